Context: an optimization exercise on an open-source flow, tuned for small area, a short achievable clock period and few clock cycles per item. The choices shown serve that exercise and are no tape-out recipe. At most, simulation tests tie the RTL to the original design; equivalence was not proved. Order is by start time. A run may have started before the one above it ended, and the first run may already hold edits. Not every run is shown, and edits may drop behaviour that the tests do not exercise. Only the layout flow was run in runs 1, 2, 6 to 9, 16, 18, 19 and 22; the RTL was not checked for function there. Power is estimated from default activity; no workload was simulated.

===== flow/design.v =====
module tone_ref_lookup (
    input  logic [6:0]        q,
    output logic signed [8:0] dref
);
    always_comb begin
        case (q)
            7'd0: dref = 9'sd0;
            7'd1: dref = -9'sd3;
            7'd2: dref = -9'sd6;
            7'd3: dref = -9'sd10;
            7'd4: dref = -9'sd13;
            7'd5: dref = -9'sd15;
            7'd6: dref = -9'sd18;
            7'd7: dref = -9'sd21;
            7'd8: dref = -9'sd24;
            7'd9: dref = -9'sd26;
            7'd10: dref = -9'sd29;
            7'd11: dref = -9'sd31;
            7'd12: dref = -9'sd34;
            7'd13: dref = -9'sd36;
            7'd14: dref = -9'sd38;
            7'd15: dref = -9'sd39;
            7'd16: dref = -9'sd41;
            7'd17: dref = -9'sd43;
            7'd18: dref = -9'sd44;
            7'd19: dref = -9'sd45;
            7'd20: dref = -9'sd46;
            7'd21: dref = -9'sd46;
            7'd22: dref = -9'sd47;
            7'd23: dref = -9'sd47;
            7'd24: dref = -9'sd46;
            7'd25: dref = -9'sd47;
            7'd26: dref = -9'sd46;
            7'd27: dref = -9'sd45;
            7'd28: dref = -9'sd44;
            7'd29: dref = -9'sd43;
            7'd30: dref = -9'sd41;
            7'd31: dref = -9'sd39;
            7'd32: dref = -9'sd37;
            7'd33: dref = -9'sd35;
            7'd34: dref = -9'sd32;
            7'd35: dref = -9'sd30;
            7'd36: dref = -9'sd27;
            7'd37: dref = -9'sd23;
            7'd38: dref = -9'sd20;
            7'd39: dref = -9'sd16;
            7'd40: dref = -9'sd11;
            7'd41: dref = -9'sd8;
            7'd42: dref = -9'sd3;
            7'd43: dref = 9'sd2;
            7'd44: dref = 9'sd6;
            7'd45: dref = 9'sd11;
            7'd46: dref = 9'sd17;
            7'd47: dref = 9'sd22;
            7'd48: dref = 9'sd27;
            7'd49: dref = 9'sd33;
            7'd50: dref = 9'sd39;
            7'd51: dref = 9'sd45;
            7'd52: dref = 9'sd51;
            7'd53: dref = 9'sd57;
            7'd54: dref = 9'sd63;
            7'd55: dref = 9'sd70;
            7'd56: dref = 9'sd76;
            7'd57: dref = 9'sd82;
            7'd58: dref = 9'sd89;
            7'd59: dref = 9'sd95;
            7'd60: dref = 9'sd101;
            7'd61: dref = 9'sd108;
            7'd62: dref = 9'sd115;
            7'd63: dref = 9'sd121;
            7'd64: dref = 9'sd127;
            7'd65: dref = 9'sd133;
            7'd66: dref = 9'sd139;
            7'd67: dref = 9'sd146;
            7'd68: dref = 9'sd151;
            7'd69: dref = 9'sd157;
            7'd70: dref = 9'sd163;
            7'd71: dref = 9'sd168;
            7'd72: dref = 9'sd174;
            7'd73: dref = 9'sd178;
            7'd74: dref = 9'sd183;
            7'd75: dref = 9'sd187;
            7'd76: dref = 9'sd193;
            7'd77: dref = 9'sd197;
            7'd78: dref = 9'sd201;
            7'd79: dref = 9'sd203;
            7'd80: dref = 9'sd207;
            7'd81: dref = 9'sd210;
            7'd82: dref = 9'sd213;
            7'd83: dref = 9'sd215;
            7'd84: dref = 9'sd218;
            7'd85: dref = 9'sd220;
            7'd86: dref = 9'sd221;
            7'd87: dref = 9'sd222;
            7'd88: dref = 9'sd223;
            7'd89: dref = 9'sd224;
            7'd90: dref = 9'sd224;
            7'd91: dref = 9'sd223;
            7'd92: dref = 9'sd223;
            7'd93: dref = 9'sd222;
            7'd94: dref = 9'sd220;
            7'd95: dref = 9'sd219;
            7'd96: dref = 9'sd217;
            7'd97: dref = 9'sd215;
            7'd98: dref = 9'sd211;
            7'd99: dref = 9'sd209;
            7'd100: dref = 9'sd206;
            7'd101: dref = 9'sd201;
            7'd102: dref = 9'sd198;
            7'd103: dref = 9'sd193;
            7'd104: dref = 9'sd188;
            7'd105: dref = 9'sd183;
            7'd106: dref = 9'sd177;
            7'd107: dref = 9'sd172;
            7'd108: dref = 9'sd166;
            7'd109: dref = 9'sd159;
            7'd110: dref = 9'sd152;
            7'd111: dref = 9'sd145;
            7'd112: dref = 9'sd139;
            7'd113: dref = 9'sd131;
            7'd114: dref = 9'sd124;
            7'd115: dref = 9'sd116;
            7'd116: dref = 9'sd108;
            7'd117: dref = 9'sd99;
            7'd118: dref = 9'sd91;
            7'd119: dref = 9'sd82;
            7'd120: dref = 9'sd74;
            7'd121: dref = 9'sd65;
            7'd122: dref = 9'sd56;
            7'd123: dref = 9'sd47;
            7'd124: dref = 9'sd37;
            7'd125: dref = 9'sd28;
            7'd126: dref = 9'sd18;
            7'd127: dref = 9'sd9;
            default: dref = 9'sd0;
        endcase
    end
endmodule
module fsk_mul (
    input  logic [3:0]  neg,
    input  logic [3:0]  one,
    input  logic [3:0]  two,
    input  logic [8:0]  d,
    output logic [23:0] pr0,
    output logic [23:0] pr1
);
    logic pp1, pp2, pp3, pp4, pp5, pp6, pp7, pp8, pp9, pp10, pp11, pp12, pp13, pp14, pp15, pp16;
    logic pp17, pp18, pp19, pp20, pp21, pp22, pp23, pp24, pp25, pp26, pp27, pp28, pp29, pp30, pp31, pp32;
    logic pp33, pp34, pp35, pp36, pp37, pp38, pp39, pp40, hs41, hc42, hs43, hc44, hs45, hc46, fs47, fc48;
    logic hs49, hc50, hs51, hc52, hs53, hc54, fs55, fc56, fs57, fc58, fs59, fc60, fs61, fc62, fs63, fc64;
    logic fs65, fc66, hs67, hc68, hs69, hc70, hs71, hc72, fs73, fc74, fs75, fc76, fs77, fc78, fs79, fc80;
    logic fs81, fc82, fs83, fc84, fs85, fc86, fs87, fc88, fs89, fc90, fs91, fc92, hs93, hc94;
    assign pp1 = (one[0] & d[0]) ^ neg[0];
    assign pp2 = ((one[0] & d[1]) | (two[0] & d[0])) ^ neg[0];
    assign pp3 = ((one[0] & d[2]) | (two[0] & d[1])) ^ neg[0];
    assign pp4 = ((one[0] & d[3]) | (two[0] & d[2])) ^ neg[0];
    assign pp5 = ((one[0] & d[4]) | (two[0] & d[3])) ^ neg[0];
    assign pp6 = ((one[0] & d[5]) | (two[0] & d[4])) ^ neg[0];
    assign pp7 = ((one[0] & d[6]) | (two[0] & d[5])) ^ neg[0];
    assign pp8 = ((one[0] & d[7]) | (two[0] & d[6])) ^ neg[0];
    assign pp9 = ((one[0] & d[8]) | (two[0] & d[7])) ^ neg[0];
    assign pp10 = ~(((one[0] & d[8]) | (two[0] & d[8])) ^ neg[0]);
    assign pp11 = (one[1] & d[0]) ^ neg[1];
    assign pp12 = ((one[1] & d[1]) | (two[1] & d[0])) ^ neg[1];
    assign pp13 = ((one[1] & d[2]) | (two[1] & d[1])) ^ neg[1];
    assign pp14 = ((one[1] & d[3]) | (two[1] & d[2])) ^ neg[1];
    assign pp15 = ((one[1] & d[4]) | (two[1] & d[3])) ^ neg[1];
    assign pp16 = ((one[1] & d[5]) | (two[1] & d[4])) ^ neg[1];
    assign pp17 = ((one[1] & d[6]) | (two[1] & d[5])) ^ neg[1];
    assign pp18 = ((one[1] & d[7]) | (two[1] & d[6])) ^ neg[1];
    assign pp19 = ((one[1] & d[8]) | (two[1] & d[7])) ^ neg[1];
    assign pp20 = ~(((one[1] & d[8]) | (two[1] & d[8])) ^ neg[1]);
    assign pp21 = (one[2] & d[0]) ^ neg[2];
    assign pp22 = ((one[2] & d[1]) | (two[2] & d[0])) ^ neg[2];
    assign pp23 = ((one[2] & d[2]) | (two[2] & d[1])) ^ neg[2];
    assign pp24 = ((one[2] & d[3]) | (two[2] & d[2])) ^ neg[2];
    assign pp25 = ((one[2] & d[4]) | (two[2] & d[3])) ^ neg[2];
    assign pp26 = ((one[2] & d[5]) | (two[2] & d[4])) ^ neg[2];
    assign pp27 = ((one[2] & d[6]) | (two[2] & d[5])) ^ neg[2];
    assign pp28 = ((one[2] & d[7]) | (two[2] & d[6])) ^ neg[2];
    assign pp29 = ((one[2] & d[8]) | (two[2] & d[7])) ^ neg[2];
    assign pp30 = ~(((one[2] & d[8]) | (two[2] & d[8])) ^ neg[2]);
    assign pp31 = (one[3] & d[0]) ^ neg[3];
    assign pp32 = ((one[3] & d[1]) | (two[3] & d[0])) ^ neg[3];
    assign pp33 = ((one[3] & d[2]) | (two[3] & d[1])) ^ neg[3];
    assign pp34 = ((one[3] & d[3]) | (two[3] & d[2])) ^ neg[3];
    assign pp35 = ((one[3] & d[4]) | (two[3] & d[3])) ^ neg[3];
    assign pp36 = ((one[3] & d[5]) | (two[3] & d[4])) ^ neg[3];
    assign pp37 = ((one[3] & d[6]) | (two[3] & d[5])) ^ neg[3];
    assign pp38 = ((one[3] & d[7]) | (two[3] & d[6])) ^ neg[3];
    assign pp39 = ((one[3] & d[8]) | (two[3] & d[7])) ^ neg[3];
    assign pp40 = ~(((one[3] & d[8]) | (two[3] & d[8])) ^ neg[3]);
    assign hs41 = pp7 ^ pp15;
    assign hc42 = pp7 & pp15;
    assign hs43 = pp8 ^ pp16;
    assign hc44 = pp8 & pp16;
    assign hs45 = pp9 ^ pp17;
    assign hc46 = pp9 & pp17;
    assign fs47 = pp10 ^ pp18 ^ pp26;
    assign fc48 = (pp10 & pp18) | (pp10 & pp26) | (pp18 & pp26);
    assign hs49 = pp19 ^ pp27;
    assign hc50 = pp19 & pp27;
    assign hs51 = pp5 ^ pp13;
    assign hc52 = pp5 & pp13;
    assign hs53 = pp6 ^ pp14;
    assign hc54 = pp6 & pp14;
    assign fs55 = hs41 ^ pp23 ^ pp31;
    assign fc56 = (hs41 & pp23) | (hs41 & pp31) | (pp23 & pp31);
    assign fs57 = hs43 ^ pp24 ^ pp32;
    assign fc58 = (hs43 & pp24) | (hs43 & pp32) | (pp24 & pp32);
    assign fs59 = hs45 ^ pp25 ^ pp33;
    assign fc60 = (hs45 & pp25) | (hs45 & pp33) | (pp25 & pp33);
    assign fs61 = fs47 ^ pp34 ^ 1'b1;
    assign fc62 = (fs47 & pp34) | (fs47 & 1'b1) | (pp34 & 1'b1);
    assign fs63 = hs49 ^ pp35 ^ 1'b1;
    assign fc64 = (hs49 & pp35) | (hs49 & 1'b1) | (pp35 & 1'b1);
    assign fs65 = pp20 ^ pp28 ^ pp36;
    assign fc66 = (pp20 & pp28) | (pp20 & pp36) | (pp28 & pp36);
    assign hs67 = pp29 ^ pp37;
    assign hc68 = pp29 & pp37;
    assign hs69 = pp3 ^ pp11;
    assign hc70 = pp3 & pp11;
    assign hs71 = pp4 ^ pp12;
    assign hc72 = pp4 & pp12;
    assign fs73 = hs51 ^ pp21 ^ neg[2];
    assign fc74 = (hs51 & pp21) | (hs51 & neg[2]) | (pp21 & neg[2]);
    assign fs75 = hs53 ^ pp22 ^ hc52;
    assign fc76 = (hs53 & pp22) | (hs53 & hc52) | (pp22 & hc52);
    assign fs77 = fs55 ^ neg[3] ^ hc54;
    assign fc78 = (fs55 & neg[3]) | (fs55 & hc54) | (neg[3] & hc54);
    assign fs79 = fs57 ^ hc42 ^ fc56;
    assign fc80 = (fs57 & hc42) | (fs57 & fc56) | (hc42 & fc56);
    assign fs81 = fs59 ^ hc44 ^ fc58;
    assign fc82 = (fs59 & hc44) | (fs59 & fc58) | (hc44 & fc58);
    assign fs83 = fs61 ^ hc46 ^ fc60;
    assign fc84 = (fs61 & hc46) | (fs61 & fc60) | (hc46 & fc60);
    assign fs85 = fs63 ^ fc48 ^ fc62;
    assign fc86 = (fs63 & fc48) | (fs63 & fc62) | (fc48 & fc62);
    assign fs87 = fs65 ^ hc50 ^ fc64;
    assign fc88 = (fs65 & hc50) | (fs65 & fc64) | (hc50 & fc64);
    assign fs89 = hs67 ^ 1'b1 ^ fc66;
    assign fc90 = (hs67 & 1'b1) | (hs67 & fc66) | (1'b1 & fc66);
    assign fs91 = pp30 ^ pp38 ^ hc68;
    assign fc92 = (pp30 & pp38) | (pp30 & hc68) | (pp38 & hc68);
    assign hs93 = pp39 ^ 1'b1;
    assign hc94 = pp39 & 1'b1;
    assign pr0[0] = pp1;
    assign pr0[1] = pp2;
    assign pr0[2] = hs69;
    assign pr0[3] = hs71;
    assign pr0[4] = fs73;
    assign pr0[5] = fs75;
    assign pr0[6] = fs77;
    assign pr0[7] = fs79;
    assign pr0[8] = fs81;
    assign pr0[9] = fs83;
    assign pr0[10] = fs85;
    assign pr0[11] = fs87;
    assign pr0[12] = fs89;
    assign pr0[13] = fs91;
    assign pr0[14] = hs93;
    assign pr0[15] = pp40;
    assign pr0[16] = 1'b0;
    assign pr0[17] = 1'b0;
    assign pr0[18] = 1'b0;
    assign pr0[19] = 1'b0;
    assign pr0[20] = 1'b0;
    assign pr0[21] = 1'b0;
    assign pr0[22] = 1'b0;
    assign pr0[23] = 1'b0;
    assign pr1[0] = neg[0];
    assign pr1[1] = 1'b0;
    assign pr1[2] = neg[1];
    assign pr1[3] = hc70;
    assign pr1[4] = hc72;
    assign pr1[5] = fc74;
    assign pr1[6] = fc76;
    assign pr1[7] = fc78;
    assign pr1[8] = fc80;
    assign pr1[9] = fc82;
    assign pr1[10] = fc84;
    assign pr1[11] = fc86;
    assign pr1[12] = fc88;
    assign pr1[13] = fc90;
    assign pr1[14] = fc92;
    assign pr1[15] = hc94;
    assign pr1[16] = 1'b0;
    assign pr1[17] = 1'b0;
    assign pr1[18] = 1'b0;
    assign pr1[19] = 1'b0;
    assign pr1[20] = 1'b0;
    assign pr1[21] = 1'b0;
    assign pr1[22] = 1'b0;
    assign pr1[23] = 1'b0;
endmodule
module fsk_acc (
    input  logic [23:0] pr0,
    input  logic [23:0] pr1,
    input  logic [23:0] sm,
    input  logic [23:0] cm,
    output logic [23:0] nx0,
    output logic [23:0] nx1
);
    logic hs1, hc2, hs3, hc4, fs5, fc6, fs7, fc8, fs9, fc10, fs11, fc12, fs13, fc14, fs15, fc16;
    logic fs17, fc18, fs19, fc20, fs21, fc22, fs23, fc24, fs25, fc26, fs27, fc28, fs29, fc30, fs31, fc32;
    logic hs33, hc34, hs35, hc36, hs37, hc38, hs39, hc40, hs41, hc42, hs43, hc44, hs45, hc46, hs47, hc48;
    logic hs49, hc50, fs51, fc52, fs53, fc54, fs55, fc56, fs57, fc58, fs59, fc60, fs61, fc62, fs63, fc64;
    logic fs65, fc66, fs67, fc68, fs69, fc70, fs71, fc72, fs73, fc74, fs75, fc76, fs77, fc78, fs79, fc80;
    logic fs81, fc82, fs83, fc84, fs85, fc86, fs87, fc88, fs89, fc90, fs91, fc92, fs93, fc94, fs95, fc96;
    assign hs1 = cm[0] ^ sm[0];
    assign hc2 = cm[0] & sm[0];
    assign hs3 = cm[1] ^ sm[1];
    assign hc4 = cm[1] & sm[1];
    assign fs5 = cm[2] ^ sm[2] ^ pr0[2];
    assign fc6 = (cm[2] & sm[2]) | (cm[2] & pr0[2]) | (sm[2] & pr0[2]);
    assign fs7 = cm[3] ^ sm[3] ^ pr0[3];
    assign fc8 = (cm[3] & sm[3]) | (cm[3] & pr0[3]) | (sm[3] & pr0[3]);
    assign fs9 = cm[4] ^ sm[4] ^ pr0[4];
    assign fc10 = (cm[4] & sm[4]) | (cm[4] & pr0[4]) | (sm[4] & pr0[4]);
    assign fs11 = cm[5] ^ sm[5] ^ pr0[5];
    assign fc12 = (cm[5] & sm[5]) | (cm[5] & pr0[5]) | (sm[5] & pr0[5]);
    assign fs13 = cm[6] ^ sm[6] ^ pr0[6];
    assign fc14 = (cm[6] & sm[6]) | (cm[6] & pr0[6]) | (sm[6] & pr0[6]);
    assign fs15 = cm[7] ^ sm[7] ^ pr0[7];
    assign fc16 = (cm[7] & sm[7]) | (cm[7] & pr0[7]) | (sm[7] & pr0[7]);
    assign fs17 = cm[8] ^ sm[8] ^ pr0[8];
    assign fc18 = (cm[8] & sm[8]) | (cm[8] & pr0[8]) | (sm[8] & pr0[8]);
    assign fs19 = cm[9] ^ sm[9] ^ pr0[9];
    assign fc20 = (cm[9] & sm[9]) | (cm[9] & pr0[9]) | (sm[9] & pr0[9]);
    assign fs21 = cm[10] ^ sm[10] ^ pr0[10];
    assign fc22 = (cm[10] & sm[10]) | (cm[10] & pr0[10]) | (sm[10] & pr0[10]);
    assign fs23 = cm[11] ^ sm[11] ^ pr0[11];
    assign fc24 = (cm[11] & sm[11]) | (cm[11] & pr0[11]) | (sm[11] & pr0[11]);
    assign fs25 = cm[12] ^ sm[12] ^ pr0[12];
    assign fc26 = (cm[12] & sm[12]) | (cm[12] & pr0[12]) | (sm[12] & pr0[12]);
    assign fs27 = cm[13] ^ sm[13] ^ pr0[13];
    assign fc28 = (cm[13] & sm[13]) | (cm[13] & pr0[13]) | (sm[13] & pr0[13]);
    assign fs29 = cm[14] ^ sm[14] ^ pr0[14];
    assign fc30 = (cm[14] & sm[14]) | (cm[14] & pr0[14]) | (sm[14] & pr0[14]);
    assign fs31 = cm[15] ^ sm[15] ^ pr0[15];
    assign fc32 = (cm[15] & sm[15]) | (cm[15] & pr0[15]) | (sm[15] & pr0[15]);
    assign hs33 = cm[16] ^ sm[16];
    assign hc34 = cm[16] & sm[16];
    assign hs35 = cm[17] ^ sm[17];
    assign hc36 = cm[17] & sm[17];
    assign hs37 = cm[18] ^ sm[18];
    assign hc38 = cm[18] & sm[18];
    assign hs39 = cm[19] ^ sm[19];
    assign hc40 = cm[19] & sm[19];
    assign hs41 = cm[20] ^ sm[20];
    assign hc42 = cm[20] & sm[20];
    assign hs43 = cm[21] ^ sm[21];
    assign hc44 = cm[21] & sm[21];
    assign hs45 = cm[22] ^ sm[22];
    assign hc46 = cm[22] & sm[22];
    assign hs47 = cm[23] ^ sm[23];
    assign hc48 = cm[23] & sm[23];
    assign hs49 = hs1 ^ pr0[0];
    assign hc50 = hs1 & pr0[0];
    assign fs51 = hs3 ^ pr0[1] ^ hc2;
    assign fc52 = (hs3 & pr0[1]) | (hs3 & hc2) | (pr0[1] & hc2);
    assign fs53 = fs5 ^ pr1[2] ^ hc4;
    assign fc54 = (fs5 & pr1[2]) | (fs5 & hc4) | (pr1[2] & hc4);
    assign fs55 = fs7 ^ pr1[3] ^ fc6;
    assign fc56 = (fs7 & pr1[3]) | (fs7 & fc6) | (pr1[3] & fc6);
    assign fs57 = fs9 ^ pr1[4] ^ fc8;
    assign fc58 = (fs9 & pr1[4]) | (fs9 & fc8) | (pr1[4] & fc8);
    assign fs59 = fs11 ^ pr1[5] ^ fc10;
    assign fc60 = (fs11 & pr1[5]) | (fs11 & fc10) | (pr1[5] & fc10);
    assign fs61 = fs13 ^ pr1[6] ^ fc12;
    assign fc62 = (fs13 & pr1[6]) | (fs13 & fc12) | (pr1[6] & fc12);
    assign fs63 = fs15 ^ pr1[7] ^ fc14;
    assign fc64 = (fs15 & pr1[7]) | (fs15 & fc14) | (pr1[7] & fc14);
    assign fs65 = fs17 ^ pr1[8] ^ fc16;
    assign fc66 = (fs17 & pr1[8]) | (fs17 & fc16) | (pr1[8] & fc16);
    assign fs67 = fs19 ^ pr1[9] ^ fc18;
    assign fc68 = (fs19 & pr1[9]) | (fs19 & fc18) | (pr1[9] & fc18);
    assign fs69 = fs21 ^ pr1[10] ^ fc20;
    assign fc70 = (fs21 & pr1[10]) | (fs21 & fc20) | (pr1[10] & fc20);
    assign fs71 = fs23 ^ pr1[11] ^ fc22;
    assign fc72 = (fs23 & pr1[11]) | (fs23 & fc22) | (pr1[11] & fc22);
    assign fs73 = fs25 ^ pr1[12] ^ fc24;
    assign fc74 = (fs25 & pr1[12]) | (fs25 & fc24) | (pr1[12] & fc24);
    assign fs75 = fs27 ^ pr1[13] ^ fc26;
    assign fc76 = (fs27 & pr1[13]) | (fs27 & fc26) | (pr1[13] & fc26);
    assign fs77 = fs29 ^ pr1[14] ^ fc28;
    assign fc78 = (fs29 & pr1[14]) | (fs29 & fc28) | (pr1[14] & fc28);
    assign fs79 = fs31 ^ pr1[15] ^ fc30;
    assign fc80 = (fs31 & pr1[15]) | (fs31 & fc30) | (pr1[15] & fc30);
    assign fs81 = hs33 ^ 1'b1 ^ fc32;
    assign fc82 = (hs33 & 1'b1) | (hs33 & fc32) | (1'b1 & fc32);
    assign fs83 = hs35 ^ 1'b1 ^ hc34;
    assign fc84 = (hs35 & 1'b1) | (hs35 & hc34) | (1'b1 & hc34);
    assign fs85 = hs37 ^ 1'b1 ^ hc36;
    assign fc86 = (hs37 & 1'b1) | (hs37 & hc36) | (1'b1 & hc36);
    assign fs87 = hs39 ^ 1'b1 ^ hc38;
    assign fc88 = (hs39 & 1'b1) | (hs39 & hc38) | (1'b1 & hc38);
    assign fs89 = hs41 ^ 1'b1 ^ hc40;
    assign fc90 = (hs41 & 1'b1) | (hs41 & hc40) | (1'b1 & hc40);
    assign fs91 = hs43 ^ 1'b1 ^ hc42;
    assign fc92 = (hs43 & 1'b1) | (hs43 & hc42) | (1'b1 & hc42);
    assign fs93 = hs45 ^ 1'b1 ^ hc44;
    assign fc94 = (hs45 & 1'b1) | (hs45 & hc44) | (1'b1 & hc44);
    assign fs95 = hs47 ^ 1'b1 ^ hc46;
    assign fc96 = (hs47 & 1'b1) | (hs47 & hc46) | (1'b1 & hc46);
    assign nx0[0] = hs49;
    assign nx0[1] = fs51;
    assign nx0[2] = fs53;
    assign nx0[3] = fs55;
    assign nx0[4] = fs57;
    assign nx0[5] = fs59;
    assign nx0[6] = fs61;
    assign nx0[7] = fs63;
    assign nx0[8] = fs65;
    assign nx0[9] = fs67;
    assign nx0[10] = fs69;
    assign nx0[11] = fs71;
    assign nx0[12] = fs73;
    assign nx0[13] = fs75;
    assign nx0[14] = fs77;
    assign nx0[15] = fs79;
    assign nx0[16] = fs81;
    assign nx0[17] = fs83;
    assign nx0[18] = fs85;
    assign nx0[19] = fs87;
    assign nx0[20] = fs89;
    assign nx0[21] = fs91;
    assign nx0[22] = fs93;
    assign nx0[23] = fs95;
    assign nx1[0] = pr1[0];
    assign nx1[1] = hc50;
    assign nx1[2] = fc52;
    assign nx1[3] = fc54;
    assign nx1[4] = fc56;
    assign nx1[5] = fc58;
    assign nx1[6] = fc60;
    assign nx1[7] = fc62;
    assign nx1[8] = fc64;
    assign nx1[9] = fc66;
    assign nx1[10] = fc68;
    assign nx1[11] = fc70;
    assign nx1[12] = fc72;
    assign nx1[13] = fc74;
    assign nx1[14] = fc76;
    assign nx1[15] = fc78;
    assign nx1[16] = fc80;
    assign nx1[17] = fc82;
    assign nx1[18] = fc84;
    assign nx1[19] = fc86;
    assign nx1[20] = fc88;
    assign nx1[21] = fc90;
    assign nx1[22] = fc92;
    assign nx1[23] = fc94;
endmodule
module symbol_decider (
    input  logic        sys_clk,
    input  logic        rst_n,
    input  logic        push,
    input  logic        push_bit,
    output logic [2:0]  qv,
    output logic        symbol,
    output logic        symbol_valid,
    input  logic        symbol_ready
);
    logic [2:0] qd;
    logic [2:0] nv;
    logic [2:0] nd;
    logic       pop;
    assign pop          = qv[0] && symbol_ready;
    assign symbol       = qd[0];
    assign symbol_valid = qv[0];
    always_comb begin
        nv = pop ? {1'b0, qv[2:1]} : qv;
        nd = pop ? {qd[2], qd[2:1]} : qd;
        if (push) begin
            if (!nv[0])      nd[0] = push_bit;
            else if (!nv[1]) nd[1] = push_bit;
            else             nd[2] = push_bit;
            nv = {nv[1:0], 1'b1};
        end
    end
    always_ff @(posedge sys_clk or negedge rst_n) begin
        if (!rst_n) qv <= '0;
        else        qv <= nv;
    end
    always_ff @(posedge sys_clk) begin
        qd <= nd;
    end
endmodule
module fsk_demod (
    input  logic         sys_clk,
    input  logic         rst_n,
    input  logic [15:0]  sample_in,       
    input  logic         sample_valid,
    output logic         sample_ready,
    output logic         symbol,          
    output logic         symbol_valid,
    input  logic         symbol_ready
);
    localparam int W = 24;
    logic       rdy;
    logic       take;
    logic [7:0] ph1;
    logic [7:0] s1;
    logic       l1;
    assign sample_ready = rdy;
    assign take         = sample_valid && rdy;
    always_ff @(posedge sys_clk) begin
        ph1 <= sample_in[15:8];
        s1  <= sample_in[7:0] & {8{take}};
    end
    always_ff @(posedge sys_clk or negedge rst_n) begin
        if (!rst_n) l1 <= 1'b0;
        else        l1 <= take && (sample_in[15:8] == 8'hFF);
    end
    logic [7:0]        fold;       
    logic signed [8:0] dhalf;
    logic [8:0]        se;
    logic [3:0]        neg_n, one_n, two_n;
    logic [3:0]        neg2, one2, two2;
    logic [8:0]        d2;
    logic              l2;
    assign fold = ph1[7] ? 8'd0 - ph1 : ph1;
    tone_ref_lookup u_lookup (.q(fold[6:0]), .dref(dhalf));
    always_comb begin
        se = {s1, 1'b0};
        for (int i = 0; i < 4; i++) begin
            neg_n[i] = se[2*i+2];
            one_n[i] = se[2*i+1] ^ se[2*i];
            two_n[i] = (se[2*i+2] & ~se[2*i+1] & ~se[2*i]) | (~se[2*i+2] & se[2*i+1] & se[2*i]);
        end
    end
    always_ff @(posedge sys_clk) begin
        d2   <= fold[7] ? 9'd0 : dhalf;     
        neg2 <= neg_n ^ {4{ph1[7]}};
        one2 <= one_n;
        two2 <= two_n;
    end
    logic [W-1:0] pr0, pr1, pr0_n, pr1_n;
    logic         l3;
    fsk_mul u_mul (.neg(neg2), .one(one2), .two(two2), .d(d2), .pr0(pr0_n), .pr1(pr1_n));
    always_ff @(posedge sys_clk) begin
        pr0 <= pr0_n;
        pr1 <= pr1_n;
    end
    logic [W-1:0] acc_s, acc_c;
    logic [W-1:0] nx_s, nx_c;
    logic         restart;    
    logic         l4;         
    logic [1:0]   flush;      
    fsk_acc u_acc (
        .pr0 (pr0),
        .pr1 (pr1),
        .sm  (acc_s | {W{restart}}),
        .cm  (acc_c & ~{W{restart}}),
        .nx0 (nx_s),
        .nx1 (nx_c)
    );
    always_ff @(posedge sys_clk) begin
        acc_s <= nx_s;
        acc_c <= nx_c;
    end
    always_ff @(posedge sys_clk or negedge rst_n) begin
        if (!rst_n) begin
            l2      <= 1'b0;
            l3      <= 1'b0;
            l4      <= 1'b0;
            flush   <= 2'b11;
            restart <= 1'b1;
        end else begin
            l2      <= l1;
            l3      <= l2;
            l4      <= l3;
            flush   <= {flush[0], 1'b0};
            restart <= l3 || flush[1];
        end
    end
    logic [W-1:0] total;
    logic         dec;        
    logic         l5;
    assign total = acc_s + acc_c;
    always_ff @(posedge sys_clk) begin
        dec <= !total[W-1];
    end
    always_ff @(posedge sys_clk or negedge rst_n) begin
        if (!rst_n) l5 <= 1'b0;
        else        l5 <= l4;
    end
    logic [2:0] qv;
    symbol_decider u_queue (
        .sys_clk      (sys_clk),
        .rst_n        (rst_n),
        .push         (l5),
        .push_bit     (dec),
        .qv           (qv),
        .symbol       (symbol),
        .symbol_valid (symbol_valid),
        .symbol_ready (symbol_ready)
    );
    logic [5:0] ends;
    logic       at_most_one;
    assign ends = {qv[0], l1, l2, l3, l4, l5};
    always_comb begin
        at_most_one = 1'b1;
        for (int i = 0; i < 6; i++)
            for (int j = i + 1; j < 6; j++)
                if (ends[i] && ends[j]) at_most_one = 1'b0;
    end
    always_ff @(posedge sys_clk or negedge rst_n) begin
        if (!rst_n) rdy <= 1'b0;
        else        rdy <= !qv[1] && at_most_one;
    end
endmodule

===== flow/flow/abc_deep.script =====
strash
&get -n
&deepsyn -T 45 -S 1
&put
dch -f
map -a
topo
stime -c
buffer -c
upsize -c
dnsize -c

===== flow/flow/regcmp.py =====
# regcmp.py STD.v NEW.v: exit 0 when both netlists hold the same registers
# (same instance names, same cell types, drive strength aside).
import re, sys

def regs(path):
    txt = open(path).read()
    out = {}
    for typ, name in re.findall(r'^\s*(sky130_fd_sc_hd__\w+)\s+(\S+)\s*\(', txt, re.M):
        base = typ.replace('sky130_fd_sc_hd__', '')
        if re.match(r'(e?df|dl|sdf|sedf)', base):
            out[name] = re.sub(r'_\d+$', '', base)
    return out

a, b = regs(sys.argv[1]), regs(sys.argv[2])
if a != b or not a:
    print("register mismatch:", len(a), len(b))
    for k in sorted(set(a) | set(b)):
        if a.get(k) != b.get(k):
            print("  ", k, a.get(k), b.get(k))
    sys.exit(1)
print("registers match:", len(a))

===== flow/config.mk =====
export PLATFORM = sky130hd
export DESIGN_NAME = fsk_demod
export DESIGN_NICKNAME = fsk_demod
export VERILOG_FILES = /design/flow/design.v
export SDC_FILE = /design/flow/constraint.sdc
export NUM_CORES = 4
export LEC_CHECK = 0
export CAP_MARGIN = 20
export CORE_MARGIN = 2
export CORE_UTILIZATION = 40
export SETUP_SLACK_MARGIN = 3.4
export SLEW_MARGIN = 20

===== flow/standard.sh =====
#!/bin/bash
# synth_recipe.tcl (not shown) runs the flow's synth.tcl, then flattens the netlist and writes it again
# the make line also repeats each setting of config.mk as NAME=value (left out here)
make -C /OpenROAD-flow-scripts/flow DESIGN_CONFIG=/design/flow/config.mk WORK_HOME=/design/flow/orfs CLKGATE_MAP_FILE= SYNTH_SCRIPT=/design/flow/synth_recipe.tcl "${@:-finish}"

===== flow/constraint.sdc =====
create_clock -name core_clock -period 6.0 [get_ports {sys_clk}]
set_input_delay 1.2000 -clock core_clock [delete_from_list [all_inputs] [get_ports {sys_clk}]]
set_output_delay 1.2000 -clock core_clock [all_outputs]
set_load 0.01 [all_outputs]

===== flow/flow/run.sh =====
#!/bin/bash
# Own flow: the standard layout, with two changes.
#  1. Synthesis: the standard script, except that synth's "fine" step skips its quick abc
#     (so extract_fa sees the RTL's adders unscrambled) and the final abc uses an area
#     script with deepsyn (flow/abc_deep.script). The result is used only when it holds
#     exactly the standard synthesis's registers (names and cell types); otherwise the
#     standard synthesis is kept.
#  2. Port buffers are plain buffers (BUFFER_PORTS_ARGS) instead of the delay cells the
#     resizer picks by default.
# Every tool's output goes to a log file of its own in this folder.
set -u
W=$PWD
F=$W/flow
R=$W/orfs/results/$FLOW_PLATFORM/fsk_demod/base
PORTS='BUFFER_PORTS_ARGS=-buffer_cell sky130_fd_sc_hd__buf_4'

bash standard.sh synth > $W/log_standard_synth.txt 2>&1 || { echo "standard synth failed"; exit 1; }
cp $R/1_2_yosys.v $W/standard_1_2_yosys.v

# modified copy of ORFS's synth.tcl and of the standard flow's synthesis script
mkdir -p $W/mysynth
sed -e 's|^\(\s*synth -top $::env(DESIGN_NAME) -run fine: {\*}$synth_full_args\)|\1 -noabc|' \
    -e "s|^source \$::env(SCRIPTS_DIR)/synth_preamble.tcl|&\nset abc_args [lreplace \$abc_args 1 1 $F/abc_deep.script]|" \
    $FLOW_HOME/scripts/synth.tcl > $W/mysynth/synth.tcl
sed "s|source \$::env(SCRIPTS_DIR)/synth.tcl|source $W/mysynth/synth.tcl|" $W/synth_recipe.tcl > $W/mysynth/synth_recipe.tcl

if make -C $FLOW_HOME DESIGN_CONFIG=$W/config.mk WORK_HOME=$W/mysynth/orfs CLKGATE_MAP_FILE= \
     SYNTH_SCRIPT=$W/mysynth/synth_recipe.tcl synth > $W/log_my_synth.txt 2>&1; then
  M=$W/mysynth/orfs/results/$FLOW_PLATFORM/fsk_demod/base/1_2_yosys.v
  if python3 $F/regcmp.py $W/standard_1_2_yosys.v $M > $W/log_regcmp.txt 2>&1; then
    cp $M $R/1_2_yosys.v
    rm -f $R/1_synth.odb $R/1_synth.sdc
    echo "using the modified synthesis"
  else
    echo "registers differ: keeping the standard synthesis"
  fi
else
  echo "modified synthesis failed: keeping the standard synthesis"
fi

bash standard.sh "$PORTS" finish > $W/log_standard_finish.txt 2>&1 || { echo "layout failed"; exit 1; }
test -f $W/out/final.def

==> impl_metrics.env, run 1 <==
export IMPL_routed_wl_um=14400
export IMPL_die_h_um=138
export IMPL_clock_path_buffers=2
export IMPL_drive_gt1_share_pct=17.9
export IMPL_tightestPinTransition_ps=772
export IMPL_critPathKind="reg2reg"
export IMPL_clock_latency_ps=420
export IMPL_r2r_setup_slack_ps=3550
export IMPL_num_fill_cells=1721
export IMPL_die_area_um2=19100
export IMPL_rows=49
export IMPL_antenna_left=0
export IMPL_placed_area_um2=7590
export IMPL_diodes=0
export IMPL_hold_viol=0
export IMPL_coreArea_um2=17800
export IMPL_status="no timing/DRC/antenna violations"
export IMPL_synth_nets=909
export IMPL_hpwl_um=11000
export IMPL_setup_worst_path_end_class="flop"
export IMPL_cts_made_buffers=17
export IMPL_yosysWarnings=3
export IMPL_power_mw=3.96
export IMPL_grt_max_degree=48
export IMPL_area_delta_synth_final_pct=16.4
export IMPL_required_ps=6290
export IMPL_finalCriticalPeriod_ps=2450
export IMPL_viasPerCell=4.87
export IMPL_cts_clk_slew_worst_paths_ps=60
export IMPL_clock_sinks=132
export IMPL_arrival_ps=2740
export IMPL_timing_final_crit_share_pct=40.9
export IMPL_peakVddDrop_mv=0.255
export IMPL_hp_class="reg2reg"
export IMPL_routedWlPerCell_um=13.5
export IMPL_setup_viol=0
export IMPL_cts_hold_buf=0
export IMPL_power_density_nw_per_um2=471
export IMPL_clockRootBuffer="clkbuf_16"
export IMPL_gr_total_overflow=0
export IMPL_first_pass_iters=6
export IMPL_die_w_um=138
export IMPL_cts_tree="built"
export IMPL_drc=0
export IMPL_antenna_found_initial=0
export IMPL_p_leak_nw=3.88
export IMPL_slew_violations=0
export IMPL_rsz0062_at_grt="no"
export IMPL_grt_util_all_layers_pct=15.6
export IMPL_drt_iter0_markers=443
export IMPL_globalplace_congestion=0.948
export IMPL_final_area_um2=8410
export IMPL_portBuffers=22
export IMPL_setup_tns_ps=0
export IMPL_synth_cells=792
export IMPL_grt_pass1_vias=5071
export IMPL_syn_area_per_cell_um2=9.12
export IMPL_h_tree_depth=4
export IMPL_crit_fanout=7
export IMPL_fmaxAchievable_mhz=407
export IMPL_drv_cap=0
export IMPL_netlist_area_um2=7220
export IMPL_grt_pass1_wl_um=24000
export IMPL_clock_skew_ps=7.38
export IMPL_start_kind="flop"
export IMPL_vias=5196
export IMPL_io_pins=23
export IMPL_nets=943
export IMPL_slew_headroom_pct=48.5
export IMPL_start_util_pct=40.5
## sequential cells by signal (all words and copies together), names as in the netlist, 3 cells and up
signal,flops
u_queue.qd,3
pr0,16
d2,9
acc_s,24
pr1,14
two2,4
one2,4
ph1,8
neg2,4
s1,8
u_queue.qv,3
acc_c,24
## layout make-up
cell class	count	area, µm²	area share, %
clock buffers	21	470	5.59
clock inverters	11	174	2.07
inverters	152	582	6.92
multi-input cells	491	3930	46.7
flip-flops and latches	132	2730	32.4
well taps	229	287	3.41
repair buffers	32	240	2.86
## cell usage in the layout, fill, tap and decap left out, types with 3 or more instances in the layout
cell / count
inv_1: 135
dfxtp_1: 114
nor2_1: 101
ha_1: 54
fa_1: 43
xor2_1: 40
nand2_1: 34
o22ai_1: 33
buf_4: 32
or2_2: 24
o21ai_0: 22
a21oi_1: 20
clkbuf_16: 17
nor3_1: 14
o21ai_1: 13
inv_2: 12
nor2_2: 11
dfrtp_1: 9
a31oi_1: 7
nor2_4: 6
xnor2_1: 6
nand4_1: 5
nand3_1: 5
clkinvlp_4: 4
o21ai_2: 4
a221oi_1: 4
bufinv_16: 4
a21oi_2: 3
inv_4: 3
o31ai_1: 3
o21a_1: 3
clkbuf_8: 3
dfstp_2: 3
dfxtp_2: 3
## power breakdown
part           total [mW]  internal [mW]  switching (mW)  leakage [nW]
Clock                1.10          0.730           0.374         0.306
Combinational        1.45          0.651           0.801          2.41
Sequential           1.41           1.22           0.186          1.16
## path summary, 6_finish.rpt
kind                              start  endpoint  cells after the start
worst min register to register  nx_c[0]  acc_c[0]                      0
worst min-delay path            nx_c[0]  acc_c[0]                      0
worst max register to register   ph1[0]     d2[1]                     16
max in group asynchronous         rst_n   restart                      1
worst max-delay path             ph1[0]     d2[1]                     16
min in group asynchronous         rst_n       rdy                      1
## per-stage QoR
step | setup slack (ps) | utilization [%] | std cells | hold slack (ps)
floorplan | 3540 | - | 792 | 310
global placement | 3000 | 42.6 | 1027 | 313
detailed placement | 2990 | 42.6 | 1027 | 323
CTS | 3400 | 46.4 | 1062 | 335
global route | 3390 | 47.1 | 1068 | 339
finish | 3550 | 47.1 | 1068 | 332
## timing repair
| action | CTS | global route |
|---|---|---|
| setup buffers | 3 | 6 |
| endpoints found under the setup margin | 9 | 11 |
| endpoints found under the hold margin | 0 | 0 |
| resized for setup | 8 | 25 |
| pin swaps | 0 | 5 |
## per-layer routing
layer  GRT usage [%]  routed length [µm]  part of all wire [%]
met5               0                   0                     0
met4            7.95                 444                   3.1
met3            3.91                 741                   5.1
met2            24.5                6690                    46
met1            20.0                6540                    45
## worst max-delay path, stage by stage, from the launching register on
cell        delay, ps
dfxtp_4           380
clkinvlp_4         90
ha_1              240
nor3b_4           290
nor2_8             80
nor2_4            120
inv_2              80
a21oi_4           200
inv_2              70
nor2_2            140
a21oi_2            60
inv_2              80
a21oi_1            60
o21ai_1           150
nand2_1            70
a21oi_1           130
o32ai_1            90
==> run 2: changes to the inputs <==
--- a/flow/config.mk
+++ b/flow/config.mk
@@ -9,4 +9,4 @@
 export CORE_MARGIN = 2
 export CORE_UTILIZATION = 40
-export SETUP_SLACK_MARGIN = 3.4
+export SETUP_SLACK_MARGIN = 3.7
 export SLEW_MARGIN = 20
==> run 2 against run 1 <==
Against the previous run:
- flip-flop and latch count unchanged
- clock power barely moved
- power increased by 2.7%
- first-iteration DRC count decreased by 33%
- combinational power rose by 9%
- die area did not move
- highest routed layer unchanged
- largest cell class unchanged
- clock skew is essentially flat
- maximum frequency increased by 3.7%
- still clean
==> impl_metrics.env, run 2 <==
export IMPL_cpPeakStageDelay_ps=400
export IMPL_grt_pass1_vias=5250
export IMPL_slew_headroom_pct=60.1
export IMPL_drc=0
export IMPL_drive_gt1_share_pct=28.4
export IMPL_critPathKind="reg2reg"
export IMPL_netlist_area_um2=7220
export IMPL_p_seq_share_pct=34.8
export IMPL_fmaxAchievable_mhz=422
export IMPL_hold_viol=0
export IMPL_clock_path_buffers=2
export IMPL_crit_fanout=6
export IMPL_h_tree_depth=4
export IMPL_setup_ws_ps=3630
export IMPL_nets=983
export IMPL_power_mw=4.07
export IMPL_slew_violations=0
export IMPL_drt_iter0_markers=297
export IMPL_setup_viol=0
export IMPL_r2r_setup_slack_ps=3630
export IMPL_gr_total_overflow=0
export IMPL_tightestPinTransition_ps=593
export IMPL_diodes=0
export IMPL_routed_wl_um=15400
export IMPL_synth_cells=792
export IMPL_setup_tns_ps=0
export IMPL_reg2reg_depth=14
export IMPL_viasPerCell=4.88
export IMPL_power_density_nw_per_um2=451
export IMPL_clkPwrFrac_pct=26.3
export IMPL_antenna_left=0
export IMPL_synth_nets=909
export IMPL_cp_top_family="simple AND/OR/NAND/NOR gates"
export IMPL_clock_sinks=132
export IMPL_rr_endpoint="d2[0]"
export IMPL_die_w_um=138
export IMPL_arrival_ps=2670
export IMPL_p_leak_nw=4.09
export IMPL_coreArea_um2=17800
export IMPL_timing_final_crit_share_pct=39.5
export IMPL_grt_pass1_wl_um=24500
export IMPL_required_ps=6300
export IMPL_power_switching_mw=1.43
export IMPL_status="no timing/DRC/antenna violations"
export IMPL_peakVddDrop_mv=0.221
export IMPL_start_kind="flop"
export IMPL_slowest_stage="or3_4"
export IMPL_finalCriticalPeriod_ps=2370
export IMPL_portBuffers=22
export IMPL_antenna_found_initial=0
export IMPL_cts_tree="built"
export IMPL_first_pass_iters=4
export IMPL_grt_util_all_layers_pct=15.7
export IMPL_post_place_ws_ps=3060
export IMPL_routedWlPerCell_um=13.9
export IMPL_clock_skew_ps=7.45
export IMPL_reg_top3="acc_c x24, acc_s x24, pr0 x16"
export IMPL_final_common_cell="inv_1"
export IMPL_crit_reg2reg_launch="ph1[0]"
export IMPL_area_delta_synth_final_pct=24.9
export IMPL_yosysWarnings=3
export IMPL_cp_cell_sequence="inv_8 > ha_4 > nor3b_4 > nor2_8 > buf_6 > nor2_4 > nor2_4 > nor2_2 > nor2_2 > or3_4 > o311ai_4 > o31ai_1 > o21ai_1 > a21oi_1"
export IMPL_grt_max_degree=48
export IMPL_io_pins=23
export IMPL_vias=5410
export IMPL_stdcell_count=1108
export IMPL_hp_class="reg2reg"
export IMPL_path_buf_inv=2
export IMPL_intPower_mw=2.64
export IMPL_drv_cap=0
export IMPL_rows=49
export IMPL_die_h_um=138
export IMPL_hold_depth=0
export IMPL_cts_clk_slew_worst_paths_ps=60
export IMPL_syn_area_per_cell_um2=9.12
export IMPL_min_from="nx_c[0]"
export IMPL_clock_latency_ps=420
export IMPL_rsz0062_at_grt="yes"
export IMPL_die_area_um2=19100
export IMPL_globalplace_congestion=0.930
export IMPL_post_place_cells=1027
export IMPL_p_sw_share_pct=35.1
export IMPL_whs_endpoint="acc_c[0]"
export IMPL_layout_common_cells="118 x inv_1, 106 x dfxtp_1, 89 x nor2_1"
export IMPL_cts_made_buffers=17
export IMPL_hpwl_um=10800
export IMPL_start_util_pct=40.5
export IMPL_clockRootBuffer="clkbuf_16"
export IMPL_setup_worst_path_end_class="flop"
export IMPL_power_share_combinational_pct=39.0
## run 2: through the flow
step,hold slack [ps],area (µm²),utilization [%]
5_1_grt,330,9020,50.6
3_3_place_gp,312,7600,42.6
4_1_cts,327,8450,47.4
2_1_floorplan,310,7230,-
6_report,319,9020,50.6
3_5_place_dp,315,7600,42.6
## run 2: per-layer routing
metal	wire [µm]	global-route usage [%]	up-vias	share of wire, %
met3	688	3.78	50	4.5
li1	-	-	2688	-
met4	544	7.84	0	3.5
met2	7360	25.0	152	48
met5	0	0	-	0
met1	6780	20.0	2520	44
## run 2: power by group through the flow
stage | clock network, mW | logic, mW | registers, mW
3_5_place_dp | 0 | 1.42 | 1.43
5_1_grt | 1.13 | 1.89 | 1.45
2_1_floorplan | 0 | 1.11 | 1.36
4_1_cts | 1.09 | 1.48 | 1.42
3_3_place_gp | 0 | 1.39 | 1.43
6_report | 1.07 | 1.58 | 1.41
## run 2: area by class of cell
cell class / instances / area (µm²)
clock buffer: 18 / 429
clock inverter: 14 / 185
fill: 1618 / 8820
inverter: 152 / 603
multi-input combinational: 491 / 4230
sequential: 132 / 2740
tap: 229 / 287
timing repair buffer: 72 / 549
## run 2: worst max-delay path by stage
stage / startpoint / endpoint / slack (ps) / depth (start not counted)
2_1_floorplan: neg2[2] / pr0[9] / 3690 / 7
3_3_place_gp: ph1[0] / d2[0] / 3090 / 12
5_1_grt: ph1[0] / d2[0] / 3500 / 14
4_1_cts: acc_s[1] / dec / 3550 / 11
6_report: ph1[0] / d2[0] / 3630 / 14
3_5_place_dp: ph1[0] / d2[0] / 3060 / 12
## run 2: what timing repair did
action / 4_1_cts / 5_1_grt
endpoints found under the setup margin: 35 / 16
gates resized for setup: 55 / 75
endpoints found under the hold margin: 0 / 0
setup buffers: 12 / 35
gates cloned: 0 / 2
hold buffers: 0 / 0
pin swaps: 14 / 40
==> run 3: changes to the inputs <==
==> flow/design.v (replaced) <==
module tone_ref_lookup (
    input  logic [6:0]        q,
    output logic signed [8:0] dref
);
    always_comb begin
        case (q)
            7'd0: dref = 9'sd0;
            7'd1: dref = -9'sd3;
            7'd2: dref = -9'sd6;
            7'd3: dref = -9'sd10;
            7'd4: dref = -9'sd13;
            7'd5: dref = -9'sd15;
            7'd6: dref = -9'sd18;
            7'd7: dref = -9'sd21;
            7'd8: dref = -9'sd24;
            7'd9: dref = -9'sd26;
            7'd10: dref = -9'sd29;
            7'd11: dref = -9'sd31;
            7'd12: dref = -9'sd34;
            7'd13: dref = -9'sd36;
            7'd14: dref = -9'sd38;
            7'd15: dref = -9'sd39;
            7'd16: dref = -9'sd41;
            7'd17: dref = -9'sd43;
            7'd18: dref = -9'sd44;
            7'd19: dref = -9'sd45;
            7'd20: dref = -9'sd46;
            7'd21: dref = -9'sd46;
            7'd22: dref = -9'sd47;
            7'd23: dref = -9'sd47;
            7'd24: dref = -9'sd46;
            7'd25: dref = -9'sd47;
            7'd26: dref = -9'sd46;
            7'd27: dref = -9'sd45;
            7'd28: dref = -9'sd44;
            7'd29: dref = -9'sd43;
            7'd30: dref = -9'sd41;
            7'd31: dref = -9'sd39;
            7'd32: dref = -9'sd37;
            7'd33: dref = -9'sd35;
            7'd34: dref = -9'sd32;
            7'd35: dref = -9'sd30;
            7'd36: dref = -9'sd27;
            7'd37: dref = -9'sd23;
            7'd38: dref = -9'sd20;
            7'd39: dref = -9'sd16;
            7'd40: dref = -9'sd11;
            7'd41: dref = -9'sd8;
            7'd42: dref = -9'sd3;
            7'd43: dref = 9'sd2;
            7'd44: dref = 9'sd6;
            7'd45: dref = 9'sd11;
            7'd46: dref = 9'sd17;
            7'd47: dref = 9'sd22;
            7'd48: dref = 9'sd27;
            7'd49: dref = 9'sd33;
            7'd50: dref = 9'sd39;
            7'd51: dref = 9'sd45;
            7'd52: dref = 9'sd51;
            7'd53: dref = 9'sd57;
            7'd54: dref = 9'sd63;
            7'd55: dref = 9'sd70;
            7'd56: dref = 9'sd76;
            7'd57: dref = 9'sd82;
            7'd58: dref = 9'sd89;
            7'd59: dref = 9'sd95;
            7'd60: dref = 9'sd101;
            7'd61: dref = 9'sd108;
            7'd62: dref = 9'sd115;
            7'd63: dref = 9'sd121;
            7'd64: dref = 9'sd127;
            7'd65: dref = 9'sd133;
            7'd66: dref = 9'sd139;
            7'd67: dref = 9'sd146;
            7'd68: dref = 9'sd151;
            7'd69: dref = 9'sd157;
            7'd70: dref = 9'sd163;
            7'd71: dref = 9'sd168;
            7'd72: dref = 9'sd174;
            7'd73: dref = 9'sd178;
            7'd74: dref = 9'sd183;
            7'd75: dref = 9'sd187;
            7'd76: dref = 9'sd193;
            7'd77: dref = 9'sd197;
            7'd78: dref = 9'sd201;
            7'd79: dref = 9'sd203;
            7'd80: dref = 9'sd207;
            7'd81: dref = 9'sd210;
            7'd82: dref = 9'sd213;
            7'd83: dref = 9'sd215;
            7'd84: dref = 9'sd218;
            7'd85: dref = 9'sd220;
            7'd86: dref = 9'sd221;
            7'd87: dref = 9'sd222;
            7'd88: dref = 9'sd223;
            7'd89: dref = 9'sd224;
            7'd90: dref = 9'sd224;
            7'd91: dref = 9'sd223;
            7'd92: dref = 9'sd223;
            7'd93: dref = 9'sd222;
            7'd94: dref = 9'sd220;
            7'd95: dref = 9'sd219;
            7'd96: dref = 9'sd217;
            7'd97: dref = 9'sd215;
            7'd98: dref = 9'sd211;
            7'd99: dref = 9'sd209;
            7'd100: dref = 9'sd206;
            7'd101: dref = 9'sd201;
            7'd102: dref = 9'sd198;
            7'd103: dref = 9'sd193;
            7'd104: dref = 9'sd188;
            7'd105: dref = 9'sd183;
            7'd106: dref = 9'sd177;
            7'd107: dref = 9'sd172;
            7'd108: dref = 9'sd166;
            7'd109: dref = 9'sd159;
            7'd110: dref = 9'sd152;
            7'd111: dref = 9'sd145;
            7'd112: dref = 9'sd139;
            7'd113: dref = 9'sd131;
            7'd114: dref = 9'sd124;
            7'd115: dref = 9'sd116;
            7'd116: dref = 9'sd108;
            7'd117: dref = 9'sd99;
            7'd118: dref = 9'sd91;
            7'd119: dref = 9'sd82;
            7'd120: dref = 9'sd74;
            7'd121: dref = 9'sd65;
            7'd122: dref = 9'sd56;
            7'd123: dref = 9'sd47;
            7'd124: dref = 9'sd37;
            7'd125: dref = 9'sd28;
            7'd126: dref = 9'sd18;
            7'd127: dref = 9'sd9;
            default: dref = 9'sd0;
        endcase
    end
endmodule
module fsk_mac (
    input  logic [3:0]  neg,
    input  logic [3:0]  one,
    input  logic [3:0]  two,
    input  logic [8:0]  d,
    input  logic [23:0] sm,
    input  logic [23:0] cm,
    output logic [23:0] nx0,
    output logic [23:0] nx1
);
    logic pp1, pp2, pp3, pp4, pp5, pp6, pp7, pp8, pp9, pp10, pp11, pp12, pp13, pp14, pp15, pp16;
    logic pp17, pp18, pp19, pp20, pp21, pp22, pp23, pp24, pp25, pp26, pp27, pp28, pp29, pp30, pp31, pp32;
    logic pp33, pp34, pp35, pp36, pp37, pp38, pp39, pp40, hs41, hc42, hs43, hc44, hs45, hc46, fs47, fc48;
    logic hs49, hc50, hs51, hc52, hs53, hc54, fs55, fc56, hs57, hc58, fs59, fc60, hs61, hc62, fs63, fc64;
    logic fs65, fc66, fs67, fc68, fs69, fc70, fs71, fc72, fs73, fc74, fs75, fc76, fs77, fc78, fs79, fc80;
    logic fs81, fc82, fs83, fc84, fs85, fc86, fs87, fc88, hs89, hc90, fs91, fc92, hs93, hc94, hs95, hc96;
    logic hs97, hc98, fs99, fc100, fs101, fc102, fs103, fc104, fs105, fc106, fs107, fc108, fs109, fc110, fs111, fc112;
    logic fs113, fc114, fs115, fc116, fs117, fc118, fs119, fc120, fs121, fc122, fs123, fc124, fs125, fc126, hs127, hc128;
    logic hs129, hc130, hs131, hc132, hs133, hc134, hs135, hc136, hs137, hc138, hs139, hc140, hs141, hc142, hs143, hc144;
    logic fs145, fc146, fs147, fc148, fs149, fc150, fs151, fc152, fs153, fc154, fs155, fc156, fs157, fc158, fs159, fc160;
    logic fs161, fc162, fs163, fc164, fs165, fc166, fs167, fc168, fs169, fc170, fs171, fc172, fs173, fc174, fs175, fc176;
    logic fs177, fc178, fs179, fc180, fs181, fc182, fs183, fc184, fs185, fc186, fs187, fc188, fs189, fc190;
    assign pp1 = (one[0] & d[0]) ^ neg[0];
    assign pp2 = ((one[0] & d[1]) | (two[0] & d[0])) ^ neg[0];
    assign pp3 = ((one[0] & d[2]) | (two[0] & d[1])) ^ neg[0];
    assign pp4 = ((one[0] & d[3]) | (two[0] & d[2])) ^ neg[0];
    assign pp5 = ((one[0] & d[4]) | (two[0] & d[3])) ^ neg[0];
    assign pp6 = ((one[0] & d[5]) | (two[0] & d[4])) ^ neg[0];
    assign pp7 = ((one[0] & d[6]) | (two[0] & d[5])) ^ neg[0];
    assign pp8 = ((one[0] & d[7]) | (two[0] & d[6])) ^ neg[0];
    assign pp9 = ((one[0] & d[8]) | (two[0] & d[7])) ^ neg[0];
    assign pp10 = ~(((one[0] & d[8]) | (two[0] & d[8])) ^ neg[0]);
    assign pp11 = (one[1] & d[0]) ^ neg[1];
    assign pp12 = ((one[1] & d[1]) | (two[1] & d[0])) ^ neg[1];
    assign pp13 = ((one[1] & d[2]) | (two[1] & d[1])) ^ neg[1];
    assign pp14 = ((one[1] & d[3]) | (two[1] & d[2])) ^ neg[1];
    assign pp15 = ((one[1] & d[4]) | (two[1] & d[3])) ^ neg[1];
    assign pp16 = ((one[1] & d[5]) | (two[1] & d[4])) ^ neg[1];
    assign pp17 = ((one[1] & d[6]) | (two[1] & d[5])) ^ neg[1];
    assign pp18 = ((one[1] & d[7]) | (two[1] & d[6])) ^ neg[1];
    assign pp19 = ((one[1] & d[8]) | (two[1] & d[7])) ^ neg[1];
    assign pp20 = ~(((one[1] & d[8]) | (two[1] & d[8])) ^ neg[1]);
    assign pp21 = (one[2] & d[0]) ^ neg[2];
    assign pp22 = ((one[2] & d[1]) | (two[2] & d[0])) ^ neg[2];
    assign pp23 = ((one[2] & d[2]) | (two[2] & d[1])) ^ neg[2];
    assign pp24 = ((one[2] & d[3]) | (two[2] & d[2])) ^ neg[2];
    assign pp25 = ((one[2] & d[4]) | (two[2] & d[3])) ^ neg[2];
    assign pp26 = ((one[2] & d[5]) | (two[2] & d[4])) ^ neg[2];
    assign pp27 = ((one[2] & d[6]) | (two[2] & d[5])) ^ neg[2];
    assign pp28 = ((one[2] & d[7]) | (two[2] & d[6])) ^ neg[2];
    assign pp29 = ((one[2] & d[8]) | (two[2] & d[7])) ^ neg[2];
    assign pp30 = ~(((one[2] & d[8]) | (two[2] & d[8])) ^ neg[2]);
    assign pp31 = (one[3] & d[0]) ^ neg[3];
    assign pp32 = ((one[3] & d[1]) | (two[3] & d[0])) ^ neg[3];
    assign pp33 = ((one[3] & d[2]) | (two[3] & d[1])) ^ neg[3];
    assign pp34 = ((one[3] & d[3]) | (two[3] & d[2])) ^ neg[3];
    assign pp35 = ((one[3] & d[4]) | (two[3] & d[3])) ^ neg[3];
    assign pp36 = ((one[3] & d[5]) | (two[3] & d[4])) ^ neg[3];
    assign pp37 = ((one[3] & d[6]) | (two[3] & d[5])) ^ neg[3];
    assign pp38 = ((one[3] & d[7]) | (two[3] & d[6])) ^ neg[3];
    assign pp39 = ((one[3] & d[8]) | (two[3] & d[7])) ^ neg[3];
    assign pp40 = ~(((one[3] & d[8]) | (two[3] & d[8])) ^ neg[3]);
    assign hs41 = cm[6] ^ sm[6];
    assign hc42 = cm[6] & sm[6];
    assign hs43 = cm[7] ^ sm[7];
    assign hc44 = cm[7] & sm[7];
    assign hs45 = cm[8] ^ sm[8];
    assign hc46 = cm[8] & sm[8];
    assign fs47 = cm[9] ^ sm[9] ^ pp10;
    assign fc48 = (cm[9] & sm[9]) | (cm[9] & pp10) | (sm[9] & pp10);
    assign hs49 = cm[10] ^ sm[10];
    assign hc50 = cm[10] & sm[10];
    assign hs51 = cm[2] ^ sm[2];
    assign hc52 = cm[2] & sm[2];
    assign hs53 = cm[3] ^ sm[3];
    assign hc54 = cm[3] & sm[3];
    assign fs55 = cm[4] ^ sm[4] ^ pp5;
    assign fc56 = (cm[4] & sm[4]) | (cm[4] & pp5) | (sm[4] & pp5);
    assign hs57 = pp13 ^ pp21;
    assign hc58 = pp13 & pp21;
    assign fs59 = cm[5] ^ sm[5] ^ pp6;
    assign fc60 = (cm[5] & sm[5]) | (cm[5] & pp6) | (sm[5] & pp6);
    assign hs61 = pp14 ^ pp22;
    assign hc62 = pp14 & pp22;
    assign fs63 = hs41 ^ pp7 ^ pp15;
    assign fc64 = (hs41 & pp7) | (hs41 & pp15) | (pp7 & pp15);
    assign fs65 = pp23 ^ pp31 ^ neg[3];
    assign fc66 = (pp23 & pp31) | (pp23 & neg[3]) | (pp31 & neg[3]);
    assign fs67 = hs43 ^ pp8 ^ pp16;
    assign fc68 = (hs43 & pp8) | (hs43 & pp16) | (pp8 & pp16);
    assign fs69 = pp24 ^ pp32 ^ hc42;
    assign fc70 = (pp24 & pp32) | (pp24 & hc42) | (pp32 & hc42);
    assign fs71 = hs45 ^ pp9 ^ pp17;
    assign fc72 = (hs45 & pp9) | (hs45 & pp17) | (pp9 & pp17);
    assign fs73 = pp25 ^ pp33 ^ hc44;
    assign fc74 = (pp25 & pp33) | (pp25 & hc44) | (pp33 & hc44);
    assign fs75 = fs47 ^ pp18 ^ pp26;
    assign fc76 = (fs47 & pp18) | (fs47 & pp26) | (pp18 & pp26);
    assign fs77 = pp34 ^ 1'b1 ^ hc46;
    assign fc78 = (pp34 & 1'b1) | (pp34 & hc46) | (1'b1 & hc46);
    assign fs79 = hs49 ^ pp19 ^ pp27;
    assign fc80 = (hs49 & pp19) | (hs49 & pp27) | (pp19 & pp27);
    assign fs81 = pp35 ^ 1'b1 ^ fc48;
    assign fc82 = (pp35 & 1'b1) | (pp35 & fc48) | (1'b1 & fc48);
    assign fs83 = cm[11] ^ sm[11] ^ pp20;
    assign fc84 = (cm[11] & sm[11]) | (cm[11] & pp20) | (sm[11] & pp20);
    assign fs85 = pp28 ^ pp36 ^ hc50;
    assign fc86 = (pp28 & pp36) | (pp28 & hc50) | (pp36 & hc50);
    assign fs87 = cm[12] ^ sm[12] ^ pp29;
    assign fc88 = (cm[12] & sm[12]) | (cm[12] & pp29) | (sm[12] & pp29);
    assign hs89 = pp37 ^ 1'b1;
    assign hc90 = pp37 & 1'b1;
    assign fs91 = cm[13] ^ sm[13] ^ pp30;
    assign fc92 = (cm[13] & sm[13]) | (cm[13] & pp30) | (sm[13] & pp30);
    assign hs93 = cm[14] ^ sm[14];
    assign hc94 = cm[14] & sm[14];
    assign hs95 = cm[0] ^ sm[0];
    assign hc96 = cm[0] & sm[0];
    assign hs97 = cm[1] ^ sm[1];
    assign hc98 = cm[1] & sm[1];
    assign fs99 = hs51 ^ pp3 ^ pp11;
    assign fc100 = (hs51 & pp3) | (hs51 & pp11) | (pp3 & pp11);
    assign fs101 = hs53 ^ pp4 ^ pp12;
    assign fc102 = (hs53 & pp4) | (hs53 & pp12) | (pp4 & pp12);
    assign fs103 = fs55 ^ hs57 ^ neg[2];
    assign fc104 = (fs55 & hs57) | (fs55 & neg[2]) | (hs57 & neg[2]);
    assign fs105 = fs59 ^ hs61 ^ fc56;
    assign fc106 = (fs59 & hs61) | (fs59 & fc56) | (hs61 & fc56);
    assign fs107 = fs63 ^ fs65 ^ fc60;
    assign fc108 = (fs63 & fs65) | (fs63 & fc60) | (fs65 & fc60);
    assign fs109 = fs67 ^ fs69 ^ fc64;
    assign fc110 = (fs67 & fs69) | (fs67 & fc64) | (fs69 & fc64);
    assign fs111 = fs71 ^ fs73 ^ fc68;
    assign fc112 = (fs71 & fs73) | (fs71 & fc68) | (fs73 & fc68);
    assign fs113 = fs75 ^ fs77 ^ fc72;
    assign fc114 = (fs75 & fs77) | (fs75 & fc72) | (fs77 & fc72);
    assign fs115 = fs79 ^ fs81 ^ fc76;
    assign fc116 = (fs79 & fs81) | (fs79 & fc76) | (fs81 & fc76);
    assign fs117 = fs83 ^ fs85 ^ fc80;
    assign fc118 = (fs83 & fs85) | (fs83 & fc80) | (fs85 & fc80);
    assign fs119 = fs87 ^ hs89 ^ fc84;
    assign fc120 = (fs87 & hs89) | (fs87 & fc84) | (hs89 & fc84);
    assign fs121 = fs91 ^ pp38 ^ fc88;
    assign fc122 = (fs91 & pp38) | (fs91 & fc88) | (pp38 & fc88);
    assign fs123 = hs93 ^ pp39 ^ 1'b1;
    assign fc124 = (hs93 & pp39) | (hs93 & 1'b1) | (pp39 & 1'b1);
    assign fs125 = cm[15] ^ sm[15] ^ pp40;
    assign fc126 = (cm[15] & sm[15]) | (cm[15] & pp40) | (sm[15] & pp40);
    assign hs127 = cm[16] ^ sm[16];
    assign hc128 = cm[16] & sm[16];
    assign hs129 = cm[17] ^ sm[17];
    assign hc130 = cm[17] & sm[17];
    assign hs131 = cm[18] ^ sm[18];
    assign hc132 = cm[18] & sm[18];
    assign hs133 = cm[19] ^ sm[19];
    assign hc134 = cm[19] & sm[19];
    assign hs135 = cm[20] ^ sm[20];
    assign hc136 = cm[20] & sm[20];
    assign hs137 = cm[21] ^ sm[21];
    assign hc138 = cm[21] & sm[21];
    assign hs139 = cm[22] ^ sm[22];
    assign hc140 = cm[22] & sm[22];
    assign hs141 = cm[23] ^ sm[23];
    assign hc142 = cm[23] & sm[23];
    assign hs143 = hs95 ^ pp1;
    assign hc144 = hs95 & pp1;
    assign fs145 = hs97 ^ pp2 ^ hc96;
    assign fc146 = (hs97 & pp2) | (hs97 & hc96) | (pp2 & hc96);
    assign fs147 = fs99 ^ neg[1] ^ hc98;
    assign fc148 = (fs99 & neg[1]) | (fs99 & hc98) | (neg[1] & hc98);
    assign fs149 = fs101 ^ hc52 ^ fc100;
    assign fc150 = (fs101 & hc52) | (fs101 & fc100) | (hc52 & fc100);
    assign fs151 = fs103 ^ hc54 ^ fc102;
    assign fc152 = (fs103 & hc54) | (fs103 & fc102) | (hc54 & fc102);
    assign fs153 = fs105 ^ hc58 ^ fc104;
    assign fc154 = (fs105 & hc58) | (fs105 & fc104) | (hc58 & fc104);
    assign fs155 = fs107 ^ hc62 ^ fc106;
    assign fc156 = (fs107 & hc62) | (fs107 & fc106) | (hc62 & fc106);
    assign fs157 = fs109 ^ fc66 ^ fc108;
    assign fc158 = (fs109 & fc66) | (fs109 & fc108) | (fc66 & fc108);
    assign fs159 = fs111 ^ fc70 ^ fc110;
    assign fc160 = (fs111 & fc70) | (fs111 & fc110) | (fc70 & fc110);
    assign fs161 = fs113 ^ fc74 ^ fc112;
    assign fc162 = (fs113 & fc74) | (fs113 & fc112) | (fc74 & fc112);
    assign fs163 = fs115 ^ fc78 ^ fc114;
    assign fc164 = (fs115 & fc78) | (fs115 & fc114) | (fc78 & fc114);
    assign fs165 = fs117 ^ fc82 ^ fc116;
    assign fc166 = (fs117 & fc82) | (fs117 & fc116) | (fc82 & fc116);
    assign fs167 = fs119 ^ fc86 ^ fc118;
    assign fc168 = (fs119 & fc86) | (fs119 & fc118) | (fc86 & fc118);
    assign fs169 = fs121 ^ hc90 ^ fc120;
    assign fc170 = (fs121 & hc90) | (fs121 & fc120) | (hc90 & fc120);
    assign fs171 = fs123 ^ fc92 ^ fc122;
    assign fc172 = (fs123 & fc92) | (fs123 & fc122) | (fc92 & fc122);
    assign fs173 = fs125 ^ hc94 ^ fc124;
    assign fc174 = (fs125 & hc94) | (fs125 & fc124) | (hc94 & fc124);
    assign fs175 = hs127 ^ 1'b1 ^ fc126;
    assign fc176 = (hs127 & 1'b1) | (hs127 & fc126) | (1'b1 & fc126);
    assign fs177 = hs129 ^ 1'b1 ^ hc128;
    assign fc178 = (hs129 & 1'b1) | (hs129 & hc128) | (1'b1 & hc128);
    assign fs179 = hs131 ^ 1'b1 ^ hc130;
    assign fc180 = (hs131 & 1'b1) | (hs131 & hc130) | (1'b1 & hc130);
    assign fs181 = hs133 ^ 1'b1 ^ hc132;
    assign fc182 = (hs133 & 1'b1) | (hs133 & hc132) | (1'b1 & hc132);
    assign fs183 = hs135 ^ 1'b1 ^ hc134;
    assign fc184 = (hs135 & 1'b1) | (hs135 & hc134) | (1'b1 & hc134);
    assign fs185 = hs137 ^ 1'b1 ^ hc136;
    assign fc186 = (hs137 & 1'b1) | (hs137 & hc136) | (1'b1 & hc136);
    assign fs187 = hs139 ^ 1'b1 ^ hc138;
    assign fc188 = (hs139 & 1'b1) | (hs139 & hc138) | (1'b1 & hc138);
    assign fs189 = hs141 ^ 1'b1 ^ hc140;
    assign fc190 = (hs141 & 1'b1) | (hs141 & hc140) | (1'b1 & hc140);
    assign nx0[0] = hs143;
    assign nx0[1] = fs145;
    assign nx0[2] = fs147;
    assign nx0[3] = fs149;
    assign nx0[4] = fs151;
    assign nx0[5] = fs153;
    assign nx0[6] = fs155;
    assign nx0[7] = fs157;
    assign nx0[8] = fs159;
    assign nx0[9] = fs161;
    assign nx0[10] = fs163;
    assign nx0[11] = fs165;
    assign nx0[12] = fs167;
    assign nx0[13] = fs169;
    assign nx0[14] = fs171;
    assign nx0[15] = fs173;
    assign nx0[16] = fs175;
    assign nx0[17] = fs177;
    assign nx0[18] = fs179;
    assign nx0[19] = fs181;
    assign nx0[20] = fs183;
    assign nx0[21] = fs185;
    assign nx0[22] = fs187;
    assign nx0[23] = fs189;
    assign nx1[0] = neg[0];
    assign nx1[1] = hc144;
    assign nx1[2] = fc146;
    assign nx1[3] = fc148;
    assign nx1[4] = fc150;
    assign nx1[5] = fc152;
    assign nx1[6] = fc154;
    assign nx1[7] = fc156;
    assign nx1[8] = fc158;
    assign nx1[9] = fc160;
    assign nx1[10] = fc162;
    assign nx1[11] = fc164;
    assign nx1[12] = fc166;
    assign nx1[13] = fc168;
    assign nx1[14] = fc170;
    assign nx1[15] = fc172;
    assign nx1[16] = fc174;
    assign nx1[17] = fc176;
    assign nx1[18] = fc178;
    assign nx1[19] = fc180;
    assign nx1[20] = fc182;
    assign nx1[21] = fc184;
    assign nx1[22] = fc186;
    assign nx1[23] = fc188;
endmodule
module symbol_decider (
    input  logic        sys_clk,
    input  logic        rst_n,
    input  logic        push,
    input  logic        push_bit,
    output logic [2:0]  qv,
    output logic        symbol,
    output logic        symbol_valid,
    input  logic        symbol_ready
);
    logic [2:0] qd;
    logic [2:0] nv;
    logic [2:0] nd;
    logic       pop;
    assign pop          = qv[0] && symbol_ready;
    assign symbol       = qd[0];
    assign symbol_valid = qv[0];
    always_comb begin
        nv = pop ? {1'b0, qv[2:1]} : qv;
        nd = pop ? {qd[2], qd[2:1]} : qd;
        if (push) begin
            if (!nv[0])      nd[0] = push_bit;
            else if (!nv[1]) nd[1] = push_bit;
            else             nd[2] = push_bit;
            nv = {nv[1:0], 1'b1};
        end
    end
    always_ff @(posedge sys_clk or negedge rst_n) begin
        if (!rst_n) qv <= '0;
        else        qv <= nv;
    end
    always_ff @(posedge sys_clk) begin
        qd <= nd;
    end
endmodule
module fsk_demod (
    input  logic         sys_clk,
    input  logic         rst_n,
    input  logic [15:0]  sample_in,       
    input  logic         sample_valid,
    output logic         sample_ready,
    output logic         symbol,          
    output logic         symbol_valid,
    input  logic         symbol_ready
);
    localparam int W = 24;
    logic       rdy;
    logic       take;
    logic [7:0] ph1;
    logic [7:0] s1;
    logic       l1;
    assign sample_ready = rdy;
    assign take         = sample_valid && rdy;
    always_ff @(posedge sys_clk) begin
        ph1 <= sample_in[15:8];
        s1  <= sample_in[7:0] & {8{take}};
    end
    always_ff @(posedge sys_clk or negedge rst_n) begin
        if (!rst_n) l1 <= 1'b0;
        else        l1 <= take && (sample_in[15:8] == 8'hFF);
    end
    logic [7:0]        fold;       
    logic signed [8:0] dhalf;
    logic [8:0]        se;
    logic [3:0]        neg_n, one_n, two_n;
    logic [3:0]        neg2, one2, two2;
    logic [8:0]        d2;
    logic              l2;
    assign fold = ph1[7] ? 8'd0 - ph1 : ph1;
    tone_ref_lookup u_lookup (.q(fold[6:0]), .dref(dhalf));
    always_comb begin
        se = {s1, 1'b0};
        for (int i = 0; i < 4; i++) begin
            neg_n[i] = se[2*i+2];
            one_n[i] = se[2*i+1] ^ se[2*i];
            two_n[i] = (se[2*i+2] & ~se[2*i+1] & ~se[2*i]) | (~se[2*i+2] & se[2*i+1] & se[2*i]);
        end
    end
    always_ff @(posedge sys_clk) begin
        d2   <= fold[7] ? 9'd0 : dhalf;     
        neg2 <= neg_n ^ {4{ph1[7]}};
        one2 <= one_n;
        two2 <= two_n;
    end
    logic [W-1:0] acc_s, acc_c;
    logic [W-1:0] nx_s, nx_c;
    logic         restart;    
    logic         l3;         
    logic         flush;      
    fsk_mac u_mac (
        .neg (neg2),
        .one (one2),
        .two (two2),
        .d   (d2),
        .sm  (acc_s | {W{restart}}),
        .cm  (acc_c & ~{W{restart}}),
        .nx0 (nx_s),
        .nx1 (nx_c)
    );
    always_ff @(posedge sys_clk) begin
        acc_s <= nx_s;
        acc_c <= nx_c;
    end
    always_ff @(posedge sys_clk or negedge rst_n) begin
        if (!rst_n) begin
            l2      <= 1'b0;
            l3      <= 1'b0;
            flush   <= 1'b1;
            restart <= 1'b1;
        end else begin
            l2      <= l1;
            l3      <= l2;
            flush   <= 1'b0;
            restart <= l2 || flush;
        end
    end
    logic [W-1:0] total;
    logic         dec;        
    logic         l4;
    assign total = acc_s + acc_c;
    always_ff @(posedge sys_clk) begin
        dec <= !total[W-1];
    end
    always_ff @(posedge sys_clk or negedge rst_n) begin
        if (!rst_n) l4 <= 1'b0;
        else        l4 <= l3;
    end
    logic [2:0] qv;
    symbol_decider u_queue (
        .sys_clk      (sys_clk),
        .rst_n        (rst_n),
        .push         (l4),
        .push_bit     (dec),
        .qv           (qv),
        .symbol       (symbol),
        .symbol_valid (symbol_valid),
        .symbol_ready (symbol_ready)
    );
    logic [4:0] ends;
    logic       at_most_one;
    assign ends = {qv[0], l1, l2, l3, l4};
    always_comb begin
        at_most_one = 1'b1;
        for (int i = 0; i < 5; i++)
            for (int j = i + 1; j < 5; j++)
                if (ends[i] && ends[j]) at_most_one = 1'b0;
    end
    always_ff @(posedge sys_clk or negedge rst_n) begin
        if (!rst_n) rdy <= 1'b0;
        else        rdy <= !qv[1] && at_most_one;
    end
endmodule
--- a/flow/config.mk
+++ b/flow/config.mk
@@ -9,4 +9,4 @@
 export CORE_MARGIN = 2
 export CORE_UTILIZATION = 40
-export SETUP_SLACK_MARGIN = 3.7
+export SETUP_SLACK_MARGIN = 3.45
 export SLEW_MARGIN = 20
==> run 3 against run 2 <==
Against the previous run:
- die area decreased by 9.3%
- count of clock-buffer cells in the layout decreased by 7
- critical endpoint is now acc_s[9]
- critical path type unchanged
- register-to-register slack got worse by 440 ps
- highest routed layer unchanged
- clock power decreased by 45%
- setup slack got worse by 440 ps
==> impl_metrics.env, run 3 <==
export IMPL_cp_top_family="adder cells"
export IMPL_critPathKind="reg2reg"
export IMPL_hpwl_um=10100
export IMPL_h_tree_depth=3
export IMPL_antenna_left=0
export IMPL_regArea_um2=2060
export IMPL_antenna_found_initial=0
export IMPL_routedWlPerCell_um=14.0
export IMPL_gr_total_overflow=0
export IMPL_post_place_ws_ps=2640
export IMPL_start_util_pct=41.0
export IMPL_finalCriticalPeriod_ps=2810
export IMPL_multi_input_area_um2=4140
export IMPL_io_pins=23
export IMPL_power_mw=3.40
export IMPL_final_area_um2=7850
export IMPL_final_common_cell="inv_1"
export IMPL_rsz0062_at_grt="yes"
export IMPL_power_switching_mw=1.34
export IMPL_placed_area_um2=6870
export IMPL_num_fill_cells=1516
export IMPL_status="no timing/DRC/antenna violations"
export IMPL_fmaxAchievable_mhz=356
export IMPL_cts_tree="built"
export IMPL_required_ps=6230
export IMPL_worst_hold_slack_ps=367
export IMPL_setup_tns_ps=0
export IMPL_p_leak_nw=3.54
export IMPL_syn_area_per_cell_um2=8.71
export IMPL_coreArea_um2=15900
export IMPL_cts_clk_slew_worst_paths_ps=70
export IMPL_yosysWarnings=3
export IMPL_grt_max_degree=22
export IMPL_rows=46
export IMPL_clock_path_buffers=2
export IMPL_cpPeakStageDelay_ps=700
export IMPL_reg_top3="acc_c x24, acc_s x24, d2 x9"
export IMPL_arrival_ps=3030
export IMPL_drc=0
export IMPL_path_buf_inv=2
export IMPL_clkPwrFrac_pct=17.3
export IMPL_intPower_mw=2.07
export IMPL_diodes=0
export IMPL_die_h_um=132
export IMPL_slowest_stage="dfstp_4"
export IMPL_layout_common_cells="122 x inv_1, 89 x nor2_1, 82 x dfxtp_1"
export IMPL_netlist_area_um2=6530
export IMPL_hp_class="reg2reg"
export IMPL_tightestPinTransition_ps=488
export IMPL_drv_cap=0
export IMPL_drt_iter0_markers=397
export IMPL_cts_hold_buf=0
export IMPL_synth_nets=867
export IMPL_peakVddDrop_mv=0.211
export IMPL_setup_viol=0
export IMPL_p_seq_share_pct=30.9
export IMPL_die_w_um=132
export IMPL_cp_cell_sequence="inv_6 > nand2_2 > fa_1 > inv_1 > fa_2 > fa_2 > fa_1"
export IMPL_slew_headroom_pct=67.1
export IMPL_power_share_combinational_pct=51.9
export IMPL_clockRootBuffer="clkbuf_16"
export IMPL_area_delta_synth_final_pct=20.1
export IMPL_routed_wl_um=14300
export IMPL_clock_sinks=99
export IMPL_setup_worst_path_end_class="flop"
export IMPL_vias=5060
export IMPL_die_area_um2=17400
export IMPL_slew_violations=0
export IMPL_timing_final_crit_share_pct=46.8
export IMPL_cts_made_buffers=9
export IMPL_crit_fanout=5
export IMPL_viasPerCell=4.97
export IMPL_clock_skew_ps=9.59
export IMPL_grt_util_all_layers_pct=16.5
export IMPL_setup_ws_ps=3190
export IMPL_hold_viol=0
export IMPL_clock_latency_ps=340
export IMPL_first_pass_iters=6
export IMPL_nets=914
export IMPL_power_density_nw_per_um2=434
export IMPL_synth_cells=750
export IMPL_start_kind="flop"
export IMPL_grt_pass1_wl_um=23300
export IMPL_portBuffers=22
export IMPL_globalplace_congestion=0.982
export IMPL_p_sw_share_pct=39.3
export IMPL_grt_pass1_vias=4932
export IMPL_drive_gt1_share_pct=24.3
-- run 3: per-layer routing --
layer  wire, µm  up-vias  global-route usage, %  share of wire (%)
li1           -     2522                      -                  -
met1       6200     2319                   21.1                 43
met2       6870      176                   28.0                 48
met3        693       43                   2.77                4.9
met4        500        0                   6.10                3.5
met5          0        -                      0                  0
-- run 3: metrics by stage --
step	utilization, %	std cells
global placement	43.1	969
CTS	46.8	1006
floorplan	-	750
detailed placement	43.1	969
finish	49.2	1018
global route	49.2	1018
-- run 3: final cells by class --
| cell class | instances | area share [%] |
|---|---|---|
| Clock buffer | 11 | 3.09 |
| Clock inverter | 5 | 0.765 |
| Inverter | 142 | 7.18 |
| Multi-Input combinational cell | 491 | 52.8 |
| Sequential cell | 99 | 26.3 |
| Tap cell | 216 | 3.44 |
| Timing Repair Buffer | 53 | 6.39 |
| Timing Repair inverter | 1 | 0.0638 |
-- run 3: worst register-to-register path, cell delays in order, from the launching register on --
cell and delay [ps]:
dfstp_4 700, inv_6 60, nand2_2 70, fa_1 410, inv_1 80, fa_2 440
fa_2 540, fa_1 400
-- run 3: power groups by stage --
stage                     clock (mW)  combinational [mW]  sequential, mW
after floorplan                    0                1.29            1.00
after global placement             0                1.60            1.06
after detailed placement           0                1.62            1.06
after CTS                      0.609                1.68            1.05
after global routing           0.632                2.09            1.08
final                          0.587                1.77            1.05
-- run 3: final timing paths --
check	startpoint	endpoint	slack [ps]	cells past startpoint
hold / removal	s1[0]	one2[0]	370	0
max in group asynchronous	rst_n	flush	5100	1
hold reg to reg	s1[0]	one2[0]	370	0
setup reg to reg	restart	acc_s[9]	3190	7
setup / recovery	restart	acc_s[9]	3190	7
min in group asynchronous	rst_n	l1	680	1
-- run 3: what timing repair did --
item                                    CTS  global route
cloned                                    3             0
endpoints found under the setup margin   34            35
gates resized for setup                  32            65
pin swaps                                19            32
setup buffers                            18            12
Testbench counts for the RTL of run 3, summed over its fixed seeds: cycles 65,576, items 65,536.
==> run 4: changes to the inputs <==
--- a/flow/config.mk
+++ b/flow/config.mk
@@ -9,4 +9,4 @@
 export CORE_MARGIN = 2
 export CORE_UTILIZATION = 40
-export SETUP_SLACK_MARGIN = 3.45
+export SETUP_SLACK_MARGIN = 3.2
 export SLEW_MARGIN = 20
==> run 4 against run 3 <==
Against the previous run:
- hold slack worse by 12 ps
- cell count fell by 1.9%
- register-to-register slack lost 20 ps
- clock power fell by 6.8%
- cell area down 6.0%
- count of clock-buffer cells in the layout is the same
- synthesized area stayed put
- setup slack got worse by 21 ps
- utilization fell by 2.9 points
- critical path depth shrank 1
- sequential power about the same
- critical endpoint unchanged
- largest cell class unchanged
==> impl_metrics.env, run 4 <==
export IMPL_status="no timing/DRC/antenna violations"
export IMPL_final_common_cell="inv_1"
export IMPL_required_ps=6230
export IMPL_whs_endpoint="one2[0]"
export IMPL_hold_depth=0
export IMPL_hold_viol=0
export IMPL_synth_nets=867
export IMPL_grt_util_all_layers_pct=16.7
export IMPL_arrival_ps=3060
export IMPL_clock_latency_ps=350
export IMPL_power_share_combinational_pct=51.0
export IMPL_cts_clk_slew_worst_paths_ps=70
export IMPL_p_sw_share_pct=40.1
export IMPL_crit_reg2reg_launch="restart"
export IMPL_setup_worst_path_end_class="flop"
export IMPL_antenna_left=0
export IMPL_drv_cap=0
export IMPL_hpwl_um=10500
export IMPL_slew_violations=0
export IMPL_routed_wl_um=14100
export IMPL_synth_cells=750
export IMPL_diodes=0
export IMPL_netlist_area_um2=6530
export IMPL_p_leak_nw=3.41
export IMPL_r2r_setup_slack_ps=3170
export IMPL_grt_max_degree=22
export IMPL_die_w_um=132
export IMPL_power_switching_mw=1.31
export IMPL_antenna_found_initial=0
export IMPL_start_util_pct=41.0
export IMPL_cts_tree="built"
export IMPL_rr_endpoint="acc_s[9]"
export IMPL_timing_final_crit_share_pct=47.1
export IMPL_intPower_mw=1.96
export IMPL_finish_utilization_pct=46.3
export IMPL_fmaxAchievable_mhz=354
export IMPL_rows=46
export IMPL_clock_path_buffers=2
export IMPL_die_area_um2=17400
export IMPL_reg_top3="acc_c x24, acc_s x24, d2 x9"
export IMPL_coreArea_um2=15900
export IMPL_drc=0
export IMPL_portBuffers=22
export IMPL_syn_area_per_cell_um2=8.71
export IMPL_clock_sinks=99
export IMPL_num_fill_cells=1556
export IMPL_viasPerCell=4.90
export IMPL_drt_iter0_markers=312
export IMPL_setup_ws_ps=3170
export IMPL_nets=895
export IMPL_area_delta_synth_final_pct=13.0
export IMPL_routedWlPerCell_um=14.1
export IMPL_layout_common_cells="126 x inv_1, 97 x nor2_1, 81 x dfxtp_1"
export IMPL_globalplace_congestion=0.955
export IMPL_drive_gt1_share_pct=17.6
export IMPL_yosysWarnings=3
export IMPL_cts_hold_buf=0
export IMPL_power_density_nw_per_um2=442
export IMPL_start_kind="flop"
export IMPL_gr_total_overflow=0
export IMPL_io_pins=23
export IMPL_clock_skew_ps=7.58
export IMPL_grt_pass1_vias=4801
export IMPL_cts_made_buffers=9
export IMPL_peakVddDrop_mv=0.184
export IMPL_clockRootBuffer="clkbuf_16"
export IMPL_reg2reg_depth=6
export IMPL_p_seq_share_pct=32.3
export IMPL_slew_headroom_pct=62.7
export IMPL_tightestPinTransition_ps=552
export IMPL_finalCriticalPeriod_ps=2830
export IMPL_min_from="s1[0]"
export IMPL_power_mw=3.26
export IMPL_setup_viol=0
export IMPL_worst_hold_slack_ps=355
export IMPL_critPathKind="reg2reg"
export IMPL_grt_pass1_wl_um=23500
export IMPL_hp_class="reg2reg"
export IMPL_setup_tns_ps=0
export IMPL_crit_fanout=7
export IMPL_post_place_ws_ps=2640
export IMPL_h_tree_depth=3
export IMPL_first_pass_iters=5
export IMPL_vias=4899
export IMPL_die_h_um=132
export IMPL_clkPwrFrac_pct=16.7
export IMPL_rsz0062_at_grt="yes"
-- run 4: cell type report --
type / instances / area [µm²] / area share (%)
Timing Repair Buffer: 35 / 287 / 3.88
Sequential cell: 99 / 2060 / 28.0
Multi-Input combinational cell: 491 / 3920 / 53.1
Clock buffer: 11 / 243 / 3.29
Tap cell: 216 / 270 / 3.66
Clock inverter: 5 / 36.3 / 0.492
Inverter: 142 / 557 / 7.55
-- run 4: worst max-delay path by stage --
| stage | start | end | slack [ps] | cells after the start |
|---|---|---|---|---|
| floorplan | restart | acc_s[10] | 3180 | 6 |
| global placement | restart | acc_s[9] | 2710 | 7 |
| detailed placement | restart | acc_s[9] | 2640 | 7 |
| CTS | restart | acc_s[9] | 3110 | 7 |
| global route | restart | acc_s[9] | 3120 | 6 |
| finish | restart | acc_s[9] | 3170 | 6 |
-- run 4: critical path, cell delays in order (launching register included) --
cell     delay, ps
dfstp_4        690
nor2_2          60
fa_1           490
inv_2           40
fa_2           570
fa_1           430
fa_1           430
-- run 4: repair_timing --
item	CTS	global route
pin swaps	1	14
gates resized for setup	7	29
gates cloned	0	1
setup buffers	7	5
setup endpoints to repair	26	20
-- run 4: routing by layer --
metal  vias to the layer above  part of all wire, %  track usage, %  wire, µm
li1                       2469                    -               -         -
met3                        29                  4.5            2.61       639
met1                      2241                   46            22.5      6520
met4                         0                  2.4            6.28       338
met2                       160                   47            27.3      6570
met5                         -                    0               0         0
-- run 4: power by group through the flow --
| stage | clock [mW] | combinational (mW) | sequential (mW) |
|---|---|---|---|
| 6_report | 0.547 | 1.66 | 1.05 |
| 5_1_grt | 0.591 | 1.97 | 1.08 |
| 4_1_cts | 0.566 | 1.68 | 1.05 |
| 3_5_place_dp | 0 | 1.64 | 1.06 |
| 3_3_place_gp | 0 | 1.60 | 1.07 |
| 2_1_floorplan | 0 | 1.29 | 1.00 |
-- run 4: metrics by stage --
step,cells,instance area (µm²)
2_1_floorplan,750,6550
3_3_place_gp,970,6880
3_5_place_dp,970,6880
4_1_cts,993,7240
5_1_grt,999,7380
6_report,999,7380
==> run 5: changes to the inputs <==
--- a/flow/flow/run.sh
+++ b/flow/flow/run.sh
@@ -3,5 +3,5 @@
 #  1. Synthesis: the standard script, except that synth's "fine" step skips its quick abc
 #     (so extract_fa sees the RTL's adders unscrambled) and the final abc uses an area
-#     script with deepsyn (flow/abc_deep.script). The result is used only when it holds
+#     script with deepsyn (flow/abc.script). The result is used only when it holds
 #     exactly the standard synthesis's registers (names and cell types); otherwise the
 #     standard synthesis is kept.
@@ -13,5 +13,5 @@
 F=$W/flow
 R=$W/orfs/results/$FLOW_PLATFORM/fsk_demod/base
-PORTS='BUFFER_PORTS_ARGS=-buffer_cell sky130_fd_sc_hd__buf_4'
+PORTS='BUFFER_PORTS_ARGS=-buffer_cell sky130_fd_sc_hd__buf_2'
 
 bash standard.sh synth > $W/log_standard_synth.txt 2>&1 || { echo "standard synth failed"; exit 1; }
@@ -21,5 +21,5 @@
 mkdir -p $W/mysynth
 sed -e 's|^\(\s*synth -top $::env(DESIGN_NAME) -run fine: {\*}$synth_full_args\)|\1 -noabc|' \
-    -e "s|^source \$::env(SCRIPTS_DIR)/synth_preamble.tcl|&\nset abc_args [lreplace \$abc_args 1 1 $F/abc_deep.script]|" \
+    -e "s|^source \$::env(SCRIPTS_DIR)/synth_preamble.tcl|&\nset abc_args [lreplace \$abc_args 1 1 $F/abc.script]|" \
     $FLOW_HOME/scripts/synth.tcl > $W/mysynth/synth.tcl
 sed "s|source \$::env(SCRIPTS_DIR)/synth.tcl|source $W/mysynth/synth.tcl|" $W/synth_recipe.tcl > $W/mysynth/synth_recipe.tcl
==> flow/flow/abc.script (new file) <==
strash
&get -n
&deepsyn -T 45 -S 1
&put
dch -f
amap
topo
stime -c
buffer -c
upsize -c
dnsize -c
--- a/flow/config.mk
+++ b/flow/config.mk
@@ -9,4 +9,5 @@
 export CORE_MARGIN = 2
 export CORE_UTILIZATION = 40
+export CTS_BUF_LIST = sky130_fd_sc_hd__clkbuf_4 sky130_fd_sc_hd__clkbuf_8
 export SETUP_SLACK_MARGIN = 3.2
 export SLEW_MARGIN = 20
removed: flow/flow/abc_deep.script
==> run 5 against run 4 <==
Against the previous run:
- power fell by 11%
- die area fell by 2.5%
- clock skew rose by 5.4 ps
- sequential power fell by 4%
- non-clock buffer count rose by 19
- combinational power fell by about 10%
- via count rose by 6.7%
- critical path depth did not move
- maximum frequency rose by 0.83%
- largest cell class unchanged
==> impl_metrics.env, run 5 <==
export IMPL_cts_clk_slew_worst_paths_ps=100
export IMPL_drt_iter0_markers=419
export IMPL_critPathKind="reg2reg"
export IMPL_final_common_cell="nor2_1"
export IMPL_regArea_um2=2070
export IMPL_p_sw_share_pct=40.7
export IMPL_grt_pass1_vias=5092
export IMPL_slowest_stage="dfstp_4"
export IMPL_fmaxAchievable_mhz=357
export IMPL_cp_top_family="adder cells"
export IMPL_die_h_um=130
export IMPL_slew_violations=0
export IMPL_finalCriticalPeriod_ps=2800
export IMPL_hold_depth=0
export IMPL_start_kind="flop"
export IMPL_reg_top3="acc_c x24, acc_s x24, d2 x9"
export IMPL_setup_tns_ps=0
export IMPL_clock_skew_ps=13.0
export IMPL_setup_worst_path_end_class="flop"
export IMPL_arrival_ps=3120
export IMPL_cp_common_cell="fa_1"
export IMPL_first_pass_iters=5
export IMPL_portBuffers=22
export IMPL_routedWlPerCell_um=15.3
export IMPL_cp_cell_sequence="nor2_1 > fa_1 > inv_1 > fa_1 > fa_1 > fa_1"
export IMPL_die_w_um=130
export IMPL_drive_gt1_share_pct=20.6
export IMPL_tightestPinTransition_ps=545
export IMPL_area_delta_synth_final_pct=15.2
export IMPL_grt_max_degree=24
export IMPL_start_util_pct=40.5
export IMPL_syn_area_per_cell_um2=8.73
export IMPL_intPower_mw=1.73
export IMPL_slew_headroom_pct=63.3
export IMPL_viasPerCell=5.26
export IMPL_globalplace_congestion=0.955
export IMPL_io_pins=23
export IMPL_netlist_area_um2=6370
export IMPL_cp_depth=6
export IMPL_clkPwrFrac_pct=14.4
export IMPL_power_mw=2.91
export IMPL_cts_made_buffers=9
export IMPL_coreArea_um2=15700
export IMPL_worst_hold_slack_ps=359
export IMPL_rsz0062_at_grt="yes"
export IMPL_antenna_found_initial=0
export IMPL_required_ps=6320
export IMPL_synth_cells=729
export IMPL_gr_total_overflow=0
export IMPL_timing_final_crit_share_pct=46.7
export IMPL_vias=5228
export IMPL_clock_latency_ps=380
export IMPL_hpwl_um=11200
export IMPL_power_share_combinational_pct=51.0
export IMPL_reg2reg_depth=6
export IMPL_drv_cap=0
export IMPL_hp_class="reg2reg"
export IMPL_p_leak_nw=3.16
export IMPL_cts_tree="built"
export IMPL_rows=46
export IMPL_synth_nets=846
export IMPL_layout_common_cells="98 x nor2_1, 82 x inv_1, 80 x dfxtp_1"
export IMPL_h_tree_depth=3
export IMPL_p_seq_share_pct=34.6
export IMPL_drc=0
export IMPL_nets=888
export IMPL_power_switching_mw=1.19
export IMPL_die_area_um2=16900
export IMPL_setup_viol=0
export IMPL_cts_hold_buf=0
export IMPL_crit_fanout=4
export IMPL_routed_wl_um=15200
export IMPL_peakVddDrop_mv=0.148
export IMPL_grt_pass1_wl_um=24800
export IMPL_cpPeakStageDelay_ps=660
export IMPL_clock_sinks=99
export IMPL_yosysWarnings=3
export IMPL_antenna_left=0
export IMPL_path_buf_inv=1
export IMPL_multi_input_area_um2=4040
export IMPL_clock_path_buffers=2
export IMPL_num_fill_cells=1541
export IMPL_power_density_nw_per_um2=397
export IMPL_grt_util_all_layers_pct=18.5
export IMPL_clockRootBuffer="clkbuf_8"
export IMPL_hold_viol=0
export IMPL_status="no timing/DRC/antenna violations"
==> run 5: power by group through the flow <==
stage / logic, mW / clock network, mW / registers, mW
2_1_floorplan: 1.12 / 0 / 0.974
3_3_place_gp: 1.37 / 0 / 1.02
3_5_place_dp: 1.44 / 0 / 1.02
4_1_cts: 1.49 / 0.439 / 1.01
5_1_grt: 1.76 / 0.463 / 1.03
6_report: 1.49 / 0.419 / 1.01
==> run 5: metrics by stage <==
stage / cells / cell area, µm² / util [%] / setup WS, ps
6_report: 993 / 7330 / 46.7 / 3200
5_1_grt: 992 / 7330 / 46.7 / 3130
4_1_cts: 978 / 7120 / 45.3 / 3190
3_5_place_dp: 946 / 6700 / 42.6 / 2560
3_3_place_gp: 946 / 6700 / 42.6 / 2600
2_1_floorplan: 729 / 6450 / - / 3190
==> run 5: worst reg2reg max path, stage by stage (launching register included) <==
cell and delay, ps:
dfstp_4 660, nor2_1 70, fa_1 490, inv_1 50, fa_1 500, fa_1 450
fa_1 540
==> run 5: path summary, 6_finish.rpt <==
path,to,startpoint,slack (ps)
max in group asynchronous,flush,rst_n,5080
max,acc_s[9],restart,3200
max reg2reg,acc_s[9],restart,3200
min in group asynchronous,l4,rst_n,650
min,one2[0],s1[0],360
min reg2reg,one2[0],s1[0],360
==> run 5: what timing repair did <==
action	4_1_cts	5_1_grt
pin swaps	6	14
resized for setup	28	27
endpoints found under the setup margin	29	23
setup buffers	16	13
gates cloned	0	1
==> run 5: final cells by class <==
cell class / count / area share [%]
Timing Repair Buffer: 54 / 5.07
Tap cell: 216 / 3.68
Multi-Input combinational cell: 510 / 55.0
Inverter: 97 / 5.41
Antenna cell: 1 / 0.0341
Sequential cell: 99 / 28.2
Clock buffer: 10 / 1.79
Clock inverter: 6 / 0.785
==> run 5: metal layers <==
metal  global-route usage (%)  wire, µm  up-vias
met5                        0         0        -
met1                     25.4      7170     2445
met2                     30.3      7030      171
met4                     6.58       334        0
met3                     2.34       685       37
li1                         -         -     2575
==> run 6: changes to the inputs <==
--- a/flow/design.v
+++ b/flow/design.v
@@ -199,154 +199,154 @@
     assign pp39 = ((one[3] & d[8]) | (two[3] & d[7])) ^ neg[3];
     assign pp40 = ~(((one[3] & d[8]) | (two[3] & d[8])) ^ neg[3]);
-    assign hs41 = cm[6] ^ sm[6];
-    assign hc42 = cm[6] & sm[6];
+    assign hs41 = neg[3] ^ cm[6];
+    assign hc42 = neg[3] & cm[6];
     assign hs43 = cm[7] ^ sm[7];
     assign hc44 = cm[7] & sm[7];
     assign hs45 = cm[8] ^ sm[8];
     assign hc46 = cm[8] & sm[8];
-    assign fs47 = cm[9] ^ sm[9] ^ pp10;
-    assign fc48 = (cm[9] & sm[9]) | (cm[9] & pp10) | (sm[9] & pp10);
-    assign hs49 = cm[10] ^ sm[10];
-    assign hc50 = cm[10] & sm[10];
-    assign hs51 = cm[2] ^ sm[2];
-    assign hc52 = cm[2] & sm[2];
+    assign fs47 = 1'b1 ^ cm[9] ^ sm[9];
+    assign fc48 = (1'b1 & cm[9]) | (1'b1 & sm[9]) | (cm[9] & sm[9]);
+    assign hs49 = 1'b1 ^ cm[10];
+    assign hc50 = 1'b1 & cm[10];
+    assign hs51 = neg[1] ^ cm[2];
+    assign hc52 = neg[1] & cm[2];
     assign hs53 = cm[3] ^ sm[3];
     assign hc54 = cm[3] & sm[3];
-    assign fs55 = cm[4] ^ sm[4] ^ pp5;
-    assign fc56 = (cm[4] & sm[4]) | (cm[4] & pp5) | (sm[4] & pp5);
-    assign hs57 = pp13 ^ pp21;
-    assign hc58 = pp13 & pp21;
+    assign fs55 = neg[2] ^ cm[4] ^ sm[4];
+    assign fc56 = (neg[2] & cm[4]) | (neg[2] & sm[4]) | (cm[4] & sm[4]);
+    assign hs57 = pp5 ^ pp13;
+    assign hc58 = pp5 & pp13;
     assign fs59 = cm[5] ^ sm[5] ^ pp6;
     assign fc60 = (cm[5] & sm[5]) | (cm[5] & pp6) | (sm[5] & pp6);
     assign hs61 = pp14 ^ pp22;
     assign hc62 = pp14 & pp22;
-    assign fs63 = hs41 ^ pp7 ^ pp15;
-    assign fc64 = (hs41 & pp7) | (hs41 & pp15) | (pp7 & pp15);
-    assign fs65 = pp23 ^ pp31 ^ neg[3];
-    assign fc66 = (pp23 & pp31) | (pp23 & neg[3]) | (pp31 & neg[3]);
-    assign fs67 = hs43 ^ pp8 ^ pp16;
-    assign fc68 = (hs43 & pp8) | (hs43 & pp16) | (pp8 & pp16);
-    assign fs69 = pp24 ^ pp32 ^ hc42;
-    assign fc70 = (pp24 & pp32) | (pp24 & hc42) | (pp32 & hc42);
-    assign fs71 = hs45 ^ pp9 ^ pp17;
-    assign fc72 = (hs45 & pp9) | (hs45 & pp17) | (pp9 & pp17);
-    assign fs73 = pp25 ^ pp33 ^ hc44;
-    assign fc74 = (pp25 & pp33) | (pp25 & hc44) | (pp33 & hc44);
-    assign fs75 = fs47 ^ pp18 ^ pp26;
-    assign fc76 = (fs47 & pp18) | (fs47 & pp26) | (pp18 & pp26);
-    assign fs77 = pp34 ^ 1'b1 ^ hc46;
-    assign fc78 = (pp34 & 1'b1) | (pp34 & hc46) | (1'b1 & hc46);
-    assign fs79 = hs49 ^ pp19 ^ pp27;
-    assign fc80 = (hs49 & pp19) | (hs49 & pp27) | (pp19 & pp27);
-    assign fs81 = pp35 ^ 1'b1 ^ fc48;
-    assign fc82 = (pp35 & 1'b1) | (pp35 & fc48) | (1'b1 & fc48);
+    assign fs63 = sm[6] ^ pp7 ^ pp15;
+    assign fc64 = (sm[6] & pp7) | (sm[6] & pp15) | (pp7 & pp15);
+    assign fs65 = pp23 ^ pp31 ^ hs41;
+    assign fc66 = (pp23 & pp31) | (pp23 & hs41) | (pp31 & hs41);
+    assign fs67 = pp8 ^ pp16 ^ pp24;
+    assign fc68 = (pp8 & pp16) | (pp8 & pp24) | (pp16 & pp24);
+    assign fs69 = pp32 ^ hs43 ^ hc42;
+    assign fc70 = (pp32 & hs43) | (pp32 & hc42) | (hs43 & hc42);
+    assign fs71 = pp9 ^ pp17 ^ pp25;
+    assign fc72 = (pp9 & pp17) | (pp9 & pp25) | (pp17 & pp25);
+    assign fs73 = pp33 ^ hs45 ^ hc44;
+    assign fc74 = (pp33 & hs45) | (pp33 & hc44) | (hs45 & hc44);
+    assign fs75 = pp10 ^ pp18 ^ pp26;
+    assign fc76 = (pp10 & pp18) | (pp10 & pp26) | (pp18 & pp26);
+    assign fs77 = pp34 ^ hc46 ^ fs47;
+    assign fc78 = (pp34 & hc46) | (pp34 & fs47) | (hc46 & fs47);
+    assign fs79 = sm[10] ^ pp19 ^ pp27;
+    assign fc80 = (sm[10] & pp19) | (sm[10] & pp27) | (pp19 & pp27);
+    assign fs81 = pp35 ^ hs49 ^ fc48;
+    assign fc82 = (pp35 & hs49) | (pp35 & fc48) | (hs49 & fc48);
     assign fs83 = cm[11] ^ sm[11] ^ pp20;
     assign fc84 = (cm[11] & sm[11]) | (cm[11] & pp20) | (sm[11] & pp20);
     assign fs85 = pp28 ^ pp36 ^ hc50;
     assign fc86 = (pp28 & pp36) | (pp28 & hc50) | (pp36 & hc50);
-    assign fs87 = cm[12] ^ sm[12] ^ pp29;
-    assign fc88 = (cm[12] & sm[12]) | (cm[12] & pp29) | (sm[12] & pp29);
-    assign hs89 = pp37 ^ 1'b1;
-    assign hc90 = pp37 & 1'b1;
+    assign fs87 = 1'b1 ^ cm[12] ^ sm[12];
+    assign fc88 = (1'b1 & cm[12]) | (1'b1 & sm[12]) | (cm[12] & sm[12]);
+    assign hs89 = pp29 ^ pp37;
+    assign hc90 = pp29 & pp37;
     assign fs91 = cm[13] ^ sm[13] ^ pp30;
     assign fc92 = (cm[13] & sm[13]) | (cm[13] & pp30) | (sm[13] & pp30);
-    assign hs93 = cm[14] ^ sm[14];
-    assign hc94 = cm[14] & sm[14];
-    assign hs95 = cm[0] ^ sm[0];
-    assign hc96 = cm[0] & sm[0];
+    assign hs93 = 1'b1 ^ cm[14];
+    assign hc94 = 1'b1 & cm[14];
+    assign hs95 = neg[0] ^ cm[0];
+    assign hc96 = neg[0] & cm[0];
     assign hs97 = cm[1] ^ sm[1];
     assign hc98 = cm[1] & sm[1];
-    assign fs99 = hs51 ^ pp3 ^ pp11;
-    assign fc100 = (hs51 & pp3) | (hs51 & pp11) | (pp3 & pp11);
-    assign fs101 = hs53 ^ pp4 ^ pp12;
-    assign fc102 = (hs53 & pp4) | (hs53 & pp12) | (pp4 & pp12);
-    assign fs103 = fs55 ^ hs57 ^ neg[2];
-    assign fc104 = (fs55 & hs57) | (fs55 & neg[2]) | (hs57 & neg[2]);
-    assign fs105 = fs59 ^ hs61 ^ fc56;
-    assign fc106 = (fs59 & hs61) | (fs59 & fc56) | (hs61 & fc56);
-    assign fs107 = fs63 ^ fs65 ^ fc60;
-    assign fc108 = (fs63 & fs65) | (fs63 & fc60) | (fs65 & fc60);
-    assign fs109 = fs67 ^ fs69 ^ fc64;
-    assign fc110 = (fs67 & fs69) | (fs67 & fc64) | (fs69 & fc64);
-    assign fs111 = fs71 ^ fs73 ^ fc68;
-    assign fc112 = (fs71 & fs73) | (fs71 & fc68) | (fs73 & fc68);
-    assign fs113 = fs75 ^ fs77 ^ fc72;
-    assign fc114 = (fs75 & fs77) | (fs75 & fc72) | (fs77 & fc72);
-    assign fs115 = fs79 ^ fs81 ^ fc76;
-    assign fc116 = (fs79 & fs81) | (fs79 & fc76) | (fs81 & fc76);
-    assign fs117 = fs83 ^ fs85 ^ fc80;
-    assign fc118 = (fs83 & fs85) | (fs83 & fc80) | (fs85 & fc80);
+    assign fs99 = sm[2] ^ pp3 ^ pp11;
+    assign fc100 = (sm[2] & pp3) | (sm[2] & pp11) | (pp3 & pp11);
+    assign fs101 = pp4 ^ pp12 ^ hs53;
+    assign fc102 = (pp4 & pp12) | (pp4 & hs53) | (pp12 & hs53);
+    assign fs103 = pp21 ^ hc54 ^ fs55;
+    assign fc104 = (pp21 & hc54) | (pp21 & fs55) | (hc54 & fs55);
+    assign fs105 = fc56 ^ hs61 ^ hc58;
+    assign fc106 = (fc56 & hs61) | (fc56 & hc58) | (hs61 & hc58);
+    assign fs107 = hc62 ^ fc60 ^ fs63;
+    assign fc108 = (hc62 & fc60) | (hc62 & fs63) | (fc60 & fs63);
+    assign fs109 = fc64 ^ fc66 ^ fs67;
+    assign fc110 = (fc64 & fc66) | (fc64 & fs67) | (fc66 & fs67);
+    assign fs111 = fc68 ^ fc70 ^ fs71;
+    assign fc112 = (fc68 & fc70) | (fc68 & fs71) | (fc70 & fs71);
+    assign fs113 = fc72 ^ fc74 ^ fs75;
+    assign fc114 = (fc72 & fc74) | (fc72 & fs75) | (fc74 & fs75);
+    assign fs115 = fc76 ^ fs79 ^ fs81;
+    assign fc116 = (fc76 & fs79) | (fc76 & fs81) | (fs79 & fs81);
+    assign fs117 = fc80 ^ fs83 ^ fs85;
+    assign fc118 = (fc80 & fs83) | (fc80 & fs85) | (fs83 & fs85);
     assign fs119 = fs87 ^ hs89 ^ fc84;
     assign fc120 = (fs87 & hs89) | (fs87 & fc84) | (hs89 & fc84);
-    assign fs121 = fs91 ^ pp38 ^ fc88;
-    assign fc122 = (fs91 & pp38) | (fs91 & fc88) | (pp38 & fc88);
-    assign fs123 = hs93 ^ pp39 ^ 1'b1;
-    assign fc124 = (hs93 & pp39) | (hs93 & 1'b1) | (pp39 & 1'b1);
+    assign fs121 = pp38 ^ fc88 ^ hc90;
+    assign fc122 = (pp38 & fc88) | (pp38 & hc90) | (fc88 & hc90);
+    assign fs123 = sm[14] ^ pp39 ^ hs93;
+    assign fc124 = (sm[14] & pp39) | (sm[14] & hs93) | (pp39 & hs93);
     assign fs125 = cm[15] ^ sm[15] ^ pp40;
     assign fc126 = (cm[15] & sm[15]) | (cm[15] & pp40) | (sm[15] & pp40);
-    assign hs127 = cm[16] ^ sm[16];
-    assign hc128 = cm[16] & sm[16];
-    assign hs129 = cm[17] ^ sm[17];
-    assign hc130 = cm[17] & sm[17];
-    assign hs131 = cm[18] ^ sm[18];
-    assign hc132 = cm[18] & sm[18];
-    assign hs133 = cm[19] ^ sm[19];
-    assign hc134 = cm[19] & sm[19];
-    assign hs135 = cm[20] ^ sm[20];
-    assign hc136 = cm[20] & sm[20];
-    assign hs137 = cm[21] ^ sm[21];
-    assign hc138 = cm[21] & sm[21];
-    assign hs139 = cm[22] ^ sm[22];
-    assign hc140 = cm[22] & sm[22];
-    assign hs141 = cm[23] ^ sm[23];
-    assign hc142 = cm[23] & sm[23];
-    assign hs143 = hs95 ^ pp1;
-    assign hc144 = hs95 & pp1;
-    assign fs145 = hs97 ^ pp2 ^ hc96;
-    assign fc146 = (hs97 & pp2) | (hs97 & hc96) | (pp2 & hc96);
-    assign fs147 = fs99 ^ neg[1] ^ hc98;
-    assign fc148 = (fs99 & neg[1]) | (fs99 & hc98) | (neg[1] & hc98);
-    assign fs149 = fs101 ^ hc52 ^ fc100;
-    assign fc150 = (fs101 & hc52) | (fs101 & fc100) | (hc52 & fc100);
-    assign fs151 = fs103 ^ hc54 ^ fc102;
-    assign fc152 = (fs103 & hc54) | (fs103 & fc102) | (hc54 & fc102);
-    assign fs153 = fs105 ^ hc58 ^ fc104;
-    assign fc154 = (fs105 & hc58) | (fs105 & fc104) | (hc58 & fc104);
-    assign fs155 = fs107 ^ hc62 ^ fc106;
-    assign fc156 = (fs107 & hc62) | (fs107 & fc106) | (hc62 & fc106);
-    assign fs157 = fs109 ^ fc66 ^ fc108;
-    assign fc158 = (fs109 & fc66) | (fs109 & fc108) | (fc66 & fc108);
-    assign fs159 = fs111 ^ fc70 ^ fc110;
-    assign fc160 = (fs111 & fc70) | (fs111 & fc110) | (fc70 & fc110);
-    assign fs161 = fs113 ^ fc74 ^ fc112;
-    assign fc162 = (fs113 & fc74) | (fs113 & fc112) | (fc74 & fc112);
-    assign fs163 = fs115 ^ fc78 ^ fc114;
-    assign fc164 = (fs115 & fc78) | (fs115 & fc114) | (fc78 & fc114);
-    assign fs165 = fs117 ^ fc82 ^ fc116;
-    assign fc166 = (fs117 & fc82) | (fs117 & fc116) | (fc82 & fc116);
-    assign fs167 = fs119 ^ fc86 ^ fc118;
-    assign fc168 = (fs119 & fc86) | (fs119 & fc118) | (fc86 & fc118);
-    assign fs169 = fs121 ^ hc90 ^ fc120;
-    assign fc170 = (fs121 & hc90) | (fs121 & fc120) | (hc90 & fc120);
-    assign fs171 = fs123 ^ fc92 ^ fc122;
-    assign fc172 = (fs123 & fc92) | (fs123 & fc122) | (fc92 & fc122);
-    assign fs173 = fs125 ^ hc94 ^ fc124;
-    assign fc174 = (fs125 & hc94) | (fs125 & fc124) | (hc94 & fc124);
-    assign fs175 = hs127 ^ 1'b1 ^ fc126;
-    assign fc176 = (hs127 & 1'b1) | (hs127 & fc126) | (1'b1 & fc126);
-    assign fs177 = hs129 ^ 1'b1 ^ hc128;
-    assign fc178 = (hs129 & 1'b1) | (hs129 & hc128) | (1'b1 & hc128);
-    assign fs179 = hs131 ^ 1'b1 ^ hc130;
-    assign fc180 = (hs131 & 1'b1) | (hs131 & hc130) | (1'b1 & hc130);
-    assign fs181 = hs133 ^ 1'b1 ^ hc132;
-    assign fc182 = (hs133 & 1'b1) | (hs133 & hc132) | (1'b1 & hc132);
-    assign fs183 = hs135 ^ 1'b1 ^ hc134;
-    assign fc184 = (hs135 & 1'b1) | (hs135 & hc134) | (1'b1 & hc134);
-    assign fs185 = hs137 ^ 1'b1 ^ hc136;
-    assign fc186 = (hs137 & 1'b1) | (hs137 & hc136) | (1'b1 & hc136);
-    assign fs187 = hs139 ^ 1'b1 ^ hc138;
-    assign fc188 = (hs139 & 1'b1) | (hs139 & hc138) | (1'b1 & hc138);
-    assign fs189 = hs141 ^ 1'b1 ^ hc140;
-    assign fc190 = (hs141 & 1'b1) | (hs141 & hc140) | (1'b1 & hc140);
+    assign hs127 = 1'b1 ^ cm[16];
+    assign hc128 = 1'b1 & cm[16];
+    assign hs129 = 1'b1 ^ cm[17];
+    assign hc130 = 1'b1 & cm[17];
+    assign hs131 = 1'b1 ^ cm[18];
+    assign hc132 = 1'b1 & cm[18];
+    assign hs133 = 1'b1 ^ cm[19];
+    assign hc134 = 1'b1 & cm[19];
+    assign hs135 = 1'b1 ^ cm[20];
+    assign hc136 = 1'b1 & cm[20];
+    assign hs137 = 1'b1 ^ cm[21];
+    assign hc138 = 1'b1 & cm[21];
+    assign hs139 = 1'b1 ^ cm[22];
+    assign hc140 = 1'b1 & cm[22];
+    assign hs141 = 1'b1 ^ cm[23];
+    assign hc142 = 1'b1 & cm[23];
+    assign hs143 = sm[0] ^ pp1;
+    assign hc144 = sm[0] & pp1;
+    assign fs145 = pp2 ^ hs97 ^ hc96;
+    assign fc146 = (pp2 & hs97) | (pp2 & hc96) | (hs97 & hc96);
+    assign fs147 = hs51 ^ hc98 ^ fs99;
+    assign fc148 = (hs51 & hc98) | (hs51 & fs99) | (hc98 & fs99);
+    assign fs149 = hc52 ^ fc100 ^ fs101;
+    assign fc150 = (hc52 & fc100) | (hc52 & fs101) | (fc100 & fs101);
+    assign fs151 = hs57 ^ fc102 ^ fs103;
+    assign fc152 = (hs57 & fc102) | (hs57 & fs103) | (fc102 & fs103);
+    assign fs153 = fs59 ^ fc104 ^ fs105;
+    assign fc154 = (fs59 & fc104) | (fs59 & fs105) | (fc104 & fs105);
+    assign fs155 = fs65 ^ fc106 ^ fs107;
+    assign fc156 = (fs65 & fc106) | (fs65 & fs107) | (fc106 & fs107);
+    assign fs157 = fs69 ^ fc108 ^ fs109;
+    assign fc158 = (fs69 & fc108) | (fs69 & fs109) | (fc108 & fs109);
+    assign fs159 = fs73 ^ fc110 ^ fs111;
+    assign fc160 = (fs73 & fc110) | (fs73 & fs111) | (fc110 & fs111);
+    assign fs161 = fs77 ^ fc112 ^ fs113;
+    assign fc162 = (fs77 & fc112) | (fs77 & fs113) | (fc112 & fs113);
+    assign fs163 = fc78 ^ fc114 ^ fs115;
+    assign fc164 = (fc78 & fc114) | (fc78 & fs115) | (fc114 & fs115);
+    assign fs165 = fc82 ^ fs117 ^ fc116;
+    assign fc166 = (fc82 & fs117) | (fc82 & fc116) | (fs117 & fc116);
+    assign fs167 = fc86 ^ fs119 ^ fc118;
+    assign fc168 = (fc86 & fs119) | (fc86 & fc118) | (fs119 & fc118);
+    assign fs169 = fs91 ^ fs121 ^ fc120;
+    assign fc170 = (fs91 & fs121) | (fs91 & fc120) | (fs121 & fc120);
+    assign fs171 = fc92 ^ fs123 ^ fc122;
+    assign fc172 = (fc92 & fs123) | (fc92 & fc122) | (fs123 & fc122);
+    assign fs173 = hc94 ^ fc124 ^ fs125;
+    assign fc174 = (hc94 & fc124) | (hc94 & fs125) | (fc124 & fs125);
+    assign fs175 = sm[16] ^ hs127 ^ fc126;
+    assign fc176 = (sm[16] & hs127) | (sm[16] & fc126) | (hs127 & fc126);
+    assign fs177 = sm[17] ^ hs129 ^ hc128;
+    assign fc178 = (sm[17] & hs129) | (sm[17] & hc128) | (hs129 & hc128);
+    assign fs179 = sm[18] ^ hs131 ^ hc130;
+    assign fc180 = (sm[18] & hs131) | (sm[18] & hc130) | (hs131 & hc130);
+    assign fs181 = sm[19] ^ hs133 ^ hc132;
+    assign fc182 = (sm[19] & hs133) | (sm[19] & hc132) | (hs133 & hc132);
+    assign fs183 = sm[20] ^ hs135 ^ hc134;
+    assign fc184 = (sm[20] & hs135) | (sm[20] & hc134) | (hs135 & hc134);
+    assign fs185 = sm[21] ^ hs137 ^ hc136;
+    assign fc186 = (sm[21] & hs137) | (sm[21] & hc136) | (hs137 & hc136);
+    assign fs187 = sm[22] ^ hs139 ^ hc138;
+    assign fc188 = (sm[22] & hs139) | (sm[22] & hc138) | (hs139 & hc138);
+    assign fs189 = sm[23] ^ hs141 ^ hc140;
+    assign fc190 = (sm[23] & hs141) | (sm[23] & hc140) | (hs141 & hc140);
     assign nx0[0] = hs143;
     assign nx0[1] = fs145;
@@ -373,5 +373,5 @@
     assign nx0[22] = fs187;
     assign nx0[23] = fs189;
-    assign nx1[0] = neg[0];
+    assign nx1[0] = hs95;
     assign nx1[1] = hc144;
     assign nx1[2] = fc146;
--- a/flow/flow/run.sh
+++ b/flow/flow/run.sh
@@ -3,5 +3,5 @@
 #  1. Synthesis: the standard script, except that synth's "fine" step skips its quick abc
 #     (so extract_fa sees the RTL's adders unscrambled) and the final abc uses an area
-#     script with deepsyn (flow/abc.script). The result is used only when it holds
+#     script with deepsyn (flow/abc_deep.script). The result is used only when it holds
 #     exactly the standard synthesis's registers (names and cell types); otherwise the
 #     standard synthesis is kept.
@@ -13,5 +13,5 @@
 F=$W/flow
 R=$W/orfs/results/$FLOW_PLATFORM/fsk_demod/base
-PORTS='BUFFER_PORTS_ARGS=-buffer_cell sky130_fd_sc_hd__buf_2'
+PORTS='BUFFER_PORTS_ARGS=-buffer_cell sky130_fd_sc_hd__buf_4'
 
 bash standard.sh synth > $W/log_standard_synth.txt 2>&1 || { echo "standard synth failed"; exit 1; }
@@ -21,5 +21,5 @@
 mkdir -p $W/mysynth
 sed -e 's|^\(\s*synth -top $::env(DESIGN_NAME) -run fine: {\*}$synth_full_args\)|\1 -noabc|' \
-    -e "s|^source \$::env(SCRIPTS_DIR)/synth_preamble.tcl|&\nset abc_args [lreplace \$abc_args 1 1 $F/abc.script]|" \
+    -e "s|^source \$::env(SCRIPTS_DIR)/synth_preamble.tcl|&\nset abc_args [lreplace \$abc_args 1 1 $F/abc_deep.script]|" \
     $FLOW_HOME/scripts/synth.tcl > $W/mysynth/synth.tcl
 sed "s|source \$::env(SCRIPTS_DIR)/synth.tcl|source $W/mysynth/synth.tcl|" $W/synth_recipe.tcl > $W/mysynth/synth_recipe.tcl
==> flow/flow/abc_deep.script (new file) <==
strash
&get -n
&deepsyn -T 45 -S 1
&put
dch -f
map -a
topo
stime -c
buffer -c
upsize -c
dnsize -c
--- a/flow/config.mk
+++ b/flow/config.mk
@@ -9,5 +9,4 @@
 export CORE_MARGIN = 2
 export CORE_UTILIZATION = 40
-export CTS_BUF_LIST = sky130_fd_sc_hd__clkbuf_4 sky130_fd_sc_hd__clkbuf_8
-export SETUP_SLACK_MARGIN = 3.2
+export SETUP_SLACK_MARGIN = 3.5
 export SLEW_MARGIN = 20
removed: flow/flow/abc.script
==> run 6 against run 5 <==
Against the previous run:
- still clean on timing, DRC and antenna
- cell count up 0.40%
- die area down 0.46%
- hold slack better by 22 ps
- clock power up 36%
- sequential share of layout area down 1.1 points
- critical endpoint is now acc_s[7]
==> impl_metrics.env, run 6 <==
export IMPL_status="no timing/DRC/antenna violations"
export IMPL_synth_cells=718
export IMPL_required_ps=6230
export IMPL_drive_gt1_share_pct=23.0
export IMPL_start_util_pct=40.5
export IMPL_cts_hold_buf=0
export IMPL_hpwl_um=11200
export IMPL_final_common_cell="inv_1"
export IMPL_p_seq_share_pct=32.8
export IMPL_p_sw_share_pct=40.1
export IMPL_drt_iter0_markers=468
export IMPL_grt_pass1_vias=5117
export IMPL_grt_max_degree=20
export IMPL_cpPeakStageDelay_ps=680
export IMPL_intPower_mw=1.87
export IMPL_die_area_um2=16900
export IMPL_clockRootBuffer="clkbuf_16"
export IMPL_timing_final_crit_share_pct=43.7
export IMPL_io_pins=23
export IMPL_setup_viol=0
export IMPL_rsz0062_at_grt="yes"
export IMPL_multi_input_area_um2=3980
export IMPL_rr_endpoint="acc_s[7]"
export IMPL_min_from="s1[0]"
export IMPL_netlist_area_um2=6340
export IMPL_r2r_setup_slack_ps=3380
export IMPL_hold_viol=0
export IMPL_vias=5045
export IMPL_crit_fanout=5
export IMPL_cts_clk_slew_worst_paths_ps=70
export IMPL_diodes=0
export IMPL_viasPerCell=5.06
export IMPL_clock_skew_ps=10.8
export IMPL_gr_total_overflow=0
export IMPL_first_pass_iters=5
export IMPL_portBuffers=22
export IMPL_nets=884
export IMPL_drv_cap=0
export IMPL_setup_tns_ps=0
export IMPL_routed_wl_um=15000
export IMPL_peakVddDrop_mv=0.173
export IMPL_worst_hold_slack_ps=381
export IMPL_fmaxAchievable_mhz=382
export IMPL_clock_latency_ps=350
export IMPL_clkPwrFrac_pct=18.3
export IMPL_clock_path_buffers=2
export IMPL_power_switching_mw=1.25
export IMPL_cts_made_buffers=9
export IMPL_antenna_found_initial=0
export IMPL_whs_endpoint="one2[0]"
export IMPL_die_w_um=130
export IMPL_regArea_um2=2060
export IMPL_reg_top3="acc_c x24, acc_s x24, d2 x9"
export IMPL_layout_common_cells="103 x inv_1, 87 x nor2_1, 80 x dfxtp_1"
export IMPL_coreArea_um2=15700
export IMPL_num_fill_cells=1478
export IMPL_power_density_nw_per_um2=411
export IMPL_synth_nets=826
export IMPL_grt_util_all_layers_pct=19.1
export IMPL_routedWlPerCell_um=15.1
export IMPL_syn_area_per_cell_um2=8.82
export IMPL_h_tree_depth=3
export IMPL_area_delta_synth_final_pct=20.0
export IMPL_p_leak_nw=3.41
export IMPL_finalCriticalPeriod_ps=2620
export IMPL_grt_pass1_wl_um=25200
export IMPL_hold_depth=0
export IMPL_arrival_ps=2850
export IMPL_reg2reg_depth=6
export IMPL_cp_common_cell="fa_2"
export IMPL_antenna_left=0
export IMPL_rows=46
export IMPL_yosysWarnings=3
export IMPL_cts_tree="built"
export IMPL_power_share_combinational_pct=48.9
export IMPL_clock_sinks=99
export IMPL_setup_worst_path_end_class="flop"
export IMPL_globalplace_congestion=0.902
export IMPL_drc=0
export IMPL_power_mw=3.13
export IMPL_die_h_um=130
export IMPL_hp_class="reg2reg"
export IMPL_start_kind="flop"
export IMPL_cp_cell_sequence="buf_8 > nor2_1 > ha_1 > fa_2 > fa_2 > fa_2"
export IMPL_slowest_stage="dfstp_4"
export IMPL_critPathKind="reg2reg"
export IMPL_slew_violations=0
export IMPL_crit_reg2reg_launch="restart"
[run 6: what timing repair did]
item,4_1_cts,5_1_grt
setup buffers,24,16
gates resized for setup,35,42
endpoints found under the setup margin,34,22
pin swaps,13,21
[run 6: worst max-delay path: cells and delay by family (launching register included)]
kind	cells	cell delay [ps]
fa+ha+maj	4	1620
buf+inv	1	140
flops	1	680
simple gates	1	50
[run 6: power groups by stage]
stage          clock network [mW]  logic (mW)  registers (mW)
6_report                    0.571        1.53            1.03
5_1_grt                     0.616        1.80            1.05
4_1_cts                     0.589        1.50            1.03
3_5_place_dp                    0        1.45            1.04
3_3_place_gp                    0        1.41            1.03
2_1_floorplan                   0        1.12           0.986
[run 6: through the flow]
stage,instances,util [%],cell area (µm²),setup slack (ps)
floorplan,718,-,6430,3490
CTS,981,47.0,7360,3410
detailed placement,941,43.1,6750,2730
global placement,941,43.1,6750,2830
finish,997,48.6,7600,3380
global route,997,48.6,7600,3320
[run 6: final cells by class]
class | instances | area share (%)
clock buffers | 9 | 2.96
clock inverters | 7 | 0.905
inverters | 122 | 6.40
multi-input cells | 480 | 52.4
flip-flops and latches | 99 | 27.1
well taps | 216 | 3.56
repair buffers | 64 | 6.67
[run 6: worst max-delay path by stage]
stage	to	depth (start not counted)	slack (ps)	startpoint
2_1_floorplan	acc_s[10]	8	3490	restart
3_3_place_gp	d2[0]	13	2830	ph1[0]
3_5_place_dp	d2[0]	12	2730	ph1[0]
4_1_cts	acc_s[10]	7	3410	restart
5_1_grt	acc_s[10]	7	3320	restart
6_report	acc_s[7]	6	3380	restart
[run 6: routing by layer]
metal	global-route usage [%]	part of all wire [%]	vias up
li1	-	-	2457
met1	24.7	45	2414
met2	31.4	47	139
met3	5.17	5.2	35
met4	6.14	2.7	0
met5	0	0	-
==> run 7: changes to the inputs <==
--- a/flow/config.mk
+++ b/flow/config.mk
@@ -9,4 +9,4 @@
 export CORE_MARGIN = 2
 export CORE_UTILIZATION = 40
-export SETUP_SLACK_MARGIN = 3.5
+export SETUP_SLACK_MARGIN = 3.3
 export SLEW_MARGIN = 20
==> run 7 against run 6 <==
Against the previous run:
- still clean on timing, DRC and antenna
- maximum frequency decreased by 1.8%
- sequential share of layout area increased by 0.78 points
- register-to-register slack got worse by 50 ps
- critical endpoint is now d2[0]
- largest cell class unchanged
==> impl_metrics.env, run 7 <==
export IMPL_status="no timing/DRC/antenna violations"
export IMPL_netlist_area_um2=6340
export IMPL_die_h_um=130
export IMPL_routed_wl_um=14600
export IMPL_yosysWarnings=3
export IMPL_power_density_nw_per_um2=425
export IMPL_routedWlPerCell_um=14.9
export IMPL_fmaxAchievable_mhz=375
export IMPL_die_area_um2=16900
export IMPL_min_from="s1[0]"
export IMPL_h_tree_depth=3
export IMPL_antenna_left=0
export IMPL_setup_worst_path_end_class="flop"
export IMPL_cts_tree="built"
export IMPL_die_w_um=130
export IMPL_p_sw_share_pct=39.6
export IMPL_syn_area_per_cell_um2=8.82
export IMPL_globalplace_congestion=0.974
export IMPL_grt_pass1_vias=4930
export IMPL_power_switching_mw=1.24
export IMPL_cp_cell_sequence="inv_6 > ha_2 > nand2_2 > o21ai_4 > inv_2 > nor2_4 > nor2_4 > inv_2 > nor2_4 > nor2_4 > inv_2 > nand2_1 > a21oi_4 > o21ai_2 > a32o_1 > a21oi_2 > a221oi_2"
export IMPL_cp_common_cell="nor2_4"
export IMPL_viasPerCell=5.11
export IMPL_drive_gt1_share_pct=18.7
export IMPL_drc=0
export IMPL_power_share_combinational_pct=47.8
export IMPL_intPower_mw=1.89
export IMPL_stdcell_count=975
export IMPL_first_pass_iters=5
export IMPL_cts_clk_slew_worst_paths_ps=70
export IMPL_whs_endpoint="one2[0]"
export IMPL_crit_reg2reg_launch="ph1[0]"
export IMPL_reg2reg_depth=17
export IMPL_hold_viol=0
export IMPL_r2r_setup_slack_ps=3330
export IMPL_rsz0062_at_grt="yes"
export IMPL_path_buf_inv=4
export IMPL_slowest_stage="dfxtp_4"
export IMPL_tightestPinTransition_ps=592
export IMPL_reg_top3="acc_c x24, acc_s x24, d2 x9"
export IMPL_start_kind="flop"
export IMPL_peakVddDrop_mv=0.187
export IMPL_start_util_pct=40.5
export IMPL_clockRootBuffer="clkbuf_16"
export IMPL_required_ps=6220
export IMPL_rows=46
export IMPL_worst_hold_slack_ps=350
export IMPL_slew_violations=0
export IMPL_critPathKind="reg2reg"
export IMPL_coreArea_um2=15700
export IMPL_hp_class="reg2reg"
export IMPL_synth_cells=718
export IMPL_clkPwrFrac_pct=19.8
export IMPL_setup_tns_ps=0
export IMPL_drv_cap=0
export IMPL_clock_latency_ps=350
export IMPL_timing_final_crit_share_pct=44.5
export IMPL_p_seq_share_pct=32.5
export IMPL_post_place_ws_ps=2760
export IMPL_portBuffers=22
export IMPL_setup_viol=0
export IMPL_cts_made_buffers=9
export IMPL_clock_sinks=99
export IMPL_io_pins=23
export IMPL_clock_path_buffers=2
export IMPL_crit_fanout=7
export IMPL_setup_ws_ps=3330
export IMPL_diodes=0
export IMPL_post_place_cells=941
export IMPL_p_leak_nw=3.31
export IMPL_cts_hold_buf=0
export IMPL_finalCriticalPeriod_ps=2670
export IMPL_grt_pass1_wl_um=23800
export IMPL_drt_iter0_markers=288
export IMPL_area_delta_synth_final_pct=16.4
export IMPL_final_common_cell="inv_1"
export IMPL_cpPeakStageDelay_ps=380
export IMPL_arrival_ps=2890
export IMPL_slew_headroom_pct=60.5
export IMPL_grt_util_all_layers_pct=18.0
export IMPL_clock_skew_ps=10.3
export IMPL_grt_max_degree=21
export IMPL_rr_endpoint="d2[0]"
export IMPL_nets=862
export IMPL_hold_depth=0
export IMPL_hpwl_um=11000
export IMPL_power_mw=3.13
export IMPL_vias=4981
export IMPL_gr_total_overflow=0
export IMPL_layout_common_cells="108 x inv_1, 92 x nor2_1, 82 x dfxtp_1"
export IMPL_antenna_found_initial=0
export IMPL_cp_top_family="compound AO/OA/AOI/OAI gates"
export IMPL_synth_nets=826
[run 7: area by class of cell]
cell class	count	area, µm²
Inverter	122	477
Multi-Input combinational cell	480	3910
Clock inverter	7	103
Sequential cell	99	2060
Timing Repair Buffer	42	327
Fill cell	1537	8280
Tap cell	216	270
Clock buffer	9	225
[run 7: power by group through the flow]
stage                     clock (mW)  sequential, mW  combinational, mW
after floorplan                    0           0.984               1.11
after global routing           0.665            1.04               1.75
final                          0.619            1.02               1.50
after global placement             0            1.03               1.40
after CTS                      0.637            1.02               1.48
after detailed placement           0            1.03               1.45
[run 7: repair_timing]
action	4_1_cts	5_1_grt
gates resized for setup	13	39
setup buffers	11	7
pin swaps	5	15
endpoints found under the setup margin	29	16
[run 7: per-stage QoR]
step / util (%) / cell area (µm²)
2_1_floorplan: - / 6350
3_3_place_gp: 42.8 / 6710
3_5_place_dp: 42.8 / 6710
4_1_cts: 45.8 / 7160
5_1_grt: 47.1 / 7370
6_report: 47.1 / 7370
[run 7: worst max path at each step]
stage / from / to / slack [ps] / depth (start not counted)
2_1_floorplan: restart / acc_s[8] / 3290 / 7
3_3_place_gp: ph1[0] / d2[0] / 2830 / 13
3_5_place_dp: restart / acc_s[10] / 2760 / 7
4_1_cts: neg2[3] / acc_s[10] / 3280 / 6
5_1_grt: ph1[0] / d2[0] / 3240 / 17
6_report: ph1[0] / d2[0] / 3330 / 17
[run 7: layer usage]
metal	global-route usage [%]	vias up	wire, µm
met5	0	-	0
met4	8.92	0	590
met3	3.36	50	662
met2	30.2	167	7110
met1	22.3	2360	6190
li1	-	2404	-
==> run 8: changes to the inputs <==
==> flow/design.v (replaced) <==
module tone_ref_lookup (
    input  logic [6:0]        q,
    output logic signed [8:0] dref
);
    always_comb begin
        case (q)
            7'd0: dref = 9'sd0;
            7'd1: dref = -9'sd3;
            7'd2: dref = -9'sd6;
            7'd3: dref = -9'sd10;
            7'd4: dref = -9'sd13;
            7'd5: dref = -9'sd15;
            7'd6: dref = -9'sd18;
            7'd7: dref = -9'sd21;
            7'd8: dref = -9'sd24;
            7'd9: dref = -9'sd26;
            7'd10: dref = -9'sd29;
            7'd11: dref = -9'sd31;
            7'd12: dref = -9'sd34;
            7'd13: dref = -9'sd36;
            7'd14: dref = -9'sd38;
            7'd15: dref = -9'sd39;
            7'd16: dref = -9'sd41;
            7'd17: dref = -9'sd43;
            7'd18: dref = -9'sd44;
            7'd19: dref = -9'sd45;
            7'd20: dref = -9'sd46;
            7'd21: dref = -9'sd46;
            7'd22: dref = -9'sd47;
            7'd23: dref = -9'sd47;
            7'd24: dref = -9'sd46;
            7'd25: dref = -9'sd47;
            7'd26: dref = -9'sd46;
            7'd27: dref = -9'sd45;
            7'd28: dref = -9'sd44;
            7'd29: dref = -9'sd43;
            7'd30: dref = -9'sd41;
            7'd31: dref = -9'sd39;
            7'd32: dref = -9'sd37;
            7'd33: dref = -9'sd35;
            7'd34: dref = -9'sd32;
            7'd35: dref = -9'sd30;
            7'd36: dref = -9'sd27;
            7'd37: dref = -9'sd23;
            7'd38: dref = -9'sd20;
            7'd39: dref = -9'sd16;
            7'd40: dref = -9'sd11;
            7'd41: dref = -9'sd8;
            7'd42: dref = -9'sd3;
            7'd43: dref = 9'sd2;
            7'd44: dref = 9'sd6;
            7'd45: dref = 9'sd11;
            7'd46: dref = 9'sd17;
            7'd47: dref = 9'sd22;
            7'd48: dref = 9'sd27;
            7'd49: dref = 9'sd33;
            7'd50: dref = 9'sd39;
            7'd51: dref = 9'sd45;
            7'd52: dref = 9'sd51;
            7'd53: dref = 9'sd57;
            7'd54: dref = 9'sd63;
            7'd55: dref = 9'sd70;
            7'd56: dref = 9'sd76;
            7'd57: dref = 9'sd82;
            7'd58: dref = 9'sd89;
            7'd59: dref = 9'sd95;
            7'd60: dref = 9'sd101;
            7'd61: dref = 9'sd108;
            7'd62: dref = 9'sd115;
            7'd63: dref = 9'sd121;
            7'd64: dref = 9'sd127;
            7'd65: dref = 9'sd133;
            7'd66: dref = 9'sd139;
            7'd67: dref = 9'sd146;
            7'd68: dref = 9'sd151;
            7'd69: dref = 9'sd157;
            7'd70: dref = 9'sd163;
            7'd71: dref = 9'sd168;
            7'd72: dref = 9'sd174;
            7'd73: dref = 9'sd178;
            7'd74: dref = 9'sd183;
            7'd75: dref = 9'sd187;
            7'd76: dref = 9'sd193;
            7'd77: dref = 9'sd197;
            7'd78: dref = 9'sd201;
            7'd79: dref = 9'sd203;
            7'd80: dref = 9'sd207;
            7'd81: dref = 9'sd210;
            7'd82: dref = 9'sd213;
            7'd83: dref = 9'sd215;
            7'd84: dref = 9'sd218;
            7'd85: dref = 9'sd220;
            7'd86: dref = 9'sd221;
            7'd87: dref = 9'sd222;
            7'd88: dref = 9'sd223;
            7'd89: dref = 9'sd224;
            7'd90: dref = 9'sd224;
            7'd91: dref = 9'sd223;
            7'd92: dref = 9'sd223;
            7'd93: dref = 9'sd222;
            7'd94: dref = 9'sd220;
            7'd95: dref = 9'sd219;
            7'd96: dref = 9'sd217;
            7'd97: dref = 9'sd215;
            7'd98: dref = 9'sd211;
            7'd99: dref = 9'sd209;
            7'd100: dref = 9'sd206;
            7'd101: dref = 9'sd201;
            7'd102: dref = 9'sd198;
            7'd103: dref = 9'sd193;
            7'd104: dref = 9'sd188;
            7'd105: dref = 9'sd183;
            7'd106: dref = 9'sd177;
            7'd107: dref = 9'sd172;
            7'd108: dref = 9'sd166;
            7'd109: dref = 9'sd159;
            7'd110: dref = 9'sd152;
            7'd111: dref = 9'sd145;
            7'd112: dref = 9'sd139;
            7'd113: dref = 9'sd131;
            7'd114: dref = 9'sd124;
            7'd115: dref = 9'sd116;
            7'd116: dref = 9'sd108;
            7'd117: dref = 9'sd99;
            7'd118: dref = 9'sd91;
            7'd119: dref = 9'sd82;
            7'd120: dref = 9'sd74;
            7'd121: dref = 9'sd65;
            7'd122: dref = 9'sd56;
            7'd123: dref = 9'sd47;
            7'd124: dref = 9'sd37;
            7'd125: dref = 9'sd28;
            7'd126: dref = 9'sd18;
            7'd127: dref = 9'sd9;
            default: dref = 9'sd0;
        endcase
    end
endmodule
module fsk_mac (
    input  logic [3:0]  neg,
    input  logic [3:0]  one,
    input  logic [3:0]  two,
    input  logic [8:0]  d,
    input  logic [23:0] sm,
    input  logic [23:0] cm,
    output logic [23:0] nx0,
    output logic [23:0] nx1
);
    logic pp1, pp2, pp3, pp4, pp5, pp6, pp7, pp8, pp9, pp10, pp11, pp12, pp13, pp14, pp15, pp16;
    logic pp17, pp18, pp19, pp20, pp21, pp22, pp23, pp24, pp25, pp26, pp27, pp28, pp29, pp30, pp31, pp32;
    logic pp33, pp34, pp35, pp36, pp37, pp38, pp39, pp40, pp41, hs42, hc43, hs44, hc45, hs46, hc47, hs48;
    logic hc49, hs50, hc51, hs52, hc53, hs54, hc55, hs56, hc57, fs58, fc59, hs60, hc61, fs62, fc63, hs64;
    logic hc65, fs66, fc67, fs68, fc69, fs70, fc71, fs72, fc73, fs74, fc75, fs76, fc77, fs78, fc79, fs80;
    logic fc81, fs82, fc83, fs84, fc85, fs86, fc87, fs88, fc89, fs90, fc91, fs92, fc93, fs94, fc95, hs96;
    logic hc97, hs98, hc99, hs100, hc101, fs102, fc103, fs104, fc105, fs106, fc107, fs108, fc109, fs110, fc111, fs112;
    logic fc113, fs114, fc115, fs116, fc117, fs118, fc119, fs120, fc121, fs122, fc123, fs124, fc125, fs126, fc127, fs128;
    logic fc129, hs130, hc131, hs132, hc133, hs134, hc135, hs136, hc137, hs138, hc139, hs140, hc141, hs142, hc143, hs144;
    logic hc145, hs146, hc147, fs148, fc149, fs150, fc151, fs152, fc153, fs154, fc155, fs156, fc157, fs158, fc159, fs160;
    logic fc161, fs162, fc163, fs164, fc165, fs166, fc167, fs168, fc169, fs170, fc171, fs172, fc173, fs174, fc175, fs176;
    logic fc177, fs178, fc179, fs180, fc181, fs182, fc183, fs184, fc185, fs186, fc187, fs188, fc189, fs190, fc191, fs192;
    logic fc193;
    assign pp1 = (one[0] & d[0]) ^ neg[0];
    assign pp2 = ((one[0] & d[1]) | (two[0] & d[0])) ^ neg[0];
    assign pp3 = ((one[0] & d[2]) | (two[0] & d[1])) ^ neg[0];
    assign pp4 = ((one[0] & d[3]) | (two[0] & d[2])) ^ neg[0];
    assign pp5 = ((one[0] & d[4]) | (two[0] & d[3])) ^ neg[0];
    assign pp6 = ((one[0] & d[5]) | (two[0] & d[4])) ^ neg[0];
    assign pp7 = ((one[0] & d[6]) | (two[0] & d[5])) ^ neg[0];
    assign pp8 = ((one[0] & d[7]) | (two[0] & d[6])) ^ neg[0];
    assign pp9 = ((one[0] & d[8]) | (two[0] & d[7])) ^ neg[0];
    assign pp10 = ((one[0] & d[8]) | (two[0] & d[8])) ^ neg[0];
    assign pp11 = ~pp10;
    assign pp12 = (one[1] & d[0]) ^ neg[1];
    assign pp13 = ((one[1] & d[1]) | (two[1] & d[0])) ^ neg[1];
    assign pp14 = ((one[1] & d[2]) | (two[1] & d[1])) ^ neg[1];
    assign pp15 = ((one[1] & d[3]) | (two[1] & d[2])) ^ neg[1];
    assign pp16 = ((one[1] & d[4]) | (two[1] & d[3])) ^ neg[1];
    assign pp17 = ((one[1] & d[5]) | (two[1] & d[4])) ^ neg[1];
    assign pp18 = ((one[1] & d[6]) | (two[1] & d[5])) ^ neg[1];
    assign pp19 = ((one[1] & d[7]) | (two[1] & d[6])) ^ neg[1];
    assign pp20 = ((one[1] & d[8]) | (two[1] & d[7])) ^ neg[1];
    assign pp21 = ~(((one[1] & d[8]) | (two[1] & d[8])) ^ neg[1]);
    assign pp22 = (one[2] & d[0]) ^ neg[2];
    assign pp23 = ((one[2] & d[1]) | (two[2] & d[0])) ^ neg[2];
    assign pp24 = ((one[2] & d[2]) | (two[2] & d[1])) ^ neg[2];
    assign pp25 = ((one[2] & d[3]) | (two[2] & d[2])) ^ neg[2];
    assign pp26 = ((one[2] & d[4]) | (two[2] & d[3])) ^ neg[2];
    assign pp27 = ((one[2] & d[5]) | (two[2] & d[4])) ^ neg[2];
    assign pp28 = ((one[2] & d[6]) | (two[2] & d[5])) ^ neg[2];
    assign pp29 = ((one[2] & d[7]) | (two[2] & d[6])) ^ neg[2];
    assign pp30 = ((one[2] & d[8]) | (two[2] & d[7])) ^ neg[2];
    assign pp31 = ~(((one[2] & d[8]) | (two[2] & d[8])) ^ neg[2]);
    assign pp32 = (one[3] & d[0]) ^ neg[3];
    assign pp33 = ((one[3] & d[1]) | (two[3] & d[0])) ^ neg[3];
    assign pp34 = ((one[3] & d[2]) | (two[3] & d[1])) ^ neg[3];
    assign pp35 = ((one[3] & d[3]) | (two[3] & d[2])) ^ neg[3];
    assign pp36 = ((one[3] & d[4]) | (two[3] & d[3])) ^ neg[3];
    assign pp37 = ((one[3] & d[5]) | (two[3] & d[4])) ^ neg[3];
    assign pp38 = ((one[3] & d[6]) | (two[3] & d[5])) ^ neg[3];
    assign pp39 = ((one[3] & d[7]) | (two[3] & d[6])) ^ neg[3];
    assign pp40 = ((one[3] & d[8]) | (two[3] & d[7])) ^ neg[3];
    assign pp41 = ~(((one[3] & d[8]) | (two[3] & d[8])) ^ neg[3]);
    assign hs42 = neg[3] ^ cm[6];
    assign hc43 = neg[3] & cm[6];
    assign hs44 = cm[7] ^ sm[7];
    assign hc45 = cm[7] & sm[7];
    assign hs46 = cm[8] ^ sm[8];
    assign hc47 = cm[8] & sm[8];
    assign hs48 = cm[9] ^ sm[9];
    assign hc49 = cm[9] & sm[9];
    assign hs50 = cm[10] ^ sm[10];
    assign hc51 = cm[10] & sm[10];
    assign hs52 = cm[11] ^ sm[11];
    assign hc53 = cm[11] & sm[11];
    assign hs54 = neg[1] ^ cm[2];
    assign hc55 = neg[1] & cm[2];
    assign hs56 = cm[3] ^ sm[3];
    assign hc57 = cm[3] & sm[3];
    assign fs58 = neg[2] ^ cm[4] ^ sm[4];
    assign fc59 = (neg[2] & cm[4]) | (neg[2] & sm[4]) | (cm[4] & sm[4]);
    assign hs60 = pp5 ^ pp14;
    assign hc61 = pp5 & pp14;
    assign fs62 = cm[5] ^ sm[5] ^ pp6;
    assign fc63 = (cm[5] & sm[5]) | (cm[5] & pp6) | (sm[5] & pp6);
    assign hs64 = pp15 ^ pp23;
    assign hc65 = pp15 & pp23;
    assign fs66 = sm[6] ^ pp7 ^ pp16;
    assign fc67 = (sm[6] & pp7) | (sm[6] & pp16) | (pp7 & pp16);
    assign fs68 = pp24 ^ pp32 ^ hs42;
    assign fc69 = (pp24 & pp32) | (pp24 & hs42) | (pp32 & hs42);
    assign fs70 = pp8 ^ pp17 ^ pp25;
    assign fc71 = (pp8 & pp17) | (pp8 & pp25) | (pp17 & pp25);
    assign fs72 = pp33 ^ hs44 ^ hc43;
    assign fc73 = (pp33 & hs44) | (pp33 & hc43) | (hs44 & hc43);
    assign fs74 = pp9 ^ pp18 ^ pp26;
    assign fc75 = (pp9 & pp18) | (pp9 & pp26) | (pp18 & pp26);
    assign fs76 = pp34 ^ hs46 ^ hc45;
    assign fc77 = (pp34 & hs46) | (pp34 & hc45) | (hs46 & hc45);
    assign fs78 = pp10 ^ pp19 ^ pp27;
    assign fc79 = (pp10 & pp19) | (pp10 & pp27) | (pp19 & pp27);
    assign fs80 = pp35 ^ hs48 ^ hc47;
    assign fc81 = (pp35 & hs48) | (pp35 & hc47) | (hs48 & hc47);
    assign fs82 = pp10 ^ pp20 ^ pp28;
    assign fc83 = (pp10 & pp20) | (pp10 & pp28) | (pp20 & pp28);
    assign fs84 = pp36 ^ hs50 ^ hc49;
    assign fc85 = (pp36 & hs50) | (pp36 & hc49) | (hs50 & hc49);
    assign fs86 = pp21 ^ pp29 ^ pp37;
    assign fc87 = (pp21 & pp29) | (pp21 & pp37) | (pp29 & pp37);
    assign fs88 = pp11 ^ hs52 ^ hc51;
    assign fc89 = (pp11 & hs52) | (pp11 & hc51) | (hs52 & hc51);
    assign fs90 = 1'b1 ^ cm[12] ^ sm[12];
    assign fc91 = (1'b1 & cm[12]) | (1'b1 & sm[12]) | (cm[12] & sm[12]);
    assign fs92 = pp30 ^ pp38 ^ hc53;
    assign fc93 = (pp30 & pp38) | (pp30 & hc53) | (pp38 & hc53);
    assign fs94 = cm[13] ^ sm[13] ^ pp31;
    assign fc95 = (cm[13] & sm[13]) | (cm[13] & pp31) | (sm[13] & pp31);
    assign hs96 = 1'b1 ^ cm[14];
    assign hc97 = 1'b1 & cm[14];
    assign hs98 = neg[0] ^ cm[0];
    assign hc99 = neg[0] & cm[0];
    assign hs100 = cm[1] ^ sm[1];
    assign hc101 = cm[1] & sm[1];
    assign fs102 = sm[2] ^ pp3 ^ pp12;
    assign fc103 = (sm[2] & pp3) | (sm[2] & pp12) | (pp3 & pp12);
    assign fs104 = pp4 ^ pp13 ^ hs56;
    assign fc105 = (pp4 & pp13) | (pp4 & hs56) | (pp13 & hs56);
    assign fs106 = pp22 ^ hc57 ^ hs60;
    assign fc107 = (pp22 & hc57) | (pp22 & hs60) | (hc57 & hs60);
    assign fs108 = hs64 ^ fc59 ^ hc61;
    assign fc109 = (hs64 & fc59) | (hs64 & hc61) | (fc59 & hc61);
    assign fs110 = hc65 ^ fc63 ^ fs66;
    assign fc111 = (hc65 & fc63) | (hc65 & fs66) | (fc63 & fs66);
    assign fs112 = fc67 ^ fs70 ^ fc69;
    assign fc113 = (fc67 & fs70) | (fc67 & fc69) | (fs70 & fc69);
    assign fs114 = fc71 ^ fs74 ^ fc73;
    assign fc115 = (fc71 & fs74) | (fc71 & fc73) | (fs74 & fc73);
    assign fs116 = fc75 ^ fs78 ^ fc77;
    assign fc117 = (fc75 & fs78) | (fc75 & fc77) | (fs78 & fc77);
    assign fs118 = fc79 ^ fs82 ^ fc81;
    assign fc119 = (fc79 & fs82) | (fc79 & fc81) | (fs82 & fc81);
    assign fs120 = fc83 ^ fs86 ^ fc85;
    assign fc121 = (fc83 & fs86) | (fc83 & fc85) | (fs86 & fc85);
    assign fs122 = fs90 ^ fc87 ^ fc89;
    assign fc123 = (fs90 & fc87) | (fs90 & fc89) | (fc87 & fc89);
    assign fs124 = pp39 ^ fc91 ^ fs94;
    assign fc125 = (pp39 & fc91) | (pp39 & fs94) | (fc91 & fs94);
    assign fs126 = sm[14] ^ pp40 ^ hs96;
    assign fc127 = (sm[14] & pp40) | (sm[14] & hs96) | (pp40 & hs96);
    assign fs128 = cm[15] ^ sm[15] ^ pp41;
    assign fc129 = (cm[15] & sm[15]) | (cm[15] & pp41) | (sm[15] & pp41);
    assign hs130 = 1'b1 ^ cm[16];
    assign hc131 = 1'b1 & cm[16];
    assign hs132 = 1'b1 ^ cm[17];
    assign hc133 = 1'b1 & cm[17];
    assign hs134 = 1'b1 ^ cm[18];
    assign hc135 = 1'b1 & cm[18];
    assign hs136 = 1'b1 ^ cm[19];
    assign hc137 = 1'b1 & cm[19];
    assign hs138 = 1'b1 ^ cm[20];
    assign hc139 = 1'b1 & cm[20];
    assign hs140 = 1'b1 ^ cm[21];
    assign hc141 = 1'b1 & cm[21];
    assign hs142 = 1'b1 ^ cm[22];
    assign hc143 = 1'b1 & cm[22];
    assign hs144 = 1'b1 ^ cm[23];
    assign hc145 = 1'b1 & cm[23];
    assign hs146 = sm[0] ^ pp1;
    assign hc147 = sm[0] & pp1;
    assign fs148 = pp2 ^ hs100 ^ hc99;
    assign fc149 = (pp2 & hs100) | (pp2 & hc99) | (hs100 & hc99);
    assign fs150 = hs54 ^ hc101 ^ fs102;
    assign fc151 = (hs54 & hc101) | (hs54 & fs102) | (hc101 & fs102);
    assign fs152 = hc55 ^ fc103 ^ fs104;
    assign fc153 = (hc55 & fc103) | (hc55 & fs104) | (fc103 & fs104);
    assign fs154 = fs58 ^ fc105 ^ fs106;
    assign fc155 = (fs58 & fc105) | (fs58 & fs106) | (fc105 & fs106);
    assign fs156 = fs62 ^ fc107 ^ fs108;
    assign fc157 = (fs62 & fc107) | (fs62 & fs108) | (fc107 & fs108);
    assign fs158 = fs68 ^ fc109 ^ fs110;
    assign fc159 = (fs68 & fc109) | (fs68 & fs110) | (fc109 & fs110);
    assign fs160 = fs72 ^ fc111 ^ fs112;
    assign fc161 = (fs72 & fc111) | (fs72 & fs112) | (fc111 & fs112);
    assign fs162 = fs76 ^ fc113 ^ fs114;
    assign fc163 = (fs76 & fc113) | (fs76 & fs114) | (fc113 & fs114);
    assign fs164 = fs80 ^ fc115 ^ fs116;
    assign fc165 = (fs80 & fc115) | (fs80 & fs116) | (fc115 & fs116);
    assign fs166 = fs84 ^ fc117 ^ fs118;
    assign fc167 = (fs84 & fc117) | (fs84 & fs118) | (fc117 & fs118);
    assign fs168 = fs88 ^ fc119 ^ fs120;
    assign fc169 = (fs88 & fc119) | (fs88 & fs120) | (fc119 & fs120);
    assign fs170 = fs92 ^ fc121 ^ fs122;
    assign fc171 = (fs92 & fc121) | (fs92 & fs122) | (fc121 & fs122);
    assign fs172 = fc93 ^ fs124 ^ fc123;
    assign fc173 = (fc93 & fs124) | (fc93 & fc123) | (fs124 & fc123);
    assign fs174 = fc95 ^ fs126 ^ fc125;
    assign fc175 = (fc95 & fs126) | (fc95 & fc125) | (fs126 & fc125);
    assign fs176 = hc97 ^ fs128 ^ fc127;
    assign fc177 = (hc97 & fs128) | (hc97 & fc127) | (fs128 & fc127);
    assign fs178 = sm[16] ^ hs130 ^ fc129;
    assign fc179 = (sm[16] & hs130) | (sm[16] & fc129) | (hs130 & fc129);
    assign fs180 = sm[17] ^ hs132 ^ hc131;
    assign fc181 = (sm[17] & hs132) | (sm[17] & hc131) | (hs132 & hc131);
    assign fs182 = sm[18] ^ hs134 ^ hc133;
    assign fc183 = (sm[18] & hs134) | (sm[18] & hc133) | (hs134 & hc133);
    assign fs184 = sm[19] ^ hs136 ^ hc135;
    assign fc185 = (sm[19] & hs136) | (sm[19] & hc135) | (hs136 & hc135);
    assign fs186 = sm[20] ^ hs138 ^ hc137;
    assign fc187 = (sm[20] & hs138) | (sm[20] & hc137) | (hs138 & hc137);
    assign fs188 = sm[21] ^ hs140 ^ hc139;
    assign fc189 = (sm[21] & hs140) | (sm[21] & hc139) | (hs140 & hc139);
    assign fs190 = sm[22] ^ hs142 ^ hc141;
    assign fc191 = (sm[22] & hs142) | (sm[22] & hc141) | (hs142 & hc141);
    assign fs192 = sm[23] ^ hs144 ^ hc143;
    assign fc193 = (sm[23] & hs144) | (sm[23] & hc143) | (hs144 & hc143);
    assign nx0[0] = hs146;
    assign nx0[1] = fs148;
    assign nx0[2] = fs150;
    assign nx0[3] = fs152;
    assign nx0[4] = fs154;
    assign nx0[5] = fs156;
    assign nx0[6] = fs158;
    assign nx0[7] = fs160;
    assign nx0[8] = fs162;
    assign nx0[9] = fs164;
    assign nx0[10] = fs166;
    assign nx0[11] = fs168;
    assign nx0[12] = fs170;
    assign nx0[13] = fs172;
    assign nx0[14] = fs174;
    assign nx0[15] = fs176;
    assign nx0[16] = fs178;
    assign nx0[17] = fs180;
    assign nx0[18] = fs182;
    assign nx0[19] = fs184;
    assign nx0[20] = fs186;
    assign nx0[21] = fs188;
    assign nx0[22] = fs190;
    assign nx0[23] = fs192;
    assign nx1[0] = hs98;
    assign nx1[1] = hc147;
    assign nx1[2] = fc149;
    assign nx1[3] = fc151;
    assign nx1[4] = fc153;
    assign nx1[5] = fc155;
    assign nx1[6] = fc157;
    assign nx1[7] = fc159;
    assign nx1[8] = fc161;
    assign nx1[9] = fc163;
    assign nx1[10] = fc165;
    assign nx1[11] = fc167;
    assign nx1[12] = fc169;
    assign nx1[13] = fc171;
    assign nx1[14] = fc173;
    assign nx1[15] = fc175;
    assign nx1[16] = fc177;
    assign nx1[17] = fc179;
    assign nx1[18] = fc181;
    assign nx1[19] = fc183;
    assign nx1[20] = fc185;
    assign nx1[21] = fc187;
    assign nx1[22] = fc189;
    assign nx1[23] = fc191;
endmodule
module symbol_decider (
    input  logic        sys_clk,
    input  logic        rst_n,
    input  logic        push,
    input  logic        push_bit,
    output logic [2:0]  qv,
    output logic        symbol,
    output logic        symbol_valid,
    input  logic        symbol_ready
);
    logic [2:0] qd;
    logic [2:0] nv;
    logic [2:0] nd;
    logic       pop;
    assign pop          = qv[0] && symbol_ready;
    assign symbol       = qd[0];
    assign symbol_valid = qv[0];
    always_comb begin
        nv = pop ? {1'b0, qv[2:1]} : qv;
        nd = pop ? {qd[2], qd[2:1]} : qd;
        if (push) begin
            if (!nv[0])      nd[0] = push_bit;
            else if (!nv[1]) nd[1] = push_bit;
            else             nd[2] = push_bit;
            nv = {nv[1:0], 1'b1};
        end
    end
    always_ff @(posedge sys_clk or negedge rst_n) begin
        if (!rst_n) qv <= '0;
        else        qv <= nv;
    end
    always_ff @(posedge sys_clk) begin
        qd <= nd;
    end
endmodule
module fsk_demod (
    input  logic         sys_clk,
    input  logic         rst_n,
    input  logic [15:0]  sample_in,       
    input  logic         sample_valid,
    output logic         sample_ready,
    output logic         symbol,          
    output logic         symbol_valid,
    input  logic         symbol_ready
);
    localparam int W = 24;
    logic       rdy;
    logic       take;
    logic [7:0] ph1;
    logic [7:0] s1;
    logic       l1;
    assign sample_ready = rdy;
    assign take         = sample_valid && rdy;
    always_ff @(posedge sys_clk) begin
        ph1 <= sample_in[15:8];
        s1  <= sample_in[7:0] & {8{take}};
    end
    always_ff @(posedge sys_clk or negedge rst_n) begin
        if (!rst_n) l1 <= 1'b0;
        else        l1 <= take && (sample_in[15:8] == 8'hFF);
    end
    logic [7:0]        fold;       
    logic signed [8:0] dhalf;
    logic [8:0]        se;
    logic [3:0]        neg_n, one_n, two_n;
    logic [3:0]        neg2, one2, two2;
    logic [8:0]        d2;
    logic              l2;
    assign fold = ph1[7] ? 8'd0 - ph1 : ph1;
    tone_ref_lookup u_lookup (.q(fold[6:0]), .dref(dhalf));
    always_comb begin
        se = {s1, 1'b0};
        for (int i = 0; i < 4; i++) begin
            neg_n[i] = se[2*i+2];
            one_n[i] = se[2*i+1] ^ se[2*i];
            two_n[i] = (se[2*i+2] & ~se[2*i+1] & ~se[2*i]) | (~se[2*i+2] & se[2*i+1] & se[2*i]);
        end
    end
    always_ff @(posedge sys_clk) begin
        d2   <= fold[7] ? 9'd0 : dhalf;     
        neg2 <= neg_n ^ {4{ph1[7]}};
        one2 <= one_n;
        two2 <= two_n;
    end
    logic [W-1:0] acc_s, acc_c;
    logic [W-1:0] nx_s, nx_c;
    logic         run;        
    logic         l3;         
    logic         flush;      
    fsk_mac u_mac (
        .neg (neg2),
        .one (one2),
        .two (two2),
        .d   (d2),
        .sm  (acc_s | ~{W{run}}),
        .cm  (acc_c & {W{run}}),
        .nx0 (nx_s),
        .nx1 (nx_c)
    );
    always_ff @(posedge sys_clk) begin
        acc_s <= nx_s;
        acc_c <= nx_c;
    end
    always_ff @(posedge sys_clk or negedge rst_n) begin
        if (!rst_n) begin
            l2      <= 1'b0;
            l3      <= 1'b0;
            flush   <= 1'b1;
            run     <= 1'b0;
        end else begin
            l2      <= l1;
            l3      <= l2;
            flush   <= 1'b0;
            run     <= !(l2 || flush);
        end
    end
    logic [W-1:0] total;
    logic         dec;        
    logic         l4;
    assign total = acc_s + acc_c;
    always_ff @(posedge sys_clk) begin
        dec <= !total[W-1];
    end
    always_ff @(posedge sys_clk or negedge rst_n) begin
        if (!rst_n) l4 <= 1'b0;
        else        l4 <= l3;
    end
    logic [2:0] qv;
    symbol_decider u_queue (
        .sys_clk      (sys_clk),
        .rst_n        (rst_n),
        .push         (l4),
        .push_bit     (dec),
        .qv           (qv),
        .symbol       (symbol),
        .symbol_valid (symbol_valid),
        .symbol_ready (symbol_ready)
    );
    logic [4:0] ends;
    logic       at_most_one;
    assign ends = {qv[0], l1, l2, l3, l4};
    always_comb begin
        at_most_one = 1'b1;
        for (int i = 0; i < 5; i++)
            for (int j = i + 1; j < 5; j++)
                if (ends[i] && ends[j]) at_most_one = 1'b0;
    end
    always_ff @(posedge sys_clk or negedge rst_n) begin
        if (!rst_n) rdy <= 1'b0;
        else        rdy <= !qv[1] && at_most_one;
    end
endmodule
--- a/flow/config.mk
+++ b/flow/config.mk
@@ -9,4 +9,4 @@
 export CORE_MARGIN = 2
 export CORE_UTILIZATION = 40
-export SETUP_SLACK_MARGIN = 3.3
+export SETUP_SLACK_MARGIN = 3.5
 export SLEW_MARGIN = 20
==> run 8 against run 7 <==
Against the previous run:
- still clean on timing, DRC and antenna
- largest power group unchanged
- combinational power up 9%
- count of clock-buffer cells in the layout up 1
- clock skew up 6.1 ps
- critical path type unchanged
- maximum frequency up 7.6%
- hold slack better by 5.6 ps
- first-iteration DRC count up 15%
- critical path depth down 9
- synthesized area up 0.45%
==> impl_metrics.env, run 8 <==
export IMPL_status="no timing/DRC/antenna violations"
export IMPL_cts_tree="built"
export IMPL_setup_worst_path_end_class="flop"
export IMPL_slowest_stage="dfrtp_2"
export IMPL_clock_sinks=99
export IMPL_nets=882
export IMPL_critPathKind="reg2reg"
export IMPL_h_tree_depth=3
export IMPL_routedWlPerCell_um=14.2
export IMPL_cts_hold_buf=0
export IMPL_power_switching_mw=1.29
export IMPL_cp_common_cell="fa_1"
export IMPL_required_ps=6230
export IMPL_coreArea_um2=15700
export IMPL_clockRootBuffer="clkbuf_16"
export IMPL_power_share_combinational_pct=50.5
export IMPL_hp_class="reg2reg"
export IMPL_power_density_nw_per_um2=424
export IMPL_finalCriticalPeriod_ps=2480
export IMPL_grt_max_degree=20
export IMPL_clock_skew_ps=16.3
export IMPL_drt_iter0_markers=331
export IMPL_die_w_um=130
export IMPL_routed_wl_um=14100
export IMPL_globalplace_congestion=0.925
export IMPL_setup_viol=0
export IMPL_cts_made_buffers=9
export IMPL_rows=46
export IMPL_arrival_ps=2710
export IMPL_p_leak_nw=3.39
export IMPL_synth_nets=839
export IMPL_layout_common_cells="96 x inv_1, 93 x nor2_1, 74 x dfxtp_1"
export IMPL_area_delta_synth_final_pct=19.8
export IMPL_timing_final_crit_share_pct=41.3
export IMPL_reg2reg_depth=8
export IMPL_yosysWarnings=3
export IMPL_portBuffers=22
export IMPL_die_h_um=130
export IMPL_p_sw_share_pct=40.0
export IMPL_antenna_found_initial=0
export IMPL_cpPeakStageDelay_ps=480
export IMPL_rr_endpoint="acc_s[12]"
export IMPL_whs_endpoint="one2[0]"
export IMPL_drc=0
export IMPL_viasPerCell=4.99
export IMPL_synth_cells=729
export IMPL_drv_cap=0
export IMPL_syn_area_per_cell_um2=8.73
export IMPL_vias=4959
export IMPL_drive_gt1_share_pct=25.7
export IMPL_cp_cell_sequence="inv_12 > or2_4 > ha_4 > inv_1 > fa_2 > inv_2 > fa_1 > fa_1"
export IMPL_hpwl_um=10600
export IMPL_hold_depth=0
export IMPL_gr_total_overflow=0
export IMPL_peakVddDrop_mv=0.248
export IMPL_tightestPinTransition_ps=730
export IMPL_grt_util_all_layers_pct=17.7
export IMPL_finish_utilization_pct=48.5
export IMPL_min_from="s1[0]"
export IMPL_crit_reg2reg_launch="run"
export IMPL_clock_path_buffers=2
export IMPL_intPower_mw=1.94
export IMPL_diodes=0
export IMPL_clock_latency_ps=350
export IMPL_reg_top3="acc_c x24, acc_s x24, d2 x9"
export IMPL_netlist_area_um2=6360
export IMPL_fmaxAchievable_mhz=403
export IMPL_slew_headroom_pct=50.9
export IMPL_rsz0062_at_grt="yes"
export IMPL_setup_ws_ps=3520
export IMPL_hold_viol=0
export IMPL_post_place_ws_ps=3040
export IMPL_final_common_cell="inv_1"
export IMPL_r2r_setup_slack_ps=3520
export IMPL_start_kind="flop"
export IMPL_clkPwrFrac_pct=17.1
export IMPL_first_pass_iters=5
export IMPL_die_area_um2=16900
export IMPL_start_util_pct=40.5
export IMPL_antenna_left=0
export IMPL_cts_clk_slew_worst_paths_ps=70
export IMPL_grt_pass1_vias=4989
export IMPL_p_seq_share_pct=32.5
export IMPL_grt_pass1_wl_um=23700
export IMPL_setup_tns_ps=0
export IMPL_io_pins=23
export IMPL_crit_fanout=16
export IMPL_slew_violations=0
-- run 8: how the worst max path moves through the flow --
stage                       from  slack, ps         to  cells past startpoint
after floorplan              run       3490  acc_s[12]                     10
after global placement    ph1[0]       3080      d2[5]                     19
after detailed placement  ph1[0]       3040      d2[5]                     19
after CTS                  d2[4]       3500  acc_s[11]                      7
after global routing      ph1[0]       3420      d2[0]                     16
final                        run       3520  acc_s[12]                      8
-- run 8: metrics by stage --
stage	cell area, µm²	power (mW)	hold slack [ps]	instances
3_5_place_dp	6840	2.63	357	950
6_report	7620	3.23	356	993
5_1_grt	7620	3.63	368	993
3_3_place_gp	6840	2.59	354	950
2_1_floorplan	6560	2.23	331	729
4_1_cts	7260	3.22	358	976
-- run 8: repair_timing --
| action | 4_1_cts | 5_1_grt |
|---|---|---|
| resized for setup | 23 | 68 |
| pin swaps | 3 | 24 |
| setup endpoints to repair | 33 | 24 |
| gates cloned | 1 | 0 |
| setup buffers | 9 | 17 |
-- run 8: worst max-delay path: cells and delay by family, from the launching register on --
family,cells,cell delay (ps)
adder cells (fa/ha/maj),4,1450
flip-flops,1,480
AND/OR/NAND/NOR,1,240
buffers and inverters,3,180
-- run 8: layout make-up --
type	count	area, µm²
timing repair buffer	48	364
multi-input combinational	482	4100
clock buffer	10	229
timing repair inverter	1	8.76
inverter	131	519
tap	216	270
sequential	99	2070
fill	1490	8090
clock inverter	6	58.8
-- run 8: metal layers --
metal	track usage [%]	wire length, µm	part of all wire [%]
met1	23.7	6530	46
met2	28.3	6750	48
met3	3.53	547	3.9
met4	6.70	283	2.0
met5	0	0	0
-- run 8: power groups by stage --
stage / logic (mW) / clock network, mW / registers [mW]
2_1_floorplan: 1.23 / 0 / 1.00
3_3_place_gp: 1.54 / 0 / 1.05
3_5_place_dp: 1.57 / 0 / 1.06
4_1_cts: 1.60 / 0.573 / 1.05
5_1_grt: 1.96 / 0.597 / 1.08
6_report: 1.63 / 0.551 / 1.05
==> run 9: changes to the inputs <==
--- a/flow/config.mk
+++ b/flow/config.mk
@@ -9,4 +9,4 @@
 export CORE_MARGIN = 2
 export CORE_UTILIZATION = 40
-export SETUP_SLACK_MARGIN = 3.5
+export SETUP_SLACK_MARGIN = 3.7
 export SLEW_MARGIN = 20
==> run 9 against run 8 <==
Against the previous run:
- register-to-register slack about the same
- combinational power increased by 9.8%
- die area unchanged
- cell area increased by 7.8%
- count of clock-buffer cells in the layout decreased by 1
- via count increased by 3.0%
==> impl_metrics.env, run 9 <==
export IMPL_antenna_found_initial=0
export IMPL_worst_hold_slack_ps=363
export IMPL_hold_viol=0
export IMPL_finalCriticalPeriod_ps=2470
export IMPL_antenna_left=0
export IMPL_critPathKind="reg2reg"
export IMPL_hp_class="reg2reg"
export IMPL_layout_common_cells="92 x inv_1, 87 x nor2_1, 69 x dfxtp_1"
export IMPL_cts_hold_buf=0
export IMPL_netlist_area_um2=6360
export IMPL_clock_skew_ps=12.9
export IMPL_start_kind="flop"
export IMPL_cts_tree="built"
export IMPL_globalplace_congestion=0.952
export IMPL_syn_area_per_cell_um2=8.73
export IMPL_critPathLaunch="run"
export IMPL_num_fill_cells=1376
export IMPL_vias=5106
export IMPL_setup_viol=0
export IMPL_synth_nets=839
export IMPL_area_delta_synth_final_pct=29.1
export IMPL_gr_total_overflow=0
export IMPL_start_util_pct=40.5
export IMPL_hpwl_um=10500
export IMPL_crit_fanout=11
export IMPL_drc=0
export IMPL_drt_iter0_markers=273
export IMPL_stdcell_count=1011
export IMPL_grt_max_degree=20
export IMPL_post_place_ws_ps=3050
export IMPL_endpoint="acc_s[6]"
export IMPL_setup_ws_ps=3530
export IMPL_io_pins=23
export IMPL_final_common_cell="inv_1"
export IMPL_h_tree_depth=3
export IMPL_rr_endpoint="acc_s[6]"
export IMPL_coreArea_um2=15700
export IMPL_setup_tns_ps=0
export IMPL_arrival_ps=2770
export IMPL_finish_utilization_pct=52.3
export IMPL_power_density_nw_per_um2=426
export IMPL_nets=900
export IMPL_grt_util_all_layers_pct=17.6
export IMPL_portBuffers=22
export IMPL_drive_gt1_share_pct=33.6
export IMPL_viasPerCell=5.05
export IMPL_fmaxAchievable_mhz=405
export IMPL_synth_cells=729
export IMPL_slew_headroom_pct=65.2
export IMPL_rows=46
export IMPL_clockRootBuffer="clkbuf_16"
export IMPL_r2r_setup_slack_ps=3530
export IMPL_yosysWarnings=3
export IMPL_routed_wl_um=14700
export IMPL_cts_clk_slew_worst_paths_ps=80
export IMPL_post_place_cells=950
export IMPL_p_leak_nw=3.57
export IMPL_reg_top3="acc_c x24, acc_s x24, d2 x9"
export IMPL_first_pass_iters=5
export IMPL_timing_final_crit_share_pct=41.2
export IMPL_tightestPinTransition_ps=518
export IMPL_die_area_um2=16900
export IMPL_die_h_um=130
export IMPL_required_ps=6300
export IMPL_min_from="s1[0]"
export IMPL_routedWlPerCell_um=14.5
export IMPL_clock_path_buffers=2
export IMPL_peakVddDrop_mv=0.182
export IMPL_die_w_um=130
export IMPL_crit_reg2reg_launch="run"
export IMPL_setup_worst_path_end_class="flop"
export IMPL_clock_latency_ps=350
export IMPL_slew_violations=0
export IMPL_rsz0062_at_grt="yes"
export IMPL_grt_pass1_wl_um=23600
export IMPL_reg2reg_depth=6
export IMPL_diodes=0
export IMPL_clock_sinks=99
export IMPL_drv_cap=0
export IMPL_grt_pass1_vias=5011
export IMPL_status="no timing/DRC/antenna violations"
export IMPL_cts_made_buffers=9
## run 9: layer usage
layer  wire length [µm]  share of wire (%)  global-route usage (%)  vias to the layer above
met5                  0                  0                       0                        -
met4                456                3.1                    6.64                        0
met3                699                4.8                    3.85                       43
met2               7030                 48                    28.9                      166
met1               6500                 44                    22.8                     2426
li1                   -                  -                       -                     2471
## run 9: worst min-delay path by stage
stage          depth (start not counted)       to
6_report                               0  one2[0]
5_1_grt                                0  one2[0]
4_1_cts                                0  one2[0]
3_5_place_dp                           0  one2[0]
3_3_place_gp                           0  one2[0]
2_1_floorplan                          0  one2[0]
## run 9: metrics by stage
stage	power [mW]	cell area, µm²
2_1_floorplan	2.25	6600
3_3_place_gp	2.61	6870
3_5_place_dp	2.68	6870
4_1_cts	3.42	7690
5_1_grt	3.86	8220
6_report	3.50	8220
## run 9: timing repair
action	CTS	global route
gates cloned	1	1
setup endpoints to repair	36	28
setup buffers	25	18
gates resized for setup	88	91
pin swaps	32	42
## run 9: layout make-up
type                            count  area, µm²  share of cell area (%)
Timing Repair Buffer               65        537                    6.53
Inverter                          131        554                    6.74
Tap cell                          216        270                    3.29
Clock buffer                        9        225                    2.74
Timing Repair inverter              1       8.76                   0.107
Sequential cell                    99       2090                    25.4
Clock inverter                      7        116                    1.42
Multi-Input combinational cell    483       4420                    53.8
## run 9: report_power, final
group,internal (mW),total [mW],switching (mW)
sequential,0.910,1.06,0.146
clock,0.378,0.653,0.275
combinational,0.827,1.79,0.961
## run 9: worst max-delay path, cell delays in order, from the launching register on
cell	delay (ps)
dfrtp_2	480
inv_12	60
buf_12	140
or2_4	230
fa_2	530
fa_2	440
fa_2	520
==> run 10: changes to the inputs <==
--- a/flow/design.v
+++ b/flow/design.v
@@ -450,12 +450,16 @@
     logic       rdy;
     logic       take;
-    logic [7:0] ph1;
+    logic [7:0] phase;
+    logic [7:0] q1;           
+    logic       p7;           
     logic [7:0] s1;
     logic       l1;
     assign sample_ready = rdy;
     assign take         = sample_valid && rdy;
+    assign phase = sample_in[15:8];
     always_ff @(posedge sys_clk) begin
-        ph1 <= sample_in[15:8];
-        s1  <= sample_in[7:0] & {8{take}};
+        q1 <= phase[7] ? 8'd0 - phase : phase;
+        p7 <= phase[7];
+        s1 <= sample_in[7:0] & {8{take}};
     end
     always_ff @(posedge sys_clk or negedge rst_n) begin
@@ -463,5 +467,4 @@
         else        l1 <= take && (sample_in[15:8] == 8'hFF);
     end
-    logic [7:0]        fold;       
     logic signed [8:0] dhalf;
     logic [8:0]        se;
@@ -470,6 +473,5 @@
     logic [8:0]        d2;
     logic              l2;
-    assign fold = ph1[7] ? 8'd0 - ph1 : ph1;
-    tone_ref_lookup u_lookup (.q(fold[6:0]), .dref(dhalf));
+    tone_ref_lookup u_lookup (.q(q1[6:0]), .dref(dhalf));
     always_comb begin
         se = {s1, 1'b0};
@@ -481,6 +483,6 @@
     end
     always_ff @(posedge sys_clk) begin
-        d2   <= fold[7] ? 9'd0 : dhalf;     
-        neg2 <= neg_n ^ {4{ph1[7]}};
+        d2   <= q1[7] ? 9'd0 : dhalf;       
+        neg2 <= neg_n ^ {4{p7}};
         one2 <= one_n;
         two2 <= two_n;
--- a/flow/config.mk
+++ b/flow/config.mk
@@ -9,4 +9,4 @@
 export CORE_MARGIN = 2
 export CORE_UTILIZATION = 40
-export SETUP_SLACK_MARGIN = 3.7
+export SETUP_SLACK_MARGIN = 3.5
 export SLEW_MARGIN = 20
==> run 10 against run 9 <==
Against the previous run:
- largest power group unchanged
- still clean
- clock power decreased by 14%
- maximum frequency fell by 2.1%
- die area grew 0.45%
- routed wire length decreased by 4.9%
- critical endpoint is now acc_s[12]
- setup slack got worse by 53 ps
- largest cell class unchanged
==> impl_metrics.env, run 10 <==
export IMPL_setup_worst_path_end_class="flop"
export IMPL_cts_made_buffers=9
export IMPL_clock_skew_ps=8.93
export IMPL_cts_tree="built"
export IMPL_slew_violations=0
export IMPL_required_ps=6220
export IMPL_arrival_ps=2740
export IMPL_fmaxAchievable_mhz=396
export IMPL_min_from="s1[0]"
export IMPL_syn_area_per_cell_um2=8.71
export IMPL_clock_latency_ps=350
export IMPL_grt_pass1_vias=4947
export IMPL_cts_clk_slew_worst_paths_ps=70
export IMPL_grt_util_all_layers_pct=17.5
export IMPL_hold_viol=0
export IMPL_synth_nets=844
export IMPL_num_fill_cells=1520
export IMPL_first_pass_iters=5
export IMPL_globalplace_congestion=0.888
export IMPL_power_density_nw_per_um2=447
export IMPL_hold_depth=0
export IMPL_portBuffers=22
export IMPL_crit_fanout=15
export IMPL_final_common_cell="inv_1"
export IMPL_crit_reg2reg_launch="run"
export IMPL_drv_cap=0
export IMPL_yosysWarnings=3
export IMPL_diodes=0
export IMPL_rows=46
export IMPL_drive_gt1_share_pct=20.1
export IMPL_p_leak_nw=3.30
export IMPL_critPathKind="reg2reg"
export IMPL_critPathLaunch="run"
export IMPL_h_tree_depth=3
export IMPL_drc=0
export IMPL_timing_final_crit_share_pct=42.1
export IMPL_multi_input_area_um2=3980
export IMPL_regArea_um2=2080
export IMPL_die_h_um=130
export IMPL_status="no timing/DRC/antenna violations"
export IMPL_start_kind="flop"
export IMPL_reg_top3="acc_c x24, acc_s x24, d2 x9"
export IMPL_clockRootBuffer="clkbuf_16"
export IMPL_hpwl_um=10800
export IMPL_finalCriticalPeriod_ps=2520
export IMPL_antenna_left=0
export IMPL_stdcell_count=976
export IMPL_antenna_found_initial=0
export IMPL_peakVddDrop_mv=0.182
export IMPL_tightestPinTransition_ps=586
export IMPL_gr_total_overflow=0
export IMPL_rr_endpoint="acc_s[12]"
export IMPL_slew_headroom_pct=60.9
export IMPL_vias=4907
export IMPL_start_util_pct=40.6
export IMPL_rsz0062_at_grt="yes"
export IMPL_whs_endpoint="one2[0]"
export IMPL_viasPerCell=5.03
export IMPL_clock_sinks=100
export IMPL_r2r_setup_slack_ps=3480
export IMPL_setup_ws_ps=3480
export IMPL_reg2reg_depth=8
export IMPL_clock_path_buffers=2
export IMPL_grt_max_degree=39
export IMPL_routedWlPerCell_um=14.3
export IMPL_nets=865
export IMPL_post_place_cells=951
export IMPL_netlist_area_um2=6390
export IMPL_drt_iter0_markers=375
export IMPL_io_pins=23
export IMPL_routed_wl_um=14000
export IMPL_setup_tns_ps=0
export IMPL_layout_common_cells="102 x inv_1, 99 x nor2_1, 77 x dfxtp_1"
export IMPL_die_w_um=130
export IMPL_coreArea_um2=15800
export IMPL_die_area_um2=17000
export IMPL_grt_pass1_wl_um=23700
export IMPL_synth_cells=734
export IMPL_setup_viol=0
export IMPL_area_delta_synth_final_pct=15.0
export IMPL_hp_class="reg2reg"
export IMPL_post_place_ws_ps=2970
==> run 10: how the worst max path moves through the flow <==
stage / endpoint / slack [ps] / cells after the start
2_1_floorplan: acc_s[12] / 3480 / 10
3_3_place_gp: acc_s[12] / 3050 / 8
3_5_place_dp: acc_s[12] / 2970 / 8
4_1_cts: acc_s[12] / 3480 / 8
5_1_grt: acc_s[12] / 3390 / 8
6_report: acc_s[12] / 3480 / 8
==> run 10: cell type report <==
cell class	count	share of cell area (%)
repair inverters	1	0.119
well taps	216	3.67
repair buffers	30	3.06
multi-input cells	485	54.0
flip-flops and latches	100	28.3
clock buffers	9	3.06
inverters	128	6.77
clock inverters	7	0.936
==> run 10: critical path, cell delays in order, from the launching register on <==
cell	delay [ps]
dfrtp_2	450
clkinv_8	110
or2_4	250
ha_4	260
inv_1	40
fa_2	350
inv_2	60
fa_1	430
fa_1	440
==> run 10: per-stage QoR <==
step	util (%)	power, mW	hold WS (ps)	cell area [µm²]
after floorplan	-	2.29	331	6580
after global placement	43.4	2.62	364	6850
after detailed placement	43.4	2.74	359	6850
after CTS	45.6	3.31	366	7190
after global routing	46.6	3.66	377	7360
final	46.6	3.29	368	7360
==> run 10: metal layers <==
metal / up-vias / share of wire, % / track usage, %
met2: 155 / 49 / 29.7
met4: 0 / 1.2 / 4.51
met5: - / 0 / 0
li1: 2408 / - / -
met1: 2329 / 46 / 23.3
met3: 15 / 4.6 / 3.05
==> run 10: power by group <==
part	internal [mW]	total [mW]	switching, mW
logic	0.741	1.65	0.908
clock network	0.292	0.561	0.269
registers	0.919	1.08	0.162
total	1.95	3.29	1.34
==> run 10: timing repair <==
item                                    in CTS  in global routing
resized for setup                           17                 38
hold buffers                                 0                  0
pin swaps                                    2                  6
endpoints found under the setup margin      24                 25
gates cloned                                 0                  1
setup buffers                                1                  7
Testbench counts for the RTL of run 10, summed over its fixed seeds: cycles 65,576, items 65,536.
==> run 11: changes to the inputs <==
--- a/flow/flow/run.sh
+++ b/flow/flow/run.sh
@@ -3,5 +3,5 @@
 #  1. Synthesis: the standard script, except that synth's "fine" step skips its quick abc
 #     (so extract_fa sees the RTL's adders unscrambled) and the final abc uses an area
-#     script with deepsyn (flow/abc_deep.script). The result is used only when it holds
+#     script with deepsyn (flow/abc.script). The result is used only when it holds
 #     exactly the standard synthesis's registers (names and cell types); otherwise the
 #     standard synthesis is kept.
@@ -13,5 +13,5 @@
 F=$W/flow
 R=$W/orfs/results/$FLOW_PLATFORM/fsk_demod/base
-PORTS='BUFFER_PORTS_ARGS=-buffer_cell sky130_fd_sc_hd__buf_4'
+PORTS='BUFFER_PORTS_ARGS=-buffer_cell sky130_fd_sc_hd__buf_2'
 
 bash standard.sh synth > $W/log_standard_synth.txt 2>&1 || { echo "standard synth failed"; exit 1; }
@@ -21,5 +21,5 @@
 mkdir -p $W/mysynth
 sed -e 's|^\(\s*synth -top $::env(DESIGN_NAME) -run fine: {\*}$synth_full_args\)|\1 -noabc|' \
-    -e "s|^source \$::env(SCRIPTS_DIR)/synth_preamble.tcl|&\nset abc_args [lreplace \$abc_args 1 1 $F/abc_deep.script]|" \
+    -e "s|^source \$::env(SCRIPTS_DIR)/synth_preamble.tcl|&\nset abc_args [lreplace \$abc_args 1 1 $F/abc.script]|" \
     $FLOW_HOME/scripts/synth.tcl > $W/mysynth/synth.tcl
 sed "s|source \$::env(SCRIPTS_DIR)/synth.tcl|source $W/mysynth/synth.tcl|" $W/synth_recipe.tcl > $W/mysynth/synth_recipe.tcl
==> flow/flow/abc.script (new file) <==
strash
&get -n
&deepsyn -T 45 -S 1
&put
dch -f
amap
topo
stime -c
buffer -c
upsize -c
dnsize -c
removed: flow/flow/abc_deep.script
==> run 11 against run 10 <==
Against the previous run:
- register-to-register slack worse by 60 ps
- hold slack improved by 14 ps
- cell count fell by 2.7%
- critical endpoint is now acc_s[8]
- maximum frequency decreased by 2.3%
- critical path depth shrank 1
- highest routed layer unchanged
- flip-flop and latch count stayed put
- setup slack got worse by 60 ps
- synthesized cell count did not move
- global-route usage grew 0.79 points
- still clean
- power is 3.0% higher
- sequential share of layout area up 0.50 points
==> impl_metrics.env, run 11 <==
export IMPL_syn_area_per_cell_um2=8.49
export IMPL_setup_worst_path_end_class="flop"
export IMPL_worst_hold_slack_ps=382
export IMPL_crit_fanout=7
export IMPL_yosysWarnings=3
export IMPL_arrival_ps=2800
export IMPL_fmaxAchievable_mhz=387
export IMPL_cts_made_buffers=9
export IMPL_antenna_found_initial=0
export IMPL_first_pass_iters=5
export IMPL_hold_depth=0
export IMPL_nets=867
export IMPL_min_from="s1[0]"
export IMPL_cp_common_cell="fa_2"
export IMPL_grt_pass1_vias=4941
export IMPL_clock_sinks=100
export IMPL_peakVddDrop_mv=0.218
export IMPL_r2r_setup_slack_ps=3420
export IMPL_rsz0062_at_grt="yes"
export IMPL_routedWlPerCell_um=15.1
export IMPL_hp_class="reg2reg"
export IMPL_clock_latency_ps=350
export IMPL_clock_path_buffers=2
export IMPL_cp_top_family="adder cells"
export IMPL_area_delta_synth_final_pct=16.2
export IMPL_p_leak_nw=3.02
export IMPL_portBuffers=22
export IMPL_critPathKind="reg2reg"
export IMPL_cts_clk_slew_worst_paths_ps=80
export IMPL_die_w_um=129
export IMPL_reg2reg_depth=7
export IMPL_timing_final_crit_share_pct=43.1
export IMPL_finish_utilization_pct=47.7
export IMPL_gr_total_overflow=0
export IMPL_finalCriticalPeriod_ps=2580
export IMPL_path_buf_inv=2
export IMPL_reg_top3="acc_c x24, acc_s x24, d2 x9"
export IMPL_post_place_ws_ps=3170
export IMPL_tightestPinTransition_ps=625
export IMPL_required_ps=6220
export IMPL_cts_tree="built"
export IMPL_netlist_area_um2=6230
export IMPL_status="no timing/DRC/antenna violations"
export IMPL_cp_cell_sequence="inv_8 > buf_6 > or2_4 > ha_4 > fa_2 > fa_1 > fa_2"
export IMPL_grt_util_all_layers_pct=18.3
export IMPL_synth_cells=734
export IMPL_drv_cap=0
export IMPL_diodes=0
export IMPL_antenna_left=0
export IMPL_vias=5140
export IMPL_setup_ws_ps=3420
export IMPL_power_density_nw_per_um2=468
export IMPL_cts_hold_buf=0
export IMPL_grt_pass1_wl_um=24100
export IMPL_layout_common_cells="118 x nor2_1, 77 x dfxtp_1, 67 x inv_1"
export IMPL_routed_wl_um=14400
export IMPL_die_h_um=129
export IMPL_drc=0
export IMPL_die_area_um2=16600
export IMPL_coreArea_um2=15200
export IMPL_clockRootBuffer="clkbuf_16"
export IMPL_h_tree_depth=3
export IMPL_setup_tns_ps=0
export IMPL_final_common_cell="nor2_1"
export IMPL_slew_headroom_pct=58.3
export IMPL_rr_endpoint="acc_s[8]"
export IMPL_hpwl_um=10600
export IMPL_drive_gt1_share_pct=21.0
export IMPL_synth_nets=844
export IMPL_rows=45
export IMPL_clock_skew_ps=12.4
export IMPL_cpPeakStageDelay_ps=510
export IMPL_hold_viol=0
export IMPL_start_kind="flop"
export IMPL_whs_endpoint="one2[0]"
export IMPL_crit_reg2reg_launch="run"
export IMPL_slowest_stage="fa_1"
export IMPL_drt_iter0_markers=359
export IMPL_slew_violations=0
export IMPL_grt_max_degree=22
export IMPL_start_util_pct=41.0
export IMPL_globalplace_congestion=0.892
export IMPL_setup_viol=0
export IMPL_viasPerCell=5.41
export IMPL_io_pins=23
==> run 11: cell count changes in the layout (fill, tap and decap cells not counted), sizes merged, moves of 5 or more <==
cell and delta:
a21oi +20, o22ai +11, xnor2 -7, nor2 +9, xor2 -44, nor2b +21, clkinvlp +5, o21ai +5
nor3 +11, inv -40
==> run 11: worst max-delay path by stage <==
stage	startpoint	endpoint	cells after the start
2_1_floorplan	run	acc_s[10]	8
3_3_place_gp	neg2[0]	acc_s[10]	4
3_5_place_dp	run	acc_s[10]	6
4_1_cts	d2[8]	acc_s[10]	7
5_1_grt	run	acc_s[10]	6
6_report	run	acc_s[8]	7
==> run 11: layout make-up <==
type	instances	area, µm²
clock buffer	10	229
clock inverter	6	56.3
fill	1450	7960
inverter	92	372
multi-input combinational	519	4060
sequential	100	2090
tap	188	235
timing repair buffer	30	174
timing repair inverter	5	32.5
==> run 11: timing repair <==
action,4_1_cts,5_1_grt
pin swaps,7,17
endpoints found under the setup margin,29,24
setup buffers,2,6
resized for setup,36,56
cloned,3,2
==> run 11: stage by stage <==
step                instances  instance area (µm²)  power, mW
global route              950                 7240       3.75
global placement          921                 6590       2.65
CTS                       942                 7000       3.36
finish                    950                 7240       3.39
floorplan                 734                 6380       2.30
detailed placement        921                 6590       2.73
==> run 11: report_power, final <==
part	switching [mW]	internal [mW]
Clock	0.266	0.290
Combinational	0.947	0.783
Sequential	0.168	0.934
==> run 11: per-layer routing <==
metal	part of all wire, %	routed length (µm)	global-route usage (%)
met5	0	0	0
met4	2.3	337	6.91
met3	6.3	909	3.66
met2	45	6480	28.1
met1	46	6640	25.5
==> run 11: worst register-to-register path: stages (launching register included) <==
cell     delay (ps)
dfrtp_2         490
inv_8            70
buf_6           120
or2_4           230
ha_4            220
fa_2            380
fa_1            510
fa_2            430
==> run 12: changes to the inputs <==
--- a/flow/flow/run.sh
+++ b/flow/flow/run.sh
@@ -13,5 +13,5 @@
 F=$W/flow
 R=$W/orfs/results/$FLOW_PLATFORM/fsk_demod/base
-PORTS='BUFFER_PORTS_ARGS=-buffer_cell sky130_fd_sc_hd__buf_2'
+PORTS='BUFFER_PORTS_ARGS=-buffer_cell sky130_fd_sc_hd__buf_4'
 
 bash standard.sh synth > $W/log_standard_synth.txt 2>&1 || { echo "standard synth failed"; exit 1; }
==> flow/flow/abc.script (replaced) <==
strash
&get -n
&deepsyn -T 45 -S 1
&put
dch -f
map -a
topo
stime -c
buffer -c
upsize -c
dnsize -c
--- a/flow/config.mk
+++ b/flow/config.mk
@@ -8,5 +8,5 @@
 export CAP_MARGIN = 20
 export CORE_MARGIN = 2
-export CORE_UTILIZATION = 40
+export CORE_UTILIZATION = 55
 export SETUP_SLACK_MARGIN = 3.5
 export SLEW_MARGIN = 20
==> run 12 against run 11 <==
Against the previous run:
- power down 2.7%
- cell area up 0.21%
- die area down 25%
- synthesized area up 2.6%
- flip-flop and latch count unchanged
- hold slack worse by 36 ps
- sequential share of layout area down 0.11 points
- synthesized cell count unchanged
- critical endpoint is now acc_s[12]
==> impl_metrics.env, run 12 <==
export IMPL_multi_input_area_um2=3980
export IMPL_cts_made_buffers=9
export IMPL_required_ps=6230
export IMPL_slew_headroom_pct=62.1
export IMPL_h_tree_depth=3
export IMPL_routed_wl_um=13800
export IMPL_power_density_nw_per_um2=454
export IMPL_drc=0
export IMPL_die_h_um=112
export IMPL_netlist_area_um2=6390
export IMPL_clockRootBuffer="clkbuf_16"
export IMPL_drv_cap=0
export IMPL_clock_latency_ps=360
export IMPL_yosysWarnings=3
export IMPL_drive_gt1_share_pct=19.5
export IMPL_grt_pass1_wl_um=23600
export IMPL_slew_violations=0
export IMPL_final_common_cell="inv_1"
export IMPL_first_pass_iters=6
export IMPL_area_delta_synth_final_pct=13.5
export IMPL_regArea_um2=2090
export IMPL_cts_clk_slew_worst_paths_ps=70
export IMPL_peakVddDrop_mv=0.397
export IMPL_portBuffers=22
export IMPL_post_place_cells=878
export IMPL_setup_ws_ps=3520
export IMPL_tightestPinTransition_ps=568
export IMPL_fmaxAchievable_mhz=403
export IMPL_die_w_um=112
export IMPL_setup_viol=0
export IMPL_synth_nets=844
export IMPL_clock_skew_ps=8.37
export IMPL_timing_final_crit_share_pct=41.4
export IMPL_p_leak_nw=3.29
export IMPL_drt_iter0_markers=222
export IMPL_io_pins=23
export IMPL_cts_tree="built"
export IMPL_critPathKind="reg2reg"
export IMPL_rows=39
export IMPL_hold_viol=0
export IMPL_setup_worst_path_end_class="flop"
export IMPL_globalplace_congestion=0.981
export IMPL_vias=4875
export IMPL_power_mw=3.30
export IMPL_antenna_left=0
export IMPL_clock_sinks=100
export IMPL_hp_class="reg2reg"
export IMPL_gr_total_overflow=0
export IMPL_r2r_setup_slack_ps=3520
export IMPL_cts_hold_buf=0
export IMPL_synth_cells=734
export IMPL_die_area_um2=12500
export IMPL_crit_fanout=15
export IMPL_syn_area_per_cell_um2=8.71
export IMPL_grt_pass1_vias=4960
export IMPL_reg_top3="acc_c x24, acc_s x24, d2 x9"
export IMPL_antenna_found_initial=0
export IMPL_clock_path_buffers=2
export IMPL_grt_max_degree=39
export IMPL_nets=864
export IMPL_start_kind="flop"
export IMPL_hpwl_um=10500
export IMPL_grt_util_all_layers_pct=23.2
export IMPL_rsz0062_at_grt="yes"
export IMPL_coreArea_um2=11400
export IMPL_setup_tns_ps=0
export IMPL_viasPerCell=5.40
export IMPL_start_util_pct=56.2
export IMPL_stdcell_count=902
export IMPL_finalCriticalPeriod_ps=2480
export IMPL_status="no timing/DRC/antenna violations"
export IMPL_num_fill_cells=982
export IMPL_layout_common_cells="103 x inv_1, 100 x nor2_1, 78 x dfxtp_1"
export IMPL_arrival_ps=2720
export IMPL_post_place_ws_ps=2980
export IMPL_routedWlPerCell_um=15.3
export IMPL_diodes=0
==> run 12: final cells by class <==
class / instances / area share [%]
Clock inverter: 7 / 0.931
Timing Repair inverter: 1 / 0.121
Multi-Input combinational cell: 485 / 54.8
Sequential cell: 100 / 28.7
Clock buffer: 9 / 3.10
Tap cell: 143 / 2.46
Timing Repair Buffer: 29 / 3.00
Inverter: 128 / 6.86
==> run 12: worst paths after layout <==
check	end	cells after the start	start
min reg2reg	one2[0]	0	s1[0]
max	acc_s[12]	8	run
max in group asynchronous	flush	1	rst_n
min in group asynchronous	u_queue.qv[0]	1	rst_n
max reg2reg	acc_s[12]	8	run
min	one2[0]	0	s1[0]
==> run 12: layer usage <==
layer | vias up | routed length [µm] | GRT usage (%)
met1 | 2296 | 6160 | 29.8
met5 | - | 0 | 0
met4 | 0 | 207 | 7.65
met2 | 148 | 6600 | 38.4
li1 | 2412 | - | -
met3 | 19 | 810 | 5.88
==> run 12: worst max-delay path, cell delays in order, from the launching register on <==
cell      delay, ps
dfrtp_2         450
clkinv_8        110
or2_4           250
ha_4            260
inv_1            40
fa_2            350
inv_2            60
fa_1            410
fa_1            430
==> run 12: where the power goes <==
part / leakage [nW] / internal (mW) / switching (mW)
Sequential: 0.887 / 0.918 / 0.157
Clock: 0.141 / 0.292 / 0.281
Combinational: 2.26 / 0.737 / 0.912
==> run 12: repair_timing <==
item	CTS	global route
endpoints found under the setup margin	24	20
gates resized for setup	14	38
pin swaps	0	3
cloned	0	1
setup buffers	1	6
==> run 12: stage by stage <==
stage,hold slack (ps),utilization [%],cell area (µm²)
floorplan,331,-,6580
global placement,343,59.4,6750
detailed placement,339,59.4,6750
CTS,344,62.3,7080
global route,362,63.8,7260
finish,346,63.8,7260
==> run 13: changes to the inputs <==
--- a/flow/design.v
+++ b/flow/design.v
@@ -407,24 +407,23 @@
     input  logic        push,
     input  logic        push_bit,
-    output logic [2:0]  qv,
+    output logic [1:0]  qv,
+    output logic        pop,
     output logic        symbol,
     output logic        symbol_valid,
     input  logic        symbol_ready
 );
-    logic [2:0] qd;
-    logic [2:0] nv;
-    logic [2:0] nd;
-    logic       pop;
+    logic [1:0] qd;
+    logic [1:0] nv;
+    logic [1:0] nd;
     assign pop          = qv[0] && symbol_ready;
     assign symbol       = qd[0];
     assign symbol_valid = qv[0];
     always_comb begin
-        nv = pop ? {1'b0, qv[2:1]} : qv;
-        nd = pop ? {qd[2], qd[2:1]} : qd;
+        nv = pop ? {1'b0, qv[1]} : qv;
+        nd = pop ? {qd[1], qd[1]} : qd;
         if (push) begin
-            if (!nv[0])      nd[0] = push_bit;
-            else if (!nv[1]) nd[1] = push_bit;
-            else             nd[2] = push_bit;
-            nv = {nv[1:0], 1'b1};
+            if (!nv[0]) nd[0] = push_bit;
+            else        nd[1] = push_bit;
+            nv = {nv[0], 1'b1};
         end
     end
@@ -463,7 +462,9 @@
         s1 <= sample_in[7:0] & {8{take}};
     end
+    logic       newlast;      
+    assign newlast = take && (phase == 8'hFF);
     always_ff @(posedge sys_clk or negedge rst_n) begin
         if (!rst_n) l1 <= 1'b0;
-        else        l1 <= take && (sample_in[15:8] == 8'hFF);
+        else        l1 <= newlast;
     end
     logic signed [8:0] dhalf;
@@ -531,5 +532,6 @@
         else        l4 <= l3;
     end
-    logic [2:0] qv;
+    logic [1:0] qv;
+    logic       pop;
     symbol_decider u_queue (
         .sys_clk      (sys_clk),
@@ -538,20 +540,21 @@
         .push_bit     (dec),
         .qv           (qv),
+        .pop          (pop),
         .symbol       (symbol),
         .symbol_valid (symbol_valid),
         .symbol_ready (symbol_ready)
     );
-    logic [4:0] ends;
+    logic [5:0] ends;
     logic       at_most_one;
-    assign ends = {qv[0], l1, l2, l3, l4};
+    assign ends = {newlast, l1, l2, l3, l4, pop ? qv[1] : qv[0]};
     always_comb begin
         at_most_one = 1'b1;
-        for (int i = 0; i < 5; i++)
-            for (int j = i + 1; j < 5; j++)
+        for (int i = 0; i < 6; i++)
+            for (int j = i + 1; j < 6; j++)
                 if (ends[i] && ends[j]) at_most_one = 1'b0;
     end
     always_ff @(posedge sys_clk or negedge rst_n) begin
         if (!rst_n) rdy <= 1'b0;
-        else        rdy <= !qv[1] && at_most_one;
+        else        rdy <= (pop || !qv[1]) && at_most_one;
     end
 endmodule
--- a/flow/flow/run.sh
+++ b/flow/flow/run.sh
@@ -3,5 +3,5 @@
 #  1. Synthesis: the standard script, except that synth's "fine" step skips its quick abc
 #     (so extract_fa sees the RTL's adders unscrambled) and the final abc uses an area
-#     script with deepsyn (flow/abc.script). The result is used only when it holds
+#     script with deepsyn (flow/abc_deep.script). The result is used only when it holds
 #     exactly the standard synthesis's registers (names and cell types); otherwise the
 #     standard synthesis is kept.
@@ -21,5 +21,5 @@
 mkdir -p $W/mysynth
 sed -e 's|^\(\s*synth -top $::env(DESIGN_NAME) -run fine: {\*}$synth_full_args\)|\1 -noabc|' \
-    -e "s|^source \$::env(SCRIPTS_DIR)/synth_preamble.tcl|&\nset abc_args [lreplace \$abc_args 1 1 $F/abc.script]|" \
+    -e "s|^source \$::env(SCRIPTS_DIR)/synth_preamble.tcl|&\nset abc_args [lreplace \$abc_args 1 1 $F/abc_deep.script]|" \
     $FLOW_HOME/scripts/synth.tcl > $W/mysynth/synth.tcl
 sed "s|source \$::env(SCRIPTS_DIR)/synth.tcl|source $W/mysynth/synth.tcl|" $W/synth_recipe.tcl > $W/mysynth/synth_recipe.tcl
==> flow/flow/abc_deep.script (new file) <==
strash
&get -n
&deepsyn -T 45 -S 1
&put
dch -f
map -a
topo
stime -c
buffer -c
upsize -c
dnsize -c
--- a/flow/config.mk
+++ b/flow/config.mk
@@ -8,5 +8,5 @@
 export CAP_MARGIN = 20
 export CORE_MARGIN = 2
-export CORE_UTILIZATION = 55
+export CORE_UTILIZATION = 60
 export SETUP_SLACK_MARGIN = 3.5
 export SLEW_MARGIN = 20
removed: flow/flow/abc.script
==> run 13 against run 12 <==
Against the previous run:
- largest cell class unchanged
- still clean on timing, DRC and antenna
- clock power shrank 19%
- hold slack better by 15 ps
- sequential share of layout area increased by 0.50 points
- via count up 0.62%
- power down 7.5%
==> impl_metrics.env, run 13 <==
export IMPL_clock_latency_ps=390
export IMPL_slew_violations=0
export IMPL_reg2reg_depth=6
export IMPL_nets=849
export IMPL_power_mw=3.05
export IMPL_yosysWarnings=3
export IMPL_hpwl_um=10900
export IMPL_gr_total_overflow=0
export IMPL_clockRootBuffer="clkbuf_8"
export IMPL_p_sw_share_pct=41.5
export IMPL_synth_nets=831
export IMPL_slew_headroom_pct=57.8
export IMPL_antenna_found_initial=0
export IMPL_portBuffers=22
export IMPL_rr_endpoint="acc_s[9]"
export IMPL_crit_fanout=8
export IMPL_p_seq_share_pct=34.0
export IMPL_tightestPinTransition_ps=632
export IMPL_coreArea_um2=10200
export IMPL_setup_worst_path_end_class="flop"
export IMPL_syn_area_per_cell_um2=8.69
export IMPL_reg_top3="acc_c x24, acc_s x24, d2 x9"
export IMPL_peakVddDrop_mv=0.220
export IMPL_start_kind="flop"
export IMPL_timing_final_crit_share_pct=42.3
export IMPL_p_leak_nw=3.21
export IMPL_io_pins=23
export IMPL_finalCriticalPeriod_ps=2540
export IMPL_area_delta_synth_final_pct=11.1
export IMPL_drc=0
export IMPL_globalplace_congestion=0.951
export IMPL_grt_pass1_wl_um=22800
export IMPL_die_w_um=106
export IMPL_endpoint="acc_s[9]"
export IMPL_netlist_area_um2=6260
export IMPL_grt_max_degree=39
export IMPL_clock_path_buffers=2
export IMPL_critPathLaunch="one2[2]"
export IMPL_routed_wl_um=13800
export IMPL_r2r_setup_slack_ps=3460
export IMPL_required_ps=6260
export IMPL_vias=4905
export IMPL_die_area_um2=11300
export IMPL_rsz0062_at_grt="yes"
export IMPL_clock_skew_ps=15.0
export IMPL_diodes=0
export IMPL_grt_pass1_vias=4876
export IMPL_grt_util_all_layers_pct=25.8
export IMPL_power_share_combinational_pct=50.8
export IMPL_cts_clk_slew_worst_paths_ps=100
export IMPL_start_util_pct=61.2
export IMPL_intPower_mw=1.79
export IMPL_synth_cells=721
export IMPL_clkPwrFrac_pct=15.1
export IMPL_first_pass_iters=5
export IMPL_viasPerCell=5.57
export IMPL_arrival_ps=2800
export IMPL_setup_viol=0
export IMPL_die_h_um=106
export IMPL_hp_class="reg2reg"
export IMPL_crit_reg2reg_launch="one2[2]"
export IMPL_drt_iter0_markers=227
export IMPL_drv_cap=0
export IMPL_drive_gt1_share_pct=16.4
export IMPL_status="no timing/DRC/antenna violations"
export IMPL_power_density_nw_per_um2=438
export IMPL_clock_sinks=98
export IMPL_critPathKind="reg2reg"
export IMPL_cts_made_buffers=9
export IMPL_hold_viol=0
export IMPL_cts_tree="built"
export IMPL_fmaxAchievable_mhz=394
export IMPL_h_tree_depth=3
export IMPL_layout_common_cells="101 x inv_1, 94 x nor2_1, 79 x dfxtp_1"
export IMPL_rows=37
export IMPL_power_switching_mw=1.27
export IMPL_routedWlPerCell_um=15.7
export IMPL_setup_tns_ps=0
export IMPL_antenna_left=0
export IMPL_final_common_cell="inv_1"
## run 13: worst min-delay path by stage
stage	start	end	slack [ps]	cells past startpoint
2_1_floorplan	s1[0]	one2[0]	330	0
3_5_place_dp	s1[0]	one2[0]	350	0
5_1_grt	s1[0]	one2[0]	380	0
3_3_place_gp	s1[0]	one2[0]	340	0
4_1_cts	s1[0]	one2[0]	360	0
6_report	s1[0]	one2[0]	360	0
## run 13: repair_timing
action / 4_1_cts / 5_1_grt
gates cloned: 0 / 0
hold buffers: 0 / 0
gates resized for setup: 17 / 16
endpoints found under the setup margin: 24 / 25
setup buffers: 1 / 4
hold endpoints to repair: 0 / 0
pin swaps: 1 / 4
## run 13: worst max-delay path: stages (launching register included)
cell and delay (ps):
dfxtp_2 360, inv_1 240, o22ai_1 130, xor2_1 170, fa_1 510, fa_1 570, fa_1 430
## run 13: final cells by class
type                    instances  area [µm²]
multi-input cells             482        3860
fillers                       809        3270
repair buffers                 27         203
flip-flops and latches         98        2040
inverters                     121         478
clock inverters                 7        92.6
well taps                     136         170
clock buffers                   9         124
## run 13: power by group through the flow
stage,clock (mW),sequential (mW),combinational (mW)
floorplan,0,0.983,1.19
finish,0.462,1.04,1.55
global placement,0,1.04,1.42
CTS,0.472,1.04,1.56
detailed placement,0,1.05,1.54
global route,0.495,1.06,1.80
## run 13: metal layers
| layer | routed length [µm] | track usage (%) |
|---|---|---|
| met5 | 0 | 0 |
| met4 | 426 | 9.87 |
| met2 | 6530 | 42.8 |
| met3 | 766 | 5.27 |
| met1 | 6050 | 33.3 |
## run 13: per-stage QoR
step / setup WS, ps / std cells / area [µm²] / hold WS, ps / utilization, %
after floorplan: 3480 / 721 / 6440 / 331 / -
after global placement: 3100 / 859 / 6630 / 341 / 64.8
after detailed placement: 3000 / 859 / 6630 / 353 / 64.8
after CTS: 3460 / 876 / 6890 / 365 / 67.3
after global routing: 3390 / 880 / 6960 / 381 / 68.1
final: 3460 / 880 / 6960 / 362 / 68.1
Testbench counts for the RTL of run 13, summed over its fixed seeds: cycles 65,576, items 65,536.
==> run 14: changes to the inputs <==
--- a/flow/config.mk
+++ b/flow/config.mk
@@ -8,5 +8,5 @@
 export CAP_MARGIN = 20
 export CORE_MARGIN = 2
-export CORE_UTILIZATION = 60
+export CORE_UTILIZATION = 40
 export SETUP_SLACK_MARGIN = 3.5
 export SLEW_MARGIN = 20
==> run 14 against run 13 <==
Against the previous run:
- cell count is 9.0% higher
- synthesized cell count stayed put
- hold slack got worse by 8.0 ps
- die area rose by 48%
- sequential share of layout area is 1.0 points lower
- critical endpoint is now acc_s[12]
- largest cell class unchanged
- highest routed layer unchanged
==> impl_metrics.env, run 14 <==
export IMPL_stdcell_count=959
export IMPL_hpwl_um=10800
export IMPL_coreArea_um2=15300
export IMPL_reg2reg_depth=8
export IMPL_hp_class="reg2reg"
export IMPL_netlist_area_um2=6260
export IMPL_cts_tree="built"
export IMPL_tightestPinTransition_ps=638
export IMPL_setup_worst_path_end_class="flop"
export IMPL_area_delta_synth_final_pct=15.3
export IMPL_clock_latency_ps=350
export IMPL_vias=4787
export IMPL_clock_sinks=98
export IMPL_antenna_left=0
export IMPL_grt_pass1_vias=4991
export IMPL_peakVddDrop_mv=0.151
export IMPL_slew_violations=0
export IMPL_layout_common_cells="96 x inv_1, 94 x nor2_1, 79 x dfxtp_1"
export IMPL_portBuffers=22
export IMPL_drv_cap=0
export IMPL_h_tree_depth=3
export IMPL_rows=45
export IMPL_slew_headroom_pct=57.4
export IMPL_setup_viol=0
export IMPL_clockRootBuffer="clkbuf_16"
export IMPL_cts_made_buffers=9
export IMPL_power_density_nw_per_um2=432
export IMPL_io_pins=23
export IMPL_final_area_um2=7220
export IMPL_finalCriticalPeriod_ps=2470
export IMPL_syn_area_per_cell_um2=8.69
export IMPL_die_h_um=129
export IMPL_r2r_setup_slack_ps=3530
export IMPL_critPathKind="reg2reg"
export IMPL_viasPerCell=4.99
export IMPL_post_place_cells=934
export IMPL_die_w_um=129
export IMPL_diodes=0
export IMPL_routed_wl_um=13800
export IMPL_setup_tns_ps=0
export IMPL_drt_iter0_markers=269
export IMPL_start_kind="flop"
export IMPL_crit_fanout=19
export IMPL_grt_pass1_wl_um=23600
export IMPL_die_area_um2=16700
export IMPL_fmaxAchievable_mhz=405
export IMPL_grt_max_degree=21
export IMPL_required_ps=6230
export IMPL_clock_skew_ps=7.34
export IMPL_synth_cells=721
export IMPL_gr_total_overflow=0
export IMPL_num_fill_cells=1452
export IMPL_hold_viol=0
export IMPL_p_leak_nw=3.28
export IMPL_drc=0
export IMPL_hold_depth=0
export IMPL_timing_final_crit_share_pct=41.2
export IMPL_routedWlPerCell_um=14.4
export IMPL_grt_util_all_layers_pct=17.9
export IMPL_globalplace_congestion=0.966
export IMPL_clock_path_buffers=2
export IMPL_start_util_pct=41.1
export IMPL_arrival_ps=2700
export IMPL_antenna_found_initial=0
export IMPL_reg_top3="acc_c x24, acc_s x24, d2 x9"
export IMPL_placed_area_um2=6730
export IMPL_first_pass_iters=5
export IMPL_yosysWarnings=3
export IMPL_rsz0062_at_grt="yes"
export IMPL_synth_nets=831
export IMPL_status="no timing/DRC/antenna violations"
export IMPL_drive_gt1_share_pct=18.9
export IMPL_nets=853
export IMPL_final_common_cell="inv_1"
export IMPL_cts_clk_slew_worst_paths_ps=70
## run 14: cell type report
class                   count  area [µm²]  area share (%)
inverters                 121         475            6.58
multi-input cells         482        3940            54.5
clock inverters             3        25.0           0.346
well taps                 211         264            3.65
flip-flops and latches     98        2040            28.2
repair inverters            1        6.26          0.0866
clock buffers              13         250            3.46
repair buffers             30         225            3.12
## run 14: per-stage QoR
stage / hold slack, ps / util (%) / worst slack (ps) / total power, mW
after floorplan: 331 / - / 3480 / 2.18
after global placement: 357 / 44.1 / 3090 / 2.49
after detailed placement: 365 / 44.1 / 2990 / 2.58
after CTS: 371 / 46.3 / 3500 / 3.14
after global routing: 367 / 47.3 / 3450 / 3.49
final: 354 / 47.3 / 3530 / 3.12
## run 14: routing by layer
metal	share of wire (%)	wire [µm]	vias up	GRT usage, %
li1	-	-	2373	-
met1	45	6180	2269	22.5
met2	48	6690	113	29.7
met3	3.6	498	32	3.43
met4	3.1	429	0	8.38
met5	0	0	-	0
## run 14: where the power goes
| part | internal [mW] | switching, mW | total [mW] |
|---|---|---|---|
| logic | 0.699 | 0.845 | 1.54 |
| clock network | 0.294 | 0.242 | 0.536 |
| registers | 0.892 | 0.146 | 1.04 |
| total | 1.88 | 1.23 | 3.12 |
## run 14: repair_timing
| action | in CTS | in global routing |
|---|---|---|
| setup buffers | 2 | 6 |
| resized for setup | 16 | 38 |
| pin swaps | 3 | 6 |
| hold endpoints to repair | 0 | 0 |
| endpoints found under the setup margin | 29 | 17 |
| hold buffers | 0 | 0 |
| cloned | 1 | 0 |
## run 14: final timing paths
check                      startpoint       endpoint
setup / recovery                  run      acc_s[12]
hold / removal                  s1[0]        one2[0]
setup reg to reg                  run      acc_s[12]
hold reg to reg                 s1[0]        one2[0]
max in group asynchronous       rst_n          flush
min in group asynchronous       rst_n  u_queue.qv[1]
## run 14: critical path, stage by stage, from the launching register on
cell and delay (ps):
dfrtp_2 440, inv_8 90, or2_4 240, ha_4 250
inv_1 40, fa_2 350, inv_2 60, fa_1 440
fa_1 440
==> run 15: changes to the inputs <==
--- a/flow/config.mk
+++ b/flow/config.mk
@@ -8,5 +8,5 @@
 export CAP_MARGIN = 20
 export CORE_MARGIN = 2
-export CORE_UTILIZATION = 40
-export SETUP_SLACK_MARGIN = 3.5
+export CORE_UTILIZATION = 50
+export SETUP_SLACK_MARGIN = 3.6
 export SLEW_MARGIN = 20
==> run 15 against run 14 <==
Against the previous run:
- highest routed layer unchanged
- routed wire length fell by 0.42%
- first-iteration DRC count fell by 29%
- largest power group unchanged
- count of clock-buffer cells in the layout fell by 4
- setup slack improved by 13 ps
- cell count fell by 3.8%
- non-clock buffer count rose by 7
- sequential power barely moved
- combinational power rose by 3%
- critical path type unchanged
- sequential share of layout area fell by 0.26 points
- still clean on timing, DRC and antenna
- global-route usage rose by 4.7 points
- largest cell class unchanged
- critical endpoint is now acc_s[8]
- critical path depth fell by 2
==> impl_metrics.env, run 15 <==
export IMPL_status="no timing/DRC/antenna violations"
export IMPL_start_kind="flop"
export IMPL_viasPerCell=5.18
export IMPL_min_from="s1[0]"
export IMPL_timing_final_crit_share_pct=40.9
export IMPL_hp_class="reg2reg"
export IMPL_setup_tns_ps=0
export IMPL_required_ps=6230
export IMPL_drive_gt1_share_pct=21.2
export IMPL_multi_input_area_um2=3970
export IMPL_crit_fanout=13
export IMPL_hpwl_um=10700
export IMPL_setup_worst_path_end_class="flop"
export IMPL_grt_pass1_vias=4939
export IMPL_setup_viol=0
export IMPL_p_sw_share_pct=39.5
export IMPL_power_share_combinational_pct=49.5
export IMPL_nets=860
export IMPL_gr_total_overflow=0
export IMPL_area_delta_synth_final_pct=16.8
export IMPL_hold_viol=0
export IMPL_drc=0
export IMPL_reg_top3="acc_c x24, acc_s x24, d2 x9"
export IMPL_netlist_area_um2=6260
export IMPL_routed_wl_um=13700
export IMPL_die_area_um2=13400
export IMPL_tightestPinTransition_ps=615
export IMPL_worst_hold_slack_ps=355
export IMPL_critPathLaunch="run"
export IMPL_r2r_setup_slack_ps=3540
export IMPL_cts_made_buffers=9
export IMPL_cp_common_cell="fa_2"
export IMPL_final_common_cell="inv_1"
export IMPL_hold_depth=0
export IMPL_routedWlPerCell_um=14.9
export IMPL_clock_path_buffers=2
export IMPL_layout_common_cells="94 x inv_1, 92 x nor2_1, 75 x dfxtp_1"
export IMPL_h_tree_depth=3
export IMPL_grt_util_all_layers_pct=22.5
export IMPL_num_fill_cells=1104
export IMPL_start_util_pct=51.7
export IMPL_crit_reg2reg_launch="run"
export IMPL_regArea_um2=2050
export IMPL_die_h_um=116
export IMPL_intPower_mw=1.93
export IMPL_clkPwrFrac_pct=17.8
export IMPL_power_mw=3.20
export IMPL_power_density_nw_per_um2=437
export IMPL_cts_tree="built"
export IMPL_synth_cells=721
export IMPL_diodes=0
export IMPL_syn_area_per_cell_um2=8.69
export IMPL_rsz0062_at_grt="yes"
export IMPL_fmaxAchievable_mhz=407
export IMPL_whs_endpoint="one2[0]"
export IMPL_die_w_um=116
export IMPL_p_seq_share_pct=32.7
export IMPL_antenna_found_initial=0
export IMPL_vias=4784
export IMPL_clock_sinks=98
export IMPL_cp_cell_sequence="inv_8 > or2_4 > ha_4 > fa_2 > fa_2 > fa_1"
export IMPL_clock_skew_ps=7.15
export IMPL_synth_nets=831
export IMPL_grt_max_degree=21
export IMPL_slew_headroom_pct=58.9
export IMPL_finish_utilization_pct=60.4
export IMPL_reg2reg_depth=6
export IMPL_slowest_stage="fa_2"
export IMPL_arrival_ps=2690
export IMPL_slew_violations=0
export IMPL_io_pins=23
export IMPL_coreArea_um2=12100
export IMPL_globalplace_congestion=0.931
export IMPL_drv_cap=0
export IMPL_critPathKind="reg2reg"
export IMPL_clock_latency_ps=350
export IMPL_cts_hold_buf=0
export IMPL_yosysWarnings=3
export IMPL_p_leak_nw=3.32
export IMPL_rows=40
export IMPL_placed_area_um2=6680
export IMPL_finalCriticalPeriod_ps=2460
export IMPL_cpPeakStageDelay_ps=580
export IMPL_clockRootBuffer="clkbuf_16"
export IMPL_portBuffers=22
export IMPL_grt_pass1_wl_um=23600
export IMPL_first_pass_iters=5
export IMPL_rr_endpoint="acc_s[8]"
export IMPL_peakVddDrop_mv=0.155
export IMPL_drt_iter0_markers=190
export IMPL_final_area_um2=7320
export IMPL_cts_clk_slew_worst_paths_ps=70
export IMPL_power_switching_mw=1.26
export IMPL_antenna_left=0
==> run 15: how the worst max path moves through the flow <==
stage and to:
5_1_grt acc_s[8], 2_1_floorplan acc_s[12], 3_5_place_dp acc_s[12], 6_report acc_s[8]
3_3_place_gp acc_s[12], 4_1_cts acc_s[12]
==> run 15: metal layers <==
metal / up-vias / GRT usage [%] / wire length (µm)
li1: 2384 / - / -
met5: - / 0 / 0
met1: 2266 / 28.0 / 6080
met2: 105 / 38.4 / 6790
met4: 0 / 10.2 / 462
met3: 29 / 3.77 / 416
==> run 15: through the flow <==
stage	setup WS [ps]	instances
final	3540	923
after global routing	3460	923
after CTS	3530	916
after detailed placement	3000	891
after global placement	3080	891
after floorplan	3490	721
==> run 15: timing repair <==
item                                    4_1_cts  5_1_grt
endpoints found under the setup margin       31       27
setup buffers                                 8        7
gates cloned                                  1        0
pin swaps                                     6       18
resized for setup                            40       41
==> run 15: critical path: cells and delay by family (launching register included) <==
family,cells,cell delay (ps)
adder cells (fa/ha/maj),4,1570
flip-flops,1,450
AND/OR/NAND/NOR,1,240
buffers and inverters,1,70
==> run 15: cell type report <==
cell class | count | share of cell area (%)
repair buffers | 37 | 4.07
clock inverters | 7 | 0.923
repair inverters | 1 | 0.154
inverters | 121 | 6.77
flip-flops and latches | 98 | 27.9
multi-input cells | 482 | 54.2
clock buffers | 9 | 3.08
well taps | 168 | 2.87
==> run 15: power by group through the flow <==
stage | Clock, mW | Sequential, mW | Combinational [mW]
floorplan | 0 | 0.983 | 1.19
finish | 0.570 | 1.04 | 1.58
global route | 0.612 | 1.07 | 1.86
CTS | 0.586 | 1.04 | 1.57
global placement | 0 | 1.05 | 1.45
detailed placement | 0 | 1.05 | 1.52
==> run 16: changes to the inputs <==
--- a/flow/design.v
+++ b/flow/design.v
@@ -201,6 +201,6 @@
     assign pp40 = ((one[3] & d[8]) | (two[3] & d[7])) ^ neg[3];
     assign pp41 = ~(((one[3] & d[8]) | (two[3] & d[8])) ^ neg[3]);
-    assign hs42 = neg[3] ^ cm[6];
-    assign hc43 = neg[3] & cm[6];
+    assign hs42 = cm[6] ^ neg[3];
+    assign hc43 = cm[6] & neg[3];
     assign hs44 = cm[7] ^ sm[7];
     assign hc45 = cm[7] & sm[7];
@@ -213,10 +213,10 @@
     assign hs52 = cm[11] ^ sm[11];
     assign hc53 = cm[11] & sm[11];
-    assign hs54 = neg[1] ^ cm[2];
-    assign hc55 = neg[1] & cm[2];
+    assign hs54 = cm[2] ^ neg[1];
+    assign hc55 = cm[2] & neg[1];
     assign hs56 = cm[3] ^ sm[3];
     assign hc57 = cm[3] & sm[3];
-    assign fs58 = neg[2] ^ cm[4] ^ sm[4];
-    assign fc59 = (neg[2] & cm[4]) | (neg[2] & sm[4]) | (cm[4] & sm[4]);
+    assign fs58 = cm[4] ^ neg[2] ^ sm[4];
+    assign fc59 = (cm[4] & neg[2]) | (cm[4] & sm[4]) | (neg[2] & sm[4]);
     assign hs60 = pp5 ^ pp14;
     assign hc61 = pp5 & pp14;
@@ -225,12 +225,12 @@
     assign hs64 = pp15 ^ pp23;
     assign hc65 = pp15 & pp23;
-    assign fs66 = sm[6] ^ pp7 ^ pp16;
-    assign fc67 = (sm[6] & pp7) | (sm[6] & pp16) | (pp7 & pp16);
-    assign fs68 = pp24 ^ pp32 ^ hs42;
-    assign fc69 = (pp24 & pp32) | (pp24 & hs42) | (pp32 & hs42);
-    assign fs70 = pp8 ^ pp17 ^ pp25;
-    assign fc71 = (pp8 & pp17) | (pp8 & pp25) | (pp17 & pp25);
-    assign fs72 = pp33 ^ hs44 ^ hc43;
-    assign fc73 = (pp33 & hs44) | (pp33 & hc43) | (hs44 & hc43);
+    assign fs66 = hs42 ^ sm[6] ^ pp7;
+    assign fc67 = (hs42 & sm[6]) | (hs42 & pp7) | (sm[6] & pp7);
+    assign fs68 = pp16 ^ pp24 ^ pp32;
+    assign fc69 = (pp16 & pp24) | (pp16 & pp32) | (pp24 & pp32);
+    assign fs70 = hc43 ^ pp8 ^ pp17;
+    assign fc71 = (hc43 & pp8) | (hc43 & pp17) | (pp8 & pp17);
+    assign fs72 = pp25 ^ pp33 ^ hs44;
+    assign fc73 = (pp25 & pp33) | (pp25 & hs44) | (pp33 & hs44);
     assign fs74 = pp9 ^ pp18 ^ pp26;
     assign fc75 = (pp9 & pp18) | (pp9 & pp26) | (pp18 & pp26);
@@ -249,28 +249,28 @@
     assign fs88 = pp11 ^ hs52 ^ hc51;
     assign fc89 = (pp11 & hs52) | (pp11 & hc51) | (hs52 & hc51);
-    assign fs90 = 1'b1 ^ cm[12] ^ sm[12];
-    assign fc91 = (1'b1 & cm[12]) | (1'b1 & sm[12]) | (cm[12] & sm[12]);
+    assign fs90 = cm[12] ^ 1'b1 ^ sm[12];
+    assign fc91 = (cm[12] & 1'b1) | (cm[12] & sm[12]) | (1'b1 & sm[12]);
     assign fs92 = pp30 ^ pp38 ^ hc53;
     assign fc93 = (pp30 & pp38) | (pp30 & hc53) | (pp38 & hc53);
     assign fs94 = cm[13] ^ sm[13] ^ pp31;
     assign fc95 = (cm[13] & sm[13]) | (cm[13] & pp31) | (sm[13] & pp31);
-    assign hs96 = 1'b1 ^ cm[14];
-    assign hc97 = 1'b1 & cm[14];
-    assign hs98 = neg[0] ^ cm[0];
-    assign hc99 = neg[0] & cm[0];
+    assign hs96 = cm[14] ^ 1'b1;
+    assign hc97 = cm[14] & 1'b1;
+    assign hs98 = cm[0] ^ neg[0];
+    assign hc99 = cm[0] & neg[0];
     assign hs100 = cm[1] ^ sm[1];
     assign hc101 = cm[1] & sm[1];
-    assign fs102 = sm[2] ^ pp3 ^ pp12;
-    assign fc103 = (sm[2] & pp3) | (sm[2] & pp12) | (pp3 & pp12);
-    assign fs104 = pp4 ^ pp13 ^ hs56;
-    assign fc105 = (pp4 & pp13) | (pp4 & hs56) | (pp13 & hs56);
-    assign fs106 = pp22 ^ hc57 ^ hs60;
-    assign fc107 = (pp22 & hc57) | (pp22 & hs60) | (hc57 & hs60);
-    assign fs108 = hs64 ^ fc59 ^ hc61;
-    assign fc109 = (hs64 & fc59) | (hs64 & hc61) | (fc59 & hc61);
+    assign fs102 = hs54 ^ sm[2] ^ pp3;
+    assign fc103 = (hs54 & sm[2]) | (hs54 & pp3) | (sm[2] & pp3);
+    assign fs104 = hc55 ^ pp4 ^ pp13;
+    assign fc105 = (hc55 & pp4) | (hc55 & pp13) | (pp4 & pp13);
+    assign fs106 = pp22 ^ hc57 ^ fs58;
+    assign fc107 = (pp22 & hc57) | (pp22 & fs58) | (hc57 & fs58);
+    assign fs108 = fc59 ^ hs64 ^ hc61;
+    assign fc109 = (fc59 & hs64) | (fc59 & hc61) | (hs64 & hc61);
     assign fs110 = hc65 ^ fc63 ^ fs66;
     assign fc111 = (hc65 & fc63) | (hc65 & fs66) | (fc63 & fs66);
-    assign fs112 = fc67 ^ fs70 ^ fc69;
-    assign fc113 = (fc67 & fs70) | (fc67 & fc69) | (fs70 & fc69);
+    assign fs112 = fc67 ^ fc69 ^ fs70;
+    assign fc113 = (fc67 & fc69) | (fc67 & fs70) | (fc69 & fs70);
     assign fs114 = fc71 ^ fs74 ^ fc73;
     assign fc115 = (fc71 & fs74) | (fc71 & fc73) | (fs74 & fc73);
@@ -285,34 +285,34 @@
     assign fs124 = pp39 ^ fc91 ^ fs94;
     assign fc125 = (pp39 & fc91) | (pp39 & fs94) | (fc91 & fs94);
-    assign fs126 = sm[14] ^ pp40 ^ hs96;
-    assign fc127 = (sm[14] & pp40) | (sm[14] & hs96) | (pp40 & hs96);
-    assign fs128 = cm[15] ^ sm[15] ^ pp41;
-    assign fc129 = (cm[15] & sm[15]) | (cm[15] & pp41) | (sm[15] & pp41);
-    assign hs130 = 1'b1 ^ cm[16];
-    assign hc131 = 1'b1 & cm[16];
-    assign hs132 = 1'b1 ^ cm[17];
-    assign hc133 = 1'b1 & cm[17];
-    assign hs134 = 1'b1 ^ cm[18];
-    assign hc135 = 1'b1 & cm[18];
-    assign hs136 = 1'b1 ^ cm[19];
-    assign hc137 = 1'b1 & cm[19];
-    assign hs138 = 1'b1 ^ cm[20];
-    assign hc139 = 1'b1 & cm[20];
-    assign hs140 = 1'b1 ^ cm[21];
-    assign hc141 = 1'b1 & cm[21];
-    assign hs142 = 1'b1 ^ cm[22];
-    assign hc143 = 1'b1 & cm[22];
-    assign hs144 = 1'b1 ^ cm[23];
-    assign hc145 = 1'b1 & cm[23];
-    assign hs146 = sm[0] ^ pp1;
-    assign hc147 = sm[0] & pp1;
-    assign fs148 = pp2 ^ hs100 ^ hc99;
-    assign fc149 = (pp2 & hs100) | (pp2 & hc99) | (hs100 & hc99);
-    assign fs150 = hs54 ^ hc101 ^ fs102;
-    assign fc151 = (hs54 & hc101) | (hs54 & fs102) | (hc101 & fs102);
-    assign fs152 = hc55 ^ fc103 ^ fs104;
-    assign fc153 = (hc55 & fc103) | (hc55 & fs104) | (fc103 & fs104);
-    assign fs154 = fs58 ^ fc105 ^ fs106;
-    assign fc155 = (fs58 & fc105) | (fs58 & fs106) | (fc105 & fs106);
+    assign fs126 = hs96 ^ sm[14] ^ pp40;
+    assign fc127 = (hs96 & sm[14]) | (hs96 & pp40) | (sm[14] & pp40);
+    assign fs128 = cm[15] ^ sm[15] ^ hc97;
+    assign fc129 = (cm[15] & sm[15]) | (cm[15] & hc97) | (sm[15] & hc97);
+    assign hs130 = cm[16] ^ 1'b1;
+    assign hc131 = cm[16] & 1'b1;
+    assign hs132 = cm[17] ^ 1'b1;
+    assign hc133 = cm[17] & 1'b1;
+    assign hs134 = cm[18] ^ 1'b1;
+    assign hc135 = cm[18] & 1'b1;
+    assign hs136 = cm[19] ^ 1'b1;
+    assign hc137 = cm[19] & 1'b1;
+    assign hs138 = cm[20] ^ 1'b1;
+    assign hc139 = cm[20] & 1'b1;
+    assign hs140 = cm[21] ^ 1'b1;
+    assign hc141 = cm[21] & 1'b1;
+    assign hs142 = cm[22] ^ 1'b1;
+    assign hc143 = cm[22] & 1'b1;
+    assign hs144 = cm[23] ^ 1'b1;
+    assign hc145 = cm[23] & 1'b1;
+    assign hs146 = hs98 ^ sm[0];
+    assign hc147 = hs98 & sm[0];
+    assign fs148 = hc99 ^ pp2 ^ hs100;
+    assign fc149 = (hc99 & pp2) | (hc99 & hs100) | (pp2 & hs100);
+    assign fs150 = pp12 ^ hc101 ^ fs102;
+    assign fc151 = (pp12 & hc101) | (pp12 & fs102) | (hc101 & fs102);
+    assign fs152 = hs56 ^ fc103 ^ fs104;
+    assign fc153 = (hs56 & fc103) | (hs56 & fs104) | (fc103 & fs104);
+    assign fs154 = hs60 ^ fc105 ^ fs106;
+    assign fc155 = (hs60 & fc105) | (hs60 & fs106) | (fc105 & fs106);
     assign fs156 = fs62 ^ fc107 ^ fs108;
     assign fc157 = (fs62 & fc107) | (fs62 & fs108) | (fc107 & fs108);
@@ -335,22 +335,22 @@
     assign fs174 = fc95 ^ fs126 ^ fc125;
     assign fc175 = (fc95 & fs126) | (fc95 & fc125) | (fs126 & fc125);
-    assign fs176 = hc97 ^ fs128 ^ fc127;
-    assign fc177 = (hc97 & fs128) | (hc97 & fc127) | (fs128 & fc127);
-    assign fs178 = sm[16] ^ hs130 ^ fc129;
-    assign fc179 = (sm[16] & hs130) | (sm[16] & fc129) | (hs130 & fc129);
-    assign fs180 = sm[17] ^ hs132 ^ hc131;
-    assign fc181 = (sm[17] & hs132) | (sm[17] & hc131) | (hs132 & hc131);
-    assign fs182 = sm[18] ^ hs134 ^ hc133;
-    assign fc183 = (sm[18] & hs134) | (sm[18] & hc133) | (hs134 & hc133);
-    assign fs184 = sm[19] ^ hs136 ^ hc135;
-    assign fc185 = (sm[19] & hs136) | (sm[19] & hc135) | (hs136 & hc135);
-    assign fs186 = sm[20] ^ hs138 ^ hc137;
-    assign fc187 = (sm[20] & hs138) | (sm[20] & hc137) | (hs138 & hc137);
-    assign fs188 = sm[21] ^ hs140 ^ hc139;
-    assign fc189 = (sm[21] & hs140) | (sm[21] & hc139) | (hs140 & hc139);
-    assign fs190 = sm[22] ^ hs142 ^ hc141;
-    assign fc191 = (sm[22] & hs142) | (sm[22] & hc141) | (hs142 & hc141);
-    assign fs192 = sm[23] ^ hs144 ^ hc143;
-    assign fc193 = (sm[23] & hs144) | (sm[23] & hc143) | (hs144 & hc143);
+    assign fs176 = pp41 ^ fs128 ^ fc127;
+    assign fc177 = (pp41 & fs128) | (pp41 & fc127) | (fs128 & fc127);
+    assign fs178 = hs130 ^ sm[16] ^ fc129;
+    assign fc179 = (hs130 & sm[16]) | (hs130 & fc129) | (sm[16] & fc129);
+    assign fs180 = hs132 ^ sm[17] ^ hc131;
+    assign fc181 = (hs132 & sm[17]) | (hs132 & hc131) | (sm[17] & hc131);
+    assign fs182 = hs134 ^ sm[18] ^ hc133;
+    assign fc183 = (hs134 & sm[18]) | (hs134 & hc133) | (sm[18] & hc133);
+    assign fs184 = hs136 ^ sm[19] ^ hc135;
+    assign fc185 = (hs136 & sm[19]) | (hs136 & hc135) | (sm[19] & hc135);
+    assign fs186 = hs138 ^ sm[20] ^ hc137;
+    assign fc187 = (hs138 & sm[20]) | (hs138 & hc137) | (sm[20] & hc137);
+    assign fs188 = hs140 ^ sm[21] ^ hc139;
+    assign fc189 = (hs140 & sm[21]) | (hs140 & hc139) | (sm[21] & hc139);
+    assign fs190 = hs142 ^ sm[22] ^ hc141;
+    assign fc191 = (hs142 & sm[22]) | (hs142 & hc141) | (sm[22] & hc141);
+    assign fs192 = hs144 ^ sm[23] ^ hc143;
+    assign fc193 = (hs144 & sm[23]) | (hs144 & hc143) | (sm[23] & hc143);
     assign nx0[0] = hs146;
     assign nx0[1] = fs148;
@@ -377,5 +377,5 @@
     assign nx0[22] = fs190;
     assign nx0[23] = fs192;
-    assign nx1[0] = hs98;
+    assign nx1[0] = pp1;
     assign nx1[1] = hc147;
     assign nx1[2] = fc149;
@@ -499,6 +499,6 @@
         .two (two2),
         .d   (d2),
-        .sm  (acc_s | ~{W{run}}),
-        .cm  (acc_c & {W{run}}),
+        .sm  (run ? acc_s : ~acc_c),    
+        .cm  (acc_c),
         .nx0 (nx_s),
         .nx1 (nx_c)
--- a/flow/config.mk
+++ b/flow/config.mk
@@ -9,4 +9,4 @@
 export CORE_MARGIN = 2
 export CORE_UTILIZATION = 50
-export SETUP_SLACK_MARGIN = 3.6
+export SETUP_SLACK_MARGIN = 3.5
 export SLEW_MARGIN = 20
==> run 16 against run 15 <==
Against the previous run:
- cell count fell by 0.98%
- flip-flop and latch count unchanged
- cell area up 1.5%
- global-route usage rose by 1.8 points
- largest power group unchanged
- non-clock buffer count rose by 19
- synthesized area fell by 1.5%
- setup slack lost 430 ps
- hold slack improved by 40 ps
- sequential power is 9% higher
- count of clock-buffer cells in the layout is the same
- clock skew up 1.7 ps
- still clean
==> impl_metrics.env, run 16 <==
export IMPL_yosysWarnings=3
export IMPL_multi_input_area_um2=3900
export IMPL_rows=40
export IMPL_regArea_um2=2050
export IMPL_timing_final_crit_share_pct=48.1
export IMPL_final_common_cell="inv_1"
export IMPL_viasPerCell=5.49
export IMPL_setup_viol=0
export IMPL_clock_path_buffers=2
export IMPL_cts_hold_buf=0
export IMPL_drive_gt1_share_pct=21.0
export IMPL_arrival_ps=3130
export IMPL_start_util_pct=51.4
export IMPL_cp_common_cell="o21a_1"
export IMPL_required_ps=6240
export IMPL_slew_violations=0
export IMPL_start_kind="flop"
export IMPL_drc=0
export IMPL_routed_wl_um=15300
export IMPL_num_fill_cells=1005
export IMPL_slew_headroom_pct=51.8
export IMPL_area_delta_synth_final_pct=20.4
export IMPL_placed_area_um2=6470
export IMPL_grt_pass1_vias=5127
export IMPL_fmaxAchievable_mhz=346
export IMPL_cts_made_buffers=9
export IMPL_die_h_um=115
export IMPL_peakVddDrop_mv=0.178
export IMPL_crit_fanout=2
export IMPL_diodes=0
export IMPL_reg_top3="acc_c x24, acc_s x24, d2 x9"
export IMPL_gr_total_overflow=0
export IMPL_grt_util_all_layers_pct=24.3
export IMPL_globalplace_congestion=0.905
export IMPL_synth_nets=825
export IMPL_cts_tree="built"
export IMPL_setup_worst_path_end_class="flop"
export IMPL_tightestPinTransition_ps=721
export IMPL_path_buf_inv=0
export IMPL_drt_iter0_markers=388
export IMPL_vias=5022
export IMPL_power_mw=3.62
export IMPL_critPathKind="reg2reg"
export IMPL_die_w_um=115
export IMPL_setup_tns_ps=0
export IMPL_routedWlPerCell_um=16.7
export IMPL_clock_skew_ps=8.88
export IMPL_drv_cap=0
export IMPL_grt_max_degree=20
export IMPL_cpPeakStageDelay_ps=340
export IMPL_coreArea_um2=12000
export IMPL_netlist_area_um2=6170
export IMPL_clock_latency_ps=350
export IMPL_rsz0062_at_grt="yes"
export IMPL_die_area_um2=13200
export IMPL_cts_clk_slew_worst_paths_ps=80
export IMPL_cp_cell_sequence="ha_4 > a31oi_1 > nor2_1 > o21a_1 > o21a_1 > o21a_1 > o21a_1 > o21a_1 > o21a_1 > o21a_1 > o21a_1 > o21bai_1 > a21oi_2 > o31ai_1 > nand2_1 > xor2_1"
export IMPL_finalCriticalPeriod_ps=2890
export IMPL_final_area_um2=7430
export IMPL_hpwl_um=11200
export IMPL_synth_cells=715
export IMPL_antenna_found_initial=0
export IMPL_status="no timing/DRC/antenna violations"
export IMPL_io_pins=23
export IMPL_grt_pass1_wl_um=25200
export IMPL_h_tree_depth=3
export IMPL_slowest_stage="dfxtp_2"
export IMPL_hold_viol=0
export IMPL_cp_top_family="compound AO/OA/AOI/OAI gates"
export IMPL_antenna_left=0
export IMPL_nets=872
export IMPL_hp_class="reg2reg"
export IMPL_clock_sinks=98
export IMPL_first_pass_iters=6
export IMPL_syn_area_per_cell_um2=8.63
export IMPL_clockRootBuffer="clkbuf_16"
export IMPL_portBuffers=22
export IMPL_layout_common_cells="95 x inv_1, 88 x nor2_1, 73 x dfxtp_1"
export IMPL_power_density_nw_per_um2=487
export IMPL_p_leak_nw=3.33
## run 16: layout make-up
type,instances,share of cell area (%)
clock buffers,9,3.03
inverters,115,6.06
flip-flops and latches,98,27.6
repair buffers,56,7.09
well taps,147,2.48
clock inverters,7,1.26
multi-input cells,482,52.4
## run 16: repair_timing
action,CTS,global route
pin swaps,16,23
resized for setup,48,62
cloned,1,0
setup buffers,10,22
endpoints found under the setup margin,27,23
## run 16: report_power, final
| group | internal [mW] | switching, mW |
|---|---|---|
| registers | 0.923 | 0.207 |
| logic | 0.868 | 1.01 |
| clock network | 0.335 | 0.280 |
| total | 2.13 | 1.49 |
## run 16: per-layer routing
| metal | up-vias | track usage, % | wire length (µm) |
|---|---|---|---|
| met2 | 204 | 39.8 | 7170 |
| met5 | - | 0 | 0 |
| met3 | 55 | 4.16 | 876 |
| met1 | 2324 | 32.4 | 6770 |
| met4 | 0 | 9.16 | 450 |
| li1 | 2439 | - | - |
## run 16: per-stage QoR
step	cells	hold slack [ps]	worst slack [ps]	util (%)
2_1_floorplan	715	331	3340	-
3_3_place_gp	865	359	3010	53.8
3_5_place_dp	865	379	2940	53.8
4_1_cts	892	385	3080	58.4
5_1_grt	914	408	2970	61.9
6_report	914	395	3110	61.9
## run 16: worst paths after layout
path / cells after the start / slack (ps) / endpoint / start
worst max-delay path: 16 / 3110 / dec / acc_s[1]
worst min-delay path: 0 / 400 / one2[0] / s1[0]
worst max register to register: 16 / 3110 / dec / acc_s[1]
worst min register to register: 0 / 400 / one2[0] / s1[0]
max in group asynchronous: 1 / 5130 / flush / rst_n
min in group asynchronous: 1 / 660 / u_queue.qv[1] / rst_n
==> run 17: changes to the inputs <==
--- a/flow/design.v
+++ b/flow/design.v
@@ -521,11 +521,31 @@
         end
     end
-    logic [W-1:0] total;
-    logic         dec;        
+    logic [W-1:0] gen_b, prop_b;    
+    logic         cg0, cg1, cp1, cg2, cp2, x23;
+    logic         dg0, dg1, dp1, dg2, dp2, dx23;
+    logic         dec;
     logic         l4;
-    assign total = acc_s + acc_c;
+    assign gen_b  = acc_s & acc_c;
+    assign prop_b = acc_s | acc_c;
+    always_comb begin
+        cg0 = 1'b0;
+        for (int i = 0; i < 8; i++)   cg0 = gen_b[i] | (prop_b[i] & cg0);
+        cg1 = 1'b0;
+        for (int i = 8; i < 16; i++)  cg1 = gen_b[i] | (prop_b[i] & cg1);
+        cg2 = 1'b0;
+        for (int i = 16; i < 23; i++) cg2 = gen_b[i] | (prop_b[i] & cg2);
+        cp1 = &prop_b[15:8];
+        cp2 = &prop_b[22:16];
+        x23 = acc_s[23] ^ acc_c[23];
+    end
     always_ff @(posedge sys_clk) begin
-        dec <= !total[W-1];
+        dg0  <= cg0;
+        dg1  <= cg1;
+        dp1  <= cp1;
+        dg2  <= cg2;
+        dp2  <= cp2;
+        dx23 <= x23;
     end
+    assign dec = !(dx23 ^ (dg2 | (dp2 & (dg1 | (dp1 & dg0)))));
     always_ff @(posedge sys_clk or negedge rst_n) begin
         if (!rst_n) l4 <= 1'b0;
==> run 17 against run 16 <==
Against the previous run:
- register-to-register slack better by 290 ps
- critical endpoint is now acc_s[8]
- routed wire length down 11%
- die area down 0.59%
- cell area down 7.2%
- combinational power down 11%
- largest cell class unchanged
==> impl_metrics.env, run 17 <==
export IMPL_status="no timing/DRC/antenna violations"
export IMPL_gr_total_overflow=0
export IMPL_rr_endpoint="acc_s[8]"
export IMPL_crit_fanout=6
export IMPL_multi_input_area_um2=3600
export IMPL_slew_violations=0
export IMPL_cts_clk_slew_worst_paths_ps=70
export IMPL_area_delta_synth_final_pct=12.4
export IMPL_die_h_um=115
export IMPL_clock_sinks=103
export IMPL_setup_tns_ps=0
export IMPL_drv_cap=0
export IMPL_finalCriticalPeriod_ps=2600
export IMPL_min_from="s1[0]"
export IMPL_routedWlPerCell_um=15.8
export IMPL_peakVddDrop_mv=0.168
export IMPL_diodes=0
export IMPL_grt_pass1_wl_um=23200
export IMPL_drc=0
export IMPL_num_fill_cells=1098
export IMPL_start_util_pct=51.1
export IMPL_drive_gt1_share_pct=16.3
export IMPL_synth_nets=776
export IMPL_arrival_ps=2830
export IMPL_antenna_left=0
export IMPL_setup_viol=0
export IMPL_regArea_um2=2130
export IMPL_clock_skew_ps=5.84
export IMPL_globalplace_congestion=0.940
export IMPL_clockRootBuffer="clkbuf_16"
export IMPL_critPathKind="reg2reg"
export IMPL_cts_hold_buf=0
export IMPL_netlist_area_um2=6130
export IMPL_nets=793
export IMPL_hold_viol=0
export IMPL_rsz0062_at_grt="yes"
export IMPL_cts_tree="built"
export IMPL_setup_worst_path_end_class="flop"
export IMPL_tightestPinTransition_ps=622
export IMPL_final_common_cell="inv_1"
export IMPL_drt_iter0_markers=375
export IMPL_routed_wl_um=13500
export IMPL_gr_usage_met3_pct=4.38
export IMPL_p_leak_nw=3.08
export IMPL_hpwl_um=10200
export IMPL_layout_common_cells="96 x inv_1, 85 x dfxtp_1, 77 x nor2_1"
export IMPL_die_area_um2=13200
export IMPL_power_mw=3.47
export IMPL_grt_max_degree=21
export IMPL_yosysWarnings=3
export IMPL_clock_latency_ps=350
export IMPL_grt_pass1_vias=4773
export IMPL_portBuffers=22
export IMPL_whs_endpoint="one2[0]"
export IMPL_io_pins=23
export IMPL_grt_busiest_layer="met2"
export IMPL_crit_reg2reg_launch="run"
export IMPL_rows=40
export IMPL_hp_class="reg2reg"
export IMPL_fmaxAchievable_mhz=385
export IMPL_reg2reg_depth=6
export IMPL_grt_met2_usage_pct=36.1
export IMPL_viasPerCell=5.50
export IMPL_hold_depth=0
export IMPL_cts_made_buffers=9
export IMPL_antenna_found_initial=0
export IMPL_r2r_setup_slack_ps=3400
export IMPL_timing_final_crit_share_pct=43.3
export IMPL_clock_path_buffers=2
export IMPL_grtUsageMet1_pct=30.7
export IMPL_required_ps=6230
export IMPL_h_tree_depth=3
export IMPL_vias=4716
export IMPL_syn_area_per_cell_um2=8.92
export IMPL_die_w_um=115
export IMPL_start_kind="flop"
export IMPL_first_pass_iters=5
export IMPL_coreArea_um2=12000
export IMPL_slew_headroom_pct=58.5
export IMPL_critPathLaunch="run"
export IMPL_synth_cells=688
export IMPL_reg_top3="acc_c x24, acc_s x24, d2 x9"
export IMPL_grt_util_all_layers_pct=22.3
export IMPL_power_density_nw_per_um2=504
==> run 17: worst max-delay path by stage <==
stage | endpoint | slack, ps | depth (start not counted)
final | acc_s[8] | 3400 | 6
after global routing | acc_s[11] | 3330 | 7
after CTS | acc_s[4] | 3390 | 6
after detailed placement | acc_s[10] | 2910 | 7
after global placement | acc_s[12] | 2970 | 8
after floorplan | acc_s[10] | 3460 | 8
==> run 17: worst max-delay path, stage by stage (launching register included) <==
cell and delay, ps:
dfrtp_4 560, buf_16 170, o21ai_2 130, ha_2 290
fa_2 360, fa_1 520, fa_2 440
==> run 17: stage by stage <==
| stage | utilization [%] | std cells | hold WS, ps | cell area (µm²) | setup slack, ps |
|---|---|---|---|---|---|
| global route | 57.4 | 857 | 354 | 6900 | 3330 |
| detailed placement | 53.1 | 837 | 356 | 6380 | 2910 |
| CTS | 56.7 | 857 | 362 | 6810 | 3390 |
| finish | 57.4 | 857 | 349 | 6900 | 3400 |
| floorplan | - | 688 | 331 | 6170 | 3460 |
| global placement | 53.1 | 837 | 345 | 6380 | 2970 |
==> run 17: timing repair <==
item | CTS | global route
setup buffers | 2 | 0
pin swaps | 21 | 14
gates resized for setup | 30 | 26
setup endpoints to repair | 22 | 26
cloned | 2 | 0
==> run 17: per-layer routing <==
layer	vias to the layer above	routed length [µm]
li1	2299	-
met1	2256	6310
met2	144	6400
met3	17	631
met4	0	175
met5	-	0
==> run 17: layout make-up <==
type | count | area share [%]
flip-flops and latches | 103 | 30.9
clock buffers | 10 | 3.32
clock inverters | 6 | 1.03
repair buffers | 27 | 3.83
multi-input cells | 455 | 52.3
inverters | 109 | 5.97
well taps | 147 | 2.67
==> run 17: where the power goes <==
part	internal, mW	total [mW]	leakage (nW)	switching, mW
Combinational	0.776	1.68	2.04	0.901
Clock	0.326	0.587	0.139	0.261
Sequential	0.967	1.21	0.905	0.245
Testbench counts for the RTL of run 17, summed over its fixed seeds: cycles 65,576, items 65,536.
==> run 18: changes to the inputs <==
--- a/flow/design.v
+++ b/flow/design.v
@@ -201,6 +201,6 @@
     assign pp40 = ((one[3] & d[8]) | (two[3] & d[7])) ^ neg[3];
     assign pp41 = ~(((one[3] & d[8]) | (two[3] & d[8])) ^ neg[3]);
-    assign hs42 = cm[6] ^ neg[3];
-    assign hc43 = cm[6] & neg[3];
+    assign hs42 = neg[3] ^ cm[6];
+    assign hc43 = neg[3] & cm[6];
     assign hs44 = cm[7] ^ sm[7];
     assign hc45 = cm[7] & sm[7];
@@ -213,10 +213,10 @@
     assign hs52 = cm[11] ^ sm[11];
     assign hc53 = cm[11] & sm[11];
-    assign hs54 = cm[2] ^ neg[1];
-    assign hc55 = cm[2] & neg[1];
+    assign hs54 = neg[1] ^ cm[2];
+    assign hc55 = neg[1] & cm[2];
     assign hs56 = cm[3] ^ sm[3];
     assign hc57 = cm[3] & sm[3];
-    assign fs58 = cm[4] ^ neg[2] ^ sm[4];
-    assign fc59 = (cm[4] & neg[2]) | (cm[4] & sm[4]) | (neg[2] & sm[4]);
+    assign fs58 = neg[2] ^ cm[4] ^ sm[4];
+    assign fc59 = (neg[2] & cm[4]) | (neg[2] & sm[4]) | (cm[4] & sm[4]);
     assign hs60 = pp5 ^ pp14;
     assign hc61 = pp5 & pp14;
@@ -225,12 +225,12 @@
     assign hs64 = pp15 ^ pp23;
     assign hc65 = pp15 & pp23;
-    assign fs66 = hs42 ^ sm[6] ^ pp7;
-    assign fc67 = (hs42 & sm[6]) | (hs42 & pp7) | (sm[6] & pp7);
-    assign fs68 = pp16 ^ pp24 ^ pp32;
-    assign fc69 = (pp16 & pp24) | (pp16 & pp32) | (pp24 & pp32);
-    assign fs70 = hc43 ^ pp8 ^ pp17;
-    assign fc71 = (hc43 & pp8) | (hc43 & pp17) | (pp8 & pp17);
-    assign fs72 = pp25 ^ pp33 ^ hs44;
-    assign fc73 = (pp25 & pp33) | (pp25 & hs44) | (pp33 & hs44);
+    assign fs66 = sm[6] ^ pp7 ^ pp16;
+    assign fc67 = (sm[6] & pp7) | (sm[6] & pp16) | (pp7 & pp16);
+    assign fs68 = pp24 ^ pp32 ^ hs42;
+    assign fc69 = (pp24 & pp32) | (pp24 & hs42) | (pp32 & hs42);
+    assign fs70 = pp8 ^ pp17 ^ pp25;
+    assign fc71 = (pp8 & pp17) | (pp8 & pp25) | (pp17 & pp25);
+    assign fs72 = pp33 ^ hs44 ^ hc43;
+    assign fc73 = (pp33 & hs44) | (pp33 & hc43) | (hs44 & hc43);
     assign fs74 = pp9 ^ pp18 ^ pp26;
     assign fc75 = (pp9 & pp18) | (pp9 & pp26) | (pp18 & pp26);
@@ -249,28 +249,28 @@
     assign fs88 = pp11 ^ hs52 ^ hc51;
     assign fc89 = (pp11 & hs52) | (pp11 & hc51) | (hs52 & hc51);
-    assign fs90 = cm[12] ^ 1'b1 ^ sm[12];
-    assign fc91 = (cm[12] & 1'b1) | (cm[12] & sm[12]) | (1'b1 & sm[12]);
+    assign fs90 = 1'b1 ^ cm[12] ^ sm[12];
+    assign fc91 = (1'b1 & cm[12]) | (1'b1 & sm[12]) | (cm[12] & sm[12]);
     assign fs92 = pp30 ^ pp38 ^ hc53;
     assign fc93 = (pp30 & pp38) | (pp30 & hc53) | (pp38 & hc53);
     assign fs94 = cm[13] ^ sm[13] ^ pp31;
     assign fc95 = (cm[13] & sm[13]) | (cm[13] & pp31) | (sm[13] & pp31);
-    assign hs96 = cm[14] ^ 1'b1;
-    assign hc97 = cm[14] & 1'b1;
-    assign hs98 = cm[0] ^ neg[0];
-    assign hc99 = cm[0] & neg[0];
+    assign hs96 = 1'b1 ^ cm[14];
+    assign hc97 = 1'b1 & cm[14];
+    assign hs98 = neg[0] ^ cm[0];
+    assign hc99 = neg[0] & cm[0];
     assign hs100 = cm[1] ^ sm[1];
     assign hc101 = cm[1] & sm[1];
-    assign fs102 = hs54 ^ sm[2] ^ pp3;
-    assign fc103 = (hs54 & sm[2]) | (hs54 & pp3) | (sm[2] & pp3);
-    assign fs104 = hc55 ^ pp4 ^ pp13;
-    assign fc105 = (hc55 & pp4) | (hc55 & pp13) | (pp4 & pp13);
-    assign fs106 = pp22 ^ hc57 ^ fs58;
-    assign fc107 = (pp22 & hc57) | (pp22 & fs58) | (hc57 & fs58);
-    assign fs108 = fc59 ^ hs64 ^ hc61;
-    assign fc109 = (fc59 & hs64) | (fc59 & hc61) | (hs64 & hc61);
+    assign fs102 = sm[2] ^ pp3 ^ pp12;
+    assign fc103 = (sm[2] & pp3) | (sm[2] & pp12) | (pp3 & pp12);
+    assign fs104 = pp4 ^ pp13 ^ hs56;
+    assign fc105 = (pp4 & pp13) | (pp4 & hs56) | (pp13 & hs56);
+    assign fs106 = pp22 ^ hc57 ^ hs60;
+    assign fc107 = (pp22 & hc57) | (pp22 & hs60) | (hc57 & hs60);
+    assign fs108 = hs64 ^ fc59 ^ hc61;
+    assign fc109 = (hs64 & fc59) | (hs64 & hc61) | (fc59 & hc61);
     assign fs110 = hc65 ^ fc63 ^ fs66;
     assign fc111 = (hc65 & fc63) | (hc65 & fs66) | (fc63 & fs66);
-    assign fs112 = fc67 ^ fc69 ^ fs70;
-    assign fc113 = (fc67 & fc69) | (fc67 & fs70) | (fc69 & fs70);
+    assign fs112 = fc67 ^ fs70 ^ fc69;
+    assign fc113 = (fc67 & fs70) | (fc67 & fc69) | (fs70 & fc69);
     assign fs114 = fc71 ^ fs74 ^ fc73;
     assign fc115 = (fc71 & fs74) | (fc71 & fc73) | (fs74 & fc73);
@@ -285,34 +285,34 @@
     assign fs124 = pp39 ^ fc91 ^ fs94;
     assign fc125 = (pp39 & fc91) | (pp39 & fs94) | (fc91 & fs94);
-    assign fs126 = hs96 ^ sm[14] ^ pp40;
-    assign fc127 = (hs96 & sm[14]) | (hs96 & pp40) | (sm[14] & pp40);
-    assign fs128 = cm[15] ^ sm[15] ^ hc97;
-    assign fc129 = (cm[15] & sm[15]) | (cm[15] & hc97) | (sm[15] & hc97);
-    assign hs130 = cm[16] ^ 1'b1;
-    assign hc131 = cm[16] & 1'b1;
-    assign hs132 = cm[17] ^ 1'b1;
-    assign hc133 = cm[17] & 1'b1;
-    assign hs134 = cm[18] ^ 1'b1;
-    assign hc135 = cm[18] & 1'b1;
-    assign hs136 = cm[19] ^ 1'b1;
-    assign hc137 = cm[19] & 1'b1;
-    assign hs138 = cm[20] ^ 1'b1;
-    assign hc139 = cm[20] & 1'b1;
-    assign hs140 = cm[21] ^ 1'b1;
-    assign hc141 = cm[21] & 1'b1;
-    assign hs142 = cm[22] ^ 1'b1;
-    assign hc143 = cm[22] & 1'b1;
-    assign hs144 = cm[23] ^ 1'b1;
-    assign hc145 = cm[23] & 1'b1;
-    assign hs146 = hs98 ^ sm[0];
-    assign hc147 = hs98 & sm[0];
-    assign fs148 = hc99 ^ pp2 ^ hs100;
-    assign fc149 = (hc99 & pp2) | (hc99 & hs100) | (pp2 & hs100);
-    assign fs150 = pp12 ^ hc101 ^ fs102;
-    assign fc151 = (pp12 & hc101) | (pp12 & fs102) | (hc101 & fs102);
-    assign fs152 = hs56 ^ fc103 ^ fs104;
-    assign fc153 = (hs56 & fc103) | (hs56 & fs104) | (fc103 & fs104);
-    assign fs154 = hs60 ^ fc105 ^ fs106;
-    assign fc155 = (hs60 & fc105) | (hs60 & fs106) | (fc105 & fs106);
+    assign fs126 = sm[14] ^ pp40 ^ hs96;
+    assign fc127 = (sm[14] & pp40) | (sm[14] & hs96) | (pp40 & hs96);
+    assign fs128 = cm[15] ^ sm[15] ^ pp41;
+    assign fc129 = (cm[15] & sm[15]) | (cm[15] & pp41) | (sm[15] & pp41);
+    assign hs130 = 1'b1 ^ cm[16];
+    assign hc131 = 1'b1 & cm[16];
+    assign hs132 = 1'b1 ^ cm[17];
+    assign hc133 = 1'b1 & cm[17];
+    assign hs134 = 1'b1 ^ cm[18];
+    assign hc135 = 1'b1 & cm[18];
+    assign hs136 = 1'b1 ^ cm[19];
+    assign hc137 = 1'b1 & cm[19];
+    assign hs138 = 1'b1 ^ cm[20];
+    assign hc139 = 1'b1 & cm[20];
+    assign hs140 = 1'b1 ^ cm[21];
+    assign hc141 = 1'b1 & cm[21];
+    assign hs142 = 1'b1 ^ cm[22];
+    assign hc143 = 1'b1 & cm[22];
+    assign hs144 = 1'b1 ^ cm[23];
+    assign hc145 = 1'b1 & cm[23];
+    assign hs146 = sm[0] ^ pp1;
+    assign hc147 = sm[0] & pp1;
+    assign fs148 = pp2 ^ hs100 ^ hc99;
+    assign fc149 = (pp2 & hs100) | (pp2 & hc99) | (hs100 & hc99);
+    assign fs150 = hs54 ^ hc101 ^ fs102;
+    assign fc151 = (hs54 & hc101) | (hs54 & fs102) | (hc101 & fs102);
+    assign fs152 = hc55 ^ fc103 ^ fs104;
+    assign fc153 = (hc55 & fc103) | (hc55 & fs104) | (fc103 & fs104);
+    assign fs154 = fs58 ^ fc105 ^ fs106;
+    assign fc155 = (fs58 & fc105) | (fs58 & fs106) | (fc105 & fs106);
     assign fs156 = fs62 ^ fc107 ^ fs108;
     assign fc157 = (fs62 & fc107) | (fs62 & fs108) | (fc107 & fs108);
@@ -335,22 +335,22 @@
     assign fs174 = fc95 ^ fs126 ^ fc125;
     assign fc175 = (fc95 & fs126) | (fc95 & fc125) | (fs126 & fc125);
-    assign fs176 = pp41 ^ fs128 ^ fc127;
-    assign fc177 = (pp41 & fs128) | (pp41 & fc127) | (fs128 & fc127);
-    assign fs178 = hs130 ^ sm[16] ^ fc129;
-    assign fc179 = (hs130 & sm[16]) | (hs130 & fc129) | (sm[16] & fc129);
-    assign fs180 = hs132 ^ sm[17] ^ hc131;
-    assign fc181 = (hs132 & sm[17]) | (hs132 & hc131) | (sm[17] & hc131);
-    assign fs182 = hs134 ^ sm[18] ^ hc133;
-    assign fc183 = (hs134 & sm[18]) | (hs134 & hc133) | (sm[18] & hc133);
-    assign fs184 = hs136 ^ sm[19] ^ hc135;
-    assign fc185 = (hs136 & sm[19]) | (hs136 & hc135) | (sm[19] & hc135);
-    assign fs186 = hs138 ^ sm[20] ^ hc137;
-    assign fc187 = (hs138 & sm[20]) | (hs138 & hc137) | (sm[20] & hc137);
-    assign fs188 = hs140 ^ sm[21] ^ hc139;
-    assign fc189 = (hs140 & sm[21]) | (hs140 & hc139) | (sm[21] & hc139);
-    assign fs190 = hs142 ^ sm[22] ^ hc141;
-    assign fc191 = (hs142 & sm[22]) | (hs142 & hc141) | (sm[22] & hc141);
-    assign fs192 = hs144 ^ sm[23] ^ hc143;
-    assign fc193 = (hs144 & sm[23]) | (hs144 & hc143) | (sm[23] & hc143);
+    assign fs176 = hc97 ^ fs128 ^ fc127;
+    assign fc177 = (hc97 & fs128) | (hc97 & fc127) | (fs128 & fc127);
+    assign fs178 = sm[16] ^ hs130 ^ fc129;
+    assign fc179 = (sm[16] & hs130) | (sm[16] & fc129) | (hs130 & fc129);
+    assign fs180 = sm[17] ^ hs132 ^ hc131;
+    assign fc181 = (sm[17] & hs132) | (sm[17] & hc131) | (hs132 & hc131);
+    assign fs182 = sm[18] ^ hs134 ^ hc133;
+    assign fc183 = (sm[18] & hs134) | (sm[18] & hc133) | (hs134 & hc133);
+    assign fs184 = sm[19] ^ hs136 ^ hc135;
+    assign fc185 = (sm[19] & hs136) | (sm[19] & hc135) | (hs136 & hc135);
+    assign fs186 = sm[20] ^ hs138 ^ hc137;
+    assign fc187 = (sm[20] & hs138) | (sm[20] & hc137) | (hs138 & hc137);
+    assign fs188 = sm[21] ^ hs140 ^ hc139;
+    assign fc189 = (sm[21] & hs140) | (sm[21] & hc139) | (hs140 & hc139);
+    assign fs190 = sm[22] ^ hs142 ^ hc141;
+    assign fc191 = (sm[22] & hs142) | (sm[22] & hc141) | (hs142 & hc141);
+    assign fs192 = sm[23] ^ hs144 ^ hc143;
+    assign fc193 = (sm[23] & hs144) | (sm[23] & hc143) | (hs144 & hc143);
     assign nx0[0] = hs146;
     assign nx0[1] = fs148;
@@ -377,5 +377,5 @@
     assign nx0[22] = fs190;
     assign nx0[23] = fs192;
-    assign nx1[0] = pp1;
+    assign nx1[0] = hs98;
     assign nx1[1] = hc147;
     assign nx1[2] = fc149;
@@ -499,6 +499,6 @@
         .two (two2),
         .d   (d2),
-        .sm  (run ? acc_s : ~acc_c),    
-        .cm  (acc_c),
+        .sm  (acc_s | ~{W{run}}),
+        .cm  (acc_c & {W{run}}),
         .nx0 (nx_s),
         .nx1 (nx_c)
==> run 18 against run 17 <==
Against the previous run:
- still clean on timing, DRC and antenna
- global-route usage increased by 1.1 points
- power decreased by 9.1%
- register-to-register slack improved by 30 ps
- count of clock-buffer cells in the layout decreased by 1
- critical path depth increased by 2
- flip-flop and latch count unchanged
- utilization increased by 1.8 points
- die area decreased by 0.24%
- combinational power decreased by 13%
- setup slack improved by 35 ps
==> impl_metrics.env, run 18 <==
export IMPL_status="no timing/DRC/antenna violations"
export IMPL_antenna_left=0
export IMPL_clock_sinks=103
export IMPL_tightestPinTransition_ps=520
export IMPL_arrival_ps=2790
export IMPL_drc=0
export IMPL_power_density_nw_per_um2=446
export IMPL_routed_wl_um=14300
export IMPL_clock_path_buffers=2
export IMPL_drt_iter0_markers=222
export IMPL_rows=40
export IMPL_layout_common_cells="114 x inv_1, 100 x nor2_1, 83 x dfxtp_1"
export IMPL_hpwl_um=11000
export IMPL_crit_fanout=5
export IMPL_syn_area_per_cell_um2=8.62
export IMPL_cts_tree="built"
export IMPL_synth_nets=798
export IMPL_diodes=0
export IMPL_cpPeakStageDelay_ps=550
export IMPL_clock_skew_ps=10.7
export IMPL_hp_class="reg2reg"
export IMPL_grt_pass1_wl_um=24000
export IMPL_r2r_setup_slack_ps=3440
export IMPL_timing_final_crit_share_pct=42.7
export IMPL_fmaxAchievable_mhz=390
export IMPL_start_util_pct=51.2
export IMPL_grt_max_degree=20
export IMPL_grt_util_all_layers_pct=23.5
export IMPL_nets=835
export IMPL_p_leak_nw=3.24
export IMPL_final_common_cell="inv_1"
export IMPL_path_buf_inv=3
export IMPL_portBuffers=22
export IMPL_netlist_area_um2=6120
export IMPL_finish_utilization_pct=59.2
export IMPL_synth_cells=710
export IMPL_peakVddDrop_mv=0.163
export IMPL_io_pins=23
export IMPL_post_place_ws_ps=2610
export IMPL_globalplace_congestion=0.873
export IMPL_reg_top3="acc_c x24, acc_s x24, d2 x9"
export IMPL_clock_latency_ps=350
export IMPL_grt_pass1_vias=5079
export IMPL_cp_top_family="adder cells"
export IMPL_h_tree_depth=3
export IMPL_cts_hold_buf=0
export IMPL_drv_cap=0
export IMPL_setup_worst_path_end_class="flop"
export IMPL_slowest_stage="dfrtp_4"
export IMPL_gr_total_overflow=0
export IMPL_cp_common_cell="fa_1"
export IMPL_required_ps=6230
export IMPL_yosysWarnings=3
export IMPL_cts_clk_slew_worst_paths_ps=70
export IMPL_start_kind="flop"
export IMPL_viasPerCell=5.41
export IMPL_setup_viol=0
export IMPL_area_delta_synth_final_pct=15.7
export IMPL_vias=4865
export IMPL_setup_tns_ps=0
export IMPL_hold_viol=0
export IMPL_routedWlPerCell_um=15.9
export IMPL_first_pass_iters=5
export IMPL_drive_gt1_share_pct=17.6
export IMPL_finalCriticalPeriod_ps=2560
export IMPL_antenna_found_initial=0
export IMPL_clockRootBuffer="clkbuf_16"
export IMPL_die_area_um2=13100
export IMPL_coreArea_um2=12000
export IMPL_die_h_um=115
export IMPL_slew_violations=0
export IMPL_rsz0062_at_grt="yes"
export IMPL_setup_ws_ps=3440
export IMPL_die_w_um=115
export IMPL_cts_made_buffers=9
export IMPL_critPathKind="reg2reg"
export IMPL_cp_cell_sequence="inv_6 > or2_4 > ha_4 > inv_1 > fa_2 > inv_2 > fa_1 > fa_1"
export IMPL_slew_headroom_pct=65.1
-- run 18: repair_timing --
action / in CTS / in global routing
pin swaps: 18 / 25
gates cloned: 1 / 1
endpoints found under the setup margin: 25 / 18
gates resized for setup: 31 / 45
setup buffers: 10 / 9
-- run 18: worst paths after layout --
check / depth (start not counted) / to / start
worst max-delay path: 8 / acc_s[12] / run
worst min-delay path: 0 / one2[0] / s1[0]
worst max register to register: 8 / acc_s[12] / run
worst min register to register: 0 / one2[0] / s1[0]
max in group asynchronous: 1 / flush / rst_n
min in group asynchronous: 1 / rdy / rst_n
-- run 18: cell type report --
type | count | area (µm²)
Clock buffer | 9 | 225
Inverter | 135 | 528
Timing Repair Buffer | 41 | 335
Multi-Input combinational cell | 455 | 3580
Fill cell | 1082 | 4880
Sequential cell | 103 | 2140
Clock inverter | 7 | 61.3
Tap cell | 147 | 184
Timing Repair inverter | 2 | 17.5
-- run 18: through the flow --
stage,instance area (µm²),hold slack (ps),power (mW),cells
detailed placement,6390,355,2.53,862
floorplan,6140,331,2.14,710
global placement,6390,356,2.44,862
CTS,6870,356,3.14,889
finish,7080,343,3.16,899
global route,7080,355,3.49,899
-- run 18: power breakdown --
part / internal (mW) / switching [mW] / leakage (nW)
registers: 0.946 / 0.182 / 0.907
clock network: 0.290 / 0.278 / 0.135
logic: 0.653 / 0.810 / 2.20
total: 1.89 / 1.27 / 3.24
-- run 18: per-layer routing --
metal / GRT usage, % / vias to the layer above / wire length (µm)
li1: - / 2367 / -
met1: 28.5 / 2295 / 5960
met2: 39.9 / 158 / 7060
met3: 4.87 / 45 / 710
met4: 11.1 / 0 / 575
met5: 0 / - / 0
==> run 19: changes to the inputs <==
--- a/flow/design.v
+++ b/flow/design.v
@@ -201,72 +201,72 @@
     assign pp40 = ((one[3] & d[8]) | (two[3] & d[7])) ^ neg[3];
     assign pp41 = ~(((one[3] & d[8]) | (two[3] & d[8])) ^ neg[3]);
-    assign hs42 = neg[3] ^ cm[6];
-    assign hc43 = neg[3] & cm[6];
-    assign hs44 = cm[7] ^ sm[7];
-    assign hc45 = cm[7] & sm[7];
-    assign hs46 = cm[8] ^ sm[8];
-    assign hc47 = cm[8] & sm[8];
-    assign hs48 = cm[9] ^ sm[9];
-    assign hc49 = cm[9] & sm[9];
-    assign hs50 = cm[10] ^ sm[10];
-    assign hc51 = cm[10] & sm[10];
-    assign hs52 = cm[11] ^ sm[11];
-    assign hc53 = cm[11] & sm[11];
-    assign hs54 = neg[1] ^ cm[2];
-    assign hc55 = neg[1] & cm[2];
-    assign hs56 = cm[3] ^ sm[3];
-    assign hc57 = cm[3] & sm[3];
-    assign fs58 = neg[2] ^ cm[4] ^ sm[4];
-    assign fc59 = (neg[2] & cm[4]) | (neg[2] & sm[4]) | (cm[4] & sm[4]);
-    assign hs60 = pp5 ^ pp14;
-    assign hc61 = pp5 & pp14;
-    assign fs62 = cm[5] ^ sm[5] ^ pp6;
-    assign fc63 = (cm[5] & sm[5]) | (cm[5] & pp6) | (sm[5] & pp6);
-    assign hs64 = pp15 ^ pp23;
-    assign hc65 = pp15 & pp23;
-    assign fs66 = sm[6] ^ pp7 ^ pp16;
-    assign fc67 = (sm[6] & pp7) | (sm[6] & pp16) | (pp7 & pp16);
-    assign fs68 = pp24 ^ pp32 ^ hs42;
-    assign fc69 = (pp24 & pp32) | (pp24 & hs42) | (pp32 & hs42);
-    assign fs70 = pp8 ^ pp17 ^ pp25;
-    assign fc71 = (pp8 & pp17) | (pp8 & pp25) | (pp17 & pp25);
-    assign fs72 = pp33 ^ hs44 ^ hc43;
-    assign fc73 = (pp33 & hs44) | (pp33 & hc43) | (hs44 & hc43);
-    assign fs74 = pp9 ^ pp18 ^ pp26;
-    assign fc75 = (pp9 & pp18) | (pp9 & pp26) | (pp18 & pp26);
-    assign fs76 = pp34 ^ hs46 ^ hc45;
-    assign fc77 = (pp34 & hs46) | (pp34 & hc45) | (hs46 & hc45);
-    assign fs78 = pp10 ^ pp19 ^ pp27;
-    assign fc79 = (pp10 & pp19) | (pp10 & pp27) | (pp19 & pp27);
-    assign fs80 = pp35 ^ hs48 ^ hc47;
-    assign fc81 = (pp35 & hs48) | (pp35 & hc47) | (hs48 & hc47);
-    assign fs82 = pp10 ^ pp20 ^ pp28;
-    assign fc83 = (pp10 & pp20) | (pp10 & pp28) | (pp20 & pp28);
-    assign fs84 = pp36 ^ hs50 ^ hc49;
-    assign fc85 = (pp36 & hs50) | (pp36 & hc49) | (hs50 & hc49);
-    assign fs86 = pp21 ^ pp29 ^ pp37;
-    assign fc87 = (pp21 & pp29) | (pp21 & pp37) | (pp29 & pp37);
+    assign hs42 = cm[6] ^ neg[3];
+    assign hc43 = cm[6] & neg[3];
+    assign hs44 = cm[7] ^ pp8;
+    assign hc45 = cm[7] & pp8;
+    assign hs46 = cm[8] ^ pp9;
+    assign hc47 = cm[8] & pp9;
+    assign hs48 = cm[9] ^ pp10;
+    assign hc49 = cm[9] & pp10;
+    assign hs50 = cm[10] ^ pp10;
+    assign hc51 = cm[10] & pp10;
+    assign hs52 = cm[11] ^ pp21;
+    assign hc53 = cm[11] & pp21;
+    assign hs54 = cm[2] ^ neg[1];
+    assign hc55 = cm[2] & neg[1];
+    assign hs56 = cm[3] ^ pp4;
+    assign hc57 = cm[3] & pp4;
+    assign fs58 = cm[4] ^ neg[2] ^ pp5;
+    assign fc59 = (cm[4] & neg[2]) | (cm[4] & pp5) | (neg[2] & pp5);
+    assign hs60 = pp14 ^ pp22;
+    assign hc61 = pp14 & pp22;
+    assign fs62 = cm[5] ^ pp6 ^ pp15;
+    assign fc63 = (cm[5] & pp6) | (cm[5] & pp15) | (pp6 & pp15);
+    assign hs64 = pp23 ^ sm[5];
+    assign hc65 = pp23 & sm[5];
+    assign fs66 = hs42 ^ pp7 ^ pp16;
+    assign fc67 = (hs42 & pp7) | (hs42 & pp16) | (pp7 & pp16);
+    assign fs68 = pp24 ^ pp32 ^ sm[6];
+    assign fc69 = (pp24 & pp32) | (pp24 & sm[6]) | (pp32 & sm[6]);
+    assign fs70 = hc43 ^ pp17 ^ pp25;
+    assign fc71 = (hc43 & pp17) | (hc43 & pp25) | (pp17 & pp25);
+    assign fs72 = pp33 ^ sm[7] ^ hs44;
+    assign fc73 = (pp33 & sm[7]) | (pp33 & hs44) | (sm[7] & hs44);
+    assign fs74 = pp18 ^ pp26 ^ pp34;
+    assign fc75 = (pp18 & pp26) | (pp18 & pp34) | (pp26 & pp34);
+    assign fs76 = sm[8] ^ hs46 ^ hc45;
+    assign fc77 = (sm[8] & hs46) | (sm[8] & hc45) | (hs46 & hc45);
+    assign fs78 = pp19 ^ pp27 ^ pp35;
+    assign fc79 = (pp19 & pp27) | (pp19 & pp35) | (pp27 & pp35);
+    assign fs80 = sm[9] ^ hs48 ^ hc47;
+    assign fc81 = (sm[9] & hs48) | (sm[9] & hc47) | (hs48 & hc47);
+    assign fs82 = pp20 ^ pp28 ^ pp36;
+    assign fc83 = (pp20 & pp28) | (pp20 & pp36) | (pp28 & pp36);
+    assign fs84 = sm[10] ^ hs50 ^ hc49;
+    assign fc85 = (sm[10] & hs50) | (sm[10] & hc49) | (hs50 & hc49);
+    assign fs86 = pp29 ^ pp37 ^ sm[11];
+    assign fc87 = (pp29 & pp37) | (pp29 & sm[11]) | (pp37 & sm[11]);
     assign fs88 = pp11 ^ hs52 ^ hc51;
     assign fc89 = (pp11 & hs52) | (pp11 & hc51) | (hs52 & hc51);
-    assign fs90 = 1'b1 ^ cm[12] ^ sm[12];
-    assign fc91 = (1'b1 & cm[12]) | (1'b1 & sm[12]) | (cm[12] & sm[12]);
-    assign fs92 = pp30 ^ pp38 ^ hc53;
-    assign fc93 = (pp30 & pp38) | (pp30 & hc53) | (pp38 & hc53);
-    assign fs94 = cm[13] ^ sm[13] ^ pp31;
-    assign fc95 = (cm[13] & sm[13]) | (cm[13] & pp31) | (sm[13] & pp31);
-    assign hs96 = 1'b1 ^ cm[14];
-    assign hc97 = 1'b1 & cm[14];
-    assign hs98 = neg[0] ^ cm[0];
-    assign hc99 = neg[0] & cm[0];
-    assign hs100 = cm[1] ^ sm[1];
-    assign hc101 = cm[1] & sm[1];
-    assign fs102 = sm[2] ^ pp3 ^ pp12;
-    assign fc103 = (sm[2] & pp3) | (sm[2] & pp12) | (pp3 & pp12);
-    assign fs104 = pp4 ^ pp13 ^ hs56;
-    assign fc105 = (pp4 & pp13) | (pp4 & hs56) | (pp13 & hs56);
-    assign fs106 = pp22 ^ hc57 ^ hs60;
-    assign fc107 = (pp22 & hc57) | (pp22 & hs60) | (hc57 & hs60);
-    assign fs108 = hs64 ^ fc59 ^ hc61;
-    assign fc109 = (hs64 & fc59) | (hs64 & hc61) | (fc59 & hc61);
+    assign fs90 = cm[12] ^ 1'b1 ^ pp30;
+    assign fc91 = (cm[12] & 1'b1) | (cm[12] & pp30) | (1'b1 & pp30);
+    assign fs92 = pp38 ^ sm[12] ^ hc53;
+    assign fc93 = (pp38 & sm[12]) | (pp38 & hc53) | (sm[12] & hc53);
+    assign fs94 = cm[13] ^ pp31 ^ pp39;
+    assign fc95 = (cm[13] & pp31) | (cm[13] & pp39) | (pp31 & pp39);
+    assign hs96 = cm[14] ^ 1'b1;
+    assign hc97 = cm[14] & 1'b1;
+    assign hs98 = cm[0] ^ neg[0];
+    assign hc99 = cm[0] & neg[0];
+    assign hs100 = cm[1] ^ pp2;
+    assign hc101 = cm[1] & pp2;
+    assign fs102 = hs54 ^ pp3 ^ pp12;
+    assign fc103 = (hs54 & pp3) | (hs54 & pp12) | (pp3 & pp12);
+    assign fs104 = hc55 ^ pp13 ^ sm[3];
+    assign fc105 = (hc55 & pp13) | (hc55 & sm[3]) | (pp13 & sm[3]);
+    assign fs106 = sm[4] ^ hs60 ^ hc57;
+    assign fc107 = (sm[4] & hs60) | (sm[4] & hc57) | (hs60 & hc57);
+    assign fs108 = hc61 ^ hs64 ^ fc59;
+    assign fc109 = (hc61 & hs64) | (hc61 & fc59) | (hs64 & fc59);
     assign fs110 = hc65 ^ fc63 ^ fs66;
     assign fc111 = (hc65 & fc63) | (hc65 & fs66) | (fc63 & fs66);
@@ -283,34 +283,34 @@
     assign fs122 = fs90 ^ fc87 ^ fc89;
     assign fc123 = (fs90 & fc87) | (fs90 & fc89) | (fc87 & fc89);
-    assign fs124 = pp39 ^ fc91 ^ fs94;
-    assign fc125 = (pp39 & fc91) | (pp39 & fs94) | (fc91 & fs94);
-    assign fs126 = sm[14] ^ pp40 ^ hs96;
-    assign fc127 = (sm[14] & pp40) | (sm[14] & hs96) | (pp40 & hs96);
-    assign fs128 = cm[15] ^ sm[15] ^ pp41;
-    assign fc129 = (cm[15] & sm[15]) | (cm[15] & pp41) | (sm[15] & pp41);
-    assign hs130 = 1'b1 ^ cm[16];
-    assign hc131 = 1'b1 & cm[16];
-    assign hs132 = 1'b1 ^ cm[17];
-    assign hc133 = 1'b1 & cm[17];
-    assign hs134 = 1'b1 ^ cm[18];
-    assign hc135 = 1'b1 & cm[18];
-    assign hs136 = 1'b1 ^ cm[19];
-    assign hc137 = 1'b1 & cm[19];
-    assign hs138 = 1'b1 ^ cm[20];
-    assign hc139 = 1'b1 & cm[20];
-    assign hs140 = 1'b1 ^ cm[21];
-    assign hc141 = 1'b1 & cm[21];
-    assign hs142 = 1'b1 ^ cm[22];
-    assign hc143 = 1'b1 & cm[22];
-    assign hs144 = 1'b1 ^ cm[23];
-    assign hc145 = 1'b1 & cm[23];
-    assign hs146 = sm[0] ^ pp1;
-    assign hc147 = sm[0] & pp1;
-    assign fs148 = pp2 ^ hs100 ^ hc99;
-    assign fc149 = (pp2 & hs100) | (pp2 & hc99) | (hs100 & hc99);
-    assign fs150 = hs54 ^ hc101 ^ fs102;
-    assign fc151 = (hs54 & hc101) | (hs54 & fs102) | (hc101 & fs102);
-    assign fs152 = hc55 ^ fc103 ^ fs104;
-    assign fc153 = (hc55 & fc103) | (hc55 & fs104) | (fc103 & fs104);
+    assign fs124 = sm[13] ^ fc91 ^ fs94;
+    assign fc125 = (sm[13] & fc91) | (sm[13] & fs94) | (fc91 & fs94);
+    assign fs126 = hs96 ^ pp40 ^ sm[14];
+    assign fc127 = (hs96 & pp40) | (hs96 & sm[14]) | (pp40 & sm[14]);
+    assign fs128 = cm[15] ^ hc97 ^ pp41;
+    assign fc129 = (cm[15] & hc97) | (cm[15] & pp41) | (hc97 & pp41);
+    assign hs130 = cm[16] ^ 1'b1;
+    assign hc131 = cm[16] & 1'b1;
+    assign hs132 = cm[17] ^ 1'b1;
+    assign hc133 = cm[17] & 1'b1;
+    assign hs134 = cm[18] ^ 1'b1;
+    assign hc135 = cm[18] & 1'b1;
+    assign hs136 = cm[19] ^ 1'b1;
+    assign hc137 = cm[19] & 1'b1;
+    assign hs138 = cm[20] ^ 1'b1;
+    assign hc139 = cm[20] & 1'b1;
+    assign hs140 = cm[21] ^ 1'b1;
+    assign hc141 = cm[21] & 1'b1;
+    assign hs142 = cm[22] ^ 1'b1;
+    assign hc143 = cm[22] & 1'b1;
+    assign hs144 = cm[23] ^ 1'b1;
+    assign hc145 = cm[23] & 1'b1;
+    assign hs146 = hs98 ^ pp1;
+    assign hc147 = hs98 & pp1;
+    assign fs148 = hc99 ^ sm[1] ^ hs100;
+    assign fc149 = (hc99 & sm[1]) | (hc99 & hs100) | (sm[1] & hs100);
+    assign fs150 = sm[2] ^ hc101 ^ fs102;
+    assign fc151 = (sm[2] & hc101) | (sm[2] & fs102) | (hc101 & fs102);
+    assign fs152 = hs56 ^ fc103 ^ fs104;
+    assign fc153 = (hs56 & fc103) | (hs56 & fs104) | (fc103 & fs104);
     assign fs154 = fs58 ^ fc105 ^ fs106;
     assign fc155 = (fs58 & fc105) | (fs58 & fs106) | (fc105 & fs106);
@@ -335,22 +335,22 @@
     assign fs174 = fc95 ^ fs126 ^ fc125;
     assign fc175 = (fc95 & fs126) | (fc95 & fc125) | (fs126 & fc125);
-    assign fs176 = hc97 ^ fs128 ^ fc127;
-    assign fc177 = (hc97 & fs128) | (hc97 & fc127) | (fs128 & fc127);
-    assign fs178 = sm[16] ^ hs130 ^ fc129;
-    assign fc179 = (sm[16] & hs130) | (sm[16] & fc129) | (hs130 & fc129);
-    assign fs180 = sm[17] ^ hs132 ^ hc131;
-    assign fc181 = (sm[17] & hs132) | (sm[17] & hc131) | (hs132 & hc131);
-    assign fs182 = sm[18] ^ hs134 ^ hc133;
-    assign fc183 = (sm[18] & hs134) | (sm[18] & hc133) | (hs134 & hc133);
-    assign fs184 = sm[19] ^ hs136 ^ hc135;
-    assign fc185 = (sm[19] & hs136) | (sm[19] & hc135) | (hs136 & hc135);
-    assign fs186 = sm[20] ^ hs138 ^ hc137;
-    assign fc187 = (sm[20] & hs138) | (sm[20] & hc137) | (hs138 & hc137);
-    assign fs188 = sm[21] ^ hs140 ^ hc139;
-    assign fc189 = (sm[21] & hs140) | (sm[21] & hc139) | (hs140 & hc139);
-    assign fs190 = sm[22] ^ hs142 ^ hc141;
-    assign fc191 = (sm[22] & hs142) | (sm[22] & hc141) | (hs142 & hc141);
-    assign fs192 = sm[23] ^ hs144 ^ hc143;
-    assign fc193 = (sm[23] & hs144) | (sm[23] & hc143) | (hs144 & hc143);
+    assign fs176 = sm[15] ^ fs128 ^ fc127;
+    assign fc177 = (sm[15] & fs128) | (sm[15] & fc127) | (fs128 & fc127);
+    assign fs178 = hs130 ^ sm[16] ^ fc129;
+    assign fc179 = (hs130 & sm[16]) | (hs130 & fc129) | (sm[16] & fc129);
+    assign fs180 = hs132 ^ hc131 ^ sm[17];
+    assign fc181 = (hs132 & hc131) | (hs132 & sm[17]) | (hc131 & sm[17]);
+    assign fs182 = hs134 ^ hc133 ^ sm[18];
+    assign fc183 = (hs134 & hc133) | (hs134 & sm[18]) | (hc133 & sm[18]);
+    assign fs184 = hs136 ^ hc135 ^ sm[19];
+    assign fc185 = (hs136 & hc135) | (hs136 & sm[19]) | (hc135 & sm[19]);
+    assign fs186 = hs138 ^ hc137 ^ sm[20];
+    assign fc187 = (hs138 & hc137) | (hs138 & sm[20]) | (hc137 & sm[20]);
+    assign fs188 = hs140 ^ hc139 ^ sm[21];
+    assign fc189 = (hs140 & hc139) | (hs140 & sm[21]) | (hc139 & sm[21]);
+    assign fs190 = hs142 ^ hc141 ^ sm[22];
+    assign fc191 = (hs142 & hc141) | (hs142 & sm[22]) | (hc141 & sm[22]);
+    assign fs192 = hs144 ^ hc143 ^ sm[23];
+    assign fc193 = (hs144 & hc143) | (hs144 & sm[23]) | (hc143 & sm[23]);
     assign nx0[0] = hs146;
     assign nx0[1] = fs148;
@@ -377,5 +377,5 @@
     assign nx0[22] = fs190;
     assign nx0[23] = fs192;
-    assign nx1[0] = hs98;
+    assign nx1[0] = sm[0];
     assign nx1[1] = hc147;
     assign nx1[2] = fc149;
@@ -499,6 +499,6 @@
         .two (two2),
         .d   (d2),
-        .sm  (acc_s | ~{W{run}}),
-        .cm  (acc_c & {W{run}}),
+        .sm  (run ? acc_s : ~acc_c),    
+        .cm  (acc_c),
         .nx0 (nx_s),
         .nx1 (nx_c)
==> run 19 against run 18 <==
Against the previous run:
- setup slack improved by 44 ps
- sequential share of layout area rose by 0.72 points
- largest cell class unchanged
- register-to-register slack improved by 40 ps
- critical path type unchanged
==> impl_metrics.env, run 19 <==
export IMPL_clock_sinks=103
export IMPL_hold_depth=0
export IMPL_drv_cap=0
export IMPL_clockRootBuffer="clkbuf_16"
export IMPL_h_tree_depth=3
export IMPL_grt_pass1_wl_um=22100
export IMPL_fmaxAchievable_mhz=397
export IMPL_gr_total_overflow=0
export IMPL_regArea_um2=2150
export IMPL_finish_utilization_pct=58.0
export IMPL_timing_final_crit_share_pct=42.0
export IMPL_start_kind="flop"
export IMPL_antenna_left=0
export IMPL_cpPeakStageDelay_ps=540
export IMPL_cts_clk_slew_worst_paths_ps=70
export IMPL_final_common_cell="inv_1"
export IMPL_reg2reg_depth=7
export IMPL_globalplace_congestion=0.954
export IMPL_viasPerCell=5.46
export IMPL_routedWlPerCell_um=15.7
export IMPL_vias=4716
export IMPL_hold_viol=0
export IMPL_reg_top3="acc_c x24, acc_s x24, d2 x9"
export IMPL_die_w_um=114
export IMPL_critPathKind="reg2reg"
export IMPL_syn_area_per_cell_um2=8.82
export IMPL_crit_fanout=5
export IMPL_arrival_ps=2750
export IMPL_setup_tns_ps=0
export IMPL_num_fill_cells=1050
export IMPL_die_h_um=114
export IMPL_clock_path_buffers=2
export IMPL_required_ps=6230
export IMPL_hp_class="reg2reg"
export IMPL_setup_viol=0
export IMPL_drive_gt1_share_pct=17.5
export IMPL_io_pins=23
export IMPL_critPathLaunch="d2[8]"
export IMPL_hpwl_um=10200
export IMPL_antenna_found_initial=0
export IMPL_grt_max_degree=48
export IMPL_slew_headroom_pct=65.8
export IMPL_die_area_um2=13100
export IMPL_post_place_ws_ps=3170
export IMPL_grt_util_all_layers_pct=21.4
export IMPL_cp_common_cell="fa_2"
export IMPL_first_pass_iters=5
export IMPL_grt_pass1_vias=4584
export IMPL_crit_reg2reg_launch="d2[8]"
export IMPL_cp_cell_sequence="inv_4 > o22ai_4 > xor2_1 > ha_1 > fa_2 > fa_2 > fa_1"
export IMPL_nets=799
export IMPL_setup_worst_path_end_class="flop"
export IMPL_synth_nets=777
export IMPL_layout_common_cells="82 x inv_1, 80 x dfxtp_1, 78 x nor2_1"
export IMPL_rows=40
export IMPL_routed_wl_um=13500
export IMPL_netlist_area_um2=6080
export IMPL_synth_cells=689
export IMPL_drc=0
export IMPL_setup_ws_ps=3480
export IMPL_peakVddDrop_mv=0.178
export IMPL_min_from="s1[0]"
export IMPL_p_leak_nw=3.06
export IMPL_status="no timing/DRC/antenna violations"
export IMPL_rsz0062_at_grt="yes"
export IMPL_clock_skew_ps=6.77
export IMPL_yosysWarnings=3
export IMPL_cts_made_buffers=9
export IMPL_clock_latency_ps=350
export IMPL_finalCriticalPeriod_ps=2520
export IMPL_diodes=0
export IMPL_tightestPinTransition_ps=512
export IMPL_slew_violations=0
export IMPL_area_delta_synth_final_pct=14.1
export IMPL_power_density_nw_per_um2=490
export IMPL_start_util_pct=50.8
export IMPL_portBuffers=22
export IMPL_slowest_stage="fa_2"
export IMPL_multi_input_area_um2=3640
export IMPL_cts_tree="built"
export IMPL_coreArea_um2=12000
export IMPL_drt_iter0_markers=273
## run 19: layer usage
metal	vias up	share of wire [%]	GRT usage [%]
li1	2331	-	-
met1	2190	46	28.8
met2	168	46	34.2
met3	27	5.7	5.19
met4	0	1.9	7.15
met5	-	0	0
## run 19: what timing repair did
action	4_1_cts	5_1_grt
setup endpoints to repair	17	23
resized for setup	32	45
gates cloned	0	2
setup buffers	1	3
hold buffers	0	0
pin swaps	11	20
## run 19: power breakdown
group / total [mW] / switching, mW / internal (mW) / leakage, nW
Combinational: 1.62 / 0.877 / 0.741 / 2.01
Clock: 0.569 / 0.269 / 0.300 / 0.145
Sequential: 1.21 / 0.238 / 0.970 / 0.908
Total: 3.39 / 1.38 / 2.01 / 3.06
## run 19: worst max-delay path: cells and delay by family (launching register included)
kind                       cells  cell delay (ps)
DFF                            1              390
xor gates and xnor gates       1              200
adders and majority gates      4             1610
AOI/OAI and AO/OA              1              160
buffers and inverters          1               50
## run 19: through the flow
step / power (mW) / cells / cell area [µm²] / hold slack [ps]
6_report: 3.39 / 863 / 6930 / 369
5_1_grt: 3.77 / 863 / 6930 / 390
4_1_cts: 3.39 / 858 / 6730 / 377
3_5_place_dp: 2.80 / 841 / 6360 / 361
3_3_place_gp: 2.69 / 841 / 6360 / 351
2_1_floorplan: 2.37 / 689 / 6100 / 331
## run 19: final cells by class
class,count,share of cell area [%]
multi-input combinational,461,52.5
sequential,103,31.0
inverter,107,6.10
timing repair buffer,28,3.46
clock buffer,10,3.45
tap,147,2.65
clock inverter,6,0.758
timing repair inverter,1,0.0722
## run 19: worst paths after layout
| kind | to | slack [ps] |
|---|---|---|
| max | acc_s[9] | 3480 |
| min | one2[0] | 370 |
| max reg2reg | acc_s[9] | 3480 |
| min reg2reg | one2[0] | 370 |
| max in group asynchronous | flush | 5130 |
| min in group asynchronous | u_queue.qv[0] | 650 |
==> run 20: changes to the inputs <==
==> flow/design.v: back to that of run 17 <==
--- a/flow/flow/run.sh
+++ b/flow/flow/run.sh
@@ -3,5 +3,5 @@
 #  1. Synthesis: the standard script, except that synth's "fine" step skips its quick abc
 #     (so extract_fa sees the RTL's adders unscrambled) and the final abc uses an area
-#     script with deepsyn (flow/abc_deep.script). The result is used only when it holds
+#     script with deepsyn (flow/abc.script). The result is used only when it holds
 #     exactly the standard synthesis's registers (names and cell types); otherwise the
 #     standard synthesis is kept.
@@ -21,5 +21,5 @@
 mkdir -p $W/mysynth
 sed -e 's|^\(\s*synth -top $::env(DESIGN_NAME) -run fine: {\*}$synth_full_args\)|\1 -noabc|' \
-    -e "s|^source \$::env(SCRIPTS_DIR)/synth_preamble.tcl|&\nset abc_args [lreplace \$abc_args 1 1 $F/abc_deep.script]|" \
+    -e "s|^source \$::env(SCRIPTS_DIR)/synth_preamble.tcl|&\nset abc_args [lreplace \$abc_args 1 1 $F/abc.script]|" \
     $FLOW_HOME/scripts/synth.tcl > $W/mysynth/synth.tcl
 sed "s|source \$::env(SCRIPTS_DIR)/synth.tcl|source $W/mysynth/synth.tcl|" $W/synth_recipe.tcl > $W/mysynth/synth_recipe.tcl
==> flow/flow/abc.script (new file) <==
strash
dch -f
map -a
topo
stime -c
buffer -c
upsize -c
dnsize -c
removed: flow/flow/abc_deep.script
==> run 20 against run 19 <==
Against the previous run:
- still clean on timing, DRC and antenna
- register-to-register slack gained 20 ps
- synthesized cell count grew 0.73%
- clock power shrank 3%
- critical path type unchanged
- critical endpoint is now acc_s[11]
- largest cell class unchanged
==> impl_metrics.env, run 20 <==
export IMPL_viasPerCell=5.44
export IMPL_clock_latency_ps=350
export IMPL_setup_worst_path_end_class="flop"
export IMPL_power_switching_mw=1.37
export IMPL_finish_utilization_pct=56.7
export IMPL_post_place_ws_ps=3090
export IMPL_start_util_pct=51.5
export IMPL_slowest_stage="dfrtp_4"
export IMPL_die_h_um=116
export IMPL_p_sw_share_pct=40.9
export IMPL_grt_max_degree=29
export IMPL_reg_top3="acc_c x24, acc_s x24, d2 x9"
export IMPL_first_pass_iters=5
export IMPL_drive_gt1_share_pct=14.9
export IMPL_slew_headroom_pct=50.2
export IMPL_drt_iter0_markers=287
export IMPL_setup_ws_ps=3510
export IMPL_grt_pass1_vias=4718
export IMPL_die_w_um=116
export IMPL_cp_common_cell="fa_1"
export IMPL_cp_top_family="adder cells"
export IMPL_crit_fanout=17
export IMPL_vias=4787
export IMPL_setup_viol=0
export IMPL_timing_final_crit_share_pct=41.6
export IMPL_syn_area_per_cell_um2=8.98
export IMPL_synth_cells=694
export IMPL_power_share_combinational_pct=47.8
export IMPL_path_buf_inv=0
export IMPL_cts_clk_slew_worst_paths_ps=70
export IMPL_cts_tree="built"
export IMPL_synth_nets=782
export IMPL_clock_path_buffers=2
export IMPL_io_pins=23
export IMPL_yosysWarnings=3
export IMPL_clockRootBuffer="clkbuf_16"
export IMPL_start_kind="flop"
export IMPL_hp_class="reg2reg"
export IMPL_stdcell_count=880
export IMPL_placed_area_um2=6490
export IMPL_power_density_nw_per_um2=487
export IMPL_status="no timing/DRC/antenna violations"
export IMPL_portBuffers=22
export IMPL_rows=40
export IMPL_required_ps=6230
export IMPL_grt_util_all_layers_pct=22.0
export IMPL_intPower_mw=1.97
export IMPL_globalplace_congestion=0.935
export IMPL_clkPwrFrac_pct=16.4
export IMPL_routedWlPerCell_um=15.6
export IMPL_arrival_ps=2720
export IMPL_cts_made_buffers=9
export IMPL_critPathKind="reg2reg"
export IMPL_routed_wl_um=13800
export IMPL_grt_pass1_wl_um=23100
export IMPL_coreArea_um2=12100
export IMPL_die_area_um2=13400
export IMPL_finalCriticalPeriod_ps=2490
export IMPL_clock_skew_ps=5.36
export IMPL_antenna_left=0
export IMPL_final_common_cell="dfxtp_1"
export IMPL_hpwl_um=10500
export IMPL_tightestPinTransition_ps=746
export IMPL_p_leak_nw=2.98
export IMPL_rsz0062_at_grt="yes"
export IMPL_clock_sinks=103
export IMPL_area_delta_synth_final_pct=10.2
export IMPL_nets=795
export IMPL_post_place_cells=861
export IMPL_peakVddDrop_mv=0.156
export IMPL_diodes=0
export IMPL_final_area_um2=6870
export IMPL_h_tree_depth=3
export IMPL_netlist_area_um2=6230
export IMPL_layout_common_cells="84 x dfxtp_1, 82 x inv_1, 60 x nand2_1"
export IMPL_slew_violations=0
export IMPL_antenna_found_initial=0
export IMPL_p_seq_share_pct=35.7
export IMPL_cpPeakStageDelay_ps=570
export IMPL_drv_cap=0
export IMPL_fmaxAchievable_mhz=401
export IMPL_setup_tns_ps=0
export IMPL_drc=0
export IMPL_cp_cell_sequence="nand2_1 > o21ai_0 > ha_1 > fa_2 > fa_1 > fa_1"
export IMPL_hold_viol=0
export IMPL_gr_total_overflow=0
[run 20: what timing repair did]
| action | CTS | global route |
|---|---|---|
| resized for setup | 20 | 16 |
| setup endpoints to repair | 29 | 21 |
| endpoints found under the hold margin | 0 | 0 |
| setup buffers | 1 | 2 |
| pin swaps | 1 | 3 |
| hold buffers | 0 | 0 |
[run 20: stage by stage]
| stage | power [mW] | hold WS [ps] |
|---|---|---|
| floorplan | 2.39 | 331 |
| global placement | 2.73 | 344 |
| detailed placement | 2.81 | 351 |
| CTS | 3.38 | 354 |
| global route | 3.73 | 360 |
| finish | 3.34 | 353 |
[run 20: cell type report]
| cell class | count | area, µm² |
|---|---|---|
| timing repair buffer | 26 | 195 |
| clock buffer | 10 | 229 |
| clock inverter | 6 | 51.3 |
| inverter | 101 | 390 |
| fill | 1134 | 5240 |
| sequential | 103 | 2140 |
| tap | 168 | 210 |
| multi-input combinational | 466 | 3660 |
[run 20: power by group through the flow]
stage | combinational (mW) | clock (mW) | sequential [mW]
after floorplan | 1.27 | 0 | 1.12
after global placement | 1.52 | 0 | 1.20
after detailed placement | 1.60 | 0 | 1.21
after CTS | 1.62 | 0.566 | 1.19
after global routing | 1.90 | 0.596 | 1.23
final | 1.60 | 0.550 | 1.19
[run 20: per-layer routing]
metal / vias up / part of all wire [%] / GRT usage (%) / routed length [µm]
met1: 2257 / 46 / 30.4 / 6340
met5: - / 0 / 0 / 0
met3: 16 / 5.6 / 4.71 / 777
li1: 2342 / - / - / -
met4: 0 / 1.6 / 6.59 / 225
met2: 172 / 47 / 35.0 / 6430
[run 20: worst paths after layout]
check                       from            end  slack, ps  cells past startpoint
max                          run      acc_s[11]       3510                      6
min                        s1[0]        one2[0]        350                      0
max reg2reg                  run      acc_s[11]       3510                      6
min reg2reg                s1[0]        one2[0]        350                      0
max in group asynchronous  rst_n          flush       5120                      1
min in group asynchronous  rst_n  u_queue.qv[0]        660                      1
Testbench counts for the RTL of run 20, summed over its fixed seeds: cycles 65,576, items 65,536.
==> run 21: changes to the inputs <==
--- a/flow/flow/run.sh
+++ b/flow/flow/run.sh
@@ -3,5 +3,5 @@
 #  1. Synthesis: the standard script, except that synth's "fine" step skips its quick abc
 #     (so extract_fa sees the RTL's adders unscrambled) and the final abc uses an area
-#     script with deepsyn (flow/abc.script). The result is used only when it holds
+#     mapping script (flow/abc.script). The result is used only when it holds
 #     exactly the standard synthesis's registers (names and cell types); otherwise the
 #     standard synthesis is kept.
==> run 21 against run 20 <==
Against the previous run:
- combinational power is essentially flat
- setup slack is the same
- critical path depth is the same
- sequential share of layout area is the same
- global-route usage is the same
- synthesized cell count is the same
- register-to-register slack is essentially flat
- largest cell class unchanged
==> impl_metrics.env, run 21 <==
export IMPL_die_area_um2=13400
export IMPL_slew_headroom_pct=50.2
export IMPL_first_pass_iters=5
export IMPL_yosysWarnings=3
export IMPL_peakVddDrop_mv=0.156
export IMPL_gr_total_overflow=0
export IMPL_hp_class="reg2reg"
export IMPL_antenna_found_initial=0
export IMPL_drive_gt1_share_pct=14.9
export IMPL_die_h_um=116
export IMPL_status="no timing/DRC/antenna violations"
export IMPL_coreArea_um2=12100
export IMPL_hpwl_um=10500
export IMPL_crit_fanout=17
export IMPL_power_share_combinational_pct=47.8
export IMPL_viasPerCell=5.44
export IMPL_timing_final_crit_share_pct=41.6
export IMPL_cts_tree="built"
export IMPL_area_delta_synth_final_pct=10.2
export IMPL_post_place_ws_ps=3090
export IMPL_start_kind="flop"
export IMPL_reg_top3="acc_c x24, acc_s x24, d2 x9"
export IMPL_arrival_ps=2720
export IMPL_clock_sinks=103
export IMPL_rr_endpoint="acc_s[11]"
export IMPL_portBuffers=22
export IMPL_reg2reg_depth=6
export IMPL_setup_tns_ps=0
export IMPL_antenna_left=0
export IMPL_setup_worst_path_end_class="flop"
export IMPL_synth_cells=694
export IMPL_finalCriticalPeriod_ps=2490
export IMPL_whs_endpoint="one2[0]"
export IMPL_syn_area_per_cell_um2=8.98
export IMPL_grt_max_degree=29
export IMPL_nets=795
export IMPL_p_seq_share_pct=35.7
export IMPL_netlist_area_um2=6230
export IMPL_intPower_mw=1.97
export IMPL_final_common_cell="dfxtp_1"
export IMPL_clock_skew_ps=5.36
export IMPL_rsz0062_at_grt="yes"
export IMPL_power_mw=3.34
export IMPL_grt_pass1_wl_um=23100
export IMPL_h_tree_depth=3
export IMPL_clock_latency_ps=350
export IMPL_grt_pass1_vias=4718
export IMPL_drt_iter0_markers=287
export IMPL_die_w_um=116
export IMPL_layout_common_cells="84 x dfxtp_1, 82 x inv_1, 60 x nand2_1"
export IMPL_start_util_pct=51.5
export IMPL_clockRootBuffer="clkbuf_16"
export IMPL_clock_path_buffers=2
export IMPL_setup_viol=0
export IMPL_crit_reg2reg_launch="run"
export IMPL_setup_ws_ps=3510
export IMPL_routedWlPerCell_um=15.6
export IMPL_rows=40
export IMPL_tightestPinTransition_ps=746
export IMPL_vias=4787
export IMPL_drc=0
export IMPL_synth_nets=782
export IMPL_routed_wl_um=13800
export IMPL_p_sw_share_pct=40.9
export IMPL_power_density_nw_per_um2=487
export IMPL_slew_violations=0
export IMPL_clkPwrFrac_pct=16.4
export IMPL_drv_cap=0
export IMPL_cts_clk_slew_worst_paths_ps=70
export IMPL_diodes=0
export IMPL_critPathKind="reg2reg"
export IMPL_io_pins=23
export IMPL_hold_viol=0
export IMPL_r2r_setup_slack_ps=3510
export IMPL_p_leak_nw=2.98
export IMPL_hold_depth=0
export IMPL_fmaxAchievable_mhz=401
export IMPL_power_switching_mw=1.37
export IMPL_required_ps=6230
export IMPL_cts_made_buffers=9
export IMPL_globalplace_congestion=0.935
export IMPL_grt_util_all_layers_pct=22.0
export IMPL_min_from="s1[0]"
==> run 21: routing by layer <==
layer / GRT usage [%] / wire length (µm)
met2: 35.0 / 6430
met5: 0 / 0
met1: 30.4 / 6340
met4: 6.59 / 225
met3: 4.71 / 777
==> run 21: final cells by class <==
type,count,area [µm²]
Clock buffer,10,229
Clock inverter,6,51.3
Fill cell,1134,5240
Inverter,101,390
Multi-Input combinational cell,466,3660
Sequential cell,103,2140
Tap cell,168,210
Timing Repair Buffer,26,195
==> run 21: critical path: stages (launching register included) <==
cell and delay, ps:
dfrtp_4 570, nand2_1 80, o21ai_0 80, ha_1 320, fa_2 370, fa_1 470
fa_1 470
==> run 21: worst max-delay path by stage <==
stage | slack [ps] | depth (start not counted) | startpoint | to
6_report | 3510 | 6 | run | acc_s[11]
5_1_grt | 3430 | 5 | one2[0] | acc_s[9]
4_1_cts | 3470 | 7 | d2[4] | acc_s[11]
3_5_place_dp | 3090 | 5 | run | acc_s[11]
3_3_place_gp | 3120 | 5 | run | acc_s[11]
2_1_floorplan | 3500 | 8 | run | acc_s[11]
==> run 21: per-stage QoR <==
step | instance area [µm²] | instances | utilization [%] | hold WS (ps)
floorplan | 6280 | 694 | - | 331
global placement | 6490 | 861 | 53.6 | 344
detailed placement | 6490 | 861 | 53.6 | 351
CTS | 6810 | 878 | 56.3 | 354
global route | 6870 | 880 | 56.7 | 360
finish | 6870 | 880 | 56.7 | 353
==> run 21: what timing repair did <==
action / CTS / global route
pin swaps: 1 / 3
setup buffers: 1 / 2
resized for setup: 20 / 16
gates cloned: 0 / 0
endpoints found under the setup margin: 29 / 21
hold buffers: 0 / 0
==> run 21: power groups by stage <==
stage | registers, mW | logic (mW) | clock network, mW
after floorplan | 1.12 | 1.27 | 0
after global placement | 1.20 | 1.52 | 0
after detailed placement | 1.21 | 1.60 | 0
after CTS | 1.19 | 1.62 | 0.566
after global routing | 1.23 | 1.90 | 0.596
final | 1.19 | 1.60 | 0.550
==> run 22: changes to the inputs <==
==> flow/design.v: back to that of run 19 <==
==> run 22 against run 21 <==
Against the previous run:
- still clean on timing, DRC and antenna
- via count about the same
- hold slack worse by 3.2 ps
- largest power group unchanged
- sequential power about the same
- non-clock buffer count up 3
- routed wire length down 0.26%
- maximum frequency down 0.77%
- highest routed layer unchanged
- register-to-register slack worse by 20 ps
- synthesized area down 0.42%
- critical path type unchanged
- setup slack worse by 19 ps
==> impl_metrics.env, run 22 <==
export IMPL_status="no timing/DRC/antenna violations"
export IMPL_intPower_mw=1.97
export IMPL_layout_common_cells="79 x inv_1, 78 x dfxtp_1, 65 x nor2_1"
export IMPL_slew_headroom_pct=55.8
export IMPL_top_layer="met4"
export IMPL_required_ps=6220
export IMPL_cts_made_buffers=9
export IMPL_hp_class="reg2reg"
export IMPL_cts_clk_slew_worst_paths_ps=70
export IMPL_yosysWarnings=3
export IMPL_num_fill_cells=1055
export IMPL_antenna_left=0
export IMPL_critPathKind="reg2reg"
export IMPL_setup_viol=0
export IMPL_grt_pass1_vias=4685
export IMPL_cts_tree="built"
export IMPL_post_place_ws_ps=3180
export IMPL_clock_path_buffers=2
export IMPL_tightestPinTransition_ps=647
export IMPL_power_mw=3.33
export IMPL_clkPwrFrac_pct=17.0
export IMPL_drive_gt1_share_pct=16.9
export IMPL_hold_depth=0
export IMPL_nets=807
export IMPL_slew_violations=0
export IMPL_hold_viol=0
export IMPL_cts_hold_buf=0
export IMPL_wl_met2_um=6490
export IMPL_viasPerCell=5.37
export IMPL_clock_skew_ps=8.43
export IMPL_r2r_setup_slack_ps=3490
export IMPL_rows=40
export IMPL_crit_reg2reg_launch="one2[0]"
export IMPL_routed_wl_um=13700
export IMPL_synth_cells=703
export IMPL_hpwl_um=10500
export IMPL_routedWlPerCell_um=15.4
export IMPL_drc=0
export IMPL_worst_hold_slack_ps=350
export IMPL_rsz0062_at_grt="yes"
export IMPL_reg_top3="acc_c x24, acc_s x24, d2 x9"
export IMPL_rr_endpoint="acc_s[8]"
export IMPL_drt_iter0_markers=249
export IMPL_antenna_found_initial=0
export IMPL_io_pins=23
export IMPL_p_leak_nw=3.05
export IMPL_grt_pass1_wl_um=22900
export IMPL_wl_met1_um=6280
export IMPL_placed_area_um2=6490
export IMPL_setup_ws_ps=3490
export IMPL_power_switching_mw=1.36
export IMPL_synth_nets=791
export IMPL_slowest_stage="fa_1"
export IMPL_final_area_um2=7060
export IMPL_start_util_pct=51.5
export IMPL_timing_final_crit_share_pct=41.9
export IMPL_die_h_um=115
export IMPL_peakVddDrop_mv=0.164
export IMPL_finish_utilization_pct=58.5
export IMPL_arrival_ps=2740
export IMPL_h_tree_depth=3
export IMPL_whs_endpoint="one2[0]"
export IMPL_post_place_cells=872
export IMPL_cp_common_cell="fa_1"
export IMPL_crit_fanout=4
export IMPL_gr_total_overflow=0
export IMPL_power_share_combinational_pct=47.3
export IMPL_netlist_area_um2=6210
export IMPL_clock_sinks=103
export IMPL_area_delta_synth_final_pct=13.7
export IMPL_syn_area_per_cell_um2=8.83
export IMPL_setup_tns_ps=0
export IMPL_clock_latency_ps=360
export IMPL_coreArea_um2=12100
export IMPL_cpPeakStageDelay_ps=540
export IMPL_globalplace_congestion=0.907
export IMPL_portBuffers=22
export IMPL_grt_util_all_layers_pct=21.9
export IMPL_reg2reg_depth=7
export IMPL_finalCriticalPeriod_ps=2510
export IMPL_fmaxAchievable_mhz=398
export IMPL_stdcell_count=892
export IMPL_final_common_cell="inv_1"
export IMPL_clockRootBuffer="clkbuf_16"
export IMPL_cp_cell_sequence="inv_8 > o22ai_4 > xor2_1 > ha_1 > fa_2 > fa_1 > fa_1"
export IMPL_p_sw_share_pct=40.9
export IMPL_die_area_um2=13300
export IMPL_min_from="s1[0]"
export IMPL_grt_max_degree=48
export IMPL_setup_worst_path_end_class="flop"
export IMPL_diodes=0
export IMPL_drv_cap=0
export IMPL_vias=4791
export IMPL_power_density_nw_per_um2=472
export IMPL_p_seq_share_pct=35.7
export IMPL_first_pass_iters=4
export IMPL_met3_wirelength_um=680
export IMPL_start_kind="flop"
export IMPL_die_w_um=115
==> run 22: metal layers <==
metal  GRT usage, %  vias to the layer above
li1               -                     2378
met2           34.7                      129
met4           7.63                        0
met1           29.4                     2258
met5              0                        -
met3           5.39                       26
==> run 22: area by class of cell <==
| type | instances | area, µm² | share of cell area [%] |
|---|---|---|---|
| clock inverters | 7 | 58.8 | 0.833 |
| flip-flops and latches | 103 | 2160 | 30.6 |
| inverters | 101 | 409 | 5.80 |
| well taps | 168 | 210 | 2.98 |
| clock buffers | 9 | 225 | 3.19 |
| multi-input cells | 475 | 3750 | 53.1 |
| repair buffers | 29 | 248 | 3.51 |
==> run 22: timing repair <==
| item | in CTS | in global routing |
|---|---|---|
| pin swaps | 14 | 14 |
| gates resized for setup | 36 | 44 |
| setup buffers | 1 | 2 |
| endpoints found under the setup margin | 18 | 17 |
| gates cloned | 0 | 1 |
==> run 22: how the worst max path moves through the flow <==
stage                     slack, ps     from   endpoint
final                          3490  one2[0]   acc_s[8]
after global routing           3400  one2[0]   acc_s[8]
after CTS                      3480  one2[0]  acc_s[10]
after detailed placement       3180  neg2[0]  acc_s[10]
after global placement         3250  neg2[0]  acc_s[11]
after floorplan                3500  one2[0]   acc_s[8]
==> run 22: worst max-delay path: cells and delay by family (launching register included) <==
kind,cells,cell delay (ps)
buf+inv,1,50
xor+xnor,1,180
fa+ha+maj,4,1600
compound gates,1,160
flops,1,400
==> run 22: power by group through the flow <==
stage,Combinational (mW),Sequential [mW],Clock [mW]
floorplan,1.22,1.12,0
global placement,1.48,1.19,0
detailed placement,1.56,1.19,0
CTS,1.57,1.18,0.585
global route,1.85,1.23,0.614
finish,1.57,1.19,0.564
==> run 23: changes to the inputs <==
==> flow/design.v: back to that of run 17 <==
--- a/flow/config.mk
+++ b/flow/config.mk
@@ -9,4 +9,4 @@
 export CORE_MARGIN = 2
 export CORE_UTILIZATION = 50
-export SETUP_SLACK_MARGIN = 3.5
+export SETUP_SLACK_MARGIN = 3.6
 export SLEW_MARGIN = 20
==> run 23 against run 22 <==
Against the previous run:
- register-to-register slack hardly changed
- die area is 0.41% higher
- largest power group unchanged
- sequential share of layout area is 0.39 points higher
==> impl_metrics.env, run 23 <==
export IMPL_diodes=0
export IMPL_routed_wl_um=14100
export IMPL_antenna_left=0
export IMPL_yosysWarnings=3
export IMPL_routedWlPerCell_um=15.9
export IMPL_cts_tree="built"
export IMPL_arrival_ps=2760
export IMPL_drive_gt1_share_pct=16.2
export IMPL_io_pins=23
export IMPL_crit_fanout=8
export IMPL_die_h_um=116
export IMPL_globalplace_congestion=0.914
export IMPL_final_common_cell="inv_1"
export IMPL_syn_area_per_cell_um2=8.98
export IMPL_hold_viol=0
export IMPL_timing_final_crit_share_pct=42.1
export IMPL_first_pass_iters=5
export IMPL_synth_cells=694
export IMPL_nets=799
export IMPL_status="no timing/DRC/antenna violations"
export IMPL_grt_pass1_wl_um=23700
export IMPL_coreArea_um2=12100
export IMPL_cts_clk_slew_worst_paths_ps=70
export IMPL_r2r_setup_slack_ps=3470
export IMPL_rsz0062_at_grt="yes"
export IMPL_hpwl_um=10500
export IMPL_grt_util_all_layers_pct=22.8
export IMPL_setup_viol=0
export IMPL_grt_max_degree=29
export IMPL_fmaxAchievable_mhz=396
export IMPL_cts_made_buffers=9
export IMPL_slew_headroom_pct=47.1
export IMPL_critPathKind="reg2reg"
export IMPL_clockRootBuffer="clkbuf_16"
export IMPL_worst_hold_slack_ps=345
export IMPL_gr_total_overflow=0
export IMPL_vias=4834
export IMPL_num_fill_cells=1125
export IMPL_clock_sinks=103
export IMPL_setup_tns_ps=0
export IMPL_cts_hold_buf=0
export IMPL_clock_latency_ps=350
export IMPL_synth_nets=782
export IMPL_viasPerCell=5.47
export IMPL_drc=0
export IMPL_p_leak_nw=3.00
export IMPL_grt_pass1_vias=4745
export IMPL_clock_skew_ps=7.96
export IMPL_power_density_nw_per_um2=489
export IMPL_layout_common_cells="82 x inv_1, 81 x dfxtp_1, 60 x nand2_1"
export IMPL_required_ps=6230
export IMPL_start_kind="flop"
export IMPL_die_w_um=116
export IMPL_hp_class="reg2reg"
export IMPL_finalCriticalPeriod_ps=2530
export IMPL_tightestPinTransition_ps=792
export IMPL_drv_cap=0
export IMPL_setup_worst_path_end_class="flop"
export IMPL_area_delta_synth_final_pct=11.2
export IMPL_netlist_area_um2=6230
export IMPL_finish_utilization_pct=57.2
export IMPL_h_tree_depth=3
export IMPL_reg_top3="acc_c x24, acc_s x24, d2 x9"
export IMPL_rows=40
export IMPL_post_place_ws_ps=3180
export IMPL_portBuffers=22
export IMPL_clock_path_buffers=2
export IMPL_drt_iter0_markers=356
export IMPL_slew_violations=0
export IMPL_peakVddDrop_mv=0.149
export IMPL_die_area_um2=13400
export IMPL_start_util_pct=51.5
export IMPL_antenna_found_initial=0
export IMPL_setup_ws_ps=3470
[run 23: path summary, 6_finish.rpt]
path | from | to | depth (start not counted)
min in group asynchronous | rst_n | u_queue.qv[1] | 1
worst min register to register | s1[0] | one2[0] | 0
worst max register to register | d2[3] | acc_s[8] | 6
max in group asynchronous | rst_n | flush | 1
worst max-delay path | d2[3] | acc_s[8] | 6
worst min-delay path | s1[0] | one2[0] | 0
[run 23: critical path, cell delays in order, from the launching register on]
cell,delay [ps]
dfxtp_1,310
inv_1,130
o22ai_1,270
xor2_1,230
fa_1,460
fa_1,580
fa_2,430
[run 23: where the power goes]
part / switching (mW) / total [mW] / internal, mW / leakage, nW
logic: 0.904 / 1.64 / 0.740 / 1.96
clock network: 0.263 / 0.551 / 0.288 / 0.135
registers: 0.222 / 1.19 / 0.968 / 0.907
[run 23: repair_timing]
item                                    CTS  global route
gates resized for setup                  28            17
setup buffers                             6             0
pin swaps                                12             6
endpoints found under the hold margin     0             0
endpoints found under the setup margin   31            24
[run 23: layout make-up]
class / count / area (µm²) / share of cell area [%]
timing repair buffer: 30 / 241 / 3.48
multi-input combinational: 466 / 3650 / 52.7
clock buffer: 10 / 229 / 3.30
clock inverter: 6 / 53.8 / 0.776
tap: 168 / 210 / 3.03
sequential: 103 / 2140 / 30.9
inverter: 101 / 397 / 5.72
[run 23: routing by layer]
metal	vias up	GRT usage (%)	part of all wire [%]
met5	-	0	0
met4	0	7.78	2.5
met3	31	5.13	5.4
met2	149	35.6	45
met1	2294	31.4	47
li1	2360	-	-
[run 23: stage by stage]
| stage | instance area, µm² | power, mW | std cells |
|---|---|---|---|
| 4_1_cts | 6890 | 3.41 | 884 |
| 3_5_place_dp | 6500 | 2.83 | 862 |
| 5_1_grt | 6930 | 3.76 | 884 |
| 6_report | 6930 | 3.39 | 884 |
| 3_3_place_gp | 6500 | 2.73 | 862 |
| 2_1_floorplan | 6290 | 2.39 | 694 |
Testbench counts for the RTL of run 23, summed over its fixed seeds: cycles 65,576, items 65,536.
==> run 24: changes to the inputs <==
--- a/flow/config.mk
+++ b/flow/config.mk
@@ -8,5 +8,5 @@
 export CAP_MARGIN = 20
 export CORE_MARGIN = 2
-export CORE_UTILIZATION = 50
-export SETUP_SLACK_MARGIN = 3.6
+export CORE_UTILIZATION = 60
+export SETUP_SLACK_MARGIN = 3.5
 export SLEW_MARGIN = 20
==> run 24 against run 23 <==
Against the previous run:
- still clean on timing, DRC and antenna
- sequential share of layout area rose by 0.20 points
- routed wire length shrank 0.25%
- die area shrank 16%
- cell count fell by 3.6%
- clock skew up 7.5 ps
- via count rose by 2.2%
- count of clock-buffer cells in the layout is 1 lower
- utilization grew 10 points
- clock power fell by 23%
- setup slack worse by 27 ps
- cell area decreased by 0.97%
- largest cell class unchanged
==> impl_metrics.env, run 24 <==
export IMPL_power_density_nw_per_um2=480
export IMPL_arrival_ps=2870
export IMPL_start_kind="flop"
export IMPL_die_area_um2=11200
export IMPL_coreArea_um2=10200
export IMPL_clock_path_buffers=2
export IMPL_multi_input_area_um2=3710
export IMPL_h_tree_depth=3
export IMPL_drt_iter0_markers=305
export IMPL_globalplace_congestion=0.952
export IMPL_routedWlPerCell_um=16.5
export IMPL_clkPwrFrac_pct=12.8
export IMPL_die_h_um=106
export IMPL_cp_common_cell="fa_1"
export IMPL_slew_violations=0
export IMPL_p_sw_share_pct=43.0
export IMPL_clock_sinks=103
export IMPL_drv_cap=0
export IMPL_clock_latency_ps=370
export IMPL_hpwl_um=10300
export IMPL_regArea_um2=2140
export IMPL_power_switching_mw=1.42
export IMPL_portBuffers=22
export IMPL_reg_top3="acc_c x24, acc_s x24, d2 x9"
export IMPL_num_fill_cells=801
export IMPL_power_mw=3.30
export IMPL_yosysWarnings=3
export IMPL_nets=799
export IMPL_p_seq_share_pct=36.0
export IMPL_required_ps=6320
export IMPL_final_area_um2=6860
export IMPL_timing_final_crit_share_pct=42.6
export IMPL_cts_clk_slew_worst_paths_ps=110
export IMPL_power_share_combinational_pct=51.1
export IMPL_synth_nets=782
export IMPL_vias=4940
export IMPL_status="no timing/DRC/antenna violations"
export IMPL_cts_hold_buf=0
export IMPL_netlist_area_um2=6230
export IMPL_grt_pass1_vias=4909
export IMPL_cts_made_buffers=9
export IMPL_setup_viol=0
export IMPL_fmaxAchievable_mhz=391
export IMPL_critPathKind="reg2reg"
export IMPL_die_w_um=106
export IMPL_grt_pass1_wl_um=22900
export IMPL_hp_class="reg2reg"
export IMPL_antenna_found_initial=0
export IMPL_first_pass_iters=5
export IMPL_start_util_pct=61.2
export IMPL_setup_worst_path_end_class="flop"
export IMPL_p_leak_nw=2.99
export IMPL_syn_area_per_cell_um2=8.98
export IMPL_tightestPinTransition_ps=725
export IMPL_hold_depth=0
export IMPL_layout_common_cells="82 x inv_1, 82 x dfxtp_1, 60 x nand2_1"
export IMPL_rows=37
export IMPL_area_delta_synth_final_pct=10.1
export IMPL_finalCriticalPeriod_ps=2550
export IMPL_cpPeakStageDelay_ps=610
export IMPL_antenna_left=0
export IMPL_clock_skew_ps=15.5
export IMPL_drive_gt1_share_pct=16.6
export IMPL_cts_tree="built"
export IMPL_viasPerCell=5.80
export IMPL_grt_max_degree=29
export IMPL_drc=0
export IMPL_rsz0062_at_grt="yes"
export IMPL_gr_total_overflow=0
export IMPL_setup_tns_ps=0
export IMPL_diodes=0
export IMPL_synth_cells=694
export IMPL_reg2reg_depth=5
export IMPL_crit_fanout=11
export IMPL_peakVddDrop_mv=0.220
export IMPL_slowest_stage="dfxtp_2"
export IMPL_hold_viol=0
export IMPL_placed_area_um2=6460
export IMPL_routed_wl_um=14000
export IMPL_cp_cell_sequence="xnor2_1 > fa_1 > inv_1 > fa_1 > fa_1"
export IMPL_io_pins=23
export IMPL_grt_util_all_layers_pct=25.7
export IMPL_worst_hold_slack_ps=352
export IMPL_slew_headroom_pct=51.6
export IMPL_intPower_mw=1.88
export IMPL_clockRootBuffer="clkbuf_8"
## run 24: final timing paths
kind,start,to,slack (ps)
min reg2reg,s1[0],one2[0],350
max,neg2[1],acc_s[11],3450
max in group asynchronous,rst_n,flush,5170
min,s1[0],one2[0],350
min in group asynchronous,rst_n,l3,620
max reg2reg,neg2[1],acc_s[11],3450
## run 24: area by class of cell
cell class                      instances  share of cell area [%]
Sequential cell                       103                    31.1
Clock buffer                            9                    1.80
Tap cell                              136                    2.48
Timing Repair Buffer                   30                    3.83
Clock inverter                          7                   0.985
Multi-Input combinational cell        466                    54.1
Inverter                              101                    5.69
## run 24: repair_timing
item	CTS	global route
gates resized for setup	20	32
gates cloned	1	0
setup endpoints to repair	24	17
setup buffers	1	4
endpoints found under the hold margin	0	0
pin swaps	2	10
## run 24: power groups by stage
stage          Clock, mW  Sequential, mW  Combinational [mW]
3_5_place_dp           0            1.20                1.64
6_report           0.423            1.19                1.68
3_3_place_gp           0            1.18                1.52
4_1_cts            0.434            1.18                1.67
2_1_floorplan          0            1.12                1.27
5_1_grt            0.461            1.22                1.98
## run 24: per-stage QoR
| stage | cells | util, % | worst slack [ps] |
|---|---|---|---|
| 2_1_floorplan | 694 | - | 3500 |
| 3_5_place_dp | 830 | 63.4 | 3320 |
| 4_1_cts | 848 | 66.1 | 3500 |
| 3_3_place_gp | 830 | 63.4 | 3350 |
| 5_1_grt | 852 | 67.4 | 3390 |
| 6_report | 852 | 67.4 | 3450 |
## run 24: worst max-delay path, delay by kind of cell (launching register included)
family / cells / cell delay, ps
xor gates and xnor gates: 1 / 200
DFF: 1 / 610
buffers and inverters: 1 / 70
adders and majority gates: 3 / 1630
## run 24: routing by layer
metal | wire (µm) | part of all wire, % | global-route usage (%) | vias up
li1 | - | - | - | 2351
met1 | 6150 | 44 | 33.5 | 2342
met2 | 6700 | 48 | 42.6 | 208
met3 | 862 | 6.1 | 4.84 | 39
met4 | 318 | 2.3 | 9.87 | 0
met5 | 0 | 0 | 0 | -
==> run 25: changes to the inputs <==
--- a/flow/config.mk
+++ b/flow/config.mk
@@ -8,5 +8,5 @@
 export CAP_MARGIN = 20
 export CORE_MARGIN = 2
-export CORE_UTILIZATION = 60
-export SETUP_SLACK_MARGIN = 3.5
+export CORE_UTILIZATION = 50
+export SETUP_SLACK_MARGIN = 3.4
 export SLEW_MARGIN = 20
==> run 25 against run 24 <==
Against the previous run:
- flip-flop and latch count unchanged
- count of clock-buffer cells in the layout unchanged
- non-clock buffer count decreased by 3
- cell area increased by 1.1%
- via count decreased by 2.2%
- power increased by 4.5%
- synthesized cell count unchanged
- global-route usage decreased by 3.5 points
- largest power group unchanged
==> impl_metrics.env, run 25 <==
export IMPL_critPathKind="reg2reg"
export IMPL_power_mw=3.44
export IMPL_setup_tns_ps=0
export IMPL_num_fill_cells=1094
export IMPL_synth_nets=782
export IMPL_cts_made_buffers=9
export IMPL_area_delta_synth_final_pct=11.3
export IMPL_setup_worst_path_end_class="flop"
export IMPL_hpwl_um=10500
export IMPL_hold_viol=0
export IMPL_clock_skew_ps=11.8
export IMPL_vias=4832
export IMPL_drive_gt1_share_pct=14.3
export IMPL_drc=0
export IMPL_syn_area_per_cell_um2=8.98
export IMPL_setup_ws_ps=3440
export IMPL_portBuffers=22
export IMPL_placed_area_um2=6490
export IMPL_rows=40
export IMPL_peakVddDrop_mv=0.169
export IMPL_grt_util_all_layers_pct=22.2
export IMPL_post_place_cells=862
export IMPL_grt_pass1_vias=4775
export IMPL_drt_iter0_markers=396
export IMPL_nets=796
export IMPL_start_util_pct=51.5
export IMPL_routed_wl_um=14100
export IMPL_hp_class="reg2reg"
export IMPL_setup_viol=0
export IMPL_reg_top3="acc_c x24, acc_s x24, d2 x9"
export IMPL_grt_pass1_wl_um=23200
export IMPL_worst_hold_slack_ps=342
export IMPL_start_kind="flop"
export IMPL_globalplace_congestion=0.927
export IMPL_power_density_nw_per_um2=497
export IMPL_rsz0062_at_grt="yes"
export IMPL_tightestPinTransition_ps=784
export IMPL_clock_path_buffers=2
export IMPL_reg2reg_depth=7
export IMPL_layout_common_cells="88 x inv_1, 86 x dfxtp_1, 58 x nand2_1, 58 x nor2_1, 47 x fa_1"
export IMPL_timing_final_crit_share_pct=42.6
export IMPL_required_ps=6230
export IMPL_hold_depth=0
export IMPL_die_area_um2=13400
export IMPL_clock_sinks=103
export IMPL_die_h_um=116
export IMPL_p_leak_nw=3.01
export IMPL_cts_clk_slew_worst_paths_ps=80
export IMPL_finish_utilization_pct=57.3
export IMPL_grt_max_degree=29
export IMPL_h_tree_depth=3
export IMPL_netlist_area_um2=6230
export IMPL_post_place_ws_ps=2940
export IMPL_diodes=0
export IMPL_slew_headroom_pct=47.6
export IMPL_yosysWarnings=3
export IMPL_stdcell_count=881
export IMPL_cts_tree="built"
export IMPL_synth_cells=694
export IMPL_coreArea_um2=12100
export IMPL_gr_total_overflow=0
export IMPL_io_pins=23
export IMPL_viasPerCell=5.48
export IMPL_drv_cap=0
export IMPL_finalCriticalPeriod_ps=2560
export IMPL_final_common_cell="inv_1"
export IMPL_routedWlPerCell_um=16.0
export IMPL_final_area_um2=6940
export IMPL_crit_fanout=8
export IMPL_antenna_found_initial=0
export IMPL_clock_latency_ps=360
export IMPL_first_pass_iters=5
export IMPL_status="no timing/DRC/antenna violations"
export IMPL_die_w_um=116
export IMPL_fmaxAchievable_mhz=391
export IMPL_slew_violations=0
export IMPL_clockRootBuffer="clkbuf_16"
export IMPL_arrival_ps=2790
export IMPL_antenna_left=0
[run 25: critical path: stages (launching register included)]
cell     delay, ps
dfrtp_4        550
buf_8          170
buf_6          130
nand2_2         60
o21ai_2         60
fa_1           550
fa_1           430
fa_1           470
[run 25: cell type report]
| cell class | instances | area (µm²) | share of cell area (%) |
|---|---|---|---|
| Timing Repair Buffer | 27 | 221 | 3.19 |
| Inverter | 101 | 390 | 5.63 |
| Clock buffer | 9 | 225 | 3.25 |
| Tap cell | 168 | 210 | 3.03 |
| Multi-Input combinational cell | 466 | 3670 | 52.9 |
| Sequential cell | 103 | 2130 | 30.7 |
| Clock inverter | 7 | 87.6 | 1.26 |
[run 25: timing repair]
action                     in CTS  in global routing
hold buffers                    0                  0
pin swaps                       0                 21
resized for setup               9                 36
setup endpoints to repair      25                 18
setup buffers                   2                  1
[run 25: final timing paths]
check	to	slack (ps)	start
max	acc_s[6]	3440	run
min in group asynchronous	l1	640	rst_n
max in group asynchronous	flush	5150	rst_n
min	one2[0]	340	s1[0]
min reg2reg	one2[0]	340	s1[0]
max reg2reg	acc_s[6]	3440	run
[run 25: report_power, final]
part | total (mW) | leakage (nW) | switching (mW) | internal [mW]
logic | 1.66 | 1.96 | 0.911 | 0.746
clock network | 0.590 | 0.148 | 0.291 | 0.298
registers | 1.20 | 0.905 | 0.232 | 0.967
total | 3.44 | 3.01 | 1.43 | 2.01
[run 25: per-layer routing]
layer	vias to the layer above	routed length, µm	global-route usage, %	share of wire [%]
li1	2362	-	-	-
met1	2284	6490	30.3	46
met2	161	6570	35.2	46
met3	25	827	5.54	5.9
met4	0	233	6.43	1.6
met5	-	0	0	0
==> run 26: changes to the inputs <==
==> flow/flow/abc.script (replaced) <==
strash
dch -f
amap
topo
stime -c
buffer -c
upsize -c
dnsize -c
--- a/flow/config.mk
+++ b/flow/config.mk
@@ -9,4 +9,4 @@
 export CORE_MARGIN = 2
 export CORE_UTILIZATION = 50
-export SETUP_SLACK_MARGIN = 3.4
+export SETUP_SLACK_MARGIN = 3.5
 export SLEW_MARGIN = 20
==> run 26 against run 25 <==
Against the previous run:
- still clean on timing, DRC and antenna
- maximum frequency is 1.4% lower
- power fell by 1.9%
- largest power group unchanged
- combinational power is 2% lower
- routed wire length rose by 5.5%
- first-iteration DRC count fell by 31%
==> impl_metrics.env, run 26 <==
export IMPL_status="no timing/DRC/antenna violations"
export IMPL_crit_fanout=6
export IMPL_portBuffers=22
export IMPL_io_pins=23
export IMPL_antenna_found_initial=0
export IMPL_reg_top3="acc_c x24, acc_s x24, d2 x9"
export IMPL_diodes=0
export IMPL_grt_pass1_wl_um=24700
export IMPL_cts_hold_buf=0
export IMPL_hpwl_um=10500
export IMPL_peakVddDrop_mv=0.169
export IMPL_clockRootBuffer="clkbuf_16"
export IMPL_start_kind="flop"
export IMPL_critPathKind="reg2reg"
export IMPL_reg2reg_depth=9
export IMPL_grt_util_all_layers_pct=23.6
export IMPL_setup_tns_ps=0
export IMPL_post_place_ws_ps=2830
export IMPL_placed_area_um2=6380
export IMPL_rows=40
export IMPL_fmaxAchievable_mhz=386
export IMPL_setup_viol=0
export IMPL_finalCriticalPeriod_ps=2590
export IMPL_slew_headroom_pct=62.2
export IMPL_routedWlPerCell_um=16.3
export IMPL_power_density_nw_per_um2=474
export IMPL_antenna_left=0
export IMPL_layout_common_cells="88 x nor2_1, 82 x dfxtp_1, 73 x nand2_1"
export IMPL_drt_iter0_markers=275
export IMPL_routed_wl_um=14900
export IMPL_synth_cells=726
export IMPL_hold_viol=0
export IMPL_syn_area_per_cell_um2=8.46
export IMPL_hp_class="reg2reg"
export IMPL_clock_latency_ps=360
export IMPL_clock_path_buffers=2
export IMPL_cts_tree="built"
export IMPL_cts_made_buffers=9
export IMPL_drv_cap=0
export IMPL_coreArea_um2=12000
export IMPL_rsz0062_at_grt="yes"
export IMPL_timing_final_crit_share_pct=43.2
export IMPL_gr_total_overflow=0
export IMPL_die_w_um=115
export IMPL_setup_ws_ps=3410
export IMPL_h_tree_depth=3
export IMPL_globalplace_congestion=0.913
export IMPL_viasPerCell=5.67
export IMPL_cts_clk_slew_worst_paths_ps=80
export IMPL_die_area_um2=13200
export IMPL_clock_sinks=103
export IMPL_vias=5172
export IMPL_hold_depth=0
export IMPL_arrival_ps=2820
export IMPL_num_fill_cells=1084
export IMPL_drive_gt1_share_pct=19.9
export IMPL_tightestPinTransition_ps=566
export IMPL_netlist_area_um2=6140
export IMPL_slew_violations=0
export IMPL_p_leak_nw=2.95
export IMPL_area_delta_synth_final_pct=15.9
export IMPL_start_util_pct=51.2
export IMPL_drc=0
export IMPL_grt_max_degree=27
export IMPL_final_common_cell="nor2_1"
export IMPL_final_area_um2=7120
export IMPL_yosysWarnings=3
export IMPL_clock_skew_ps=11.4
export IMPL_die_h_um=115
export IMPL_first_pass_iters=4
export IMPL_setup_worst_path_end_class="flop"
export IMPL_nets=848
export IMPL_grt_pass1_vias=5045
export IMPL_synth_nets=814
export IMPL_required_ps=6230
run 26: timing repair:
| item | CTS | global route |
|---|---|---|
| setup buffers | 17 | 0 |
| endpoints found under the setup margin | 29 | 27 |
| gates cloned | 3 | 1 |
| pin swaps | 25 | 17 |
| resized for setup | 66 | 52 |
run 26: metal layers:
layer,wire [µm],GRT usage (%),up-vias
met1,6970,33.7,2415
met5,0,0,-
met4,255,6.27,0
met2,6790,36.5,165
met3,894,5.27,24
li1,-,-,2568
run 26: layout make-up:
type	instances	area, µm²	share of cell area [%]
clock buffer	10	229	3.21
tap	147	184	2.58
timing repair inverter	4	35.0	0.492
inverter	95	399	5.60
timing repair buffer	40	352	4.94
clock inverter	6	58.8	0.826
multi-input combinational	507	3720	52.3
sequential	103	2140	30.1
run 26: worst max-delay path, cell delays in order (launching register included):
cell	delay (ps)
dfrtp_4	480
buf_12	130
clkinv_8	70
buf_12	140
buf_6	120
nor2_4	70
a21oi_2	50
fa_2	400
fa_2	590
fa_2	410
run 26: path summary, 6_finish.rpt:
check,start,end,slack (ps)
worst min register to register,s1[0],one2[0],350
worst max-delay path,run,acc_s[6],3410
max in group asynchronous,rst_n,flush,5130
worst min-delay path,s1[0],one2[0],350
min in group asynchronous,rst_n,rdy,650
worst max register to register,run,acc_s[6],3410
run 26: metrics by stage:
step                      instances  total power [mW]  hold slack (ps)  util [%]
after floorplan                 726              2.27              332         -
after global placement          875              2.57              342      53.1
after detailed placement        875              2.67              337      53.1
after CTS                       911              3.34              351      58.1
after global routing            912              3.72              357      59.3
final                           912              3.38              345      59.3
run 26: where the power goes:
group / switching (mW) / internal, mW / total [mW]
Clock: 0.280 / 0.293 / 0.573
Sequential: 0.228 / 0.960 / 1.19
Combinational: 0.873 / 0.745 / 1.62
Total: 1.38 / 2.00 / 3.38
==> run 27: changes to the inputs <==
--- a/flow/flow/run.sh
+++ b/flow/flow/run.sh
@@ -13,5 +13,5 @@
 F=$W/flow
 R=$W/orfs/results/$FLOW_PLATFORM/fsk_demod/base
-PORTS='BUFFER_PORTS_ARGS=-buffer_cell sky130_fd_sc_hd__buf_4'
+PORTS='BUFFER_PORTS_ARGS=-buffer_cell sky130_fd_sc_hd__buf_2'
 
 bash standard.sh synth > $W/log_standard_synth.txt 2>&1 || { echo "standard synth failed"; exit 1; }
==> flow/flow/abc.script (replaced) <==
strash
dch -f
map -a
topo
stime -c
buffer -c
upsize -c
dnsize -c
==> run 27 against run 26 <==
Against the previous run:
- cell count is 3.6% lower
- largest power group unchanged
- critical path type unchanged
- global-route usage is 2.1 points lower
- sequential power hardly changed
- sequential share of layout area is 1.2 points higher
- synthesized cell count is 4.4% lower
- still clean
- first-iteration DRC count is 0.36% higher
- utilization is 2.9 points lower
- cell area is 4.1% lower
- clock power is 3.8% lower
- power hardly changed
- critical path depth is 2 lower
- maximum frequency is 4.7% higher
==> impl_metrics.env, run 27 <==
export IMPL_status="no timing/DRC/antenna violations"
export IMPL_slew_violations=0
export IMPL_cts_made_buffers=9
export IMPL_drive_gt1_share_pct=14.3
export IMPL_clockRootBuffer="clkbuf_16"
export IMPL_die_area_um2=13400
export IMPL_antenna_found_initial=0
export IMPL_gr_total_overflow=0
export IMPL_num_fill_cells=1142
export IMPL_setup_viol=0
export IMPL_viasPerCell=5.50
export IMPL_required_ps=6220
export IMPL_worst_hold_slack_ps=357
export IMPL_portBuffers=22
export IMPL_globalplace_congestion=0.949
export IMPL_start_kind="flop"
export IMPL_die_w_um=116
export IMPL_clock_path_buffers=2
export IMPL_clock_latency_ps=350
export IMPL_arrival_ps=2700
export IMPL_syn_area_per_cell_um2=8.98
export IMPL_power_density_nw_per_um2=495
export IMPL_peakVddDrop_mv=0.189
export IMPL_nets=794
export IMPL_fmaxAchievable_mhz=404
export IMPL_setup_tns_ps=0
export IMPL_slew_headroom_pct=50.7
export IMPL_cts_hold_buf=0
export IMPL_post_place_cells=861
export IMPL_area_delta_synth_final_pct=9.61
export IMPL_stdcell_count=879
export IMPL_grt_pass1_vias=4772
export IMPL_io_pins=23
export IMPL_multi_input_area_um2=3650
export IMPL_grt_util_all_layers_pct=21.5
export IMPL_netlist_area_um2=6230
export IMPL_start_util_pct=51.5
export IMPL_setup_worst_path_end_class="flop"
export IMPL_coreArea_um2=12100
export IMPL_clock_skew_ps=6.16
export IMPL_regArea_um2=2130
export IMPL_yosysWarnings=3
export IMPL_drv_cap=0
export IMPL_hold_viol=0
export IMPL_first_pass_iters=5
export IMPL_die_h_um=116
export IMPL_drt_iter0_markers=276
export IMPL_rsz0062_at_grt="yes"
export IMPL_p_leak_nw=2.98
export IMPL_cts_tree="built"
export IMPL_reg_top3="acc_c x24, acc_s x24, d2 x9"
export IMPL_crit_fanout=24
export IMPL_grt_pass1_wl_um=22700
export IMPL_routed_wl_um=13600
export IMPL_rows=40
export IMPL_layout_common_cells="84 x dfxtp_1, 83 x inv_1, 60 x nand2_1"
export IMPL_tightestPinTransition_ps=739
export IMPL_finalCriticalPeriod_ps=2480
export IMPL_antenna_left=0
export IMPL_vias=4833
export IMPL_hp_class="reg2reg"
export IMPL_synth_nets=782
export IMPL_critPathKind="reg2reg"
export IMPL_drc=0
export IMPL_final_common_cell="dfxtp_1"
export IMPL_routedWlPerCell_um=15.4
export IMPL_diodes=0
export IMPL_clock_sinks=103
export IMPL_hpwl_um=10300
export IMPL_grt_max_degree=29
export IMPL_cts_clk_slew_worst_paths_ps=70
export IMPL_timing_final_crit_share_pct=41.3
export IMPL_synth_cells=694
export IMPL_h_tree_depth=3
==> run 27: area by class of cell <==
type                    count  share of cell area (%)
flip-flops and latches    103                    31.2
well taps                 168                    3.08
repair buffers             25                    2.49
clock inverters             7                   0.806
clock buffers               9                    3.30
multi-input cells         466                    53.4
inverters                 101                    5.71
==> run 27: path summary, 6_finish.rpt <==
check	start	end	slack [ps]	cells past startpoint
min in group asynchronous	rst_n	u_queue.qv[0]	680	1
max	run	acc_s[8]	3520	7
min reg2reg	s1[0]	one2[0]	360	0
min	s1[0]	one2[0]	360	0
max in group asynchronous	rst_n	flush	5070	1
max reg2reg	run	acc_s[8]	3520	7
==> run 27: what timing repair did <==
item | CTS | global route
gates resized for setup | 16 | 20
gates cloned | 1 | 0
setup endpoints to repair | 27 | 19
setup buffers | 1 | 0
hold endpoints to repair | 0 | 0
pin swaps | 3 | 13
==> run 27: per-stage QoR <==
step           cell area [µm²]  worst slack [ps]  total power, mW  util (%)
4_1_cts                   6790              3490             3.42      56.1
5_1_grt                   6830              3390             3.78      56.4
3_3_place_gp              6440              3320             2.74      53.2
2_1_floorplan             6280              3500             2.39         -
6_report                  6830              3520             3.38      56.4
3_5_place_dp              6440              3320             2.84      53.2
==> run 27: power breakdown <==
group / switching, mW / internal [mW] / total [mW] / leakage [nW]
clock network: 0.265 / 0.286 / 0.551 / 0.139
logic: 0.903 / 0.733 / 1.64 / 1.94
registers: 0.224 / 0.967 / 1.19 / 0.907
total: 1.39 / 1.99 / 3.38 / 2.98
==> run 27: routing by layer <==
metal | track usage [%] | share of wire, % | up-vias
li1 | - | - | 2345
met5 | 0 | 0 | -
met3 | 4.81 | 4.9 | 15
met2 | 35.2 | 48 | 153
met1 | 28.7 | 46 | 2320
met4 | 6.19 | 1.3 | 0
==> run 27: worst max-delay path, stage by stage (launching register included) <==
cell and delay [ps]:
dfrtp_1 410, buf_12 170, nand2_1 60, o21ai_1 60
ha_1 290, fa_2 350, fa_2 580, fa_1 410

-- re-timing with driven ports --
In the flow no input, the clock included, has a driving cell. The finished layouts below were timed again as built, in two steps. Step 1: set_driving_cell puts a clkbuf_16 on sys_clk and a buf_2 on each other input, an assumption about the parent block. Step 2, shift: input delay + t, output delay - t, t = (earliest + latest rising clock arrival at the registers) / 2. This alone moves slack from input paths to output paths. Slacks: ideal / step 1 / step 2; pairs: ideal / step 1.
run	t, ns	slack for setup (ns)	worst setup path at the end	worst register clock-pin slew, ns	cell pins on the clock port's net
run 1	0.455	3.545 / 3.545 / 3.545	register to register	0.06 / 0.06	1
run 2	0.454	3.633 / 3.633 / 3.633	register to register	0.06 / 0.06	1
run 3	0.378	3.194 / 3.194 / 3.194	register to register	0.07 / 0.07	1
run 4	0.387	3.173 / 3.173 / 3.173	register to register	0.07 / 0.07	1
run 5	0.407	3.196 / 3.196 / 3.196	register to register	0.11 / 0.11	1
run 6	0.394	3.379 / 3.379 / 3.379	register to register	0.07 / 0.07	1
run 7	0.388	3.332 / 3.332 / 3.332	register to register	0.08 / 0.08	1
run 8	0.387	3.520 / 3.520 / 3.495	input to register	0.07 / 0.07	1
run 9	0.392	3.529 / 3.529 / 3.529	register to register	0.08 / 0.08	1
run 10	0.382	3.476 / 3.476 / 3.476	register to register	0.07 / 0.07	1
run 11	0.388	3.416 / 3.416 / 3.416	register to register	0.08 / 0.08	1
run 12	0.400	3.517 / 3.517 / 3.517	register to register	0.08 / 0.08	1
run 13	0.414	3.462 / 3.462 / 3.462	register to register	0.11 / 0.11	1
run 14	0.386	3.531 / 3.531 / 3.302	input to register	0.07 / 0.07	1
run 15	0.383	3.544 / 3.544 / 3.388	input to register	0.07 / 0.07	1
run 16	0.387	3.112 / 3.112 / 3.112	register to register	0.08 / 0.08	1
run 17	0.388	3.403 / 3.403 / 3.403	register to register	0.07 / 0.07	1
run 18	0.391	3.438 / 3.438 / 3.438	register to register	0.07 / 0.07	1
run 19	0.386	3.482 / 3.482 / 3.482	register to register	0.07 / 0.07	1
run 20	0.386	3.505 / 3.505 / 3.505	register to register	0.07 / 0.07	1
run 21	0.386	3.505 / 3.505 / 3.505	register to register	0.07 / 0.07	1
run 22	0.391	3.486 / 3.486 / 3.486	register to register	0.08 / 0.08	1
run 23	0.389	3.472 / 3.472 / 3.472	register to register	0.07 / 0.07	1
run 24	0.397	3.445 / 3.445 / 3.445	register to register	0.11 / 0.11	1
run 25	0.394	3.445 / 3.445 / 3.445	register to register	0.08 / 0.08	1
run 26	0.393	3.407 / 3.407 / 3.388	input to register	0.08 / 0.08	1
run 27	0.385	3.525 / 3.525 / 3.525	register to register	0.07 / 0.07	1
After both steps setup and hold are still met in every run listed. The setup slack of run 14, which loses most, moves by 0.000 ns with the drivers and by -0.229 ns with both steps.
